Context: an optimization exercise on an open-source flow, tuned for small area, a short achievable clock period and few clock cycles per item. The choices shown serve that exercise and are no tape-out recipe.
At most, simulation tests tie the RTL to the original design; equivalence was not proved.
The runs stand in the order in which they began. Some may have run side by side, so a run need not build on the results above it, and the first need not be the original design.
Not every run is shown, and edits may drop behaviour that the tests do not exercise.
The RTL of runs 2 to 8, 10 to 16, 20, 22 to 24, 27, 31, 37 and 38 was laid out without a check of its function.

==> flow/design.v <==
`default_nettype none
package ooo_pkg;
   localparam int data_width  = 32;
   localparam int num_regs    = 16;
   localparam int rob_depth   = 8;
   localparam int rs_depth    = 4;
   localparam int mult_stages = 3;
   typedef logic [$clog2(num_regs)-1:0]  reg_idx_t;
   typedef logic [$clog2(rob_depth)-1:0] rob_tag_t;
   typedef enum logic [2:0] {
      op_li,
      op_add,
      op_sub,
      op_and,
      op_xor,
      op_mul
   } op_e;
   typedef struct packed {
      op_e         op;
      reg_idx_t    rd;
      reg_idx_t    rs1;
      reg_idx_t    rs2;
      logic [15:0] imm;
   } inst_t;
   typedef struct packed {
      logic                  ready;
      rob_tag_t              tag;
      logic [data_width-1:0] value;
   } operand_t;
   typedef struct packed {
      op_e                   op;
      rob_tag_t              tag;
      logic [data_width-1:0] opa;
      logic [data_width-1:0] opb;
   } issue_t;
   typedef struct packed {
      logic                  valid;
      rob_tag_t              tag;
      logic [data_width-1:0] value;
   } cdb_t;
   typedef struct packed {
      logic                  valid;
      reg_idx_t              rd;
      logic [data_width-1:0] value;
   } commit_t;
endpackage
`default_nettype wire
`timescale 1ns/1ps
`default_nettype none
module register_map (
   input  wire                    clock,
   input  wire                    reset,
   input  wire                    dispatch_fire,
   input  wire ooo_pkg::inst_t    dispatch_inst,
   input  wire ooo_pkg::rob_tag_t dispatch_tag,
   input  wire ooo_pkg::cdb_t     cdb,
   input  wire ooo_pkg::commit_t  commit,
   output ooo_pkg::operand_t      src1,
   output ooo_pkg::operand_t      src2
);
   logic [ooo_pkg::data_width-1:0] arch_value [ooo_pkg::num_regs];
   logic [ooo_pkg::data_width-1:0] fwd_value [ooo_pkg::num_regs];
   ooo_pkg::rob_tag_t              pend_tag [ooo_pkg::num_regs];
   logic [ooo_pkg::num_regs-1:0]   pending;
   logic [ooo_pkg::num_regs-1:0]   have_value;
   ooo_pkg::rob_tag_t              retire_tag;
   function automatic ooo_pkg::operand_t lookup(input ooo_pkg::reg_idx_t idx);
      ooo_pkg::operand_t opnd;
      opnd.ready = 1'b1;
      opnd.tag   = pend_tag[idx];
      opnd.value = arch_value[idx];
      if (pending[idx]) begin
         opnd.ready = have_value[idx];
         opnd.value = fwd_value[idx];
         if (cdb.valid && cdb.tag == pend_tag[idx]) begin
            opnd.ready = 1'b1;
            opnd.value = cdb.value;
         end
      end
      lookup = opnd;
   endfunction
   always_comb begin
      src1 = lookup(dispatch_inst.rs1);
      src2 = lookup(dispatch_inst.rs2);
   end
   always_ff @(posedge clock) begin
      if (reset) begin
         pending    <= '0;
         have_value <= '0;
         retire_tag <= '0;
         for (int r = 0; r < ooo_pkg::num_regs; r++) begin
            arch_value[r] <= '0;
         end
      end else begin
         for (int r = 0; r < ooo_pkg::num_regs; r++) begin
            if (cdb.valid && pending[r] && cdb.tag == pend_tag[r]) begin
               have_value[r] <= 1'b1;
               fwd_value[r]  <= cdb.value;
            end
         end
         if (commit.valid) begin
            arch_value[commit.rd] <= commit.value;
            retire_tag            <= retire_tag + 1'b1;
            if (pend_tag[commit.rd] == retire_tag) begin
               pending[commit.rd] <= 1'b0;
            end
         end
         if (dispatch_fire) begin
            pending[dispatch_inst.rd]    <= 1'b1;
            have_value[dispatch_inst.rd] <= 1'b0;
            pend_tag[dispatch_inst.rd]   <= dispatch_tag;
         end
      end
   end
endmodule
`default_nettype wire
`timescale 1ns/1ps
`default_nettype none
module reorder_buffer (
   input  wire                    clock,
   input  wire                    reset,
   input  wire                    dispatch_fire,
   input  wire ooo_pkg::reg_idx_t dispatch_rd,
   input  wire ooo_pkg::cdb_t     cdb,
   output ooo_pkg::rob_tag_t      alloc_tag,
   output logic                   full,
   output ooo_pkg::commit_t       commit
);
   typedef logic [$clog2(ooo_pkg::rob_depth):0] count_t;
   logic [ooo_pkg::rob_depth-1:0]  done;
   ooo_pkg::reg_idx_t              dest [ooo_pkg::rob_depth];
   logic [ooo_pkg::data_width-1:0] result [ooo_pkg::rob_depth];
   ooo_pkg::rob_tag_t              head;
   ooo_pkg::rob_tag_t              tail;
   count_t                         count;
   logic                           retire;
   assign retire    = (count != '0) && done[head];
   assign alloc_tag = tail;
   assign full      = (count == count_t'(ooo_pkg::rob_depth));
   always_comb begin
      commit.valid = retire;
      commit.rd    = dest[head];
      commit.value = result[head];
   end
   always_ff @(posedge clock) begin
      if (reset) begin
         head  <= '0;
         tail  <= '0;
         count <= '0;
         done  <= '0;
      end else begin
         if (cdb.valid) begin
            done[cdb.tag] <= 1'b1;
         end
         if (dispatch_fire) begin
            done[tail] <= 1'b0;
            tail       <= tail + 1'b1;
         end
         if (retire) begin
            head <= head + 1'b1;
         end
         count <= count + count_t'(dispatch_fire) - count_t'(retire);
      end
   end
   always_ff @(posedge clock) begin
      if (dispatch_fire) begin
         dest[tail] <= dispatch_rd;
      end
      if (cdb.valid) begin
         result[cdb.tag] <= cdb.value;
      end
   end
endmodule
`default_nettype wire
`timescale 1ns/1ps
`default_nettype none
module reservation_station (
   input  wire                    clock,
   input  wire                    reset,
   input  wire                    dispatch_fire,
   input  wire ooo_pkg::inst_t    dispatch_inst,
   input  wire ooo_pkg::rob_tag_t dispatch_tag,
   input  wire ooo_pkg::operand_t src1,
   input  wire ooo_pkg::operand_t src2,
   input  wire ooo_pkg::cdb_t     cdb,
   input  wire                    alu_busy,
   output logic                   full,
   output ooo_pkg::issue_t        alu_issue,
   output ooo_pkg::issue_t        mult_issue
);
   typedef logic [$clog2(ooo_pkg::rs_depth)-1:0] slot_t;
   logic [ooo_pkg::rs_depth-1:0]   e_busy;
   ooo_pkg::op_e                   e_op [ooo_pkg::rs_depth];
   ooo_pkg::rob_tag_t              e_tag [ooo_pkg::rs_depth];
   logic [ooo_pkg::rs_depth-1:0]   e_rdy1;
   logic [ooo_pkg::rs_depth-1:0]   e_rdy2;
   ooo_pkg::rob_tag_t              e_tag1 [ooo_pkg::rs_depth];
   ooo_pkg::rob_tag_t              e_tag2 [ooo_pkg::rs_depth];
   logic [ooo_pkg::data_width-1:0] e_val1 [ooo_pkg::rs_depth];
   logic [ooo_pkg::data_width-1:0] e_val2 [ooo_pkg::rs_depth];
   ooo_pkg::operand_t              fill1;
   ooo_pkg::operand_t              fill2;
   logic [ooo_pkg::rs_depth-1:0] older [ooo_pkg::rs_depth];
   logic [ooo_pkg::rs_depth-1:0] busy;
   logic [ooo_pkg::rs_depth-1:0] ready;
   logic [ooo_pkg::rs_depth-1:0] alu_cand;
   logic [ooo_pkg::rs_depth-1:0] mult_cand;
   logic [ooo_pkg::rs_depth-1:0] alu_sel;
   logic [ooo_pkg::rs_depth-1:0] mult_sel;
   slot_t                        free_slot;
   slot_t                        alu_slot;
   slot_t                        mult_slot;
   always_comb begin
      fill1 = src1;
      fill2 = src2;
      if (dispatch_inst.op == ooo_pkg::op_li) begin
         fill1.ready = 1'b1;
         fill1.value = {{(ooo_pkg::data_width-16){dispatch_inst.imm[15]}}, dispatch_inst.imm};
         fill2.ready = 1'b1;
      end
   end
   always_comb begin
      for (int i = 0; i < ooo_pkg::rs_depth; i++) begin
         busy[i]      = e_busy[i];
         ready[i]     = e_busy[i] && e_rdy1[i] && e_rdy2[i];
         alu_cand[i]  = ready[i] && e_op[i] != ooo_pkg::op_mul && !alu_busy;
         mult_cand[i] = ready[i] && e_op[i] == ooo_pkg::op_mul;
      end
   end
   always_comb begin
      alu_sel  = alu_cand;
      mult_sel = mult_cand;
      for (int i = 0; i < ooo_pkg::rs_depth; i++) begin
         for (int j = 0; j < ooo_pkg::rs_depth; j++) begin
            if (alu_cand[j] && older[j][i]) alu_sel[i] = 1'b0;
            if (mult_cand[j] && older[j][i]) mult_sel[i] = 1'b0;
         end
      end
   end
   always_comb begin
      free_slot = '0;
      alu_slot  = '0;
      mult_slot = '0;
      for (int i = ooo_pkg::rs_depth - 1; i >= 0; i--) begin
         if (!busy[i]) free_slot = slot_t'(i);
         if (alu_sel[i]) alu_slot = slot_t'(i);
         if (mult_sel[i]) mult_slot = slot_t'(i);
      end
   end
   assign full = &busy;
   always_ff @(posedge clock) begin
      if (reset) begin
         e_busy <= '0;
         for (int i = 0; i < ooo_pkg::rs_depth; i++) begin
            older[i] <= '0;
         end
         alu_issue.op  <= ooo_pkg::op_mul;
         mult_issue.op <= ooo_pkg::op_li;
      end else begin
         for (int i = 0; i < ooo_pkg::rs_depth; i++) begin
            if (cdb.valid && !e_rdy1[i] && e_tag1[i] == cdb.tag) begin
               e_rdy1[i] <= 1'b1;
               e_val1[i] <= cdb.value;
            end
            if (cdb.valid && !e_rdy2[i] && e_tag2[i] == cdb.tag) begin
               e_rdy2[i] <= 1'b1;
               e_val2[i] <= cdb.value;
            end
         end
         alu_issue.op  <= ooo_pkg::op_mul;
         mult_issue.op <= ooo_pkg::op_li;
         if (|alu_sel) begin
            e_busy[alu_slot] <= 1'b0;
            alu_issue.op     <= e_op[alu_slot];
            alu_issue.tag    <= e_tag[alu_slot];
            alu_issue.opa    <= e_val1[alu_slot];
            alu_issue.opb    <= e_val2[alu_slot];
         end
         if (|mult_sel) begin
            e_busy[mult_slot] <= 1'b0;
            mult_issue.op     <= e_op[mult_slot];
            mult_issue.tag    <= e_tag[mult_slot];
            mult_issue.opa    <= e_val1[mult_slot];
            mult_issue.opb    <= e_val2[mult_slot];
         end
         if (dispatch_fire) begin
            e_busy[free_slot] <= 1'b1;
            e_op[free_slot]   <= dispatch_inst.op;
            e_tag[free_slot]  <= dispatch_tag;
            e_rdy1[free_slot] <= fill1.ready;
            e_tag1[free_slot] <= fill1.tag;
            e_val1[free_slot] <= fill1.value;
            e_rdy2[free_slot] <= fill2.ready;
            e_tag2[free_slot] <= fill2.tag;
            e_val2[free_slot] <= fill2.value;
            for (int j = 0; j < ooo_pkg::rs_depth; j++) begin
               older[free_slot][j] <= 1'b0;
               older[j][free_slot] <= busy[j];
            end
         end
      end
   end
endmodule
`default_nettype wire
`timescale 1ns/1ps
`default_nettype none
module exec_units (
   input  wire                  clock,
   input  wire                  reset,
   input  wire ooo_pkg::issue_t alu_issue,
   input  wire ooo_pkg::issue_t mult_issue,
   input  wire                  alu_grant,
   output ooo_pkg::cdb_t        alu_result,
   output ooo_pkg::cdb_t        mult_result,
   output logic                 alu_busy
);
   ooo_pkg::cdb_t                    alu_hold;
   logic [ooo_pkg::mult_stages-1:0]  mult_valid;
   ooo_pkg::rob_tag_t                mult_tag [ooo_pkg::mult_stages];
   logic [ooo_pkg::data_width-1:0]   mult_value [ooo_pkg::mult_stages];
   logic [ooo_pkg::data_width-1:0]   alu_value;
   logic [2*ooo_pkg::data_width-1:0] product;
   logic                             alu_fire;
   logic                             mult_fire;
   assign alu_fire  = (alu_issue.op != ooo_pkg::op_mul);
   assign mult_fire = (mult_issue.op == ooo_pkg::op_mul);
   always_comb begin
      case (alu_issue.op)
         ooo_pkg::op_add: alu_value = alu_issue.opa + alu_issue.opb;
         ooo_pkg::op_sub: alu_value = alu_issue.opa - alu_issue.opb;
         ooo_pkg::op_and: alu_value = alu_issue.opa & alu_issue.opb;
         ooo_pkg::op_xor: alu_value = alu_issue.opa ^ alu_issue.opb;
         default:         alu_value = alu_issue.opa;
      endcase
   end
   assign alu_busy = (alu_hold.valid && !alu_grant) ||
                     (alu_fire && mult_valid[ooo_pkg::mult_stages-2]);
   assign product = mult_issue.opa * mult_issue.opb;
   always_ff @(posedge clock) begin
      if (reset) begin
         alu_hold.valid <= 1'b0;
         mult_valid     <= '0;
      end else begin
         if (alu_fire) begin
            alu_hold <= {1'b1, alu_issue.tag, alu_value};
         end else if (alu_grant) begin
            alu_hold.valid <= 1'b0;
         end
         mult_valid[0] <= mult_fire;
         for (int s = 1; s < ooo_pkg::mult_stages; s++) begin
            mult_valid[s] <= mult_valid[s-1];
         end
      end
   end
   always_ff @(posedge clock) begin
      mult_tag[0]   <= mult_issue.tag;
      mult_value[0] <= product[ooo_pkg::data_width-1:0];
      for (int s = 1; s < ooo_pkg::mult_stages; s++) begin
         mult_tag[s]   <= mult_tag[s-1];
         mult_value[s] <= mult_value[s-1];
      end
   end
   assign alu_result  = alu_hold;
   assign mult_result = {mult_valid[ooo_pkg::mult_stages-1], mult_tag[ooo_pkg::mult_stages-1],
                         mult_value[ooo_pkg::mult_stages-1]};
endmodule
`default_nettype wire
`timescale 1ns/1ps
`default_nettype none
module cdb_arbiter (
   input  wire ooo_pkg::cdb_t alu_result,
   input  wire ooo_pkg::cdb_t mult_result,
   output ooo_pkg::cdb_t      cdb,
   output logic               alu_grant
);
   always_comb begin
      if (mult_result.valid) begin
         cdb       = mult_result;
         alu_grant = 1'b0;
      end else begin
         cdb       = alu_result;
         alu_grant = alu_result.valid;
      end
   end
endmodule
`default_nettype wire
`timescale 1ns/1ps
`default_nettype none
module ooo_core (
   input  wire                 clock,
   input  wire                 reset,
   input  wire                 dispatch_valid,
   input  wire ooo_pkg::inst_t dispatch_inst,
   output logic                dispatch_ready,
   output ooo_pkg::commit_t    commit
);
   ooo_pkg::operand_t src1;
   ooo_pkg::operand_t src2;
   ooo_pkg::rob_tag_t alloc_tag;
   ooo_pkg::issue_t   alu_issue;
   ooo_pkg::issue_t   mult_issue;
   ooo_pkg::cdb_t     alu_result;
   ooo_pkg::cdb_t     mult_result;
   ooo_pkg::cdb_t     cdb;
   logic              rob_full;
   logic              rs_full;
   logic              dispatch_fire;
   logic              alu_busy;
   logic              alu_grant;
   assign dispatch_ready = !rob_full && !rs_full;
   assign dispatch_fire  = dispatch_valid && dispatch_ready;
   register_map i_register_map (
      .clock         (clock),
      .reset         (reset),
      .dispatch_fire (dispatch_fire),
      .dispatch_inst (dispatch_inst),
      .dispatch_tag  (alloc_tag),
      .cdb           (cdb),
      .commit        (commit),
      .src1          (src1),
      .src2          (src2)
   );
   reorder_buffer i_reorder_buffer (
      .clock         (clock),
      .reset         (reset),
      .dispatch_fire (dispatch_fire),
      .dispatch_rd   (dispatch_inst.rd),
      .cdb           (cdb),
      .alloc_tag     (alloc_tag),
      .full          (rob_full),
      .commit        (commit)
   );
   reservation_station i_reservation_station (
      .clock         (clock),
      .reset         (reset),
      .dispatch_fire (dispatch_fire),
      .dispatch_inst (dispatch_inst),
      .dispatch_tag  (alloc_tag),
      .src1          (src1),
      .src2          (src2),
      .cdb           (cdb),
      .alu_busy      (alu_busy),
      .full          (rs_full),
      .alu_issue     (alu_issue),
      .mult_issue    (mult_issue)
   );
   exec_units i_exec_units (
      .clock       (clock),
      .reset       (reset),
      .alu_issue   (alu_issue),
      .mult_issue  (mult_issue),
      .alu_grant   (alu_grant),
      .alu_result  (alu_result),
      .mult_result (mult_result),
      .alu_busy    (alu_busy)
   );
   cdb_arbiter i_cdb_arbiter (
      .alu_result  (alu_result),
      .mult_result (mult_result),
      .cdb         (cdb),
      .alu_grant   (alu_grant)
   );
endmodule
`default_nettype wire
`timescale 1ns/1ps
`default_nettype none
module ooo_top (
   input  wire         clock,
   input  wire         reset,
   input  wire         dispatch_valid,
   input  wire  [2:0]  dispatch_op,
   input  wire  [3:0]  dispatch_rd,
   input  wire  [3:0]  dispatch_rs1,
   input  wire  [3:0]  dispatch_rs2,
   input  wire  [15:0] dispatch_imm,
   output logic        dispatch_ready,
   output logic        commit_valid,
   output logic [3:0]  commit_rd,
   output logic [31:0] commit_value
);
   ooo_pkg::inst_t   inst;
   ooo_pkg::commit_t commit;
   assign inst.op  = ooo_pkg::op_e'(dispatch_op);
   assign inst.rd  = dispatch_rd;
   assign inst.rs1 = dispatch_rs1;
   assign inst.rs2 = dispatch_rs2;
   assign inst.imm = dispatch_imm;
   ooo_core i_core (
      .clock          (clock),
      .reset          (reset),
      .dispatch_valid (dispatch_valid),
      .dispatch_inst  (inst),
      .dispatch_ready (dispatch_ready),
      .commit         (commit)
   );
   assign commit_valid = commit.valid;
   assign commit_rd    = commit.rd;
   assign commit_value = commit.value;
endmodule
`default_nettype wire
==> flow/run.sh <==
#!/bin/bash
# synth_recipe.tcl (not shown) runs the flow's synth.tcl, then flattens the netlist and writes it again
# the make line also repeats each setting of config.mk as NAME=value (left out here)
make -C /OpenROAD-flow-scripts/flow DESIGN_CONFIG=/design/flow/config.mk WORK_HOME=/design/flow/orfs CLKGATE_MAP_FILE= SYNTH_SCRIPT=/design/flow/synth_recipe.tcl finish
==> flow/config.mk <==
export PLATFORM = sky130hd
export DESIGN_NAME = ooo_top
export DESIGN_NICKNAME = ooo_top
export VERILOG_FILES = /design/flow/design.v
export SDC_FILE = /design/flow/constraint.sdc
export NUM_CORES = 4
export LEC_CHECK = 0
export CAP_MARGIN = 20
export CORE_MARGIN = 2
export CORE_UTILIZATION = 30
export PLACE_DENSITY = 0.5
export SLEW_MARGIN = 20
==> flow/constraint.sdc <==
create_clock -name core_clock -period 8.0 [get_ports {clock}]
set_input_delay 1.6000 -clock core_clock [delete_from_list [all_inputs] [get_ports {clock}]]
set_output_delay 1.6000 -clock core_clock [all_outputs]
set_load 0.01 [all_outputs]
==> results by group, run 1 <==
GRT
  – Initial antenna violation count: 26
  – Gr usage total: 0.229
  – First-pass GRT wire length: 606,000 um
  – Pin count of the biggest net entering global routing: 89
  – Number of global-route vias before repair: 77,800
  – GRT Residual Overflow: 0

Flow run
  – Max cap viols: 0

Clock network
  – Clock transition at the registers of the reported paths: 0.07 ns
  – CTS resizes: 0
  – Clock tree buffer depth: 4
  – Postcts setup bufs: 0
  – H-tree depth: 4
  – Worst-Skew Late Latency: 0.94 ns
  – CTS tree: built
  – Cts hold-fix bufs: 0
  – TritonCTS buffer count: 220
  – Clock Sinks: 2,032
  – Root buf cell: clkbuf_16

Min path
  – Worst hold path type: register to register

STA
  – Final Hold Slack: 0.315 ns
  – Aggregate negative setup slack: 0 ns
  – Period utilisation layout: 0.944
  – Final hold vios: 0
  – Maximum clock rate: 132 MHz
  – Fin. max-slew vios: 0
  – Worst-margin pin slew: 1.32 ns
  – Setup Skew: 0.101 ns
  – Post-route setup slack: 0.449 ns
  – RSZ-0062 raised after global routing: no
  – Setup violators final: 0
  – Slew margin rel.: 0.111
  – Tmin final: 7.55 ns

Layout
  – Layout cell share with drive strength beyond 1: 0.149
  – Fillcell total: 35,400
  – Multi-input logic area: 47,000 um2
  – Nets@finish: 9,151
  – Sequential Area: 59,100 um2
  – Post-Layout Cell Count: 13,500
  – Area Overhead vs Synth: 13.4%

Route
  – Routed WL: 433,000 um
  – Drt drc: 0
  – Met2 routed WL: 202,000 um
  – Top Layer Used: met5
  – First-pass iteration count of the detailed router: 10
  – Via/cell ratio: 5.77
  – Wl on met1: 163,000 um
  – Met3 wire len: 41,900 um
  – Routed Antenna Nets: 0
  – Routed wire per std cell: 32.2 um
  – 1st-iter DRT viols: 11,200
  – Vias: 77,600

Floorplanning
  – Std-Cell Rows: 221
  – I/O pin cnt: 72
  – Die H: 608 um
  – Die ar.: 370,000 um2
  – Initial core utilization: 0.302
  – CORE AREA: 363,000 um2
  – Die X-Extent: 608 um

Yosys
  – Part of the Yosys area used for sequential elements: 0.540
  – Mapped Nets: 9,150
  – Gate Count Post-Synth: 8,489
  – Async SR Flop Fraction: 0
  – Syn avg cell area: 12.9 um2
  – Yosys cell types: 91
  – Post-Syn Area: 109,000 um2
  – Synthesized flop and latch total: 2,032
  – Synth Flop Type: edfxtp_1
  – Yosys Warn Count: 8
  – EDFF count, synth: 1,841

Critical path
  – Worst r2r src: i_core.i_reservation_station.mult_issue[47]$_DFFE_PP_
  – CP Capture Type: register
  – Capture point of the worst path: i_core.i_exec_units.mult_value[0][31]$_DFF_P_
  – CP Launch Type: register
  – Worst r2r path cells: 23
  – Crit Path Class: register to register
  – Worst Setup SP: i_core.i_reservation_station.mult_issue[47]$_DFFE_PP_
  – Reg2Reg Setup Slack: 0.45 ns
  – CP max FO: 17
  – Required time worst endpoint: 8.74 ns
  – WP data arrival: 8.29 ns
  – R2R Path End: i_core.i_exec_units.mult_value[0][31]$_DFF_P_

Outcome
  – Status: timing/DRC/antenna clean

Placed design
  – Dpl hpwl: 276,000 um
  – Inst Count DP: 13,100
  – Gpl congestion: 0.933
  – Worst slack, placed: 0.493 ns
  – PortBufs: 71
cells in the final DEF (no fill, tap or decap), drive strengths merged, types with 48 or more instances in the layout:
master / count
a21oi: 403
a221oi: 74
a222oi: 184
a22o: 67
a22oi: 210
a31oi: 50
and2: 310
and3: 53
buf: 321
clkbuf: 272
clkdlybuf4s50: 62
clkinv: 91
dfxtp: 191
edfxtp: 1841
fa: 410
ha: 217
inv: 482
mux2: 55
mux2i: 73
mux4: 452
nand2: 800
nand3: 108
nor2: 872
nor3: 83
o211ai: 52
o21ai: 157
o22ai: 48
xnor2: 157
xor2: 81
flip-flops by register name, indices dropped and copies added, names as in the netlist, 32 cells and up, named ones only:
name                                     flops
i_core.i_register_map.arch_value           512
i_core.i_register_map.fwd_value            512
i_core.i_reorder_buffer.result             256
i_core.i_reservation_station.e_val1        128
i_core.i_reservation_station.e_val2        128
i_core.i_exec_units.mult_value              96
i_core.i_reservation_station.alu_issue      70
i_core.i_reservation_station.mult_issue     70
i_core.i_register_map.pend_tag              48
i_core.i_exec_units.alu_hold                36
i_core.i_reorder_buffer.dest                32
routing by layer:
layer  global-route usage  up-vias
met1                0.289    39800
li1                     -    31700
met4                0.118       10
met3               0.0474     1282
met5                    0        -
met2                0.371     4860
cell usage after synthesis, drive strengths merged (184+ instances only):
library cell  instances  area share
nand2               800       0.027
mux4                452       0.093
a222oi              184       0.017
clkbuf              478       0.016
ha                  217       0.025
nor2                872       0.030
edfxtp             1841        0.51
inv                 474       0.016
a22oi               210       0.014
fa                  410       0.075
a21oi               403       0.018
dfxtp               191       0.035
and2                310       0.018
worst max-delay path: stages (launching register included):
cell,delay (ns)
edfxtp_1,0.69
and2_1,0.31
fa_1,0.51
inv_1,0.05
fa_1,0.49
fa_1,0.46
fa_1,0.55
inv_1,0.05
fa_1,0.51
inv_1,0.06
fa_1,0.56
inv_1,0.05
fa_1,0.38
fa_1,0.47
ha_1,0.38
and2_1,0.19
nor2b_1,0.21
and3b_1,0.24
nand3_1,0.09
o31ai_1,0.38
o41ai_1,0.18
o211a_1,0.27
o21ai_0,0.22
xnor2_1,0.10
area by class of cell:
| type | count | share of cell area |
|---|---|---|
| antenna | 16 | 0.000323 |
| clock buffer | 271 | 0.0470 |
| clock inverter | 117 | 0.00854 |
| inverter | 479 | 0.0145 |
| multi-input combinational | 5373 | 0.379 |
| sequential | 2032 | 0.476 |
| tap | 4794 | 0.0483 |
| timing repair buffer | 384 | 0.0258 |
stage by stage:
step                area, um2   util
floorplan              109000      -
global placement       117000  0.323
detailed placement     117000  0.323
CTS                    124000  0.342
global route           124000  0.342
finish                 124000  0.342
how the worst min path moves through the flow:
stage / start / end / slack, ns / cells after the start
3_5_place_dp: i_core.i_exec_units.mult_value[1][3]$_DFF_P_ / i_core.i_exec_units.mult_value[2][3]$_DFF_P_ / 0.31 / 0
6_report: i_core.i_exec_units.mult_value[1][14]$_DFF_P_ / i_core.i_exec_units.mult_value[2][14]$_DFF_P_ / 0.31 / 0
2_1_floorplan: i_core.i_exec_units.mult_tag[0][0]$_DFF_P_ / i_core.i_exec_units.mult_tag[1][0]$_DFF_P_ / 0.31 / 0
5_1_grt: i_core.i_exec_units.mult_value[1][14]$_DFF_P_ / i_core.i_exec_units.mult_value[2][14]$_DFF_P_ / 0.33 / 0
4_1_cts: i_core.i_exec_units.mult_value[1][14]$_DFF_P_ / i_core.i_exec_units.mult_value[2][14]$_DFF_P_ / 0.32 / 0
3_3_place_gp: i_core.i_exec_units.mult_tag[0][1]$_DFF_P_ / i_core.i_exec_units.mult_tag[1][1]$_DFF_P_ / 0.31 / 0
cell families (layout without fill, tap and decap cells):
kind of cell | Yosys count | count (layout) | synth area share
AO/OA/AOI/OAI | 1472 | 1472 | 0.0949
flip-flops | 2032 | 2032 | 0.540
AND/OR/NAND/NOR | 2455 | 2455 | 0.102
XOR/XNOR | 238 | 238 | 0.0191
buffers and inverters | 1084 | 1251 | 0.0383
multiplexers | 580 | 580 | 0.106
adder cells (fa/ha/maj) | 627 | 627 | 0.0998
other | 1 | 17 | 0.0000343
Testbench counts, summed over its fixed seeds: cycles 19,786, insts 16,000.
Power of run 1 is not shown: the default activity estimate is doubtful for this run.
==> run 2, diff against run 1 <==
==> flow/design.v (replaced) <==
`default_nettype none
package ooo_pkg;
   localparam int mid_w = 119;
endpackage
`default_nettype wire
`default_nettype none
module mul_tree1 (input wire [31:0] a, input wire [31:0] b, output wire [118:0] mid);
   wire one0 = b[0] ^ 1'b0;
   wire two0 = (b[1] & ~b[0] & ~1'b0) | (~b[1] & b[0] & 1'b0);
   wire neg0 = b[1];
   wire pp0_0 = ((one0 & a[0]) | (two0 & 1'b0)) ^ neg0;
   wire pp0_1 = ((one0 & a[1]) | (two0 & a[0])) ^ neg0;
   wire pp0_2 = ((one0 & a[2]) | (two0 & a[1])) ^ neg0;
   wire pp0_3 = ((one0 & a[3]) | (two0 & a[2])) ^ neg0;
   wire pp0_4 = ((one0 & a[4]) | (two0 & a[3])) ^ neg0;
   wire pp0_5 = ((one0 & a[5]) | (two0 & a[4])) ^ neg0;
   wire pp0_6 = ((one0 & a[6]) | (two0 & a[5])) ^ neg0;
   wire pp0_7 = ((one0 & a[7]) | (two0 & a[6])) ^ neg0;
   wire pp0_8 = ((one0 & a[8]) | (two0 & a[7])) ^ neg0;
   wire pp0_9 = ((one0 & a[9]) | (two0 & a[8])) ^ neg0;
   wire pp0_10 = ((one0 & a[10]) | (two0 & a[9])) ^ neg0;
   wire pp0_11 = ((one0 & a[11]) | (two0 & a[10])) ^ neg0;
   wire pp0_12 = ((one0 & a[12]) | (two0 & a[11])) ^ neg0;
   wire pp0_13 = ((one0 & a[13]) | (two0 & a[12])) ^ neg0;
   wire pp0_14 = ((one0 & a[14]) | (two0 & a[13])) ^ neg0;
   wire pp0_15 = ((one0 & a[15]) | (two0 & a[14])) ^ neg0;
   wire pp0_16 = ((one0 & a[16]) | (two0 & a[15])) ^ neg0;
   wire pp0_17 = ((one0 & a[17]) | (two0 & a[16])) ^ neg0;
   wire pp0_18 = ((one0 & a[18]) | (two0 & a[17])) ^ neg0;
   wire pp0_19 = ((one0 & a[19]) | (two0 & a[18])) ^ neg0;
   wire pp0_20 = ((one0 & a[20]) | (two0 & a[19])) ^ neg0;
   wire pp0_21 = ((one0 & a[21]) | (two0 & a[20])) ^ neg0;
   wire pp0_22 = ((one0 & a[22]) | (two0 & a[21])) ^ neg0;
   wire pp0_23 = ((one0 & a[23]) | (two0 & a[22])) ^ neg0;
   wire pp0_24 = ((one0 & a[24]) | (two0 & a[23])) ^ neg0;
   wire pp0_25 = ((one0 & a[25]) | (two0 & a[24])) ^ neg0;
   wire pp0_26 = ((one0 & a[26]) | (two0 & a[25])) ^ neg0;
   wire pp0_27 = ((one0 & a[27]) | (two0 & a[26])) ^ neg0;
   wire pp0_28 = ((one0 & a[28]) | (two0 & a[27])) ^ neg0;
   wire pp0_29 = ((one0 & a[29]) | (two0 & a[28])) ^ neg0;
   wire pp0_30 = ((one0 & a[30]) | (two0 & a[29])) ^ neg0;
   wire pp0_31 = ((one0 & a[31]) | (two0 & a[30])) ^ neg0;
   wire one1 = b[2] ^ b[1];
   wire two1 = (b[3] & ~b[2] & ~b[1]) | (~b[3] & b[2] & b[1]);
   wire neg1 = b[3];
   wire pp1_0 = ((one1 & a[0]) | (two1 & 1'b0)) ^ neg1;
   wire pp1_1 = ((one1 & a[1]) | (two1 & a[0])) ^ neg1;
   wire pp1_2 = ((one1 & a[2]) | (two1 & a[1])) ^ neg1;
   wire pp1_3 = ((one1 & a[3]) | (two1 & a[2])) ^ neg1;
   wire pp1_4 = ((one1 & a[4]) | (two1 & a[3])) ^ neg1;
   wire pp1_5 = ((one1 & a[5]) | (two1 & a[4])) ^ neg1;
   wire pp1_6 = ((one1 & a[6]) | (two1 & a[5])) ^ neg1;
   wire pp1_7 = ((one1 & a[7]) | (two1 & a[6])) ^ neg1;
   wire pp1_8 = ((one1 & a[8]) | (two1 & a[7])) ^ neg1;
   wire pp1_9 = ((one1 & a[9]) | (two1 & a[8])) ^ neg1;
   wire pp1_10 = ((one1 & a[10]) | (two1 & a[9])) ^ neg1;
   wire pp1_11 = ((one1 & a[11]) | (two1 & a[10])) ^ neg1;
   wire pp1_12 = ((one1 & a[12]) | (two1 & a[11])) ^ neg1;
   wire pp1_13 = ((one1 & a[13]) | (two1 & a[12])) ^ neg1;
   wire pp1_14 = ((one1 & a[14]) | (two1 & a[13])) ^ neg1;
   wire pp1_15 = ((one1 & a[15]) | (two1 & a[14])) ^ neg1;
   wire pp1_16 = ((one1 & a[16]) | (two1 & a[15])) ^ neg1;
   wire pp1_17 = ((one1 & a[17]) | (two1 & a[16])) ^ neg1;
   wire pp1_18 = ((one1 & a[18]) | (two1 & a[17])) ^ neg1;
   wire pp1_19 = ((one1 & a[19]) | (two1 & a[18])) ^ neg1;
   wire pp1_20 = ((one1 & a[20]) | (two1 & a[19])) ^ neg1;
   wire pp1_21 = ((one1 & a[21]) | (two1 & a[20])) ^ neg1;
   wire pp1_22 = ((one1 & a[22]) | (two1 & a[21])) ^ neg1;
   wire pp1_23 = ((one1 & a[23]) | (two1 & a[22])) ^ neg1;
   wire pp1_24 = ((one1 & a[24]) | (two1 & a[23])) ^ neg1;
   wire pp1_25 = ((one1 & a[25]) | (two1 & a[24])) ^ neg1;
   wire pp1_26 = ((one1 & a[26]) | (two1 & a[25])) ^ neg1;
   wire pp1_27 = ((one1 & a[27]) | (two1 & a[26])) ^ neg1;
   wire pp1_28 = ((one1 & a[28]) | (two1 & a[27])) ^ neg1;
   wire pp1_29 = ((one1 & a[29]) | (two1 & a[28])) ^ neg1;
   wire one2 = b[4] ^ b[3];
   wire two2 = (b[5] & ~b[4] & ~b[3]) | (~b[5] & b[4] & b[3]);
   wire neg2 = b[5];
   wire pp2_0 = ((one2 & a[0]) | (two2 & 1'b0)) ^ neg2;
   wire pp2_1 = ((one2 & a[1]) | (two2 & a[0])) ^ neg2;
   wire pp2_2 = ((one2 & a[2]) | (two2 & a[1])) ^ neg2;
   wire pp2_3 = ((one2 & a[3]) | (two2 & a[2])) ^ neg2;
   wire pp2_4 = ((one2 & a[4]) | (two2 & a[3])) ^ neg2;
   wire pp2_5 = ((one2 & a[5]) | (two2 & a[4])) ^ neg2;
   wire pp2_6 = ((one2 & a[6]) | (two2 & a[5])) ^ neg2;
   wire pp2_7 = ((one2 & a[7]) | (two2 & a[6])) ^ neg2;
   wire pp2_8 = ((one2 & a[8]) | (two2 & a[7])) ^ neg2;
   wire pp2_9 = ((one2 & a[9]) | (two2 & a[8])) ^ neg2;
   wire pp2_10 = ((one2 & a[10]) | (two2 & a[9])) ^ neg2;
   wire pp2_11 = ((one2 & a[11]) | (two2 & a[10])) ^ neg2;
   wire pp2_12 = ((one2 & a[12]) | (two2 & a[11])) ^ neg2;
   wire pp2_13 = ((one2 & a[13]) | (two2 & a[12])) ^ neg2;
   wire pp2_14 = ((one2 & a[14]) | (two2 & a[13])) ^ neg2;
   wire pp2_15 = ((one2 & a[15]) | (two2 & a[14])) ^ neg2;
   wire pp2_16 = ((one2 & a[16]) | (two2 & a[15])) ^ neg2;
   wire pp2_17 = ((one2 & a[17]) | (two2 & a[16])) ^ neg2;
   wire pp2_18 = ((one2 & a[18]) | (two2 & a[17])) ^ neg2;
   wire pp2_19 = ((one2 & a[19]) | (two2 & a[18])) ^ neg2;
   wire pp2_20 = ((one2 & a[20]) | (two2 & a[19])) ^ neg2;
   wire pp2_21 = ((one2 & a[21]) | (two2 & a[20])) ^ neg2;
   wire pp2_22 = ((one2 & a[22]) | (two2 & a[21])) ^ neg2;
   wire pp2_23 = ((one2 & a[23]) | (two2 & a[22])) ^ neg2;
   wire pp2_24 = ((one2 & a[24]) | (two2 & a[23])) ^ neg2;
   wire pp2_25 = ((one2 & a[25]) | (two2 & a[24])) ^ neg2;
   wire pp2_26 = ((one2 & a[26]) | (two2 & a[25])) ^ neg2;
   wire pp2_27 = ((one2 & a[27]) | (two2 & a[26])) ^ neg2;
   wire one3 = b[6] ^ b[5];
   wire two3 = (b[7] & ~b[6] & ~b[5]) | (~b[7] & b[6] & b[5]);
   wire neg3 = b[7];
   wire pp3_0 = ((one3 & a[0]) | (two3 & 1'b0)) ^ neg3;
   wire pp3_1 = ((one3 & a[1]) | (two3 & a[0])) ^ neg3;
   wire pp3_2 = ((one3 & a[2]) | (two3 & a[1])) ^ neg3;
   wire pp3_3 = ((one3 & a[3]) | (two3 & a[2])) ^ neg3;
   wire pp3_4 = ((one3 & a[4]) | (two3 & a[3])) ^ neg3;
   wire pp3_5 = ((one3 & a[5]) | (two3 & a[4])) ^ neg3;
   wire pp3_6 = ((one3 & a[6]) | (two3 & a[5])) ^ neg3;
   wire pp3_7 = ((one3 & a[7]) | (two3 & a[6])) ^ neg3;
   wire pp3_8 = ((one3 & a[8]) | (two3 & a[7])) ^ neg3;
   wire pp3_9 = ((one3 & a[9]) | (two3 & a[8])) ^ neg3;
   wire pp3_10 = ((one3 & a[10]) | (two3 & a[9])) ^ neg3;
   wire pp3_11 = ((one3 & a[11]) | (two3 & a[10])) ^ neg3;
   wire pp3_12 = ((one3 & a[12]) | (two3 & a[11])) ^ neg3;
   wire pp3_13 = ((one3 & a[13]) | (two3 & a[12])) ^ neg3;
   wire pp3_14 = ((one3 & a[14]) | (two3 & a[13])) ^ neg3;
   wire pp3_15 = ((one3 & a[15]) | (two3 & a[14])) ^ neg3;
   wire pp3_16 = ((one3 & a[16]) | (two3 & a[15])) ^ neg3;
   wire pp3_17 = ((one3 & a[17]) | (two3 & a[16])) ^ neg3;
   wire pp3_18 = ((one3 & a[18]) | (two3 & a[17])) ^ neg3;
   wire pp3_19 = ((one3 & a[19]) | (two3 & a[18])) ^ neg3;
   wire pp3_20 = ((one3 & a[20]) | (two3 & a[19])) ^ neg3;
   wire pp3_21 = ((one3 & a[21]) | (two3 & a[20])) ^ neg3;
   wire pp3_22 = ((one3 & a[22]) | (two3 & a[21])) ^ neg3;
   wire pp3_23 = ((one3 & a[23]) | (two3 & a[22])) ^ neg3;
   wire pp3_24 = ((one3 & a[24]) | (two3 & a[23])) ^ neg3;
   wire pp3_25 = ((one3 & a[25]) | (two3 & a[24])) ^ neg3;
   wire one4 = b[8] ^ b[7];
   wire two4 = (b[9] & ~b[8] & ~b[7]) | (~b[9] & b[8] & b[7]);
   wire neg4 = b[9];
   wire pp4_0 = ((one4 & a[0]) | (two4 & 1'b0)) ^ neg4;
   wire pp4_1 = ((one4 & a[1]) | (two4 & a[0])) ^ neg4;
   wire pp4_2 = ((one4 & a[2]) | (two4 & a[1])) ^ neg4;
   wire pp4_3 = ((one4 & a[3]) | (two4 & a[2])) ^ neg4;
   wire pp4_4 = ((one4 & a[4]) | (two4 & a[3])) ^ neg4;
   wire pp4_5 = ((one4 & a[5]) | (two4 & a[4])) ^ neg4;
   wire pp4_6 = ((one4 & a[6]) | (two4 & a[5])) ^ neg4;
   wire pp4_7 = ((one4 & a[7]) | (two4 & a[6])) ^ neg4;
   wire pp4_8 = ((one4 & a[8]) | (two4 & a[7])) ^ neg4;
   wire pp4_9 = ((one4 & a[9]) | (two4 & a[8])) ^ neg4;
   wire pp4_10 = ((one4 & a[10]) | (two4 & a[9])) ^ neg4;
   wire pp4_11 = ((one4 & a[11]) | (two4 & a[10])) ^ neg4;
   wire pp4_12 = ((one4 & a[12]) | (two4 & a[11])) ^ neg4;
   wire pp4_13 = ((one4 & a[13]) | (two4 & a[12])) ^ neg4;
   wire pp4_14 = ((one4 & a[14]) | (two4 & a[13])) ^ neg4;
   wire pp4_15 = ((one4 & a[15]) | (two4 & a[14])) ^ neg4;
   wire pp4_16 = ((one4 & a[16]) | (two4 & a[15])) ^ neg4;
   wire pp4_17 = ((one4 & a[17]) | (two4 & a[16])) ^ neg4;
   wire pp4_18 = ((one4 & a[18]) | (two4 & a[17])) ^ neg4;
   wire pp4_19 = ((one4 & a[19]) | (two4 & a[18])) ^ neg4;
   wire pp4_20 = ((one4 & a[20]) | (two4 & a[19])) ^ neg4;
   wire pp4_21 = ((one4 & a[21]) | (two4 & a[20])) ^ neg4;
   wire pp4_22 = ((one4 & a[22]) | (two4 & a[21])) ^ neg4;
   wire pp4_23 = ((one4 & a[23]) | (two4 & a[22])) ^ neg4;
   wire one5 = b[10] ^ b[9];
   wire two5 = (b[11] & ~b[10] & ~b[9]) | (~b[11] & b[10] & b[9]);
   wire neg5 = b[11];
   wire pp5_0 = ((one5 & a[0]) | (two5 & 1'b0)) ^ neg5;
   wire pp5_1 = ((one5 & a[1]) | (two5 & a[0])) ^ neg5;
   wire pp5_2 = ((one5 & a[2]) | (two5 & a[1])) ^ neg5;
   wire pp5_3 = ((one5 & a[3]) | (two5 & a[2])) ^ neg5;
   wire pp5_4 = ((one5 & a[4]) | (two5 & a[3])) ^ neg5;
   wire pp5_5 = ((one5 & a[5]) | (two5 & a[4])) ^ neg5;
   wire pp5_6 = ((one5 & a[6]) | (two5 & a[5])) ^ neg5;
   wire pp5_7 = ((one5 & a[7]) | (two5 & a[6])) ^ neg5;
   wire pp5_8 = ((one5 & a[8]) | (two5 & a[7])) ^ neg5;
   wire pp5_9 = ((one5 & a[9]) | (two5 & a[8])) ^ neg5;
   wire pp5_10 = ((one5 & a[10]) | (two5 & a[9])) ^ neg5;
   wire pp5_11 = ((one5 & a[11]) | (two5 & a[10])) ^ neg5;
   wire pp5_12 = ((one5 & a[12]) | (two5 & a[11])) ^ neg5;
   wire pp5_13 = ((one5 & a[13]) | (two5 & a[12])) ^ neg5;
   wire pp5_14 = ((one5 & a[14]) | (two5 & a[13])) ^ neg5;
   wire pp5_15 = ((one5 & a[15]) | (two5 & a[14])) ^ neg5;
   wire pp5_16 = ((one5 & a[16]) | (two5 & a[15])) ^ neg5;
   wire pp5_17 = ((one5 & a[17]) | (two5 & a[16])) ^ neg5;
   wire pp5_18 = ((one5 & a[18]) | (two5 & a[17])) ^ neg5;
   wire pp5_19 = ((one5 & a[19]) | (two5 & a[18])) ^ neg5;
   wire pp5_20 = ((one5 & a[20]) | (two5 & a[19])) ^ neg5;
   wire pp5_21 = ((one5 & a[21]) | (two5 & a[20])) ^ neg5;
   wire one6 = b[12] ^ b[11];
   wire two6 = (b[13] & ~b[12] & ~b[11]) | (~b[13] & b[12] & b[11]);
   wire neg6 = b[13];
   wire pp6_0 = ((one6 & a[0]) | (two6 & 1'b0)) ^ neg6;
   wire pp6_1 = ((one6 & a[1]) | (two6 & a[0])) ^ neg6;
   wire pp6_2 = ((one6 & a[2]) | (two6 & a[1])) ^ neg6;
   wire pp6_3 = ((one6 & a[3]) | (two6 & a[2])) ^ neg6;
   wire pp6_4 = ((one6 & a[4]) | (two6 & a[3])) ^ neg6;
   wire pp6_5 = ((one6 & a[5]) | (two6 & a[4])) ^ neg6;
   wire pp6_6 = ((one6 & a[6]) | (two6 & a[5])) ^ neg6;
   wire pp6_7 = ((one6 & a[7]) | (two6 & a[6])) ^ neg6;
   wire pp6_8 = ((one6 & a[8]) | (two6 & a[7])) ^ neg6;
   wire pp6_9 = ((one6 & a[9]) | (two6 & a[8])) ^ neg6;
   wire pp6_10 = ((one6 & a[10]) | (two6 & a[9])) ^ neg6;
   wire pp6_11 = ((one6 & a[11]) | (two6 & a[10])) ^ neg6;
   wire pp6_12 = ((one6 & a[12]) | (two6 & a[11])) ^ neg6;
   wire pp6_13 = ((one6 & a[13]) | (two6 & a[12])) ^ neg6;
   wire pp6_14 = ((one6 & a[14]) | (two6 & a[13])) ^ neg6;
   wire pp6_15 = ((one6 & a[15]) | (two6 & a[14])) ^ neg6;
   wire pp6_16 = ((one6 & a[16]) | (two6 & a[15])) ^ neg6;
   wire pp6_17 = ((one6 & a[17]) | (two6 & a[16])) ^ neg6;
   wire pp6_18 = ((one6 & a[18]) | (two6 & a[17])) ^ neg6;
   wire pp6_19 = ((one6 & a[19]) | (two6 & a[18])) ^ neg6;
   wire one7 = b[14] ^ b[13];
   wire two7 = (b[15] & ~b[14] & ~b[13]) | (~b[15] & b[14] & b[13]);
   wire neg7 = b[15];
   wire pp7_0 = ((one7 & a[0]) | (two7 & 1'b0)) ^ neg7;
   wire pp7_1 = ((one7 & a[1]) | (two7 & a[0])) ^ neg7;
   wire pp7_2 = ((one7 & a[2]) | (two7 & a[1])) ^ neg7;
   wire pp7_3 = ((one7 & a[3]) | (two7 & a[2])) ^ neg7;
   wire pp7_4 = ((one7 & a[4]) | (two7 & a[3])) ^ neg7;
   wire pp7_5 = ((one7 & a[5]) | (two7 & a[4])) ^ neg7;
   wire pp7_6 = ((one7 & a[6]) | (two7 & a[5])) ^ neg7;
   wire pp7_7 = ((one7 & a[7]) | (two7 & a[6])) ^ neg7;
   wire pp7_8 = ((one7 & a[8]) | (two7 & a[7])) ^ neg7;
   wire pp7_9 = ((one7 & a[9]) | (two7 & a[8])) ^ neg7;
   wire pp7_10 = ((one7 & a[10]) | (two7 & a[9])) ^ neg7;
   wire pp7_11 = ((one7 & a[11]) | (two7 & a[10])) ^ neg7;
   wire pp7_12 = ((one7 & a[12]) | (two7 & a[11])) ^ neg7;
   wire pp7_13 = ((one7 & a[13]) | (two7 & a[12])) ^ neg7;
   wire pp7_14 = ((one7 & a[14]) | (two7 & a[13])) ^ neg7;
   wire pp7_15 = ((one7 & a[15]) | (two7 & a[14])) ^ neg7;
   wire pp7_16 = ((one7 & a[16]) | (two7 & a[15])) ^ neg7;
   wire pp7_17 = ((one7 & a[17]) | (two7 & a[16])) ^ neg7;
   wire one8 = b[16] ^ b[15];
   wire two8 = (b[17] & ~b[16] & ~b[15]) | (~b[17] & b[16] & b[15]);
   wire neg8 = b[17];
   wire pp8_0 = ((one8 & a[0]) | (two8 & 1'b0)) ^ neg8;
   wire pp8_1 = ((one8 & a[1]) | (two8 & a[0])) ^ neg8;
   wire pp8_2 = ((one8 & a[2]) | (two8 & a[1])) ^ neg8;
   wire pp8_3 = ((one8 & a[3]) | (two8 & a[2])) ^ neg8;
   wire pp8_4 = ((one8 & a[4]) | (two8 & a[3])) ^ neg8;
   wire pp8_5 = ((one8 & a[5]) | (two8 & a[4])) ^ neg8;
   wire pp8_6 = ((one8 & a[6]) | (two8 & a[5])) ^ neg8;
   wire pp8_7 = ((one8 & a[7]) | (two8 & a[6])) ^ neg8;
   wire pp8_8 = ((one8 & a[8]) | (two8 & a[7])) ^ neg8;
   wire pp8_9 = ((one8 & a[9]) | (two8 & a[8])) ^ neg8;
   wire pp8_10 = ((one8 & a[10]) | (two8 & a[9])) ^ neg8;
   wire pp8_11 = ((one8 & a[11]) | (two8 & a[10])) ^ neg8;
   wire pp8_12 = ((one8 & a[12]) | (two8 & a[11])) ^ neg8;
   wire pp8_13 = ((one8 & a[13]) | (two8 & a[12])) ^ neg8;
   wire pp8_14 = ((one8 & a[14]) | (two8 & a[13])) ^ neg8;
   wire pp8_15 = ((one8 & a[15]) | (two8 & a[14])) ^ neg8;
   wire one9 = b[18] ^ b[17];
   wire two9 = (b[19] & ~b[18] & ~b[17]) | (~b[19] & b[18] & b[17]);
   wire neg9 = b[19];
   wire pp9_0 = ((one9 & a[0]) | (two9 & 1'b0)) ^ neg9;
   wire pp9_1 = ((one9 & a[1]) | (two9 & a[0])) ^ neg9;
   wire pp9_2 = ((one9 & a[2]) | (two9 & a[1])) ^ neg9;
   wire pp9_3 = ((one9 & a[3]) | (two9 & a[2])) ^ neg9;
   wire pp9_4 = ((one9 & a[4]) | (two9 & a[3])) ^ neg9;
   wire pp9_5 = ((one9 & a[5]) | (two9 & a[4])) ^ neg9;
   wire pp9_6 = ((one9 & a[6]) | (two9 & a[5])) ^ neg9;
   wire pp9_7 = ((one9 & a[7]) | (two9 & a[6])) ^ neg9;
   wire pp9_8 = ((one9 & a[8]) | (two9 & a[7])) ^ neg9;
   wire pp9_9 = ((one9 & a[9]) | (two9 & a[8])) ^ neg9;
   wire pp9_10 = ((one9 & a[10]) | (two9 & a[9])) ^ neg9;
   wire pp9_11 = ((one9 & a[11]) | (two9 & a[10])) ^ neg9;
   wire pp9_12 = ((one9 & a[12]) | (two9 & a[11])) ^ neg9;
   wire pp9_13 = ((one9 & a[13]) | (two9 & a[12])) ^ neg9;
   wire one10 = b[20] ^ b[19];
   wire two10 = (b[21] & ~b[20] & ~b[19]) | (~b[21] & b[20] & b[19]);
   wire neg10 = b[21];
   wire pp10_0 = ((one10 & a[0]) | (two10 & 1'b0)) ^ neg10;
   wire pp10_1 = ((one10 & a[1]) | (two10 & a[0])) ^ neg10;
   wire pp10_2 = ((one10 & a[2]) | (two10 & a[1])) ^ neg10;
   wire pp10_3 = ((one10 & a[3]) | (two10 & a[2])) ^ neg10;
   wire pp10_4 = ((one10 & a[4]) | (two10 & a[3])) ^ neg10;
   wire pp10_5 = ((one10 & a[5]) | (two10 & a[4])) ^ neg10;
   wire pp10_6 = ((one10 & a[6]) | (two10 & a[5])) ^ neg10;
   wire pp10_7 = ((one10 & a[7]) | (two10 & a[6])) ^ neg10;
   wire pp10_8 = ((one10 & a[8]) | (two10 & a[7])) ^ neg10;
   wire pp10_9 = ((one10 & a[9]) | (two10 & a[8])) ^ neg10;
   wire pp10_10 = ((one10 & a[10]) | (two10 & a[9])) ^ neg10;
   wire pp10_11 = ((one10 & a[11]) | (two10 & a[10])) ^ neg10;
   wire one11 = b[22] ^ b[21];
   wire two11 = (b[23] & ~b[22] & ~b[21]) | (~b[23] & b[22] & b[21]);
   wire neg11 = b[23];
   wire pp11_0 = ((one11 & a[0]) | (two11 & 1'b0)) ^ neg11;
   wire pp11_1 = ((one11 & a[1]) | (two11 & a[0])) ^ neg11;
   wire pp11_2 = ((one11 & a[2]) | (two11 & a[1])) ^ neg11;
   wire pp11_3 = ((one11 & a[3]) | (two11 & a[2])) ^ neg11;
   wire pp11_4 = ((one11 & a[4]) | (two11 & a[3])) ^ neg11;
   wire pp11_5 = ((one11 & a[5]) | (two11 & a[4])) ^ neg11;
   wire pp11_6 = ((one11 & a[6]) | (two11 & a[5])) ^ neg11;
   wire pp11_7 = ((one11 & a[7]) | (two11 & a[6])) ^ neg11;
   wire pp11_8 = ((one11 & a[8]) | (two11 & a[7])) ^ neg11;
   wire pp11_9 = ((one11 & a[9]) | (two11 & a[8])) ^ neg11;
   wire one12 = b[24] ^ b[23];
   wire two12 = (b[25] & ~b[24] & ~b[23]) | (~b[25] & b[24] & b[23]);
   wire neg12 = b[25];
   wire pp12_0 = ((one12 & a[0]) | (two12 & 1'b0)) ^ neg12;
   wire pp12_1 = ((one12 & a[1]) | (two12 & a[0])) ^ neg12;
   wire pp12_2 = ((one12 & a[2]) | (two12 & a[1])) ^ neg12;
   wire pp12_3 = ((one12 & a[3]) | (two12 & a[2])) ^ neg12;
   wire pp12_4 = ((one12 & a[4]) | (two12 & a[3])) ^ neg12;
   wire pp12_5 = ((one12 & a[5]) | (two12 & a[4])) ^ neg12;
   wire pp12_6 = ((one12 & a[6]) | (two12 & a[5])) ^ neg12;
   wire pp12_7 = ((one12 & a[7]) | (two12 & a[6])) ^ neg12;
   wire one13 = b[26] ^ b[25];
   wire two13 = (b[27] & ~b[26] & ~b[25]) | (~b[27] & b[26] & b[25]);
   wire neg13 = b[27];
   wire pp13_0 = ((one13 & a[0]) | (two13 & 1'b0)) ^ neg13;
   wire pp13_1 = ((one13 & a[1]) | (two13 & a[0])) ^ neg13;
   wire pp13_2 = ((one13 & a[2]) | (two13 & a[1])) ^ neg13;
   wire pp13_3 = ((one13 & a[3]) | (two13 & a[2])) ^ neg13;
   wire pp13_4 = ((one13 & a[4]) | (two13 & a[3])) ^ neg13;
   wire pp13_5 = ((one13 & a[5]) | (two13 & a[4])) ^ neg13;
   wire one14 = b[28] ^ b[27];
   wire two14 = (b[29] & ~b[28] & ~b[27]) | (~b[29] & b[28] & b[27]);
   wire neg14 = b[29];
   wire pp14_0 = ((one14 & a[0]) | (two14 & 1'b0)) ^ neg14;
   wire pp14_1 = ((one14 & a[1]) | (two14 & a[0])) ^ neg14;
   wire pp14_2 = ((one14 & a[2]) | (two14 & a[1])) ^ neg14;
   wire pp14_3 = ((one14 & a[3]) | (two14 & a[2])) ^ neg14;
   wire one15 = b[30] ^ b[29];
   wire two15 = (b[31] & ~b[30] & ~b[29]) | (~b[31] & b[30] & b[29]);
   wire neg15 = b[31];
   wire pp15_0 = ((one15 & a[0]) | (two15 & 1'b0)) ^ neg15;
   wire pp15_1 = ((one15 & a[1]) | (two15 & a[0])) ^ neg15;
   wire s1 = pp0_24 ^ pp1_22;
   wire k2 = pp0_24 & pp1_22;
   wire s3 = pp0_25 ^ pp1_23;
   wire k4 = pp0_25 & pp1_23;
   wire s5 = pp0_26 ^ pp1_24 ^ pp2_22;
   wire k6 = (pp0_26 & pp1_24) | (pp0_26 & pp2_22) | (pp1_24 & pp2_22);
   wire s7 = pp3_20 ^ pp4_18;
   wire k8 = pp3_20 & pp4_18;
   wire s9 = pp0_27 ^ pp1_25 ^ pp2_23;
   wire k10 = (pp0_27 & pp1_25) | (pp0_27 & pp2_23) | (pp1_25 & pp2_23);
   wire s11 = pp3_21 ^ pp4_19;
   wire k12 = pp3_21 & pp4_19;
   wire s13 = pp0_28 ^ pp1_26 ^ pp2_24;
   wire k14 = (pp0_28 & pp1_26) | (pp0_28 & pp2_24) | (pp1_26 & pp2_24);
   wire s15 = pp3_22 ^ pp4_20 ^ pp5_18;
   wire k16 = (pp3_22 & pp4_20) | (pp3_22 & pp5_18) | (pp4_20 & pp5_18);
   wire s17 = pp6_16 ^ pp7_14;
   wire k18 = pp6_16 & pp7_14;
   wire s19 = pp0_29 ^ pp1_27 ^ pp2_25;
   wire k20 = (pp0_29 & pp1_27) | (pp0_29 & pp2_25) | (pp1_27 & pp2_25);
   wire s21 = pp3_23 ^ pp4_21 ^ pp5_19;
   wire k22 = (pp3_23 & pp4_21) | (pp3_23 & pp5_19) | (pp4_21 & pp5_19);
   wire s23 = pp6_17 ^ pp7_15;
   wire k24 = pp6_17 & pp7_15;
   wire s25 = pp0_30 ^ pp1_28 ^ pp2_26;
   wire k26 = (pp0_30 & pp1_28) | (pp0_30 & pp2_26) | (pp1_28 & pp2_26);
   wire s27 = pp3_24 ^ pp4_22 ^ pp5_20;
   wire k28 = (pp3_24 & pp4_22) | (pp3_24 & pp5_20) | (pp4_22 & pp5_20);
   wire s29 = pp6_18 ^ pp7_16 ^ pp8_14;
   wire k30 = (pp6_18 & pp7_16) | (pp6_18 & pp8_14) | (pp7_16 & pp8_14);
   wire s31 = pp9_12 ^ pp10_10;
   wire k32 = pp9_12 & pp10_10;
   wire s33 = pp0_31 ^ pp1_29 ^ pp2_27;
   wire s34 = pp3_25 ^ pp4_23 ^ pp5_21;
   wire s35 = pp6_19 ^ pp7_17 ^ pp8_15;
   wire s36 = pp9_13 ^ pp10_11;
   wire s37 = pp0_16 ^ pp1_14;
   wire k38 = pp0_16 & pp1_14;
   wire s39 = pp0_17 ^ pp1_15;
   wire k40 = pp0_17 & pp1_15;
   wire s41 = pp0_18 ^ pp1_16 ^ pp2_14;
   wire k42 = (pp0_18 & pp1_16) | (pp0_18 & pp2_14) | (pp1_16 & pp2_14);
   wire s43 = pp3_12 ^ pp4_10;
   wire k44 = pp3_12 & pp4_10;
   wire s45 = pp0_19 ^ pp1_17 ^ pp2_15;
   wire k46 = (pp0_19 & pp1_17) | (pp0_19 & pp2_15) | (pp1_17 & pp2_15);
   wire s47 = pp3_13 ^ pp4_11;
   wire k48 = pp3_13 & pp4_11;
   wire s49 = pp0_20 ^ pp1_18 ^ pp2_16;
   wire k50 = (pp0_20 & pp1_18) | (pp0_20 & pp2_16) | (pp1_18 & pp2_16);
   wire s51 = pp3_14 ^ pp4_12 ^ pp5_10;
   wire k52 = (pp3_14 & pp4_12) | (pp3_14 & pp5_10) | (pp4_12 & pp5_10);
   wire s53 = pp6_8 ^ pp7_6;
   wire k54 = pp6_8 & pp7_6;
   wire s55 = pp0_21 ^ pp1_19 ^ pp2_17;
   wire k56 = (pp0_21 & pp1_19) | (pp0_21 & pp2_17) | (pp1_19 & pp2_17);
   wire s57 = pp3_15 ^ pp4_13 ^ pp5_11;
   wire k58 = (pp3_15 & pp4_13) | (pp3_15 & pp5_11) | (pp4_13 & pp5_11);
   wire s59 = pp6_9 ^ pp7_7;
   wire k60 = pp6_9 & pp7_7;
   wire s61 = pp0_22 ^ pp1_20 ^ pp2_18;
   wire k62 = (pp0_22 & pp1_20) | (pp0_22 & pp2_18) | (pp1_20 & pp2_18);
   wire s63 = pp3_16 ^ pp4_14 ^ pp5_12;
   wire k64 = (pp3_16 & pp4_14) | (pp3_16 & pp5_12) | (pp4_14 & pp5_12);
   wire s65 = pp6_10 ^ pp7_8 ^ pp8_6;
   wire k66 = (pp6_10 & pp7_8) | (pp6_10 & pp8_6) | (pp7_8 & pp8_6);
   wire s67 = pp9_4 ^ pp10_2;
   wire k68 = pp9_4 & pp10_2;
   wire s69 = pp0_23 ^ pp1_21 ^ pp2_19;
   wire k70 = (pp0_23 & pp1_21) | (pp0_23 & pp2_19) | (pp1_21 & pp2_19);
   wire s71 = pp3_17 ^ pp4_15 ^ pp5_13;
   wire k72 = (pp3_17 & pp4_15) | (pp3_17 & pp5_13) | (pp4_15 & pp5_13);
   wire s73 = pp6_11 ^ pp7_9 ^ pp8_7;
   wire k74 = (pp6_11 & pp7_9) | (pp6_11 & pp8_7) | (pp7_9 & pp8_7);
   wire s75 = pp9_5 ^ pp10_3;
   wire k76 = pp9_5 & pp10_3;
   wire s77 = pp2_20 ^ pp3_18 ^ pp4_16;
   wire k78 = (pp2_20 & pp3_18) | (pp2_20 & pp4_16) | (pp3_18 & pp4_16);
   wire s79 = pp5_14 ^ pp6_12 ^ pp7_10;
   wire k80 = (pp5_14 & pp6_12) | (pp5_14 & pp7_10) | (pp6_12 & pp7_10);
   wire s81 = pp8_8 ^ pp9_6 ^ pp10_4;
   wire k82 = (pp8_8 & pp9_6) | (pp8_8 & pp10_4) | (pp9_6 & pp10_4);
   wire s83 = pp11_2 ^ pp12_0 ^ neg12;
   wire k84 = (pp11_2 & pp12_0) | (pp11_2 & neg12) | (pp12_0 & neg12);
   wire s85 = pp2_21 ^ pp3_19 ^ pp4_17;
   wire k86 = (pp2_21 & pp3_19) | (pp2_21 & pp4_17) | (pp3_19 & pp4_17);
   wire s87 = pp5_15 ^ pp6_13 ^ pp7_11;
   wire k88 = (pp5_15 & pp6_13) | (pp5_15 & pp7_11) | (pp6_13 & pp7_11);
   wire s89 = pp8_9 ^ pp9_7 ^ pp10_5;
   wire k90 = (pp8_9 & pp9_7) | (pp8_9 & pp10_5) | (pp9_7 & pp10_5);
   wire s91 = pp11_3 ^ pp12_1 ^ k2;
   wire k92 = (pp11_3 & pp12_1) | (pp11_3 & k2) | (pp12_1 & k2);
   wire s93 = pp5_16 ^ pp6_14 ^ pp7_12;
   wire k94 = (pp5_16 & pp6_14) | (pp5_16 & pp7_12) | (pp6_14 & pp7_12);
   wire s95 = pp8_10 ^ pp9_8 ^ pp10_6;
   wire k96 = (pp8_10 & pp9_8) | (pp8_10 & pp10_6) | (pp9_8 & pp10_6);
   wire s97 = pp11_4 ^ pp12_2 ^ pp13_0;
   wire k98 = (pp11_4 & pp12_2) | (pp11_4 & pp13_0) | (pp12_2 & pp13_0);
   wire s99 = neg13 ^ k4 ^ s5;
   wire k100 = (neg13 & k4) | (neg13 & s5) | (k4 & s5);
   wire s101 = pp5_17 ^ pp6_15 ^ pp7_13;
   wire k102 = (pp5_17 & pp6_15) | (pp5_17 & pp7_13) | (pp6_15 & pp7_13);
   wire s103 = pp8_11 ^ pp9_9 ^ pp10_7;
   wire k104 = (pp8_11 & pp9_9) | (pp8_11 & pp10_7) | (pp9_9 & pp10_7);
   wire s105 = pp11_5 ^ pp12_3 ^ pp13_1;
   wire k106 = (pp11_5 & pp12_3) | (pp11_5 & pp13_1) | (pp12_3 & pp13_1);
   wire s107 = k6 ^ k8 ^ s9;
   wire k108 = (k6 & k8) | (k6 & s9) | (k8 & s9);
   wire s109 = pp8_12 ^ pp9_10 ^ pp10_8;
   wire k110 = (pp8_12 & pp9_10) | (pp8_12 & pp10_8) | (pp9_10 & pp10_8);
   wire s111 = pp11_6 ^ pp12_4 ^ pp13_2;
   wire k112 = (pp11_6 & pp12_4) | (pp11_6 & pp13_2) | (pp12_4 & pp13_2);
   wire s113 = pp14_0 ^ neg14 ^ k10;
   wire k114 = (pp14_0 & neg14) | (pp14_0 & k10) | (neg14 & k10);
   wire s115 = k12 ^ s13 ^ s15;
   wire k116 = (k12 & s13) | (k12 & s15) | (s13 & s15);
   wire s117 = pp8_13 ^ pp9_11 ^ pp10_9;
   wire k118 = (pp8_13 & pp9_11) | (pp8_13 & pp10_9) | (pp9_11 & pp10_9);
   wire s119 = pp11_7 ^ pp12_5 ^ pp13_3;
   wire k120 = (pp11_7 & pp12_5) | (pp11_7 & pp13_3) | (pp12_5 & pp13_3);
   wire s121 = pp14_1 ^ k14 ^ k16;
   wire k122 = (pp14_1 & k14) | (pp14_1 & k16) | (k14 & k16);
   wire s123 = k18 ^ s19 ^ s21;
   wire k124 = (k18 & s19) | (k18 & s21) | (s19 & s21);
   wire s125 = pp11_8 ^ pp12_6 ^ pp13_4;
   wire k126 = (pp11_8 & pp12_6) | (pp11_8 & pp13_4) | (pp12_6 & pp13_4);
   wire s127 = pp14_2 ^ pp15_0 ^ neg15;
   wire k128 = (pp14_2 & pp15_0) | (pp14_2 & neg15) | (pp15_0 & neg15);
   wire s129 = k20 ^ k22 ^ k24;
   wire k130 = (k20 & k22) | (k20 & k24) | (k22 & k24);
   wire s131 = s25 ^ s27 ^ s29;
   wire k132 = (s25 & s27) | (s25 & s29) | (s27 & s29);
   wire s133 = pp11_9 ^ pp12_7 ^ pp13_5;
   wire s134 = pp14_3 ^ pp15_1 ^ k26;
   wire s135 = k28 ^ k30 ^ k32;
   wire s136 = s33 ^ s34 ^ s35;
   wire s137 = pp0_10 ^ pp1_8;
   wire k138 = pp0_10 & pp1_8;
   wire s139 = pp0_11 ^ pp1_9;
   wire k140 = pp0_11 & pp1_9;
   wire s141 = pp0_12 ^ pp1_10 ^ pp2_8;
   wire k142 = (pp0_12 & pp1_10) | (pp0_12 & pp2_8) | (pp1_10 & pp2_8);
   wire s143 = pp3_6 ^ pp4_4;
   wire k144 = pp3_6 & pp4_4;
   wire s145 = pp0_13 ^ pp1_11 ^ pp2_9;
   wire k146 = (pp0_13 & pp1_11) | (pp0_13 & pp2_9) | (pp1_11 & pp2_9);
   wire s147 = pp3_7 ^ pp4_5;
   wire k148 = pp3_7 & pp4_5;
   wire s149 = pp0_14 ^ pp1_12 ^ pp2_10;
   wire k150 = (pp0_14 & pp1_12) | (pp0_14 & pp2_10) | (pp1_12 & pp2_10);
   wire s151 = pp3_8 ^ pp4_6 ^ pp5_4;
   wire k152 = (pp3_8 & pp4_6) | (pp3_8 & pp5_4) | (pp4_6 & pp5_4);
   wire s153 = pp6_2 ^ pp7_0;
   wire k154 = pp6_2 & pp7_0;
   wire s155 = pp0_15 ^ pp1_13 ^ pp2_11;
   wire k156 = (pp0_15 & pp1_13) | (pp0_15 & pp2_11) | (pp1_13 & pp2_11);
   wire s157 = pp3_9 ^ pp4_7 ^ pp5_5;
   wire k158 = (pp3_9 & pp4_7) | (pp3_9 & pp5_5) | (pp4_7 & pp5_5);
   wire s159 = pp6_3 ^ pp7_1;
   wire k160 = pp6_3 & pp7_1;
   wire s161 = pp2_12 ^ pp3_10 ^ pp4_8;
   wire k162 = (pp2_12 & pp3_10) | (pp2_12 & pp4_8) | (pp3_10 & pp4_8);
   wire s163 = pp5_6 ^ pp6_4 ^ pp7_2;
   wire k164 = (pp5_6 & pp6_4) | (pp5_6 & pp7_2) | (pp6_4 & pp7_2);
   wire s165 = pp8_0 ^ neg8 ^ s37;
   wire k166 = (pp8_0 & neg8) | (pp8_0 & s37) | (neg8 & s37);
   wire s167 = pp2_13 ^ pp3_11 ^ pp4_9;
   wire k168 = (pp2_13 & pp3_11) | (pp2_13 & pp4_9) | (pp3_11 & pp4_9);
   wire s169 = pp5_7 ^ pp6_5 ^ pp7_3;
   wire k170 = (pp5_7 & pp6_5) | (pp5_7 & pp7_3) | (pp6_5 & pp7_3);
   wire s171 = pp8_1 ^ k38 ^ s39;
   wire k172 = (pp8_1 & k38) | (pp8_1 & s39) | (k38 & s39);
   wire s173 = pp5_8 ^ pp6_6 ^ pp7_4;
   wire k174 = (pp5_8 & pp6_6) | (pp5_8 & pp7_4) | (pp6_6 & pp7_4);
   wire s175 = pp8_2 ^ pp9_0 ^ neg9;
   wire k176 = (pp8_2 & pp9_0) | (pp8_2 & neg9) | (pp9_0 & neg9);
   wire s177 = k40 ^ s41 ^ s43;
   wire k178 = (k40 & s41) | (k40 & s43) | (s41 & s43);
   wire s179 = pp5_9 ^ pp6_7 ^ pp7_5;
   wire k180 = (pp5_9 & pp6_7) | (pp5_9 & pp7_5) | (pp6_7 & pp7_5);
   wire s181 = pp8_3 ^ pp9_1 ^ k42;
   wire k182 = (pp8_3 & pp9_1) | (pp8_3 & k42) | (pp9_1 & k42);
   wire s183 = k44 ^ s45 ^ s47;
   wire k184 = (k44 & s45) | (k44 & s47) | (s45 & s47);
   wire s185 = pp8_4 ^ pp9_2 ^ pp10_0;
   wire k186 = (pp8_4 & pp9_2) | (pp8_4 & pp10_0) | (pp9_2 & pp10_0);
   wire s187 = neg10 ^ k46 ^ k48;
   wire k188 = (neg10 & k46) | (neg10 & k48) | (k46 & k48);
   wire s189 = s49 ^ s51 ^ s53;
   wire k190 = (s49 & s51) | (s49 & s53) | (s51 & s53);
   wire s191 = pp8_5 ^ pp9_3 ^ pp10_1;
   wire k192 = (pp8_5 & pp9_3) | (pp8_5 & pp10_1) | (pp9_3 & pp10_1);
   wire s193 = k50 ^ k52 ^ k54;
   wire k194 = (k50 & k52) | (k50 & k54) | (k52 & k54);
   wire s195 = s55 ^ s57 ^ s59;
   wire k196 = (s55 & s57) | (s55 & s59) | (s57 & s59);
   wire s197 = pp11_0 ^ neg11 ^ k56;
   wire k198 = (pp11_0 & neg11) | (pp11_0 & k56) | (neg11 & k56);
   wire s199 = k58 ^ k60 ^ s61;
   wire k200 = (k58 & k60) | (k58 & s61) | (k60 & s61);
   wire s201 = s63 ^ s65 ^ s67;
   wire k202 = (s63 & s65) | (s63 & s67) | (s65 & s67);
   wire s203 = pp11_1 ^ k62 ^ k64;
   wire k204 = (pp11_1 & k62) | (pp11_1 & k64) | (k62 & k64);
   wire s205 = k66 ^ k68 ^ s69;
   wire k206 = (k66 & k68) | (k66 & s69) | (k68 & s69);
   wire s207 = s71 ^ s73 ^ s75;
   wire k208 = (s71 & s73) | (s71 & s75) | (s73 & s75);
   wire s209 = s1 ^ k70 ^ k72;
   wire k210 = (s1 & k70) | (s1 & k72) | (k70 & k72);
   wire s211 = k74 ^ k76 ^ s77;
   wire k212 = (k74 & k76) | (k74 & s77) | (k76 & s77);
   wire s213 = s79 ^ s81 ^ s83;
   wire k214 = (s79 & s81) | (s79 & s83) | (s81 & s83);
   wire s215 = s3 ^ k78 ^ k80;
   wire k216 = (s3 & k78) | (s3 & k80) | (k78 & k80);
   wire s217 = k82 ^ k84 ^ s85;
   wire k218 = (k82 & k84) | (k82 & s85) | (k84 & s85);
   wire s219 = s87 ^ s89 ^ s91;
   wire k220 = (s87 & s89) | (s87 & s91) | (s89 & s91);
   wire s221 = s7 ^ k86 ^ k88;
   wire k222 = (s7 & k86) | (s7 & k88) | (k86 & k88);
   wire s223 = k90 ^ k92 ^ s93;
   wire k224 = (k90 & k92) | (k90 & s93) | (k92 & s93);
   wire s225 = s95 ^ s97 ^ s99;
   wire k226 = (s95 & s97) | (s95 & s99) | (s97 & s99);
   wire s227 = s11 ^ k94 ^ k96;
   wire k228 = (s11 & k94) | (s11 & k96) | (k94 & k96);
   wire s229 = k98 ^ k100 ^ s101;
   wire k230 = (k98 & k100) | (k98 & s101) | (k100 & s101);
   wire s231 = s103 ^ s105 ^ s107;
   wire k232 = (s103 & s105) | (s103 & s107) | (s105 & s107);
   wire s233 = s17 ^ k102 ^ k104;
   wire k234 = (s17 & k102) | (s17 & k104) | (k102 & k104);
   wire s235 = k106 ^ k108 ^ s109;
   wire k236 = (k106 & k108) | (k106 & s109) | (k108 & s109);
   wire s237 = s111 ^ s113 ^ s115;
   wire k238 = (s111 & s113) | (s111 & s115) | (s113 & s115);
   wire s239 = s23 ^ k110 ^ k112;
   wire k240 = (s23 & k110) | (s23 & k112) | (k110 & k112);
   wire s241 = k114 ^ k116 ^ s117;
   wire k242 = (k114 & k116) | (k114 & s117) | (k116 & s117);
   wire s243 = s119 ^ s121 ^ s123;
   wire k244 = (s119 & s121) | (s119 & s123) | (s121 & s123);
   wire s245 = s31 ^ k118 ^ k120;
   wire k246 = (s31 & k118) | (s31 & k120) | (k118 & k120);
   wire s247 = k122 ^ k124 ^ s125;
   wire k248 = (k122 & k124) | (k122 & s125) | (k124 & s125);
   wire s249 = s127 ^ s129 ^ s131;
   wire k250 = (s127 & s129) | (s127 & s131) | (s129 & s131);
   wire s251 = s36 ^ k126 ^ k128;
   wire s252 = k130 ^ k132 ^ s133;
   wire s253 = s134 ^ s135 ^ s136;
   wire s254 = pp0_6 ^ pp1_4;
   wire k255 = pp0_6 & pp1_4;
   wire s256 = pp0_7 ^ pp1_5;
   wire k257 = pp0_7 & pp1_5;
   wire s258 = pp0_8 ^ pp1_6 ^ pp2_4;
   wire k259 = (pp0_8 & pp1_6) | (pp0_8 & pp2_4) | (pp1_6 & pp2_4);
   wire s260 = pp3_2 ^ pp4_0;
   wire k261 = pp3_2 & pp4_0;
   wire s262 = pp0_9 ^ pp1_7 ^ pp2_5;
   wire k263 = (pp0_9 & pp1_7) | (pp0_9 & pp2_5) | (pp1_7 & pp2_5);
   wire s264 = pp3_3 ^ pp4_1;
   wire k265 = pp3_3 & pp4_1;
   wire s266 = pp2_6 ^ pp3_4 ^ pp4_2;
   wire k267 = (pp2_6 & pp3_4) | (pp2_6 & pp4_2) | (pp3_4 & pp4_2);
   wire s268 = pp5_0 ^ neg5 ^ s137;
   wire k269 = (pp5_0 & neg5) | (pp5_0 & s137) | (neg5 & s137);
   wire s270 = pp2_7 ^ pp3_5 ^ pp4_3;
   wire k271 = (pp2_7 & pp3_5) | (pp2_7 & pp4_3) | (pp3_5 & pp4_3);
   wire s272 = pp5_1 ^ k138 ^ s139;
   wire k273 = (pp5_1 & k138) | (pp5_1 & s139) | (k138 & s139);
   wire s274 = pp5_2 ^ pp6_0 ^ neg6;
   wire k275 = (pp5_2 & pp6_0) | (pp5_2 & neg6) | (pp6_0 & neg6);
   wire s276 = k140 ^ s141 ^ s143;
   wire k277 = (k140 & s141) | (k140 & s143) | (s141 & s143);
   wire s278 = pp5_3 ^ pp6_1 ^ k142;
   wire k279 = (pp5_3 & pp6_1) | (pp5_3 & k142) | (pp6_1 & k142);
   wire s280 = k144 ^ s145 ^ s147;
   wire k281 = (k144 & s145) | (k144 & s147) | (s145 & s147);
   wire s282 = neg7 ^ k146 ^ k148;
   wire k283 = (neg7 & k146) | (neg7 & k148) | (k146 & k148);
   wire s284 = s149 ^ s151 ^ s153;
   wire k285 = (s149 & s151) | (s149 & s153) | (s151 & s153);
   wire s286 = k150 ^ k152 ^ k154;
   wire k287 = (k150 & k152) | (k150 & k154) | (k152 & k154);
   wire s288 = s155 ^ s157 ^ s159;
   wire k289 = (s155 & s157) | (s155 & s159) | (s157 & s159);
   wire s290 = k156 ^ k158 ^ k160;
   wire k291 = (k156 & k158) | (k156 & k160) | (k158 & k160);
   wire s292 = s161 ^ s163 ^ s165;
   wire k293 = (s161 & s163) | (s161 & s165) | (s163 & s165);
   wire s294 = k162 ^ k164 ^ k166;
   wire k295 = (k162 & k164) | (k162 & k166) | (k164 & k166);
   wire s296 = s167 ^ s169 ^ s171;
   wire k297 = (s167 & s169) | (s167 & s171) | (s169 & s171);
   wire s298 = k168 ^ k170 ^ k172;
   wire k299 = (k168 & k170) | (k168 & k172) | (k170 & k172);
   wire s300 = s173 ^ s175 ^ s177;
   wire k301 = (s173 & s175) | (s173 & s177) | (s175 & s177);
   wire s302 = k174 ^ k176 ^ k178;
   wire k303 = (k174 & k176) | (k174 & k178) | (k176 & k178);
   wire s304 = s179 ^ s181 ^ s183;
   wire k305 = (s179 & s181) | (s179 & s183) | (s181 & s183);
   wire s306 = k180 ^ k182 ^ k184;
   wire k307 = (k180 & k182) | (k180 & k184) | (k182 & k184);
   wire s308 = s185 ^ s187 ^ s189;
   wire k309 = (s185 & s187) | (s185 & s189) | (s187 & s189);
   wire s310 = k186 ^ k188 ^ k190;
   wire k311 = (k186 & k188) | (k186 & k190) | (k188 & k190);
   wire s312 = s191 ^ s193 ^ s195;
   wire k313 = (s191 & s193) | (s191 & s195) | (s193 & s195);
   wire s314 = k192 ^ k194 ^ k196;
   wire k315 = (k192 & k194) | (k192 & k196) | (k194 & k196);
   wire s316 = s197 ^ s199 ^ s201;
   wire k317 = (s197 & s199) | (s197 & s201) | (s199 & s201);
   wire s318 = k198 ^ k200 ^ k202;
   wire k319 = (k198 & k200) | (k198 & k202) | (k200 & k202);
   wire s320 = s203 ^ s205 ^ s207;
   wire k321 = (s203 & s205) | (s203 & s207) | (s205 & s207);
   wire s322 = k204 ^ k206 ^ k208;
   wire k323 = (k204 & k206) | (k204 & k208) | (k206 & k208);
   wire s324 = s209 ^ s211 ^ s213;
   wire k325 = (s209 & s211) | (s209 & s213) | (s211 & s213);
   wire s326 = k210 ^ k212 ^ k214;
   wire k327 = (k210 & k212) | (k210 & k214) | (k212 & k214);
   wire s328 = s215 ^ s217 ^ s219;
   wire k329 = (s215 & s217) | (s215 & s219) | (s217 & s219);
   wire s330 = k216 ^ k218 ^ k220;
   wire k331 = (k216 & k218) | (k216 & k220) | (k218 & k220);
   wire s332 = s221 ^ s223 ^ s225;
   wire k333 = (s221 & s223) | (s221 & s225) | (s223 & s225);
   wire s334 = k222 ^ k224 ^ k226;
   wire k335 = (k222 & k224) | (k222 & k226) | (k224 & k226);
   wire s336 = s227 ^ s229 ^ s231;
   wire k337 = (s227 & s229) | (s227 & s231) | (s229 & s231);
   wire s338 = k228 ^ k230 ^ k232;
   wire k339 = (k228 & k230) | (k228 & k232) | (k230 & k232);
   wire s340 = s233 ^ s235 ^ s237;
   wire k341 = (s233 & s235) | (s233 & s237) | (s235 & s237);
   wire s342 = k234 ^ k236 ^ k238;
   wire k343 = (k234 & k236) | (k234 & k238) | (k236 & k238);
   wire s344 = s239 ^ s241 ^ s243;
   wire k345 = (s239 & s241) | (s239 & s243) | (s241 & s243);
   wire s346 = k240 ^ k242 ^ k244;
   wire k347 = (k240 & k242) | (k240 & k244) | (k242 & k244);
   wire s348 = s245 ^ s247 ^ s249;
   wire k349 = (s245 & s247) | (s245 & s249) | (s247 & s249);
   wire s350 = k246 ^ k248 ^ k250;
   wire s351 = s251 ^ s252 ^ s253;
   assign mid[0] = pp0_0;
   assign mid[1] = pp0_1;
   assign mid[2] = pp0_2;
   assign mid[3] = pp0_3;
   assign mid[4] = pp0_4;
   assign mid[5] = pp0_5;
   assign mid[6] = pp2_2;
   assign mid[7] = pp2_3;
   assign mid[8] = neg4;
   assign mid[9] = k259;
   assign mid[10] = k263;
   assign mid[11] = k267;
   assign mid[12] = k271;
   assign mid[13] = k275;
   assign mid[14] = k279;
   assign mid[15] = k283;
   assign mid[16] = k287;
   assign mid[17] = k291;
   assign mid[18] = k295;
   assign mid[19] = k299;
   assign mid[20] = k303;
   assign mid[21] = k307;
   assign mid[22] = k311;
   assign mid[23] = k315;
   assign mid[24] = k319;
   assign mid[25] = k323;
   assign mid[26] = k327;
   assign mid[27] = k331;
   assign mid[28] = k335;
   assign mid[29] = k339;
   assign mid[30] = k343;
   assign mid[31] = k347;
   assign mid[32] = neg0;
   assign mid[33] = pp1_0;
   assign mid[34] = neg1;
   assign mid[35] = pp1_1;
   assign mid[36] = pp1_2;
   assign mid[37] = pp2_0;
   assign mid[38] = neg2;
   assign mid[39] = pp1_3;
   assign mid[40] = pp2_1;
   assign mid[41] = pp3_0;
   assign mid[42] = neg3;
   assign mid[43] = s254;
   assign mid[44] = pp3_1;
   assign mid[45] = k255;
   assign mid[46] = s256;
   assign mid[47] = k257;
   assign mid[48] = s258;
   assign mid[49] = s260;
   assign mid[50] = k261;
   assign mid[51] = s262;
   assign mid[52] = s264;
   assign mid[53] = k265;
   assign mid[54] = s266;
   assign mid[55] = s268;
   assign mid[56] = k269;
   assign mid[57] = s270;
   assign mid[58] = s272;
   assign mid[59] = k273;
   assign mid[60] = s274;
   assign mid[61] = s276;
   assign mid[62] = k277;
   assign mid[63] = s278;
   assign mid[64] = s280;
   assign mid[65] = k281;
   assign mid[66] = s282;
   assign mid[67] = s284;
   assign mid[68] = k285;
   assign mid[69] = s286;
   assign mid[70] = s288;
   assign mid[71] = k289;
   assign mid[72] = s290;
   assign mid[73] = s292;
   assign mid[74] = k293;
   assign mid[75] = s294;
   assign mid[76] = s296;
   assign mid[77] = k297;
   assign mid[78] = s298;
   assign mid[79] = s300;
   assign mid[80] = k301;
   assign mid[81] = s302;
   assign mid[82] = s304;
   assign mid[83] = k305;
   assign mid[84] = s306;
   assign mid[85] = s308;
   assign mid[86] = k309;
   assign mid[87] = s310;
   assign mid[88] = s312;
   assign mid[89] = k313;
   assign mid[90] = s314;
   assign mid[91] = s316;
   assign mid[92] = k317;
   assign mid[93] = s318;
   assign mid[94] = s320;
   assign mid[95] = k321;
   assign mid[96] = s322;
   assign mid[97] = s324;
   assign mid[98] = k325;
   assign mid[99] = s326;
   assign mid[100] = s328;
   assign mid[101] = k329;
   assign mid[102] = s330;
   assign mid[103] = s332;
   assign mid[104] = k333;
   assign mid[105] = s334;
   assign mid[106] = s336;
   assign mid[107] = k337;
   assign mid[108] = s338;
   assign mid[109] = s340;
   assign mid[110] = k341;
   assign mid[111] = s342;
   assign mid[112] = s344;
   assign mid[113] = k345;
   assign mid[114] = s346;
   assign mid[115] = s348;
   assign mid[116] = k349;
   assign mid[117] = s350;
   assign mid[118] = s351;
endmodule
module mul_tree2 (input wire [118:0] mid, output wire [31:0] s, output wire [31:0] c);
   wire s1 = mid[4] ^ mid[36];
   wire k2 = mid[4] & mid[36];
   wire s3 = mid[5] ^ mid[39];
   wire k4 = mid[5] & mid[39];
   wire s5 = mid[6] ^ mid[41] ^ mid[42];
   wire k6 = (mid[6] & mid[41]) | (mid[6] & mid[42]) | (mid[41] & mid[42]);
   wire s7 = mid[7] ^ mid[44] ^ mid[45];
   wire k8 = (mid[7] & mid[44]) | (mid[7] & mid[45]) | (mid[44] & mid[45]);
   wire s9 = mid[8] ^ mid[47] ^ mid[48];
   wire k10 = (mid[8] & mid[47]) | (mid[8] & mid[48]) | (mid[47] & mid[48]);
   wire s11 = mid[9] ^ mid[50] ^ mid[51];
   wire k12 = (mid[9] & mid[50]) | (mid[9] & mid[51]) | (mid[50] & mid[51]);
   wire s13 = mid[10] ^ mid[53] ^ mid[54];
   wire k14 = (mid[10] & mid[53]) | (mid[10] & mid[54]) | (mid[53] & mid[54]);
   wire s15 = mid[11] ^ mid[56] ^ mid[57];
   wire k16 = (mid[11] & mid[56]) | (mid[11] & mid[57]) | (mid[56] & mid[57]);
   wire s17 = mid[12] ^ mid[59] ^ mid[60];
   wire k18 = (mid[12] & mid[59]) | (mid[12] & mid[60]) | (mid[59] & mid[60]);
   wire s19 = mid[13] ^ mid[62] ^ mid[63];
   wire k20 = (mid[13] & mid[62]) | (mid[13] & mid[63]) | (mid[62] & mid[63]);
   wire s21 = mid[14] ^ mid[65] ^ mid[66];
   wire k22 = (mid[14] & mid[65]) | (mid[14] & mid[66]) | (mid[65] & mid[66]);
   wire s23 = mid[15] ^ mid[68] ^ mid[69];
   wire k24 = (mid[15] & mid[68]) | (mid[15] & mid[69]) | (mid[68] & mid[69]);
   wire s25 = mid[16] ^ mid[71] ^ mid[72];
   wire k26 = (mid[16] & mid[71]) | (mid[16] & mid[72]) | (mid[71] & mid[72]);
   wire s27 = mid[17] ^ mid[74] ^ mid[75];
   wire k28 = (mid[17] & mid[74]) | (mid[17] & mid[75]) | (mid[74] & mid[75]);
   wire s29 = mid[18] ^ mid[77] ^ mid[78];
   wire k30 = (mid[18] & mid[77]) | (mid[18] & mid[78]) | (mid[77] & mid[78]);
   wire s31 = mid[19] ^ mid[80] ^ mid[81];
   wire k32 = (mid[19] & mid[80]) | (mid[19] & mid[81]) | (mid[80] & mid[81]);
   wire s33 = mid[20] ^ mid[83] ^ mid[84];
   wire k34 = (mid[20] & mid[83]) | (mid[20] & mid[84]) | (mid[83] & mid[84]);
   wire s35 = mid[21] ^ mid[86] ^ mid[87];
   wire k36 = (mid[21] & mid[86]) | (mid[21] & mid[87]) | (mid[86] & mid[87]);
   wire s37 = mid[22] ^ mid[89] ^ mid[90];
   wire k38 = (mid[22] & mid[89]) | (mid[22] & mid[90]) | (mid[89] & mid[90]);
   wire s39 = mid[23] ^ mid[92] ^ mid[93];
   wire k40 = (mid[23] & mid[92]) | (mid[23] & mid[93]) | (mid[92] & mid[93]);
   wire s41 = mid[24] ^ mid[95] ^ mid[96];
   wire k42 = (mid[24] & mid[95]) | (mid[24] & mid[96]) | (mid[95] & mid[96]);
   wire s43 = mid[25] ^ mid[98] ^ mid[99];
   wire k44 = (mid[25] & mid[98]) | (mid[25] & mid[99]) | (mid[98] & mid[99]);
   wire s45 = mid[26] ^ mid[101] ^ mid[102];
   wire k46 = (mid[26] & mid[101]) | (mid[26] & mid[102]) | (mid[101] & mid[102]);
   wire s47 = mid[27] ^ mid[104] ^ mid[105];
   wire k48 = (mid[27] & mid[104]) | (mid[27] & mid[105]) | (mid[104] & mid[105]);
   wire s49 = mid[28] ^ mid[107] ^ mid[108];
   wire k50 = (mid[28] & mid[107]) | (mid[28] & mid[108]) | (mid[107] & mid[108]);
   wire s51 = mid[29] ^ mid[110] ^ mid[111];
   wire k52 = (mid[29] & mid[110]) | (mid[29] & mid[111]) | (mid[110] & mid[111]);
   wire s53 = mid[30] ^ mid[113] ^ mid[114];
   wire k54 = (mid[30] & mid[113]) | (mid[30] & mid[114]) | (mid[113] & mid[114]);
   wire s55 = mid[31] ^ mid[116] ^ mid[117];
   wire s56 = mid[2] ^ mid[33];
   wire k57 = mid[2] & mid[33];
   wire s58 = mid[3] ^ mid[35];
   wire k59 = mid[3] & mid[35];
   wire s60 = mid[37] ^ mid[38] ^ s1;
   wire k61 = (mid[37] & mid[38]) | (mid[37] & s1) | (mid[38] & s1);
   wire s62 = mid[40] ^ k2 ^ s3;
   wire k63 = (mid[40] & k2) | (mid[40] & s3) | (k2 & s3);
   wire s64 = mid[43] ^ k4 ^ s5;
   wire k65 = (mid[43] & k4) | (mid[43] & s5) | (k4 & s5);
   wire s66 = mid[46] ^ k6 ^ s7;
   wire k67 = (mid[46] & k6) | (mid[46] & s7) | (k6 & s7);
   wire s68 = mid[49] ^ k8 ^ s9;
   wire k69 = (mid[49] & k8) | (mid[49] & s9) | (k8 & s9);
   wire s70 = mid[52] ^ k10 ^ s11;
   wire k71 = (mid[52] & k10) | (mid[52] & s11) | (k10 & s11);
   wire s72 = mid[55] ^ k12 ^ s13;
   wire k73 = (mid[55] & k12) | (mid[55] & s13) | (k12 & s13);
   wire s74 = mid[58] ^ k14 ^ s15;
   wire k75 = (mid[58] & k14) | (mid[58] & s15) | (k14 & s15);
   wire s76 = mid[61] ^ k16 ^ s17;
   wire k77 = (mid[61] & k16) | (mid[61] & s17) | (k16 & s17);
   wire s78 = mid[64] ^ k18 ^ s19;
   wire k79 = (mid[64] & k18) | (mid[64] & s19) | (k18 & s19);
   wire s80 = mid[67] ^ k20 ^ s21;
   wire k81 = (mid[67] & k20) | (mid[67] & s21) | (k20 & s21);
   wire s82 = mid[70] ^ k22 ^ s23;
   wire k83 = (mid[70] & k22) | (mid[70] & s23) | (k22 & s23);
   wire s84 = mid[73] ^ k24 ^ s25;
   wire k85 = (mid[73] & k24) | (mid[73] & s25) | (k24 & s25);
   wire s86 = mid[76] ^ k26 ^ s27;
   wire k87 = (mid[76] & k26) | (mid[76] & s27) | (k26 & s27);
   wire s88 = mid[79] ^ k28 ^ s29;
   wire k89 = (mid[79] & k28) | (mid[79] & s29) | (k28 & s29);
   wire s90 = mid[82] ^ k30 ^ s31;
   wire k91 = (mid[82] & k30) | (mid[82] & s31) | (k30 & s31);
   wire s92 = mid[85] ^ k32 ^ s33;
   wire k93 = (mid[85] & k32) | (mid[85] & s33) | (k32 & s33);
   wire s94 = mid[88] ^ k34 ^ s35;
   wire k95 = (mid[88] & k34) | (mid[88] & s35) | (k34 & s35);
   wire s96 = mid[91] ^ k36 ^ s37;
   wire k97 = (mid[91] & k36) | (mid[91] & s37) | (k36 & s37);
   wire s98 = mid[94] ^ k38 ^ s39;
   wire k99 = (mid[94] & k38) | (mid[94] & s39) | (k38 & s39);
   wire s100 = mid[97] ^ k40 ^ s41;
   wire k101 = (mid[97] & k40) | (mid[97] & s41) | (k40 & s41);
   wire s102 = mid[100] ^ k42 ^ s43;
   wire k103 = (mid[100] & k42) | (mid[100] & s43) | (k42 & s43);
   wire s104 = mid[103] ^ k44 ^ s45;
   wire k105 = (mid[103] & k44) | (mid[103] & s45) | (k44 & s45);
   wire s106 = mid[106] ^ k46 ^ s47;
   wire k107 = (mid[106] & k46) | (mid[106] & s47) | (k46 & s47);
   wire s108 = mid[109] ^ k48 ^ s49;
   wire k109 = (mid[109] & k48) | (mid[109] & s49) | (k48 & s49);
   wire s110 = mid[112] ^ k50 ^ s51;
   wire k111 = (mid[112] & k50) | (mid[112] & s51) | (k50 & s51);
   wire s112 = mid[115] ^ k52 ^ s53;
   wire k113 = (mid[115] & k52) | (mid[115] & s53) | (k52 & s53);
   wire s114 = mid[118] ^ k54 ^ s55;
   assign s[0] = mid[0];
   assign c[0] = mid[32];
   assign s[1] = mid[1];
   assign c[1] = 1'b0;
   assign s[2] = mid[34];
   assign c[2] = s56;
   assign s[3] = k57;
   assign c[3] = s58;
   assign s[4] = k59;
   assign c[4] = s60;
   assign s[5] = k61;
   assign c[5] = s62;
   assign s[6] = k63;
   assign c[6] = s64;
   assign s[7] = k65;
   assign c[7] = s66;
   assign s[8] = k67;
   assign c[8] = s68;
   assign s[9] = k69;
   assign c[9] = s70;
   assign s[10] = k71;
   assign c[10] = s72;
   assign s[11] = k73;
   assign c[11] = s74;
   assign s[12] = k75;
   assign c[12] = s76;
   assign s[13] = k77;
   assign c[13] = s78;
   assign s[14] = k79;
   assign c[14] = s80;
   assign s[15] = k81;
   assign c[15] = s82;
   assign s[16] = k83;
   assign c[16] = s84;
   assign s[17] = k85;
   assign c[17] = s86;
   assign s[18] = k87;
   assign c[18] = s88;
   assign s[19] = k89;
   assign c[19] = s90;
   assign s[20] = k91;
   assign c[20] = s92;
   assign s[21] = k93;
   assign c[21] = s94;
   assign s[22] = k95;
   assign c[22] = s96;
   assign s[23] = k97;
   assign c[23] = s98;
   assign s[24] = k99;
   assign c[24] = s100;
   assign s[25] = k101;
   assign c[25] = s102;
   assign s[26] = k103;
   assign c[26] = s104;
   assign s[27] = k105;
   assign c[27] = s106;
   assign s[28] = k107;
   assign c[28] = s108;
   assign s[29] = k109;
   assign c[29] = s110;
   assign s[30] = k111;
   assign c[30] = s112;
   assign s[31] = k113;
   assign c[31] = s114;
endmodule
`default_nettype wire
`timescale 1ns/1ps
`default_nettype none
module ooo_top (
   input  wire         clock,
   input  wire         reset,
   input  wire         dispatch_valid,
   input  wire  [2:0]  dispatch_op,
   input  wire  [3:0]  dispatch_rd,
   input  wire  [3:0]  dispatch_rs1,
   input  wire  [3:0]  dispatch_rs2,
   input  wire  [15:0] dispatch_imm,
   output logic        dispatch_ready,
   output logic        commit_valid,
   output logic [3:0]  commit_rd,
   output logic [31:0] commit_value
);
   localparam logic [2:0] op_li  = 3'd0;
   localparam logic [2:0] op_add = 3'd1;
   localparam logic [2:0] op_sub = 3'd2;
   localparam logic [2:0] op_and = 3'd3;
   localparam logic [2:0] op_xor = 3'd4;
   localparam logic [2:0] op_mul = 3'd5;
   localparam int         mid_w  = ooo_pkg::mid_w;
   logic [31:0]      rf [16];
   logic [15:0]      rf_set;
   logic             d_valid;
   logic             d_wait;      
   logic [2:0]       d_op;
   logic [3:0]       d_rd;
   logic [31:0]      d_a;
   logic [31:0]      d_b;
   logic             d_a_y, d_a_w, d_b_y, d_b_w;    
   logic             y_valid;
   logic [3:0]       y_rd;
   logic [mid_w-1:0] y_mid;
   logic             w_valid;
   logic [3:0]       w_rd;
   logic [31:0]      w_val;
   logic             stall;
   logic             fire;
   logic             uses;
   logic             dep_a_d, dep_a_y, dep_b_d, dep_b_y;
   logic [31:0]      rd_a, rd_b;
   logic [31:0]      xa, xb;
   logic [31:0]      alu;
   logic [mid_w-1:0] tree_mid;
   logic [mid_w-1:0] x_mid;
   logic [31:0]      y_row0;
   logic [31:0]      y_s, y_c;
   assign stall          = d_valid && d_wait;
   assign dispatch_ready = !stall;
   assign fire           = dispatch_valid && !stall;
   assign uses           = (dispatch_op != op_li);
   assign dep_a_d = uses && d_valid && (dispatch_rs1 == d_rd);
   assign dep_b_d = uses && d_valid && (dispatch_rs2 == d_rd);
   assign dep_a_y = uses && y_valid && (dispatch_rs1 == y_rd);
   assign dep_b_y = uses && y_valid && (dispatch_rs2 == y_rd);
   always_comb begin
      rd_a = rf_set[dispatch_rs1] ? rf[dispatch_rs1] : '0;
      rd_b = rf_set[dispatch_rs2] ? rf[dispatch_rs2] : '0;
      if (w_valid && w_rd == dispatch_rs1) rd_a = w_val;
      if (w_valid && w_rd == dispatch_rs2) rd_b = w_val;
      if (!uses) rd_a = {{16{dispatch_imm[15]}}, dispatch_imm};
   end
   always_ff @(posedge clock) begin
      if (reset) begin
         d_valid <= 1'b0;
         d_wait  <= 1'b0;
      end else if (stall) begin
         d_wait <= 1'b0;
         d_a    <= d_a_w ? w_val : d_a;
         d_b    <= d_b_w ? w_val : d_b;
         d_a_w  <= d_a_y;
         d_b_w  <= d_b_y;
         d_a_y  <= 1'b0;
         d_b_y  <= 1'b0;
      end else begin
         d_valid <= fire;
         d_wait  <= (dep_a_d || dep_b_d) && d_op == op_mul;
         d_op    <= dispatch_op;
         d_rd    <= dispatch_rd;
         d_a     <= rd_a;
         d_b     <= rd_b;
         d_a_y   <= dep_a_d;
         d_b_y   <= dep_b_d;
         d_a_w   <= !dep_a_d && dep_a_y;
         d_b_w   <= !dep_b_d && dep_b_y;
      end
   end
   always_comb begin
      for (int k = 0; k < 32; k++) y_row0[k] = y_mid[k];
   end
   assign xa = d_a_y ? y_row0 : (d_a_w ? w_val : d_a);
   assign xb = d_b_y ? y_row0 : (d_b_w ? w_val : d_b);
   always_comb begin
      case (d_op)
         op_add:  alu = xa + xb;
         op_sub:  alu = xa - xb;
         op_and:  alu = xa & xb;
         op_xor:  alu = xa ^ xb;
         default: alu = xa;
      endcase
   end
   mul_tree1 i_mul_tree1 (.a(xa), .b(xb), .mid(tree_mid));
   always_comb begin
      if (d_op == op_mul) begin
         x_mid = tree_mid;
      end else begin
         x_mid = '0;
         x_mid[31:0] = alu;
      end
   end
   always_ff @(posedge clock) begin
      if (reset) begin
         y_valid <= 1'b0;
      end else begin
         y_valid <= d_valid && !stall;
      end
      y_rd  <= d_rd;
      y_mid <= x_mid;
   end
   mul_tree2 i_mul_tree2 (.mid(y_mid), .s(y_s), .c(y_c));
   always_ff @(posedge clock) begin
      if (reset) begin
         w_valid <= 1'b0;
      end else begin
         w_valid <= y_valid;
      end
      w_rd  <= y_rd;
      w_val <= y_s + y_c;
   end
   always_ff @(posedge clock) begin
      if (reset) begin
         rf_set <= '0;
      end else if (w_valid) begin
         rf_set[w_rd] <= 1'b1;
      end
   end
   always_ff @(posedge clock) begin
      if (w_valid) begin
         rf[w_rd] <= w_val;
      end
   end
   assign commit_valid = w_valid;
   assign commit_rd    = w_rd;
   assign commit_value = w_val;
endmodule
`default_nettype wire
==> results by group, run 2 <==
Yosys
  – Yosys cell types: 86
  – Gate Count Post-Synth: 3,898
  – Cell accounting for the most synthesized area: edfxtp_1
  – Post-Syn Area: 49,700 um2
  – EDFF count, synth: 587
  – Synth Flop Type: edfxtp_1
  – Part of the Yosys area used for sequential elements: 0.427
  – Most frequent cell after synthesis: edfxtp_1
  – Mapped Nets: 4,266
  – Yosys top cell area share: 0.355
  – Syn avg cell area: 12.7 um2
  – Post-synth top cells: 587 x edfxtp_1, 347 x xnor2_1, 332 x mux4_2
  – Yosys Warn Count: 1
  – Largest cells by area after synthesis: edfxtp_1 35%, mux4_2 15%, fa_1 7.6%
  – Async SR Flop Fraction: 0
  – Synthesized flop and latch total: 766

Critical path
  – CP max FO: 15
  – Top delay family on crit path: compound AO/OA/AOI/OAI gates
  – Instance count on the critical path: 22
  – CP bufs+invs: 2
  – Crit Path Class: register to register
  – Worst r2r path cells: 22
  – CP Capture Type: register
  – CP Launch Type: register
  – Required time worst endpoint: 8.62 ns
  – WP data arrival: 6.68 ns
  – CP cell instances: buf_4, mux2i_1, o21ai_2, inv_2, ha_1, nand2_1, nor2_1, nand3_1, nor2_1, nand2_1, nand2_1, xnor2_1, ha_1, a21o_1, a21oi_1, o21bai_1, a21o_1, a221o_1, a211oi_1, nor4_1, or4_1, nand3_1
  – Critical Path Most Common Cell: nand2_1
  – Max stage delay cell, worst path: a211oi_1
  – Crit path largest cell delay: 0.65 ns

STA
  – Maximum clock rate: 165 MHz
  – Period utilisation layout: 0.757
  – Final hold vios: 0
  – Tmin final: 6.06 ns
  – Slew margin rel.: 0.273
  – Setup violators final: 0
  – Post-route setup slack: 1.94 ns
  – Aggregate negative setup slack: 0 ns
  – RSZ-0062 raised after global routing: no
  – Worst-margin pin slew: 1.09 ns
  – Fin. max-slew vios: 0
  – Setup Skew: 0.0263 ns

Clock network
  – H-tree depth: 3
  – Cts hold-fix bufs: 0
  – Postcts setup bufs: 0
  – Clock transition at the registers of the reported paths: 0.06 ns
  – TritonCTS buffer count: 87
  – Clock Sinks: 766
  – CTS tree: built
  – Root buf cell: clkbuf_16
  – CTS resizes: 0
  – Worst-Skew Late Latency: 0.70 ns
  – Clock tree buffer depth: 3

GRT
  – Gr usage total: 0.202
  – First-pass GRT wire length: 249,000 um
  – GRT Residual Overflow: 0
  – Pin count of the biggest net entering global routing: 81
  – Initial antenna violation count: 5
  – Number of global-route vias before repair: 34,100

Floorplanning
  – Die X-Extent: 411 um
  – Initial core utilization: 0.302
  – Die ar.: 169,000 um2
  – I/O pin cnt: 72
  – Std-Cell Rows: 149
  – Die H: 411 um
  – CORE AREA: 165,000 um2

Placed design
  – Worst slack, placed: 2.19 ns
  – Gpl congestion: 0.902
  – PortBufs: 71
  – Dpl hpwl: 116,000 um
  – Area after DPL: 53,100 um2

Route
  – Routed WL: 173,000 um
  – Drt drc: 0
  – Routed Antenna Nets: 0
  – Routed wire per std cell: 28.1 um
  – Vias: 34,200
  – 1st-iter DRT viols: 3,931
  – First-pass iteration count of the detailed router: 6
  – Via/cell ratio: 5.57

Layout
  – Final instance area: 56,000 um2
  – Util after Layout: 0.340
  – Max FFs per register: 512
  – Top Registers: rf (512), y_mid (119)
  – Antenna cells: 0
  – Most frequent cells in the layout: 587 x edfxtp_1, 347 x xnor2_1, 332 x mux4_2
  – Leading cell type in the layout, fill and taps excluded: edfxtp_1
  – Area Overhead vs Synth: 12.7%
  – Multi-input logic area: 26,600 um2
  – Fillcell total: 16,100
  – Nets@finish: 4,257
  – Largest Register: rf
  – Layout cell share with drive strength beyond 1: 0.187
  – Sequential Area: 21,200 um2

Outcome
  – Status: timing/DRC/antenna clean

Min path
  – Hold path cells: 0
  – Worst hold path type: register to register

Flow run
  – Max cap viols: 0
run 2: changes by cell type after synthesis, moves of 242 or more:
cell / change
nor2_1: -707
edfxtp_1: -1254
inv_1: -267
a21oi_1: -242
nand2_1: -593
and2_1: -304
clkbuf_1: -269
run 2: cell families after synthesis:
family          synth area share
xor+xnor                  0.0719
mux                        0.182
buf+inv                   0.0424
simple gates              0.0579
flops                      0.427
fa+ha+maj                  0.113
compound gates             0.106
run 2: final cells by class:
class	count	area share
multi-input cells	2606	0.475
flip-flops and latches	766	0.379
well taps	2189	0.0489
clock buffers	112	0.0424
repair buffers	204	0.0304
inverters	224	0.0151
clock inverters	48	0.00961
run 2: through the flow:
| step | hold WS (ns) | cells |
|---|---|---|
| floorplan | 0.373 | 3898 |
| global placement | 0.399 | 5989 |
| detailed placement | 0.399 | 5989 |
| CTS | 0.410 | 6149 |
| global route | 0.416 | 6149 |
| finish | 0.413 | 6149 |
run 2: final timing paths:
path                                 startpoint                 to  slack (ns)
worst min-delay path            y_rd[2]$_DFF_P_    w_rd[2]$_DFF_P_        0.41
worst max-delay path            d_b_w$_DFFE_PN_  y_mid[30]$_DFF_P_        1.94
worst max register to register  d_b_w$_DFFE_PN_  y_mid[30]$_DFF_P_        1.94
worst min register to register  y_rd[2]$_DFF_P_    w_rd[2]$_DFF_P_        0.41
run 2: routing by layer:
metal / part of all wire / wire length, um / track usage
met1: 0.44 / 75200 / 0.288
met2: 0.46 / 78800 / 0.315
met3: 0.076 / 13200 / 0.0304
met4: 0.032 / 5510 / 0.0630
met5: 0 / 0 / 0
Power of run 2 is not shown: the default activity estimate is doubtful for this run.
==> run 3, diff against run 2 <==
--- a/flow/config.mk
+++ b/flow/config.mk
@@ -9,4 +9,5 @@
 export CORE_MARGIN = 2
 export CORE_UTILIZATION = 30
 export PLACE_DENSITY = 0.5
+export SETUP_SLACK_MARGIN = 4
 export SLEW_MARGIN = 20
==> results by group, run 3 <==
Route
  – Routed Antenna Nets: 0
  – Vias: 35,500
  – Drt drc: 0
  – 1st-iter DRT viols: 4,183
  – First-pass iteration count of the detailed router: 6
  – Routed WL: 179,000 um
  – Via/cell ratio: 5.66
  – Routed wire per std cell: 28.6 um

Clock network
  – Cts hold-fix bufs: 0
  – Worst-Skew Late Latency: 0.71 ns
  – Clock tree buffer depth: 3
  – Root buf cell: clkbuf_16
  – Clock transition at the registers of the reported paths: 0.06 ns
  – Clock Sinks: 766
  – H-tree depth: 3
  – TritonCTS buffer count: 88
  – CTS tree: built

Critical path
  – Worst r2r path cells: 20
  – WP data arrival: 5.32 ns
  – Required time worst endpoint: 8.64 ns
  – Worst r2r src: d_b_w$_DFFE_PN_
  – CP Launch Type: register
  – CP max FO: 9
  – R2R Path End: y_mid[31]$_DFF_P_
  – Crit Path Class: register to register
  – Reg2Reg Setup Slack: 3.32 ns
  – CP Capture Type: register

Layout
  – Most frequent cells in the layout: 587 x edfxtp_1, 332 x mux4_2, 331 x xnor2_1
  – Nets@finish: 4,366
  – Top Registers: rf (512), y_mid (119)
  – Leading cell type in the layout, fill and taps excluded: edfxtp_1
  – Final instance area: 58,800 um2
  – Largest Register: rf
  – Layout cell share with drive strength beyond 1: 0.264
  – Area Overhead vs Synth: 18.4%
  – Max FFs per register: 512
  – Fillcell total: 15,800

Yosys
  – Syn avg cell area: 12.7 um2
  – Part of the Yosys area used for sequential elements: 0.427
  – Combinational family with the most area after synthesis: multiplexers
  – Cell accounting for the most synthesized area: edfxtp_1
  – Mux contribution to synthesized area: 0.182
  – Synth Flop Type: edfxtp_1
  – Gate Count Post-Synth: 3,898
  – Xor/xnor cell area share of the yosys netlist: 0.0719
  – Yosys cell types: 86
  – EDFF count, synth: 587
  – Largest cells by area after synthesis: edfxtp_1 35%, mux4_2 15%, fa_1 7.6%
  – Post-synth top cells: 587 x edfxtp_1, 347 x xnor2_1, 332 x mux4_2
  – Simple-gate area share of the yosys netlist: 0.0579
  – Async SR Flop Fraction: 0
  – Synthesized flop and latch total: 766
  – Yosys top cell area share: 0.355
  – Most frequent cell after synthesis: edfxtp_1
  – Post-synthesis adder-cell area fraction: 0.113
  – Compound-gate portion of the synthesized area: 0.106
  – Post-Syn Area: 49,700 um2
  – Mapped Nets: 4,266
  – Yosys Warn Count: 1

STA
  – Fin. max-slew vios: 0
  – Worst-margin pin slew: 1.19 ns
  – Setup violators final: 0
  – Final hold vios: 0
  – Tmin final: 4.68 ns
  – Setup Skew: 0.0383 ns
  – RSZ-0062 raised after global routing: yes
  – Period utilisation layout: 0.585
  – Aggregate negative setup slack: 0 ns
  – Maximum clock rate: 214 MHz
  – Slew margin rel.: 0.207

Floorplanning
  – CORE AREA: 165,000 um2
  – Std-Cell Rows: 149
  – Die H: 411 um
  – Die ar.: 169,000 um2
  – I/O pin cnt: 72
  – Initial core utilization: 0.302
  – Die X-Extent: 411 um

Min path
  – WHS Endpoint: w_rd[1]$_DFF_P_
  – Hold_sp: y_rd[1]$_DFF_P_
  – Worst hold path type: register to register
  – Hold path cells: 0

GRT
  – Pin count of the biggest net entering global routing: 128
  – First-pass GRT wire length: 258,000 um
  – Number of global-route vias before repair: 34,800
  – Gr usage total: 0.208
  – Initial antenna violation count: 7
  – GRT Residual Overflow: 0

Placed design
  – Dpl hpwl: 116,000 um
  – Gpl congestion: 0.889
  – PortBufs: 71
  – Area after DPL: 53,300 um2

Outcome
  – Status: timing/DRC/antenna clean

Flow run
  – Max cap viols: 0
## run 3: layout make-up
| class | count | area, um2 | area share |
|---|---|---|---|
| Timing Repair Buffer | 307 | 3060 | 0.0520 |
| Timing Repair inverter | 1 | 7.51 | 0.000128 |
| Multi-Input combinational cell | 2610 | 27900 | 0.474 |
| Antenna cell | 3 | 7.51 | 0.000128 |
| Sequential cell | 766 | 21200 | 0.361 |
| Tap cell | 2189 | 2740 | 0.0465 |
| Clock inverter | 57 | 658 | 0.0112 |
| Clock buffer | 105 | 2320 | 0.0394 |
| Inverter | 224 | 925 | 0.0157 |
## run 3: critical path: stages (launching register included)
cell,delay (ns)
edfxtp_1,0.43
buf_12,0.18
mux2i_4,0.19
o21ai_2,0.20
buf_12,0.16
inv_6,0.05
ha_4,0.15
and2_4,0.15
a41o_4,0.31
buf_4,0.15
xnor2_2,0.24
ha_4,0.27
a21oi_1,0.12
o31ai_1,0.09
a21o_1,0.20
a221o_4,0.53
a311oi_4,0.40
o31a_1,0.28
o211ai_1,0.15
a211o_1,0.31
nand3_1,0.08
## run 3: worst max path at each step
| stage | slack (ns) | cells past startpoint | from | endpoint |
|---|---|---|---|---|
| final | 3.32 | 20 | d_b_w$_DFFE_PN_ | y_mid[31]$_DFF_P_ |
| after global routing | 3.19 | 23 | d_b_w$_DFFE_PN_ | y_mid[30]$_DFF_P_ |
| after CTS | 3.38 | 17 | d_b_w$_DFFE_PN_ | y_mid[109]$_SDFF_PN0_ |
| after detailed placement | 2.02 | 18 | d_b_w$_DFFE_PN_ | y_mid[30]$_DFF_P_ |
| after global placement | 2.01 | 17 | d_b_w$_DFFE_PN_ | y_mid[31]$_DFF_P_ |
| after floorplan | 3.57 | 21 | d_b_w$_DFFE_PN_ | y_mid[118]$_SDFF_PN0_ |
## run 3: through the flow
step            util  hold WS [ns]  instances  setup slack [ns]
5_1_grt        0.357         0.416       6259              3.19
3_3_place_gp   0.323         0.390       5980              2.01
4_1_cts        0.354         0.406       6242              3.38
6_report       0.357         0.410       6262              3.32
3_5_place_dp   0.323         0.398       5980              2.02
2_1_floorplan      -         0.373       3898              3.57
## run 3: kinds of logic (layout without fill, tap and decap cells)
kind of cell	count (synthesis)	after routing
AOI/OAI and AO/OA	797	799
xor gates and xnor gates	400	400
adders and majority gates	334	334
buffers and inverters	526	694
DFF	766	766
muxes	470	470
other	0	3
and+or+nand+nor	605	607
## run 3: what timing repair did
action / 4_1_cts / 5_1_grt
gates resized for setup: 271 / 82
pin swaps: 69 / 40
gates cloned: 12 / 1
hold endpoints to repair: 0 / 0
setup buffers: 88 / 15
endpoints found under the setup margin: 171 / 96
## run 3: metal layers
layer | vias to the layer above | wire, um | GRT usage
li1 | 14900 | - | -
met5 | - | 9 | 0
met3 | 325 | 13800 | 0.0346
met4 | 2 | 7570 | 0.0841
met2 | 1663 | 80900 | 0.322
met1 | 18600 | 76700 | 0.291
Power of run 3 is not shown: the default activity estimate is doubtful for this run.
==> run 4, diff against run 3 <==
--- a/flow/config.mk
+++ b/flow/config.mk
@@ -5,6 +5,7 @@
 export SDC_FILE = /design/flow/constraint.sdc
 export NUM_CORES = 4
 export LEC_CHECK = 0
+export ABC_CLOCK_PERIOD_IN_PS = 3000
 export CAP_MARGIN = 20
 export CORE_MARGIN = 2
 export CORE_UTILIZATION = 30
==> results by group, run 4 <==
Yosys
  – Async SR Flop Fraction: 0
  – Synthesized flop and latch total: 766
  – Yosys cell types: 86
  – Synth Flop Type: edfxtp_1
  – Largest cells by area after synthesis: edfxtp_1 35%, mux4_2 15%, fa_1 7.6%
  – Yosys top cell area share: 0.355
  – Post-Syn Area: 49,700 um2
  – Gate Count Post-Synth: 3,898
  – Cell accounting for the most synthesized area: edfxtp_1
  – Post-synth top cells: 587 x edfxtp_1, 347 x xnor2_1, 332 x mux4_2
  – Syn avg cell area: 12.7 um2
  – Yosys Warn Count: 1
  – Mapped Nets: 4,266
  – EDFF count, synth: 587
  – Most frequent cell after synthesis: edfxtp_1
  – Part of the Yosys area used for sequential elements: 0.427

Layout
  – Leading cell type in the layout, fill and taps excluded: edfxtp_1
  – Util after Layout: 0.357
  – Nets@finish: 4,366
  – Sequential Area: 21,200 um2
  – Fillcell total: 15,800
  – Max FFs per register: 512
  – Multi-input logic area: 27,900 um2
  – Most frequent cells in the layout: 587 x edfxtp_1, 332 x mux4_2, 331 x xnor2_1
  – Layout cell share with drive strength beyond 1: 0.264
  – Top Registers: rf (512), y_mid (119)
  – Largest Register: rf
  – Area Overhead vs Synth: 18.4%

STA
  – Fin. max-slew vios: 0
  – Maximum clock rate: 214 MHz
  – Slew margin rel.: 0.207
  – Worst-margin pin slew: 1.19 ns
  – Setup Skew: 0.0383 ns
  – Setup violators final: 0
  – Aggregate negative setup slack: 0 ns
  – Final hold vios: 0
  – RSZ-0062 raised after global routing: yes
  – Tmin final: 4.68 ns
  – Period utilisation layout: 0.585

Floorplanning
  – Die H: 411 um
  – Initial core utilization: 0.302
  – I/O pin cnt: 72
  – Std-Cell Rows: 149
  – Die X-Extent: 411 um
  – Die ar.: 169,000 um2
  – CORE AREA: 165,000 um2

Clock network
  – CTS tree: built
  – Root buf cell: clkbuf_16
  – Cts hold-fix bufs: 0
  – Clock tree buffer depth: 3
  – TritonCTS buffer count: 88
  – Clock transition at the registers of the reported paths: 0.06 ns
  – Worst-Skew Late Latency: 0.71 ns
  – H-tree depth: 3
  – Clock Sinks: 766

Critical path
  – CP bufs+invs: 4
  – WP data arrival: 5.32 ns
  – Required time worst endpoint: 8.64 ns
  – CP max FO: 9
  – CP Launch Type: register
  – CP Capture Type: register
  – Crit Path Class: register to register
  – Top delay family on crit path: compound AO/OA/AOI/OAI gates
  – CP cell instances: buf_12, mux2i_4, o21ai_2, buf_12, inv_6, ha_4, and2_4, a41o_4, buf_4, xnor2_2, ha_4, a21oi_1, o31ai_1, a21o_1, a221o_4, a311oi_4, o31a_1, o211ai_1, a211o_1, nand3_1
  – Max stage delay cell, worst path: a221o_4
  – Reg2Reg Setup Slack: 3.32 ns
  – Crit path largest cell delay: 0.53 ns
  – R2R Path End: y_mid[31]$_DFF_P_
  – Worst r2r src: d_b_w$_DFFE_PN_
  – Worst r2r path cells: 20

Route
  – Wl on met1: 76,700 um
  – Met2 routed WL: 80,900 um
  – Met3 wire len: 13,800 um
  – Vias: 35,500
  – Top Layer Used: met5
  – 1st-iter DRT viols: 4,183
  – Routed WL: 179,000 um
  – First-pass iteration count of the detailed router: 6
  – Via/cell ratio: 5.66
  – Drt drc: 0
  – Routed wire per std cell: 28.6 um
  – Routed Antenna Nets: 0

Min path
  – Hold_sp: y_rd[1]$_DFF_P_
  – Hold path cells: 0
  – WHS Endpoint: w_rd[1]$_DFF_P_
  – Worst hold path type: register to register

Placed design
  – PortBufs: 71
  – Dpl hpwl: 116,000 um
  – Gpl congestion: 0.889

GRT
  – Initial antenna violation count: 7
  – Pin count of the biggest net entering global routing: 128
  – GRT Residual Overflow: 0
  – First-pass GRT wire length: 258,000 um
  – Number of global-route vias before repair: 34,800
  – Gr usage total: 0.208

Outcome
  – Status: timing/DRC/antenna clean

Flow run
  – Max cap viols: 0
==> run 4: cell counts after synthesis <==
Identical to the previous run, type by type.
==> run 4: worst max-delay path by stage <==
stage                     from                    end  cells after the start
2_1_floorplan  d_b_w$_DFFE_PN_  y_mid[118]$_SDFF_PN0_                     21
3_3_place_gp   d_b_w$_DFFE_PN_      y_mid[31]$_DFF_P_                     17
3_5_place_dp   d_b_w$_DFFE_PN_      y_mid[30]$_DFF_P_                     18
4_1_cts        d_b_w$_DFFE_PN_  y_mid[109]$_SDFF_PN0_                     17
5_1_grt        d_b_w$_DFFE_PN_      y_mid[30]$_DFF_P_                     23
6_report       d_b_w$_DFFE_PN_      y_mid[31]$_DFF_P_                     20
==> run 4: worst reg2reg max path, delay by kind of cell (launching register included) <==
kind	cells	cell delay [ns]
buf+inv	4	0.55
flops	1	0.43
mux	1	0.19
simple gates	2	0.23
xor+xnor	1	0.24
compound gates	10	2.60
fa+ha+maj	2	0.42
==> run 4: layout make-up <==
| type | instances | share of cell area |
|---|---|---|
| Antenna cell | 3 | 0.000128 |
| Inverter | 224 | 0.0157 |
| Multi-Input combinational cell | 2610 | 0.474 |
| Clock inverter | 57 | 0.0112 |
| Clock buffer | 105 | 0.0394 |
| Tap cell | 2189 | 0.0465 |
| Timing Repair Buffer | 307 | 0.0520 |
| Sequential cell | 766 | 0.361 |
| Timing Repair inverter | 1 | 0.000128 |
==> run 4: cell families after synthesis <==
group	count (synthesis)	share of synthesized area
AOI/OAI and AO/OA	797	0.106
xor gates and xnor gates	400	0.0719
adders and majority gates	334	0.113
buffers and inverters	526	0.0424
DFF	766	0.427
muxes	470	0.182
and+or+nand+nor	605	0.0579
==> run 4: timing repair <==
item / CTS / global route
pin swaps: 69 / 40
setup endpoints to repair: 171 / 96
setup buffers: 88 / 15
gates resized for setup: 271 / 82
gates cloned: 12 / 1
==> run 4: routing by layer <==
metal  up-vias  track usage
met2      1663        0.322
met5         -            0
met4         2       0.0841
li1      14900            -
met3       325       0.0346
met1     18600        0.291
==> run 4: per-stage QoR <==
step / instances / cell area (um2) / worst slack, ns / hold slack (ns)
4_1_cts: 6242 / 58300 / 3.38 / 0.406
2_1_floorplan: 3898 / 50200 / 3.57 / 0.373
3_3_place_gp: 5980 / 53300 / 2.01 / 0.390
3_5_place_dp: 5980 / 53300 / 2.02 / 0.398
5_1_grt: 6259 / 58800 / 3.19 / 0.416
6_report: 6262 / 58800 / 3.32 / 0.410
Power of run 4 is not shown: the default activity estimate is doubtful for this run.
==> run 5, diff against run 4 <==
--- a/flow/design.v
+++ b/flow/design.v
@@ -1004,11 +1004,16 @@
    logic [15:0]      rf_set;
    logic             d_valid;
    logic             d_wait;      
-   logic [2:0]       d_op;
+   logic             d_sub;       
+   logic             d_sel_sum;
+   logic             d_sel_and;
+   logic             d_sel_xor;
+   logic             d_sel_pass;  
+   logic             d_mul;
    logic [3:0]       d_rd;
    logic [31:0]      d_a;
    logic [31:0]      d_b;
-   logic             d_a_y, d_a_w, d_b_y, d_b_w;    
+   logic             d_a_y, d_b_y;    
    logic             y_valid;
    logic [3:0]       y_rd;
    logic [mid_w-1:0] y_mid;
@@ -1018,27 +1023,34 @@
    logic             stall;
    logic             fire;
    logic             uses;
-   logic             dep_a_d, dep_a_y, dep_b_d, dep_b_y;
+   logic             dep_a_d, dep_b_d;
+   logic             byp_a_y, byp_b_y, byp_a_w, byp_b_w;
    logic [31:0]      rd_a, rd_b;
    logic [31:0]      xa, xb;
-   logic [31:0]      alu;
+   logic [32:0]      sum;
+   logic [31:0]      row0;
    logic [mid_w-1:0] tree_mid;
    logic [mid_w-1:0] x_mid;
    logic [31:0]      y_row0;
    logic [31:0]      y_s, y_c;
+   logic [31:0]      w_next;
    assign stall          = d_valid && d_wait;
    assign dispatch_ready = !stall;
    assign fire           = dispatch_valid && !stall;
    assign uses           = (dispatch_op != op_li);
    assign dep_a_d = uses && d_valid && (dispatch_rs1 == d_rd);
    assign dep_b_d = uses && d_valid && (dispatch_rs2 == d_rd);
-   assign dep_a_y = uses && y_valid && (dispatch_rs1 == y_rd);
-   assign dep_b_y = uses && y_valid && (dispatch_rs2 == y_rd);
+   assign byp_a_y = y_valid && (dispatch_rs1 == y_rd);
+   assign byp_b_y = y_valid && (dispatch_rs2 == y_rd);
+   assign byp_a_w = w_valid && (dispatch_rs1 == w_rd);
+   assign byp_b_w = w_valid && (dispatch_rs2 == w_rd);
    always_comb begin
       rd_a = rf_set[dispatch_rs1] ? rf[dispatch_rs1] : '0;
       rd_b = rf_set[dispatch_rs2] ? rf[dispatch_rs2] : '0;
-      if (w_valid && w_rd == dispatch_rs1) rd_a = w_val;
-      if (w_valid && w_rd == dispatch_rs2) rd_b = w_val;
+      if (byp_a_w) rd_a = w_val;
+      if (byp_b_w) rd_b = w_val;
+      if (byp_a_y) rd_a = w_next;
+      if (byp_b_y) rd_b = w_next;
       if (!uses) rd_a = {{16{dispatch_imm[15]}}, dispatch_imm};
    end
    always_ff @(posedge clock) begin
@@ -1047,48 +1059,37 @@
          d_wait  <= 1'b0;
       end else if (stall) begin
          d_wait <= 1'b0;
-         d_a    <= d_a_w ? w_val : d_a;
-         d_b    <= d_b_w ? w_val : d_b;
-         d_a_w  <= d_a_y;
-         d_b_w  <= d_b_y;
+         if (d_a_y) d_a <= w_next;
+         if (d_b_y) d_b <= w_next;
          d_a_y  <= 1'b0;
          d_b_y  <= 1'b0;
       end else begin
-         d_valid <= fire;
-         d_wait  <= (dep_a_d || dep_b_d) && d_op == op_mul;
-         d_op    <= dispatch_op;
-         d_rd    <= dispatch_rd;
-         d_a     <= rd_a;
-         d_b     <= rd_b;
-         d_a_y   <= dep_a_d;
-         d_b_y   <= dep_b_d;
-         d_a_w   <= !dep_a_d && dep_a_y;
-         d_b_w   <= !dep_b_d && dep_b_y;
+         d_valid    <= fire;
+         d_wait     <= (dep_a_d || dep_b_d) && d_mul;
+         d_sub      <= (dispatch_op == op_sub);
+         d_sel_sum  <= (dispatch_op == op_add) || (dispatch_op == op_sub);
+         d_sel_and  <= (dispatch_op == op_and);
+         d_sel_xor  <= (dispatch_op == op_xor);
+         d_sel_pass <= (dispatch_op == op_li) || (dispatch_op > op_mul);
+         d_mul      <= (dispatch_op == op_mul);
+         d_rd       <= dispatch_rd;
+         d_a        <= rd_a;
+         d_b        <= rd_b;
+         d_a_y      <= dep_a_d;
+         d_b_y      <= dep_b_d;
       end
    end
-   always_comb begin
-      for (int k = 0; k < 32; k++) y_row0[k] = y_mid[k];
-   end
-   assign xa = d_a_y ? y_row0 : (d_a_w ? w_val : d_a);
-   assign xb = d_b_y ? y_row0 : (d_b_w ? w_val : d_b);
-   always_comb begin
-      case (d_op)
-         op_add:  alu = xa + xb;
-         op_sub:  alu = xa - xb;
-         op_and:  alu = xa & xb;
-         op_xor:  alu = xa ^ xb;
-         default: alu = xa;
-      endcase
-   end
+   assign y_row0 = y_mid[31:0];
+   assign xa = d_a_y ? y_row0 : d_a;
+   assign xb = d_b_y ? y_row0 : d_b;
+   assign sum = {xa, 1'b1} + {xb ^ {32{d_sub}}, d_sub};
    mul_tree1 i_mul_tree1 (.a(xa), .b(xb), .mid(tree_mid));
-   always_comb begin
-      if (d_op == op_mul) begin
-         x_mid = tree_mid;
-      end else begin
-         x_mid = '0;
-         x_mid[31:0] = alu;
-      end
-   end
+   assign row0 = ({32{d_sel_sum}}  & sum[32:1])
+               | ({32{d_sel_and}}  & (xa & xb))
+               | ({32{d_sel_xor}}  & (xa ^ xb))
+               | ({32{d_sel_pass}} & xa)
+               | ({32{d_mul}}      & tree_mid[31:0]);
+   assign x_mid = {tree_mid[mid_w-1:32] & {(mid_w-32){d_mul}}, row0};
    always_ff @(posedge clock) begin
       if (reset) begin
          y_valid <= 1'b0;
@@ -1099,6 +1100,7 @@
       y_mid <= x_mid;
    end
    mul_tree2 i_mul_tree2 (.mid(y_mid), .s(y_s), .c(y_c));
+   assign w_next = y_s + y_c;
    always_ff @(posedge clock) begin
       if (reset) begin
          w_valid <= 1'b0;
@@ -1106,7 +1108,7 @@
          w_valid <= y_valid;
       end
       w_rd  <= y_rd;
-      w_val <= y_s + y_c;
+      w_val <= w_next;
    end
    always_ff @(posedge clock) begin
       if (reset) begin
==> results by group, run 5 <==
Layout
  – Layout cell share with drive strength beyond 1: 0.292
  – Largest Register: rf
  – Area Overhead vs Synth: 25.8%
  – Max FFs per register: 512
  – Leading cell type in the layout, fill and taps excluded: edfxtp_1
  – Fillcell total: 16,600
  – Top Registers: rf (512), y_mid (119)
  – Most frequent cells in the layout: 588 x edfxtp_1, 366 x a21oi_1, 350 x o21ai_0
  – Nets@finish: 5,232

STA
  – Setup violators final: 0
  – Setup Skew: 0.0344 ns
  – RSZ-0062 raised after global routing: yes
  – Final Hold Slack: 0.389 ns
  – Fin. max-slew vios: 0
  – Post-route setup slack: 3.44 ns
  – Slew margin rel.: 0.300
  – Final hold vios: 0
  – Aggregate negative setup slack: 0 ns
  – Period utilisation layout: 0.569
  – Tmin final: 4.56 ns
  – Worst-margin pin slew: 1.05 ns
  – Maximum clock rate: 220 MHz

Clock network
  – Worst-Skew Late Latency: 0.70 ns
  – Clock tree buffer depth: 3
  – CTS tree: built
  – Clock transition at the registers of the reported paths: 0.06 ns
  – H-tree depth: 3
  – Root buf cell: clkbuf_16
  – Clock Sinks: 767
  – TritonCTS buffer count: 90

Critical path
  – Critical Path Most Common Cell: xnor2_1
  – Top delay family on crit path: XOR/XNOR gates
  – R2R Path End: y_mid[118]$_DFF_P_
  – CP Launch Type: register
  – Worst r2r path cells: 18
  – Worst r2r src: d_b_y$_SDFFCE_PP0N_
  – Required time worst endpoint: 8.57 ns
  – Crit Path Class: register to register
  – CP bufs+invs: 3
  – Max stage delay cell, worst path: fa_1
  – WP data arrival: 5.13 ns
  – CP max FO: 52
  – CP cell instances: buf_12, buf_12, mux2i_4, buf_6, o21ai_0, o21ai_0, a22oi_2, fa_1, fa_2, xnor2_2, xnor2_1, xnor2_1, xnor2_1, xnor2_1, xnor2_1, xnor3_1, xnor2_1, and2_1
  – CP Capture Type: register
  – Reg2Reg Setup Slack: 3.44 ns
  – Crit path largest cell delay: 0.53 ns

Yosys
  – Post-Syn Area: 51,800 um2
  – Part of the Yosys area used for sequential elements: 0.410
  – Most frequent cell after synthesis: edfxtp_1
  – Yosys Warn Count: 1
  – Synthesized flop and latch total: 767
  – Synth Flop Type: edfxtp_1
  – Mapped Nets: 5,023
  – Gate Count Post-Synth: 4,675
  – Largest cells by area after synthesis: edfxtp_1 34%, mux4_2 14%, fa_1 7.3%
  – EDFF count, synth: 588
  – Post-synth top cells: 588 x edfxtp_1, 414 x o21ai_0, 403 x a21oi_1
  – Yosys cell types: 77
  – Async SR Flop Fraction: 0
  – Syn avg cell area: 11.1 um2
  – Cell accounting for the most synthesized area: edfxtp_1
  – Yosys top cell area share: 0.341

Min path
  – Hold_sp: y_rd[3]$_DFF_P_
  – Hold path cells: 0
  – WHS Endpoint: w_rd[3]$_DFF_P_
  – Worst hold path type: register to register

GRT
  – GRT Residual Overflow: 0
  – Pin count of the biggest net entering global routing: 78
  – Gr usage total: 0.240
  – First-pass GRT wire length: 307,000 um
  – Number of global-route vias before repair: 41,400
  – Initial antenna violation count: 3

Route
  – Via/cell ratio: 6.00
  – Routed wire per std cell: 30.1 um
  – Vias: 43,600
  – Routed WL: 219,000 um
  – First-pass iteration count of the detailed router: 10
  – Drt drc: 0
  – 1st-iter DRT viols: 6,487
  – Routed Antenna Nets: 0

Placed design
  – Worst slack, placed: 1.96 ns
  – PortBufs: 71
  – Gpl congestion: 0.958
  – Dpl hpwl: 133,000 um

Flow run
  – Max cap viols: 0

Floorplanning
  – Die X-Extent: 420 um
  – Die H: 420 um
  – Die ar.: 176,000 um2
  – I/O pin cnt: 72
  – CORE AREA: 172,000 um2
  – Std-Cell Rows: 152
  – Initial core utilization: 0.302

Outcome
  – Status: timing/DRC/antenna clean
run 5: cell types whose count changed after synthesis, moves of 56 or more:
| cell | change |
|---|---|
| o21ai_0 | +246 |
| a21oi_1 | +242 |
| o22ai_1 | +189 |
| o221ai_1 | +103 |
| and3_1 | -62 |
| xnor2_1 | -224 |
| inv_1 | +146 |
| clkbuf_1 | +126 |
| mux2_2 | -56 |
| a221oi_1 | +58 |
| nor2_1 | +110 |
| a22oi_1 | -175 |
run 5: what timing repair did:
action / CTS / global route
setup endpoints to repair: 167 / 86
hold buffers: 0 / 0
gates resized for setup: 481 / 339
setup buffers: 163 / 106
pin swaps: 87 / 131
cloned: 33 / 11
run 5: how the worst max path moves through the flow:
stage               cells after the start  slack, ns            endpoint           startpoint
CTS                                    20       3.58  y_mid[118]$_DFF_P_  d_b_y$_SDFFCE_PP0N_
floorplan                              20       3.75  y_mid[118]$_DFF_P_  d_b_y$_SDFFCE_PP0N_
global placement                       18       2.11  y_mid[118]$_DFF_P_  d_b_y$_SDFFCE_PP0N_
global route                           21       3.27  y_mid[118]$_DFF_P_  d_b_y$_SDFFCE_PP0N_
detailed placement                     19       1.96  y_mid[118]$_DFF_P_  d_b_y$_SDFFCE_PP0N_
finish                                 18       3.44  y_mid[118]$_DFF_P_  d_b_y$_SDFFCE_PP0N_
run 5: area by class of cell:
| type | count | area, um2 | share of cell area |
|---|---|---|---|
| timing repair inverter | 4 | 28.8 | 0.000442 |
| tap | 2310 | 2890 | 0.0443 |
| timing repair buffer | 542 | 6120 | 0.0940 |
| antenna | 3 | 7.51 | 0.000115 |
| clock inverter | 50 | 523 | 0.00803 |
| sequential | 767 | 21300 | 0.327 |
| clock buffer | 119 | 2450 | 0.0376 |
| multi-input combinational | 3106 | 30300 | 0.464 |
| inverter | 373 | 1580 | 0.0243 |
run 5: cells by family (layout without fill, tap and decap cells):
family	count (synthesis)	in the layout	synth area share
flops	767	767	0.410
xor+xnor	176	176	0.0300
other cells	0	3	0
fa+ha+maj	314	314	0.103
mux	414	416	0.161
buf+inv	806	1088	0.0593
simple gates	760	762	0.0658
compound gates	1438	1438	0.171
run 5: per-layer routing:
layer  vias to the layer above  share of wire  global-route usage
met1                     21900           0.39               0.318
met5                         -        0.00013                   0
li1                      18200              -                   -
met2                      2791           0.44               0.373
met4                         4          0.058               0.106
met3                       704           0.11              0.0579
run 5: stage by stage:
| step | area (um2) | util | std cells |
|---|---|---|---|
| after floorplan | 52300 | - | 4675 |
| after global placement | 55700 | 0.324 | 6787 |
| after detailed placement | 55700 | 0.324 | 6788 |
| after CTS | 62700 | 0.366 | 7153 |
| after global routing | 65200 | 0.380 | 7271 |
| final | 65200 | 0.380 | 7274 |
Power of run 5 is not shown: the default activity estimate is doubtful for this run.
==> run 6, diff against run 5 <==
--- a/flow/design.v
+++ b/flow/design.v
@@ -1045,8 +1045,12 @@
    assign byp_a_w = w_valid && (dispatch_rs1 == w_rd);
    assign byp_b_w = w_valid && (dispatch_rs2 == w_rd);
    always_comb begin
-      rd_a = rf_set[dispatch_rs1] ? rf[dispatch_rs1] : '0;
-      rd_b = rf_set[dispatch_rs2] ? rf[dispatch_rs2] : '0;
+      rd_a = '0;
+      rd_b = '0;
+      for (int r = 0; r < 16; r++) begin
+         rd_a = rd_a | ({32{rf_set[r] && dispatch_rs1 == r}} & rf[r]);
+         rd_b = rd_b | ({32{rf_set[r] && dispatch_rs2 == r}} & rf[r]);
+      end
       if (byp_a_w) rd_a = w_val;
       if (byp_b_w) rd_b = w_val;
       if (byp_a_y) rd_a = w_next;
==> flow/config.mk (replaced) <==
export PLATFORM = sky130hd
export DESIGN_NAME = ooo_top
export DESIGN_NICKNAME = ooo_top
export VERILOG_FILES = /design/flow/design.v
export SDC_FILE = /design/flow/constraint.sdc
export NUM_CORES = 4
export LEC_CHECK = 0
export CAP_MARGIN = 20
export CORE_MARGIN = 2
export CORE_UTILIZATION = 50
export PLACE_DENSITY = 0.6
export SETUP_SLACK_MARGIN = 4
export SLEW_MARGIN = 20
==> results by group, run 6 <==
Clock network
  – TritonCTS buffer count: 84
  – Clock Sinks: 767
  – Clock tree buffer depth: 3
  – CTS tree: built
  – H-tree depth: 3
  – Worst-Skew Late Latency: 0.70 ns
  – Clock transition at the registers of the reported paths: 0.07 ns
  – Root buf cell: clkbuf_16
  – Cts hold-fix bufs: 0

STA
  – Maximum clock rate: 227 MHz
  – Fin. max-slew vios: 0
  – Setup Skew: 0.0546 ns
  – Slew margin rel.: 0.214
  – Final hold vios: 0
  – Worst-margin pin slew: 1.18 ns
  – Aggregate negative setup slack: 0 ns
  – RSZ-0062 raised after global routing: yes
  – Tmin final: 4.40 ns
  – Period utilisation layout: 0.550
  – Setup violators final: 0

Critical path
  – CP bufs+invs: 4
  – Worst r2r src: y_mid[1]$_DFF_P_
  – Crit Path Class: register to register
  – CP cell instances: mux2i_4, buf_4, buf_4, a221oi_2, o22ai_1, fa_1, inv_1, fa_2, inv_2, fa_2, fa_2, o21ai_1, a221o_1, a221oi_2, o211ai_1
  – CP Capture Type: register
  – Required time worst endpoint: 8.61 ns
  – Reg2Reg Setup Slack: 3.60 ns
  – Max stage delay cell, worst path: dfxtp_1
  – Worst r2r path cells: 15
  – Top delay family on crit path: adder cells
  – CP Launch Type: register
  – CP max FO: 27
  – WP data arrival: 5.01 ns
  – R2R Path End: y_mid[31]$_DFF_P_
  – Critical Path Most Common Cell: fa_2
  – Crit path largest cell delay: 0.83 ns

Yosys
  – Mux contribution to synthesized area: 0.0238
  – Post-synth top cells: 588 x edfxtp_1, 523 x o21ai_0, 417 x clkbuf_1
  – Mapped Nets: 5,340
  – Xor/xnor cell area share of the yosys netlist: 0.0324
  – Part of the Yosys area used for sequential elements: 0.428
  – EDFF count, synth: 588
  – Synthesized flop and latch total: 767
  – Syn avg cell area: 9.95 um2
  – Combinational family with the most area after synthesis: compound AO/OA/AOI/OAI gates
  – Yosys top cell area share: 0.356
  – Largest cells by area after synthesis: edfxtp_1 36%, fa_1 7.6%, dfxtp_1 7.2%
  – Most frequent cell after synthesis: edfxtp_1
  – Async SR Flop Fraction: 0
  – Simple-gate area share of the yosys netlist: 0.0826
  – Compound-gate portion of the synthesized area: 0.266
  – Post-synthesis adder-cell area fraction: 0.108
  – Gate Count Post-Synth: 4,990
  – Yosys Warn Count: 1
  – Cell accounting for the most synthesized area: edfxtp_1
  – Post-Syn Area: 49,700 um2
  – Synth Flop Type: edfxtp_1
  – Yosys cell types: 75

Route
  – Via/cell ratio: 7.39
  – First-pass iteration count of the detailed router: 12
  – Routed WL: 237,000 um
  – Routed wire per std cell: 36.2 um
  – Drt drc: 0
  – 1st-iter DRT viols: 8,814
  – Vias: 48,400
  – Routed Antenna Nets: 0

Layout
  – Post-Layout Cell Count: 6,547
  – Leading cell type in the layout, fill and taps excluded: edfxtp_1
  – Area Overhead vs Synth: 24.2%
  – Layout cell share with drive strength beyond 1: 0.231
  – Nets@finish: 5,533
  – Final instance area: 61,700 um2
  – Top Registers: rf (512), y_mid (119)
  – Multi-input logic area: 28,100 um2
  – Most frequent cells in the layout: 588 x edfxtp_1, 415 x o21ai_0, 340 x buf_4
  – Fillcell total: 7,959
  – Largest Register: rf
  – Util after Layout: 0.627
  – Max FFs per register: 512
  – Sequential Area: 21,300 um2

GRT
  – GRT Residual Overflow: 0
  – First-pass GRT wire length: 327,000 um
  – Number of global-route vias before repair: 44,900
  – Pin count of the biggest net entering global routing: 64
  – Gr usage total: 0.444
  – Initial antenna violation count: 11

Min path
  – Hold_sp: y_rd[1]$_DFF_P_
  – Hold path cells: 0
  – WHS Endpoint: w_rd[1]$_DFF_P_
  – Worst hold path type: register to register

Placed design
  – Area after DPL: 51,800 um2
  – Gpl congestion: 1.04
  – Inst Count DP: 6,018
  – PortBufs: 71
  – Dpl hpwl: 133,000 um

Floorplanning
  – Initial core utilization: 0.505
  – I/O pin cnt: 72
  – CORE AREA: 98,400 um2
  – Die H: 319 um
  – Std-Cell Rows: 115
  – Die X-Extent: 319 um
  – Die ar.: 102,000 um2

Outcome
  – Status: timing/DRC/antenna clean

Flow run
  – Max cap viols: 0
## run 6: worst max path at each step
stage,start,endpoint,slack (ns),cells past startpoint
global route,d_b_y$_SDFFCE_PP0N_,y_mid[118]$_DFF_P_,3.47,20
detailed placement,d_a_y$_SDFFCE_PP0N_,y_mid[27]$_DFF_P_,2.30,12
finish,y_mid[1]$_DFF_P_,y_mid[31]$_DFF_P_,3.60,15
floorplan,d_b_y$_SDFFCE_PP0N_,y_mid[118]$_DFF_P_,3.81,20
global placement,d_a_y$_SDFFCE_PP0N_,y_mid[27]$_DFF_P_,2.33,12
CTS,d_b_y$_SDFFCE_PP0N_,y_mid[118]$_DFF_P_,3.67,21
## run 6: through the flow
stage                     hold WS [ns]  worst slack, ns
after floorplan                  0.373             3.81
after global placement           0.378             2.33
after detailed placement         0.381             2.30
after CTS                        0.399             3.67
after global routing             0.405             3.47
final                            0.397             3.60
## run 6: logic make-up (layout without fill, tap and decap cells)
family	Yosys count	in the layout
AOI/OAI and AO/OA	1973	1973
xor gates and xnor gates	181	181
buffers and inverters	762	1020
muxes	101	107
and+or+nand+nor	890	891
adders and majority gates	316	316
DFF	767	767
other	0	5
## run 6: repair_timing
action | 4_1_cts | 5_1_grt
gates resized for setup | 573 | 286
pin swaps | 154 | 114
gates cloned | 40 | 11
endpoints found under the setup margin | 160 | 112
setup buffers | 223 | 92
## run 6: worst reg2reg max path: cells and delay by family (launching register included)
| family | cells | cell delay [ns] |
|---|---|---|
| adders and majority gates | 4 | 1.84 |
| DFF | 1 | 0.83 |
| AOI/OAI and AO/OA | 6 | 0.80 |
| buffers and inverters | 4 | 0.61 |
| muxes | 1 | 0.23 |
## run 6: final cells by class
class | instances | area share
tap | 1287 | 0.0261
clock inverter | 54 | 0.00996
clock buffer | 104 | 0.0358
inverter | 265 | 0.0182
sequential | 767 | 0.345
antenna | 5 | 0.000203
multi-input combinational | 3468 | 0.456
timing repair inverter | 2 | 0.000243
timing repair buffer | 595 | 0.109
## run 6: routing by layer
| layer | share of wire | vias up | track usage | routed length, um |
|---|---|---|---|---|
| li1 | - | 19500 | - | - |
| met1 | 0.34 | 23000 | 0.542 | 80000 |
| met2 | 0.42 | 4464 | 0.652 | 98500 |
| met3 | 0.15 | 1404 | 0.155 | 35200 |
| met4 | 0.098 | 16 | 0.324 | 23300 |
| met5 | 0.00082 | - | 0 | 194 |
Power of run 6 is not shown: the default activity estimate is doubtful for this run.
## Run 7: large edit since run 6, in outline
flow/design.v: 1133 -> 1224 lines; modules unchanged: 0
  mul_tree1: edited, 792 -> 742 lines, not shown
  mul_tree2: edited, 180 -> 278 lines, shown in part
  ooo_top: edited, 151 -> 194 lines, not shown
  code outside the modules changed too, not shown
==> module mul_tree2 as of run 7, first 33 of 278 lines <==
module mul_tree2 (input wire [166:0] mid, output wire [31:0] s, output wire [31:0] c);
   wire s1 = mid[6] ^ mid[41];
   wire k2 = mid[6] & mid[41];
   wire s3 = mid[7] ^ mid[45];
   wire k4 = mid[7] & mid[45];
   wire s5 = mid[8] ^ mid[48] ^ mid[49];
   wire k6 = (mid[8] & mid[48]) | (mid[8] & mid[49]) | (mid[48] & mid[49]);
   wire s7 = mid[50] ^ mid[51];
   wire k8 = mid[50] & mid[51];
   wire s9 = mid[9] ^ mid[53] ^ mid[54];
   wire k10 = (mid[9] & mid[53]) | (mid[9] & mid[54]) | (mid[53] & mid[54]);
   wire s11 = mid[55] ^ mid[56];
   wire k12 = mid[55] & mid[56];
   wire s13 = mid[10] ^ mid[57] ^ mid[58];
   wire k14 = (mid[10] & mid[57]) | (mid[10] & mid[58]) | (mid[57] & mid[58]);
   wire s15 = mid[59] ^ mid[60] ^ mid[61];
   wire k16 = (mid[59] & mid[60]) | (mid[59] & mid[61]) | (mid[60] & mid[61]);
   wire s17 = mid[11] ^ mid[62] ^ mid[63];
   wire k18 = (mid[11] & mid[62]) | (mid[11] & mid[63]) | (mid[62] & mid[63]);
   wire s19 = mid[64] ^ mid[65] ^ mid[66];
   wire k20 = (mid[64] & mid[65]) | (mid[64] & mid[66]) | (mid[65] & mid[66]);
   wire s21 = mid[12] ^ mid[67] ^ mid[68];
   wire k22 = (mid[12] & mid[67]) | (mid[12] & mid[68]) | (mid[67] & mid[68]);
   wire s23 = mid[69] ^ mid[70] ^ mid[71];
   wire k24 = (mid[69] & mid[70]) | (mid[69] & mid[71]) | (mid[70] & mid[71]);
   wire s25 = mid[13] ^ mid[72] ^ mid[73];
   wire k26 = (mid[13] & mid[72]) | (mid[13] & mid[73]) | (mid[72] & mid[73]);
   wire s27 = mid[74] ^ mid[75] ^ mid[76];
   wire k28 = (mid[74] & mid[75]) | (mid[74] & mid[76]) | (mid[75] & mid[76]);
   wire s29 = mid[14] ^ mid[77] ^ mid[78];
   wire k30 = (mid[14] & mid[77]) | (mid[14] & mid[78]) | (mid[77] & mid[78]);
   wire s31 = mid[79] ^ mid[80] ^ mid[81];
   wire k32 = (mid[79] & mid[80]) | (mid[79] & mid[81]) | (mid[80] & mid[81]);
==> results by group, run 7 <==
Outcome
  – Status: timing/DRC/antenna clean

Route
  – First-pass iteration count of the detailed router: 11
  – Routed Antenna Nets: 0
  – Vias: 55,300
  – Drt drc: 0
  – Routed wire per std cell: 34.2 um
  – Via/cell ratio: 7.29
  – 1st-iter DRT viols: 12,100
  – Routed WL: 260,000 um

GRT
  – GR Layer Usage met1: 0.612
  – GRT Residual Overflow: 0
  – Top Usage Layer GRT: met1
  – Met3 Use GR: 0.156
  – Met2 GRT Util: 0.566
  – First-pass GRT wire length: 358,000 um
  – Gr usage total: 0.423
  – Number of global-route vias before repair: 48,500
  – Initial antenna violation count: 5
  – Pin count of the biggest net entering global routing: 101

Yosys
  – Part of the Yosys area used for sequential elements: 0.429
  – Synth Flop Type: edfxtp_1
  – Gate Count Post-Synth: 6,034
  – Post-synth top cells: 665 x o21ai_0, 617 x edfxtp_1, 553 x a22oi_1
  – Async SR Flop Fraction: 0
  – Post-Syn Area: 57,300 um2
  – Yosys Warn Count: 1
  – Most frequent cell after synthesis: o21ai_0
  – Synthesized flop and latch total: 917
  – Mapped Nets: 6,386
  – Yosys cell types: 90
  – Cell accounting for the most synthesized area: edfxtp_1
  – Yosys top cell area share: 0.324
  – Largest cells by area after synthesis: edfxtp_1 32%, dfxtp_1 10%, a22oi_1 7.3%
  – Syn avg cell area: 9.49 um2
  – EDFF count, synth: 617

STA
  – Period utilisation layout: 0.503
  – Fin. max-slew vios: 0
  – Setup Skew: 0.0194 ns
  – Aggregate negative setup slack: 0 ns
  – Maximum clock rate: 248 MHz
  – Final hold vios: 0
  – Worst-margin pin slew: 1.34 ns
  – Slew margin rel.: 0.110
  – Tmin final: 4.03 ns
  – RSZ-0062 raised after global routing: yes
  – Setup violators final: 0

Critical path
  – CP Launch Type: register
  – Crit path largest cell delay: 1.04 ns
  – Required time worst endpoint: 8.43 ns
  – Worst Setup SP: f_rs2[0]$_DFFE_PP_
  – Worst r2r path cells: 9
  – CP Capture Type: register
  – R2R Path End: d_b[3]$_DFFE_PP_
  – WP data arrival: 4.46 ns
  – CP bufs+invs: 1
  – CP max FO: 23
  – Reg2Reg Setup Slack: 3.97 ns
  – Worst r2r src: f_rs2[0]$_DFFE_PP_
  – Top delay family on crit path: simple AND/OR/NAND/NOR gates
  – Capture point of the worst path: d_b[3]$_DFFE_PP_
  – Crit Path Class: register to register
  – Instance count on the critical path: 9
  – CP cell instances: and4b_1, and2_1, buf_4, a22oi_1, nand2_1, nor4_1, a211oi_1, a21oi_1, o21ai_0
  – Max stage delay cell, worst path: nor4_1

Layout
  – Nets@finish: 6,334
  – Final instance area: 66,100 um2
  – Area Overhead vs Synth: 15.4%
  – Max FFs per register: 512
  – Largest Register: rf
  – Top Registers: rf (512), m_mid (167)
  – Most frequent cells in the layout: 645 x o21ai_0, 617 x edfxtp_1, 552 x a22oi_1
  – Leading cell type in the layout, fill and taps excluded: o21ai_0
  – Layout cell share with drive strength beyond 1: 0.127

Placed design
  – Area after DPL: 59,800 um2
  – PortBufs: 71
  – Dpl hpwl: 160,000 um
  – Gpl congestion: 1.00

Clock network
  – Cts hold-fix bufs: 0
  – Clock Sinks: 917
  – TritonCTS buffer count: 103
  – CTS tree: built
  – H-tree depth: 3
  – Clock transition at the registers of the reported paths: 0.06 ns
  – Worst-Skew Late Latency: 0.71 ns
  – Clock tree buffer depth: 3
  – Root buf cell: clkbuf_16

Flow run
  – Max cap viols: 0

Floorplanning
  – Die X-Extent: 342 um
  – Initial core utilization: 0.503
  – Die H: 342 um
  – I/O pin cnt: 72
  – Std-Cell Rows: 124
  – Die ar.: 117,000 um2
  – CORE AREA: 114,000 um2

Min path
  – Worst hold path type: register to register
==> run 7: how the worst min path moves through the flow <==
| stage | startpoint | endpoint | slack, ns | cells after the start |
|---|---|---|---|---|
| detailed placement | m_mid[34]$_DFF_P_ | y_s[2]$_DFF_P_ | 0.31 | 0 |
| floorplan | m_mid[32]$_DFF_P_ | y_c[0]$_DFF_P_ | 0.31 | 0 |
| CTS | m_mid[34]$_DFF_P_ | y_s[2]$_DFF_P_ | 0.33 | 0 |
| finish | m_mid[34]$_DFF_P_ | y_s[2]$_DFF_P_ | 0.33 | 0 |
| global placement | m_mid[34]$_DFF_P_ | y_s[2]$_DFF_P_ | 0.31 | 0 |
| global route | m_mid[34]$_DFF_P_ | y_s[2]$_DFF_P_ | 0.33 | 0 |
==> run 7: per-stage QoR <==
step / hold slack, ns / std cells / utilization / setup WS (ns)
after detailed placement: 0.314 / 7239 / 0.526 / 2.35
after CTS: 0.328 / 7497 / 0.567 / 3.99
after global placement: 0.313 / 7239 / 0.525 / 2.29
after floorplan: 0.310 / 6034 / - / 4.02
final: 0.332 / 7587 / 0.580 / 3.97
after global routing: 0.335 / 7580 / 0.580 / 3.97
==> run 7: cell type report <==
class / instances / area, um2
fillers: 9869 / 47800
multi-input cells: 4204 / 30300
flip-flops and latches: 917 / 24600
repair buffers: 439 / 4500
clock buffers: 129 / 2790
well taps: 1512 / 1890
inverters: 313 / 1290
clock inverters: 62 / 652
repair inverters: 4 / 22.5
diodes: 7 / 17.5
==> run 7: what timing repair did <==
action                                  4_1_cts  5_1_grt
gates cloned                                 13       18
endpoints found under the setup margin      138       54
resized for setup                           152      127
setup buffers                                54       65
pin swaps                                     3       12
==> run 7: routing by layer <==
layer  vias up  share of wire  routed length, um
li1      22700              -                  -
met1     26800           0.38              98300
met2      5024           0.39             102000
met3       770           0.18              46100
met4         2          0.052              13500
met5         -       0.000050                 13
==> run 7: cell families after synthesis <==
| kind of cell | Yosys count | synth area share |
|---|---|---|
| compound gates | 2267 | 0.256 |
| simple gates | 1339 | 0.113 |
| mux | 97 | 0.0184 |
| xor+xnor | 180 | 0.0278 |
| fa+ha+maj | 318 | 0.0944 |
| flops | 917 | 0.429 |
| buf+inv | 916 | 0.0626 |
Power of run 7 is not shown: the default activity estimate is doubtful for this run.
==> run 8, diff against run 7 <==
--- a/flow/design.v
+++ b/flow/design.v
@@ -1081,7 +1081,7 @@
    logic             stall;
    logic             take;
    logic             uses;
-   logic             a_d, b_d, a_m, b_m, a_y, b_y, a_w, b_w;
+   logic             a_d, b_d, a_m, b_m, a_y, b_y;
    logic [31:0]      rd_a, rd_b;
    logic [31:0]      m_row0;
    logic [31:0]      xa, xb;
@@ -1115,8 +1115,6 @@
    assign b_m = uses && m_valid && (f_rs2 == m_rd);
    assign a_y = uses && y_valid && (f_rs1 == y_rd);
    assign b_y = uses && y_valid && (f_rs2 == y_rd);
-   assign a_w = uses && w_valid && (f_rs1 == w_rd);
-   assign b_w = uses && w_valid && (f_rs2 == w_rd);
    always_comb begin
       rd_a = '0;
       rd_b = '0;
@@ -1124,8 +1122,6 @@
          rd_a = rd_a | ({32{rf_set[r] && f_rs1 == r}} & rf[r]);
          rd_b = rd_b | ({32{rf_set[r] && f_rs2 == r}} & rf[r]);
       end
-      if (a_w) rd_a = w_val;
-      if (b_w) rd_b = w_val;
       if (a_y) rd_a = w_next;
       if (b_y) rd_b = w_next;
       if (a_m) rd_a = m_row0;
@@ -1208,13 +1204,13 @@
    always_ff @(posedge clock) begin
       if (reset) begin
          rf_set <= '0;
-      end else if (w_valid) begin
-         rf_set[w_rd] <= 1'b1;
+      end else if (y_valid) begin
+         rf_set[y_rd] <= 1'b1;
       end
    end
    always_ff @(posedge clock) begin
-      if (w_valid) begin
-         rf[w_rd] <= w_val;
+      if (y_valid) begin
+         rf[y_rd] <= w_next;
       end
    end
    assign commit_valid = w_valid;
--- a/flow/config.mk
+++ b/flow/config.mk
@@ -7,7 +7,8 @@
 export LEC_CHECK = 0
 export CAP_MARGIN = 20
 export CORE_MARGIN = 2
-export CORE_UTILIZATION = 50
-export PLACE_DENSITY = 0.6
-export SETUP_SLACK_MARGIN = 4
+export CORE_UTILIZATION = 45
+export PLACE_DENSITY = 0.55
+export SETUP_SLACK_MARGIN = 5
 export SLEW_MARGIN = 20
+export TNS_END_PERCENT = 0
==> results by group, run 8 <==
Critical path
  – Crit Path Class: register to register
  – Top delay family on crit path: compound AO/OA/AOI/OAI gates
  – CP max FO: 26
  – CP Launch Type: register
  – CP cell instances: nor3b_2, buf_4, a221oi_1, and3_1, a41oi_1, a211oi_1, o22ai_1
  – CP bufs+invs: 1
  – Max stage delay cell, worst path: nor3b_2
  – Required time worst endpoint: 8.52 ns
  – WP data arrival: 4.37 ns
  – CP Capture Type: register
  – Crit path largest cell delay: 0.83 ns

GRT
  – Met2 GRT Util: 0.630
  – Initial antenna violation count: 16
  – Pin count of the biggest net entering global routing: 105
  – GR Layer Usage met1: 0.516
  – GRT Residual Overflow: 0
  – Top Usage Layer GRT: met2
  – Gr usage total: 0.424
  – First-pass GRT wire length: 382,000 um
  – Number of global-route vias before repair: 49,000
  – Met3 Use GR: 0.116

Yosys
  – Yosys Warn Count: 1
  – Mapped Nets: 6,065
  – Synthesized flop and latch total: 917
  – Async SR Flop Fraction: 0
  – Synth Flop Type: edfxtp_1
  – Post-synth top cells: 660 x o21ai_0, 617 x edfxtp_1, 464 x clkbuf_1
  – Syn avg cell area: 9.80 um2
  – Part of the Yosys area used for sequential elements: 0.438
  – Largest cells by area after synthesis: edfxtp_1 33%, dfxtp_1 11%, fa_1 6.8%
  – Most frequent cell after synthesis: o21ai_0
  – Gate Count Post-Synth: 5,713
  – Yosys top cell area share: 0.331
  – EDFF count, synth: 617
  – Post-Syn Area: 56,000 um2
  – Yosys cell types: 84
  – Cell accounting for the most synthesized area: edfxtp_1

Layout
  – Nets@finish: 6,117
  – Layout cell share with drive strength beyond 1: 0.157
  – Sequential Area: 24,600 um2
  – Final instance area: 67,200 um2
  – Top Registers: rf (512), m_mid (167)
  – Multi-input logic area: 29,900 um2
  – Most frequent cells in the layout: 617 x edfxtp_1, 612 x o21ai_0, 359 x a22oi_1
  – Area Overhead vs Synth: 20.1%
  – Fillcell total: 10,900
  – Largest Register: rf
  – Max FFs per register: 512
  – Leading cell type in the layout, fill and taps excluded: edfxtp_1

Route
  – Via/cell ratio: 7.19
  – First-pass iteration count of the detailed router: 9
  – Routed wire per std cell: 37.3 um
  – Vias: 53,900
  – Drt drc: 0
  – 1st-iter DRT viols: 9,570
  – Routed WL: 279,000 um
  – Routed Antenna Nets: 0

Floorplanning
  – I/O pin cnt: 72
  – Die X-Extent: 357 um
  – Initial core utilization: 0.453
  – Std-Cell Rows: 129
  – Die H: 357 um
  – CORE AREA: 124,000 um2
  – Die ar.: 127,000 um2

STA
  – Setup Skew: 0.0723 ns
  – Final Hold Slack: 0.329 ns
  – Maximum clock rate: 259 MHz
  – Final hold vios: 0
  – Worst-margin pin slew: 1.34 ns
  – Period utilisation layout: 0.482
  – Post-route setup slack: 4.14 ns
  – Tmin final: 3.86 ns
  – Setup violators final: 0
  – Fin. max-slew vios: 0
  – Aggregate negative setup slack: 0 ns
  – RSZ-0062 raised after global routing: yes
  – Slew margin rel.: 0.0972

Flow run
  – Max cap viols: 0

Clock network
  – Worst-Skew Late Latency: 0.77 ns
  – Clock transition at the registers of the reported paths: 0.06 ns
  – H-tree depth: 3
  – CTS tree: built
  – Root buf cell: clkbuf_16
  – Clock Sinks: 917
  – TritonCTS buffer count: 102
  – Clock tree buffer depth: 3

Placed design
  – Worst slack, placed: 2.34 ns
  – PortBufs: 71
  – Gpl congestion: 1.01
  – Dpl hpwl: 168,000 um
  – Area after DPL: 59,100 um2

Min path
  – Worst hold path type: register to register

Outcome
  – Status: timing/DRC/antenna clean
## run 8: final cells by class
type,instances,area share
diodes,8,0.000298
flip-flops and latches,917,0.365
clock buffers,129,0.0404
repair buffers,510,0.0871
well taps,1637,0.0305
multi-input cells,3913,0.445
clock inverters,61,0.0101
repair inverters,7,0.000707
inverters,314,0.0209
## run 8: layer usage
metal | vias up | routed length, um
li1 | 22000 | -
met1 | 26100 | 97300
met2 | 4476 | 118000
met3 | 1312 | 34800
met5 | - | 72
met4 | 10 | 29700
## run 8: final timing paths
path	start	end	slack, ns	cells after the start
setup reg to reg	f_rs1[1]$_DFFE_PP_	d_a[1]$_DFFE_PP_	4.14	7
setup / recovery	f_rs1[1]$_DFFE_PP_	d_a[1]$_DFFE_PP_	4.14	7
hold / removal	m_mid[34]$_DFF_P_	y_s[2]$_DFF_P_	0.33	0
hold reg to reg	m_mid[34]$_DFF_P_	y_s[2]$_DFF_P_	0.33	0
## run 8: what timing repair did
action / in CTS / in global routing
gates cloned: 42 / 12
resized for setup: 311 / 104
setup buffers: 129 / 67
hold buffers: 0 / 0
endpoints found under the setup margin: 677 / 573
pin swaps: 19 / 31
## run 8: kinds of logic after synthesis
logic type | after synthesis | synth area share
flip-flops | 917 | 0.438
adder cells (fa/ha/maj) | 318 | 0.0965
AND/OR/NAND/NOR | 1019 | 0.0866
AO/OA/AOI/OAI | 2306 | 0.273
multiplexers | 93 | 0.0176
XOR/XNOR | 169 | 0.0267
buffers and inverters | 891 | 0.0618
## run 8: per-stage QoR
stage,std cells,util
global route,7489,0.544
CTS,7408,0.534
global placement,7046,0.478
finish,7496,0.544
floorplan,5713,-
detailed placement,7047,0.478
Power of run 8 is not shown: the default activity estimate is doubtful for this run.
==> run 9: too many edits to list; what changed since run 8 <==
flow/design.v: 1220 -> 1129 lines; modules unchanged: 0
  mul_tree1: edited, 742 -> 792 lines, not shown
  mul_tree2: edited, 278 -> 180 lines, not shown
  ooo_top: edited, 190 -> 147 lines, not shown
  code outside the modules changed too, not shown
--- a/flow/config.mk
+++ b/flow/config.mk
@@ -7,8 +7,8 @@
 export LEC_CHECK = 0
 export CAP_MARGIN = 20
 export CORE_MARGIN = 2
-export CORE_UTILIZATION = 45
+export CORE_UTILIZATION = 40
 export PLACE_DENSITY = 0.55
-export SETUP_SLACK_MARGIN = 5
+export SETUP_SLACK_MARGIN = 4
 export SLEW_MARGIN = 20
 export TNS_END_PERCENT = 0
==> results by group, run 9 <==
Layout
  – Multi-input logic area: 26,500 um2
  – Util after Layout: 0.481
  – Final instance area: 58,600 um2
  – Top Registers: rf (512), y_mid (119)
  – Fillcell total: 11,200
  – Nets@finish: 5,333
  – Sequential Area: 21,300 um2
  – Largest Register: rf
  – Layout cell share with drive strength beyond 1: 0.160
  – Max FFs per register: 512
  – Leading cell type in the layout, fill and taps excluded: edfxtp_1
  – Area Overhead vs Synth: 19.1%
  – Most frequent cells in the layout: 588 x edfxtp_1, 470 x o21ai_0, 286 x a22oi_1

Yosys
  – Synthesized flop and latch total: 767
  – Gate Count Post-Synth: 4,957
  – Part of the Yosys area used for sequential elements: 0.431
  – Post-synth top cells: 588 x edfxtp_1, 493 x o21ai_0, 398 x clkbuf_1
  – Mapped Nets: 5,307
  – Async SR Flop Fraction: 0
  – Most frequent cell after synthesis: edfxtp_1
  – Yosys top cell area share: 0.359
  – Yosys cell types: 81
  – Syn avg cell area: 9.93 um2
  – Yosys Warn Count: 1
  – EDFF count, synth: 588
  – Cell accounting for the most synthesized area: edfxtp_1
  – Post-Syn Area: 49,200 um2
  – Largest cells by area after synthesis: edfxtp_1 36%, fa_1 7.6%, dfxtp_1 7.3%
  – Synth Flop Type: edfxtp_1

Route
  – First-pass iteration count of the detailed router: 7
  – Drt drc: 0
  – 1st-iter DRT viols: 8,566
  – Via/cell ratio: 7.03
  – Routed Antenna Nets: 0
  – Vias: 47,000
  – Routed WL: 238,000 um
  – Routed wire per std cell: 35.6 um

Placed design
  – Area after DPL: 52,200 um2
  – Worst slack, placed: 2.11 ns
  – Dpl hpwl: 144,000 um
  – Gpl congestion: 0.973
  – PortBufs: 71

Floorplanning
  – Die ar.: 126,000 um2
  – Std-Cell Rows: 128
  – Die H: 355 um
  – Die X-Extent: 355 um
  – Initial core utilization: 0.403
  – CORE AREA: 122,000 um2
  – I/O pin cnt: 72

Clock network
  – Clock Sinks: 767
  – Worst-Skew Late Latency: 0.72 ns
  – H-tree depth: 3
  – Clock tree buffer depth: 3
  – Clock transition at the registers of the reported paths: 0.06 ns
  – TritonCTS buffer count: 87
  – Root buf cell: clkbuf_16
  – CTS tree: built

Critical path
  – Max stage delay cell, worst path: clkdlybuf4s50_1
  – Required time worst endpoint: 8.54 ns
  – Worst r2r path cells: 15
  – CP bufs+invs: 3
  – CP cell instances: clkdlybuf4s50_1, inv_1, nor2_1, and4_4, buf_4, a221oi_1, and3_1, nand4_1, a21oi_1, a311oi_1, and3_1
  – CP Launch Type: input pin
  – Worst r2r src: d_a_y$_SDFFCE_PP0N_
  – CP max FO: 17
  – Worst Setup SP: dispatch_rs1[3]
  – Reg2Reg Setup Slack: 3.48 ns
  – Top delay family on crit path: simple AND/OR/NAND/NOR gates
  – Crit path largest cell delay: 0.76 ns
  – R2R Path End: y_mid[20]$_DFF_P_
  – CP Capture Type: register
  – Crit Path Class: input pin to register
  – WP data arrival: 5.11 ns
  – Critical Path Most Common Cell: and3_1

STA
  – Setup violators final: 0
  – Period utilisation layout: 0.571
  – Aggregate negative setup slack: 0 ns
  – Maximum clock rate: 219 MHz
  – Setup Skew: 0.0539 ns
  – Fin. max-slew vios: 0
  – Worst-margin pin slew: 1.09 ns
  – RSZ-0062 raised after global routing: yes
  – Slew margin rel.: 0.266
  – Final hold vios: 0
  – Tmin final: 4.56 ns
  – Post-route setup slack: 3.44 ns

GRT
  – Initial antenna violation count: 5
  – First-pass GRT wire length: 329,000 um
  – Pin count of the biggest net entering global routing: 70
  – Gr usage total: 0.363
  – Number of global-route vias before repair: 43,400
  – GRT Residual Overflow: 0

Min path
  – Hold path cells: 1
  – WHS Endpoint: y_valid$_SDFF_PP0_
  – Worst hold path type: register to register
  – Hold_sp: d_wait$_SDFF_PN0_

Flow run
  – Max cap viols: 0

Outcome
  – Status: timing/DRC/antenna clean
## run 9: cell types whose count changed after synthesis, sizes merged, moves of 17 or more
cell    change
o21ai     -169
dfxtp     -121
a31oi      -88
a22oi      -79
nor3       -71
clkbuf     -66
edfxtp     -29
buf        -27
mux2i      -24
nand4      +21
o22ai      -21
and2       -20
o221ai     +20
nand2      -17
## run 9: routing by layer
metal,global-route usage,share of wire
met5,0,0.000076
met1,0.464,0.36
met2,0.529,0.42
met4,0.238,0.084
met3,0.112,0.14
## run 9: layout make-up
cell class                 instances  share of cell area
multi-input combinational       3393               0.452
inverter                         313              0.0229
clock buffer                     112              0.0406
timing repair buffer             418              0.0776
timing repair inverter             3            0.000363
antenna                            1           0.0000427
clock inverter                    50             0.00947
tap                             1625              0.0347
sequential                       767               0.363
## run 9: worst max-delay path by stage
stage | depth (start not counted) | end
detailed placement | 18 | y_mid[118]$_DFF_P_
CTS | 20 | y_mid[118]$_DFF_P_
floorplan | 15 | y_mid[115]$_DFF_P_
global route | 18 | y_mid[118]$_DFF_P_
finish | 11 | d_a[30]$_DFFE_PP_
global placement | 18 | y_mid[118]$_DFF_P_
## run 9: through the flow
stage                     hold WS [ns]  cells
after CTS                        0.416   6632
after detailed placement         0.407   6342
final                            0.423   6682
after global placement           0.401   6342
after global routing             0.440   6681
after floorplan                  0.329   4957
## run 9: what timing repair did
action | CTS | global route
setup endpoints to repair | 409 | 358
resized for setup | 296 | 69
gates cloned | 23 | 5
hold buffers | 0 | 0
pin swaps | 26 | 27
setup buffers | 105 | 44
## run 9: logic make-up (layout without fill, tap and decap cells)
kind of cell             Yosys count  count (layout)  share of synthesized area
adder cells (fa/ha/maj)          316             316                      0.109
AND/OR/NAND/NOR                  898             898                     0.0852
flip-flops                       767             767                      0.431
AO/OA/AOI/OAI                   1936            1936                      0.264
multiplexers                      80              80                     0.0186
buffers and inverters            797             896                     0.0618
XOR/XNOR                         163             163                     0.0296
other                              0               1                          0
Testbench counts for the RTL of run 9, summed over its fixed seeds: cycles 16,430, insts 16,000.
Power of run 9 is not shown: the default activity estimate is doubtful for this run.
==> run 10: too many edits to list; what changed since run 9 <==
flow/design.v: 1129 -> 1336 lines; modules unchanged: 0
  mul_tree1: edited, 792 -> 884 lines, not shown
  mul_tree2: edited, 180 -> 278 lines, not shown
  ooo_top: edited, 147 -> 164 lines, not shown
  code outside the modules changed too, not shown
--- a/flow/config.mk
+++ b/flow/config.mk
@@ -8,7 +8,7 @@
 export CAP_MARGIN = 20
 export CORE_MARGIN = 2
 export CORE_UTILIZATION = 40
-export PLACE_DENSITY = 0.55
+export PLACE_DENSITY = 0.5
 export SETUP_SLACK_MARGIN = 4
 export SLEW_MARGIN = 20
 export TNS_END_PERCENT = 0
==> results by group, run 10 <==
Clock network
  – Clock tree buffer depth: 3
  – Cts hold-fix bufs: 0
  – Root buf cell: clkbuf_16
  – TritonCTS buffer count: 93
  – Worst-Skew Late Latency: 0.72 ns
  – Clock transition at the registers of the reported paths: 0.06 ns
  – H-tree depth: 3
  – Clock Sinks: 827
  – CTS tree: built

Outcome
  – Status: timing/DRC/antenna clean

Min path
  – WHS Endpoint: d_rd[1]$_DFFE_PP_
  – Hold path cells: 0
  – Worst hold path type: register to register
  – Hold_sp: f_rd[1]$_DFFE_PP_

Yosys
  – Gate Count Post-Synth: 4,963
  – Async SR Flop Fraction: 0
  – Post-Syn Area: 50,700 um2
  – EDFF count, synth: 617
  – Cell accounting for the most synthesized area: edfxtp_1
  – Yosys cell types: 85
  – Post-synth top cells: 617 x edfxtp_1, 418 x a21oi_1, 344 x xnor2_1
  – Synthesized flop and latch total: 827
  – Yosys top cell area share: 0.366
  – Most frequent cell after synthesis: edfxtp_1
  – Largest cells by area after synthesis: edfxtp_1 37%, dfxtp_1 8.3%, xnor2_1 5.9%
  – Yosys Warn Count: 1
  – Mapped Nets: 5,139
  – Part of the Yosys area used for sequential elements: 0.449
  – Synth Flop Type: edfxtp_1
  – Syn avg cell area: 10.2 um2

Floorplanning
  – Die ar.: 130,000 um2
  – Die H: 360 um
  – I/O pin cnt: 72
  – Std-Cell Rows: 130
  – CORE AREA: 126,000 um2
  – Die X-Extent: 360 um
  – Initial core utilization: 0.403

STA
  – Setup Skew: 0.0733 ns
  – Fin. max-slew vios: 0
  – Aggregate negative setup slack: 0 ns
  – Tmin final: 4.62 ns
  – RSZ-0062 raised after global routing: yes
  – Maximum clock rate: 217 MHz
  – Setup violators final: 0
  – Slew margin rel.: 0.130
  – Final hold vios: 0
  – Worst-margin pin slew: 1.31 ns
  – Period utilisation layout: 0.577

Placed design
  – Area after DPL: 53,700 um2
  – Dpl hpwl: 143,000 um
  – Inst Count DP: 6,439
  – PortBufs: 71
  – Gpl congestion: 0.958

Critical path
  – Critical Path Most Common Cell: buf_4
  – Required time worst endpoint: 8.58 ns
  – CP Capture Type: register
  – Instance count on the critical path: 15
  – Reg2Reg Setup Slack: 3.38 ns
  – Crit Path Class: register to register
  – R2R Path End: m_mid[31]$_DFF_P_
  – Max stage delay cell, worst path: o31ai_1
  – Crit path largest cell delay: 0.56 ns
  – Worst r2r path cells: 15
  – CP Launch Type: register
  – CP bufs+invs: 3
  – CP cell instances: buf_4, mux2i_4, buf_12, buf_4, xnor2_1, ha_1, o311ai_0, o31ai_1, a31oi_1, o32a_1, o22a_1, o21ai_0, o41ai_1, mux2i_1, a221o_1
  – Top delay family on crit path: compound AO/OA/AOI/OAI gates
  – WP data arrival: 5.20 ns
  – CP max FO: 21
  – Worst r2r src: d_b_m$_SDFF_PN0_

GRT
  – Initial antenna violation count: 9
  – Gr usage total: 0.340
  – Number of global-route vias before repair: 42,100
  – First-pass GRT wire length: 320,000 um
  – Pin count of the biggest net entering global routing: 65
  – GRT Residual Overflow: 0

Route
  – First-pass iteration count of the detailed router: 10
  – Via/cell ratio: 6.79
  – Routed WL: 229,000 um
  – Drt drc: 0
  – Routed Antenna Nets: 0
  – Vias: 45,200
  – 1st-iter DRT viols: 6,981
  – Routed wire per std cell: 34.4 um

Layout
  – Max FFs per register: 512
  – Post-Layout Cell Count: 6,660
  – Area Overhead vs Synth: 13.9%
  – Leading cell type in the layout, fill and taps excluded: edfxtp_1
  – Final instance area: 57,700 um2
  – Top Registers: rf (512), m_mid (147)
  – Largest Register: rf
  – Layout cell share with drive strength beyond 1: 0.121
  – Util after Layout: 0.459
  – Nets@finish: 5,106
  – Fillcell total: 11,800
  – Most frequent cells in the layout: 617 x edfxtp_1, 412 x a21oi_1, 335 x a221oi_1

Flow run
  – Max cap viols: 0
-- run 10: cell count changes after synthesis, sizes merged, moves of 73 or more --
cell,change
xnor2,+226
fa,-167
a221oi,+139
a21oi,+140
o22ai,-118
maj3,+116
xor2,+73
a22oi,-87
inv,-144
o21ai,-244
clkbuf,-84
-- run 10: metal layers --
metal | vias up | global-route usage | share of wire
li1 | 19100 | - | -
met1 | 22200 | 0.444 | 0.39
met2 | 3144 | 0.536 | 0.45
met3 | 702 | 0.0752 | 0.11
met4 | 8 | 0.162 | 0.057
met5 | - | 0 | 0.00026
-- run 10: kinds of logic (layout without fill, tap and decap cells) --
| group | Yosys count | in the layout | synth area share |
|---|---|---|---|
| other | 0 | 1 | 0 |
| adders and majority gates | 258 | 258 | 0.0612 |
| AOI/OAI and AO/OA | 1789 | 1789 | 0.249 |
| xor gates and xnor gates | 488 | 488 | 0.0927 |
| and+or+nand+nor | 931 | 932 | 0.0828 |
| muxes | 81 | 83 | 0.0192 |
| buffers and inverters | 589 | 632 | 0.0461 |
| DFF | 827 | 827 | 0.449 |
-- run 10: stage by stage --
| stage | hold slack (ns) | setup WS (ns) |
|---|---|---|
| after global placement | 0.414 | 2.55 |
| after CTS | 0.422 | 3.45 |
| after floorplan | 0.361 | 3.77 |
| final | 0.419 | 3.38 |
| after global routing | 0.428 | 3.28 |
| after detailed placement | 0.408 | 2.49 |
-- run 10: worst max path at each step --
stage / start / to / slack, ns
after global routing: m_mid[7]$_DFF_P_ / rf[3][28]$_DFFE_PP_ / 3.28
after floorplan: m_mid[11]$_DFF_P_ / d_a[29]$_DFFE_PP_ / 3.77
after global placement: m_mid[7]$_DFF_P_ / rf[6][28]$_DFFE_PP_ / 2.55
after CTS: m_mid[7]$_DFF_P_ / rf[3][28]$_DFFE_PP_ / 3.45
after detailed placement: m_mid[8]$_DFF_P_ / d_a[30]$_DFFE_PP_ / 2.49
final: d_b_m$_SDFF_PN0_ / m_mid[31]$_DFF_P_ / 3.38
-- run 10: cell type report --
cell class	instances	area [um2]	area share
Clock buffer	121	2540	0.0441
Multi-Input combinational cell	3550	26600	0.460
Inverter	162	639	0.0111
Timing Repair Buffer	294	2560	0.0444
Timing Repair inverter	2	10.0	0.000173
Sequential cell	827	22800	0.394
Antenna cell	1	2.50	0.0000434
Tap cell	1650	2060	0.0358
Clock inverter	53	568	0.00984
-- run 10: worst reg2reg max path: stages (launching register included) --
cell,delay (ns)
dfxtp_4,0.42
buf_4,0.26
mux2i_4,0.29
buf_12,0.16
buf_4,0.32
xnor2_1,0.14
ha_1,0.36
o311ai_0,0.15
o31ai_1,0.56
a31oi_1,0.23
o32a_1,0.49
o22a_1,0.27
o21ai_0,0.26
o41ai_1,0.12
mux2i_1,0.13
a221o_1,0.36
-- run 10: timing repair --
action,4_1_cts,5_1_grt
hold endpoints to repair,0,0
pin swaps,20,13
endpoints found under the setup margin,456,445
cloned,5,1
setup buffers,31,9
gates resized for setup,78,15
Power of run 10 is not shown: the default activity estimate is doubtful for this run.
==> run 11, diff against run 10 <==
--- a/flow/config.mk
+++ b/flow/config.mk
@@ -11,4 +11,4 @@
 export PLACE_DENSITY = 0.5
 export SETUP_SLACK_MARGIN = 4
 export SLEW_MARGIN = 20
-export TNS_END_PERCENT = 0
+export TNS_END_PERCENT = 20
==> results by group, run 11 <==
Floorplanning
  – I/O pin cnt: 72
  – Std-Cell Rows: 130
  – CORE AREA: 126,000 um2
  – Die X-Extent: 360 um
  – Die H: 360 um
  – Die ar.: 130,000 um2
  – Initial core utilization: 0.403

Route
  – Routed wire per std cell: 34.5 um
  – Routed WL: 232,000 um
  – Drt drc: 0
  – 1st-iter DRT viols: 7,536
  – Via/cell ratio: 6.79
  – First-pass iteration count of the detailed router: 10
  – Vias: 45,700
  – Routed Antenna Nets: 0

Min path
  – Worst hold path type: register to register
  – Hold path cells: 0

Clock network
  – Clock Sinks: 827
  – Cts hold-fix bufs: 0
  – Root buf cell: clkbuf_16
  – Worst-Skew Late Latency: 0.70 ns
  – Clock transition at the registers of the reported paths: 0.07 ns
  – Clock tree buffer depth: 3
  – CTS tree: built
  – H-tree depth: 3
  – TritonCTS buffer count: 92

Yosys
  – Yosys Warn Count: 1
  – EDFF count, synth: 617
  – Most frequent cell after synthesis: edfxtp_1
  – Synth Flop Type: edfxtp_1
  – Yosys top cell area share: 0.366
  – Yosys cell types: 85
  – Post-Syn Area: 50,700 um2
  – Cell accounting for the most synthesized area: edfxtp_1
  – Post-synth top cells: 617 x edfxtp_1, 418 x a21oi_1, 344 x xnor2_1
  – Async SR Flop Fraction: 0
  – Synthesized flop and latch total: 827
  – Syn avg cell area: 10.2 um2
  – Gate Count Post-Synth: 4,963
  – Mapped Nets: 5,139
  – Part of the Yosys area used for sequential elements: 0.449
  – Largest cells by area after synthesis: edfxtp_1 37%, dfxtp_1 8.3%, xnor2_1 5.9%

STA
  – Setup Skew: 0.0432 ns
  – Slew margin rel.: 0.153
  – Worst-margin pin slew: 1.27 ns
  – Aggregate negative setup slack: 0 ns
  – Tmin final: 4.56 ns
  – RSZ-0062 raised after global routing: yes
  – Final Hold Slack: 0.398 ns
  – Period utilisation layout: 0.570
  – Setup violators final: 0
  – Final hold vios: 0
  – Fin. max-slew vios: 0
  – Maximum clock rate: 219 MHz

Critical path
  – Capture point of the worst path: rf[11][27]$_DFFE_PP_
  – Max stage delay cell, worst path: fa_1
  – Crit path largest cell delay: 0.55 ns
  – CP Capture Type: register
  – Instance count on the critical path: 17
  – CP cell instances: maj3_1, maj3_1, fa_1, ha_2, a21o_1, a21oi_1, o21bai_1, a21o_1, a21oi_4, buf_12, a31oi_4, o41a_1, buf_6, buf_6, xor2_4, buf_4, buf_12
  – CP bufs+invs: 5
  – WP data arrival: 4.98 ns
  – Worst Setup SP: m_mid[14]$_DFF_P_
  – Top delay family on crit path: adder cells
  – Worst r2r src: m_mid[14]$_DFF_P_
  – R2R Path End: rf[11][27]$_DFFE_PP_
  – Required time worst endpoint: 8.42 ns
  – CP Launch Type: register
  – CP max FO: 16
  – Worst r2r path cells: 17
  – Reg2Reg Setup Slack: 3.44 ns
  – Crit Path Class: register to register

GRT
  – Initial antenna violation count: 6
  – Pin count of the biggest net entering global routing: 74
  – GRT Residual Overflow: 0
  – Gr usage total: 0.345
  – First-pass GRT wire length: 324,000 um
  – Number of global-route vias before repair: 42,500

Layout
  – Max FFs per register: 512
  – Top Registers: rf (512), m_mid (147)
  – Fillcell total: 11,700
  – Final instance area: 59,100 um2
  – Nets@finish: 5,179
  – Area Overhead vs Synth: 16.6%
  – Leading cell type in the layout, fill and taps excluded: edfxtp_1
  – Layout cell share with drive strength beyond 1: 0.149
  – Util after Layout: 0.470
  – Largest Register: rf
  – Most frequent cells in the layout: 617 x edfxtp_1, 407 x a21oi_1, 327 x a221oi_1

Placed design
  – PortBufs: 71
  – Dpl hpwl: 144,000 um
  – Gpl congestion: 1.00
  – Area after DPL: 53,700 um2

Outcome
  – Status: timing/DRC/antenna clean

Flow run
  – Max cap viols: 0
run 11: cell counts after synthesis:
No cell type changed its count.
run 11: per-stage QoR:
| stage | setup slack [ns] | instances |
|---|---|---|
| after floorplan | 3.77 | 4963 |
| after global placement | 2.48 | 6427 |
| after detailed placement | 2.50 | 6427 |
| after CTS | 3.42 | 6707 |
| after global routing | 3.33 | 6729 |
| final | 3.44 | 6733 |
run 11: cell families after synthesis:
| kind of cell | Yosys count | share of synthesized area |
|---|---|---|
| simple gates | 931 | 0.0828 |
| flops | 827 | 0.449 |
| xor+xnor | 488 | 0.0927 |
| buf+inv | 589 | 0.0461 |
| mux | 81 | 0.0192 |
| compound gates | 1789 | 0.249 |
| fa+ha+maj | 258 | 0.0612 |
run 11: what timing repair did:
action                     CTS  global route
cloned                      10             0
setup buffers              100            22
pin swaps                   43            24
setup endpoints to repair  417           383
resized for setup          193            35
run 11: area by class of cell:
cell class / count / area (um2) / share of cell area
well taps: 1650 / 2060 / 0.0349
flip-flops and latches: 827 / 22800 / 0.385
clock inverters: 46 / 537 / 0.00909
inverters: 162 / 681 / 0.0115
repair buffers: 365 / 3390 / 0.0574
repair inverters: 5 / 25.0 / 0.000424
diodes: 4 / 10.0 / 0.000169
clock buffers: 124 / 2520 / 0.0427
multi-input cells: 3550 / 27100 / 0.458
run 11: layer usage:
layer / global-route usage / part of all wire / vias up
met5: 0 / 0.00020 / -
met4: 0.156 / 0.054 / 8
met3: 0.0732 / 0.11 / 747
met2: 0.547 / 0.45 / 3237
met1: 0.452 / 0.39 / 22400
li1: - / - / 19300
run 11: worst min path at each step:
stage                 startpoint                 to  slack, ns
6_report       d_rd[2]$_DFFE_PP_    m_rd[2]$_DFF_P_       0.40
2_1_floorplan    m_rd[3]$_DFF_P_    w_rd[3]$_DFF_P_       0.36
3_3_place_gp   f_rd[3]$_DFFE_PP_  d_rd[3]$_DFFE_PP_       0.40
3_5_place_dp   f_rd[3]$_DFFE_PP_  d_rd[3]$_DFFE_PP_       0.42
4_1_cts        d_rd[2]$_DFFE_PP_    m_rd[2]$_DFF_P_       0.41
5_1_grt        d_rd[2]$_DFFE_PP_    m_rd[2]$_DFF_P_       0.42
Power of run 11 is not shown: the default activity estimate is doubtful for this run.
==> run 12, diff against run 11 <==
--- a/flow/design.v
+++ b/flow/design.v
@@ -4,10 +4,60 @@
 endpackage
 `default_nettype wire
 `default_nettype none
-module mul_tree1 (input wire [31:0] a, input wire [31:0] b, output wire [146:0] mid);
-   wire one0 = b[0] ^ 1'b0;
-   wire two0 = (b[1] & ~b[0] & ~1'b0) | (~b[1] & b[0] & 1'b0);
-   wire neg0 = b[1];
+module booth_enc (input wire [31:0] b, output wire [15:0] one, output wire [15:0] two, output wire [15:0] neg);
+   assign one[0] = b[0] ^ 1'b0;
+   assign two[0] = (b[1] & ~b[0] & ~1'b0) | (~b[1] & b[0] & 1'b0);
+   assign neg[0] = b[1];
+   assign one[1] = b[2] ^ b[1];
+   assign two[1] = (b[3] & ~b[2] & ~b[1]) | (~b[3] & b[2] & b[1]);
+   assign neg[1] = b[3];
+   assign one[2] = b[4] ^ b[3];
+   assign two[2] = (b[5] & ~b[4] & ~b[3]) | (~b[5] & b[4] & b[3]);
+   assign neg[2] = b[5];
+   assign one[3] = b[6] ^ b[5];
+   assign two[3] = (b[7] & ~b[6] & ~b[5]) | (~b[7] & b[6] & b[5]);
+   assign neg[3] = b[7];
+   assign one[4] = b[8] ^ b[7];
+   assign two[4] = (b[9] & ~b[8] & ~b[7]) | (~b[9] & b[8] & b[7]);
+   assign neg[4] = b[9];
+   assign one[5] = b[10] ^ b[9];
+   assign two[5] = (b[11] & ~b[10] & ~b[9]) | (~b[11] & b[10] & b[9]);
+   assign neg[5] = b[11];
+   assign one[6] = b[12] ^ b[11];
+   assign two[6] = (b[13] & ~b[12] & ~b[11]) | (~b[13] & b[12] & b[11]);
+   assign neg[6] = b[13];
+   assign one[7] = b[14] ^ b[13];
+   assign two[7] = (b[15] & ~b[14] & ~b[13]) | (~b[15] & b[14] & b[13]);
+   assign neg[7] = b[15];
+   assign one[8] = b[16] ^ b[15];
+   assign two[8] = (b[17] & ~b[16] & ~b[15]) | (~b[17] & b[16] & b[15]);
+   assign neg[8] = b[17];
+   assign one[9] = b[18] ^ b[17];
+   assign two[9] = (b[19] & ~b[18] & ~b[17]) | (~b[19] & b[18] & b[17]);
+   assign neg[9] = b[19];
+   assign one[10] = b[20] ^ b[19];
+   assign two[10] = (b[21] & ~b[20] & ~b[19]) | (~b[21] & b[20] & b[19]);
+   assign neg[10] = b[21];
+   assign one[11] = b[22] ^ b[21];
+   assign two[11] = (b[23] & ~b[22] & ~b[21]) | (~b[23] & b[22] & b[21]);
+   assign neg[11] = b[23];
+   assign one[12] = b[24] ^ b[23];
+   assign two[12] = (b[25] & ~b[24] & ~b[23]) | (~b[25] & b[24] & b[23]);
+   assign neg[12] = b[25];
+   assign one[13] = b[26] ^ b[25];
+   assign two[13] = (b[27] & ~b[26] & ~b[25]) | (~b[27] & b[26] & b[25]);
+   assign neg[13] = b[27];
+   assign one[14] = b[28] ^ b[27];
+   assign two[14] = (b[29] & ~b[28] & ~b[27]) | (~b[29] & b[28] & b[27]);
+   assign neg[14] = b[29];
+   assign one[15] = b[30] ^ b[29];
+   assign two[15] = (b[31] & ~b[30] & ~b[29]) | (~b[31] & b[30] & b[29]);
+   assign neg[15] = b[31];
+endmodule
+module mul_tree1 (input wire [31:0] a, input wire [15:0] one, input wire [15:0] two, input wire [15:0] neg, output wire [146:0] mid);
+   wire one0 = one[0];
+   wire two0 = two[0];
+   wire neg0 = neg[0];
    wire pp0_0 = ((one0 & a[0]) | (two0 & 1'b0)) ^ neg0;
    wire pp0_1 = ((one0 & a[1]) | (two0 & a[0])) ^ neg0;
    wire pp0_2 = ((one0 & a[2]) | (two0 & a[1])) ^ neg0;
@@ -40,9 +90,9 @@
    wire pp0_29 = ((one0 & a[29]) | (two0 & a[28])) ^ neg0;
    wire pp0_30 = ((one0 & a[30]) | (two0 & a[29])) ^ neg0;
    wire pp0_31 = ((one0 & a[31]) | (two0 & a[30])) ^ neg0;
-   wire one1 = b[2] ^ b[1];
-   wire two1 = (b[3] & ~b[2] & ~b[1]) | (~b[3] & b[2] & b[1]);
-   wire neg1 = b[3];
+   wire one1 = one[1];
+   wire two1 = two[1];
+   wire neg1 = neg[1];
    wire pp1_0 = ((one1 & a[0]) | (two1 & 1'b0)) ^ neg1;
    wire pp1_1 = ((one1 & a[1]) | (two1 & a[0])) ^ neg1;
    wire pp1_2 = ((one1 & a[2]) | (two1 & a[1])) ^ neg1;
@@ -73,9 +123,9 @@
    wire pp1_27 = ((one1 & a[27]) | (two1 & a[26])) ^ neg1;
    wire pp1_28 = ((one1 & a[28]) | (two1 & a[27])) ^ neg1;
    wire pp1_29 = ((one1 & a[29]) | (two1 & a[28])) ^ neg1;
-   wire one2 = b[4] ^ b[3];
-   wire two2 = (b[5] & ~b[4] & ~b[3]) | (~b[5] & b[4] & b[3]);
-   wire neg2 = b[5];
+   wire one2 = one[2];
+   wire two2 = two[2];
+   wire neg2 = neg[2];
    wire pp2_0 = ((one2 & a[0]) | (two2 & 1'b0)) ^ neg2;
    wire pp2_1 = ((one2 & a[1]) | (two2 & a[0])) ^ neg2;
    wire pp2_2 = ((one2 & a[2]) | (two2 & a[1])) ^ neg2;
@@ -104,9 +154,9 @@
    wire pp2_25 = ((one2 & a[25]) | (two2 & a[24])) ^ neg2;
    wire pp2_26 = ((one2 & a[26]) | (two2 & a[25])) ^ neg2;
    wire pp2_27 = ((one2 & a[27]) | (two2 & a[26])) ^ neg2;
-   wire one3 = b[6] ^ b[5];
-   wire two3 = (b[7] & ~b[6] & ~b[5]) | (~b[7] & b[6] & b[5]);
-   wire neg3 = b[7];
+   wire one3 = one[3];
+   wire two3 = two[3];
+   wire neg3 = neg[3];
    wire pp3_0 = ((one3 & a[0]) | (two3 & 1'b0)) ^ neg3;
    wire pp3_1 = ((one3 & a[1]) | (two3 & a[0])) ^ neg3;
    wire pp3_2 = ((one3 & a[2]) | (two3 & a[1])) ^ neg3;
@@ -133,9 +183,9 @@
    wire pp3_23 = ((one3 & a[23]) | (two3 & a[22])) ^ neg3;
    wire pp3_24 = ((one3 & a[24]) | (two3 & a[23])) ^ neg3;
    wire pp3_25 = ((one3 & a[25]) | (two3 & a[24])) ^ neg3;
-   wire one4 = b[8] ^ b[7];
-   wire two4 = (b[9] & ~b[8] & ~b[7]) | (~b[9] & b[8] & b[7]);
-   wire neg4 = b[9];
+   wire one4 = one[4];
+   wire two4 = two[4];
+   wire neg4 = neg[4];
    wire pp4_0 = ((one4 & a[0]) | (two4 & 1'b0)) ^ neg4;
    wire pp4_1 = ((one4 & a[1]) | (two4 & a[0])) ^ neg4;
    wire pp4_2 = ((one4 & a[2]) | (two4 & a[1])) ^ neg4;
@@ -160,9 +210,9 @@
    wire pp4_21 = ((one4 & a[21]) | (two4 & a[20])) ^ neg4;
    wire pp4_22 = ((one4 & a[22]) | (two4 & a[21])) ^ neg4;
    wire pp4_23 = ((one4 & a[23]) | (two4 & a[22])) ^ neg4;
-   wire one5 = b[10] ^ b[9];
-   wire two5 = (b[11] & ~b[10] & ~b[9]) | (~b[11] & b[10] & b[9]);
-   wire neg5 = b[11];
+   wire one5 = one[5];
+   wire two5 = two[5];
+   wire neg5 = neg[5];
    wire pp5_0 = ((one5 & a[0]) | (two5 & 1'b0)) ^ neg5;
    wire pp5_1 = ((one5 & a[1]) | (two5 & a[0])) ^ neg5;
    wire pp5_2 = ((one5 & a[2]) | (two5 & a[1])) ^ neg5;
@@ -185,9 +235,9 @@
    wire pp5_19 = ((one5 & a[19]) | (two5 & a[18])) ^ neg5;
    wire pp5_20 = ((one5 & a[20]) | (two5 & a[19])) ^ neg5;
    wire pp5_21 = ((one5 & a[21]) | (two5 & a[20])) ^ neg5;
-   wire one6 = b[12] ^ b[11];
-   wire two6 = (b[13] & ~b[12] & ~b[11]) | (~b[13] & b[12] & b[11]);
-   wire neg6 = b[13];
+   wire one6 = one[6];
+   wire two6 = two[6];
+   wire neg6 = neg[6];
    wire pp6_0 = ((one6 & a[0]) | (two6 & 1'b0)) ^ neg6;
    wire pp6_1 = ((one6 & a[1]) | (two6 & a[0])) ^ neg6;
    wire pp6_2 = ((one6 & a[2]) | (two6 & a[1])) ^ neg6;
@@ -208,9 +258,9 @@
    wire pp6_17 = ((one6 & a[17]) | (two6 & a[16])) ^ neg6;
    wire pp6_18 = ((one6 & a[18]) | (two6 & a[17])) ^ neg6;
    wire pp6_19 = ((one6 & a[19]) | (two6 & a[18])) ^ neg6;
-   wire one7 = b[14] ^ b[13];
-   wire two7 = (b[15] & ~b[14] & ~b[13]) | (~b[15] & b[14] & b[13]);
-   wire neg7 = b[15];
+   wire one7 = one[7];
+   wire two7 = two[7];
+   wire neg7 = neg[7];
    wire pp7_0 = ((one7 & a[0]) | (two7 & 1'b0)) ^ neg7;
    wire pp7_1 = ((one7 & a[1]) | (two7 & a[0])) ^ neg7;
    wire pp7_2 = ((one7 & a[2]) | (two7 & a[1])) ^ neg7;
@@ -229,9 +279,9 @@
    wire pp7_15 = ((one7 & a[15]) | (two7 & a[14])) ^ neg7;
    wire pp7_16 = ((one7 & a[16]) | (two7 & a[15])) ^ neg7;
    wire pp7_17 = ((one7 & a[17]) | (two7 & a[16])) ^ neg7;
-   wire one8 = b[16] ^ b[15];
-   wire two8 = (b[17] & ~b[16] & ~b[15]) | (~b[17] & b[16] & b[15]);
-   wire neg8 = b[17];
+   wire one8 = one[8];
+   wire two8 = two[8];
+   wire neg8 = neg[8];
    wire pp8_0 = ((one8 & a[0]) | (two8 & 1'b0)) ^ neg8;
    wire pp8_1 = ((one8 & a[1]) | (two8 & a[0])) ^ neg8;
    wire pp8_2 = ((one8 & a[2]) | (two8 & a[1])) ^ neg8;
@@ -248,9 +298,9 @@
    wire pp8_13 = ((one8 & a[13]) | (two8 & a[12])) ^ neg8;
    wire pp8_14 = ((one8 & a[14]) | (two8 & a[13])) ^ neg8;
    wire pp8_15 = ((one8 & a[15]) | (two8 & a[14])) ^ neg8;
-   wire one9 = b[18] ^ b[17];
-   wire two9 = (b[19] & ~b[18] & ~b[17]) | (~b[19] & b[18] & b[17]);
-   wire neg9 = b[19];
+   wire one9 = one[9];
+   wire two9 = two[9];
+   wire neg9 = neg[9];
    wire pp9_0 = ((one9 & a[0]) | (two9 & 1'b0)) ^ neg9;
    wire pp9_1 = ((one9 & a[1]) | (two9 & a[0])) ^ neg9;
    wire pp9_2 = ((one9 & a[2]) | (two9 & a[1])) ^ neg9;
@@ -265,9 +315,9 @@
    wire pp9_11 = ((one9 & a[11]) | (two9 & a[10])) ^ neg9;
    wire pp9_12 = ((one9 & a[12]) | (two9 & a[11])) ^ neg9;
    wire pp9_13 = ((one9 & a[13]) | (two9 & a[12])) ^ neg9;
-   wire one10 = b[20] ^ b[19];
-   wire two10 = (b[21] & ~b[20] & ~b[19]) | (~b[21] & b[20] & b[19]);
-   wire neg10 = b[21];
+   wire one10 = one[10];
+   wire two10 = two[10];
+   wire neg10 = neg[10];
    wire pp10_0 = ((one10 & a[0]) | (two10 & 1'b0)) ^ neg10;
    wire pp10_1 = ((one10 & a[1]) | (two10 & a[0])) ^ neg10;
    wire pp10_2 = ((one10 & a[2]) | (two10 & a[1])) ^ neg10;
@@ -280,9 +330,9 @@
    wire pp10_9 = ((one10 & a[9]) | (two10 & a[8])) ^ neg10;
    wire pp10_10 = ((one10 & a[10]) | (two10 & a[9])) ^ neg10;
    wire pp10_11 = ((one10 & a[11]) | (two10 & a[10])) ^ neg10;
-   wire one11 = b[22] ^ b[21];
-   wire two11 = (b[23] & ~b[22] & ~b[21]) | (~b[23] & b[22] & b[21]);
-   wire neg11 = b[23];
+   wire one11 = one[11];
+   wire two11 = two[11];
+   wire neg11 = neg[11];
    wire pp11_0 = ((one11 & a[0]) | (two11 & 1'b0)) ^ neg11;
    wire pp11_1 = ((one11 & a[1]) | (two11 & a[0])) ^ neg11;
    wire pp11_2 = ((one11 & a[2]) | (two11 & a[1])) ^ neg11;
@@ -293,9 +343,9 @@
    wire pp11_7 = ((one11 & a[7]) | (two11 & a[6])) ^ neg11;
    wire pp11_8 = ((one11 & a[8]) | (two11 & a[7])) ^ neg11;
    wire pp11_9 = ((one11 & a[9]) | (two11 & a[8])) ^ neg11;
-   wire one12 = b[24] ^ b[23];
-   wire two12 = (b[25] & ~b[24] & ~b[23]) | (~b[25] & b[24] & b[23]);
-   wire neg12 = b[25];
+   wire one12 = one[12];
+   wire two12 = two[12];
+   wire neg12 = neg[12];
    wire pp12_0 = ((one12 & a[0]) | (two12 & 1'b0)) ^ neg12;
    wire pp12_1 = ((one12 & a[1]) | (two12 & a[0])) ^ neg12;
    wire pp12_2 = ((one12 & a[2]) | (two12 & a[1])) ^ neg12;
@@ -304,25 +354,25 @@
    wire pp12_5 = ((one12 & a[5]) | (two12 & a[4])) ^ neg12;
    wire pp12_6 = ((one12 & a[6]) | (two12 & a[5])) ^ neg12;
    wire pp12_7 = ((one12 & a[7]) | (two12 & a[6])) ^ neg12;
-   wire one13 = b[26] ^ b[25];
-   wire two13 = (b[27] & ~b[26] & ~b[25]) | (~b[27] & b[26] & b[25]);
-   wire neg13 = b[27];
+   wire one13 = one[13];
+   wire two13 = two[13];
+   wire neg13 = neg[13];
    wire pp13_0 = ((one13 & a[0]) | (two13 & 1'b0)) ^ neg13;
    wire pp13_1 = ((one13 & a[1]) | (two13 & a[0])) ^ neg13;
    wire pp13_2 = ((one13 & a[2]) | (two13 & a[1])) ^ neg13;
    wire pp13_3 = ((one13 & a[3]) | (two13 & a[2])) ^ neg13;
    wire pp13_4 = ((one13 & a[4]) | (two13 & a[3])) ^ neg13;
    wire pp13_5 = ((one13 & a[5]) | (two13 & a[4])) ^ neg13;
-   wire one14 = b[28] ^ b[27];
-   wire two14 = (b[29] & ~b[28] & ~b[27]) | (~b[29] & b[28] & b[27]);
-   wire neg14 = b[29];
+   wire one14 = one[14];
+   wire two14 = two[14];
+   wire neg14 = neg[14];
    wire pp14_0 = ((one14 & a[0]) | (two14 & 1'b0)) ^ neg14;
    wire pp14_1 = ((one14 & a[1]) | (two14 & a[0])) ^ neg14;
    wire pp14_2 = ((one14 & a[2]) | (two14 & a[1])) ^ neg14;
    wire pp14_3 = ((one14 & a[3]) | (two14 & a[2])) ^ neg14;
-   wire one15 = b[30] ^ b[29];
-   wire two15 = (b[31] & ~b[30] & ~b[29]) | (~b[31] & b[30] & b[29]);
-   wire neg15 = b[31];
+   wire one15 = one[15];
+   wire two15 = two[15];
+   wire neg15 = neg[15];
    wire pp15_0 = ((one15 & a[0]) | (two15 & 1'b0)) ^ neg15;
    wire pp15_1 = ((one15 & a[1]) | (two15 & a[0])) ^ neg15;
    wire t1 = pp0_31 ^ pp1_29 ^ pp2_27 ^ pp3_25 ^ pp4_23 ^ pp5_21 ^ pp6_19 ^ pp7_17 ^ pp8_15 ^ pp9_13 ^ pp10_11 ^ pp11_9 ^ pp12_7 ^ pp13_5 ^ pp14_3 ^ pp15_1;
@@ -1208,7 +1258,8 @@
    logic [3:0]       d_rd;
    logic [31:0]      d_a;
    logic [31:0]      d_b;
-   logic             d_a_m, d_b_m;    
+   logic [15:0]      d_one, d_two, d_neg;    
+   logic             d_a_m, d_b_m, d_a_w, d_b_w;
    logic             m_valid;
    logic             m_mul;
    logic [3:0]       m_rd;
@@ -1221,6 +1272,10 @@
    logic             uses;
    logic             a_d, b_d, a_m, b_m;
    logic [31:0]      rd_a, rd_b;
+   logic [15:0]      rd_one, rd_two, rd_neg;
+   logic [15:0]      m_one, m_two, m_neg;
+   logic [15:0]      w_one, w_two, w_neg;
+   logic [15:0]      x_one, x_two, x_neg;
    logic [31:0]      m_row0;
    logic [31:0]      xa, xb;
    logic [32:0]      sum;
@@ -1257,18 +1312,26 @@
          rd_a = rd_a | ({32{rf_set[r] && f_rs1 == r}} & rf[r]);
          rd_b = rd_b | ({32{rf_set[r] && f_rs2 == r}} & rf[r]);
       end
-      if (a_m) rd_a = w_next;
-      if (b_m) rd_b = w_next;
       if (!uses) rd_a = {{16{f_imm[15]}}, f_imm};
    end
+   booth_enc i_rd_enc (.b(rd_b), .one(rd_one), .two(rd_two), .neg(rd_neg));
    always_ff @(posedge clock) begin
       if (reset) begin
          d_valid <= 1'b0;
          d_a_m   <= 1'b0;
          d_b_m   <= 1'b0;
+         d_a_w   <= 1'b0;
+         d_b_w   <= 1'b0;
       end else if (stall) begin
-         if (d_a_m) d_a <= w_next;
-         if (d_b_m) d_b <= w_next;
+         if (d_a_w) d_a <= w_val;
+         if (d_b_w) begin
+            d_b   <= w_val;
+            d_one <= w_one;
+            d_two <= w_two;
+            d_neg <= w_neg;
+         end
+         d_a_w <= d_a_m;
+         d_b_w <= d_b_m;
          d_a_m <= 1'b0;
          d_b_m <= 1'b0;
       end else begin
@@ -1282,14 +1345,24 @@
          d_rd       <= f_rd;
          d_a        <= rd_a;
          d_b        <= rd_b;
+         d_one      <= rd_one;
+         d_two      <= rd_two;
+         d_neg      <= rd_neg;
          d_a_m      <= a_d;
          d_b_m      <= b_d;
+         d_a_w      <= !a_d && a_m;
+         d_b_w      <= !b_d && b_m;
       end
    end
-   assign xa = d_a_m ? m_row0 : d_a;
-   assign xb = d_b_m ? m_row0 : d_b;
+   assign xa = d_a_m ? m_row0 : (d_a_w ? w_val : d_a);
+   assign xb = d_b_m ? m_row0 : (d_b_w ? w_val : d_b);
+   booth_enc i_m_enc (.b(m_row0), .one(m_one), .two(m_two), .neg(m_neg));
+   booth_enc i_w_enc (.b(w_val), .one(w_one), .two(w_two), .neg(w_neg));
+   assign x_one = d_b_m ? m_one : (d_b_w ? w_one : d_one);
+   assign x_two = d_b_m ? m_two : (d_b_w ? w_two : d_two);
+   assign x_neg = d_b_m ? m_neg : (d_b_w ? w_neg : d_neg);
    assign sum = {xa, 1'b1} + {xb ^ {32{d_sub}}, d_sub};
-   mul_tree1 i_mul_tree1 (.a(xa), .b(xb), .mid(tree_mid));
+   mul_tree1 i_mul_tree1 (.a(xa), .one(x_one), .two(x_two), .neg(x_neg), .mid(tree_mid));
    assign row0 = ({32{d_sel_sum}}  & sum[32:1])
                | ({32{d_sel_and}}  & (xa & xb))
                | ({32{d_sel_xor}}  & (xa ^ xb))
--- a/flow/config.mk
+++ b/flow/config.mk
@@ -11,4 +11,4 @@
 export PLACE_DENSITY = 0.5
 export SETUP_SLACK_MARGIN = 4
 export SLEW_MARGIN = 20
-export TNS_END_PERCENT = 20
+export TNS_END_PERCENT = 0
==> results by group, run 12 <==
Outcome
  – Status: timing/DRC/antenna clean

Floorplanning
  – Die ar.: 134,000 um2
  – Std-Cell Rows: 132
  – I/O pin cnt: 72
  – Initial core utilization: 0.404
  – CORE AREA: 130,000 um2
  – Die H: 366 um
  – Die X-Extent: 366 um

STA
  – Maximum clock rate: 227 MHz
  – Setup violators final: 0
  – Fin. max-slew vios: 0
  – Slew margin rel.: 0.219
  – Setup Skew: 0.0293 ns
  – Final Hold Slack: 0.426 ns
  – RSZ-0062 raised after global routing: yes
  – Tmin final: 4.41 ns
  – Final hold vios: 0
  – Aggregate negative setup slack: 0 ns
  – Worst-margin pin slew: 1.17 ns
  – Period utilisation layout: 0.551

Critical path
  – Crit path largest cell delay: 0.64 ns
  – Crit Path Class: register to register
  – WP data arrival: 5.04 ns
  – CP Launch Type: register
  – Required time worst endpoint: 8.64 ns
  – Reg2Reg Setup Slack: 3.59 ns
  – CP cell instances: buf_16, o21ai_0, o21a_1, xor2_1, ha_1, a21o_1, a221o_1, a21oi_2, o21ai_0, nand2_1, a211oi_4, o2111ai_2, a21oi_1, or4b_2, o21ai_1, a221o_1
  – CP Capture Type: register
  – CP max FO: 24
  – Worst r2r src: d_b_w$_SDFF_PP0_
  – Max stage delay cell, worst path: or4b_2
  – Worst Setup SP: d_b_w$_SDFF_PP0_

GRT
  – Number of global-route vias before repair: 40,400
  – Initial antenna violation count: 2
  – Gr usage total: 0.303
  – Pin count of the biggest net entering global routing: 207
  – GRT Residual Overflow: 0
  – First-pass GRT wire length: 296,000 um

Placed design
  – Gpl congestion: 0.904
  – PortBufs: 71
  – Inst Count DP: 6,368
  – Dpl hpwl: 128,000 um

Layout
  – Max FFs per register: 512
  – Post-Layout Cell Count: 6,574
  – Area Overhead vs Synth: 12.5%
  – Leading cell type in the layout, fill and taps excluded: edfxtp_1
  – Largest Register: rf
  – Nets@finish: 4,925
  – Most frequent cells in the layout: 665 x edfxtp_1, 529 x xnor2_1, 445 x a22oi_1
  – Top Registers: rf (512), m_mid (147)
  – Layout cell share with drive strength beyond 1: 0.129

Yosys
  – Xor/xnor cell area share of the yosys netlist: 0.137
  – Part of the Yosys area used for sequential elements: 0.462
  – Cell accounting for the most synthesized area: edfxtp_1
  – Synth Flop Type: edfxtp_1
  – Synthesized flop and latch total: 877
  – Largest cells by area after synthesis: edfxtp_1 38%, xnor2_1 9.0%, dfxtp_1 8.1%
  – Yosys Warn Count: 1
  – EDFF count, synth: 665
  – Most frequent cell after synthesis: edfxtp_1
  – Post-synthesis adder-cell area fraction: 0.0618
  – Yosys cell types: 86
  – Async SR Flop Fraction: 0
  – Mux contribution to synthesized area: 0.0269
  – Yosys top cell area share: 0.381
  – Gate Count Post-Synth: 4,786
  – Compound-gate portion of the synthesized area: 0.188
  – Post-Syn Area: 52,400 um2
  – Syn avg cell area: 10.9 um2
  – Mapped Nets: 4,962
  – Simple-gate area share of the yosys netlist: 0.0803
  – Combinational family with the most area after synthesis: compound AO/OA/AOI/OAI gates
  – Post-synth top cells: 665 x edfxtp_1, 537 x xnor2_1, 446 x a22oi_1

Clock network
  – Root buf cell: clkbuf_16
  – Clock Sinks: 877
  – TritonCTS buffer count: 97
  – Worst-Skew Late Latency: 0.72 ns
  – H-tree depth: 3
  – CTS tree: built
  – Clock tree buffer depth: 3
  – Clock transition at the registers of the reported paths: 0.06 ns

Route
  – First-pass iteration count of the detailed router: 8
  – Vias: 41,600
  – 1st-iter DRT viols: 5,797
  – Routed Antenna Nets: 0
  – Routed wire per std cell: 31.9 um
  – Routed WL: 210,000 um
  – Via/cell ratio: 6.33
  – Drt drc: 0

Flow run
  – Max cap viols: 0

Min path
  – Worst hold path type: register to register
  – Hold_sp: f_rd[2]$_DFFE_PP_
run 12: cell count changes after synthesis, moves of 89 or more:
cell / previous run / this run
a21oi_1: 418 / 142
a22oi_1: 200 / 446
a221oi_1: 336 / 129
xnor2_1: 344 / 537
xor2_1: 114 / 227
o21ai_0: 250 / 161
run 12: cell type report:
type	count	area, um2
clock buffer	124	2640
antenna	3	7.51
sequential	877	24300
timing repair buffer	235	2090
multi-input combinational	3386	26600
tap	1742	2180
fill	12000	70700
clock inverter	55	634
inverter	152	578
run 12: timing repair:
item / CTS / global route
gates resized for setup: 70 / 24
hold buffers: 0 / 0
setup buffers: 13 / 8
pin swaps: 23 / 14
cloned: 3 / 0
setup endpoints to repair: 364 / 388
run 12: per-layer routing:
metal	vias up	track usage	share of wire
met3	570	0.0476	0.088
met4	2	0.127	0.043
met1	20800	0.415	0.42
li1	17900	-	-
met5	-	0	0.000086
met2	2395	0.475	0.45
run 12: critical path: cells and delay by family, from the launching register on:
kind	cells	cell delay [ns]
AOI/OAI and AO/OA	11	2.36
xor gates and xnor gates	1	0.23
adders and majority gates	1	0.32
buffers and inverters	1	0.19
DFF	1	0.40
and+or+nand+nor	2	0.79
run 12: worst paths after layout:
path / end / cells after the start
min: d_rd[2]$_DFFE_PP_ / 0
max: m_mid[30]$_DFF_P_ / 16
min reg2reg: d_rd[2]$_DFFE_PP_ / 0
max reg2reg: m_mid[30]$_DFF_P_ / 16
run 12: logic make-up (layout without fill, tap and decap cells):
logic type | after synthesis | after routing
AOI/OAI and AO/OA | 1341 | 1341
xor gates and xnor gates | 788 | 788
adders and majority gates | 269 | 269
buffers and inverters | 523 | 566
DFF | 877 | 877
muxes | 121 | 121
other | 0 | 3
and+or+nand+nor | 867 | 867
run 12: through the flow:
step | util | cell area [um2] | setup slack [ns]
after floorplan | - | 52500 | 3.55
after global placement | 0.424 | 55000 | 2.79
final | 0.455 | 58900 | 3.59
after CTS | 0.453 | 58800 | 3.56
after detailed placement | 0.424 | 55000 | 2.72
after global routing | 0.454 | 58900 | 3.43
Power of run 12 is not shown: the default activity estimate is doubtful for this run.
==> run 13, diff against run 12 <==
--- a/flow/design.v
+++ b/flow/design.v
@@ -1248,6 +1248,7 @@
    logic [3:0]       f_rs1;
    logic [3:0]       f_rs2;
    logic [15:0]      f_imm;
+   logic             ready_q;     
    logic             d_valid;
    logic             d_sub;       
    logic             d_sel_sum;
@@ -1260,6 +1261,7 @@
    logic [31:0]      d_b;
    logic [15:0]      d_one, d_two, d_neg;    
    logic             d_a_m, d_b_m, d_a_w, d_b_w;
+   logic             d_ma_m, d_mb_m, d_ma_w, d_mb_w;
    logic             m_valid;
    logic             m_mul;
    logic [3:0]       m_rd;
@@ -1270,14 +1272,16 @@
    logic             stall;
    logic             take;
    logic             uses;
-   logic             a_d, b_d, a_m, b_m;
+   logic             f_mul;
+   logic             a_d, b_d, a_m, b_m, a_w, b_w;
+   logic             ready_next;
    logic [31:0]      rd_a, rd_b;
    logic [15:0]      rd_one, rd_two, rd_neg;
    logic [15:0]      m_one, m_two, m_neg;
    logic [15:0]      w_one, w_two, w_neg;
    logic [15:0]      x_one, x_two, x_neg;
    logic [31:0]      m_row0;
-   logic [31:0]      xa, xb;
+   logic [31:0]      xa, xb, ma;
    logic [32:0]      sum;
    logic [31:0]      row0;
    logic [mid_w-1:0] tree_mid;
@@ -1285,26 +1289,35 @@
    logic [31:0]      m_s, m_c;
    logic [31:0]      w_next;
    assign m_row0 = m_mid[31:0];
-   assign stall = d_valid && (d_a_m || d_b_m) && m_mul;
+   assign stall = d_valid && m_mul && (d_a_m || d_b_m || d_ma_m || d_mb_m);
    assign take           = !(f_valid && stall);
-   assign dispatch_ready = take;
+   assign dispatch_ready = ready_q;
+   assign ready_next = !(!stall && dispatch_valid && f_valid && d_valid && d_mul &&
+                         uses && (f_rs1 == d_rd || f_rs2 == d_rd));
    always_ff @(posedge clock) begin
       if (reset) begin
          f_valid <= 1'b0;
-      end else if (take) begin
-         f_valid <= dispatch_valid;
-         f_op    <= dispatch_op;
-         f_rd    <= dispatch_rd;
-         f_rs1   <= dispatch_rs1;
-         f_rs2   <= dispatch_rs2;
-         f_imm   <= dispatch_imm;
+         ready_q <= 1'b1;
+      end else begin
+         ready_q <= ready_next;
+         if (take) begin
+            f_valid <= dispatch_valid;
+            f_op    <= dispatch_op;
+            f_rd    <= dispatch_rd;
+            f_rs1   <= dispatch_rs1;
+            f_rs2   <= dispatch_rs2;
+            f_imm   <= dispatch_imm;
+         end
       end
    end
-   assign uses = (f_op != op_li);
+   assign uses  = (f_op != op_li);
+   assign f_mul = (f_op == op_mul);
    assign a_d = uses && d_valid && (f_rs1 == d_rd);
    assign b_d = uses && d_valid && (f_rs2 == d_rd);
    assign a_m = uses && m_valid && (f_rs1 == m_rd);
    assign b_m = uses && m_valid && (f_rs2 == m_rd);
+   assign a_w = w_valid && (f_rs1 == w_rd);
+   assign b_w = w_valid && (f_rs2 == w_rd);
    always_comb begin
       rd_a = '0;
       rd_b = '0;
@@ -1312,6 +1325,8 @@
          rd_a = rd_a | ({32{rf_set[r] && f_rs1 == r}} & rf[r]);
          rd_b = rd_b | ({32{rf_set[r] && f_rs2 == r}} & rf[r]);
       end
+      if (a_w) rd_a = w_val;
+      if (b_w) rd_b = w_val;
       if (!uses) rd_a = {{16{f_imm[15]}}, f_imm};
    end
    booth_enc i_rd_enc (.b(rd_b), .one(rd_one), .two(rd_two), .neg(rd_neg));
@@ -1322,18 +1337,26 @@
          d_b_m   <= 1'b0;
          d_a_w   <= 1'b0;
          d_b_w   <= 1'b0;
+         d_ma_m  <= 1'b0;
+         d_mb_m  <= 1'b0;
+         d_ma_w  <= 1'b0;
+         d_mb_w  <= 1'b0;
       end else if (stall) begin
-         if (d_a_w) d_a <= w_val;
-         if (d_b_w) begin
+         if (d_a_w || d_ma_w) d_a <= w_val;
+         if (d_b_w || d_mb_w) begin
             d_b   <= w_val;
             d_one <= w_one;
             d_two <= w_two;
             d_neg <= w_neg;
          end
-         d_a_w <= d_a_m;
-         d_b_w <= d_b_m;
-         d_a_m <= 1'b0;
-         d_b_m <= 1'b0;
+         d_a_w  <= d_a_m;
+         d_b_w  <= d_b_m;
+         d_ma_w <= d_ma_m;
+         d_mb_w <= d_mb_m;
+         d_a_m  <= 1'b0;
+         d_b_m  <= 1'b0;
+         d_ma_m <= 1'b0;
+         d_mb_m <= 1'b0;
       end else begin
          d_valid    <= f_valid;
          d_sub      <= (f_op == op_sub);
@@ -1341,28 +1364,33 @@
          d_sel_and  <= (f_op == op_and);
          d_sel_xor  <= (f_op == op_xor);
          d_sel_pass <= (f_op == op_li) || (f_op > op_mul);
-         d_mul      <= (f_op == op_mul);
+         d_mul      <= f_mul;
          d_rd       <= f_rd;
          d_a        <= rd_a;
          d_b        <= rd_b;
          d_one      <= rd_one;
          d_two      <= rd_two;
          d_neg      <= rd_neg;
-         d_a_m      <= a_d;
-         d_b_m      <= b_d;
-         d_a_w      <= !a_d && a_m;
-         d_b_w      <= !b_d && b_m;
+         d_a_m      <= !f_mul && a_d;
+         d_b_m      <= !f_mul && b_d;
+         d_a_w      <= !f_mul && !a_d && a_m;
+         d_b_w      <= !f_mul && !b_d && b_m;
+         d_ma_m     <= f_mul && a_d;
+         d_mb_m     <= f_mul && b_d;
+         d_ma_w     <= f_mul && !a_d && a_m;
+         d_mb_w     <= f_mul && !b_d && b_m;
       end
    end
    assign xa = d_a_m ? m_row0 : (d_a_w ? w_val : d_a);
    assign xb = d_b_m ? m_row0 : (d_b_w ? w_val : d_b);
+   assign ma = d_ma_m ? m_row0 : (d_ma_w ? w_val : d_a);
    booth_enc i_m_enc (.b(m_row0), .one(m_one), .two(m_two), .neg(m_neg));
    booth_enc i_w_enc (.b(w_val), .one(w_one), .two(w_two), .neg(w_neg));
-   assign x_one = d_b_m ? m_one : (d_b_w ? w_one : d_one);
-   assign x_two = d_b_m ? m_two : (d_b_w ? w_two : d_two);
-   assign x_neg = d_b_m ? m_neg : (d_b_w ? w_neg : d_neg);
+   assign x_one = d_mb_m ? m_one : (d_mb_w ? w_one : d_one);
+   assign x_two = d_mb_m ? m_two : (d_mb_w ? w_two : d_two);
+   assign x_neg = d_mb_m ? m_neg : (d_mb_w ? w_neg : d_neg);
    assign sum = {xa, 1'b1} + {xb ^ {32{d_sub}}, d_sub};
-   mul_tree1 i_mul_tree1 (.a(xa), .one(x_one), .two(x_two), .neg(x_neg), .mid(tree_mid));
+   mul_tree1 i_mul_tree1 (.a(ma), .one(x_one), .two(x_two), .neg(x_neg), .mid(tree_mid));
    assign row0 = ({32{d_sel_sum}}  & sum[32:1])
                | ({32{d_sel_and}}  & (xa & xb))
                | ({32{d_sel_xor}}  & (xa ^ xb))
@@ -1393,13 +1421,13 @@
    always_ff @(posedge clock) begin
       if (reset) begin
          rf_set <= '0;
-      end else if (m_valid) begin
-         rf_set[m_rd] <= 1'b1;
+      end else if (w_valid) begin
+         rf_set[w_rd] <= 1'b1;
       end
    end
    always_ff @(posedge clock) begin
-      if (m_valid) begin
-         rf[m_rd] <= w_next;
+      if (w_valid) begin
+         rf[w_rd] <= w_val;
       end
    end
    assign commit_valid = w_valid;
==> results by group, run 13 <==
Critical path
  – Crit path largest cell delay: 0.52 ns
  – Worst r2r path cells: 17
  – CP bufs+invs: 1
  – Capture point of the worst path: w_val[30]$_DFF_P_
  – CP Capture Type: register
  – Top delay family on crit path: compound AO/OA/AOI/OAI gates
  – Required time worst endpoint: 8.63 ns
  – Reg2Reg Setup Slack: 3.97 ns
  – CP Launch Type: register
  – WP data arrival: 4.66 ns
  – Max stage delay cell, worst path: fa_1
  – Instance count on the critical path: 17
  – Critical Path Most Common Cell: a21oi_2
  – Crit Path Class: register to register
  – CP max FO: 4
  – R2R Path End: w_val[30]$_DFF_P_
  – Worst Setup SP: m_mid[12]$_DFF_P_
  – Worst r2r src: m_mid[12]$_DFF_P_
  – CP cell instances: maj3_2, xnor2_2, xnor2_2, fa_1, inv_2, ha_4, a21o_1, a21oi_2, o21bai_1, a21o_1, a21oi_2, o21ai_2, a2111o_1, a31oi_4, a21oi_2, or4_1, nand3_1

Layout
  – Leading cell type in the layout, fill and taps excluded: edfxtp_1
  – Most frequent cells in the layout: 648 x edfxtp_1, 360 x xor2_1, 355 x nor2_1
  – Layout cell share with drive strength beyond 1: 0.131
  – Nets@finish: 5,147
  – Max FFs per register: 512
  – Area Overhead vs Synth: 13.3%
  – Largest Register: rf
  – Top Registers: rf (512), m_mid (147)

Yosys
  – Yosys cell types: 97
  – Largest cells by area after synthesis: edfxtp_1 37%, dfxtp_1 8.2%, xnor2_1 6.0%
  – Most frequent cell after synthesis: edfxtp_1
  – Gate Count Post-Synth: 5,005
  – Synth Flop Type: edfxtp_1
  – Yosys Warn Count: 1
  – Syn avg cell area: 10.6 um2
  – Post-synth top cells: 648 x edfxtp_1, 369 x nor2_1, 363 x xnor2_1
  – Post-Syn Area: 52,900 um2
  – Post-synthesis adder-cell area fraction: 0.0622
  – Part of the Yosys area used for sequential elements: 0.450
  – Xor/xnor cell area share of the yosys netlist: 0.137
  – Mapped Nets: 5,181
  – Combinational family with the most area after synthesis: compound AO/OA/AOI/OAI gates
  – Cell accounting for the most synthesized area: edfxtp_1
  – Compound-gate portion of the synthesized area: 0.192
  – Simple-gate area share of the yosys netlist: 0.0885
  – Mux contribution to synthesized area: 0.0262
  – Synthesized flop and latch total: 865
  – Yosys top cell area share: 0.368
  – Async SR Flop Fraction: 0
  – EDFF count, synth: 648

GRT
  – Pin count of the biggest net entering global routing: 94
  – Gr usage total: 0.299
  – GRT Residual Overflow: 0
  – First-pass GRT wire length: 297,000 um
  – Initial antenna violation count: 1
  – Number of global-route vias before repair: 41,800

Floorplanning
  – Die H: 368 um
  – Die ar.: 135,000 um2
  – CORE AREA: 131,000 um2
  – Std-Cell Rows: 133
  – I/O pin cnt: 72
  – Initial core utilization: 0.403
  – Die X-Extent: 368 um

Min path
  – Worst hold path type: register to register
  – Hold_sp: m_rd[1]$_DFF_P_

STA
  – Maximum clock rate: 248 MHz
  – Slew margin rel.: 0.328
  – Tmin final: 4.03 ns
  – Final hold vios: 0
  – Setup Skew: 0.0554 ns
  – Setup violators final: 0
  – Period utilisation layout: 0.504
  – Aggregate negative setup slack: 0 ns
  – RSZ-0062 raised after global routing: yes
  – Fin. max-slew vios: 0
  – Worst-margin pin slew: 1.00 ns

Clock network
  – Clock tree buffer depth: 3
  – Clock transition at the registers of the reported paths: 0.07 ns
  – H-tree depth: 3
  – Worst-Skew Late Latency: 0.74 ns
  – Clock Sinks: 865
  – Root buf cell: clkbuf_16
  – TritonCTS buffer count: 98
  – CTS tree: built

Placed design
  – PortBufs: 71
  – Gpl congestion: 0.902
  – Dpl hpwl: 125,000 um

Route
  – First-pass iteration count of the detailed router: 7
  – Routed Antenna Nets: 0
  – Vias: 42,700
  – Routed WL: 208,000 um
  – Routed wire per std cell: 30.6 um
  – Drt drc: 0
  – 1st-iter DRT viols: 4,840
  – Via/cell ratio: 6.26

Outcome
  – Status: timing/DRC/antenna clean

Flow run
  – Max cap viols: 0
run 13: worst min-delay path by stage:
stage	endpoint	depth (start not counted)
after CTS	w_rd[0]$_DFF_P_	0
after global routing	w_rd[1]$_DFF_P_	0
final	w_rd[1]$_DFF_P_	0
after detailed placement	w_rd[0]$_DFF_P_	0
after floorplan	m_mul$_DFF_P_	0
after global placement	w_rd[0]$_DFF_P_	0
run 13: layout make-up:
cell class	instances	area, um2
diodes	1	2.50
clock buffers	128	2660
inverters	113	427
repair buffers	293	2650
flip-flops and latches	865	23900
clock inverters	54	510
multi-input cells	3600	27600
well taps	1755	2200
fillers	12200	71400
run 13: cell families (layout without fill, tap and decap cells):
kind of cell,after synthesis,in the layout
muxes,134,134
and+or+nand+nor,1019,1019
xor gates and xnor gates,767,767
AOI/OAI and AO/OA,1406,1406
DFF,865,865
buffers and inverters,540,588
adders and majority gates,274,274
other,0,1
run 13: per-stage QoR:
step                instances  setup slack (ns)  cell area (um2)  utilization  hold WS, ns
finish                   6809              3.97            59900        0.456        0.405
global placement         6570              3.07            55500        0.423        0.391
CTS                      6774              3.87            59200        0.451        0.404
detailed placement       6570              3.04            55500        0.423        0.391
floorplan                5005              3.77            52900            -        0.368
global route             6808              3.85            59900        0.456        0.415
run 13: metal layers:
metal  share of wire  vias up  global-route usage
met5               0        -                   0
met4           0.051        0               0.140
met3           0.083      618              0.0521
met2            0.45     2303               0.479
met1            0.41    21000               0.392
li1                -    18700                   -
run 13: timing repair:
item / in CTS / in global routing
pin swaps: 13 / 20
hold buffers: 0 / 0
setup buffers: 22 / 32
endpoints found under the setup margin: 71 / 54
gates cloned: 0 / 1
resized for setup: 87 / 98
Power of run 13 is not shown: the default activity estimate is doubtful for this run.
==> run 14, diff against run 13 <==
==> flow/design.v: back to that of run 12 <==
--- a/flow/config.mk
+++ b/flow/config.mk
@@ -7,8 +7,8 @@
 export LEC_CHECK = 0
 export CAP_MARGIN = 20
 export CORE_MARGIN = 2
-export CORE_UTILIZATION = 40
-export PLACE_DENSITY = 0.5
+export CORE_UTILIZATION = 55
+export PLACE_DENSITY = 0.65
 export SETUP_SLACK_MARGIN = 4
 export SLEW_MARGIN = 20
 export TNS_END_PERCENT = 0
==> results by group, run 14 <==
Yosys
  – Cell accounting for the most synthesized area: edfxtp_1
  – Yosys top cell area share: 0.381
  – Synthesized flop and latch total: 877
  – Largest cells by area after synthesis: edfxtp_1 38%, xnor2_1 9.0%, dfxtp_1 8.1%
  – EDFF count, synth: 665
  – Gate Count Post-Synth: 4,786
  – Part of the Yosys area used for sequential elements: 0.462
  – Most frequent cell after synthesis: edfxtp_1
  – Syn avg cell area: 10.9 um2
  – Yosys Warn Count: 1
  – Post-synth top cells: 665 x edfxtp_1, 537 x xnor2_1, 446 x a22oi_1
  – Post-Syn Area: 52,400 um2
  – Async SR Flop Fraction: 0
  – Mapped Nets: 4,962
  – Synth Flop Type: edfxtp_1
  – Yosys cell types: 86

Critical path
  – CP max FO: 27
  – Required time worst endpoint: 8.56 ns
  – WP data arrival: 5.00 ns
  – Crit Path Class: register to register
  – CP bufs+invs: 4
  – Max stage delay cell, worst path: dfxtp_4
  – Top delay family on crit path: compound AO/OA/AOI/OAI gates
  – Critical Path Most Common Cell: buf_4
  – CP Launch Type: register
  – Crit path largest cell delay: 0.47 ns
  – Reg2Reg Setup Slack: 3.56 ns
  – CP Capture Type: register
  – Worst r2r src: d_a_w$_SDFF_PP0_
  – R2R Path End: m_mid[31]$_DFF_P_
  – CP cell instances: buf_6, buf_4, mux2_2, mux2i_2, inv_2, buf_4, ha_1, or3_1, a2111o_1, and3_4, a21oi_4, nor2_2, or2_1, a41oi_2, xnor2_1, a221o_1
  – Worst r2r path cells: 16

GRT
  – Initial antenna violation count: 2
  – Pin count of the biggest net entering global routing: 207
  – GRT Residual Overflow: 0
  – Number of global-route vias before repair: 40,000
  – First-pass GRT wire length: 269,000 um
  – Gr usage total: 0.372

STA
  – RSZ-0062 raised after global routing: yes
  – Worst-margin pin slew: 1.27 ns
  – Fin. max-slew vios: 0
  – Setup Skew: 0.0260 ns
  – Setup violators final: 0
  – Tmin final: 4.44 ns
  – Slew margin rel.: 0.154
  – Aggregate negative setup slack: 0 ns
  – Maximum clock rate: 225 MHz
  – Period utilisation layout: 0.555
  – Final hold vios: 0

Route
  – Vias: 42,200
  – Routed WL: 188,000 um
  – 1st-iter DRT viols: 6,993
  – Routed wire per std cell: 30.9 um
  – Routed Antenna Nets: 0
  – Drt drc: 0
  – Via/cell ratio: 6.93
  – First-pass iteration count of the detailed router: 9

Clock network
  – Clock transition at the registers of the reported paths: 0.07 ns
  – Clock Sinks: 877
  – H-tree depth: 3
  – TritonCTS buffer count: 95
  – CTS tree: built
  – Clock tree buffer depth: 3
  – Root buf cell: clkbuf_16
  – Worst-Skew Late Latency: 0.68 ns
  – Cts hold-fix bufs: 0

Floorplanning
  – Initial core utilization: 0.553
  – Die X-Extent: 313 um
  – Die ar.: 97,700 um2
  – I/O pin cnt: 72
  – CORE AREA: 94,700 um2
  – Die H: 313 um
  – Std-Cell Rows: 113

Layout
  – Leading cell type in the layout, fill and taps excluded: edfxtp_1
  – Most frequent cells in the layout: 665 x edfxtp_1, 521 x xnor2_1, 445 x a22oi_1
  – Area Overhead vs Synth: 11.3%
  – Layout cell share with drive strength beyond 1: 0.130
  – Sequential Area: 24,300 um2
  – Multi-input logic area: 26,700 um2
  – Fillcell total: 7,658
  – Max FFs per register: 512
  – Top Registers: rf (512), m_mid (147)
  – Largest Register: rf
  – Nets@finish: 4,922

Min path
  – Worst hold path type: register to register
  – WHS Endpoint: d_rd[1]$_DFFE_PP_
  – Hold_sp: f_rd[1]$_DFFE_PP_
  – Hold path cells: 0

Placed design
  – PortBufs: 71
  – Dpl hpwl: 113,000 um
  – Gpl congestion: 0.957

Flow run
  – Max cap viols: 0

Outcome
  – Status: timing/DRC/antenna clean
## run 14: cell types whose count changed in the layout (fill, tap and decap cells not counted), sizes merged, moves of 48 or more
cell,previous run,this run
a21oi,202,143
a22oi,169,458
xor2,364,229
nor2,371,288
a221oi,185,129
nand2,313,216
mux2i,122,27
buf,221,157
mux2,12,96
o21ai,156,204
o22ai,279,40
xnor2,369,543
## run 14: cell type report
cell class,instances,share of cell area
Antenna cell,1,0.0000429
Clock inverter,54,0.00906
Timing Repair Buffer,232,0.0366
Sequential cell,877,0.416
Tap cell,1265,0.0271
Multi-Input combinational cell,3388,0.457
Inverter,152,0.00996
Clock buffer,123,0.0440
## run 14: stage by stage
step	instance area [um2]	hold WS, ns	util	cells	setup slack [ns]
after detailed placement	54300	0.414	0.573	5877	2.62
after floorplan	52500	0.346	-	4786	3.55
final	58300	0.422	0.615	6092	3.56
after global routing	58300	0.427	0.615	6091	3.53
after global placement	54300	0.405	0.573	5877	2.57
after CTS	58100	0.416	0.613	6081	3.65
## run 14: how the worst max path moves through the flow
stage	from	end	slack (ns)	cells after the start
6_report	d_a_w$_SDFF_PP0_	m_mid[31]$_DFF_P_	3.56	16
5_1_grt	m_mid[13]$_DFF_P_	rf[10][30]$_DFFE_PP_	3.53	17
4_1_cts	m_mid[7]$_DFF_P_	rf[3][30]$_DFFE_PP_	3.65	17
3_5_place_dp	d_a_w$_SDFF_PP0_	m_mid[28]$_DFF_P_	2.62	16
3_3_place_gp	m_mid[15]$_DFF_P_	rf[10][28]$_DFFE_PP_	2.57	16
2_1_floorplan	d_b_w$_SDFF_PP0_	m_mid[31]$_DFF_P_	3.55	24
## run 14: logic make-up after synthesis
logic type               share of synthesized area
buffers and inverters                       0.0430
adder cells (fa/ha/maj)                     0.0618
flip-flops                                   0.462
AND/OR/NAND/NOR                             0.0803
XOR/XNOR                                     0.137
AO/OA/AOI/OAI                                0.188
multiplexers                                0.0269
## run 14: routing by layer
| metal | up-vias | share of wire | global-route usage |
|---|---|---|---|
| met4 | 2 | 0.049 | 0.161 |
| li1 | 17900 | - | - |
| met3 | 575 | 0.13 | 0.0873 |
| met2 | 3218 | 0.44 | 0.563 |
| met1 | 20500 | 0.38 | 0.513 |
| met5 | - | 0.000048 | 0 |
## run 14: worst reg2reg max path, stage by stage, from the launching register on
cell	delay, ns
dfxtp_4	0.47
buf_6	0.21
buf_4	0.18
mux2_2	0.37
mux2i_2	0.41
inv_2	0.04
buf_4	0.28
ha_1	0.28
or3_1	0.37
a2111o_1	0.33
and3_4	0.20
a21oi_4	0.19
nor2_2	0.12
or2_1	0.31
a41oi_2	0.18
xnor2_1	0.08
a221o_1	0.31
## run 14: what timing repair did
item | 4_1_cts | 5_1_grt
resized for setup | 81 | 28
hold endpoints to repair | 0 | 0
pin swaps | 24 | 23
endpoints found under the setup margin | 332 | 280
setup buffers | 23 | 6
cloned | 4 | 4
Power of run 14 is not shown: the default activity estimate is doubtful for this run.
==> run 15, diff against run 14 <==
==> flow/design.v: back to that of run 13 <==
--- a/flow/config.mk
+++ b/flow/config.mk
@@ -7,8 +7,8 @@
 export LEC_CHECK = 0
 export CAP_MARGIN = 20
 export CORE_MARGIN = 2
-export CORE_UTILIZATION = 55
-export PLACE_DENSITY = 0.65
-export SETUP_SLACK_MARGIN = 4
+export CORE_UTILIZATION = 40
+export PLACE_DENSITY = 0.5
+export SETUP_SLACK_MARGIN = 5
 export SLEW_MARGIN = 20
 export TNS_END_PERCENT = 0
==> results by group, run 15 <==
Placed design
  – Inst Count DP: 6,572
  – Gpl congestion: 0.937
  – Dpl hpwl: 124,000 um
  – PortBufs: 71

Floorplanning
  – Die H: 368 um
  – Die X-Extent: 368 um
  – Std-Cell Rows: 133
  – Initial core utilization: 0.403
  – CORE AREA: 131,000 um2
  – I/O pin cnt: 72
  – Die ar.: 135,000 um2

Layout
  – Most frequent cells in the layout: 648 x edfxtp_1, 361 x xor2_1, 355 x nor2_1
  – Top Registers: rf (512), m_mid (147)
  – Layout cell share with drive strength beyond 1: 0.131
  – Largest Register: rf
  – Post-Layout Cell Count: 6,804
  – Max FFs per register: 512
  – Nets@finish: 5,142
  – Leading cell type in the layout, fill and taps excluded: edfxtp_1
  – Antenna cells: 0
  – Fillcell total: 12,300
  – Area Overhead vs Synth: 13.5%

Yosys
  – Post-Syn Area: 52,900 um2
  – Cell accounting for the most synthesized area: edfxtp_1
  – Synth Flop Type: edfxtp_1
  – Async SR Flop Fraction: 0
  – Most frequent cell after synthesis: edfxtp_1
  – Gate Count Post-Synth: 5,005
  – Mapped Nets: 5,181
  – Synthesized flop and latch total: 865
  – Part of the Yosys area used for sequential elements: 0.450
  – EDFF count, synth: 648
  – Yosys top cell area share: 0.368
  – Syn avg cell area: 10.6 um2
  – Post-synth top cells: 648 x edfxtp_1, 369 x nor2_1, 363 x xnor2_1
  – Yosys cell types: 97
  – Largest cells by area after synthesis: edfxtp_1 37%, dfxtp_1 8.2%, xnor2_1 6.0%
  – Yosys Warn Count: 1

Clock network
  – Clock tree buffer depth: 3
  – CTS tree: built
  – Root buf cell: clkbuf_16
  – Worst-Skew Late Latency: 0.75 ns
  – TritonCTS buffer count: 101
  – Clock Sinks: 865
  – H-tree depth: 3
  – Clock transition at the registers of the reported paths: 0.06 ns

STA
  – Final hold vios: 0
  – Final Hold Slack: 0.395 ns
  – Setup Skew: 0.0660 ns
  – Aggregate negative setup slack: 0 ns
  – RSZ-0062 raised after global routing: yes
  – Period utilisation layout: 0.502
  – Worst-margin pin slew: 1.07 ns
  – Tmin final: 4.01 ns
  – Setup violators final: 0
  – Maximum clock rate: 249 MHz
  – Fin. max-slew vios: 0
  – Slew margin rel.: 0.290

Route
  – First-pass iteration count of the detailed router: 7
  – Via/cell ratio: 6.25
  – Drt drc: 0
  – Vias: 42,500
  – 1st-iter DRT viols: 4,986
  – Routed WL: 206,000 um
  – Routed wire per std cell: 30.3 um
  – Routed Antenna Nets: 0

Critical path
  – CP Capture Type: register
  – WP data arrival: 4.69 ns
  – R2R Path End: w_val[30]$_DFF_P_
  – Top delay family on crit path: compound AO/OA/AOI/OAI gates
  – Required time worst endpoint: 8.68 ns
  – Reg2Reg Setup Slack: 3.99 ns
  – Worst r2r src: m_mid[8]$_DFF_P_
  – CP Launch Type: register
  – Crit path largest cell delay: 0.55 ns
  – CP cell instances: maj3_2, xnor2_2, xnor2_1, fa_1, inv_2, ha_4, a211oi_4, nor2_1, o21a_1, a21oi_2, o21ai_2, a2111o_1, a31oi_4, a21oi_4, or4_1, nand3_1
  – CP bufs+invs: 1
  – Worst r2r path cells: 16
  – Max stage delay cell, worst path: fa_1
  – Worst Setup SP: m_mid[8]$_DFF_P_
  – Crit Path Class: register to register
  – CP max FO: 7

GRT
  – First-pass GRT wire length: 295,000 um
  – Number of global-route vias before repair: 41,100
  – Gr usage total: 0.298
  – GRT Residual Overflow: 0
  – Pin count of the biggest net entering global routing: 94
  – Initial antenna violation count: 7

Outcome
  – Status: timing/DRC/antenna clean

Min path
  – Hold_sp: m_rd[0]$_DFF_P_
  – WHS Endpoint: w_rd[0]$_DFF_P_
  – Hold path cells: 0
  – Worst hold path type: register to register

Flow run
  – Max cap viols: 0
==> run 15: cell count changes after synthesis, sizes merged, moves of 82 or more <==
cell	delta
a22oi	-289
mux2	-82
mux2i	+95
nand2	+97
nor2	+83
o22ai	+239
xnor2	-174
xor2	+135
==> run 15: final cells by class <==
class                   instances  area (um2)  area share
multi-input cells            3600       27600       0.460
flip-flops and latches        865       23900       0.398
clock buffers                 133        2800      0.0467
repair buffers                285        2590      0.0431
well taps                    1755        2200      0.0366
clock inverters                53         489     0.00815
inverters                     113         427     0.00711
==> run 15: routing by layer <==
layer	routed length, um	part of all wire	global-route usage	up-vias
met2	94000	0.46	0.477	2415
li1	-	-	-	18700
met5	0	0	0	-
met1	84300	0.41	0.397	20800
met4	9460	0.046	0.123	0
met3	18600	0.090	0.0509	573
==> run 15: worst reg2reg max path: stages (launching register included) <==
cell	delay, ns
dfxtp_4	0.37
maj3_2	0.35
xnor2_2	0.14
xnor2_1	0.15
fa_1	0.55
inv_2	0.04
ha_4	0.25
a211oi_4	0.23
nor2_1	0.07
o21a_1	0.21
a21oi_2	0.19
o21ai_2	0.11
a2111o_1	0.51
a31oi_4	0.25
a21oi_4	0.09
or4_1	0.40
nand3_1	0.09
==> run 15: kinds of logic (layout without fill, tap and decap cells) <==
group / after synthesis / count (layout) / synth area share
compound gates: 1406 / 1406 / 0.192
simple gates: 1019 / 1019 / 0.0885
flops: 865 / 865 / 0.450
xor+xnor: 767 / 767 / 0.137
buf+inv: 540 / 584 / 0.0436
fa+ha+maj: 274 / 274 / 0.0622
mux: 134 / 134 / 0.0262
==> run 15: how the worst max path moves through the flow <==
stage	to	slack (ns)	cells after the start
after CTS	w_val[30]$_DFF_P_	4.01	16
after floorplan	d_b[0]$_DFFE_PP_	4.14	13
after global placement	m_mid[30]$_DFF_P_	3.06	16
after global routing	w_val[30]$_DFF_P_	3.85	16
final	w_val[30]$_DFF_P_	3.99	16
after detailed placement	w_val[31]$_DFF_P_	3.10	14
==> run 15: per-stage QoR <==
stage | cell area (um2) | setup WS [ns] | utilization
finish | 60000 | 3.99 | 0.457
CTS | 59800 | 4.01 | 0.455
floorplan | 53000 | 4.14 | -
detailed placement | 55600 | 3.10 | 0.423
global route | 60000 | 3.85 | 0.457
global placement | 55600 | 3.06 | 0.423
==> run 15: what timing repair did <==
item	CTS	global route
pin swaps	33	27
hold buffers	0	0
setup buffers	40	5
resized for setup	135	53
endpoints found under the setup margin	357	342
gates cloned	1	0
Power of run 15 is not shown: the default activity estimate is doubtful for this run.
==> run 16, diff against run 15 <==
--- a/flow/design.v
+++ b/flow/design.v
@@ -1251,14 +1251,13 @@
    logic             ready_q;     
    logic             d_valid;
    logic             d_sub;       
-   logic             d_sel_sum;
+   logic             d_sel_sum;   
    logic             d_sel_and;
    logic             d_sel_xor;
-   logic             d_sel_pass;  
    logic             d_mul;
    logic [3:0]       d_rd;
    logic [31:0]      d_a;
-   logic [31:0]      d_b;
+   logic [31:0]      d_b;         
    logic [15:0]      d_one, d_two, d_neg;    
    logic             d_a_m, d_b_m, d_a_w, d_b_w;
    logic             d_ma_m, d_mb_m, d_ma_w, d_mb_w;
@@ -1273,6 +1272,7 @@
    logic             take;
    logic             uses;
    logic             f_mul;
+   logic             f_sub;
    logic             a_d, b_d, a_m, b_m, a_w, b_w;
    logic             ready_next;
    logic [31:0]      rd_a, rd_b;
@@ -1312,6 +1312,7 @@
    end
    assign uses  = (f_op != op_li);
    assign f_mul = (f_op == op_mul);
+   assign f_sub = (f_op == op_sub);
    assign a_d = uses && d_valid && (f_rs1 == d_rd);
    assign b_d = uses && d_valid && (f_rs2 == d_rd);
    assign a_m = uses && m_valid && (f_rs1 == m_rd);
@@ -1328,6 +1329,7 @@
       if (a_w) rd_a = w_val;
       if (b_w) rd_b = w_val;
       if (!uses) rd_a = {{16{f_imm[15]}}, f_imm};
+      if (!uses) rd_b = '0;
    end
    booth_enc i_rd_enc (.b(rd_b), .one(rd_one), .two(rd_two), .neg(rd_neg));
    always_ff @(posedge clock) begin
@@ -1344,7 +1346,7 @@
       end else if (stall) begin
          if (d_a_w || d_ma_w) d_a <= w_val;
          if (d_b_w || d_mb_w) begin
-            d_b   <= w_val;
+            d_b   <= w_val ^ {32{d_sub}};
             d_one <= w_one;
             d_two <= w_two;
             d_neg <= w_neg;
@@ -1359,15 +1361,14 @@
          d_mb_m <= 1'b0;
       end else begin
          d_valid    <= f_valid;
-         d_sub      <= (f_op == op_sub);
-         d_sel_sum  <= (f_op == op_add) || (f_op == op_sub);
+         d_sub      <= f_sub;
+         d_sel_sum  <= !(f_op == op_and || f_op == op_xor || f_mul);
          d_sel_and  <= (f_op == op_and);
          d_sel_xor  <= (f_op == op_xor);
-         d_sel_pass <= (f_op == op_li) || (f_op > op_mul);
          d_mul      <= f_mul;
          d_rd       <= f_rd;
          d_a        <= rd_a;
-         d_b        <= rd_b;
+         d_b        <= rd_b ^ {32{f_sub}};
          d_one      <= rd_one;
          d_two      <= rd_two;
          d_neg      <= rd_neg;
@@ -1382,19 +1383,18 @@
       end
    end
    assign xa = d_a_m ? m_row0 : (d_a_w ? w_val : d_a);
-   assign xb = d_b_m ? m_row0 : (d_b_w ? w_val : d_b);
+   assign xb = d_b_m ? (m_row0 ^ {32{d_sub}}) : (d_b_w ? (w_val ^ {32{d_sub}}) : d_b);
    assign ma = d_ma_m ? m_row0 : (d_ma_w ? w_val : d_a);
    booth_enc i_m_enc (.b(m_row0), .one(m_one), .two(m_two), .neg(m_neg));
    booth_enc i_w_enc (.b(w_val), .one(w_one), .two(w_two), .neg(w_neg));
    assign x_one = d_mb_m ? m_one : (d_mb_w ? w_one : d_one);
    assign x_two = d_mb_m ? m_two : (d_mb_w ? w_two : d_two);
    assign x_neg = d_mb_m ? m_neg : (d_mb_w ? w_neg : d_neg);
-   assign sum = {xa, 1'b1} + {xb ^ {32{d_sub}}, d_sub};
+   assign sum = {xa, 1'b1} + {xb, d_sub};
    mul_tree1 i_mul_tree1 (.a(ma), .one(x_one), .two(x_two), .neg(x_neg), .mid(tree_mid));
    assign row0 = ({32{d_sel_sum}}  & sum[32:1])
                | ({32{d_sel_and}}  & (xa & xb))
                | ({32{d_sel_xor}}  & (xa ^ xb))
-               | ({32{d_sel_pass}} & xa)
                | ({32{d_mul}}      & tree_mid[31:0]);
    assign x_mid = {tree_mid[mid_w-1:32] & {(mid_w-32){d_mul}}, row0};
    always_ff @(posedge clock) begin
--- a/flow/config.mk
+++ b/flow/config.mk
@@ -9,6 +9,6 @@
 export CORE_MARGIN = 2
 export CORE_UTILIZATION = 40
 export PLACE_DENSITY = 0.5
-export SETUP_SLACK_MARGIN = 5
+export SETUP_SLACK_MARGIN = 4
 export SLEW_MARGIN = 20
 export TNS_END_PERCENT = 0
==> results by group, run 16 <==
Floorplanning
  – CORE AREA: 132,000 um2
  – Die ar.: 136,000 um2
  – Std-Cell Rows: 133
  – Die H: 368 um
  – Initial core utilization: 0.404
  – Die X-Extent: 368 um
  – I/O pin cnt: 72

GRT
  – Pin count of the biggest net entering global routing: 83
  – Initial antenna violation count: 3
  – Number of global-route vias before repair: 42,400
  – Gr usage total: 0.305
  – GRT Residual Overflow: 0
  – First-pass GRT wire length: 304,000 um

Layout
  – Most frequent cells in the layout: 664 x edfxtp_1, 488 x xnor2_1, 321 x nor2_1, 321 x nand2_1, 317 x o22ai_1
  – Layout cell share with drive strength beyond 1: 0.117
  – Leading cell type in the layout, fill and taps excluded: edfxtp_1
  – Largest Register: rf
  – Final instance area: 60,400 um2
  – Nets@finish: 5,267
  – Top Registers: rf (512), m_mid (147)
  – Area Overhead vs Synth: 13.7%
  – Max FFs per register: 512
  – Fillcell total: 12,200

Clock network
  – Root buf cell: clkbuf_16
  – Clock Sinks: 881
  – TritonCTS buffer count: 101
  – H-tree depth: 3
  – Clock transition at the registers of the reported paths: 0.07 ns
  – CTS tree: built
  – Worst-Skew Late Latency: 0.75 ns
  – Cts hold-fix bufs: 0
  – Clock tree buffer depth: 3

Route
  – Via/cell ratio: 6.27
  – Drt drc: 0
  – Vias: 43,700
  – First-pass iteration count of the detailed router: 6
  – Routed wire per std cell: 30.5 um
  – Routed Antenna Nets: 0
  – 1st-iter DRT viols: 5,484
  – Routed WL: 213,000 um

STA
  – Aggregate negative setup slack: 0 ns
  – Setup violators final: 0
  – Worst-margin pin slew: 1.10 ns
  – Tmin final: 4.05 ns
  – Maximum clock rate: 247 MHz
  – Setup Skew: 0.0434 ns
  – Final hold vios: 0
  – Slew margin rel.: 0.265
  – Period utilisation layout: 0.506
  – RSZ-0062 raised after global routing: yes
  – Fin. max-slew vios: 0

Min path
  – Hold path cells: 0
  – WHS Endpoint: w_rd[2]$_DFF_P_
  – Worst hold path type: register to register
  – Hold_sp: m_rd[2]$_DFF_P_

Yosys
  – Yosys cell types: 87
  – Gate Count Post-Synth: 5,182
  – EDFF count, synth: 664
  – Mapped Nets: 5,328
  – Most frequent cell after synthesis: edfxtp_1
  – Yosys Warn Count: 1
  – Syn avg cell area: 10.3 um2
  – Synthesized flop and latch total: 881
  – Cell accounting for the most synthesized area: edfxtp_1
  – Post-Syn Area: 53,100 um2
  – Post-synth top cells: 664 x edfxtp_1, 501 x xnor2_1, 335 x nor2_1
  – Synth Flop Type: edfxtp_1
  – Part of the Yosys area used for sequential elements: 0.457
  – Async SR Flop Fraction: 0
  – Yosys top cell area share: 0.375
  – Largest cells by area after synthesis: edfxtp_1 38%, xnor2_1 8.3%, dfxtp_1 8.2%

Critical path
  – CP Launch Type: register
  – Crit path largest cell delay: 0.43 ns
  – CP max FO: 5
  – R2R Path End: m_mid[27]$_DFF_P_
  – Worst r2r path cells: 19
  – Max stage delay cell, worst path: or3_4
  – Critical Path Most Common Cell: o21ai_2
  – Crit Path Class: register to register
  – Reg2Reg Setup Slack: 3.95 ns
  – Required time worst endpoint: 8.64 ns
  – WP data arrival: 4.68 ns
  – Worst r2r src: d_sub$_DFFE_PP_
  – CP Capture Type: register
  – CP bufs+invs: 2
  – Top delay family on crit path: compound AO/OA/AOI/OAI gates
  – CP cell instances: buf_6, buf_4, xnor2_2, nand2_1, o21ai_2, o21ai_2, fa_2, a21o_1, a21o_1, a21oi_2, o21ai_2, and4b_2, o31ai_4, nor2b_1, or3_4, a21oi_1, o21ba_2, a21oi_1, a221o_1

Placed design
  – Area after DPL: 55,800 um2
  – PortBufs: 71
  – Dpl hpwl: 129,000 um
  – Gpl congestion: 0.922

Outcome
  – Status: timing/DRC/antenna clean

Flow run
  – Max cap viols: 0
-- run 16: cell types whose count changed after synthesis, moves of 49 or more --
cell and change:
and2_1 +49, a221oi_1 -49, xnor2_1 +138, xor2_1 -51
a22oi_1 +93, o21ai_0 +109, a21oi_1 +64
-- run 16: worst max-delay path by stage --
stage,depth (start not counted),endpoint,from
after floorplan,11,d_a[0]$_DFFE_PP_,d_mb_m$_SDFF_PN0_
after global placement,18,m_mid[31]$_DFF_P_,d_sub$_DFFE_PP_
after detailed placement,18,m_mid[31]$_DFF_P_,d_sub$_DFFE_PP_
after CTS,17,m_mid[31]$_DFF_P_,d_sub$_DFFE_PP_
after global routing,18,w_val[20]$_DFF_P_,m_mid[7]$_DFF_P_
final,19,m_mid[27]$_DFF_P_,d_sub$_DFFE_PP_
-- run 16: through the flow --
stage | hold WS (ns) | utilization | setup slack (ns) | std cells
final | 0.379 | 0.459 | 3.95 | 6963
after CTS | 0.375 | 0.455 | 3.88 | 6940
after global placement | 0.385 | 0.424 | 2.99 | 6730
after detailed placement | 0.392 | 0.424 | 2.93 | 6730
after global routing | 0.401 | 0.459 | 3.84 | 6962
after floorplan | 0.346 | - | 3.75 | 5182
-- run 16: worst register-to-register path, cell delays in order (launching register included) --
cell,delay (ns)
edfxtp_1,0.38
buf_6,0.16
buf_4,0.15
xnor2_2,0.15
nand2_1,0.10
o21ai_2,0.07
o21ai_2,0.10
fa_2,0.39
a21o_1,0.22
a21o_1,0.21
a21oi_2,0.18
o21ai_2,0.08
and4b_2,0.24
o31ai_4,0.35
nor2b_1,0.11
or3_4,0.43
a21oi_1,0.20
o21ba_2,0.15
a21oi_1,0.04
a221o_1,0.26
-- run 16: final cells by class --
cell class              instances  area, um2  share of cell area
multi-input cells            3743      27400               0.453
flip-flops and latches        881      24300               0.403
clock buffers                 123       2660              0.0440
repair buffers                280       2520              0.0418
well taps                    1755       2200              0.0363
clock inverters                66        895              0.0148
inverters                     114        428             0.00708
diodes                          1       2.50           0.0000414
-- run 16: logic make-up after synthesis --
family          after synthesis  synth area share
buf+inv                     558            0.0441
mux                          94            0.0181
simple gates               1039            0.0897
fa+ha+maj                   227            0.0514
flops                       881             0.457
compound gates             1551             0.198
xor+xnor                    832             0.141
-- run 16: what timing repair did --
| action | 4_1_cts | 5_1_grt |
|---|---|---|
| resized for setup | 57 | 91 |
| pin swaps | 6 | 39 |
| endpoints found under the hold margin | 0 | 0 |
| gates cloned | 1 | 1 |
| setup endpoints to repair | 76 | 74 |
| setup buffers | 20 | 20 |
-- run 16: layer usage --
metal	wire (um)	vias up	share of wire	track usage
met5	26	-	0.00012	0
met4	9380	4	0.044	0.119
met3	17800	575	0.084	0.0505
met2	97900	2446	0.46	0.495
met1	87500	21600	0.41	0.406
li1	-	19100	-	-
Power of run 16 is not shown: the default activity estimate is doubtful for this run.
==> run 17, diff against run 16 <==
--- a/flow/design.v
+++ b/flow/design.v
@@ -1289,11 +1289,12 @@
    logic [31:0]      m_s, m_c;
    logic [31:0]      w_next;
    assign m_row0 = m_mid[31:0];
-   assign stall = d_valid && m_mul && (d_a_m || d_b_m || d_ma_m || d_mb_m);
-   assign take           = !(f_valid && stall);
+   assign stall = f_valid && uses && d_valid && d_mul && (f_rs1 == d_rd || f_rs2 == d_rd);
+   assign take           = !stall;
    assign dispatch_ready = ready_q;
-   assign ready_next = !(!stall && dispatch_valid && f_valid && d_valid && d_mul &&
-                         uses && (f_rs1 == d_rd || f_rs2 == d_rd));
+   assign ready_next = !(!stall && f_valid && f_mul && dispatch_valid &&
+                         dispatch_op != op_li &&
+                         (dispatch_rs1 == f_rd || dispatch_rs2 == f_rd));
    always_ff @(posedge clock) begin
       if (reset) begin
          f_valid <= 1'b0;
@@ -1335,52 +1336,28 @@
    always_ff @(posedge clock) begin
       if (reset) begin
          d_valid <= 1'b0;
-         d_a_m   <= 1'b0;
-         d_b_m   <= 1'b0;
-         d_a_w   <= 1'b0;
-         d_b_w   <= 1'b0;
-         d_ma_m  <= 1'b0;
-         d_mb_m  <= 1'b0;
-         d_ma_w  <= 1'b0;
-         d_mb_w  <= 1'b0;
-      end else if (stall) begin
-         if (d_a_w || d_ma_w) d_a <= w_val;
-         if (d_b_w || d_mb_w) begin
-            d_b   <= w_val ^ {32{d_sub}};
-            d_one <= w_one;
-            d_two <= w_two;
-            d_neg <= w_neg;
-         end
-         d_a_w  <= d_a_m;
-         d_b_w  <= d_b_m;
-         d_ma_w <= d_ma_m;
-         d_mb_w <= d_mb_m;
-         d_a_m  <= 1'b0;
-         d_b_m  <= 1'b0;
-         d_ma_m <= 1'b0;
-         d_mb_m <= 1'b0;
       end else begin
-         d_valid    <= f_valid;
-         d_sub      <= f_sub;
-         d_sel_sum  <= !(f_op == op_and || f_op == op_xor || f_mul);
-         d_sel_and  <= (f_op == op_and);
-         d_sel_xor  <= (f_op == op_xor);
-         d_mul      <= f_mul;
-         d_rd       <= f_rd;
-         d_a        <= rd_a;
-         d_b        <= rd_b ^ {32{f_sub}};
-         d_one      <= rd_one;
-         d_two      <= rd_two;
-         d_neg      <= rd_neg;
-         d_a_m      <= !f_mul && a_d;
-         d_b_m      <= !f_mul && b_d;
-         d_a_w      <= !f_mul && !a_d && a_m;
-         d_b_w      <= !f_mul && !b_d && b_m;
-         d_ma_m     <= f_mul && a_d;
-         d_mb_m     <= f_mul && b_d;
-         d_ma_w     <= f_mul && !a_d && a_m;
-         d_mb_w     <= f_mul && !b_d && b_m;
+         d_valid <= f_valid && !stall;
       end
+      d_sub     <= f_sub;
+      d_sel_sum <= !(f_op == op_and || f_op == op_xor || f_mul);
+      d_sel_and <= (f_op == op_and);
+      d_sel_xor <= (f_op == op_xor);
+      d_mul     <= f_mul;
+      d_rd      <= f_rd;
+      d_a       <= rd_a;
+      d_b       <= rd_b ^ {32{f_sub}};
+      d_one     <= rd_one;
+      d_two     <= rd_two;
+      d_neg     <= rd_neg;
+      d_a_m     <= !f_mul && a_d;
+      d_b_m     <= !f_mul && b_d;
+      d_a_w     <= !f_mul && !a_d && a_m;
+      d_b_w     <= !f_mul && !b_d && b_m;
+      d_ma_m    <= f_mul && a_d;
+      d_mb_m    <= f_mul && b_d;
+      d_ma_w    <= f_mul && !a_d && a_m;
+      d_mb_w    <= f_mul && !b_d && b_m;
    end
    assign xa = d_a_m ? m_row0 : (d_a_w ? w_val : d_a);
    assign xb = d_b_m ? (m_row0 ^ {32{d_sub}}) : (d_b_w ? (w_val ^ {32{d_sub}}) : d_b);
@@ -1401,7 +1378,7 @@
       if (reset) begin
          m_valid <= 1'b0;
       end else begin
-         m_valid <= d_valid && !stall;
+         m_valid <= d_valid;
       end
       m_mul <= d_mul;
       m_rd  <= d_rd;
--- a/flow/config.mk
+++ b/flow/config.mk
@@ -9,6 +9,6 @@
 export CORE_MARGIN = 2
 export CORE_UTILIZATION = 40
 export PLACE_DENSITY = 0.5
-export SETUP_SLACK_MARGIN = 4
+export SETUP_SLACK_MARGIN = 5
 export SLEW_MARGIN = 20
 export TNS_END_PERCENT = 0
==> results by group, run 17 <==
Route
  – Routed Antenna Nets: 0
  – 1st-iter DRT viols: 5,692
  – Vias: 42,600
  – Drt drc: 0
  – Via/cell ratio: 6.32
  – Routed WL: 208,000 um
  – Routed wire per std cell: 30.9 um
  – First-pass iteration count of the detailed router: 6

Yosys
  – Async SR Flop Fraction: 0
  – Post-synth top cells: 543 x edfxtp_1, 428 x xnor2_1, 408 x nor2_1
  – Part of the Yosys area used for sequential elements: 0.450
  – Gate Count Post-Synth: 5,033
  – Yosys cell types: 86
  – Yosys Warn Count: 1
  – Yosys top cell area share: 0.318
  – Most frequent cell after synthesis: edfxtp_1
  – Mapped Nets: 5,179
  – Cell accounting for the most synthesized area: edfxtp_1
  – Syn avg cell area: 10.2 um2
  – Synth Flop Type: edfxtp_1
  – Post-Syn Area: 51,200 um2
  – EDFF count, synth: 543
  – Synthesized flop and latch total: 880
  – Largest cells by area after synthesis: edfxtp_1 32%, dfxtp_1 13%, xnor2_1 7.3%

Clock network
  – CTS tree: built
  – Worst-Skew Late Latency: 0.74 ns
  – TritonCTS buffer count: 100
  – H-tree depth: 3
  – Clock transition at the registers of the reported paths: 0.07 ns
  – Clock tree buffer depth: 3
  – Cts hold-fix bufs: 0
  – Clock Sinks: 880
  – Root buf cell: clkbuf_16

STA
  – Worst-margin pin slew: 1.12 ns
  – Setup violators final: 0
  – Fin. max-slew vios: 0
  – Slew margin rel.: 0.247
  – Aggregate negative setup slack: 0 ns
  – Setup Skew: 0.0666 ns
  – Final hold vios: 0
  – Period utilisation layout: 0.515
  – Post-route setup slack: 3.88 ns
  – RSZ-0062 raised after global routing: yes
  – Maximum clock rate: 243 MHz
  – Tmin final: 4.12 ns

Critical path
  – Worst r2r src: d_mb_m$_DFF_P_
  – CP max FO: 20
  – Capture point of the worst path: m_mid[107]$_DFF_P_
  – Reg2Reg Setup Slack: 3.88 ns
  – Max stage delay cell, worst path: a21boi_1
  – WP data arrival: 4.69 ns
  – Crit Path Class: register to register
  – Critical Path Most Common Cell: maj3_1
  – Required time worst endpoint: 8.57 ns
  – CP cell instances: a21boi_1, or2_4, o22ai_1, xor2_1, maj3_1, maj3_1, maj3_1, xnor2_1, xnor2_1, nor2_1
  – Crit path largest cell delay: 0.82 ns
  – CP Capture Type: register
  – Worst r2r path cells: 10
  – Worst Setup SP: d_mb_m$_DFF_P_
  – CP Launch Type: register
  – R2R Path End: m_mid[107]$_DFF_P_

Floorplanning
  – Initial core utilization: 0.402
  – CORE AREA: 127,000 um2
  – Die H: 362 um
  – Std-Cell Rows: 131
  – Die ar.: 131,000 um2
  – I/O pin cnt: 72
  – Die X-Extent: 362 um

Placed design
  – PortBufs: 71
  – Worst slack, placed: 3.08 ns
  – Dpl hpwl: 123,000 um
  – Gpl congestion: 0.878

Outcome
  – Status: timing/DRC/antenna clean

Layout
  – Top Registers: rf (512), m_mid (147)
  – Max FFs per register: 512
  – Largest Register: rf
  – Layout cell share with drive strength beyond 1: 0.128
  – Area Overhead vs Synth: 13.7%
  – Nets@finish: 5,131
  – Leading cell type in the layout, fill and taps excluded: edfxtp_1
  – Most frequent cells in the layout: 543 x edfxtp_1, 424 x xnor2_1, 395 x nor2_1

GRT
  – Pin count of the biggest net entering global routing: 67
  – Gr usage total: 0.308
  – Initial antenna violation count: 1
  – GRT Residual Overflow: 0
  – First-pass GRT wire length: 295,000 um
  – Number of global-route vias before repair: 41,100

Min path
  – Worst hold path type: register to register
  – Hold_sp: m_rd[2]$_DFF_P_

Flow run
  – Max cap viols: 0
-- run 17: how the worst min path moves through the flow --
| stage | cells after the start | slack (ns) | endpoint |
|---|---|---|---|
| global placement | 0 | 0.38 | w_rd[1]$_DFF_P_ |
| CTS | 0 | 0.39 | w_rd[2]$_DFF_P_ |
| floorplan | 0 | 0.37 | m_rd[0]$_DFF_P_ |
| finish | 0 | 0.38 | w_rd[2]$_DFF_P_ |
| global route | 0 | 0.39 | w_rd[2]$_DFF_P_ |
| detailed placement | 0 | 0.38 | w_rd[2]$_DFF_P_ |
-- run 17: repair_timing --
action / in CTS / in global routing
resized for setup: 96 / 36
endpoints found under the setup margin: 269 / 306
pin swaps: 29 / 38
cloned: 6 / 1
setup buffers: 35 / 20
endpoints found under the hold margin: 0 / 0
-- run 17: layer usage --
layer | up-vias | GRT usage | wire length (um)
li1 | 18500 | - | -
met1 | 21000 | 0.423 | 87600
met2 | 2529 | 0.472 | 91200
met3 | 492 | 0.0608 | 20000
met4 | 0 | 0.131 | 9110
met5 | - | 0 | 0
-- run 17: final cells by class --
class | instances | area [um2]
Antenna cell | 2 | 5.00
Clock buffer | 134 | 2780
Clock inverter | 50 | 504
Fill cell | 11800 | 69100
Inverter | 132 | 497
Multi-Input combinational cell | 3588 | 26600
Sequential cell | 880 | 23100
Tap cell | 1662 | 2080
Timing Repair Buffer | 283 | 2640
-- run 17: worst max-delay path: cells and delay by family (launching register included) --
kind / cells / cell delay [ns]
AND/OR/NAND/NOR: 2 / 0.53
AO/OA/AOI/OAI: 2 / 0.97
adder cells (fa/ha/maj): 3 / 1.27
XOR/XNOR: 3 / 0.53
flip-flops: 1 / 0.63
-- run 17: metrics by stage --
| stage | std cells | hold WS, ns | util | cell area [um2] |
|---|---|---|---|---|
| after floorplan | 5033 | 0.373 | - | 51400 |
| after global placement | 6482 | 0.385 | 0.422 | 53700 |
| after detailed placement | 6483 | 0.380 | 0.422 | 53700 |
| after CTS | 6708 | 0.387 | 0.455 | 57900 |
| after global routing | 6729 | 0.392 | 0.457 | 58200 |
| final | 6731 | 0.384 | 0.457 | 58200 |
-- run 17: cells by family (layout without fill, tap and decap cells) --
logic type	Yosys count	count (layout)	share of synthesized area
compound gates	1538	1539	0.206
simple gates	932	934	0.0851
flops	880	880	0.450
xor+xnor	774	774	0.136
buf+inv	568	599	0.0468
fa+ha+maj	246	246	0.0572
mux	95	95	0.0190
other cells	0	2	0
Testbench counts for the RTL of run 17, summed over its fixed seeds: cycles 16,438, insts 16,000.
Power of run 17 is not shown: the default activity estimate is doubtful for this run.
==> run 18, diff against run 17 <==
--- a/flow/config.mk
+++ b/flow/config.mk
@@ -8,6 +8,7 @@
 export CAP_MARGIN = 20
 export CORE_MARGIN = 2
 export CORE_UTILIZATION = 40
+export CTS_BUF_LIST = sky130_fd_sc_hd__clkbuf_4 sky130_fd_sc_hd__clkbuf_8
 export PLACE_DENSITY = 0.5
 export SETUP_SLACK_MARGIN = 5
 export SLEW_MARGIN = 20
==> results by group, run 18 <==
Outcome
  – Status: timing/DRC/antenna clean

Route
  – Routed Antenna Nets: 0
  – Vias: 42,900
  – First-pass iteration count of the detailed router: 7
  – Drt drc: 0
  – Via/cell ratio: 6.28
  – Routed wire per std cell: 30.5 um
  – 1st-iter DRT viols: 5,750
  – Routed WL: 209,000 um

Critical path
  – CP max FO: 18
  – CP cell instances: buf_12, nand2b_4, buf_12, nor2_1, a21oi_1, o22ai_1, a21oi_1, ha_1, a21o_1, a21o_1, a21oi_2, o21bai_2, a211oi_2, o211ai_1, a31oi_2, o31a_1, o21bai_2, a21oi_2, nor4b_2, a311o_1
  – Crit path largest cell delay: 0.36 ns
  – Max stage delay cell, worst path: dfxtp_4
  – Crit Path Class: register to register
  – CP Launch Type: register
  – WP data arrival: 4.88 ns
  – CP Capture Type: register
  – Required time worst endpoint: 8.78 ns

Layout
  – Leading cell type in the layout, fill and taps excluded: edfxtp_1
  – Most frequent cells in the layout: 543 x edfxtp_1, 424 x xnor2_1, 395 x nor2_1
  – Layout cell share with drive strength beyond 1: 0.146
  – Max FFs per register: 512
  – Area Overhead vs Synth: 13.6%
  – Nets@finish: 5,183
  – Largest Register: rf
  – Fillcell total: 11,900
  – Top Registers: rf (512), m_mid (147)

GRT
  – Gr usage total: 0.311
  – Number of global-route vias before repair: 41,700
  – GRT Residual Overflow: 0
  – First-pass GRT wire length: 297,000 um
  – Initial antenna violation count: 1
  – Pin count of the biggest net entering global routing: 67

Clock network
  – CTS tree: built
  – TritonCTS buffer count: 159
  – Worst-Skew Late Latency: 0.91 ns
  – Clock transition at the registers of the reported paths: 0.06 ns
  – Root buf cell: clkbuf_8
  – H-tree depth: 4
  – Clock Sinks: 880
  – Clock tree buffer depth: 3

Floorplanning
  – Initial core utilization: 0.402
  – Std-Cell Rows: 131
  – Die ar.: 131,000 um2
  – Die H: 362 um
  – I/O pin cnt: 72
  – CORE AREA: 127,000 um2
  – Die X-Extent: 362 um

Yosys
  – EDFF count, synth: 543
  – Most frequent cell after synthesis: edfxtp_1
  – Part of the Yosys area used for sequential elements: 0.450
  – Post-Syn Area: 51,200 um2
  – Cell accounting for the most synthesized area: edfxtp_1
  – Largest cells by area after synthesis: edfxtp_1 32%, dfxtp_1 13%, xnor2_1 7.3%
  – Yosys cell types: 86
  – Yosys Warn Count: 1
  – Syn avg cell area: 10.2 um2
  – Async SR Flop Fraction: 0
  – Synth Flop Type: edfxtp_1
  – Synthesized flop and latch total: 880
  – Gate Count Post-Synth: 5,033
  – Post-synth top cells: 543 x edfxtp_1, 428 x xnor2_1, 408 x nor2_1
  – Yosys top cell area share: 0.318
  – Mapped Nets: 5,179

Min path
  – Worst hold path type: register to register

STA
  – Worst-margin pin slew: 1.05 ns
  – Slew margin rel.: 0.293
  – Tmin final: 4.10 ns
  – Aggregate negative setup slack: 0 ns
  – Setup Skew: 0.0481 ns
  – Fin. max-slew vios: 0
  – RSZ-0062 raised after global routing: yes
  – Final hold vios: 0
  – Period utilisation layout: 0.512
  – Setup violators final: 0
  – Maximum clock rate: 244 MHz

Placed design
  – Gpl congestion: 0.878
  – Dpl hpwl: 123,000 um
  – PortBufs: 71

Flow run
  – Max cap viols: 0
run 18: cell families (layout without fill, tap and decap cells):
group           after synthesis  in the layout  synth area share
mux                          95             95            0.0190
other cells                   0              3                 0
xor+xnor                    774            774             0.136
compound gates             1538           1539             0.206
buf+inv                     568            700            0.0468
simple gates                932            934            0.0851
flops                       880            880             0.450
fa+ha+maj                   246            246            0.0572
run 18: final cells by class:
class	instances	area, um2	area share
well taps	1662	2080	0.0357
diodes	3	7.51	0.000129
clock buffers	230	2820	0.0484
flip-flops and latches	880	23100	0.398
repair buffers	276	2590	0.0445
multi-input cells	3588	26600	0.457
inverters	132	497	0.00853
clock inverters	62	462	0.00793
run 18: repair_timing:
action / in CTS / in global routing
pin swaps: 29 / 34
setup buffers: 35 / 13
hold endpoints to repair: 0 / 0
endpoints found under the setup margin: 266 / 276
gates cloned: 6 / 1
resized for setup: 104 / 33
hold buffers: 0 / 0
run 18: path summary, 6_finish.rpt:
check                        from                end  slack [ns]  cells past startpoint
setup / recovery    d_b_m$_DFF_P_  m_mid[31]$_DFF_P_        3.90                     20
hold reg to reg   m_rd[2]$_DFF_P_    w_rd[2]$_DFF_P_        0.39                      0
hold / removal    m_rd[2]$_DFF_P_    w_rd[2]$_DFF_P_        0.39                      0
setup reg to reg    d_b_m$_DFF_P_  m_mid[31]$_DFF_P_        3.90                     20
run 18: metal layers:
metal  track usage  wire (um)  up-vias
met5             0          0        -
met4         0.137       8840        0
met3        0.0660      20300      493
met2         0.473      91800     2625
met1         0.425      87600    21100
li1              -          -    18700
run 18: metrics by stage:
stage               cell area, um2  instances  setup slack [ns]  hold slack [ns]  utilization
floorplan                    51400       5033              4.23            0.373            -
global placement             53700       6482              3.20            0.385        0.422
detailed placement           53700       6483              3.08            0.380        0.422
CTS                          57900       6816              3.92            0.388        0.455
global route                 58200       6832              3.74            0.394        0.457
finish                       58200       6833              3.90            0.385        0.457
run 18: critical path: cells and delay by family, from the launching register on:
family / cells / cell delay, ns
AO/OA/AOI/OAI: 14 / 2.79
flip-flops: 1 / 0.36
buffers and inverters: 2 / 0.30
adder cells (fa/ha/maj): 1 / 0.28
AND/OR/NAND/NOR: 3 / 0.27
Power of run 18 is not shown: the default activity estimate is doubtful for this run.
==> run 19, diff against run 18 <==
--- a/flow/design.v
+++ b/flow/design.v
@@ -1261,6 +1261,8 @@
    logic [15:0]      d_one, d_two, d_neg;    
    logic             d_a_m, d_b_m, d_a_w, d_b_w;
    logic             d_ma_m, d_mb_m, d_ma_w, d_mb_w;
+   logic             h_a_m, h_b_m, h_a_w, h_b_w;
+   logic             h_ma_m, h_mb_m, h_ma_w, h_mb_w;
    logic             m_valid;
    logic             m_mul;
    logic [3:0]       m_rd;
@@ -1359,14 +1361,43 @@
       d_ma_w    <= f_mul && !a_d && a_m;
       d_mb_w    <= f_mul && !b_d && b_m;
    end
-   assign xa = d_a_m ? m_row0 : (d_a_w ? w_val : d_a);
-   assign xb = d_b_m ? (m_row0 ^ {32{d_sub}}) : (d_b_w ? (w_val ^ {32{d_sub}}) : d_b);
-   assign ma = d_ma_m ? m_row0 : (d_ma_w ? w_val : d_a);
+   always_ff @(posedge clock) begin
+      if (reset) begin
+         h_a_m  <= 1'b0;
+         h_b_m  <= 1'b0;
+         h_a_w  <= 1'b0;
+         h_b_w  <= 1'b0;
+         h_ma_m <= 1'b0;
+         h_mb_m <= 1'b0;
+         h_ma_w <= 1'b0;
+         h_mb_w <= 1'b0;
+      end else begin
+         h_a_m  <= !f_mul && a_d;
+         h_b_m  <= !f_mul && b_d;
+         h_a_w  <= !f_mul && !a_d && a_m;
+         h_b_w  <= !f_mul && !b_d && b_m;
+         h_ma_m <= f_mul && a_d;
+         h_mb_m <= f_mul && b_d;
+         h_ma_w <= f_mul && !a_d && a_m;
+         h_mb_w <= f_mul && !b_d && b_m;
+      end
+   end
+   assign xa[15:0]  = d_a_m ? m_row0[15:0] : (d_a_w ? w_val[15:0] : d_a[15:0]);
+   assign xa[31:16] = h_a_m ? m_row0[31:16] : (h_a_w ? w_val[31:16] : d_a[31:16]);
+   assign xb[15:0]  = d_b_m ? (m_row0[15:0] ^ {16{d_sub}}) :
+                      (d_b_w ? (w_val[15:0] ^ {16{d_sub}}) : d_b[15:0]);
+   assign xb[31:16] = h_b_m ? (m_row0[31:16] ^ {16{d_sub}}) :
+                      (h_b_w ? (w_val[31:16] ^ {16{d_sub}}) : d_b[31:16]);
+   assign ma[15:0]  = d_ma_m ? m_row0[15:0] : (d_ma_w ? w_val[15:0] : d_a[15:0]);
+   assign ma[31:16] = h_ma_m ? m_row0[31:16] : (h_ma_w ? w_val[31:16] : d_a[31:16]);
    booth_enc i_m_enc (.b(m_row0), .one(m_one), .two(m_two), .neg(m_neg));
    booth_enc i_w_enc (.b(w_val), .one(w_one), .two(w_two), .neg(w_neg));
-   assign x_one = d_mb_m ? m_one : (d_mb_w ? w_one : d_one);
-   assign x_two = d_mb_m ? m_two : (d_mb_w ? w_two : d_two);
-   assign x_neg = d_mb_m ? m_neg : (d_mb_w ? w_neg : d_neg);
+   assign x_one[7:0]  = d_mb_m ? m_one[7:0] : (d_mb_w ? w_one[7:0] : d_one[7:0]);
+   assign x_two[7:0]  = d_mb_m ? m_two[7:0] : (d_mb_w ? w_two[7:0] : d_two[7:0]);
+   assign x_neg[7:0]  = d_mb_m ? m_neg[7:0] : (d_mb_w ? w_neg[7:0] : d_neg[7:0]);
+   assign x_one[15:8] = h_mb_m ? m_one[15:8] : (h_mb_w ? w_one[15:8] : d_one[15:8]);
+   assign x_two[15:8] = h_mb_m ? m_two[15:8] : (h_mb_w ? w_two[15:8] : d_two[15:8]);
+   assign x_neg[15:8] = h_mb_m ? m_neg[15:8] : (h_mb_w ? w_neg[15:8] : d_neg[15:8]);
    assign sum = {xa, 1'b1} + {xb, d_sub};
    mul_tree1 i_mul_tree1 (.a(ma), .one(x_one), .two(x_two), .neg(x_neg), .mid(tree_mid));
    assign row0 = ({32{d_sel_sum}}  & sum[32:1])
--- a/flow/config.mk
+++ b/flow/config.mk
@@ -8,7 +8,6 @@
 export CAP_MARGIN = 20
 export CORE_MARGIN = 2
 export CORE_UTILIZATION = 40
-export CTS_BUF_LIST = sky130_fd_sc_hd__clkbuf_4 sky130_fd_sc_hd__clkbuf_8
 export PLACE_DENSITY = 0.5
 export SETUP_SLACK_MARGIN = 5
 export SLEW_MARGIN = 20
==> results by group, run 19 <==
STA
  – Tmin final: 3.85 ns
  – Setup Skew: 0.0584 ns
  – Slew margin rel.: 0.208
  – Final hold vios: 0
  – Period utilisation layout: 0.482
  – Maximum clock rate: 260 MHz
  – Worst-margin pin slew: 1.19 ns
  – RSZ-0062 raised after global routing: yes
  – Fin. max-slew vios: 0
  – Setup violators final: 0
  – Aggregate negative setup slack: 0 ns

Layout
  – Nets@finish: 5,176
  – Leading cell type in the layout, fill and taps excluded: edfxtp_1
  – Max FFs per register: 512
  – Layout cell share with drive strength beyond 1: 0.127
  – Top Registers: rf (512), m_mid (147)
  – Most frequent cells in the layout: 543 x edfxtp_1, 448 x xnor2_1, 316 x nor2_1
  – Area Overhead vs Synth: 13.2%
  – Largest Register: rf

Critical path
  – CP Launch Type: register
  – Max stage delay cell, worst path: xor3_1
  – WP data arrival: 4.50 ns
  – Worst r2r path cells: 13
  – Crit Path Class: register to register
  – Crit path largest cell delay: 0.48 ns
  – Worst r2r src: w_val[3]$_DFF_P_
  – Reg2Reg Setup Slack: 4.15 ns
  – Required time worst endpoint: 8.65 ns
  – R2R Path End: m_mid[115]$_DFF_P_
  – CP Capture Type: register
  – CP cell instances: buf_4, or3b_1, a31oi_1, o21ai_2, buf_6, o22ai_2, xor2_1, xor3_1, maj3_2, maj3_2, xor2_1, or3b_1, nand2_1
  – Top delay family on crit path: XOR/XNOR gates
  – CP bufs+invs: 2
  – CP max FO: 29

Floorplanning
  – CORE AREA: 129,000 um2
  – Die ar.: 133,000 um2
  – Std-Cell Rows: 132
  – Die X-Extent: 365 um
  – I/O pin cnt: 72
  – Initial core utilization: 0.403
  – Die H: 365 um

Yosys
  – Post-synthesis adder-cell area fraction: 0.0512
  – Compound-gate portion of the synthesized area: 0.208
  – Post-Syn Area: 52,100 um2
  – Synthesized flop and latch total: 888
  – Synth Flop Type: edfxtp_1
  – Yosys Warn Count: 1
  – Mapped Nets: 5,225
  – Cell accounting for the most synthesized area: edfxtp_1
  – Mux contribution to synthesized area: 0.0221
  – Yosys top cell area share: 0.313
  – EDFF count, synth: 543
  – Combinational family with the most area after synthesis: compound AO/OA/AOI/OAI gates
  – Async SR Flop Fraction: 0
  – Xor/xnor cell area share of the yosys netlist: 0.137
  – Gate Count Post-Synth: 5,079
  – Syn avg cell area: 10.3 um2
  – Most frequent cell after synthesis: edfxtp_1
  – Part of the Yosys area used for sequential elements: 0.445
  – Yosys cell types: 90
  – Largest cells by area after synthesis: edfxtp_1 31%, dfxtp_1 13%, xnor2_1 7.6%
  – Post-synth top cells: 543 x edfxtp_1, 451 x xnor2_1, 345 x dfxtp_1
  – Simple-gate area share of the yosys netlist: 0.0887

Min path
  – Hold path cells: 0
  – Hold_sp: d_rd[1]$_DFF_P_
  – Worst hold path type: register to register
  – WHS Endpoint: m_rd[1]$_DFF_P_

GRT
  – GRT Residual Overflow: 0
  – Top Usage Layer GRT: met2
  – Pin count of the biggest net entering global routing: 86
  – Gr usage total: 0.301
  – Met2 GRT Util: 0.470
  – Initial antenna violation count: 2
  – First-pass GRT wire length: 293,000 um
  – Met3 Use GR: 0.0571
  – GR Layer Usage met1: 0.410
  – Number of global-route vias before repair: 41,400

Route
  – Routed Antenna Nets: 0
  – Routed WL: 205,000 um
  – Drt drc: 0
  – Routed wire per std cell: 29.8 um
  – Vias: 42,600
  – 1st-iter DRT viols: 5,358
  – Via/cell ratio: 6.21
  – First-pass iteration count of the detailed router: 8

Clock network
  – Clock Sinks: 888
  – Cts hold-fix bufs: 0
  – Clock transition at the registers of the reported paths: 0.06 ns
  – Worst-Skew Late Latency: 0.74 ns
  – Clock tree buffer depth: 3
  – Root buf cell: clkbuf_16
  – CTS tree: built
  – TritonCTS buffer count: 101
  – H-tree depth: 3

Flow run
  – Max cap viols: 0

Placed design
  – Gpl congestion: 0.892
  – Dpl hpwl: 122,000 um
  – PortBufs: 71

Outcome
  – Status: timing/DRC/antenna clean
==> run 19: cell families after synthesis <==
group                    after synthesis
XOR/XNOR                             751
adder cells (fa/ha/maj)              220
multiplexers                         106
flip-flops                           888
AND/OR/NAND/NOR                      955
buffers and inverters                587
AO/OA/AOI/OAI                       1572
==> run 19: final cells by class <==
cell class,instances,area (um2)
diodes,1,2.50
clock buffers,144,2870
clock inverters,40,449
fillers,12200,70500
inverters,151,568
multi-input cells,3606,27200
flip-flops and latches,888,23300
well taps,1742,2180
repair buffers,282,2520
==> run 19: stage by stage <==
step                cells  setup WS (ns)  hold WS, ns  utilization  cell area, um2
CTS                  6842           4.17        0.387        0.454           58800
global placement     6622           3.23        0.377        0.423           54700
global route         6853           3.99        0.389        0.456           59000
floorplan            5079           4.43        0.373            -           52200
finish               6854           4.15        0.387        0.456           59000
detailed placement   6622           3.23        0.379        0.423           54700
==> run 19: worst reg2reg max path: cells and delay by family, from the launching register on <==
kind / cells / cell delay, ns
buffers and inverters: 2 / 0.51
DFF: 1 / 0.31
AOI/OAI and AO/OA: 3 / 0.58
and+or+nand+nor: 3 / 0.84
xor gates and xnor gates: 3 / 0.88
adders and majority gates: 2 / 0.68
==> run 19: what timing repair did <==
action,CTS,global route
setup buffers,33,9
setup endpoints to repair,288,301
gates cloned,3,2
pin swaps,32,18
resized for setup,119,24
==> run 19: worst max-delay path by stage <==
stage	start	to	slack [ns]	cells past startpoint
after global routing	m_mid[11]$_DFF_P_	w_val[28]$_DFF_P_	3.99	17
after global placement	w_val[0]$_DFF_P_	m_mid[121]$_DFF_P_	3.23	11
after CTS	m_mid[13]$_DFF_P_	w_val[26]$_DFF_P_	4.17	17
after detailed placement	w_val[0]$_DFF_P_	m_mid[121]$_DFF_P_	3.23	11
final	w_val[3]$_DFF_P_	m_mid[115]$_DFF_P_	4.15	13
after floorplan	h_a_w$_SDFF_PP0_	m_mid[31]$_DFF_P_	4.43	12
==> run 19: layer usage <==
layer / wire [um] / vias up
met4: 8600 / 2
met1: 85900 / 21100
li1: - / 18700
met5: 13 / -
met3: 19400 / 444
met2: 90600 / 2352
Testbench counts for the RTL of run 19, summed over its fixed seeds: cycles 16,438, insts 16,000.
Power of run 19 is not shown: the default activity estimate is doubtful for this run.
==> run 20, diff against run 19 <==
--- a/flow/design.v
+++ b/flow/design.v
@@ -1284,13 +1284,40 @@
    logic [15:0]      x_one, x_two, x_neg;
    logic [31:0]      m_row0;
    logic [31:0]      xa, xb, ma;
-   logic [32:0]      sum;
+   logic [31:0]      sum;
+   logic [31:0]      and_ab;
    logic [31:0]      row0;
    logic [mid_w-1:0] tree_mid;
    logic [mid_w-1:0] x_mid;
    logic [31:0]      m_s, m_c;
    logic [31:0]      w_next;
    assign m_row0 = m_mid[31:0];
+   function automatic logic [31:0] add32(input logic [31:0] a, input logic [31:0] b,
+                                         input logic [31:0] g, input logic cin);
+      logic [31:0] gg;
+      logic [31:0] pp;
+      logic [31:0] ng;
+      logic [31:0] np;
+      logic [31:0] c;
+      gg    = g;
+      pp    = a | b;
+      gg[0] = g[0] | (pp[0] & cin);
+      for (int l = 0; l < 5; l++) begin
+         for (int i = 0; i < 32; i++) begin
+            if (i >= (1 << l)) begin
+               ng[i] = gg[i] | (pp[i] & gg[i - (1 << l)]);
+               np[i] = pp[i] & pp[i - (1 << l)];
+            end else begin
+               ng[i] = gg[i];
+               np[i] = pp[i];
+            end
+         end
+         gg = ng;
+         pp = np;
+      end
+      c = {gg[30:0], cin};
+      add32 = (a ^ c) ^ b;
+   endfunction
    assign stall = f_valid && uses && d_valid && d_mul && (f_rs1 == d_rd || f_rs2 == d_rd);
    assign take           = !stall;
    assign dispatch_ready = ready_q;
@@ -1398,11 +1425,11 @@
    assign x_one[15:8] = h_mb_m ? m_one[15:8] : (h_mb_w ? w_one[15:8] : d_one[15:8]);
    assign x_two[15:8] = h_mb_m ? m_two[15:8] : (h_mb_w ? w_two[15:8] : d_two[15:8]);
    assign x_neg[15:8] = h_mb_m ? m_neg[15:8] : (h_mb_w ? w_neg[15:8] : d_neg[15:8]);
-   assign sum = {xa, 1'b1} + {xb, d_sub};
+   assign and_ab = xa & xb;
+   assign sum    = add32(xa, xb, and_ab & ~{32{d_sel_xor}}, d_sub);
    mul_tree1 i_mul_tree1 (.a(ma), .one(x_one), .two(x_two), .neg(x_neg), .mid(tree_mid));
-   assign row0 = ({32{d_sel_sum}}  & sum[32:1])
-               | ({32{d_sel_and}}  & (xa & xb))
-               | ({32{d_sel_xor}}  & (xa ^ xb))
+   assign row0 = ({32{d_sel_sum || d_sel_xor}} & sum)
+               | ({32{d_sel_and}}  & and_ab)
                | ({32{d_mul}}      & tree_mid[31:0]);
    assign x_mid = {tree_mid[mid_w-1:32] & {(mid_w-32){d_mul}}, row0};
    always_ff @(posedge clock) begin
@@ -1416,7 +1443,7 @@
       m_mid <= x_mid;
    end
    mul_tree2 i_mul_tree2 (.mid(m_mid), .s(m_s), .c(m_c));
-   assign w_next = m_s + m_c;
+   assign w_next = add32(m_s, m_c, m_s & m_c, 1'b0);
    always_ff @(posedge clock) begin
       if (reset) begin
          w_valid <= 1'b0;
==> results by group, run 20 <==
Outcome
  – Status: timing/DRC/antenna clean

GRT
  – First-pass GRT wire length: 293,000 um
  – Number of global-route vias before repair: 41,500
  – Pin count of the biggest net entering global routing: 68
  – GRT Residual Overflow: 0
  – Met3 Use GR: 0.0529
  – Gr usage total: 0.302
  – GR Layer Usage met1: 0.418
  – Met2 GRT Util: 0.465
  – Initial antenna violation count: 4
  – Top Usage Layer GRT: met2

Yosys
  – Yosys top cell area share: 0.313
  – Synth Flop Type: edfxtp_1
  – Syn avg cell area: 10.2 um2
  – Yosys Warn Count: 1
  – Most frequent cell after synthesis: edfxtp_1
  – Gate Count Post-Synth: 5,125
  – Post-Syn Area: 52,200 um2
  – Simple-gate area share of the yosys netlist: 0.108
  – EDFF count, synth: 543
  – Part of the Yosys area used for sequential elements: 0.445
  – Largest cells by area after synthesis: edfxtp_1 31%, dfxtp_1 13%, xnor2_1 7.8%
  – Compound-gate portion of the synthesized area: 0.196
  – Mapped Nets: 5,209
  – Yosys cell types: 95
  – Cell accounting for the most synthesized area: edfxtp_1
  – Synthesized flop and latch total: 888
  – Combinational family with the most area after synthesis: compound AO/OA/AOI/OAI gates
  – Post-synthesis adder-cell area fraction: 0.0466
  – Async SR Flop Fraction: 0
  – Mux contribution to synthesized area: 0.0207
  – Xor/xnor cell area share of the yosys netlist: 0.142
  – Post-synth top cells: 543 x edfxtp_1, 466 x xnor2_1, 428 x nor2_1

Floorplanning
  – Die ar.: 133,000 um2
  – I/O pin cnt: 72
  – Die X-Extent: 365 um
  – Die H: 365 um
  – CORE AREA: 129,000 um2
  – Initial core utilization: 0.403
  – Std-Cell Rows: 132

Critical path
  – CP Capture Type: register
  – R2R Path End: w_val[24]$_DFF_P_
  – Worst r2r path cells: 18
  – CP Launch Type: register
  – Capture point of the worst path: w_val[24]$_DFF_P_
  – Worst Setup SP: m_mid[9]$_DFF_P_
  – Reg2Reg Setup Slack: 3.97 ns
  – Crit Path Class: register to register
  – CP max FO: 12
  – Required time worst endpoint: 8.59 ns
  – WP data arrival: 4.62 ns
  – Worst r2r src: m_mid[9]$_DFF_P_

Placed design
  – Dpl hpwl: 126,000 um
  – Gpl congestion: 0.916
  – PortBufs: 71

Clock network
  – CTS tree: built
  – Clock Sinks: 888
  – TritonCTS buffer count: 103
  – Clock tree buffer depth: 3
  – Clock transition at the registers of the reported paths: 0.06 ns
  – Root buf cell: clkbuf_16
  – Worst-Skew Late Latency: 0.76 ns
  – H-tree depth: 3

Route
  – Vias: 43,000
  – 1st-iter DRT viols: 5,530
  – Via/cell ratio: 6.23
  – First-pass iteration count of the detailed router: 6
  – Drt drc: 0
  – Routed Antenna Nets: 0
  – Routed wire per std cell: 29.9 um
  – Routed WL: 206,000 um

STA
  – Fin. max-slew vios: 0
  – RSZ-0062 raised after global routing: yes
  – Worst-margin pin slew: 1.08 ns
  – Final hold vios: 0
  – Setup Skew: 0.0606 ns
  – Setup violators final: 0
  – Tmin final: 4.03 ns
  – Maximum clock rate: 248 MHz
  – Period utilisation layout: 0.504
  – Aggregate negative setup slack: 0 ns
  – Slew margin rel.: 0.282

Layout
  – Most frequent cells in the layout: 543 x edfxtp_1, 463 x xnor2_1, 424 x nor2_1
  – Layout cell share with drive strength beyond 1: 0.132
  – Nets@finish: 5,158
  – Top Registers: rf (512), m_mid (147)
  – Largest Register: rf
  – Max FFs per register: 512
  – Fillcell total: 12,300
  – Area Overhead vs Synth: 12.9%
  – Leading cell type in the layout, fill and taps excluded: edfxtp_1
  – Antenna cells: 0

Flow run
  – Max cap viols: 0

Min path
  – Hold_sp: d_rd[3]$_DFF_P_
  – Worst hold path type: register to register
  – Hold path cells: 0
-- run 20: worst min path at each step --
stage,slack (ns),end
after floorplan,0.37,m_rd[0]$_DFF_P_
after global placement,0.39,w_rd[0]$_DFF_P_
after detailed placement,0.39,w_rd[1]$_DFF_P_
after CTS,0.40,w_rd[1]$_DFF_P_
after global routing,0.40,w_rd[0]$_DFF_P_
final,0.39,m_rd[3]$_DFF_P_
-- run 20: kinds of logic after synthesis --
logic type,count (synthesis)
AO/OA/AOI/OAI,1462
AND/OR/NAND/NOR,1152
flip-flops,888
XOR/XNOR,808
buffers and inverters,502
adder cells (fa/ha/maj),211
multiplexers,102
-- run 20: repair_timing --
item                                    in CTS  in global routing
setup buffers                               18                 13
endpoints found under the setup margin     306                303
cloned                                       0                  0
pin swaps                                   10                 19
hold buffers                                 0                  0
resized for setup                           58                 36
-- run 20: layout make-up --
type,instances,area (um2),share of cell area
clock buffer,140,2880,0.0489
clock inverter,49,679,0.0115
inverter,76,289,0.00491
multi-input combinational,3735,27300,0.464
sequential,888,23300,0.395
tap,1742,2180,0.0370
timing repair buffer,270,2270,0.0386
-- run 20: per-stage QoR --
step	area (um2)	utilization	std cells	setup WS [ns]	hold WS, ns
after floorplan	52300	-	5125	4.20	0.373
after global placement	54700	0.422	6680	3.13	0.386
after detailed placement	54700	0.422	6680	3.11	0.386
after CTS	58600	0.453	6887	3.94	0.395
after global routing	58900	0.455	6900	3.78	0.403
final	58900	0.455	6900	3.97	0.393
-- run 20: per-layer routing --
layer  part of all wire  routed length, um
met5            0.00010                 21
met4              0.042               8710
met3              0.094              19300
met2               0.44              90800
met1               0.42              87200
-- run 20: worst max-delay path: stages, from the launching register on --
cell,delay [ns]
dfxtp_4,0.40
maj3_1,0.39
xor2_1,0.16
xnor2_1,0.22
fa_1,0.50
or2_4,0.30
a31oi_1,0.17
nor2_1,0.05
o21ai_1,0.16
nand2_2,0.10
o22ai_4,0.20
a31oi_4,0.13
buf_12,0.17
buf_4,0.14
a211o_1,0.25
and2_1,0.19
o221ai_1,0.08
nand3_1,0.11
xor2_1,0.15
Power of run 20 is not shown: the default activity estimate is doubtful for this run.
==> run 21, diff against run 20 <==
==> flow/design.v: back to that of run 19 <==
--- a/flow/config.mk
+++ b/flow/config.mk
@@ -8,6 +8,8 @@
 export CAP_MARGIN = 20
 export CORE_MARGIN = 2
 export CORE_UTILIZATION = 40
+export CTS_CLUSTER_DIAMETER = 80
+export CTS_CLUSTER_SIZE = 30
 export PLACE_DENSITY = 0.5
 export SETUP_SLACK_MARGIN = 5
 export SLEW_MARGIN = 20
==> results by group, run 21 <==
Outcome
  – Status: timing/DRC/antenna clean

Layout
  – Area Overhead vs Synth: 10.6%
  – Most frequent cells in the layout: 543 x edfxtp_1, 447 x xnor2_1, 316 x nor2_1
  – Final instance area: 57,600 um2
  – Layout cell share with drive strength beyond 1: 0.119
  – Largest Register: rf
  – Max FFs per register: 512
  – Antenna cells: 0
  – Leading cell type in the layout, fill and taps excluded: edfxtp_1
  – Top Registers: rf (512), m_mid (147)
  – Nets@finish: 5,127

STA
  – Setup violators final: 0
  – Setup Skew: 0.0726 ns
  – Maximum clock rate: 257 MHz
  – Aggregate negative setup slack: 0 ns
  – Period utilisation layout: 0.486
  – Tmin final: 3.89 ns
  – Final hold vios: 0
  – Post-route setup slack: 4.11 ns
  – RSZ-0062 raised after global routing: yes
  – Final Hold Slack: 0.378 ns
  – Worst-margin pin slew: 1.13 ns
  – Slew margin rel.: 0.244
  – Fin. max-slew vios: 0

Yosys
  – Synth Flop Type: edfxtp_1
  – Async SR Flop Fraction: 0
  – Part of the Yosys area used for sequential elements: 0.445
  – Yosys Warn Count: 1
  – Post-Syn Area: 52,100 um2
  – Mapped Nets: 5,225
  – Most frequent cell after synthesis: edfxtp_1
  – Yosys top cell area share: 0.313
  – Yosys cell types: 90
  – Synthesized flop and latch total: 888
  – Cell accounting for the most synthesized area: edfxtp_1
  – Post-synth top cells: 543 x edfxtp_1, 451 x xnor2_1, 345 x dfxtp_1
  – Gate Count Post-Synth: 5,079
  – Largest cells by area after synthesis: edfxtp_1 31%, dfxtp_1 13%, xnor2_1 7.6%
  – EDFF count, synth: 543
  – Syn avg cell area: 10.3 um2

GRT
  – Initial antenna violation count: 1
  – Pin count of the biggest net entering global routing: 86
  – Number of global-route vias before repair: 40,800
  – GRT Residual Overflow: 0
  – Gr usage total: 0.298
  – First-pass GRT wire length: 290,000 um

Flow run
  – Max cap viols: 0

Route
  – Via/cell ratio: 6.25
  – Routed wire per std cell: 30.1 um
  – Vias: 42,300
  – 1st-iter DRT viols: 5,382
  – First-pass iteration count of the detailed router: 8
  – Routed Antenna Nets: 0
  – Routed WL: 203,000 um
  – Drt drc: 0

Floorplanning
  – Die ar.: 133,000 um2
  – Std-Cell Rows: 132
  – I/O pin cnt: 72
  – Die H: 365 um
  – Initial core utilization: 0.403
  – CORE AREA: 129,000 um2
  – Die X-Extent: 365 um

Clock network
  – Cts hold-fix bufs: 0
  – Worst-Skew Late Latency: 0.73 ns
  – Clock transition at the registers of the reported paths: 0.10 ns
  – CTS tree: built
  – Clock tree buffer depth: 3
  – H-tree depth: 2
  – Clock Sinks: 888
  – Root buf cell: clkbuf_16
  – TritonCTS buffer count: 53

Critical path
  – Worst r2r src: w_val[3]$_DFF_P_
  – Capture point of the worst path: m_mid[115]$_DFF_P_
  – Worst r2r path cells: 13
  – Max stage delay cell, worst path: xor3_1
  – CP cell instances: buf_4, or3b_1, a31oi_1, o21ai_2, buf_6, o22ai_2, xor2_1, xor3_1, maj3_2, maj3_2, xor2_1, or3b_1, nand2_1
  – Crit Path Class: register to register
  – R2R Path End: m_mid[115]$_DFF_P_
  – CP Capture Type: register
  – CP Launch Type: register
  – Required time worst endpoint: 8.62 ns
  – Worst Setup SP: w_val[3]$_DFF_P_
  – Crit path largest cell delay: 0.48 ns
  – CP max FO: 29
  – WP data arrival: 4.51 ns
  – Reg2Reg Setup Slack: 4.11 ns

Min path
  – Worst hold path type: register to register

Placed design
  – Gpl congestion: 0.892
  – Worst slack, placed: 3.23 ns
  – Dpl hpwl: 122,000 um
  – Area after DPL: 54,700 um2
  – PortBufs: 71
[run 21: cell types whose count changed after synthesis, sizes merged, moves of 21 or more]
cell	previous run	this run
a21o	9	36
a21oi	223	270
a22o	119	150
and3	26	47
buf	157	130
clkbuf	269	306
ha	29	90
inv	74	149
maj3	161	108
nand2b	37	15
nor2	431	330
nor2b	67	44
o21a	9	36
xor2	316	258
[run 21: routing by layer]
metal	GRT usage	up-vias	share of wire
met5	0	-	0.000069
met4	0.102	2	0.039
met2	0.469	2197	0.45
met3	0.0561	401	0.089
li1	-	18600	-
met1	0.409	21100	0.43
[run 21: how the worst min path moves through the flow]
stage                          from              end  cells past startpoint  slack, ns
floorplan           d_rd[0]$_DFF_P_  m_rd[0]$_DFF_P_                      0       0.37
global placement    d_rd[0]$_DFF_P_  m_rd[0]$_DFF_P_                      0       0.38
detailed placement  d_rd[3]$_DFF_P_  m_rd[3]$_DFF_P_                      0       0.38
CTS                 m_rd[1]$_DFF_P_  w_rd[1]$_DFF_P_                      0       0.38
global route        d_rd[1]$_DFF_P_  m_rd[1]$_DFF_P_                      0       0.40
finish              m_rd[1]$_DFF_P_  w_rd[1]$_DFF_P_                      0       0.38
[run 21: cell type report]
cell class | count | area (um2)
flip-flops and latches | 888 | 23300
inverters | 151 | 568
fillers | 12300 | 71800
repair buffers | 281 | 2490
clock buffers | 59 | 1410
multi-input cells | 3606 | 27200
clock inverters | 40 | 522
well taps | 1742 | 2180
[run 21: worst max-delay path, delay by kind of cell (launching register included)]
family | cells | cell delay [ns]
AOI/OAI and AO/OA | 3 | 0.52
xor gates and xnor gates | 3 | 0.88
adders and majority gates | 2 | 0.68
buffers and inverters | 2 | 0.51
DFF | 1 | 0.32
and+or+nand+nor | 3 | 0.83
[run 21: kinds of logic after synthesis]
kind of cell    share of synthesized area
xor+xnor                            0.137
compound gates                      0.208
flops                               0.445
mux                                0.0221
fa+ha+maj                          0.0512
buf+inv                            0.0477
simple gates                       0.0887
[run 21: repair_timing]
| action | CTS | global route |
|---|---|---|
| setup buffers | 31 | 11 |
| gates resized for setup | 103 | 46 |
| cloned | 1 | 3 |
| endpoints found under the setup margin | 290 | 303 |
| pin swaps | 28 | 16 |
[run 21: through the flow]
step / utilization / instances
global route: 0.445 / 6767
global placement: 0.423 / 6622
CTS: 0.443 / 6753
floorplan: - / 5079
finish: 0.445 / 6767
detailed placement: 0.423 / 6622
Testbench counts for the RTL of run 21, summed over its fixed seeds: cycles 16,438, insts 16,000.
Power of run 21 is not shown: the default activity estimate is doubtful for this run.
==> run 22, diff against run 21 <==
--- a/flow/design.v
+++ b/flow/design.v
@@ -1281,6 +1281,7 @@
    logic [15:0]      rd_one, rd_two, rd_neg;
    logic [15:0]      m_one, m_two, m_neg;
    logic [15:0]      w_one, w_two, w_neg;
+   logic [15:0]      e_one, e_two, e_neg;
    logic [15:0]      x_one, x_two, x_neg;
    logic [31:0]      m_row0;
    logic [31:0]      xa, xb, ma;
@@ -1392,19 +1393,22 @@
    assign ma[31:16] = h_ma_m ? m_row0[31:16] : (h_ma_w ? w_val[31:16] : d_a[31:16]);
    booth_enc i_m_enc (.b(m_row0), .one(m_one), .two(m_two), .neg(m_neg));
    booth_enc i_w_enc (.b(w_val), .one(w_one), .two(w_two), .neg(w_neg));
-   assign x_one[7:0]  = d_mb_m ? m_one[7:0] : (d_mb_w ? w_one[7:0] : d_one[7:0]);
-   assign x_two[7:0]  = d_mb_m ? m_two[7:0] : (d_mb_w ? w_two[7:0] : d_two[7:0]);
-   assign x_neg[7:0]  = d_mb_m ? m_neg[7:0] : (d_mb_w ? w_neg[7:0] : d_neg[7:0]);
-   assign x_one[15:8] = h_mb_m ? m_one[15:8] : (h_mb_w ? w_one[15:8] : d_one[15:8]);
-   assign x_two[15:8] = h_mb_m ? m_two[15:8] : (h_mb_w ? w_two[15:8] : d_two[15:8]);
-   assign x_neg[15:8] = h_mb_m ? m_neg[15:8] : (h_mb_w ? w_neg[15:8] : d_neg[15:8]);
+   assign e_one = d_one & {16{d_mul}};
+   assign e_two = d_two & {16{d_mul}};
+   assign e_neg = d_neg & {16{d_mul}};
+   assign x_one[7:0]  = d_mb_m ? m_one[7:0] : (d_mb_w ? w_one[7:0] : e_one[7:0]);
+   assign x_two[7:0]  = d_mb_m ? m_two[7:0] : (d_mb_w ? w_two[7:0] : e_two[7:0]);
+   assign x_neg[7:0]  = d_mb_m ? m_neg[7:0] : (d_mb_w ? w_neg[7:0] : e_neg[7:0]);
+   assign x_one[15:8] = h_mb_m ? m_one[15:8] : (h_mb_w ? w_one[15:8] : e_one[15:8]);
+   assign x_two[15:8] = h_mb_m ? m_two[15:8] : (h_mb_w ? w_two[15:8] : e_two[15:8]);
+   assign x_neg[15:8] = h_mb_m ? m_neg[15:8] : (h_mb_w ? w_neg[15:8] : e_neg[15:8]);
    assign sum = {xa, 1'b1} + {xb, d_sub};
    mul_tree1 i_mul_tree1 (.a(ma), .one(x_one), .two(x_two), .neg(x_neg), .mid(tree_mid));
    assign row0 = ({32{d_sel_sum}}  & sum[32:1])
                | ({32{d_sel_and}}  & (xa & xb))
                | ({32{d_sel_xor}}  & (xa ^ xb))
-               | ({32{d_mul}}      & tree_mid[31:0]);
-   assign x_mid = {tree_mid[mid_w-1:32] & {(mid_w-32){d_mul}}, row0};
+               | tree_mid[31:0];
+   assign x_mid = {tree_mid[mid_w-1:32], row0};
    always_ff @(posedge clock) begin
       if (reset) begin
          m_valid <= 1'b0;
--- a/flow/config.mk
+++ b/flow/config.mk
@@ -8,8 +8,6 @@
 export CAP_MARGIN = 20
 export CORE_MARGIN = 2
 export CORE_UTILIZATION = 40
-export CTS_CLUSTER_DIAMETER = 80
-export CTS_CLUSTER_SIZE = 30
 export PLACE_DENSITY = 0.5
 export SETUP_SLACK_MARGIN = 5
 export SLEW_MARGIN = 20
==> results by group, run 22 <==
Placed design
  – PortBufs: 71
  – Gpl congestion: 0.903
  – Worst slack, placed: 2.89 ns
  – Dpl hpwl: 121,000 um

Floorplanning
  – Initial core utilization: 0.404
  – I/O pin cnt: 72
  – Std-Cell Rows: 130
  – Die H: 361 um
  – Die ar.: 130,000 um2
  – Die X-Extent: 361 um
  – CORE AREA: 126,000 um2

Layout
  – Leading cell type in the layout, fill and taps excluded: xnor2_1
  – Fillcell total: 11,700
  – Top Registers: rf (512), m_mid (147)
  – Largest Register: rf
  – Sequential Area: 23,300 um2
  – Multi-input logic area: 26,400 um2
  – Most frequent cells in the layout: 565 x xnor2_1, 543 x edfxtp_1, 529 x a22oi_1
  – Layout cell share with drive strength beyond 1: 0.120
  – Util after Layout: 0.462
  – Max FFs per register: 512
  – Area Overhead vs Synth: 14.2%
  – Nets@finish: 5,015

Yosys
  – Part of the Yosys area used for sequential elements: 0.456
  – Synthesized flop and latch total: 888
  – Most frequent cell after synthesis: xnor2_1
  – Gate Count Post-Synth: 4,914
  – Yosys top cell area share: 0.320
  – Cell accounting for the most synthesized area: edfxtp_1
  – Post-Syn Area: 50,900 um2
  – Post-synth top cells: 576 x xnor2_1, 543 x edfxtp_1, 530 x a22oi_1
  – Async SR Flop Fraction: 0
  – Syn avg cell area: 10.4 um2
  – Yosys Warn Count: 1
  – Synth Flop Type: edfxtp_1
  – Largest cells by area after synthesis: edfxtp_1 32%, dfxtp_1 14%, xnor2_1 9.9%
  – Yosys cell types: 82
  – Mapped Nets: 5,060
  – EDFF count, synth: 543

STA
  – Period utilisation layout: 0.516
  – Aggregate negative setup slack: 0 ns
  – RSZ-0062 raised after global routing: yes
  – Setup violators final: 0
  – Fin. max-slew vios: 0
  – Setup Skew: 0.0433 ns
  – Worst-margin pin slew: 1.22 ns
  – Final Hold Slack: 0.385 ns
  – Maximum clock rate: 242 MHz
  – Post-route setup slack: 3.88 ns
  – Final hold vios: 0
  – Tmin final: 4.12 ns
  – Slew margin rel.: 0.178

Route
  – Routed Antenna Nets: 0
  – Drt drc: 0
  – Routed WL: 206,000 um
  – 1st-iter DRT viols: 5,640
  – First-pass iteration count of the detailed router: 6
  – Vias: 42,100
  – Routed wire per std cell: 31.2 um
  – Via/cell ratio: 6.37

Outcome
  – Status: timing/DRC/antenna clean

GRT
  – Top Usage Layer GRT: met2
  – Met3 Use GR: 0.0673
  – Gr usage total: 0.307
  – Met2 GRT Util: 0.464
  – First-pass GRT wire length: 292,000 um
  – Number of global-route vias before repair: 40,600
  – GRT Residual Overflow: 0
  – Initial antenna violation count: 4
  – GR Layer Usage met1: 0.429
  – Pin count of the biggest net entering global routing: 69

Critical path
  – CP Launch Type: register
  – Max stage delay cell, worst path: fa_1
  – CP max FO: 6
  – Crit Path Class: register to register
  – WP data arrival: 4.70 ns
  – CP bufs+invs: 1
  – Top delay family on crit path: compound AO/OA/AOI/OAI gates
  – Reg2Reg Setup Slack: 3.88 ns
  – Required time worst endpoint: 8.57 ns
  – CP cell instances: maj3_2, xor2_2, xnor2_2, fa_1, inv_2, ha_4, a21boi_0, o32a_1, o21ai_4, o22a_1, a311o_2, a21oi_4, a211oi_2, o41ai_2, xnor2_1
  – CP Capture Type: register
  – Crit path largest cell delay: 0.57 ns

Clock network
  – Clock Sinks: 888
  – Worst-Skew Late Latency: 0.74 ns
  – Clock transition at the registers of the reported paths: 0.06 ns
  – Clock tree buffer depth: 3
  – Root buf cell: clkbuf_16
  – H-tree depth: 3
  – CTS tree: built
  – TritonCTS buffer count: 102

Flow run
  – Max cap viols: 0

Min path
  – Worst hold path type: register to register
run 22: cell count changes after synthesis, sizes merged, moves of 33 or more:
cell	previous run	this run
xnor2	462	576
a21oi	270	158
xor2	258	154
a22oi	282	532
o22ai	282	34
nand2	174	231
a221oi	121	182
nor2	330	257
a22o	150	117
and2	78	33
run 22: stage by stage:
stage	cell area, um2	instances
global placement	53700	6377
floorplan	51100	4914
CTS	57700	6577
global route	58200	6601
detailed placement	53700	6377
finish	58200	6602
run 22: logic make-up after synthesis:
| family | Yosys count | synth area share |
|---|---|---|
| AOI/OAI and AO/OA | 1510 | 0.211 |
| and+or+nand+nor | 907 | 0.0866 |
| DFF | 888 | 0.456 |
| xor gates and xnor gates | 746 | 0.133 |
| buffers and inverters | 551 | 0.0434 |
| adders and majority gates | 241 | 0.0562 |
| muxes | 71 | 0.0140 |
run 22: timing repair:
item                                    in CTS  in global routing
cloned                                       1                  1
endpoints found under the setup margin     302                306
setup buffers                               13                 23
resized for setup                           69                 79
pin swaps                                   23                 37
hold buffers                                 0                  0
run 22: metal layers:
layer  routed length, um  share of wire
met1               86500           0.42
met3               22000           0.11
met5                  13       0.000063
met4                8200          0.040
met2               89100           0.43
run 22: cell type report:
cell class                 count  area share
multi-input combinational   3476       0.455
sequential                   888       0.400
clock buffer                 124      0.0476
timing repair buffer         274      0.0401
tap                         1650      0.0355
clock inverter                62      0.0138
inverter                     127     0.00849
antenna                        1   0.0000430
run 22: path summary, 6_finish.rpt:
| kind | startpoint | to | cells after the start |
|---|---|---|---|
| worst max-delay path | m_mid[9]$_DFF_P_ | w_val[31]$_DFF_P_ | 15 |
| worst min-delay path | d_rd[2]$_DFF_P_ | m_rd[2]$_DFF_P_ | 0 |
| worst max register to register | m_mid[9]$_DFF_P_ | w_val[31]$_DFF_P_ | 15 |
| worst min register to register | d_rd[2]$_DFF_P_ | m_rd[2]$_DFF_P_ | 0 |
Power of run 22 is not shown: the default activity estimate is doubtful for this run.
==> run 23, diff against run 22 <==
--- a/flow/config.mk
+++ b/flow/config.mk
@@ -8,6 +8,8 @@
 export CAP_MARGIN = 20
 export CORE_MARGIN = 2
 export CORE_UTILIZATION = 40
+export CTS_CLUSTER_DIAMETER = 80
+export CTS_CLUSTER_SIZE = 30
 export PLACE_DENSITY = 0.5
 export SETUP_SLACK_MARGIN = 5
 export SLEW_MARGIN = 20
==> results by group, run 23 <==
Outcome
  – Status: timing/DRC/antenna clean

Yosys
  – Yosys Warn Count: 1
  – Post-synth top cells: 576 x xnor2_1, 543 x edfxtp_1, 530 x a22oi_1
  – Largest cells by area after synthesis: edfxtp_1 32%, dfxtp_1 14%, xnor2_1 9.9%
  – Synth Flop Type: edfxtp_1
  – Yosys cell types: 82
  – Post-Syn Area: 50,900 um2
  – Yosys top cell area share: 0.320
  – Syn avg cell area: 10.4 um2
  – Cell accounting for the most synthesized area: edfxtp_1
  – Most frequent cell after synthesis: xnor2_1
  – EDFF count, synth: 543
  – Async SR Flop Fraction: 0
  – Gate Count Post-Synth: 4,914
  – Mapped Nets: 5,060
  – Synthesized flop and latch total: 888
  – Part of the Yosys area used for sequential elements: 0.456

Floorplanning
  – I/O pin cnt: 72
  – Std-Cell Rows: 130
  – Die ar.: 130,000 um2
  – Initial core utilization: 0.404
  – Die H: 361 um
  – CORE AREA: 126,000 um2
  – Die X-Extent: 361 um

STA
  – Aggregate negative setup slack: 0 ns
  – Setup violators final: 0
  – Maximum clock rate: 243 MHz
  – Setup Skew: 0.0605 ns
  – Final hold vios: 0
  – Fin. max-slew vios: 0
  – Period utilisation layout: 0.514
  – Tmin final: 4.11 ns
  – RSZ-0062 raised after global routing: yes
  – Slew margin rel.: 0.228
  – Worst-margin pin slew: 1.16 ns

Clock network
  – Worst-Skew Late Latency: 0.76 ns
  – Root buf cell: clkbuf_16
  – H-tree depth: 2
  – Cts hold-fix bufs: 0
  – TritonCTS buffer count: 57
  – Clock transition at the registers of the reported paths: 0.10 ns
  – Clock Sinks: 888
  – CTS tree: built
  – Clock tree buffer depth: 3

Layout
  – Multi-input logic area: 26,400 um2
  – Sequential Area: 23,300 um2
  – Top Registers: rf (512), m_mid (147)
  – Antenna cells: 0
  – Fillcell total: 11,800
  – Util after Layout: 0.451
  – Largest Register: rf
  – Most frequent cells in the layout: 568 x xnor2_1, 543 x edfxtp_1, 529 x a22oi_1
  – Final instance area: 56,800 um2
  – Layout cell share with drive strength beyond 1: 0.110
  – Leading cell type in the layout, fill and taps excluded: xnor2_1
  – Nets@finish: 4,973
  – Max FFs per register: 512
  – Area Overhead vs Synth: 11.5%

Critical path
  – Top delay family on crit path: compound AO/OA/AOI/OAI gates
  – R2R Path End: w_val[31]$_DFF_P_
  – Reg2Reg Setup Slack: 3.89 ns
  – CP Launch Type: register
  – CP bufs+invs: 1
  – WP data arrival: 4.70 ns
  – Crit Path Class: register to register
  – Worst r2r src: m_mid[9]$_DFF_P_
  – CP max FO: 6
  – CP Capture Type: register
  – Crit path largest cell delay: 0.57 ns
  – Max stage delay cell, worst path: fa_1
  – CP cell instances: maj3_2, xor2_2, xnor2_2, fa_1, inv_2, ha_4, a21boi_0, o32a_1, o21ai_4, o22a_1, a311o_2, a21oi_4, a211oi_2, o41ai_2, xnor2_1
  – Required time worst endpoint: 8.59 ns
  – Worst r2r path cells: 15

GRT
  – Pin count of the biggest net entering global routing: 69
  – Gr usage total: 0.305
  – Number of global-route vias before repair: 40,000
  – Initial antenna violation count: 3
  – First-pass GRT wire length: 291,000 um
  – GRT Residual Overflow: 0

Route
  – Vias: 41,800
  – 1st-iter DRT viols: 5,871
  – Via/cell ratio: 6.40
  – Routed wire per std cell: 31.4 um
  – Routed Antenna Nets: 0
  – First-pass iteration count of the detailed router: 6
  – Routed WL: 205,000 um
  – Drt drc: 0

Flow run
  – Max cap viols: 0

Min path
  – Hold_sp: d_rd[3]$_DFF_P_
  – WHS Endpoint: m_rd[3]$_DFF_P_
  – Hold path cells: 0
  – Worst hold path type: register to register

Placed design
  – Gpl congestion: 0.903
  – PortBufs: 71
  – Area after DPL: 53,700 um2
  – Dpl hpwl: 121,000 um
==> run 23: kinds of logic after synthesis <==
group,share of synthesized area
AO/OA/AOI/OAI,0.211
AND/OR/NAND/NOR,0.0866
flip-flops,0.456
XOR/XNOR,0.133
buffers and inverters,0.0434
adder cells (fa/ha/maj),0.0562
multiplexers,0.0140
==> run 23: what timing repair did <==
| item | 4_1_cts | 5_1_grt |
|---|---|---|
| endpoints found under the setup margin | 303 | 306 |
| gates cloned | 1 | 2 |
| gates resized for setup | 71 | 86 |
| pin swaps | 24 | 31 |
| setup buffers | 12 | 26 |
==> run 23: cell type report <==
type / instances / share of cell area
Multi-Input combinational cell: 3477 / 0.466
Sequential cell: 888 / 0.410
Timing Repair Buffer: 276 / 0.0420
Tap cell: 1650 / 0.0363
Clock buffer: 62 / 0.0266
Clock inverter: 43 / 0.0109
Inverter: 127 / 0.00875
==> run 23: how the worst max path moves through the flow <==
stage	from	end	slack [ns]	cells after the start
after floorplan	m_mid[7]$_DFF_P_	w_val[30]$_DFF_P_	4.16	18
after global placement	d_b_m$_DFF_P_	m_mid[30]$_DFF_P_	2.96	18
after detailed placement	d_b_m$_DFF_P_	m_mid[30]$_DFF_P_	2.89	18
after CTS	m_mid[7]$_DFF_P_	w_val[30]$_DFF_P_	3.77	17
after global routing	m_mid[9]$_DFF_P_	w_val[31]$_DFF_P_	3.77	15
final	m_mid[9]$_DFF_P_	w_val[31]$_DFF_P_	3.89	15
==> run 23: through the flow <==
stage	setup WS (ns)	hold WS, ns	instances
final	3.89	0.396	6523
after CTS	3.77	0.394	6495
after detailed placement	2.89	0.384	6377
after floorplan	4.16	0.373	4914
after global placement	2.96	0.381	6377
after global routing	3.77	0.398	6523
==> run 23: routing by layer <==
layer  global-route usage  wire length, um  vias to the layer above
met5                    0               13                        -
met4                0.107             8110                        2
met3               0.0620            21800                      432
met2                0.461            88200                     2510
met1                0.432            86500                    20700
li1                     -                -                    18200
Power of run 23 is not shown: the default activity estimate is doubtful for this run.
==> run 24, diff against run 23 <==
--- a/flow/design.v
+++ b/flow/design.v
@@ -1261,8 +1261,8 @@
    logic [15:0]      d_one, d_two, d_neg;    
    logic             d_a_m, d_b_m, d_a_w, d_b_w;
    logic             d_ma_m, d_mb_m, d_ma_w, d_mb_w;
-   logic             h_a_m, h_b_m, h_a_w, h_b_w;
-   logic             h_ma_m, h_mb_m, h_ma_w, h_mb_w;
+   logic [3:0]       q_a_m, q_b_m, q_a_w, q_b_w;      
+   logic [3:0]       q_ma_m, q_mb_m, q_ma_w, q_mb_w;
    logic             m_valid;
    logic             m_mul;
    logic [3:0]       m_rd;
@@ -1364,44 +1364,78 @@
    end
    always_ff @(posedge clock) begin
       if (reset) begin
-         h_a_m  <= 1'b0;
-         h_b_m  <= 1'b0;
-         h_a_w  <= 1'b0;
-         h_b_w  <= 1'b0;
-         h_ma_m <= 1'b0;
-         h_mb_m <= 1'b0;
-         h_ma_w <= 1'b0;
-         h_mb_w <= 1'b0;
+         q_a_m[1]  <= 1'b0;
+         q_b_m[1]  <= 1'b0;
+         q_a_w[1]  <= 1'b0;
+         q_b_w[1]  <= 1'b0;
+         q_ma_m[1] <= 1'b0;
+         q_mb_m[1] <= 1'b0;
+         q_ma_w[1] <= 1'b0;
+         q_mb_w[1] <= 1'b0;
+         q_a_m[3]  <= 1'b0;
+         q_b_m[3]  <= 1'b0;
+         q_a_w[3]  <= 1'b0;
+         q_b_w[3]  <= 1'b0;
+         q_ma_m[3] <= 1'b0;
+         q_mb_m[3] <= 1'b0;
+         q_ma_w[3] <= 1'b0;
+         q_mb_w[3] <= 1'b0;
       end else begin
-         h_a_m  <= !f_mul && a_d;
-         h_b_m  <= !f_mul && b_d;
-         h_a_w  <= !f_mul && !a_d && a_m;
-         h_b_w  <= !f_mul && !b_d && b_m;
-         h_ma_m <= f_mul && a_d;
-         h_mb_m <= f_mul && b_d;
-         h_ma_w <= f_mul && !a_d && a_m;
-         h_mb_w <= f_mul && !b_d && b_m;
-      end
-   end
-   assign xa[15:0]  = d_a_m ? m_row0[15:0] : (d_a_w ? w_val[15:0] : d_a[15:0]);
-   assign xa[31:16] = h_a_m ? m_row0[31:16] : (h_a_w ? w_val[31:16] : d_a[31:16]);
-   assign xb[15:0]  = d_b_m ? (m_row0[15:0] ^ {16{d_sub}}) :
-                      (d_b_w ? (w_val[15:0] ^ {16{d_sub}}) : d_b[15:0]);
-   assign xb[31:16] = h_b_m ? (m_row0[31:16] ^ {16{d_sub}}) :
-                      (h_b_w ? (w_val[31:16] ^ {16{d_sub}}) : d_b[31:16]);
-   assign ma[15:0]  = d_ma_m ? m_row0[15:0] : (d_ma_w ? w_val[15:0] : d_a[15:0]);
-   assign ma[31:16] = h_ma_m ? m_row0[31:16] : (h_ma_w ? w_val[31:16] : d_a[31:16]);
+         q_a_m[1]  <= !f_mul && a_d;
+         q_b_m[1]  <= !f_mul && b_d;
+         q_a_w[1]  <= !f_mul && !a_d && a_m;
+         q_b_w[1]  <= !f_mul && !b_d && b_m;
+         q_ma_m[1] <= f_mul && a_d;
+         q_mb_m[1] <= f_mul && b_d;
+         q_ma_w[1] <= f_mul && !a_d && a_m;
+         q_mb_w[1] <= f_mul && !b_d && b_m;
+         q_a_m[3]  <= f_valid && !f_mul && a_d;
+         q_b_m[3]  <= f_valid && !f_mul && b_d;
+         q_a_w[3]  <= f_valid && !f_mul && !a_d && a_m;
+         q_b_w[3]  <= f_valid && !f_mul && !b_d && b_m;
+         q_ma_m[3] <= f_valid && f_mul && a_d;
+         q_mb_m[3] <= f_valid && f_mul && b_d;
+         q_ma_w[3] <= f_valid && f_mul && !a_d && a_m;
+         q_mb_w[3] <= f_valid && f_mul && !b_d && b_m;
+      end
+   end
+   always_ff @(posedge clock) begin
+      q_a_m[2]  <= f_valid && !f_mul && a_d;
+      q_b_m[2]  <= f_valid && !f_mul && b_d;
+      q_a_w[2]  <= f_valid && !f_mul && !a_d && a_m;
+      q_b_w[2]  <= f_valid && !f_mul && !b_d && b_m;
+      q_ma_m[2] <= f_valid && f_mul && a_d;
+      q_mb_m[2] <= f_valid && f_mul && b_d;
+      q_ma_w[2] <= f_valid && f_mul && !a_d && a_m;
+      q_mb_w[2] <= f_valid && f_mul && !b_d && b_m;
+   end
+   assign q_a_m[0]  = d_a_m;
+   assign q_b_m[0]  = d_b_m;
+   assign q_a_w[0]  = d_a_w;
+   assign q_b_w[0]  = d_b_w;
+   assign q_ma_m[0] = d_ma_m;
+   assign q_mb_m[0] = d_mb_m;
+   assign q_ma_w[0] = d_ma_w;
+   assign q_mb_w[0] = d_mb_w;
+   always_comb begin
+      for (int k = 0; k < 32; k++) begin
+         xa[k] = q_a_m[k / 8] ? m_row0[k] : (q_a_w[k / 8] ? w_val[k] : d_a[k]);
+         xb[k] = q_b_m[k / 8] ? (m_row0[k] ^ d_sub) : (q_b_w[k / 8] ? (w_val[k] ^ d_sub) : d_b[k]);
+         ma[k] = q_ma_m[k / 8] ? m_row0[k] : (q_ma_w[k / 8] ? w_val[k] : d_a[k]);
+      end
+   end
    booth_enc i_m_enc (.b(m_row0), .one(m_one), .two(m_two), .neg(m_neg));
    booth_enc i_w_enc (.b(w_val), .one(w_one), .two(w_two), .neg(w_neg));
    assign e_one = d_one & {16{d_mul}};
    assign e_two = d_two & {16{d_mul}};
    assign e_neg = d_neg & {16{d_mul}};
-   assign x_one[7:0]  = d_mb_m ? m_one[7:0] : (d_mb_w ? w_one[7:0] : e_one[7:0]);
-   assign x_two[7:0]  = d_mb_m ? m_two[7:0] : (d_mb_w ? w_two[7:0] : e_two[7:0]);
-   assign x_neg[7:0]  = d_mb_m ? m_neg[7:0] : (d_mb_w ? w_neg[7:0] : e_neg[7:0]);
-   assign x_one[15:8] = h_mb_m ? m_one[15:8] : (h_mb_w ? w_one[15:8] : e_one[15:8]);
-   assign x_two[15:8] = h_mb_m ? m_two[15:8] : (h_mb_w ? w_two[15:8] : e_two[15:8]);
-   assign x_neg[15:8] = h_mb_m ? m_neg[15:8] : (h_mb_w ? w_neg[15:8] : e_neg[15:8]);
+   always_comb begin
+      for (int k = 0; k < 16; k++) begin
+         x_one[k] = q_mb_m[k / 4] ? m_one[k] : (q_mb_w[k / 4] ? w_one[k] : e_one[k]);
+         x_two[k] = q_mb_m[k / 4] ? m_two[k] : (q_mb_w[k / 4] ? w_two[k] : e_two[k]);
+         x_neg[k] = q_mb_m[k / 4] ? m_neg[k] : (q_mb_w[k / 4] ? w_neg[k] : e_neg[k]);
+      end
+   end
    assign sum = {xa, 1'b1} + {xb, d_sub};
    mul_tree1 i_mul_tree1 (.a(ma), .one(x_one), .two(x_two), .neg(x_neg), .mid(tree_mid));
    assign row0 = ({32{d_sel_sum}}  & sum[32:1])
==> results by group, run 24 <==
GRT
  – Initial antenna violation count: 1
  – First-pass GRT wire length: 289,000 um
  – GRT Residual Overflow: 0
  – Pin count of the biggest net entering global routing: 73
  – Number of global-route vias before repair: 40,400
  – Gr usage total: 0.300

Route
  – Drt drc: 0
  – 1st-iter DRT viols: 5,722
  – First-pass iteration count of the detailed router: 8
  – Vias: 41,500
  – Routed Antenna Nets: 0
  – Routed WL: 201,000 um
  – Routed wire per std cell: 30.7 um
  – Via/cell ratio: 6.34

Yosys
  – Yosys Warn Count: 9
  – Largest cells by area after synthesis: edfxtp_1 32%, dfxtp_1 14%, xnor2_1 9.9%
  – Synth Flop Type: edfxtp_1
  – Gate Count Post-Synth: 4,961
  – Post-Syn Area: 51,300 um2
  – Most frequent cell after synthesis: xnor2_1
  – Yosys top cell area share: 0.318
  – Async SR Flop Fraction: 0
  – Cell accounting for the most synthesized area: edfxtp_1
  – Mapped Nets: 5,107
  – Yosys cell types: 87
  – Synthesized flop and latch total: 904
  – Post-synth top cells: 579 x xnor2_1, 548 x a22oi_1, 543 x edfxtp_1
  – Part of the Yosys area used for sequential elements: 0.458
  – EDFF count, synth: 543
  – Syn avg cell area: 10.3 um2

Min path
  – Hold path cells: 0
  – Worst hold path type: register to register
  – WHS Endpoint: m_rd[1]$_DFF_P_
  – Hold_sp: d_rd[1]$_DFF_P_

Critical path
  – Worst r2r path cells: 16
  – Reg2Reg Setup Slack: 3.95 ns
  – WP data arrival: 4.65 ns
  – Crit Path Class: register to register
  – CP max FO: 4
  – Crit path largest cell delay: 0.57 ns
  – CP Launch Type: register
  – Critical Path Most Common Cell: xnor2_2
  – Worst r2r src: m_mid[45]$_DFF_P_
  – CP Capture Type: register
  – R2R Path End: w_val[30]$_DFF_P_
  – Worst Setup SP: m_mid[45]$_DFF_P_
  – CP cell instances: maj3_2, xnor2_2, xnor2_2, fa_1, inv_2, ha_4, nand3_2, or2_4, o21ai_4, a311oi_4, or4_4, a21oi_4, a2111oi_2, o21bai_1, a21oi_1, xnor2_1
  – Max stage delay cell, worst path: fa_1
  – Required time worst endpoint: 8.60 ns

Layout
  – Top Registers: rf (512), m_mid (147)
  – Leading cell type in the layout, fill and taps excluded: xnor2_1
  – Area Overhead vs Synth: 9.89%
  – Antenna cells: 0
  – Layout cell share with drive strength beyond 1: 0.0991
  – Largest Register: rf
  – Max FFs per register: 512
  – Nets@finish: 4,994
  – Fillcell total: 12,000
  – Most frequent cells in the layout: 575 x xnor2_1, 547 x a22oi_1, 543 x edfxtp_1

Clock network
  – Worst-Skew Late Latency: 0.74 ns
  – Clock tree buffer depth: 3
  – H-tree depth: 2
  – Cts hold-fix bufs: 0
  – Root buf cell: clkbuf_16
  – Clock transition at the registers of the reported paths: 0.10 ns
  – CTS tree: built
  – TritonCTS buffer count: 54
  – Clock Sinks: 904

STA
  – Slew margin rel.: 0.249
  – Final Hold Slack: 0.396 ns
  – Setup violators final: 0
  – Aggregate negative setup slack: 0 ns
  – Setup Skew: 0.0439 ns
  – Period utilisation layout: 0.506
  – Tmin final: 4.05 ns
  – RSZ-0062 raised after global routing: yes
  – Final hold vios: 0
  – Worst-margin pin slew: 1.12 ns
  – Maximum clock rate: 247 MHz
  – Fin. max-slew vios: 0

Floorplanning
  – I/O pin cnt: 72
  – Die ar.: 131,000 um2
  – CORE AREA: 128,000 um2
  – Std-Cell Rows: 131
  – Initial core utilization: 0.403
  – Die X-Extent: 362 um
  – Die H: 362 um

Placed design
  – Gpl congestion: 0.888
  – PortBufs: 71
  – Dpl hpwl: 123,000 um

Flow run
  – Max cap viols: 0

Outcome
  – Status: timing/DRC/antenna clean
## run 24: area by class of cell
type                    count  area (um2)  area share
clock buffers              60        1400      0.0247
clock inverters            41         524     0.00929
inverters                 151         572      0.0101
multi-input cells        3494       26200       0.465
flip-flops and latches    904       23600       0.418
well taps                1662        2080      0.0369
repair buffers            242        2050      0.0363
repair inverters            1        7.51    0.000133
## run 24: per-layer routing
metal | up-vias | track usage | part of all wire
li1 | 18200 | - | -
met3 | 404 | 0.0577 | 0.10
met1 | 20600 | 0.423 | 0.43
met2 | 2361 | 0.457 | 0.43
met5 | - | 0 | 0
met4 | 0 | 0.109 | 0.040
## run 24: metrics by stage
step / instances / util / setup slack (ns) / area [um2]
floorplan: 4961 / - / 4.20 / 51400
global placement: 6439 / 0.424 / 3.13 / 54000
detailed placement: 6439 / 0.424 / 3.04 / 54000
CTS: 6552 / 0.442 / 3.96 / 56300
global route: 6555 / 0.442 / 3.81 / 56400
finish: 6555 / 0.442 / 3.95 / 56400
## run 24: how the worst max path moves through the flow
stage / slack, ns / end / depth (start not counted)
after global routing: 3.81 / w_val[30]$_DFF_P_ / 17
after detailed placement: 3.04 / m_mid[30]$_DFF_P_ / 16
final: 3.95 / w_val[30]$_DFF_P_ / 16
after global placement: 3.13 / m_mid[30]$_DFF_P_ / 16
after floorplan: 4.20 / w_val[30]$_DFF_P_ / 17
after CTS: 3.96 / w_val[31]$_DFF_P_ / 18
## run 24: cell families (layout without fill, tap and decap cells)
logic type,after synthesis,after routing,share of synthesized area
AOI/OAI and AO/OA,1532,1532,0.211
buffers and inverters,564,495,0.0438
xor gates and xnor gates,746,746,0.132
and+or+nand+nor,901,902,0.0841
adders and majority gates,242,242,0.0562
DFF,904,904,0.458
muxes,72,72,0.0141
## run 24: worst max-delay path, delay by kind of cell (launching register included)
| kind | cells | cell delay (ns) |
|---|---|---|
| xor gates and xnor gates | 3 | 0.43 |
| adders and majority gates | 3 | 1.20 |
| buffers and inverters | 1 | 0.05 |
| DFF | 1 | 0.35 |
| AOI/OAI and AO/OA | 6 | 1.09 |
| and+or+nand+nor | 3 | 0.81 |
## run 24: what timing repair did
item,4_1_cts,5_1_grt
cloned,3,0
setup buffers,9,2
endpoints found under the setup margin,255,295
resized for setup,80,16
pin swaps,22,6
Power of run 24 is not shown: the default activity estimate is doubtful for this run.
==> run 25, diff against run 24 <==
==> flow/design.v: back to that of run 19 <==
--- a/flow/config.mk
+++ b/flow/config.mk
@@ -9,7 +9,7 @@
 export CORE_MARGIN = 2
 export CORE_UTILIZATION = 40
 export CTS_CLUSTER_DIAMETER = 80
-export CTS_CLUSTER_SIZE = 30
+export CTS_CLUSTER_SIZE = 25
 export PLACE_DENSITY = 0.5
 export SETUP_SLACK_MARGIN = 5
 export SLEW_MARGIN = 20
==> results by group, run 25 <==
Outcome
  – Status: timing/DRC/antenna clean

Layout
  – Top Registers: rf (512), m_mid (147)
  – Most frequent cells in the layout: 543 x edfxtp_1, 449 x xnor2_1, 316 x nor2_1
  – Max FFs per register: 512
  – Area Overhead vs Synth: 10.4%
  – Antenna cells: 0
  – Sequential Area: 23,300 um2
  – Layout cell share with drive strength beyond 1: 0.116
  – Multi-input logic area: 27,100 um2
  – Nets@finish: 5,127
  – Largest Register: rf
  – Leading cell type in the layout, fill and taps excluded: edfxtp_1
  – Fillcell total: 12,300

Yosys
  – Post-synth top cells: 543 x edfxtp_1, 451 x xnor2_1, 345 x dfxtp_1
  – Mapped Nets: 5,225
  – Cell accounting for the most synthesized area: edfxtp_1
  – Yosys Warn Count: 1
  – Syn avg cell area: 10.3 um2
  – Mux contribution to synthesized area: 0.0221
  – Simple-gate area share of the yosys netlist: 0.0887
  – Part of the Yosys area used for sequential elements: 0.445
  – EDFF count, synth: 543
  – Largest cells by area after synthesis: edfxtp_1 31%, dfxtp_1 13%, xnor2_1 7.6%
  – Async SR Flop Fraction: 0
  – Synth Flop Type: edfxtp_1
  – Post-Syn Area: 52,100 um2
  – Yosys top cell area share: 0.313
  – Combinational family with the most area after synthesis: compound AO/OA/AOI/OAI gates
  – Compound-gate portion of the synthesized area: 0.208
  – Synthesized flop and latch total: 888
  – Xor/xnor cell area share of the yosys netlist: 0.137
  – Yosys cell types: 90
  – Most frequent cell after synthesis: edfxtp_1
  – Gate Count Post-Synth: 5,079
  – Post-synthesis adder-cell area fraction: 0.0512

GRT
  – Initial antenna violation count: 1
  – First-pass GRT wire length: 291,000 um
  – Pin count of the biggest net entering global routing: 86
  – Gr usage total: 0.298
  – GRT Residual Overflow: 0
  – Number of global-route vias before repair: 40,900

Critical path
  – Worst Setup SP: d_b_m$_DFF_P_
  – CP Capture Type: register
  – CP Launch Type: register
  – Crit Path Class: register to register
  – Crit path largest cell delay: 0.45 ns
  – CP cell instances: buf_12, nor2b_4, buf_6, a22oi_1, o22ai_1, a21oi_2, fa_1, a21o_1, a21o_1, a21oi_1, o211ai_1, nand3_2, o31ai_4, buf_4, a211oi_4, o31ai_4, mux2i_1, a221o_1
  – Max stage delay cell, worst path: fa_1
  – CP max FO: 36
  – WP data arrival: 4.47 ns
  – Worst r2r src: d_b_m$_DFF_P_
  – Required time worst endpoint: 8.57 ns
  – Reg2Reg Setup Slack: 4.11 ns

Clock network
  – Root buf cell: clkbuf_16
  – Clock transition at the registers of the reported paths: 0.09 ns
  – Clock Sinks: 888
  – H-tree depth: 2
  – Worst-Skew Late Latency: 0.73 ns
  – Clock tree buffer depth: 3
  – CTS tree: built
  – TritonCTS buffer count: 55

Floorplanning
  – Die H: 365 um
  – Initial core utilization: 0.403
  – CORE AREA: 129,000 um2
  – Die ar.: 133,000 um2
  – Std-Cell Rows: 132
  – I/O pin cnt: 72
  – Die X-Extent: 365 um

Route
  – Routed WL: 203,000 um
  – Drt drc: 0
  – Vias: 42,500
  – First-pass iteration count of the detailed router: 7
  – Via/cell ratio: 6.28
  – 1st-iter DRT viols: 5,481
  – Routed wire per std cell: 30.0 um
  – Routed Antenna Nets: 0

STA
  – Maximum clock rate: 257 MHz
  – Tmin final: 3.89 ns
  – RSZ-0062 raised after global routing: yes
  – Aggregate negative setup slack: 0 ns
  – Worst-margin pin slew: 1.16 ns
  – Final Hold Slack: 0.392 ns
  – Fin. max-slew vios: 0
  – Setup Skew: 0.0651 ns
  – Slew margin rel.: 0.229
  – Final hold vios: 0
  – Period utilisation layout: 0.487
  – Setup violators final: 0

Min path
  – Hold_sp: d_rd[0]$_DFF_P_
  – Worst hold path type: register to register

Placed design
  – Gpl congestion: 0.892
  – PortBufs: 71
  – Dpl hpwl: 122,000 um

Flow run
  – Max cap viols: 0
==> run 25: area by class of cell <==
type / instances / area share
inverters: 151 / 0.00987
flip-flops and latches: 888 / 0.405
clock inverters: 29 / 0.00657
well taps: 1742 / 0.0379
multi-input cells: 3606 / 0.471
clock buffers: 75 / 0.0269
repair buffers: 279 / 0.0427
==> run 25: what timing repair did <==
item | CTS | global route
setup endpoints to repair | 288 | 301
setup buffers | 29 | 12
gates resized for setup | 98 | 42
endpoints found under the hold margin | 0 | 0
gates cloned | 1 | 2
hold buffers | 0 | 0
pin swaps | 26 | 14
==> run 25: stage by stage <==
stage | util | area, um2 | instances | setup WS (ns)
2_1_floorplan | - | 52200 | 5079 | 4.43
3_3_place_gp | 0.423 | 54700 | 6622 | 3.23
3_5_place_dp | 0.423 | 54700 | 6622 | 3.23
4_1_cts | 0.442 | 57300 | 6756 | 4.11
5_1_grt | 0.444 | 57600 | 6770 | 3.96
6_report | 0.444 | 57600 | 6770 | 4.11
==> run 25: per-layer routing <==
metal | vias to the layer above | routed length [um] | global-route usage
li1 | 18600 | - | -
met2 | 2325 | 90900 | 0.470
met5 | - | 14 | 0
met3 | 393 | 18600 | 0.0539
met1 | 21200 | 86300 | 0.411
met4 | 2 | 7610 | 0.101
==> run 25: logic make-up (layout without fill, tap and decap cells) <==
family / count (synthesis) / in the layout
AND/OR/NAND/NOR: 955 / 956
multiplexers: 106 / 106
XOR/XNOR: 751 / 751
AO/OA/AOI/OAI: 1572 / 1573
buffers and inverters: 587 / 534
flip-flops: 888 / 888
adder cells (fa/ha/maj): 220 / 220
==> run 25: final timing paths <==
check,end,cells past startpoint
max,m_mid[31]$_DFF_P_,18
max reg2reg,m_mid[31]$_DFF_P_,18
min reg2reg,m_rd[0]$_DFF_P_,0
min,m_rd[0]$_DFF_P_,0
==> run 25: critical path: cells and delay by family, from the launching register on <==
kind            cells  cell delay, ns
flops               1            0.34
buf+inv             3            0.52
fa+ha+maj           1            0.45
simple gates        2            0.34
compound gates     11            1.97
mux                 1            0.13
Testbench counts for the RTL of run 25, summed over its fixed seeds: cycles 16,438, insts 16,000.
Power of run 25 is not shown: the default activity estimate is doubtful for this run.
==> run 26, diff against run 25 <==
--- a/flow/config.mk
+++ b/flow/config.mk
@@ -10,6 +10,7 @@
 export CORE_UTILIZATION = 40
 export CTS_CLUSTER_DIAMETER = 80
 export CTS_CLUSTER_SIZE = 25
+export GPL_ROUTABILITY_DRIVEN = 0
 export PLACE_DENSITY = 0.5
 export SETUP_SLACK_MARGIN = 5
 export SLEW_MARGIN = 20
==> results by group, run 26 <==
Yosys
  – Compound-gate portion of the synthesized area: 0.208
  – Syn avg cell area: 10.3 um2
  – Most frequent cell after synthesis: edfxtp_1
  – Mapped Nets: 5,225
  – Mux contribution to synthesized area: 0.0221
  – Simple-gate area share of the yosys netlist: 0.0887
  – Xor/xnor cell area share of the yosys netlist: 0.137
  – Async SR Flop Fraction: 0
  – Synth Flop Type: edfxtp_1
  – Yosys Warn Count: 1
  – Post-Syn Area: 52,100 um2
  – Largest cells by area after synthesis: edfxtp_1 31%, dfxtp_1 13%, xnor2_1 7.6%
  – EDFF count, synth: 543
  – Post-synth top cells: 543 x edfxtp_1, 451 x xnor2_1, 345 x dfxtp_1
  – Post-synthesis adder-cell area fraction: 0.0512
  – Yosys top cell area share: 0.313
  – Combinational family with the most area after synthesis: compound AO/OA/AOI/OAI gates
  – Gate Count Post-Synth: 5,079
  – Part of the Yosys area used for sequential elements: 0.445
  – Yosys cell types: 90
  – Cell accounting for the most synthesized area: edfxtp_1
  – Synthesized flop and latch total: 888

Route
  – Routed wire per std cell: 30.0 um
  – Routed Antenna Nets: 0
  – First-pass iteration count of the detailed router: 7
  – 1st-iter DRT viols: 5,481
  – Via/cell ratio: 6.28
  – Drt drc: 0
  – Routed WL: 203,000 um
  – Vias: 42,500

Floorplanning
  – Initial core utilization: 0.403
  – Die H: 365 um
  – Die ar.: 133,000 um2
  – I/O pin cnt: 72
  – Die X-Extent: 365 um
  – CORE AREA: 129,000 um2
  – Std-Cell Rows: 132

Critical path
  – CP Capture Type: register
  – Required time worst endpoint: 8.57 ns
  – Crit Path Class: register to register
  – WP data arrival: 4.47 ns
  – CP Launch Type: register
  – CP max FO: 36

STA
  – Final hold vios: 0
  – Maximum clock rate: 257 MHz
  – Setup violators final: 0
  – Slew margin rel.: 0.229
  – Period utilisation layout: 0.487
  – Tmin final: 3.89 ns
  – Worst-margin pin slew: 1.16 ns
  – RSZ-0062 raised after global routing: yes
  – Fin. max-slew vios: 0
  – Aggregate negative setup slack: 0 ns
  – Setup Skew: 0.0651 ns

Layout
  – Post-Layout Cell Count: 6,770
  – Nets@finish: 5,127
  – Top Registers: rf (512), m_mid (147)
  – Max FFs per register: 512
  – Util after Layout: 0.444
  – Largest Register: rf
  – Fillcell total: 12,300
  – Layout cell share with drive strength beyond 1: 0.116
  – Most frequent cells in the layout: 543 x edfxtp_1, 449 x xnor2_1, 316 x nor2_1
  – Leading cell type in the layout, fill and taps excluded: edfxtp_1
  – Area Overhead vs Synth: 10.4%
  – Antenna cells: 0

Placed design
  – PortBufs: 71
  – Dpl hpwl: 122,000 um
  – Inst Count DP: 6,622

GRT
  – Initial antenna violation count: 1
  – First-pass GRT wire length: 291,000 um
  – Gr usage total: 0.298
  – Pin count of the biggest net entering global routing: 86
  – Number of global-route vias before repair: 40,900
  – GRT Residual Overflow: 0

Clock network
  – TritonCTS buffer count: 55
  – Cts hold-fix bufs: 0
  – Clock transition at the registers of the reported paths: 0.09 ns
  – Clock tree buffer depth: 3
  – H-tree depth: 2
  – CTS tree: built
  – Worst-Skew Late Latency: 0.73 ns
  – Root buf cell: clkbuf_16
  – Clock Sinks: 888

Min path
  – Worst hold path type: register to register

Outcome
  – Status: timing/DRC/antenna clean

Flow run
  – Max cap viols: 0
[run 26: cell counts after synthesis]
No cell type changed its count.
[run 26: per-layer routing]
layer	routed length, um	global-route usage	vias to the layer above
met1	86300	0.411	21200
met2	90900	0.470	2325
li1	-	-	18600
met4	7610	0.101	2
met3	18600	0.0539	393
met5	14	0	-
[run 26: cell type report]
| type | count | area (um2) | area share |
|---|---|---|---|
| inverter | 151 | 568 | 0.00987 |
| timing repair buffer | 279 | 2460 | 0.0427 |
| clock inverter | 29 | 378 | 0.00657 |
| clock buffer | 75 | 1550 | 0.0269 |
| sequential | 888 | 23300 | 0.405 |
| tap | 1742 | 2180 | 0.0379 |
| multi-input combinational | 3606 | 27100 | 0.471 |
[run 26: timing repair]
action                                  CTS  global route
gates cloned                              1             2
pin swaps                                26            14
setup buffers                            29            12
gates resized for setup                  98            42
endpoints found under the setup margin  288           301
[run 26: kinds of logic (layout without fill, tap and decap cells)]
group	Yosys count	in the layout
adders and majority gates	220	220
muxes	106	106
and+or+nand+nor	955	956
xor gates and xnor gates	751	751
AOI/OAI and AO/OA	1572	1573
DFF	888	888
buffers and inverters	587	534
[run 26: per-stage QoR]
step	setup WS, ns	instance area, um2	hold WS [ns]
finish	4.11	57600	0.392
global route	3.96	57600	0.402
CTS	4.11	57300	0.393
detailed placement	3.23	54700	0.379
global placement	3.23	54700	0.377
floorplan	4.43	52200	0.373
[run 26: worst max-delay path, cell delays in order, from the launching register on]
cell	delay, ns
dfxtp_1	0.34
buf_12	0.17
nor2b_4	0.16
buf_6	0.18
a22oi_1	0.08
o22ai_1	0.16
a21oi_2	0.07
fa_1	0.45
a21o_1	0.18
a21o_1	0.20
a21oi_1	0.22
o211ai_1	0.17
nand3_2	0.18
o31ai_4	0.09
buf_4	0.17
a211oi_4	0.34
o31ai_4	0.12
mux2i_1	0.13
a221o_1	0.34
[run 26: path summary, 6_finish.rpt]
check	end	cells after the start	slack, ns	start
hold / removal	m_rd[0]$_DFF_P_	0	0.39	d_rd[0]$_DFF_P_
setup / recovery	m_mid[31]$_DFF_P_	18	4.11	d_b_m$_DFF_P_
setup reg to reg	m_mid[31]$_DFF_P_	18	4.11	d_b_m$_DFF_P_
hold reg to reg	m_rd[0]$_DFF_P_	0	0.39	d_rd[0]$_DFF_P_
Power of run 26 is not shown: the default activity estimate is doubtful for this run.
==> run 27, diff against run 26 <==
--- a/flow/design.v
+++ b/flow/design.v
@@ -1267,6 +1267,7 @@
    logic             m_mul;
    logic [3:0]       m_rd;
    logic [mid_w-1:0] m_mid;
+   logic [31:0]      m_alu;       
    logic             w_valid;
    logic [3:0]       w_rd;
    logic [31:0]      w_val;
@@ -1282,15 +1283,14 @@
    logic [15:0]      m_one, m_two, m_neg;
    logic [15:0]      w_one, w_two, w_neg;
    logic [15:0]      x_one, x_two, x_neg;
-   logic [31:0]      m_row0;
    logic [31:0]      xa, xb, ma;
    logic [32:0]      sum;
    logic [31:0]      row0;
+   logic [31:0]      alu;
    logic [mid_w-1:0] tree_mid;
    logic [mid_w-1:0] x_mid;
    logic [31:0]      m_s, m_c;
    logic [31:0]      w_next;
-   assign m_row0 = m_mid[31:0];
    assign stall = f_valid && uses && d_valid && d_mul && (f_rs1 == d_rd || f_rs2 == d_rd);
    assign take           = !stall;
    assign dispatch_ready = ready_q;
@@ -1382,15 +1382,15 @@
          h_mb_w <= f_mul && !b_d && b_m;
       end
    end
-   assign xa[15:0]  = d_a_m ? m_row0[15:0] : (d_a_w ? w_val[15:0] : d_a[15:0]);
-   assign xa[31:16] = h_a_m ? m_row0[31:16] : (h_a_w ? w_val[31:16] : d_a[31:16]);
-   assign xb[15:0]  = d_b_m ? (m_row0[15:0] ^ {16{d_sub}}) :
+   assign xa[15:0]  = d_a_m ? m_alu[15:0] : (d_a_w ? w_val[15:0] : d_a[15:0]);
+   assign xa[31:16] = h_a_m ? m_alu[31:16] : (h_a_w ? w_val[31:16] : d_a[31:16]);
+   assign xb[15:0]  = d_b_m ? (m_alu[15:0] ^ {16{d_sub}}) :
                       (d_b_w ? (w_val[15:0] ^ {16{d_sub}}) : d_b[15:0]);
-   assign xb[31:16] = h_b_m ? (m_row0[31:16] ^ {16{d_sub}}) :
+   assign xb[31:16] = h_b_m ? (m_alu[31:16] ^ {16{d_sub}}) :
                       (h_b_w ? (w_val[31:16] ^ {16{d_sub}}) : d_b[31:16]);
-   assign ma[15:0]  = d_ma_m ? m_row0[15:0] : (d_ma_w ? w_val[15:0] : d_a[15:0]);
-   assign ma[31:16] = h_ma_m ? m_row0[31:16] : (h_ma_w ? w_val[31:16] : d_a[31:16]);
-   booth_enc i_m_enc (.b(m_row0), .one(m_one), .two(m_two), .neg(m_neg));
+   assign ma[15:0]  = d_ma_m ? m_alu[15:0] : (d_ma_w ? w_val[15:0] : d_a[15:0]);
+   assign ma[31:16] = h_ma_m ? m_alu[31:16] : (h_ma_w ? w_val[31:16] : d_a[31:16]);
+   booth_enc i_m_enc (.b(m_alu), .one(m_one), .two(m_two), .neg(m_neg));
    booth_enc i_w_enc (.b(w_val), .one(w_one), .two(w_two), .neg(w_neg));
    assign x_one[7:0]  = d_mb_m ? m_one[7:0] : (d_mb_w ? w_one[7:0] : d_one[7:0]);
    assign x_two[7:0]  = d_mb_m ? m_two[7:0] : (d_mb_w ? w_two[7:0] : d_two[7:0]);
@@ -1400,10 +1400,10 @@
    assign x_neg[15:8] = h_mb_m ? m_neg[15:8] : (h_mb_w ? w_neg[15:8] : d_neg[15:8]);
    assign sum = {xa, 1'b1} + {xb, d_sub};
    mul_tree1 i_mul_tree1 (.a(ma), .one(x_one), .two(x_two), .neg(x_neg), .mid(tree_mid));
-   assign row0 = ({32{d_sel_sum}}  & sum[32:1])
+   assign alu  = ({32{d_sel_sum}}  & sum[32:1])
                | ({32{d_sel_and}}  & (xa & xb))
-               | ({32{d_sel_xor}}  & (xa ^ xb))
-               | ({32{d_mul}}      & tree_mid[31:0]);
+               | ({32{d_sel_xor}}  & (xa ^ xb));
+   assign row0 = alu | ({32{d_mul}} & tree_mid[31:0]);
    assign x_mid = {tree_mid[mid_w-1:32] & {(mid_w-32){d_mul}}, row0};
    always_ff @(posedge clock) begin
       if (reset) begin
@@ -1414,6 +1414,7 @@
       m_mul <= d_mul;
       m_rd  <= d_rd;
       m_mid <= x_mid;
+      m_alu <= alu;
    end
    mul_tree2 i_mul_tree2 (.mid(m_mid), .s(m_s), .c(m_c));
    assign w_next = m_s + m_c;
--- a/flow/config.mk
+++ b/flow/config.mk
@@ -10,7 +10,6 @@
 export CORE_UTILIZATION = 40
 export CTS_CLUSTER_DIAMETER = 80
 export CTS_CLUSTER_SIZE = 25
-export GPL_ROUTABILITY_DRIVEN = 0
 export PLACE_DENSITY = 0.5
 export SETUP_SLACK_MARGIN = 5
 export SLEW_MARGIN = 20
==> results by group, run 27 <==
Min path
  – Worst hold path type: register to register
  – Hold_sp: m_rd[3]$_DFF_P_
  – Hold path cells: 0
  – WHS Endpoint: w_rd[3]$_DFF_P_

STA
  – RSZ-0062 raised after global routing: yes
  – Maximum clock rate: 235 MHz
  – Setup Skew: 0.0568 ns
  – Post-route setup slack: 3.75 ns
  – Tmin final: 4.25 ns
  – Final Hold Slack: 0.388 ns
  – Worst-margin pin slew: 1.13 ns
  – Fin. max-slew vios: 0
  – Setup violators final: 0
  – Slew margin rel.: 0.235
  – Final hold vios: 0
  – Period utilisation layout: 0.531
  – Aggregate negative setup slack: 0 ns

Critical path
  – WP data arrival: 4.87 ns
  – CP cell instances: maj3_2, xor2_1, xnor2_1, fa_1, inv_1, ha_4, a21o_1, a21oi_2, a22oi_1, a21o_2, a221o_1, o21a_4, nor2_4, o21ai_2, or4_4, a31oi_4, xnor2_2
  – CP Capture Type: register
  – R2R Path End: w_val[31]$_DFF_P_
  – CP bufs+invs: 1
  – Reg2Reg Setup Slack: 3.75 ns
  – Crit Path Class: register to register
  – CP Launch Type: register
  – CP max FO: 7
  – Instance count on the critical path: 17
  – Required time worst endpoint: 8.62 ns
  – Worst r2r path cells: 17
  – Top delay family on crit path: compound AO/OA/AOI/OAI gates
  – Max stage delay cell, worst path: fa_1
  – Worst r2r src: m_mid[9]$_DFF_P_
  – Crit path largest cell delay: 0.56 ns

Yosys
  – Part of the Yosys area used for sequential elements: 0.457
  – Post-Syn Area: 52,200 um2
  – Mapped Nets: 5,292
  – Async SR Flop Fraction: 0
  – Most frequent cell after synthesis: edfxtp_1
  – Gate Count Post-Synth: 5,146
  – Yosys top cell area share: 0.312
  – Syn avg cell area: 10.1 um2
  – Yosys cell types: 77
  – Cell accounting for the most synthesized area: edfxtp_1
  – Yosys Warn Count: 1
  – Synth Flop Type: edfxtp_1
  – Synthesized flop and latch total: 920
  – Largest cells by area after synthesis: edfxtp_1 31%, dfxtp_1 14%, xnor2_1 7.0%
  – Post-synth top cells: 543 x edfxtp_1, 420 x xnor2_1, 401 x nor2_1
  – EDFF count, synth: 543

Route
  – First-pass iteration count of the detailed router: 6
  – Met2 routed WL: 92,300 um
  – Wl on met1: 85,500 um
  – Top Layer Used: met5
  – Routed wire per std cell: 30.1 um
  – Drt drc: 0
  – Routed WL: 205,000 um
  – Routed Antenna Nets: 0
  – Met3 wire len: 18,700 um
  – Via/cell ratio: 6.23
  – 1st-iter DRT viols: 5,545
  – Vias: 42,400

Floorplanning
  – Std-Cell Rows: 132
  – Initial core utilization: 0.403
  – I/O pin cnt: 72
  – CORE AREA: 129,000 um2
  – Die X-Extent: 365 um
  – Die H: 365 um
  – Die ar.: 133,000 um2

Clock network
  – Cts hold-fix bufs: 0
  – Clock Sinks: 920
  – Worst-Skew Late Latency: 0.73 ns
  – TritonCTS buffer count: 56
  – Clock tree buffer depth: 3
  – Clock transition at the registers of the reported paths: 0.10 ns
  – Root buf cell: clkbuf_16
  – H-tree depth: 2
  – CTS tree: built

GRT
  – Initial antenna violation count: 2
  – First-pass GRT wire length: 293,000 um
  – Gr usage total: 0.302
  – Pin count of the biggest net entering global routing: 67
  – GRT Residual Overflow: 0
  – Number of global-route vias before repair: 41,200

Layout
  – Area Overhead vs Synth: 9.48%
  – Nets@finish: 5,163
  – Most frequent cells in the layout: 543 x edfxtp_1, 410 x xnor2_1, 386 x nor2_1
  – Layout cell share with drive strength beyond 1: 0.101
  – Max FFs per register: 512
  – Top Registers: rf (512), m_mid (147)
  – Fillcell total: 12,400
  – Leading cell type in the layout, fill and taps excluded: edfxtp_1
  – Largest Register: rf

Outcome
  – Status: timing/DRC/antenna clean

Placed design
  – Gpl congestion: 0.872
  – Worst slack, placed: 2.43 ns
  – Dpl hpwl: 122,000 um
  – PortBufs: 71

Flow run
  – Max cap viols: 0
[run 27: cell count changes after synthesis, moves of 21 or more]
cell     before  now
dfxtp_1     345  377
nor2_1      330  401
and2_1       78   35
xnor2_1     451  420
a21o_1       36   73
nand2_1     174  204
nor2b_1      44   23
xor2_1      255  325
o21a_1       36    7
maj3_1       91  113
[run 27: cell type report]
cell class | instances | area [um2] | area share
Inverter | 140 | 527 | 0.00922
Tap cell | 1742 | 2180 | 0.0382
Sequential cell | 920 | 23900 | 0.418
Timing Repair Buffer | 244 | 2060 | 0.0360
Antenna cell | 1 | 2.50 | 0.0000438
Multi-Input combinational cell | 3655 | 26600 | 0.465
Clock buffer | 70 | 1470 | 0.0258
Clock inverter | 35 | 420 | 0.00736
[run 27: cells by family after synthesis]
kind of cell,Yosys count,share of synthesized area
adders and majority gates,246,0.0562
AOI/OAI and AO/OA,1551,0.202
and+or+nand+nor,999,0.0885
xor gates and xnor gates,760,0.131
muxes,99,0.0207
DFF,920,0.457
buffers and inverters,571,0.0452
[run 27: per-stage QoR]
stage               cells   util  area [um2]
finish               6807  0.441       57100
floorplan            5146      -       52300
CTS                  6801  0.440       57000
detailed placement   6689  0.423       54800
global route         6806  0.441       57100
global placement     6689  0.423       54800
[run 27: per-layer routing]
layer / GRT usage / up-vias
met4: 0.111 / 4
li1: - / 18700
met1: 0.407 / 21000
met2: 0.481 / 2273
met5: 0 / -
met3: 0.0555 / 429
[run 27: timing repair]
item,CTS,global route
endpoints found under the setup margin,293,333
setup buffers,7,5
pin swaps,17,9
gates resized for setup,48,28
[run 27: worst reg2reg max path, delay by kind of cell, from the launching register on]
family                   cells  cell delay [ns]
flip-flops                   1             0.38
buffers and inverters        1             0.08
AO/OA/AOI/OAI                8             1.56
XOR/XNOR                     3             0.44
adder cells (fa/ha/maj)      3             1.13
AND/OR/NAND/NOR              2             0.55
[run 27: how the worst max path moves through the flow]
stage | start | to | slack (ns)
after floorplan | m_mid[53]$_DFF_P_ | w_val[31]$_DFF_P_ | 4.08
after global placement | d_b_m$_DFF_P_ | m_mid[30]$_DFF_P_ | 2.32
after detailed placement | d_b_m$_DFF_P_ | m_mid[30]$_DFF_P_ | 2.43
after CTS | m_mid[11]$_DFF_P_ | w_val[31]$_DFF_P_ | 3.64
after global routing | m_mid[8]$_DFF_P_ | w_val[28]$_DFF_P_ | 3.58
final | m_mid[9]$_DFF_P_ | w_val[31]$_DFF_P_ | 3.75
Power of run 27 is not shown: the default activity estimate is doubtful for this run.
==> run 28, diff against run 27 <==
==> flow/design.v: back to that of run 19 <==
--- a/flow/config.mk
+++ b/flow/config.mk
@@ -10,7 +10,7 @@
 export CORE_UTILIZATION = 40
 export CTS_CLUSTER_DIAMETER = 80
 export CTS_CLUSTER_SIZE = 25
-export PLACE_DENSITY = 0.5
+export PLACE_DENSITY = 0.75
 export SETUP_SLACK_MARGIN = 5
 export SLEW_MARGIN = 20
 export TNS_END_PERCENT = 0
==> results by group, run 28 <==
Critical path
  – WP data arrival: 4.34 ns
  – R2R Path End: w_val[28]$_DFF_P_
  – Worst r2r path cells: 16
  – Crit path largest cell delay: 0.55 ns
  – CP Launch Type: register
  – CP cell instances: maj3_2, xnor2_1, xnor2_1, fa_1, inv_2, ha_4, a211oi_4, nand2b_1, nor3b_2, o31ai_2, nand2_2, o221ai_4, a211oi_2, o21bai_2, mux2i_1, nand3_1
  – Crit Path Class: register to register
  – Critical Path Most Common Cell: xnor2_1
  – Max stage delay cell, worst path: fa_1
  – Reg2Reg Setup Slack: 4.22 ns
  – CP Capture Type: register
  – Worst r2r src: m_mid[12]$_DFF_P_
  – CP max FO: 3
  – Required time worst endpoint: 8.56 ns

Yosys
  – Largest cells by area after synthesis: edfxtp_1 31%, dfxtp_1 13%, xnor2_1 7.6%
  – Cell accounting for the most synthesized area: edfxtp_1
  – Synthesized flop and latch total: 888
  – Yosys cell types: 90
  – Mapped Nets: 5,225
  – Part of the Yosys area used for sequential elements: 0.445
  – Yosys Warn Count: 1
  – Post-synth top cells: 543 x edfxtp_1, 451 x xnor2_1, 345 x dfxtp_1
  – EDFF count, synth: 543
  – Async SR Flop Fraction: 0
  – Synth Flop Type: edfxtp_1
  – Gate Count Post-Synth: 5,079
  – Most frequent cell after synthesis: edfxtp_1
  – Post-Syn Area: 52,100 um2
  – Syn avg cell area: 10.3 um2
  – Yosys top cell area share: 0.313

Layout
  – Layout cell share with drive strength beyond 1: 0.119
  – Top Registers: rf (512), m_mid (147)
  – Nets@finish: 5,121
  – Largest Register: rf
  – Sequential Area: 23,300 um2
  – Multi-input logic area: 27,300 um2
  – Max FFs per register: 512
  – Area Overhead vs Synth: 10.1%
  – Leading cell type in the layout, fill and taps excluded: edfxtp_1
  – Fillcell total: 12,000
  – Final instance area: 57,400 um2
  – Most frequent cells in the layout: 543 x edfxtp_1, 440 x xnor2_1, 316 x nor2_1

STA
  – Setup Skew: 0.0496 ns
  – Slew margin rel.: 0.255
  – Final hold vios: 0
  – Fin. max-slew vios: 0
  – Tmin final: 3.78 ns
  – Worst-margin pin slew: 1.11 ns
  – Setup violators final: 0
  – Period utilisation layout: 0.472
  – Aggregate negative setup slack: 0 ns
  – RSZ-0062 raised after global routing: yes
  – Maximum clock rate: 265 MHz

Floorplanning
  – Die H: 365 um
  – Die ar.: 133,000 um2
  – Initial core utilization: 0.403
  – I/O pin cnt: 72
  – Std-Cell Rows: 132
  – Die X-Extent: 365 um
  – CORE AREA: 129,000 um2

Route
  – Vias: 43,900
  – Routed wire per std cell: 27.1 um
  – Via/cell ratio: 6.50
  – First-pass iteration count of the detailed router: 7
  – Routed WL: 183,000 um
  – 1st-iter DRT viols: 7,044
  – Routed Antenna Nets: 0
  – Drt drc: 0

Clock network
  – CTS tree: built
  – Clock tree buffer depth: 3
  – Clock transition at the registers of the reported paths: 0.10 ns
  – H-tree depth: 2
  – Worst-Skew Late Latency: 0.69 ns
  – TritonCTS buffer count: 46
  – Clock Sinks: 888
  – Root buf cell: clkbuf_16

Min path
  – Worst hold path type: register to register
  – WHS Endpoint: w_rd[3]$_DFF_P_
  – Hold_sp: m_rd[3]$_DFF_P_
  – Hold path cells: 0

GRT
  – GRT Residual Overflow: 0
  – GR Layer Usage met1: 0.330
  – First-pass GRT wire length: 266,000 um
  – Met2 GRT Util: 0.407
  – Gr usage total: 0.264
  – Pin count of the biggest net entering global routing: 78
  – Number of global-route vias before repair: 42,100
  – Initial antenna violation count: 1
  – Top Usage Layer GRT: met2
  – Met3 Use GR: 0.0708

Placed design
  – Gpl congestion: 0.961
  – Area after DPL: 54,600 um2
  – Dpl hpwl: 109,000 um
  – PortBufs: 71

Flow run
  – Max cap viols: 0

Outcome
  – Status: timing/DRC/antenna clean
-- run 28: cell families after synthesis --
group                    synth area share
buffers and inverters              0.0477
flip-flops                          0.445
multiplexers                       0.0221
AO/OA/AOI/OAI                       0.208
AND/OR/NAND/NOR                    0.0887
adder cells (fa/ha/maj)            0.0512
XOR/XNOR                            0.137
-- run 28: layout make-up --
class | instances | area share
Multi-Input combinational cell | 3604 | 0.475
Sequential cell | 888 | 0.406
Timing Repair Buffer | 284 | 0.0442
Tap cell | 1742 | 0.0380
Clock buffer | 70 | 0.0220
Inverter | 151 | 0.0100
Clock inverter | 16 | 0.00436
Antenna cell | 1 | 0.0000436
-- run 28: per-stage QoR --
| stage | setup slack [ns] | hold WS [ns] | instances | utilization |
|---|---|---|---|---|
| after floorplan | 4.43 | 0.373 | 5079 | - |
| after global placement | 3.17 | 0.388 | 6604 | 0.421 |
| after detailed placement | 3.13 | 0.387 | 6604 | 0.421 |
| after CTS | 4.33 | 0.385 | 6729 | 0.440 |
| after global routing | 4.11 | 0.400 | 6755 | 0.443 |
| final | 4.22 | 0.381 | 6756 | 0.443 |
-- run 28: worst max-delay path by stage --
| stage | start | to | slack (ns) | cells after the start |
|---|---|---|---|---|
| 6_report | m_mid[12]$_DFF_P_ | w_val[28]$_DFF_P_ | 4.22 | 16 |
| 5_1_grt | d_b_w$_DFF_P_ | m_mid[30]$_DFF_P_ | 4.11 | 17 |
| 2_1_floorplan | h_a_w$_SDFF_PP0_ | m_mid[31]$_DFF_P_ | 4.43 | 12 |
| 4_1_cts | m_mid[12]$_DFF_P_ | w_val[28]$_DFF_P_ | 4.33 | 17 |
| 3_3_place_gp | d_b_m$_DFF_P_ | m_mid[30]$_DFF_P_ | 3.17 | 17 |
| 3_5_place_dp | d_b_m$_DFF_P_ | m_mid[31]$_DFF_P_ | 3.13 | 14 |
-- run 28: layer usage --
metal	part of all wire	vias to the layer above
met4	0.074	0
met3	0.13	830
met2	0.43	3596
met1	0.36	20900
li1	-	18500
met5	0	-
-- run 28: critical path, delay by kind of cell, from the launching register on --
kind	cells	cell delay, ns
adder cells (fa/ha/maj)	3	1.11
AO/OA/AOI/OAI	5	1.08
AND/OR/NAND/NOR	4	0.58
flip-flops	1	0.38
XOR/XNOR	2	0.31
multiplexers	1	0.15
buffers and inverters	1	0.05
-- run 28: repair_timing --
action	in CTS	in global routing
setup endpoints to repair	234	248
pin swaps	43	31
setup buffers	39	24
hold buffers	0	0
gates resized for setup	165	47
gates cloned	0	2
Testbench counts for the RTL of run 28, summed over its fixed seeds: cycles 16,438, insts 16,000.
Power of run 28 is not shown: the default activity estimate is doubtful for this run.
==> run 29, diff against run 28 <==
--- a/flow/config.mk
+++ b/flow/config.mk
@@ -10,7 +10,7 @@
 export CORE_UTILIZATION = 40
 export CTS_CLUSTER_DIAMETER = 80
 export CTS_CLUSTER_SIZE = 25
-export PLACE_DENSITY = 0.75
+export PLACE_DENSITY = 0.85
 export SETUP_SLACK_MARGIN = 5
 export SLEW_MARGIN = 20
 export TNS_END_PERCENT = 0
==> results by group, run 29 <==
Outcome
  – Status: timing/DRC/antenna clean

Floorplanning
  – Die H: 365 um
  – I/O pin cnt: 72
  – Die ar.: 133,000 um2
  – CORE AREA: 129,000 um2
  – Std-Cell Rows: 132
  – Initial core utilization: 0.403
  – Die X-Extent: 365 um

Layout
  – Max FFs per register: 512
  – Layout cell share with drive strength beyond 1: 0.106
  – Top Registers: rf (512), m_mid (147)
  – Most frequent cells in the layout: 543 x edfxtp_1, 448 x xnor2_1, 316 x nor2_1
  – Nets@finish: 5,121
  – Leading cell type in the layout, fill and taps excluded: edfxtp_1
  – Largest Register: rf
  – Area Overhead vs Synth: 9.55%

Clock network
  – Clock transition at the registers of the reported paths: 0.10 ns
  – H-tree depth: 2
  – Root buf cell: clkbuf_16
  – TritonCTS buffer count: 46
  – CTS tree: built
  – Worst-Skew Late Latency: 0.67 ns
  – Clock tree buffer depth: 3
  – Cts hold-fix bufs: 0
  – Clock Sinks: 888

Placed design
  – PortBufs: 71
  – Gpl congestion: 0.987
  – Dpl hpwl: 106,000 um

Route
  – Via/cell ratio: 6.62
  – Drt drc: 0
  – Vias: 44,700
  – 1st-iter DRT viols: 8,119
  – Routed WL: 180,000 um
  – First-pass iteration count of the detailed router: 9
  – Routed Antenna Nets: 0
  – Routed wire per std cell: 26.7 um

Yosys
  – Post-Syn Area: 52,100 um2
  – Yosys Warn Count: 1
  – Most frequent cell after synthesis: edfxtp_1
  – EDFF count, synth: 543
  – Cell accounting for the most synthesized area: edfxtp_1
  – Part of the Yosys area used for sequential elements: 0.445
  – Mapped Nets: 5,225
  – Largest cells by area after synthesis: edfxtp_1 31%, dfxtp_1 13%, xnor2_1 7.6%
  – Yosys top cell area share: 0.313
  – Post-synth top cells: 543 x edfxtp_1, 451 x xnor2_1, 345 x dfxtp_1
  – Syn avg cell area: 10.3 um2
  – Synth Flop Type: edfxtp_1
  – Yosys cell types: 90
  – Gate Count Post-Synth: 5,079
  – Synthesized flop and latch total: 888
  – Async SR Flop Fraction: 0

GRT
  – Gr usage total: 0.260
  – Initial antenna violation count: 3
  – GRT Residual Overflow: 0
  – Pin count of the biggest net entering global routing: 91
  – Number of global-route vias before repair: 43,400
  – First-pass GRT wire length: 265,000 um

Critical path
  – Worst Setup SP: d_mb_w$_DFF_P_
  – Crit Path Class: register to register
  – Critical Path Most Common Cell: xnor2_1
  – WP data arrival: 4.47 ns
  – CP Capture Type: register
  – CP max FO: 32
  – Crit path largest cell delay: 0.47 ns
  – Worst r2r path cells: 13
  – CP cell instances: buf_6, mux2_2, mux2i_4, buf_12, o32ai_1, xnor2_1, xnor2_1, xor3_1, xnor2_1, maj3_2, xor2_1, or3b_1, nand2_1
  – Max stage delay cell, worst path: dfxtp_4
  – CP Launch Type: register
  – Required time worst endpoint: 8.61 ns
  – Worst r2r src: d_mb_w$_DFF_P_

STA
  – Aggregate negative setup slack: 0 ns
  – Worst-margin pin slew: 1.04 ns
  – RSZ-0062 raised after global routing: yes
  – Maximum clock rate: 259 MHz
  – Period utilisation layout: 0.483
  – Tmin final: 3.87 ns
  – Fin. max-slew vios: 0
  – Slew margin rel.: 0.299
  – Setup violators final: 0
  – Setup Skew: 0.0383 ns
  – Final hold vios: 0

Min path
  – Worst hold path type: register to register
  – Hold_sp: d_rd[2]$_DFF_P_
  – Hold path cells: 0

Flow run
  – Max cap viols: 0
run 29: cell types whose count changed in the layout (fill, tap and decap cells not counted), moves of 5 or more:
cell     before  now
buf_6        17   12
dfxtp_4      26   20
dfxtp_1     302  308
maj3_2       29   23
xnor2_2      22   14
xnor2_1     440  448
maj3_1       79   85
ha_1         78   83
and3_2       16    0
and3_1       29   47
a21oi_2      41   34
run 29: what timing repair did:
action                                  4_1_cts  5_1_grt
endpoints found under the setup margin      219      257
gates resized for setup                     111       33
setup buffers                                45       21
pin swaps                                    30       17
gates cloned                                  0        0
run 29: logic make-up (layout without fill, tap and decap cells):
kind of cell,Yosys count,in the layout,share of synthesized area
multiplexers,106,106,0.0221
XOR/XNOR,751,751,0.137
adder cells (fa/ha/maj),220,220,0.0512
other,0,2,0
flip-flops,888,888,0.445
buffers and inverters,587,521,0.0477
AND/OR/NAND/NOR,955,955,0.0887
AO/OA/AOI/OAI,1572,1572,0.208
run 29: per-layer routing:
layer,track usage,share of wire
met5,0,0.00012
met4,0.182,0.086
met3,0.0831,0.16
met2,0.392,0.42
met1,0.314,0.33
run 29: critical path, delay by kind of cell, from the launching register on:
family	cells	cell delay (ns)
xor+xnor	5	1.31
mux	2	0.56
buf+inv	2	0.50
flops	1	0.47
simple gates	2	0.44
fa+ha+maj	1	0.36
compound gates	1	0.13
run 29: per-stage QoR:
step	worst slack [ns]	util	hold WS, ns	cells	area, um2
finish	4.13	0.441	0.372	6757	57100
global placement	3.30	0.421	0.379	6602	54500
floorplan	4.43	-	0.373	5079	52200
CTS	4.22	0.439	0.371	6733	56800
detailed placement	3.21	0.421	0.380	6602	54500
global route	4.05	0.441	0.372	6755	57100
run 29: path summary, 6_finish.rpt:
check | to | slack (ns)
hold / removal | m_rd[2]$_DFF_P_ | 0.37
setup / recovery | m_mid[115]$_DFF_P_ | 4.13
setup reg to reg | m_mid[115]$_DFF_P_ | 4.13
hold reg to reg | m_rd[2]$_DFF_P_ | 0.37
run 29: area by class of cell:
cell class	instances	area (um2)
clock buffer	71	1280
multi-input combinational	3604	27100
tap	1742	2180
antenna	2	5.00
sequential	888	23300
fill	11700	72400
timing repair buffer	284	2520
clock inverter	15	188
inverter	151	567
Power of run 29 is not shown: the default activity estimate is doubtful for this run.
==> run 30, diff against run 29 <==
--- a/flow/config.mk
+++ b/flow/config.mk
@@ -10,7 +10,7 @@
 export CORE_UTILIZATION = 40
 export CTS_CLUSTER_DIAMETER = 80
 export CTS_CLUSTER_SIZE = 25
-export PLACE_DENSITY = 0.85
+export PLACE_DENSITY = 0.65
 export SETUP_SLACK_MARGIN = 5
 export SLEW_MARGIN = 20
 export TNS_END_PERCENT = 0
==> results by group, run 30 <==
Yosys
  – EDFF count, synth: 543
  – Compound-gate portion of the synthesized area: 0.208
  – Yosys Warn Count: 1
  – Mapped Nets: 5,225
  – Yosys cell types: 90
  – Xor/xnor cell area share of the yosys netlist: 0.137
  – Syn avg cell area: 10.3 um2
  – Gate Count Post-Synth: 5,079
  – Async SR Flop Fraction: 0
  – Post-synth top cells: 543 x edfxtp_1, 451 x xnor2_1, 345 x dfxtp_1
  – Synthesized flop and latch total: 888
  – Post-Syn Area: 52,100 um2
  – Most frequent cell after synthesis: edfxtp_1
  – Cell accounting for the most synthesized area: edfxtp_1
  – Synth Flop Type: edfxtp_1
  – Part of the Yosys area used for sequential elements: 0.445
  – Yosys top cell area share: 0.313
  – Mux contribution to synthesized area: 0.0221
  – Simple-gate area share of the yosys netlist: 0.0887
  – Largest cells by area after synthesis: edfxtp_1 31%, dfxtp_1 13%, xnor2_1 7.6%
  – Post-synthesis adder-cell area fraction: 0.0512
  – Combinational family with the most area after synthesis: compound AO/OA/AOI/OAI gates

GRT
  – Initial antenna violation count: 0
  – First-pass GRT wire length: 272,000 um
  – GRT Residual Overflow: 0
  – Number of global-route vias before repair: 41,500
  – Pin count of the biggest net entering global routing: 88
  – Gr usage total: 0.272

Layout
  – Area Overhead vs Synth: 10.4%
  – Max FFs per register: 512
  – Fillcell total: 12,100
  – Layout cell share with drive strength beyond 1: 0.120
  – Leading cell type in the layout, fill and taps excluded: edfxtp_1
  – Top Registers: rf (512), m_mid (147)
  – Util after Layout: 0.444
  – Largest Register: rf
  – Nets@finish: 5,133
  – Most frequent cells in the layout: 543 x edfxtp_1, 444 x xnor2_1, 317 x nor2_1

Route
  – Routed WL: 187,000 um
  – First-pass iteration count of the detailed router: 9
  – Routed wire per std cell: 27.6 um
  – Drt drc: 0
  – Vias: 43,000
  – Via/cell ratio: 6.36
  – 1st-iter DRT viols: 6,129
  – Routed Antenna Nets: 0

Min path
  – Worst hold path type: register to register

Critical path
  – Crit Path Class: register to register
  – CP Launch Type: register
  – Required time worst endpoint: 8.59 ns
  – CP Capture Type: register
  – Reg2Reg Setup Slack: 4.23 ns
  – CP max FO: 32
  – WP data arrival: 4.35 ns

Floorplanning
  – I/O pin cnt: 72
  – Die X-Extent: 365 um
  – Std-Cell Rows: 132
  – Die ar.: 133,000 um2
  – CORE AREA: 129,000 um2
  – Initial core utilization: 0.403
  – Die H: 365 um

Flow run
  – Max cap viols: 0

Clock network
  – Clock tree buffer depth: 3
  – Worst-Skew Late Latency: 0.70 ns
  – TritonCTS buffer count: 49
  – Root buf cell: clkbuf_16
  – H-tree depth: 2
  – Clock transition at the registers of the reported paths: 0.10 ns
  – Clock Sinks: 888
  – CTS tree: built

STA
  – RSZ-0062 raised after global routing: yes
  – Final hold vios: 0
  – Maximum clock rate: 265 MHz
  – Aggregate negative setup slack: 0 ns
  – Tmin final: 3.77 ns
  – Fin. max-slew vios: 0
  – Setup Skew: 0.0649 ns
  – Period utilisation layout: 0.471
  – Slew margin rel.: 0.286
  – Worst-margin pin slew: 1.06 ns
  – Setup violators final: 0

Outcome
  – Status: timing/DRC/antenna clean

Placed design
  – Dpl hpwl: 110,000 um
  – Gpl congestion: 0.919
  – PortBufs: 71
==> run 30: cell counts after synthesis <==
Identical to the previous run, type by type.
==> run 30: per-layer routing <==
| layer | routed length [um] | GRT usage | vias to the layer above | part of all wire |
|---|---|---|---|---|
| li1 | - | - | 18600 | - |
| met1 | 71300 | 0.351 | 20900 | 0.38 |
| met2 | 83200 | 0.432 | 2936 | 0.45 |
| met3 | 21400 | 0.0575 | 598 | 0.11 |
| met4 | 10700 | 0.139 | 0 | 0.057 |
| met5 | 0 | 0 | - | 0 |
==> run 30: logic make-up after synthesis <==
| kind of cell | Yosys count |
|---|---|
| and+or+nand+nor | 955 |
| xor gates and xnor gates | 751 |
| muxes | 106 |
| adders and majority gates | 220 |
| DFF | 888 |
| buffers and inverters | 587 |
| AOI/OAI and AO/OA | 1572 |
==> run 30: worst paths after layout <==
path                    from                 end  cells after the start
max reg2reg   d_mb_w$_DFF_P_  m_mid[115]$_DFF_P_                     12
min reg2reg  d_rd[2]$_DFF_P_     m_rd[2]$_DFF_P_                      0
min          d_rd[2]$_DFF_P_     m_rd[2]$_DFF_P_                      0
max           d_mb_w$_DFF_P_  m_mid[115]$_DFF_P_                     12
==> run 30: critical path, stage by stage (launching register included) <==
cell     delay (ns)
dfxtp_2        0.42
buf_12         0.21
mux2_2         0.37
mux2i_4        0.16
buf_8          0.27
o22ai_1        0.16
xor2_1         0.21
xor3_1         0.49
maj3_2         0.34
maj3_2         0.35
xor2_1         0.18
or3b_1         0.38
nand2_1        0.06
==> run 30: area by class of cell <==
type | instances | area [um2] | share of cell area
flip-flops and latches | 888 | 23300 | 0.405
repair buffers | 293 | 2690 | 0.0467
clock buffers | 70 | 1330 | 0.0230
well taps | 1742 | 2180 | 0.0379
multi-input cells | 3604 | 27200 | 0.473
inverters | 151 | 572 | 0.00994
diodes | 1 | 2.50 | 0.0000435
clock inverters | 18 | 241 | 0.00420
==> run 30: metrics by stage <==
| stage | cell area (um2) | hold slack, ns | setup WS, ns | std cells |
|---|---|---|---|---|
| after floorplan | 52200 | 0.373 | 4.43 | 5079 |
| after global placement | 54600 | 0.377 | 3.16 | 6609 |
| after detailed placement | 54600 | 0.384 | 3.12 | 6609 |
| after CTS | 57400 | 0.388 | 4.28 | 6759 |
| after global routing | 57500 | 0.397 | 4.07 | 6766 |
| final | 57500 | 0.376 | 4.23 | 6767 |
==> run 30: timing repair <==
action	4_1_cts	5_1_grt
setup buffers	60	7
cloned	2	0
hold buffers	0	0
gates resized for setup	161	23
setup endpoints to repair	211	245
pin swaps	46	15
Power of run 30 is not shown: the default activity estimate is doubtful for this run.
==> run 31, diff against run 30 <==
==> flow/design.v: back to that of run 24 <==
--- a/flow/config.mk
+++ b/flow/config.mk
@@ -10,7 +10,7 @@
 export CORE_UTILIZATION = 40
 export CTS_CLUSTER_DIAMETER = 80
 export CTS_CLUSTER_SIZE = 25
-export PLACE_DENSITY = 0.65
+export PLACE_DENSITY = 0.7
 export SETUP_SLACK_MARGIN = 5
 export SLEW_MARGIN = 20
 export TNS_END_PERCENT = 0
==> results by group, run 31 <==
Route
  – Routed wire per std cell: 27.8 um
  – Drt drc: 0
  – Routed WL: 182,000 um
  – First-pass iteration count of the detailed router: 7
  – Routed Antenna Nets: 0
  – 1st-iter DRT viols: 6,831
  – Via/cell ratio: 6.52
  – Vias: 42,600

Floorplanning
  – CORE AREA: 128,000 um2
  – Die ar.: 131,000 um2
  – Die X-Extent: 362 um
  – Initial core utilization: 0.403
  – I/O pin cnt: 72
  – Std-Cell Rows: 131
  – Die H: 362 um

Placed design
  – Inst Count DP: 6,429
  – Area after DPL: 53,900 um2
  – Dpl hpwl: 111,000 um
  – Gpl congestion: 0.947
  – PortBufs: 71

Yosys
  – Post-synthesis adder-cell area fraction: 0.0562
  – Synthesized flop and latch total: 904
  – Post-Syn Area: 51,300 um2
  – Xor/xnor cell area share of the yosys netlist: 0.132
  – Compound-gate portion of the synthesized area: 0.211
  – Combinational family with the most area after synthesis: compound AO/OA/AOI/OAI gates
  – Mux contribution to synthesized area: 0.0141
  – Yosys cell types: 87
  – Post-synth top cells: 579 x xnor2_1, 548 x a22oi_1, 543 x edfxtp_1
  – Yosys top cell area share: 0.318
  – Cell accounting for the most synthesized area: edfxtp_1
  – Part of the Yosys area used for sequential elements: 0.458
  – Mapped Nets: 5,107
  – Gate Count Post-Synth: 4,961
  – Syn avg cell area: 10.3 um2
  – Most frequent cell after synthesis: xnor2_1
  – Synth Flop Type: edfxtp_1
  – Largest cells by area after synthesis: edfxtp_1 32%, dfxtp_1 14%, xnor2_1 9.9%
  – Async SR Flop Fraction: 0
  – EDFF count, synth: 543
  – Yosys Warn Count: 9
  – Simple-gate area share of the yosys netlist: 0.0841

Outcome
  – Status: timing/DRC/antenna clean

Layout
  – Final instance area: 56,000 um2
  – Leading cell type in the layout, fill and taps excluded: xnor2_1
  – Top Registers: rf (512), m_mid (147)
  – Nets@finish: 4,984
  – Layout cell share with drive strength beyond 1: 0.0911
  – Area Overhead vs Synth: 9.00%
  – Largest Register: rf
  – Max FFs per register: 512
  – Post-Layout Cell Count: 6,536
  – Most frequent cells in the layout: 575 x xnor2_1, 547 x a22oi_1, 543 x edfxtp_1

GRT
  – Pin count of the biggest net entering global routing: 65
  – First-pass GRT wire length: 267,000 um
  – GRT Residual Overflow: 0
  – Initial antenna violation count: 0
  – Number of global-route vias before repair: 41,300
  – Gr usage total: 0.269

Clock network
  – Clock Sinks: 904
  – TritonCTS buffer count: 47
  – Clock transition at the registers of the reported paths: 0.10 ns
  – CTS tree: built
  – Root buf cell: clkbuf_16
  – Cts hold-fix bufs: 0
  – Worst-Skew Late Latency: 0.69 ns
  – Clock tree buffer depth: 3
  – H-tree depth: 2

STA
  – Setup violators final: 0
  – Setup Skew: 0.0450 ns
  – Worst-margin pin slew: 1.19 ns
  – Slew margin rel.: 0.197
  – Maximum clock rate: 244 MHz
  – Fin. max-slew vios: 0
  – Final hold vios: 0
  – Tmin final: 4.10 ns
  – RSZ-0062 raised after global routing: yes
  – Aggregate negative setup slack: 0 ns
  – Period utilisation layout: 0.512

Critical path
  – CP max FO: 18
  – CP Capture Type: register
  – Required time worst endpoint: 8.56 ns
  – Crit Path Class: register to register
  – WP data arrival: 4.65 ns
  – Worst r2r path cells: 11
  – CP Launch Type: register

Flow run
  – Max cap viols: 0

Min path
  – Hold path cells: 0
  – Worst hold path type: register to register
[run 31: final timing paths]
check                       start                end  slack, ns
setup / recovery    d_mul$_DFF_P_  m_mid[30]$_DFF_P_       3.90
hold / removal    m_rd[2]$_DFF_P_    w_rd[2]$_DFF_P_       0.38
setup reg to reg    d_mul$_DFF_P_  m_mid[30]$_DFF_P_       3.90
hold reg to reg   m_rd[2]$_DFF_P_    w_rd[2]$_DFF_P_       0.38
[run 31: kinds of logic (layout without fill, tap and decap cells)]
group	after synthesis	count (layout)
adder cells (fa/ha/maj)	242	242
XOR/XNOR	746	746
buffers and inverters	564	475
flip-flops	904	904
multiplexers	72	72
AO/OA/AOI/OAI	1532	1532
AND/OR/NAND/NOR	901	902
other	0	1
[run 31: area by class of cell]
type | instances | area (um2)
Antenna cell | 1 | 2.50
Clock buffer | 67 | 1270
Clock inverter | 17 | 250
Fill cell | 11900 | 71600
Inverter | 151 | 572
Multi-Input combinational cell | 3494 | 26200
Sequential cell | 904 | 23600
Tap cell | 1662 | 2080
Timing Repair Buffer | 239 | 2010
Timing Repair inverter | 1 | 7.51
[run 31: what timing repair did]
action / in CTS / in global routing
hold endpoints to repair: 0 / 0
pin swaps: 18 / 15
cloned: 3 / 0
setup endpoints to repair: 207 / 302
gates resized for setup: 64 / 25
setup buffers: 16 / 3
[run 31: worst max-delay path: stages, from the launching register on]
cell      delay [ns]
dfxtp_1         0.34
buf_4           0.29
nor2b_1         0.73
a221oi_1        0.23
a21oi_1         0.79
a22oi_1         0.24
xnor2_1         0.31
xor2_1          0.21
xnor2_1         0.11
xnor2_1         0.32
nand2_1         0.11
a311o_1         0.29
[run 31: through the flow]
step	setup slack, ns	hold slack (ns)	util
4_1_cts	3.98	0.394	0.438
3_5_place_dp	3.20	0.381	0.423
5_1_grt	3.82	0.391	0.439
3_3_place_gp	3.29	0.379	0.423
2_1_floorplan	4.20	0.373	-
6_report	3.90	0.385	0.439
[run 31: layer usage]
metal,vias up,global-route usage,share of wire
li1,18200,-,-
met1,20400,0.351,0.37
met2,3293,0.413,0.43
met3,730,0.0607,0.13
met4,0,0.147,0.065
met5,-,0,0
Power of run 31 is not shown: the default activity estimate is doubtful for this run.
==> run 32, diff against run 31 <==
==> flow/design.v: back to that of run 19 <==
--- a/flow/config.mk
+++ b/flow/config.mk
@@ -7,7 +7,7 @@
 export LEC_CHECK = 0
 export CAP_MARGIN = 20
 export CORE_MARGIN = 2
-export CORE_UTILIZATION = 40
+export CORE_UTILIZATION = 50
 export CTS_CLUSTER_DIAMETER = 80
 export CTS_CLUSTER_SIZE = 25
 export PLACE_DENSITY = 0.7
==> results by group, run 32 <==
Clock network
  – Clock transition at the registers of the reported paths: 0.10 ns
  – Clock tree buffer depth: 3
  – Root buf cell: clkbuf_16
  – Clock Sinks: 888
  – CTS tree: built
  – TritonCTS buffer count: 49
  – Worst-Skew Late Latency: 0.70 ns
  – H-tree depth: 2

Floorplanning
  – I/O pin cnt: 72
  – Die H: 327 um
  – CORE AREA: 103,000 um2
  – Initial core utilization: 0.504
  – Std-Cell Rows: 118
  – Die ar.: 107,000 um2
  – Die X-Extent: 327 um

Yosys
  – Most frequent cell after synthesis: edfxtp_1
  – Synthesized flop and latch total: 888
  – Post-synth top cells: 543 x edfxtp_1, 451 x xnor2_1, 345 x dfxtp_1
  – Synth Flop Type: edfxtp_1
  – Yosys Warn Count: 1
  – Async SR Flop Fraction: 0
  – Largest cells by area after synthesis: edfxtp_1 31%, dfxtp_1 13%, xnor2_1 7.6%
  – Part of the Yosys area used for sequential elements: 0.445
  – Gate Count Post-Synth: 5,079
  – Post-Syn Area: 52,100 um2
  – Cell accounting for the most synthesized area: edfxtp_1
  – Mapped Nets: 5,225
  – Syn avg cell area: 10.3 um2
  – Yosys top cell area share: 0.313
  – EDFF count, synth: 543
  – Yosys cell types: 90

Critical path
  – Reg2Reg Setup Slack: 4.15 ns
  – Worst r2r src: d_mb_m$_DFF_P_
  – CP Launch Type: register
  – CP max FO: 42
  – Worst r2r path cells: 12
  – CP Capture Type: register
  – R2R Path End: m_mid[115]$_DFF_P_
  – Worst Setup SP: d_mb_m$_DFF_P_
  – Required time worst endpoint: 8.61 ns
  – Crit Path Class: register to register
  – WP data arrival: 4.46 ns
  – Capture point of the worst path: m_mid[115]$_DFF_P_

GRT
  – Gr usage total: 0.331
  – First-pass GRT wire length: 267,000 um
  – Number of global-route vias before repair: 41,900
  – GRT Residual Overflow: 0
  – Initial antenna violation count: 0
  – Pin count of the biggest net entering global routing: 86

Layout
  – Largest Register: rf
  – Area Overhead vs Synth: 9.30%
  – Leading cell type in the layout, fill and taps excluded: edfxtp_1
  – Top Registers: rf (512), m_mid (147)
  – Antenna cells: 0
  – Nets@finish: 5,122
  – Most frequent cells in the layout: 543 x edfxtp_1, 439 x xnor2_1, 317 x nor2_1
  – Max FFs per register: 512
  – Layout cell share with drive strength beyond 1: 0.118

STA
  – Final hold vios: 0
  – Setup Skew: 0.0431 ns
  – Setup violators final: 0
  – Worst-margin pin slew: 0.981 ns
  – Tmin final: 3.85 ns
  – Period utilisation layout: 0.482
  – Fin. max-slew vios: 0
  – Aggregate negative setup slack: 0 ns
  – Slew margin rel.: 0.342
  – Maximum clock rate: 260 MHz
  – RSZ-0062 raised after global routing: yes

Placed design
  – Dpl hpwl: 108,000 um
  – PortBufs: 71
  – Gpl congestion: 0.950

Min path
  – Hold_sp: d_rd[1]$_DFF_P_
  – Worst hold path type: register to register

Route
  – Drt drc: 0
  – Routed wire per std cell: 28.4 um
  – Via/cell ratio: 6.73
  – First-pass iteration count of the detailed router: 8
  – 1st-iter DRT viols: 6,399
  – Routed WL: 182,000 um
  – Vias: 43,000
  – Routed Antenna Nets: 0

Flow run
  – Max cap viols: 0

Outcome
  – Status: timing/DRC/antenna clean
[run 32: cell count changes after synthesis, sizes merged, moves of 67 or more]
cell   delta
nor2     +68
xor2    +111
xnor2   -121
a22oi   -270
a21oi    +67
o22ai   +245
[run 32: worst max-delay path, stage by stage, from the launching register on]
cell     delay, ns
dfxtp_2       0.39
buf_12        0.28
mux2i_4       0.27
buf_4         0.48
o32ai_1       0.17
xnor2_1       0.44
xnor2_1       0.24
xor3_1        0.29
xnor2_1       0.18
maj3_2        0.36
xor2_1        0.18
or3b_1        0.38
nand2_1       0.06
[run 32: area by class of cell]
type / instances / area [um2]
Clock buffer: 72 / 1340
Tap cell: 1380 / 1730
Multi-Input combinational cell: 3604 / 27200
Timing Repair Buffer: 282 / 2540
Inverter: 151 / 572
Clock inverter: 19 / 262
Fill cell: 8854 / 46500
Sequential cell: 888 / 23300
[run 32: worst min path at each step]
stage	end	depth (start not counted)	slack [ns]
after floorplan	m_rd[0]$_DFF_P_	0	0.37
after global placement	m_rd[0]$_DFF_P_	0	0.38
after detailed placement	m_rd[1]$_DFF_P_	0	0.38
after CTS	w_rd[2]$_DFF_P_	0	0.38
after global routing	w_rd[2]$_DFF_P_	0	0.38
final	m_rd[1]$_DFF_P_	0	0.38
[run 32: stage by stage]
step	setup slack [ns]	instance area (um2)	utilization	cells	hold WS, ns
final	4.15	57000	0.551	6396	0.381
after detailed placement	3.03	54200	0.523	6249	0.380
after global routing	4.08	57000	0.551	6396	0.378
after CTS	4.29	56700	0.547	6382	0.384
after floorplan	4.43	52200	-	5079	0.373
after global placement	3.24	54200	0.523	6249	0.377
[run 32: per-layer routing]
| metal | share of wire | global-route usage |
|---|---|---|
| met1 | 0.37 | 0.430 |
| met3 | 0.13 | 0.0868 |
| met2 | 0.44 | 0.508 |
| met4 | 0.061 | 0.173 |
| met5 | 0 | 0 |
[run 32: cells by family (layout without fill, tap and decap cells)]
kind of cell,Yosys count,in the layout,share of synthesized area
adders and majority gates,220,220,0.0512
DFF,888,888,0.445
muxes,106,106,0.0221
and+or+nand+nor,955,955,0.0887
xor gates and xnor gates,751,751,0.137
buffers and inverters,587,524,0.0477
AOI/OAI and AO/OA,1572,1572,0.208
[run 32: timing repair]
action | CTS | global route
pin swaps | 33 | 17
setup buffers | 42 | 13
hold buffers | 0 | 0
endpoints found under the setup margin | 218 | 250
resized for setup | 136 | 39
Testbench counts for the RTL of run 32, summed over its fixed seeds: cycles 16,438, insts 16,000.
Power of run 32 is not shown: the default activity estimate is doubtful for this run.
==> run 33, diff against run 32 <==
--- a/flow/config.mk
+++ b/flow/config.mk
@@ -7,10 +7,10 @@
 export LEC_CHECK = 0
 export CAP_MARGIN = 20
 export CORE_MARGIN = 2
-export CORE_UTILIZATION = 50
+export CORE_UTILIZATION = 40
 export CTS_CLUSTER_DIAMETER = 80
 export CTS_CLUSTER_SIZE = 25
-export PLACE_DENSITY = 0.7
+export PLACE_DENSITY = 0.65
 export SETUP_SLACK_MARGIN = 5
 export SLEW_MARGIN = 20
-export TNS_END_PERCENT = 0
+export TNS_END_PERCENT = 5
==> results by group, run 33 <==
Yosys
  – Simple-gate area share of the yosys netlist: 0.0887
  – Post-synthesis adder-cell area fraction: 0.0512
  – Mux contribution to synthesized area: 0.0221
  – Cell accounting for the most synthesized area: edfxtp_1
  – Async SR Flop Fraction: 0
  – Gate Count Post-Synth: 5,079
  – Most frequent cell after synthesis: edfxtp_1
  – Yosys cell types: 90
  – Syn avg cell area: 10.3 um2
  – EDFF count, synth: 543
  – Largest cells by area after synthesis: edfxtp_1 31%, dfxtp_1 13%, xnor2_1 7.6%
  – Yosys top cell area share: 0.313
  – Synthesized flop and latch total: 888
  – Yosys Warn Count: 1
  – Compound-gate portion of the synthesized area: 0.208
  – Post-Syn Area: 52,100 um2
  – Synth Flop Type: edfxtp_1
  – Part of the Yosys area used for sequential elements: 0.445
  – Post-synth top cells: 543 x edfxtp_1, 451 x xnor2_1, 345 x dfxtp_1
  – Mapped Nets: 5,225
  – Combinational family with the most area after synthesis: compound AO/OA/AOI/OAI gates
  – Xor/xnor cell area share of the yosys netlist: 0.137

Clock network
  – Clock tree buffer depth: 3
  – Worst-Skew Late Latency: 0.72 ns
  – H-tree depth: 2
  – CTS tree: built
  – Clock Sinks: 888
  – Root buf cell: clkbuf_16
  – TritonCTS buffer count: 48
  – Clock transition at the registers of the reported paths: 0.11 ns
  – Cts hold-fix bufs: 0

GRT
  – Initial antenna violation count: 1
  – Met2 GRT Util: 0.448
  – First-pass GRT wire length: 284,000 um
  – Pin count of the biggest net entering global routing: 80
  – Top Usage Layer GRT: met2
  – Number of global-route vias before repair: 43,000
  – GRT Residual Overflow: 0
  – GR Layer Usage met1: 0.369
  – Met3 Use GR: 0.0581
  – Gr usage total: 0.287

Layout
  – Max FFs per register: 512
  – Top Registers: rf (512), m_mid (147)
  – Nets@finish: 5,310
  – Antenna cells: 0
  – Layout cell share with drive strength beyond 1: 0.178
  – Largest Register: rf
  – Fillcell total: 11,700
  – Leading cell type in the layout, fill and taps excluded: edfxtp_1
  – Area Overhead vs Synth: 16.5%
  – Most frequent cells in the layout: 543 x edfxtp_1, 418 x xnor2_1, 311 x nor2_1

STA
  – Final hold vios: 0
  – Aggregate negative setup slack: 0 ns
  – Worst-margin pin slew: 1.00 ns
  – Maximum clock rate: 261 MHz
  – Setup Skew: 0.0790 ns
  – RSZ-0062 raised after global routing: yes
  – Fin. max-slew vios: 0
  – Slew margin rel.: 0.326
  – Period utilisation layout: 0.479
  – Tmin final: 3.83 ns
  – Setup violators final: 0

Flow run
  – Max cap viols: 0

Critical path
  – WP data arrival: 4.39 ns
  – Worst r2r path cells: 17
  – CP Capture Type: register
  – Capture point of the worst path: w_val[24]$_DFF_P_
  – Worst Setup SP: m_mid[12]$_DFF_P_
  – CP max FO: 5
  – CP Launch Type: register
  – R2R Path End: w_val[24]$_DFF_P_
  – Reg2Reg Setup Slack: 4.17 ns
  – Crit Path Class: register to register
  – Worst r2r src: m_mid[12]$_DFF_P_
  – Required time worst endpoint: 8.56 ns

Route
  – Drt drc: 0
  – Routed WL: 199,000 um
  – 1st-iter DRT viols: 6,889
  – Routed Antenna Nets: 0
  – First-pass iteration count of the detailed router: 7
  – Routed wire per std cell: 28.6 um
  – Vias: 44,700
  – Via/cell ratio: 6.44

Min path
  – Worst hold path type: register to register

Floorplanning
  – Die H: 365 um
  – CORE AREA: 129,000 um2
  – Die ar.: 133,000 um2
  – Die X-Extent: 365 um
  – Std-Cell Rows: 132
  – I/O pin cnt: 72
  – Initial core utilization: 0.403

Placed design
  – PortBufs: 71
  – Gpl congestion: 0.946
  – Dpl hpwl: 112,000 um

Outcome
  – Status: timing/DRC/antenna clean
-- run 33: cell counts after synthesis --
No cell type changed its count.
-- run 33: how the worst min path moves through the flow --
stage / startpoint / end / slack [ns] / cells after the start
floorplan: d_rd[0]$_DFF_P_ / m_rd[0]$_DFF_P_ / 0.37 / 0
global placement: d_rd[0]$_DFF_P_ / m_rd[0]$_DFF_P_ / 0.38 / 0
detailed placement: d_rd[0]$_DFF_P_ / m_rd[0]$_DFF_P_ / 0.38 / 0
CTS: m_rd[3]$_DFF_P_ / w_rd[3]$_DFF_P_ / 0.34 / 0
global route: m_rd[3]$_DFF_P_ / w_rd[3]$_DFF_P_ / 0.37 / 0
finish: m_rd[2]$_DFF_P_ / w_rd[2]$_DFF_P_ / 0.33 / 0
-- run 33: cell type report --
| type | count | area (um2) | share of cell area |
|---|---|---|---|
| clock buffers | 71 | 1310 | 0.0216 |
| clock inverters | 19 | 310 | 0.00511 |
| inverters | 151 | 571 | 0.00940 |
| multi-input cells | 3605 | 28200 | 0.464 |
| flip-flops and latches | 888 | 23400 | 0.385 |
| well taps | 1742 | 2180 | 0.0359 |
| repair buffers | 470 | 4790 | 0.0789 |
-- run 33: per-stage QoR --
step	setup WS (ns)	std cells	utilization	hold slack [ns]	instance area [um2]
6_report	4.17	6946	0.469	0.331	60700
5_1_grt	4.06	6946	0.469	0.366	60700
4_1_cts	4.24	6891	0.461	0.336	59700
3_5_place_dp	3.19	6609	0.423	0.380	54800
3_3_place_gp	3.29	6609	0.423	0.376	54800
2_1_floorplan	4.47	5079	-	0.373	52500
-- run 33: logic make-up (layout without fill, tap and decap cells) --
kind of cell,count (synthesis),count (layout)
AOI/OAI and AO/OA,1572,1572
and+or+nand+nor,955,956
DFF,888,888
xor gates and xnor gates,751,751
buffers and inverters,587,711
adders and majority gates,220,220
muxes,106,106
-- run 33: worst max-delay path: stages (launching register included) --
cell      delay (ns)
dfxtp_4         0.39
maj3_2          0.34
xnor2_2         0.16
xnor2_2         0.15
fa_1            0.53
inv_2           0.05
ha_4            0.29
a211oi_4        0.07
buf_4           0.14
a221oi_2        0.24
o31a_1          0.26
nand2_2         0.14
o221ai_4        0.33
buf_4           0.17
buf_4           0.10
a21o_1          0.13
a21oi_2         0.06
xnor2_1         0.12
-- run 33: what timing repair did --
item	CTS	global route
gates cloned	15	1
pin swaps	96	60
setup buffers	177	54
setup endpoints to repair	238	266
gates resized for setup	283	137
-- run 33: layer usage --
metal  up-vias  share of wire  wire length (um)
met2      3400           0.44             87200
met1     21600           0.37             73500
met4         2          0.069             13700
met3       758           0.12             24100
met5         -       0.000060                12
li1      19000              -                 -
Power of run 33 is not shown: the default activity estimate is doubtful for this run.
==> run 34, diff against run 33 <==
==> flow/config.mk (replaced) <==
export PLATFORM = sky130hd
export DESIGN_NAME = ooo_top
export DESIGN_NICKNAME = ooo_top
export VERILOG_FILES = /design/flow/design.v
export SDC_FILE = /design/flow/constraint.sdc
export NUM_CORES = 4
export LEC_CHECK = 0
export CAP_MARGIN = 5
export CORE_MARGIN = 2
export CORE_UTILIZATION = 40
export CTS_CLUSTER_DIAMETER = 80
export CTS_CLUSTER_SIZE = 25
export PLACE_DENSITY = 0.65
export SETUP_SLACK_MARGIN = 5
export SLEW_MARGIN = 5
export TNS_END_PERCENT = 0
==> results by group, run 34 <==
Yosys
  – Synth Flop Type: edfxtp_1
  – Yosys Warn Count: 1
  – Mapped Nets: 5,225
  – Post-synth top cells: 543 x edfxtp_1, 451 x xnor2_1, 345 x dfxtp_1
  – Gate Count Post-Synth: 5,079
  – Cell accounting for the most synthesized area: edfxtp_1
  – Part of the Yosys area used for sequential elements: 0.445
  – Post-Syn Area: 52,100 um2
  – Yosys top cell area share: 0.313
  – Async SR Flop Fraction: 0
  – Largest cells by area after synthesis: edfxtp_1 31%, dfxtp_1 13%, xnor2_1 7.6%
  – EDFF count, synth: 543
  – Yosys cell types: 90
  – Most frequent cell after synthesis: edfxtp_1
  – Synthesized flop and latch total: 888
  – Syn avg cell area: 10.3 um2

Clock network
  – Root buf cell: clkbuf_16
  – Worst-Skew Late Latency: 0.70 ns
  – Clock tree buffer depth: 3
  – Clock Sinks: 888
  – H-tree depth: 2
  – Clock transition at the registers of the reported paths: 0.10 ns
  – TritonCTS buffer count: 49
  – CTS tree: built

Critical path
  – Worst r2r src: d_mb_w$_DFF_P_
  – Worst Setup SP: d_mb_w$_DFF_P_
  – Crit Path Class: register to register
  – CP Launch Type: register
  – Worst r2r path cells: 12
  – CP max FO: 32
  – R2R Path End: m_mid[115]$_DFF_P_
  – CP Capture Type: register
  – WP data arrival: 4.35 ns
  – Required time worst endpoint: 8.59 ns
  – Reg2Reg Setup Slack: 4.23 ns

GRT
  – First-pass GRT wire length: 272,000 um
  – GRT Residual Overflow: 0
  – Gr usage total: 0.272
  – Initial antenna violation count: 0
  – Pin count of the biggest net entering global routing: 88
  – Number of global-route vias before repair: 41,500

STA
  – RSZ-0062 raised after global routing: yes
  – Slew margin rel.: 0.286
  – Final hold vios: 0
  – Period utilisation layout: 0.471
  – Fin. max-slew vios: 0
  – Maximum clock rate: 265 MHz
  – Aggregate negative setup slack: 0 ns
  – Post-route setup slack: 4.23 ns
  – Tmin final: 3.77 ns
  – Setup Skew: 0.0649 ns
  – Final Hold Slack: 0.376 ns
  – Setup violators final: 0
  – Worst-margin pin slew: 1.06 ns

Layout
  – Layout cell share with drive strength beyond 1: 0.120
  – Nets@finish: 5,133
  – Top Registers: rf (512), m_mid (147)
  – Area Overhead vs Synth: 10.4%
  – Max FFs per register: 512
  – Leading cell type in the layout, fill and taps excluded: edfxtp_1
  – Largest Register: rf
  – Post-Layout Cell Count: 6,767
  – Most frequent cells in the layout: 543 x edfxtp_1, 444 x xnor2_1, 317 x nor2_1

Route
  – Via/cell ratio: 6.36
  – Routed Antenna Nets: 0
  – Drt drc: 0
  – Vias: 43,000
  – Routed wire per std cell: 27.6 um
  – First-pass iteration count of the detailed router: 9
  – Routed WL: 187,000 um
  – 1st-iter DRT viols: 6,129

Outcome
  – Status: timing/DRC/antenna clean

Floorplanning
  – Die X-Extent: 365 um
  – CORE AREA: 129,000 um2
  – Initial core utilization: 0.403
  – I/O pin cnt: 72
  – Std-Cell Rows: 132
  – Die H: 365 um
  – Die ar.: 133,000 um2

Placed design
  – PortBufs: 71
  – Worst slack, placed: 3.12 ns
  – Inst Count DP: 6,609
  – Dpl hpwl: 110,000 um
  – Gpl congestion: 0.919

Min path
  – Worst hold path type: register to register
  – Hold path cells: 0
  – WHS Endpoint: m_rd[2]$_DFF_P_
  – Hold_sp: d_rd[2]$_DFF_P_

Flow run
  – Max cap viols: 0
[run 34: layout make-up]
type / count / area (um2)
Fill cell: 12100 / 71900
Tap cell: 1742 / 2180
Sequential cell: 888 / 23300
Timing Repair Buffer: 293 / 2690
Antenna cell: 1 / 2.50
Clock inverter: 18 / 241
Clock buffer: 70 / 1330
Inverter: 151 / 572
Multi-Input combinational cell: 3604 / 27200
[run 34: worst max-delay path by stage]
stage / slack, ns / end / cells after the start
final: 4.23 / m_mid[115]$_DFF_P_ / 12
after global routing: 4.07 / w_val[28]$_DFF_P_ / 17
after CTS: 4.28 / w_val[28]$_DFF_P_ / 17
after detailed placement: 3.12 / m_mid[30]$_DFF_P_ / 17
after global placement: 3.16 / m_mid[30]$_DFF_P_ / 17
after floorplan: 4.43 / m_mid[31]$_DFF_P_ / 12
[run 34: logic make-up (layout without fill, tap and decap cells)]
family,Yosys count,in the layout,synth area share
AO/OA/AOI/OAI,1572,1572,0.208
adder cells (fa/ha/maj),220,220,0.0512
buffers and inverters,587,532,0.0477
XOR/XNOR,751,751,0.137
other,0,1,0
AND/OR/NAND/NOR,955,955,0.0887
flip-flops,888,888,0.445
multiplexers,106,106,0.0221
[run 34: timing repair]
action	4_1_cts	5_1_grt
pin swaps	46	15
setup buffers	60	7
hold buffers	0	0
gates cloned	2	0
gates resized for setup	161	23
setup endpoints to repair	211	245
[run 34: worst max-delay path, stage by stage (launching register included)]
cell,delay (ns)
dfxtp_2,0.42
buf_12,0.21
mux2_2,0.37
mux2i_4,0.16
buf_8,0.27
o22ai_1,0.16
xor2_1,0.21
xor3_1,0.49
maj3_2,0.34
maj3_2,0.35
xor2_1,0.18
or3b_1,0.38
nand2_1,0.06
[run 34: stage by stage]
| stage | utilization | area [um2] |
|---|---|---|
| 2_1_floorplan | - | 52200 |
| 3_3_place_gp | 0.422 | 54600 |
| 3_5_place_dp | 0.422 | 54600 |
| 4_1_cts | 0.443 | 57400 |
| 5_1_grt | 0.444 | 57500 |
| 6_report | 0.444 | 57500 |
[run 34: per-layer routing]
layer | routed length, um | vias up | part of all wire | track usage
li1 | - | 18600 | - | -
met1 | 71300 | 20900 | 0.38 | 0.351
met2 | 83200 | 2936 | 0.45 | 0.432
met3 | 21400 | 598 | 0.11 | 0.0575
met4 | 10700 | 0 | 0.057 | 0.139
met5 | 0 | - | 0 | 0
Power of run 34 is not shown: the default activity estimate is doubtful for this run.
==> run 35, diff against run 34 <==
--- a/flow/design.v
+++ b/flow/design.v
@@ -1258,7 +1258,6 @@
    logic [3:0]       d_rd;
    logic [31:0]      d_a;
    logic [31:0]      d_b;         
-   logic [15:0]      d_one, d_two, d_neg;    
    logic             d_a_m, d_b_m, d_a_w, d_b_w;
    logic             d_ma_m, d_mb_m, d_ma_w, d_mb_w;
    logic             h_a_m, h_b_m, h_a_w, h_b_w;
@@ -1278,7 +1277,7 @@
    logic             a_d, b_d, a_m, b_m, a_w, b_w;
    logic             ready_next;
    logic [31:0]      rd_a, rd_b;
-   logic [15:0]      rd_one, rd_two, rd_neg;
+   logic [15:0]      d_one, d_two, d_neg;
    logic [15:0]      m_one, m_two, m_neg;
    logic [15:0]      w_one, w_two, w_neg;
    logic [15:0]      x_one, x_two, x_neg;
@@ -1334,7 +1333,6 @@
       if (!uses) rd_a = {{16{f_imm[15]}}, f_imm};
       if (!uses) rd_b = '0;
    end
-   booth_enc i_rd_enc (.b(rd_b), .one(rd_one), .two(rd_two), .neg(rd_neg));
    always_ff @(posedge clock) begin
       if (reset) begin
          d_valid <= 1'b0;
@@ -1349,9 +1347,6 @@
       d_rd      <= f_rd;
       d_a       <= rd_a;
       d_b       <= rd_b ^ {32{f_sub}};
-      d_one     <= rd_one;
-      d_two     <= rd_two;
-      d_neg     <= rd_neg;
       d_a_m     <= !f_mul && a_d;
       d_b_m     <= !f_mul && b_d;
       d_a_w     <= !f_mul && !a_d && a_m;
@@ -1392,6 +1387,7 @@
    assign ma[31:16] = h_ma_m ? m_row0[31:16] : (h_ma_w ? w_val[31:16] : d_a[31:16]);
    booth_enc i_m_enc (.b(m_row0), .one(m_one), .two(m_two), .neg(m_neg));
    booth_enc i_w_enc (.b(w_val), .one(w_one), .two(w_two), .neg(w_neg));
+   booth_enc i_d_enc (.b(d_b), .one(d_one), .two(d_two), .neg(d_neg));
    assign x_one[7:0]  = d_mb_m ? m_one[7:0] : (d_mb_w ? w_one[7:0] : d_one[7:0]);
    assign x_two[7:0]  = d_mb_m ? m_two[7:0] : (d_mb_w ? w_two[7:0] : d_two[7:0]);
    assign x_neg[7:0]  = d_mb_m ? m_neg[7:0] : (d_mb_w ? w_neg[7:0] : d_neg[7:0]);
--- a/flow/config.mk
+++ b/flow/config.mk
@@ -5,12 +5,12 @@
 export SDC_FILE = /design/flow/constraint.sdc
 export NUM_CORES = 4
 export LEC_CHECK = 0
-export CAP_MARGIN = 5
+export CAP_MARGIN = 20
 export CORE_MARGIN = 2
 export CORE_UTILIZATION = 40
 export CTS_CLUSTER_DIAMETER = 80
 export CTS_CLUSTER_SIZE = 25
 export PLACE_DENSITY = 0.65
 export SETUP_SLACK_MARGIN = 5
-export SLEW_MARGIN = 5
+export SLEW_MARGIN = 20
 export TNS_END_PERCENT = 0
==> results by group, run 35 <==
Yosys
  – Yosys cell types: 89
  – EDFF count, synth: 543
  – Async SR Flop Fraction: 0
  – Synthesized flop and latch total: 840
  – Mapped Nets: 4,980
  – Post-Syn Area: 50,300 um2
  – Post-synth top cells: 543 x edfxtp_1, 452 x xnor2_1, 311 x clkbuf_1
  – Yosys top cell area share: 0.324
  – Cell accounting for the most synthesized area: edfxtp_1
  – Syn avg cell area: 10.4 um2
  – Synth Flop Type: edfxtp_1
  – Largest cells by area after synthesis: edfxtp_1 32%, dfxtp_1 12%, xnor2_1 7.9%
  – Gate Count Post-Synth: 4,834
  – Most frequent cell after synthesis: edfxtp_1
  – Part of the Yosys area used for sequential elements: 0.443
  – Yosys Warn Count: 1

GRT
  – GR Layer Usage met1: 0.363
  – First-pass GRT wire length: 265,000 um
  – Met3 Use GR: 0.0593
  – Top Usage Layer GRT: met2
  – Met2 GRT Util: 0.424
  – Pin count of the biggest net entering global routing: 67
  – Initial antenna violation count: 1
  – GRT Residual Overflow: 0
  – Number of global-route vias before repair: 40,400
  – Gr usage total: 0.275

Outcome
  – Status: timing/DRC/antenna clean

Route
  – Drt drc: 0
  – Routed Antenna Nets: 0
  – Routed WL: 182,000 um
  – 1st-iter DRT viols: 6,339
  – Routed wire per std cell: 28.3 um
  – Vias: 42,000
  – First-pass iteration count of the detailed router: 9
  – Via/cell ratio: 6.55

Layout
  – Largest Register: rf
  – Util after Layout: 0.443
  – Multi-input logic area: 26,500 um2
  – Final instance area: 55,400 um2
  – Area Overhead vs Synth: 10.2%
  – Max FFs per register: 512
  – Fillcell total: 11,500
  – Most frequent cells in the layout: 543 x edfxtp_1, 448 x xnor2_1, 282 x o22ai_1
  – Nets@finish: 4,870
  – Top Registers: rf (512), m_mid (147)
  – Leading cell type in the layout, fill and taps excluded: edfxtp_1
  – Layout cell share with drive strength beyond 1: 0.113
  – Sequential Area: 22,400 um2

Critical path
  – CP Launch Type: register
  – CP max FO: 5
  – Reg2Reg Setup Slack: 4.21 ns
  – Crit Path Class: register to register
  – Required time worst endpoint: 8.49 ns
  – CP cell instances: maj3_2, xnor2_2, xnor2_2, fa_1, inv_1, ha_4, a21o_1, a21o_1, a21oi_1, o21bai_1, a21oi_2, o221ai_4, a211oi_4, o21bai_2, mux2i_1, o2111ai_1
  – Worst r2r src: m_mid[15]$_DFF_P_
  – R2R Path End: w_val[28]$_DFF_P_
  – Crit path largest cell delay: 0.56 ns
  – CP Capture Type: register
  – Max stage delay cell, worst path: fa_1
  – Worst r2r path cells: 16
  – WP data arrival: 4.28 ns
  – Worst Setup SP: m_mid[15]$_DFF_P_

STA
  – Slew margin rel.: 0.282
  – Tmin final: 3.79 ns
  – Final hold vios: 0
  – Period utilisation layout: 0.474
  – Worst-margin pin slew: 1.08 ns
  – Setup violators final: 0
  – Setup Skew: 0.0843 ns
  – Aggregate negative setup slack: 0 ns
  – RSZ-0062 raised after global routing: yes
  – Fin. max-slew vios: 0
  – Maximum clock rate: 264 MHz

Floorplanning
  – Initial core utilization: 0.402
  – I/O pin cnt: 72
  – Std-Cell Rows: 130
  – Die ar.: 128,000 um2
  – CORE AREA: 125,000 um2
  – Die H: 358 um
  – Die X-Extent: 358 um

Clock network
  – Clock transition at the registers of the reported paths: 0.10 ns
  – Clock Sinks: 840
  – Cts hold-fix bufs: 0
  – TritonCTS buffer count: 47
  – Clock tree buffer depth: 3
  – H-tree depth: 2
  – Root buf cell: clkbuf_16
  – CTS tree: built
  – Worst-Skew Late Latency: 0.70 ns

Placed design
  – PortBufs: 71
  – Area after DPL: 52,700 um2
  – Gpl congestion: 0.962
  – Dpl hpwl: 109,000 um

Min path
  – Worst hold path type: register to register
  – Hold path cells: 0
  – Hold_sp: d_rd[2]$_DFF_P_
  – WHS Endpoint: m_rd[2]$_DFF_P_

Flow run
  – Max cap viols: 0
## run 35: cell types whose count changed after synthesis, moves of 48 or more
cell,previous run,this run
a22oi_1,282,169
o21ai_0,225,157
a221oi_1,121,187
a22o_1,150,212
nand3_1,133,71
and2_1,78,20
nor2_1,330,272
dfxtp_1,345,297
## run 35: how the worst max path moves through the flow
| stage | depth (start not counted) | end | slack (ns) |
|---|---|---|---|
| 2_1_floorplan | 17 | w_val[28]$_DFF_P_ | 4.42 |
| 3_3_place_gp | 17 | m_mid[27]$_DFF_P_ | 3.25 |
| 3_5_place_dp | 17 | m_mid[27]$_DFF_P_ | 3.23 |
| 4_1_cts | 17 | w_val[28]$_DFF_P_ | 4.24 |
| 5_1_grt | 12 | w_val[31]$_DFF_P_ | 4.08 |
| 6_report | 16 | w_val[28]$_DFF_P_ | 4.21 |
## run 35: cell type report
| class | count | share of cell area |
|---|---|---|
| Inverter | 152 | 0.0104 |
| Antenna cell | 1 | 0.0000452 |
| Clock buffer | 67 | 0.0233 |
| Multi-Input combinational cell | 3422 | 0.478 |
| Timing Repair Buffer | 261 | 0.0414 |
| Clock inverter | 21 | 0.00549 |
| Tap cell | 1650 | 0.0373 |
| Sequential cell | 840 | 0.404 |
## run 35: stage by stage
step                worst slack, ns  cells  hold slack [ns]
finish                         4.21   6414            0.374
detailed placement             3.23   6275            0.382
floorplan                      4.42   4834            0.373
global route                   4.08   6413            0.386
CTS                            4.24   6400            0.381
global placement               3.25   6275            0.380
## run 35: cells by family after synthesis
group | count (synthesis) | synth area share
xor gates and xnor gates | 735 | 0.140
AOI/OAI and AO/OA | 1444 | 0.203
buffers and inverters | 574 | 0.0456
muxes | 146 | 0.0318
adders and majority gates | 239 | 0.0567
DFF | 840 | 0.443
and+or+nand+nor | 856 | 0.0802
## run 35: repair_timing
| item | 4_1_cts | 5_1_grt |
|---|---|---|
| pin swaps | 35 | 12 |
| resized for setup | 140 | 36 |
| cloned | 0 | 2 |
| setup buffers | 37 | 11 |
| endpoints found under the setup margin | 214 | 198 |
## run 35: critical path, delay by kind of cell, from the launching register on
kind	cells	cell delay, ns
compound gates	9	1.50
mux	1	0.17
buf+inv	1	0.07
xor+xnor	2	0.34
fa+ha+maj	3	1.16
flops	1	0.38
## run 35: routing by layer
metal / share of wire / vias to the layer above / wire (um)
li1: - / 17900 / -
met1: 0.38 / 20400 / 68900
met2: 0.44 / 3081 / 79300
met3: 0.12 / 680 / 22300
met4: 0.061 / 0 / 11100
met5: 0 / - / 0
Testbench counts for the RTL of run 35, summed over its fixed seeds: cycles 16,438, insts 16,000.
Power of run 35 is not shown: the default activity estimate is doubtful for this run.
==> run 36, diff against run 35 <==
--- a/flow/config.mk
+++ b/flow/config.mk
@@ -10,7 +10,7 @@
 export CORE_UTILIZATION = 40
 export CTS_CLUSTER_DIAMETER = 80
 export CTS_CLUSTER_SIZE = 25
-export PLACE_DENSITY = 0.65
+export PLACE_DENSITY = 0.75
 export SETUP_SLACK_MARGIN = 5
 export SLEW_MARGIN = 20
 export TNS_END_PERCENT = 0
==> results by group, run 36 <==
Yosys
  – Yosys top cell area share: 0.324
  – Part of the Yosys area used for sequential elements: 0.443
  – EDFF count, synth: 543
  – Synthesized flop and latch total: 840
  – Gate Count Post-Synth: 4,834
  – Syn avg cell area: 10.4 um2
  – Largest cells by area after synthesis: edfxtp_1 32%, dfxtp_1 12%, xnor2_1 7.9%
  – Post-Syn Area: 50,300 um2
  – Synth Flop Type: edfxtp_1
  – Mapped Nets: 4,980
  – Yosys cell types: 89
  – Most frequent cell after synthesis: edfxtp_1
  – Post-synth top cells: 543 x edfxtp_1, 452 x xnor2_1, 311 x clkbuf_1
  – Yosys Warn Count: 1
  – Async SR Flop Fraction: 0
  – Cell accounting for the most synthesized area: edfxtp_1

GRT
  – Gr usage total: 0.268
  – Pin count of the biggest net entering global routing: 82
  – Number of global-route vias before repair: 41,100
  – Initial antenna violation count: 0
  – First-pass GRT wire length: 261,000 um
  – GRT Residual Overflow: 0

Route
  – Via/cell ratio: 6.67
  – First-pass iteration count of the detailed router: 7
  – Routed Antenna Nets: 0
  – Vias: 42,900
  – Routed WL: 180,000 um
  – Routed wire per std cell: 27.9 um
  – 1st-iter DRT viols: 7,084
  – Drt drc: 0

Critical path
  – Reg2Reg Setup Slack: 4.28 ns
  – CP Launch Type: register
  – Worst r2r src: m_mid[75]$_DFF_P_
  – R2R Path End: w_val[28]$_DFF_P_
  – Crit Path Class: register to register
  – CP max FO: 5
  – CP Capture Type: register
  – Worst r2r path cells: 16
  – WP data arrival: 4.28 ns
  – Required time worst endpoint: 8.56 ns

Layout
  – Post-Layout Cell Count: 6,436
  – Layout cell share with drive strength beyond 1: 0.124
  – Nets@finish: 4,894
  – Area Overhead vs Synth: 11.4%
  – Max FFs per register: 512
  – Leading cell type in the layout, fill and taps excluded: edfxtp_1
  – Most frequent cells in the layout: 543 x edfxtp_1, 437 x xnor2_1, 281 x o22ai_1
  – Largest Register: rf
  – Top Registers: rf (512), m_mid (147)

Floorplanning
  – Die X-Extent: 358 um
  – CORE AREA: 125,000 um2
  – Std-Cell Rows: 130
  – Die ar.: 128,000 um2
  – I/O pin cnt: 72
  – Initial core utilization: 0.402
  – Die H: 358 um

Clock network
  – Worst-Skew Late Latency: 0.68 ns
  – H-tree depth: 2
  – Clock tree buffer depth: 3
  – Clock Sinks: 840
  – Root buf cell: clkbuf_16
  – Cts hold-fix bufs: 0
  – CTS tree: built
  – Clock transition at the registers of the reported paths: 0.10 ns
  – TritonCTS buffer count: 45

Min path
  – Worst hold path type: register to register
  – WHS Endpoint: w_rd[2]$_DFF_P_
  – Hold path cells: 0
  – Hold_sp: m_rd[2]$_DFF_P_

STA
  – Aggregate negative setup slack: 0 ns
  – Slew margin rel.: 0.317
  – Fin. max-slew vios: 0
  – Setup Skew: 0.0678 ns
  – Period utilisation layout: 0.465
  – Final hold vios: 0
  – Setup violators final: 0
  – Maximum clock rate: 269 MHz
  – Tmin final: 3.72 ns
  – Final Hold Slack: 0.350 ns
  – Worst-margin pin slew: 1.02 ns
  – RSZ-0062 raised after global routing: yes
  – Post-route setup slack: 4.28 ns

Flow run
  – Max cap viols: 0

Outcome
  – Status: timing/DRC/antenna clean

Placed design
  – Dpl hpwl: 106,000 um
  – Inst Count DP: 6,272
  – PortBufs: 71
  – Gpl congestion: 0.970
  – Worst slack, placed: 3.30 ns
-- run 36: cell counts after synthesis --
Identical to the previous run, type by type.
-- run 36: worst max path at each step --
stage	from	end	slack, ns	depth (start not counted)
2_1_floorplan	m_mid[15]$_DFF_P_	w_val[28]$_DFF_P_	4.42	17
3_3_place_gp	h_b_m$_SDFF_PP0_	m_mid[27]$_DFF_P_	3.48	16
3_5_place_dp	h_b_m$_SDFF_PP0_	m_mid[27]$_DFF_P_	3.30	16
4_1_cts	m_mid[13]$_DFF_P_	w_val[28]$_DFF_P_	4.36	17
5_1_grt	m_mid[6]$_DFF_P_	w_val[25]$_DFF_P_	4.20	17
6_report	m_mid[75]$_DFF_P_	w_val[28]$_DFF_P_	4.28	16
-- run 36: final cells by class --
class,count,area [um2]
antenna,1,2.50
sequential,840,22400
multi-input combinational,3422,26900
clock inverter,20,302
clock buffer,64,1200
timing repair buffer,287,2550
tap,1650,2060
inverter,152,574
fill,11200,69100
-- run 36: worst max-delay path, cell delays in order (launching register included) --
cell,delay (ns)
dfxtp_1,0.36
maj3_1,0.42
xnor2_2,0.19
xnor2_2,0.16
fa_1,0.52
inv_1,0.06
ha_4,0.26
a21o_1,0.18
a21o_1,0.17
a21oi_2,0.12
o21bai_1,0.09
a21oi_2,0.17
o221ai_4,0.18
a211oi_2,0.36
o21bai_2,0.14
mux2i_1,0.16
o2111ai_1,0.11
-- run 36: routing by layer --
layer	global-route usage	vias to the layer above	wire length [um]
met5	0	-	0
li1	-	17900	-
met1	0.342	20300	63100
met3	0.0736	875	26500
met2	0.405	3781	76900
met4	0.158	0	13100
-- run 36: through the flow --
step | utilization | instance area (um2)
floorplan | - | 50400
global placement | 0.421 | 52700
detailed placement | 0.421 | 52700
CTS | 0.441 | 55200
global route | 0.447 | 56000
finish | 0.447 | 56000
-- run 36: timing repair --
action	4_1_cts	5_1_grt
cloned	2	1
setup endpoints to repair	211	194
resized for setup	173	104
setup buffers	44	32
pin swaps	35	43
-- run 36: kinds of logic (layout without fill, tap and decap cells) --
logic type               after synthesis  count (layout)  share of synthesized area
AND/OR/NAND/NOR                      856             858                     0.0802
buffers and inverters                574             523                     0.0456
XOR/XNOR                             735             735                      0.140
multiplexers                         146             146                     0.0318
flip-flops                           840             840                      0.443
other                                  0               1                          0
AO/OA/AOI/OAI                       1444            1444                      0.203
adder cells (fa/ha/maj)              239             239                     0.0567
Power of run 36 is not shown: the default activity estimate is doubtful for this run.
==> run 37, diff against run 36 <==
--- a/flow/design.v
+++ b/flow/design.v
@@ -1283,13 +1283,40 @@
    logic [15:0]      x_one, x_two, x_neg;
    logic [31:0]      m_row0;
    logic [31:0]      xa, xb, ma;
-   logic [32:0]      sum;
+   logic [31:0]      sum;
+   logic [31:0]      and_ab;
    logic [31:0]      row0;
    logic [mid_w-1:0] tree_mid;
    logic [mid_w-1:0] x_mid;
    logic [31:0]      m_s, m_c;
    logic [31:0]      w_next;
    assign m_row0 = m_mid[31:0];
+   function automatic logic [31:0] add32(input logic [31:0] a, input logic [31:0] b,
+                                         input logic [31:0] g, input logic cin);
+      logic [31:0] gg;
+      logic [31:0] pp;
+      logic [31:0] ng;
+      logic [31:0] np;
+      logic [31:0] c;
+      gg    = g;
+      pp    = a | b;
+      gg[0] = g[0] | (pp[0] & cin);
+      for (int l = 0; l < 5; l++) begin
+         for (int i = 0; i < 32; i++) begin
+            if (i >= (1 << l)) begin
+               ng[i] = gg[i] | (pp[i] & gg[i - (1 << l)]);
+               np[i] = pp[i] & pp[i - (1 << l)];
+            end else begin
+               ng[i] = gg[i];
+               np[i] = pp[i];
+            end
+         end
+         gg = ng;
+         pp = np;
+      end
+      c = {gg[30:0], cin};
+      add32 = (a ^ c) ^ b;
+   endfunction
    assign stall = f_valid && uses && d_valid && d_mul && (f_rs1 == d_rd || f_rs2 == d_rd);
    assign take           = !stall;
    assign dispatch_ready = ready_q;
@@ -1394,11 +1421,11 @@
    assign x_one[15:8] = h_mb_m ? m_one[15:8] : (h_mb_w ? w_one[15:8] : d_one[15:8]);
    assign x_two[15:8] = h_mb_m ? m_two[15:8] : (h_mb_w ? w_two[15:8] : d_two[15:8]);
    assign x_neg[15:8] = h_mb_m ? m_neg[15:8] : (h_mb_w ? w_neg[15:8] : d_neg[15:8]);
-   assign sum = {xa, 1'b1} + {xb, d_sub};
+   assign and_ab = xa & xb;
+   assign sum    = add32(xa, xb, and_ab & ~{32{d_sel_xor}}, d_sub);
    mul_tree1 i_mul_tree1 (.a(ma), .one(x_one), .two(x_two), .neg(x_neg), .mid(tree_mid));
-   assign row0 = ({32{d_sel_sum}}  & sum[32:1])
-               | ({32{d_sel_and}}  & (xa & xb))
-               | ({32{d_sel_xor}}  & (xa ^ xb))
+   assign row0 = ({32{d_sel_sum || d_sel_xor}} & sum)
+               | ({32{d_sel_and}}  & and_ab)
                | ({32{d_mul}}      & tree_mid[31:0]);
    assign x_mid = {tree_mid[mid_w-1:32] & {(mid_w-32){d_mul}}, row0};
    always_ff @(posedge clock) begin
@@ -1412,7 +1439,7 @@
       m_mid <= x_mid;
    end
    mul_tree2 i_mul_tree2 (.mid(m_mid), .s(m_s), .c(m_c));
-   assign w_next = m_s + m_c;
+   assign w_next = add32(m_s, m_c, m_s & m_c, 1'b0);
    always_ff @(posedge clock) begin
       if (reset) begin
          w_valid <= 1'b0;
--- a/flow/config.mk
+++ b/flow/config.mk
@@ -10,7 +10,7 @@
 export CORE_UTILIZATION = 40
 export CTS_CLUSTER_DIAMETER = 80
 export CTS_CLUSTER_SIZE = 25
-export PLACE_DENSITY = 0.75
+export PLACE_DENSITY = 0.65
 export SETUP_SLACK_MARGIN = 5
 export SLEW_MARGIN = 20
 export TNS_END_PERCENT = 0
==> results by group, run 37 <==
Outcome
  – Status: timing/DRC/antenna clean

Min path
  – Worst hold path type: register to register
  – Hold path cells: 0

Placed design
  – Inst Count DP: 6,436
  – PortBufs: 71
  – Dpl hpwl: 107,000 um
  – Gpl congestion: 0.932
  – Worst slack, placed: 3.21 ns

Route
  – 1st-iter DRT viols: 6,302
  – Routed WL: 181,000 um
  – Via/cell ratio: 6.49
  – First-pass iteration count of the detailed router: 9
  – Routed wire per std cell: 27.7 um
  – Routed Antenna Nets: 0
  – Vias: 42,500
  – Drt drc: 0

Layout
  – Top Registers: rf (512), m_mid (147)
  – Largest Register: rf
  – Area Overhead vs Synth: 8.96%
  – Leading cell type in the layout, fill and taps excluded: edfxtp_1
  – Most frequent cells in the layout: 543 x edfxtp_1, 489 x xnor2_1, 304 x xor2_1
  – Multi-input logic area: 26,800 um2
  – Post-Layout Cell Count: 6,546
  – Layout cell share with drive strength beyond 1: 0.101
  – Util after Layout: 0.439
  – Fillcell total: 11,800
  – Max FFs per register: 512
  – Nets@finish: 4,941
  – Sequential Area: 22,300 um2

Clock network
  – Clock tree buffer depth: 3
  – Clock Sinks: 840
  – Root buf cell: clkbuf_16
  – Worst-Skew Late Latency: 0.69 ns
  – TritonCTS buffer count: 47
  – H-tree depth: 2
  – CTS tree: built
  – Clock transition at the registers of the reported paths: 0.10 ns
  – Cts hold-fix bufs: 0

Yosys
  – Mapped Nets: 5,066
  – Yosys cell types: 100
  – EDFF count, synth: 543
  – Synthesized flop and latch total: 840
  – Synth Flop Type: edfxtp_1
  – Largest cells by area after synthesis: edfxtp_1 32%, dfxtp_1 12%, xnor2_1 8.5%
  – Gate Count Post-Synth: 4,982
  – Async SR Flop Fraction: 0
  – Post-Syn Area: 50,600 um2
  – Post-synth top cells: 543 x edfxtp_1, 490 x xnor2_1, 318 x nor2_1
  – Yosys Warn Count: 1
  – Syn avg cell area: 10.2 um2
  – Part of the Yosys area used for sequential elements: 0.440
  – Yosys top cell area share: 0.322
  – Cell accounting for the most synthesized area: edfxtp_1
  – Most frequent cell after synthesis: edfxtp_1

STA
  – Period utilisation layout: 0.536
  – RSZ-0062 raised after global routing: yes
  – Fin. max-slew vios: 0
  – Setup violators final: 0
  – Aggregate negative setup slack: 0 ns
  – Maximum clock rate: 233 MHz
  – Worst-margin pin slew: 1.27 ns
  – Slew margin rel.: 0.152
  – Post-route setup slack: 3.71 ns
  – Final hold vios: 0
  – Tmin final: 4.29 ns
  – Setup Skew: 0.0612 ns

Critical path
  – CP cell instances: maj3_2, xor2_1, xnor2_1, fa_1, nor2b_4, maj3_2, maj3_2, a221o_1, a21oi_4, nor2b_4, nor4b_4, a2111o_1, nand3_2, a31oi_4, maj3_2, maj3_2, xnor2_1
  – Max stage delay cell, worst path: fa_1
  – CP Capture Type: register
  – Crit Path Class: register to register
  – Critical Path Most Common Cell: maj3_2
  – CP max FO: 3
  – WP data arrival: 4.88 ns
  – Reg2Reg Setup Slack: 3.71 ns
  – Required time worst endpoint: 8.59 ns
  – Crit path largest cell delay: 0.57 ns
  – CP Launch Type: register
  – Worst r2r path cells: 17

GRT
  – Pin count of the biggest net entering global routing: 69
  – GRT Residual Overflow: 0
  – First-pass GRT wire length: 264,000 um
  – Gr usage total: 0.267
  – Number of global-route vias before repair: 41,100
  – Initial antenna violation count: 2

Floorplanning
  – Die X-Extent: 360 um
  – Die H: 360 um
  – Std-Cell Rows: 130
  – I/O pin cnt: 72
  – Die ar.: 129,000 um2
  – CORE AREA: 126,000 um2
  – Initial core utilization: 0.403

Flow run
  – Max cap viols: 0
[run 37: cell count changes after synthesis, sizes merged, moves of 19 or more]
cell    previous run  this run
nor2             273       318
o21ai            160       181
a21o              43         8
xnor3             22         1
clkbuf           311       292
xor2             236       306
a22o             212       183
o21a               6        29
and2              20        84
ha                90        29
nor2b             24        78
inv              150        76
buf              111       137
xnor2            463       492
[run 37: what timing repair did]
| action | in CTS | in global routing |
|---|---|---|
| setup buffers | 12 | 10 |
| endpoints found under the hold margin | 0 | 0 |
| pin swaps | 27 | 26 |
| setup endpoints to repair | 199 | 221 |
| gates resized for setup | 42 | 32 |
[run 37: cells by family after synthesis]
kind of cell	Yosys count	synth area share
AOI/OAI and AO/OA	1451	0.205
and+or+nand+nor	1067	0.104
DFF	840	0.440
buffers and inverters	507	0.0418
muxes	135	0.0270
xor gates and xnor gates	804	0.142
adders and majority gates	178	0.0409
[run 37: cell type report]
cell class | instances | share of cell area
inverter | 78 | 0.00531
tap | 1650 | 0.0374
multi-input combinational | 3635 | 0.487
clock inverter | 19 | 0.00436
timing repair buffer | 255 | 0.0381
antenna | 1 | 0.0000454
clock buffer | 68 | 0.0235
sequential | 840 | 0.404
[run 37: routing by layer]
metal / vias to the layer above / wire (um) / track usage
met2: 2964 / 80000 / 0.417
met1: 20600 / 69100 / 0.345
met4: 6 / 10800 / 0.147
met3: 609 / 21100 / 0.0573
met5: - / 36 / 0
li1: 18300 / - / -
[run 37: per-stage QoR]
step | area [um2] | hold WS, ns
final | 55100 | 0.362
after global routing | 55100 | 0.372
after CTS | 54900 | 0.367
after detailed placement | 53100 | 0.379
after global placement | 53100 | 0.381
after floorplan | 50700 | 0.373
[run 37: critical path: cells and delay by family (launching register included)]
| family | cells | cell delay (ns) |
|---|---|---|
| and+or+nand+nor | 4 | 0.52 |
| AOI/OAI and AO/OA | 4 | 1.02 |
| adders and majority gates | 6 | 1.89 |
| DFF | 1 | 0.37 |
| xor gates and xnor gates | 3 | 0.42 |
[run 37: worst paths after layout]
kind	startpoint	end
min reg2reg	d_rd[3]$_DFF_P_	m_rd[3]$_DFF_P_
min	d_rd[3]$_DFF_P_	m_rd[3]$_DFF_P_
max	m_mid[13]$_DFF_P_	w_val[30]$_DFF_P_
max reg2reg	m_mid[13]$_DFF_P_	w_val[30]$_DFF_P_
Power of run 37 is not shown: the default activity estimate is doubtful for this run.
==> run 38, diff against run 37 <==
--- a/flow/design.v
+++ b/flow/design.v
@@ -1260,8 +1260,8 @@
    logic [31:0]      d_b;         
    logic             d_a_m, d_b_m, d_a_w, d_b_w;
    logic             d_ma_m, d_mb_m, d_ma_w, d_mb_w;
-   logic             h_a_m, h_b_m, h_a_w, h_b_w;
-   logic             h_ma_m, h_mb_m, h_ma_w, h_mb_w;
+   logic [3:0]       q_a_m, q_b_m, q_a_w, q_b_w;      
+   logic [3:0]       q_ma_m, q_mb_m, q_ma_w, q_mb_w;
    logic             m_valid;
    logic             m_mul;
    logic [3:0]       m_rd;
@@ -1283,40 +1283,13 @@
    logic [15:0]      x_one, x_two, x_neg;
    logic [31:0]      m_row0;
    logic [31:0]      xa, xb, ma;
-   logic [31:0]      sum;
-   logic [31:0]      and_ab;
+   logic [32:0]      sum;
    logic [31:0]      row0;
    logic [mid_w-1:0] tree_mid;
    logic [mid_w-1:0] x_mid;
    logic [31:0]      m_s, m_c;
    logic [31:0]      w_next;
    assign m_row0 = m_mid[31:0];
-   function automatic logic [31:0] add32(input logic [31:0] a, input logic [31:0] b,
-                                         input logic [31:0] g, input logic cin);
-      logic [31:0] gg;
-      logic [31:0] pp;
-      logic [31:0] ng;
-      logic [31:0] np;
-      logic [31:0] c;
-      gg    = g;
-      pp    = a | b;
-      gg[0] = g[0] | (pp[0] & cin);
-      for (int l = 0; l < 5; l++) begin
-         for (int i = 0; i < 32; i++) begin
-            if (i >= (1 << l)) begin
-               ng[i] = gg[i] | (pp[i] & gg[i - (1 << l)]);
-               np[i] = pp[i] & pp[i - (1 << l)];
-            end else begin
-               ng[i] = gg[i];
-               np[i] = pp[i];
-            end
-         end
-         gg = ng;
-         pp = np;
-      end
-      c = {gg[30:0], cin};
-      add32 = (a ^ c) ^ b;
-   endfunction
    assign stall = f_valid && uses && d_valid && d_mul && (f_rs1 == d_rd || f_rs2 == d_rd);
    assign take           = !stall;
    assign dispatch_ready = ready_q;
@@ -1385,47 +1358,81 @@
    end
    always_ff @(posedge clock) begin
       if (reset) begin
-         h_a_m  <= 1'b0;
-         h_b_m  <= 1'b0;
-         h_a_w  <= 1'b0;
-         h_b_w  <= 1'b0;
-         h_ma_m <= 1'b0;
-         h_mb_m <= 1'b0;
-         h_ma_w <= 1'b0;
-         h_mb_w <= 1'b0;
+         q_a_m[1] <= 1'b0;
+         q_b_m[1] <= 1'b0;
+         q_a_w[1] <= 1'b0;
+         q_b_w[1] <= 1'b0;
+         q_ma_m[1] <= 1'b0;
+         q_mb_m[1] <= 1'b0;
+         q_ma_w[1] <= 1'b0;
+         q_mb_w[1] <= 1'b0;
+         q_a_m[3] <= 1'b0;
+         q_b_m[3] <= 1'b0;
+         q_a_w[3] <= 1'b0;
+         q_b_w[3] <= 1'b0;
+         q_ma_m[3] <= 1'b0;
+         q_mb_m[3] <= 1'b0;
+         q_ma_w[3] <= 1'b0;
+         q_mb_w[3] <= 1'b0;
       end else begin
-         h_a_m  <= !f_mul && a_d;
-         h_b_m  <= !f_mul && b_d;
-         h_a_w  <= !f_mul && !a_d && a_m;
-         h_b_w  <= !f_mul && !b_d && b_m;
-         h_ma_m <= f_mul && a_d;
-         h_mb_m <= f_mul && b_d;
-         h_ma_w <= f_mul && !a_d && a_m;
-         h_mb_w <= f_mul && !b_d && b_m;
-      end
-   end
-   assign xa[15:0]  = d_a_m ? m_row0[15:0] : (d_a_w ? w_val[15:0] : d_a[15:0]);
-   assign xa[31:16] = h_a_m ? m_row0[31:16] : (h_a_w ? w_val[31:16] : d_a[31:16]);
-   assign xb[15:0]  = d_b_m ? (m_row0[15:0] ^ {16{d_sub}}) :
-                      (d_b_w ? (w_val[15:0] ^ {16{d_sub}}) : d_b[15:0]);
-   assign xb[31:16] = h_b_m ? (m_row0[31:16] ^ {16{d_sub}}) :
-                      (h_b_w ? (w_val[31:16] ^ {16{d_sub}}) : d_b[31:16]);
-   assign ma[15:0]  = d_ma_m ? m_row0[15:0] : (d_ma_w ? w_val[15:0] : d_a[15:0]);
-   assign ma[31:16] = h_ma_m ? m_row0[31:16] : (h_ma_w ? w_val[31:16] : d_a[31:16]);
+         q_a_m[1] <= !f_mul && a_d;
+         q_b_m[1] <= !f_mul && b_d;
+         q_a_w[1] <= !f_mul && !a_d && a_m;
+         q_b_w[1] <= !f_mul && !b_d && b_m;
+         q_ma_m[1] <= f_mul && a_d;
+         q_mb_m[1] <= f_mul && b_d;
+         q_ma_w[1] <= f_mul && !a_d && a_m;
+         q_mb_w[1] <= f_mul && !b_d && b_m;
+         q_a_m[3] <= f_valid && !f_mul && a_d;
+         q_b_m[3] <= f_valid && !f_mul && b_d;
+         q_a_w[3] <= f_valid && !f_mul && !a_d && a_m;
+         q_b_w[3] <= f_valid && !f_mul && !b_d && b_m;
+         q_ma_m[3] <= f_valid && f_mul && a_d;
+         q_mb_m[3] <= f_valid && f_mul && b_d;
+         q_ma_w[3] <= f_valid && f_mul && !a_d && a_m;
+         q_mb_w[3] <= f_valid && f_mul && !b_d && b_m;
+      end
+   end
+   always_ff @(posedge clock) begin
+      q_a_m[2] <= f_valid && !f_mul && a_d;
+      q_b_m[2] <= f_valid && !f_mul && b_d;
+      q_a_w[2] <= f_valid && !f_mul && !a_d && a_m;
+      q_b_w[2] <= f_valid && !f_mul && !b_d && b_m;
+      q_ma_m[2] <= f_valid && f_mul && a_d;
+      q_mb_m[2] <= f_valid && f_mul && b_d;
+      q_ma_w[2] <= f_valid && f_mul && !a_d && a_m;
+      q_mb_w[2] <= f_valid && f_mul && !b_d && b_m;
+   end
+   assign q_a_m[0] = d_a_m;
+   assign q_b_m[0] = d_b_m;
+   assign q_a_w[0] = d_a_w;
+   assign q_b_w[0] = d_b_w;
+   assign q_ma_m[0] = d_ma_m;
+   assign q_mb_m[0] = d_mb_m;
+   assign q_ma_w[0] = d_ma_w;
+   assign q_mb_w[0] = d_mb_w;
+   always_comb begin
+      for (int k = 0; k < 32; k++) begin
+         xa[k] = q_a_m[k / 8] ? m_row0[k] : (q_a_w[k / 8] ? w_val[k] : d_a[k]);
+         xb[k] = q_b_m[k / 8] ? (m_row0[k] ^ d_sub) : (q_b_w[k / 8] ? (w_val[k] ^ d_sub) : d_b[k]);
+         ma[k] = q_ma_m[k / 8] ? m_row0[k] : (q_ma_w[k / 8] ? w_val[k] : d_a[k]);
+      end
+   end
    booth_enc i_m_enc (.b(m_row0), .one(m_one), .two(m_two), .neg(m_neg));
    booth_enc i_w_enc (.b(w_val), .one(w_one), .two(w_two), .neg(w_neg));
    booth_enc i_d_enc (.b(d_b), .one(d_one), .two(d_two), .neg(d_neg));
-   assign x_one[7:0]  = d_mb_m ? m_one[7:0] : (d_mb_w ? w_one[7:0] : d_one[7:0]);
-   assign x_two[7:0]  = d_mb_m ? m_two[7:0] : (d_mb_w ? w_two[7:0] : d_two[7:0]);
-   assign x_neg[7:0]  = d_mb_m ? m_neg[7:0] : (d_mb_w ? w_neg[7:0] : d_neg[7:0]);
-   assign x_one[15:8] = h_mb_m ? m_one[15:8] : (h_mb_w ? w_one[15:8] : d_one[15:8]);
-   assign x_two[15:8] = h_mb_m ? m_two[15:8] : (h_mb_w ? w_two[15:8] : d_two[15:8]);
-   assign x_neg[15:8] = h_mb_m ? m_neg[15:8] : (h_mb_w ? w_neg[15:8] : d_neg[15:8]);
-   assign and_ab = xa & xb;
-   assign sum    = add32(xa, xb, and_ab & ~{32{d_sel_xor}}, d_sub);
+   always_comb begin
+      for (int k = 0; k < 16; k++) begin
+         x_one[k] = q_mb_m[k / 4] ? m_one[k] : (q_mb_w[k / 4] ? w_one[k] : d_one[k]);
+         x_two[k] = q_mb_m[k / 4] ? m_two[k] : (q_mb_w[k / 4] ? w_two[k] : d_two[k]);
+         x_neg[k] = q_mb_m[k / 4] ? m_neg[k] : (q_mb_w[k / 4] ? w_neg[k] : d_neg[k]);
+      end
+   end
+   assign sum = {xa, 1'b1} + {xb, d_sub};
    mul_tree1 i_mul_tree1 (.a(ma), .one(x_one), .two(x_two), .neg(x_neg), .mid(tree_mid));
-   assign row0 = ({32{d_sel_sum || d_sel_xor}} & sum)
-               | ({32{d_sel_and}}  & and_ab)
+   assign row0 = ({32{d_sel_sum}}  & sum[32:1])
+               | ({32{d_sel_and}}  & (xa & xb))
+               | ({32{d_sel_xor}}  & (xa ^ xb))
                | ({32{d_mul}}      & tree_mid[31:0]);
    assign x_mid = {tree_mid[mid_w-1:32] & {(mid_w-32){d_mul}}, row0};
    always_ff @(posedge clock) begin
@@ -1439,7 +1446,7 @@
       m_mid <= x_mid;
    end
    mul_tree2 i_mul_tree2 (.mid(m_mid), .s(m_s), .c(m_c));
-   assign w_next = add32(m_s, m_c, m_s & m_c, 1'b0);
+   assign w_next = m_s + m_c;
    always_ff @(posedge clock) begin
       if (reset) begin
          w_valid <= 1'b0;
==> results by group, run 38 <==
Layout
  – Largest Register: rf
  – Most frequent cells in the layout: 543 x edfxtp_1, 410 x xnor2_1, 327 x xor2_1
  – Util after Layout: 0.438
  – Fillcell total: 11,700
  – Layout cell share with drive strength beyond 1: 0.101
  – Area Overhead vs Synth: 8.52%
  – Max FFs per register: 512
  – Multi-input logic area: 26,300 um2
  – Nets@finish: 4,901
  – Antenna cells: 0
  – Leading cell type in the layout, fill and taps excluded: edfxtp_1
  – Top Registers: rf (512), m_mid (147)
  – Sequential Area: 22,600 um2

Critical path
  – CP Launch Type: register
  – Worst r2r path cells: 18
  – CP cell instances: maj3_2, xor2_1, xnor2_1, fa_2, inv_1, ha_2, a21o_1, a21o_1, a21o_1, a21o_1, a21o_1, a21oi_2, o221ai_2, a211o_1, a21o_1, a21o_1, a21oi_2, xnor2_1
  – Critical Path Most Common Cell: a21o_1
  – CP Capture Type: register
  – Max stage delay cell, worst path: fa_2
  – Reg2Reg Setup Slack: 4.03 ns
  – CP bufs+invs: 1
  – Top delay family on crit path: compound AO/OA/AOI/OAI gates
  – WP data arrival: 4.54 ns
  – R2R Path End: w_val[28]$_DFF_P_
  – Worst r2r src: m_mid[13]$_DFF_P_
  – Worst Setup SP: m_mid[13]$_DFF_P_
  – Required time worst endpoint: 8.56 ns
  – Crit path largest cell delay: 0.55 ns
  – Crit Path Class: register to register
  – CP max FO: 3

Yosys
  – Async SR Flop Fraction: 0
  – Gate Count Post-Synth: 4,903
  – Synth Flop Type: edfxtp_1
  – Part of the Yosys area used for sequential elements: 0.445
  – Yosys Warn Count: 9
  – Post-synth top cells: 543 x edfxtp_1, 411 x xnor2_1, 330 x nor2_1
  – Syn avg cell area: 10.3 um2
  – Yosys top cell area share: 0.322
  – Most frequent cell after synthesis: edfxtp_1
  – Largest cells by area after synthesis: edfxtp_1 32%, dfxtp_1 12%, xnor2_1 7.1%
  – Yosys cell types: 87
  – Mapped Nets: 5,049
  – EDFF count, synth: 543
  – Post-Syn Area: 50,700 um2
  – Synthesized flop and latch total: 856
  – Cell accounting for the most synthesized area: edfxtp_1

Clock network
  – Cts hold-fix bufs: 0
  – Clock tree buffer depth: 3
  – Worst-Skew Late Latency: 0.70 ns
  – Root buf cell: clkbuf_16
  – TritonCTS buffer count: 46
  – Clock transition at the registers of the reported paths: 0.09 ns
  – Clock Sinks: 856
  – H-tree depth: 2
  – CTS tree: built

Placed design
  – Dpl hpwl: 108,000 um
  – Gpl congestion: 0.929
  – Worst slack, placed: 3.39 ns
  – PortBufs: 71

STA
  – Period utilisation layout: 0.497
  – Worst-margin pin slew: 1.08 ns
  – Slew margin rel.: 0.278
  – Maximum clock rate: 252 MHz
  – Post-route setup slack: 4.03 ns
  – Setup Skew: 0.0826 ns
  – RSZ-0062 raised after global routing: yes
  – Aggregate negative setup slack: 0 ns
  – Fin. max-slew vios: 0
  – Tmin final: 3.97 ns
  – Final hold vios: 0
  – Setup violators final: 0

Floorplanning
  – Die H: 360 um
  – Die ar.: 130,000 um2
  – Std-Cell Rows: 130
  – I/O pin cnt: 72
  – CORE AREA: 126,000 um2
  – Initial core utilization: 0.403
  – Die X-Extent: 360 um

Route
  – Vias: 41,400
  – Routed wire per std cell: 27.7 um
  – Routed WL: 178,000 um
  – Via/cell ratio: 6.43
  – Routed Antenna Nets: 0
  – First-pass iteration count of the detailed router: 6
  – Drt drc: 0
  – 1st-iter DRT viols: 6,035

Min path
  – Worst hold path type: register to register
  – WHS Endpoint: m_rd[2]$_DFF_P_
  – Hold_sp: d_rd[2]$_DFF_P_
  – Hold path cells: 0

GRT
  – Pin count of the biggest net entering global routing: 63
  – Initial antenna violation count: 1
  – Gr usage total: 0.264
  – GRT Residual Overflow: 0
  – Number of global-route vias before repair: 40,000
  – First-pass GRT wire length: 260,000 um

Outcome
  – Status: timing/DRC/antenna clean

Flow run
  – Max cap viols: 0
==> run 38: cell types whose count changed after synthesis, moves of 56 or more <==
cell     previous run  this run
a22o_1            183       251
a21oi_1           193       252
inv_1              74       144
xnor2_1           490       411
ha_1               29        90
and2_1             84        21
a22oi_1           168        81
nand3_1            82        26
==> run 38: cells by family after synthesis <==
kind of cell               Yosys count  share of synthesized area
AOI/OAI and AO/OA                 1452                      0.206
and+or+nand+nor                    883                     0.0816
DFF                                856                      0.445
xor gates and xnor gates           761                      0.136
buffers and inverters              573                     0.0475
adders and majority gates          232                     0.0552
muxes                              146                     0.0289
==> run 38: stage by stage <==
step	std cells	cell area, um2	hold slack [ns]
floorplan	4903	50800	0.373
finish	6443	55000	0.393
detailed placement	6335	53000	0.380
global placement	6335	53000	0.377
CTS	6429	54800	0.394
global route	6443	55000	0.398
==> run 38: how the worst max path moves through the flow <==
stage / endpoint / slack [ns] / depth (start not counted)
floorplan: w_val[28]$_DFF_P_ / 4.27 / 19
global placement: w_val[31]$_DFF_P_ / 3.45 / 17
detailed placement: m_mid[31]$_DFF_P_ / 3.39 / 18
CTS: w_val[28]$_DFF_P_ / 4.06 / 18
global route: m_mid[31]$_DFF_P_ / 3.90 / 17
finish: w_val[28]$_DFF_P_ / 4.03 / 18
==> run 38: what timing repair did <==
item | 4_1_cts | 5_1_grt
cloned | 0 | 0
setup buffers | 8 | 13
setup endpoints to repair | 173 | 234
pin swaps | 11 | 9
resized for setup | 57 | 29
==> run 38: worst reg2reg max path: stages, from the launching register on <==
cell      delay [ns]
dfxtp_4         0.38
maj3_2          0.31
xor2_1          0.17
xnor2_1         0.16
fa_2            0.55
inv_1           0.05
ha_2            0.17
a21o_1          0.18
a21o_1          0.16
a21o_1          0.16
a21o_1          0.16
a21o_1          0.17
a21oi_2         0.13
o221ai_2        0.12
a211o_1         0.37
a21o_1          0.24
a21o_1          0.17
a21oi_2         0.12
xnor2_1         0.13
==> run 38: layout make-up <==
| class | instances | area share |
|---|---|---|
| clock inverter | 20 | 0.00496 |
| sequential | 856 | 0.411 |
| tap | 1650 | 0.0375 |
| multi-input combinational | 3474 | 0.478 |
| inverter | 146 | 0.00998 |
| clock buffer | 66 | 0.0230 |
| timing repair buffer | 231 | 0.0350 |
==> run 38: per-layer routing <==
metal,share of wire,track usage
met4,0.052,0.124
met3,0.11,0.0580
met1,0.39,0.348
met5,0.00044,0.00518
met2,0.44,0.411
Power of run 38 is not shown: the default activity estimate is doubtful for this run.

[what the ideal ports hide]
Ports are ideal in the flow. The routed layouts listed here were re-timed in OpenROAD. Step 1 (the two cells are an assumption about what drives the block):
set clk [get_ports {clock}]
set_driving_cell -lib_cell sky130_fd_sc_hd__clkbuf_16 $clk
set_driving_cell -lib_cell sky130_fd_sc_hd__buf_2 [delete_from_list [all_inputs] $clk]
Step 2, shift: input delay + t, output delay - t, t = (earliest + latest rising clock arrival at the registers) / 2. This alone moves slack from input paths to output paths. Slacks: ideal ports / drivers / drivers and shift; pairs: ideal ports / drivers.
run	shift t [ns]	slack for setup (ns)	hold slack, ns	worst register clock-pin slew, ns	worst data-port slew with drivers (ns)
run 1	0.997	0.449 / 0.449 / 0.449	0.315 / 0.315 / 0.315	0.07 / 0.07	0.10
run 2	0.766	1.942 / 1.942 / 1.942	0.413 / 0.413 / 0.413	0.07 / 0.07	0.06
run 3	0.762	3.318 / 3.318 / 3.318	0.410 / 0.410 / 0.410	0.07 / 0.07	0.17
run 4	0.762	3.318 / 3.318 / 3.318	0.410 / 0.410 / 0.410	0.07 / 0.07	0.17
run 5	0.754	3.445 / 3.445 / 3.367	0.389 / 0.389 / 0.389	0.07 / 0.07	0.09
run 6	0.744	3.600 / 3.600 / 3.462	0.397 / 0.397 / 0.397	0.07 / 0.07	0.08
run 7	0.770	3.974 / 3.974 / 3.974	0.332 / 0.332 / 0.332	0.07 / 0.07	0.05
run 8	0.809	4.145 / 4.145 / 4.145	0.329 / 0.329 / 0.329	0.07 / 0.07	0.05
run 9	0.765	3.435 / 3.483 / 2.718	0.423 / 0.423 / 0.423	0.07 / 0.07	0.07
run 10	0.752	3.382 / 3.382 / 3.382	0.419 / 0.419 / 0.419	0.07 / 0.07	0.07
run 11	0.760	3.440 / 3.440 / 3.440	0.398 / 0.398 / 0.398	0.07 / 0.07	0.08
run 12	0.786	3.595 / 3.574 / 3.595	0.426 / 0.426 / 0.426	0.07 / 0.07	0.05
run 13	0.789	3.969 / 3.969 / 3.969	0.405 / 0.405 / 0.405	0.07 / 0.07	0.05
run 14	0.738	3.562 / 3.562 / 3.562	0.422 / 0.422 / 0.422	0.07 / 0.07	0.05
run 15	0.791	3.987 / 3.987 / 3.987	0.395 / 0.395 / 0.395	0.07 / 0.07	0.05
run 16	0.812	3.954 / 3.954 / 3.606	0.379 / 0.379 / 0.379	0.07 / 0.07	0.06
run 17	0.782	3.876 / 3.876 / 3.876	0.384 / 0.384 / 0.384	0.07 / 0.07	0.06
run 18	0.959	3.901 / 3.901 / 3.901	0.385 / 0.385 / 0.385	0.07 / 0.07	0.06
run 19	0.778	4.147 / 4.134 / 4.147	0.387 / 0.387 / 0.387	0.07 / 0.07	0.04
run 20	0.795	3.969 / 3.969 / 3.969	0.393 / 0.393 / 0.393	0.07 / 0.07	0.09
run 21	0.762	4.112 / 4.112 / 4.112	0.378 / 0.378 / 0.378	0.12 / 0.12	0.04
run 22	0.786	3.875 / 3.875 / 3.875	0.385 / 0.385 / 0.385	0.07 / 0.07	0.04
run 23	0.803	3.891 / 3.891 / 3.891	0.396 / 0.396 / 0.396	0.12 / 0.12	0.04
run 24	0.790	3.953 / 3.953 / 3.953	0.396 / 0.396 / 0.396	0.12 / 0.12	0.05
run 25	0.766	4.107 / 4.107 / 4.107	0.392 / 0.392 / 0.392	0.11 / 0.11	0.04
run 26	0.766	4.107 / 4.107 / 4.107	0.392 / 0.392 / 0.392	0.11 / 0.11	0.04
run 27	0.776	3.749 / 3.749 / 3.749	0.388 / 0.388 / 0.388	0.11 / 0.11	0.06
run 28	0.742	4.221 / 4.221 / 4.221	0.381 / 0.381 / 0.381	0.10 / 0.10	0.05
run 29	0.719	4.134 / 4.134 / 4.134	0.372 / 0.372 / 0.372	0.10 / 0.10	0.04
run 30	0.733	4.232 / 4.232 / 4.232	0.376 / 0.376 / 0.376	0.11 / 0.11	0.05
run 31	0.740	3.903 / 3.903 / 3.903	0.385 / 0.385 / 0.385	0.10 / 0.10	0.04
run 32	0.750	4.147 / 4.147 / 4.147	0.381 / 0.381 / 0.381	0.11 / 0.11	0.04
run 33	0.754	4.170 / 4.170 / 4.170	0.331 / 0.331 / 0.331	0.11 / 0.11	0.06
run 34	0.733	4.232 / 4.232 / 4.232	0.376 / 0.376 / 0.376	0.11 / 0.11	0.05
run 35	0.734	4.210 / 4.198 / 4.210	0.374 / 0.374 / 0.374	0.10 / 0.10	0.04
run 36	0.729	4.282 / 4.282 / 4.282	0.350 / 0.350 / 0.350	0.10 / 0.10	0.04
run 37	0.728	3.709 / 3.709 / 3.709	0.362 / 0.362 / 0.362	0.11 / 0.11	0.06
run 38	0.720	4.026 / 4.026 / 4.026	0.393 / 0.393 / 0.393	0.11 / 0.11	0.03
After both steps setup and hold are still met in every run listed. For run 9, which loses most, drivers alone change the setup slack by +0.048 ns; drivers and shift together by -0.717 ns.
